From an optimization exercise on the open Yosys and OpenROAD flow, aimed at small area, a short achievable clock period and few clock cycles per item; shortcuts taken in it are not production practice. Function was checked by simulation only, so behaviour that the tests miss may differ from the original. Order is by start time. A run may have started before the one above it ended, and the first run may already hold edits. Some runs may be left out. An edit can pass the tests and still lose a function that they never use. Power figures rest on the tool's default switching activity, not on a simulated workload.

`run.sh`:
```
#!/bin/bash
# synth_recipe.tcl (not shown) runs the flow's synth.tcl, then flattens the netlist and writes it again
# the make line also repeats each setting of config.mk as NAME=value (left out here)
make -C /OpenROAD-flow-scripts/flow DESIGN_CONFIG=/design/flow/config.mk WORK_HOME=/design/flow/orfs CLKGATE_MAP_FILE= SYNTH_SCRIPT=/design/flow/synth_recipe.tcl finish
```
`config.mk`:
```
export PLATFORM = sky130hd
export DESIGN_NAME = codec2_frame_encoder
export DESIGN_NICKNAME = codec2_frame_encoder
export VERILOG_FILES = /design/flow/design.v
export SDC_FILE = /design/flow/constraint.sdc
export NUM_CORES = 4
export LEC_CHECK = 0
export CAP_MARGIN = 20
export CORE_MARGIN = 2
export CORE_UTILIZATION = 40
export SLEW_MARGIN = 20
```
`design.v`:
```
package lsp_pkg;
	typedef logic [16-1:0] lsp_t;
	typedef logic [$clog2(16)-1:0] lsp_index_t;
	function automatic lsp_t lsp_codebook(input int row, input int entry);
		lsp_codebook = 16'hffff;
		case (row)
			0:
				case (entry)
					0: lsp_codebook = 800;
					1: lsp_codebook = 1000;
					2: lsp_codebook = 1200;
					3: lsp_codebook = 1400;
					4: lsp_codebook = 1600;
					5: lsp_codebook = 1800;
					6: lsp_codebook = 2000;
					7: lsp_codebook = 2200;
					8: lsp_codebook = 2400;
					9: lsp_codebook = 2600;
					10: lsp_codebook = 2800;
					11: lsp_codebook = 3000;
					12: lsp_codebook = 3200;
					13: lsp_codebook = 3400;
					14: lsp_codebook = 3600;
					15: lsp_codebook = 3800;
					default: lsp_codebook = 16'hffff;
				endcase
			1:
				case (entry)
					0: lsp_codebook = 1600;
					1: lsp_codebook = 1900;
					2: lsp_codebook = 2200;
					3: lsp_codebook = 2500;
					4: lsp_codebook = 2800;
					5: lsp_codebook = 3100;
					6: lsp_codebook = 3400;
					7: lsp_codebook = 3700;
					8: lsp_codebook = 4000;
					9: lsp_codebook = 4300;
					10: lsp_codebook = 4600;
					11: lsp_codebook = 4900;
					12: lsp_codebook = 5200;
					13: lsp_codebook = 5500;
					14: lsp_codebook = 5800;
					15: lsp_codebook = 6100;
					default: lsp_codebook = 16'hffff;
				endcase
			2:
				case (entry)
					0: lsp_codebook = 3000;
					1: lsp_codebook = 3400;
					2: lsp_codebook = 3800;
					3: lsp_codebook = 4200;
					4: lsp_codebook = 4600;
					5: lsp_codebook = 5000;
					6: lsp_codebook = 5400;
					7: lsp_codebook = 5800;
					8: lsp_codebook = 6200;
					9: lsp_codebook = 6600;
					10: lsp_codebook = 7000;
					11: lsp_codebook = 7400;
					12: lsp_codebook = 7800;
					13: lsp_codebook = 8200;
					14: lsp_codebook = 8600;
					15: lsp_codebook = 9000;
					default: lsp_codebook = 16'hffff;
				endcase
			3:
				case (entry)
					0: lsp_codebook = 4000;
					1: lsp_codebook = 4500;
					2: lsp_codebook = 5000;
					3: lsp_codebook = 5500;
					4: lsp_codebook = 6000;
					5: lsp_codebook = 6500;
					6: lsp_codebook = 7000;
					7: lsp_codebook = 7500;
					8: lsp_codebook = 8000;
					9: lsp_codebook = 8500;
					10: lsp_codebook = 9000;
					11: lsp_codebook = 9500;
					12: lsp_codebook = 10000;
					13: lsp_codebook = 10500;
					14: lsp_codebook = 11000;
					15: lsp_codebook = 11500;
					default: lsp_codebook = 16'hffff;
				endcase
			4:
				case (entry)
					0: lsp_codebook = 6000;
					1: lsp_codebook = 6600;
					2: lsp_codebook = 7200;
					3: lsp_codebook = 7800;
					4: lsp_codebook = 8400;
					5: lsp_codebook = 9000;
					6: lsp_codebook = 9600;
					7: lsp_codebook = 10200;
					8: lsp_codebook = 10800;
					9: lsp_codebook = 11400;
					10: lsp_codebook = 12000;
					11: lsp_codebook = 12600;
					12: lsp_codebook = 13200;
					13: lsp_codebook = 13800;
					14: lsp_codebook = 14400;
					15: lsp_codebook = 15000;
					default: lsp_codebook = 16'hffff;
				endcase
			5:
				case (entry)
					0: lsp_codebook = 8000;
					1: lsp_codebook = 8700;
					2: lsp_codebook = 9400;
					3: lsp_codebook = 10100;
					4: lsp_codebook = 10800;
					5: lsp_codebook = 11500;
					6: lsp_codebook = 12200;
					7: lsp_codebook = 12900;
					8: lsp_codebook = 13600;
					9: lsp_codebook = 14300;
					10: lsp_codebook = 15000;
					11: lsp_codebook = 15700;
					12: lsp_codebook = 16400;
					13: lsp_codebook = 17100;
					14: lsp_codebook = 17800;
					15: lsp_codebook = 18500;
					default: lsp_codebook = 16'hffff;
				endcase
			6:
				case (entry)
					0: lsp_codebook = 10000;
					1: lsp_codebook = 10800;
					2: lsp_codebook = 11600;
					3: lsp_codebook = 12400;
					4: lsp_codebook = 13200;
					5: lsp_codebook = 14000;
					6: lsp_codebook = 14800;
					7: lsp_codebook = 15600;
					8: lsp_codebook = 16400;
					9: lsp_codebook = 17200;
					10: lsp_codebook = 18000;
					11: lsp_codebook = 18800;
					12: lsp_codebook = 19600;
					13: lsp_codebook = 20400;
					14: lsp_codebook = 21200;
					15: lsp_codebook = 22000;
					default: lsp_codebook = 16'hffff;
				endcase
			7:
				case (entry)
					0: lsp_codebook = 14000;
					1: lsp_codebook = 15200;
					2: lsp_codebook = 16400;
					3: lsp_codebook = 17600;
					4: lsp_codebook = 18800;
					5: lsp_codebook = 20000;
					6: lsp_codebook = 21200;
					7: lsp_codebook = 22400;
					default: lsp_codebook = 16'hffff;
				endcase
			8:
				case (entry)
					0: lsp_codebook = 18000;
					1: lsp_codebook = 19500;
					2: lsp_codebook = 21000;
					3: lsp_codebook = 22500;
					4: lsp_codebook = 24000;
					5: lsp_codebook = 25500;
					6: lsp_codebook = 27000;
					7: lsp_codebook = 28500;
					default: lsp_codebook = 16'hffff;
				endcase
			9:
				case (entry)
					0: lsp_codebook = 24000;
					1: lsp_codebook = 28000;
					2: lsp_codebook = 32000;
					3: lsp_codebook = 36000;
					default: lsp_codebook = 16'hffff;
				endcase
			default: lsp_codebook = 16'hffff;
		endcase
	endfunction
	function automatic int lsp_cb_size(input int row);
		if (row < 7)
			lsp_cb_size = 16;
		else if (row < 9)
			lsp_cb_size = 8;
		else
			lsp_cb_size = 4;
	endfunction
	function automatic int lsp_index_bits(input int row);
		if (row < 7)
			lsp_index_bits = 4;
		else if (row < 9)
			lsp_index_bits = 3;
		else
			lsp_index_bits = 2;
	endfunction
endpackage
package frame_pkg;
	typedef enum logic [1:0]
	{
		IDLE,
		QUANT,
		DONE
	} enc_state_t;
	typedef logic [48-1:0] frame_bits_t;
	typedef logic [8-1:0] woe_index_t;
endpackage
module lsp_scalar_quantizer
#(
	parameter int unsigned lane_num = 0
)
(
	input  lsp_pkg::lsp_t value,
	output lsp_pkg::lsp_index_t gray
);
	localparam int unsigned entries = lsp_pkg::lsp_cb_size(lane_num);
	localparam int unsigned bits = lsp_pkg::lsp_index_bits(lane_num);
	logic [entries:0] t;
	always_comb
	begin
		t[0] = 1'b1;
		t[entries] = 1'b0;
		for (int k = 1; k < entries; k++)
			t[k] = ({1'b0, value} > (({1'b0, lsp_pkg::lsp_codebook(lane_num, k - 1)} +
				{1'b0, lsp_pkg::lsp_codebook(lane_num, k)}) >> 1));
	end
	always_comb
	begin
		gray = '0;
		for (int j = 0; j < bits - 1; j++)
			for (int r = 0; r < entries; r += (4 << j))
				gray[j] = gray[j] | (t[r + (1 << j)] & ~t[r + 3 * (1 << j)]);
		gray[bits - 1] = t[1 << (bits - 1)];
	end
endmodule
module frame_packer
(
	input  logic [10*16-1:0] lsp_in,
	input  logic voiced_first,
	input  logic voiced_second,
	input  frame_pkg::woe_index_t woe_index,
	output frame_pkg::frame_bits_t frame_word
);
	localparam int iw = $clog2(16);
	logic [10*iw-1:0] lane_gray;
	for (genvar g = 0; g < 10; g++)
	begin : g_lane
		lsp_scalar_quantizer #(.lane_num(g)) u_quant
		(
			.value (lsp_in[g*16 +: 16]),
			.gray (lane_gray[g*iw +: iw])
		);
	end
	always_comb
	begin
		int pos;
		frame_word = '0;
		frame_word[48-1] = voiced_first;
		frame_word[48-2] = voiced_second;
		frame_word[48-3 -: 8] = woe_index ^ (woe_index >> 1);
		pos = 48 - 2 - 8;
		for (int l = 0; l < 10; l++)
		begin
			pos = pos - lsp_pkg::lsp_index_bits(l);
			for (int b = 0; b < lsp_pkg::lsp_index_bits(l); b++)
				frame_word[pos + b] = lane_gray[l*iw + b];
		end
	end
endmodule
module codec2_frame_encoder
(
	input  logic clk,
	input  logic rst,
	input  logic start,
	input  logic [10*16-1:0] lsp_in,
	input  logic voiced_first,
	input  logic voiced_second,
	input  frame_pkg::woe_index_t woe_index,
	output frame_pkg::frame_bits_t encoded_bits,
	output logic done_frame
);
	logic busy;
	logic accept;
	frame_pkg::frame_bits_t frame_word;
	frame_pkg::frame_bits_t word_q;
	assign accept = start && !busy;
	frame_packer u_packer
	(
		.lsp_in (lsp_in),
		.voiced_first (voiced_first),
		.voiced_second (voiced_second),
		.woe_index (woe_index),
		.frame_word (frame_word)
	);
	always_ff @(posedge clk or negedge rst)
	begin
		if (!rst)
		begin
			busy <= 1'b0;
			done_frame <= 1'b0;
			word_q <= '0;
		end
		else
		begin
			busy <= accept;
			if (accept)
				done_frame <= 1'b1;
			if (accept)
				word_q <= frame_word;
		end
	end
	assign encoded_bits = word_q;
endmodule
```
`constraint.sdc`:
```
create_clock -name core_clock -period 8.0 [get_ports {clk}]
set_input_delay 1.6000 -clock core_clock [delete_from_list [all_inputs] [get_ports {clk}]]
set_output_delay 1.6000 -clock core_clock [all_outputs]
set_load 0.01 [all_outputs]
```
==> results.txt, run 1 <==
* Post-CTS Hold Buffers at 0
* Worst skew pair latency at 0.30 ns
* Post-CTS Setup Inserts at 0
* Clk sinks at 48
* Worst Skew at roughly 0.0054 ns
* Total Wirelength at 26,860 um
* Setup crit end kind: flop
* Most frequent cells in the layout: clkdlybuf4s50_1 (218), nand2_1 (120), nor2_1 (96), o21ai_0 (75), a21oi_1 (70)
* First-pass GRT wire length at approximately 44,000 um
* Crit share post-route at 0.4968
* Post-synth EDFFs at 0
* Worst min-delay path category: flop to flop
* Share of layout cells above drive strength 1 at 0.02973
* Setup WS post-layout at between 4 and 5 ns
* # fillers at ~1,800
* Syn Std Cell Area at about 7200 um^2
* Number of buffers created by CTS at 5
* WHS Path Cells at 2
* Clk network pwr share at 0.241
* Synth warnings at 12
* # setup viols final at 0
* DR vias at around 9,500
* Largest net degree at the start of global routing at 54
* CP Data Arrival Time at 4.14 ns
* Register share of total power at 0.305
* Met1 usage at 0.3795
* Detailed-route DRC error count at 0
* Post-route design area at 9439 um^2
* Initial Util at 0.4040
* CTS tree: done
* M3 GR Usage at 0.04122
* Min cycle time layout at 3.975 ns
* H-Tree Depth at 2
* Most common cell after layout, fill and taps aside: clkdlybuf4s50_1
* Setup TNS at 0 ns
* Register-to-Register Path Depth at 8
* Total power at 0.9479 mW
* Die H at approximately 140 um
* Pleak at 3.067 nW
* Status: finished clean
* Core Rows at 49
* Post-DP HPWL at between 15,000 and 20,000 um
* Slew Viols, Final at 0
* Pwr/cell area at 100.4 nW/um^2
* Sw Share at 0.3735
* Worst-path maximum fanout at 18
* Number of I/O port buffers at 219
* Maxcap violations at 0
* CP required at 8.17 ns
* Core area at 17,840 um^2
* Dpl cell area at 9283 um^2
* Peak supply drop at 0.08614 mV
* Full die area at 19,110 um^2
* Syn avg cell area at 6.636 um^2
* Area grow syn2layout at 30.97%
* Kind of critical path: input pin to flop
* Worst Setup Start Kind: input pin
* Routed vias/inst at 6.592
* I/O pins at 222
* Drt pass-1 iters at 7
* ANT nets after route at 0
* Nets at between 1,000 and 1,500
* DRT iter0 DRCs at about 850
* Wire per inst at 18.64 um
* Multi-input logic area at 5510 um^2
* Max Freq at 0.2516 GHz
* Initial antenna violation count at 1
* Seq cells post-synth at between 40 and 50
* Worst-path clk slew at around 0.07 ns
* GRT Overall Usage at 0.2689
* Ys flop type: dfrtp_1
* Net switching power at 0.3540 mW
* Sequential cell area at 1201 um^2
* Final hold slack at 0.4814 ns
* Post-synth ARST share at 1.000
* Setup WS pre-CTS at 3.805 ns
* Netlist cell types at 86
* Cell count after synthesis at 1,086
* Max clock buf depth at 2
* Placer Congestion at 0.9696
* Congestion Overflow GR at 0
* Final hold viol count at 0
* Worst slew margin at 0.3572
* Unrepaired setup endpoints after global routing: false
* Root buf cell: clkbuf_16
* Vias in the first global route at just under 9,000
* Die Wd at 138.2 um
* Worst-margin pin slew at 0.9553 ns
* Post-synthesis sequential area ratio at 0.1667
* # resized after CTS at 0
* Internal power at a little under 0.6 mW
* GR peak layer: met2
* Comb pwr share at 0.454
* GRT met2 Usage at 0.4289
-- through the flow --
stage	std cells	utilization
2_1_floorplan	1087	-
3_3_place_gp	1432	0.5203
4_1_cts	1440	0.5289
5_1_grt	1441	0.5291
3_5_place_dp	1432	0.5203
6_report	1441	0.5291
-- worst paths after layout --
check / endpoint / from / slack, ns
max: word_q[22]$_DFFE_PN0P_ / lsp_in[52] / 4.03
min: word_q[39]$_DFFE_PN0P_ / word_q[39]$_DFFE_PN0P_ / 0.48
max reg2reg: word_q[18]$_DFFE_PN0P_ / busy$_DFF_PN0_ / 5.91
min reg2reg: word_q[39]$_DFFE_PN0P_ / word_q[39]$_DFFE_PN0P_ / 0.48
max in group asynchronous: word_q[32]$_DFFE_PN0P_ / rst / 6.14
min in group asynchronous: word_q[38]$_DFFE_PN0P_ / rst / 1.42
-- cell type report --
| class | instances | area share |
|---|---|---|
| inverter | 20 | 0.007953 |
| clock buffer | 6 | 0.01471 |
| antenna | 1 | 0.0002651 |
| sequential | 48 | 0.1273 |
| multi-input combinational | 913 | 0.5838 |
| timing repair buffer | 222 | 0.2341 |
| tap | 229 | 0.03036 |
| clock inverter | 2 | 0.001591 |
-- synth_stat cells, types with 13 or more instances --
cell type    n  area [um^2]
nand2_1    120        450.4
dfrtp_1     48         1201
nand3_1     49        245.2
nor4_1      33        206.5
o31ai_1     13        97.59
a211oi_1    17        127.6
clkbuf_1    93        349.1
o21ai_0     75        375.4
a31oi_1     42        262.8
or3_1       18        112.6
nor2_1      96        360.4
inv_1       19        71.32
nand3b_1    13        97.59
o211ai_1    16        120.1
nand4_1     32        200.2
o41ai_1     14        122.6
nor3_1      51        255.2
a21oi_1     70        350.3
-- registers in the layout (all words and copies together) (netlist names) --
name and count:
word_q 46, busy 1, done_frame 1
-- per-layer routing --
| metal | up-vias | share of wire | wire length, um |
|---|---|---|---|
| met3 | 58 | 0.089 | 2404 |
| met4 | 0 | 0.021 | 573 |
| met1 | 4365 | 0.43 | 11610 |
| li1 | 4482 | - | - |
| met5 | - | 0 | 0 |
| met2 | 594 | 0.46 | 12280 |
-- power groups by stage --
stage          sequential (mW)  clock, mW  combinational, mW
2_1_floorplan            0.302          0              0.195
3_3_place_gp             0.293          0              0.427
3_5_place_dp             0.294          0              0.424
4_1_cts                  0.289      0.236              0.426
5_1_grt                  0.293      0.246              0.467
6_report                 0.289      0.229              0.430
-- worst max-delay path, stage by stage --
cell,delay (ns)
clkdlybuf4s50_1,0.87
nand2_1,0.23
or4_1,0.56
a32oi_1,0.23
nor4_1,0.08
a2111oi_0,0.47
o21ai_1,0.09
-- cells by family after synthesis --
group | synth area share
AO/OA/AOI/OAI | 0.3507
XOR/XNOR | 0.008507
buffers and inverters | 0.06962
flip-flops | 0.1667
multiplexers | 0.002778
other | 0.0005203
AND/OR/NAND/NOR | 0.4012
Testbench counts, summed over its fixed seeds: cycles 776, frames 384.
==> run 2: changes to the inputs <==
--- a/config.mk
+++ b/config.mk
@@ -9,3 +9,4 @@
 export CORE_MARGIN = 2
 export CORE_UTILIZATION = 40
+export SETUP_SLACK_MARGIN = 5
 export SLEW_MARGIN = 20
==> results.txt, run 2 <==
* Status: finished clean (unchanged)
* Top reg by flops: word_q (unchanged)
* Max clock buf depth at 2 (unchanged)
* Die Wd at 138.2 um (unchanged)
* Slew Viols, Final at 0 (unchanged)
* Max FFs per register at 46 (unchanged)
* CP required at 8.18 ns (was 8.17 ns)
* Final hold viol count at 0 (unchanged)
* GRT Overall Usage at 0.2787 (was 0.2689)
* Most common cell after layout, fill and taps aside: nand2_1 (was clkdlybuf4s50_1)
* Register-to-Register Path Depth at 9 (was 8)
* Cell count after synthesis at 1,086 (unchanged)
* Clk sinks at 48 (unchanged)
* Worst slew margin at 0.5669 (was 0.3572)
* Kind of critical path: input pin to flop (unchanged)
* Syn Std Cell Area at 7207 um^2 (unchanged)
* I/O pins at 222 (unchanged)
* Fin util at 0.5827 (was 0.5291)
* H-Tree Depth at 2 (unchanged)
* Number of buffers created by CTS at 5 (unchanged)
* Largest net degree at the start of global routing at 49 (was 54)
* Max Freq at 0.3105 GHz (was 0.2516 GHz)
* Yosys top cell by area: dfrtp_1 (unchanged)
* WHS Path Cells at 2 (unchanged)
* Core area at 17,840 um^2 (unchanged)
* Pwr/cell area at 96.53 nW/um^2 (was 100.4 nW/um^2)
* Ys flop type: dfrtp_1 (unchanged)
* ANT nets after route at 0 (unchanged)
* Post-synth EDFFs at 0 (unchanged)
* Post-synthesis sequential area ratio at 0.1667 (unchanged)
* Leading cell types by count after synthesis: nand2_1 (120), nor2_1 (96), clkbuf_1 (93), o21ai_0 (75), a21oi_1 (70) (unchanged)
* Most frequent cells in the layout: nand2_1 (117), nor2_1 (86), clkdlybuf4s50_1 (77), o21ai_0 (64), a21oi_1 (64) (was clkdlybuf4s50_1 (218), nand2_1 (120), nor2_1 (96), o21ai_0 (75), a21oi_1 (70))
* Worst-path maximum fanout at 2 (was 18)
* Initial Util at 0.4040 (unchanged)
* Initial antenna violation count at 0 (was 1)
* DRT iter0 DRCs at 963 (was 854)
* Worst hold path startpoint: word_q[36]$_DFFE_PN0P_ (was word_q[39]$_DFFE_PN0P_)
* Reg2reg start: busy$_DFF_PN0_ (unchanged)
* Detailed-route DRC error count at 0 (unchanged)
* Antenna fix cells at 0 (was 1)
* Wire per inst at 19.65 um (was 18.64 um)
* Congestion Overflow GR at 0 (unchanged)
* Peak supply drop at 0.1031 mV (was 0.08614 mV)
* CP Data Arrival Time at 3.40 ns (was 4.14 ns)
* Nets at 1,420 (was 1,383)
* Endpoint, Worst Hold: word_q[36]$_DFFE_PN0P_ (was word_q[39]$_DFFE_PN0P_)
* Crit share post-route at 0.4025 (was 0.4968)
* DR vias at 9,760 (was 9,499)
* Dpl cells at 1,433 (was 1,432)
* Syn avg cell area at 6.636 um^2 (unchanged)
* Routed vias/inst at 6.608 (was 6.592)
* Worst skew pair latency at 0.30 ns (about the same)
* Worst path max stage delay at 0.52 ns (was 0.87 ns)
* Worst-margin pin slew at 0.6497 ns (was 0.9553 ns)
* Worst Skew at 0.006095 ns (was 0.005442 ns)
* Top flop regs: word_q: 46 flops, busy: 1 flops, done_frame: 1 flops (unchanged)
* Area grow syn2layout at 44.25% (was 30.97%)
* Post-DP HPWL at 19,380 um (was 19,420 um)
* Setup TNS at 0 ns (unchanged)
* # setup viols final at 0 (unchanged)
* Register-to-Register Setup Slack at 6.25 ns (was 5.91 ns)
* Placer Congestion at 0.9387 (was 0.9696)
* Post-CTS Hold Buffers at 0 (unchanged)
* Synth area leaders: dfrtp_1 (17%), nand2_1 (6.3%), o21ai_0 (5.2%), nor2_1 (5.0%), a21oi_1 (4.9%) (unchanged)
* Worst-path clk slew at 0.07 ns (about the same)
* Full die area at 19,110 um^2 (unchanged)
* First-pass GRT wire length at 45,570 um (was 44,300 um)
* Non-Filler Instances at 1,477 (was 1,441)
* Netlist cell types at 86 (unchanged)
* Share of layout cells above drive strength 1 at 0.2196 (was 0.02973)
* Total Wirelength at 29,020 um (was 26,860 um)
* Pleak at 3.742 nW (was 3.067 nW)
* Root buf cell: clkbuf_16 (unchanged)
* Worst min-delay path category: flop to flop (unchanged)
* CTS tree: done (unchanged)
* Most frequent cell after synthesis: nand2_1 (unchanged)
* Drt pass-1 iters at 6 (was 7)
* Core Rows at 49 (unchanged)
* Synth warnings at 12 (unchanged)
* Slowest-stage cell, CP: or4_4 (was clkdlybuf4s50_1)
* Dpl cell area at 9354 um^2 (was 9283 um^2)
* Post-synth top area share at 0.1667 (unchanged)
* Unrepaired setup endpoints after global routing: true (was false)
* Worst Setup Start Kind: input pin (unchanged)
* Crit-path cells: clkbuf_2, or4_4, or3b_4, a311oi_4, nor3_4, nor4_2, o21ai_1 (was clkdlybuf4s50_1, nand2_1, or4_1, a32oi_1, nor4_1, a2111oi_0, o21ai_1)
* Vias in the first global route at 8,685 (was 8,693)
* Seq cells post-synth at 48 (unchanged)
* Reg-to-reg endpoint: word_q[6]$_DFFE_PN0P_ (was word_q[18]$_DFFE_PN0P_)
* Die H at 138.2 um (unchanged)
* Post-route design area at 10,400 um^2 (was 9439 um^2)
* Setup crit end kind: flop (unchanged)
* Number of I/O port buffers at 219 (unchanged)
* Maxcap violations at 0 (unchanged)
* Post-synth ARST share at 1.000 (unchanged)
* Min cycle time layout at 3.220 ns (was 3.975 ns)
## run 2: critical path, delay by kind of cell
family	cells	cell delay, ns
buf+inv	1	0.08
simple gates	4	1.30
compound gates	2	0.42
## run 2: logic make-up (layout without fill, tap and decap cells)
group,count (synthesis),in the layout,share of synthesized area
AOI/OAI and AO/OA,371,371,0.3507
buffers and inverters,126,287,0.06962
DFF,48,48,0.1667
and+or+nand+nor,531,531,0.4012
muxes,2,2,0.002778
xor gates and xnor gates,7,7,0.008507
other,1,2,0.0005203
## run 2: timing repair
item / 4_1_cts / 5_1_grt
cloned: 2 / 0
setup buffers: 27 / 7
pin swaps: 57 / 58
resized for setup: 412 / 215
endpoints found under the setup margin: 39 / 27
## run 2: where the power goes
part | switching [mW] | leakage [nW] | internal, mW
logic | 0.265 | 3.08 | 0.206
clock network | 0.0964 | 0.0808 | 0.147
registers | 0.0184 | 0.577 | 0.271
## run 2: layer usage
layer  GRT usage  wire (um)  vias up
li1            -          -     4560
met1      0.3985      12520     4625
met2      0.4458      13570      520
met3     0.04157       2350       55
met4     0.06230        576        0
met5           0          0        -
## run 2: stage by stage
step           hold slack, ns  setup WS (ns)  power [mW]
2_1_floorplan          0.5041          4.758      0.5010
3_3_place_gp           0.4622          3.828      0.7260
3_5_place_dp           0.4549          3.740      0.7223
4_1_cts                0.4792          4.733      0.9868
5_1_grt                0.5108          4.759       1.056
6_report               0.4817          4.780       1.004
## run 2: final cells by class
| class | count | area [um^2] |
|---|---|---|
| multi-input cells | 913 | 6306 |
| clock inverters | 2 | 35.03 |
| repair buffers | 259 | 2337 |
| well taps | 229 | 286.5 |
| inverters | 20 | 101.3 |
| flip-flops and latches | 48 | 1201 |
| fillers | 1693 | 7445 |
| clock buffers | 6 | 128.9 |
## run 2: worst max-delay path by stage
| stage | start | endpoint | slack (ns) | depth (start not counted) |
|---|---|---|---|---|
| 2_1_floorplan | lsp_in[96] | word_q[10]$_DFFE_PN0P_ | 4.76 | 6 |
| 6_report | lsp_in[96] | word_q[10]$_DFFE_PN0P_ | 4.78 | 7 |
| 3_3_place_gp | start | word_q[6]$_DFFE_PN0P_ | 3.83 | 10 |
| 4_1_cts | lsp_in[99] | word_q[10]$_DFFE_PN0P_ | 4.73 | 7 |
| 3_5_place_dp | start | word_q[6]$_DFFE_PN0P_ | 3.74 | 10 |
| 5_1_grt | lsp_in[96] | word_q[10]$_DFFE_PN0P_ | 4.76 | 7 |
==> run 3: changes to the inputs <==
--- a/config.mk
+++ b/config.mk
@@ -9,4 +9,4 @@
 export CORE_MARGIN = 2
 export CORE_UTILIZATION = 40
-export SETUP_SLACK_MARGIN = 5
+export SETUP_SLACK_MARGIN = 3
 export SLEW_MARGIN = 20
==> results.txt, run 3 <==
* Status: finished clean (unchanged)
* Syn avg cell area at 6.636 um^2 (unchanged)
* Core Rows at 49 (unchanged)
* Reg2reg start: busy$_DFF_PN0_ (unchanged)
* Synth warnings at 12 (unchanged)
* Crit share post-route at 0.4968 (was 0.4025)
* Nets at 1,383 (was 1,420)
* Vias in the first global route at 8,693 (was 8,685)
* Initial Util at 0.4040 (unchanged)
* Core area at 17,840 um^2 (unchanged)
* Max clock buf depth at 2 (unchanged)
* Final hold viol count at 0 (unchanged)
* # resized after CTS at 0 (was 412)
* Leading cell types by count after synthesis: nand2_1 (120), nor2_1 (96), clkbuf_1 (93), o21ai_0 (75), a21oi_1 (70) (unchanged)
* Maxcap violations at 0 (unchanged)
* Register-to-Register Setup Slack at 5.91 ns (was 6.25 ns)
* Most frequent cells in the layout: clkdlybuf4s50_1 (218), nand2_1 (120), nor2_1 (96), o21ai_0 (75), a21oi_1 (70) (was nand2_1 (117), nor2_1 (86), clkdlybuf4s50_1 (77), o21ai_0 (64), a21oi_1 (64))
* CP required at 8.17 ns (was 8.18 ns)
* Critical Path Source: lsp_in[52] (was lsp_in[96])
* Peak supply drop at 0.08614 mV (was 0.1031 mV)
* Pwr/cell area at 100.4 nW/um^2 (was 96.53 nW/um^2)
* Seq cells post-synth at 48 (unchanged)
* Min cycle time layout at 3.975 ns (was 3.220 ns)
* Netlist cell types at 86 (unchanged)
* Post-CTS Hold Buffers at 0 (unchanged)
* Setup crit end kind: flop (unchanged)
* Post-synth ARST share at 1.000 (unchanged)
* GRT Overall Usage at 0.2689 (was 0.2787)
* Worst Setup Start Kind: input pin (unchanged)
* Worst min-delay path category: flop to flop (unchanged)
* Max Freq at 0.2516 GHz (was 0.3105 GHz)
* Number of buffers created by CTS at 5 (unchanged)
* Slew Viols, Final at 0 (unchanged)
* Area grow syn2layout at 30.97% (was 44.25%)
* Worst-path maximum fanout at 18 (was 2)
* Syn Std Cell Area at 7207 um^2 (unchanged)
* Yosys top cell by area: dfrtp_1 (unchanged)
* First-pass GRT wire length at 44,300 um (was 45,570 um)
* Most common cell after layout, fill and taps aside: clkdlybuf4s50_1 (was nand2_1)
* Ys flop type: dfrtp_1 (unchanged)
* Most frequent cell after synthesis: nand2_1 (unchanged)
* Top reg by flops: word_q (unchanged)
* I/O pins at 222 (unchanged)
* CP Data Arrival Time at 4.14 ns (was 3.40 ns)
* Post-CTS Setup Inserts at 0 (was 27)
* ANT nets after route at 0 (unchanged)
* Number of I/O port buffers at 219 (unchanged)
* Non-Filler Instances at 1,441 (was 1,477)
* Max FFs per register at 46 (unchanged)
* DRT iter0 DRCs at 854 (was 963)
* Top flop regs: word_q: 46 flops, busy: 1 flops, done_frame: 1 flops (unchanged)
* Root buf cell: clkbuf_16 (unchanged)
* Die Wd at 138.2 um (unchanged)
* Pleak at 3.067 nW (was 3.742 nW)
* Kind of critical path: input pin to flop (unchanged)
* Total Wirelength at 26,860 um (was 29,020 um)
* DR vias at 9,499 (was 9,760)
* Post-synth top area share at 0.1667 (unchanged)
* Post-synth EDFFs at 0 (unchanged)
* Dpl cells at 1,432 (was 1,433)
* Cell count after synthesis at 1,086 (unchanged)
* CTS tree: done (unchanged)
* Worst hold path startpoint: word_q[39]$_DFFE_PN0P_ (was word_q[36]$_DFFE_PN0P_)
* Worst skew pair latency at 0.30 ns (about the same)
* Setup TNS at 0 ns (unchanged)
* Post-synthesis sequential area ratio at 0.1667 (unchanged)
* Worst-path clk slew at 0.07 ns (about the same)
* Congestion Overflow GR at 0 (unchanged)
* Share of layout cells above drive strength 1 at 0.02973 (was 0.2196)
* # setup viols final at 0 (unchanged)
* Clk sinks at 48 (unchanged)
* Synth area leaders: dfrtp_1 (17%), nand2_1 (6.3%), o21ai_0 (5.2%), nor2_1 (5.0%), a21oi_1 (4.9%) (unchanged)
* Worst-margin pin slew at 0.9553 ns (was 0.6497 ns)
* Detailed-route DRC error count at 0 (unchanged)
* Die H at 138.2 um (unchanged)
* Worst slew margin at 0.3572 (was 0.5669)
* H-Tree Depth at 2 (unchanged)
* Wire per inst at 18.64 um (was 19.65 um)
* Worst Skew at 0.005442 ns (was 0.006095 ns)
* Initial antenna violation count at 1 (was 0)
* Largest net degree at the start of global routing at 54 (was 49)
* Full die area at 19,110 um^2 (unchanged)
* Routed vias/inst at 6.592 (was 6.608)
* Unrepaired setup endpoints after global routing: false (was true)
* Placer Congestion at 0.9696 (was 0.9387)
* Post-DP HPWL at 19,420 um (was 19,380 um)
* Drt pass-1 iters at 7 (was 6)
-- run 3: cell counts after synthesis --
No cell type changed its count.
-- run 3: logic make-up (layout without fill, tap and decap cells) --
family | Yosys count | after routing | share of synthesized area
xor gates and xnor gates | 7 | 7 | 0.008507
DFF | 48 | 48 | 0.1667
buffers and inverters | 126 | 250 | 0.06962
and+or+nand+nor | 531 | 531 | 0.4012
muxes | 2 | 2 | 0.002778
other | 1 | 3 | 0.0005203
AOI/OAI and AO/OA | 371 | 371 | 0.3507
-- run 3: report_power, final --
| group | internal, mW | switching [mW] | total (mW) |
|---|---|---|---|
| Combinational | 0.199 | 0.231 | 0.430 |
| Sequential | 0.270 | 0.0188 | 0.289 |
| Clock | 0.125 | 0.104 | 0.229 |
| Total | 0.594 | 0.354 | 0.948 |
-- run 3: worst paths after layout --
path | cells past startpoint | endpoint
worst max register to register | 8 | word_q[18]$_DFFE_PN0P_
worst max-delay path | 7 | word_q[22]$_DFFE_PN0P_
worst min register to register | 2 | word_q[39]$_DFFE_PN0P_
max in group asynchronous | 2 | word_q[32]$_DFFE_PN0P_
min in group asynchronous | 2 | word_q[38]$_DFFE_PN0P_
worst min-delay path | 2 | word_q[39]$_DFFE_PN0P_
-- run 3: per-stage QoR --
step	hold slack (ns)	total power, mW	utilization	setup WS, ns	instance area, um^2
after floorplan	0.5041	0.4979	-	4.749	7211
after global placement	0.4541	0.7204	0.5203	3.814	9283
after detailed placement	0.4537	0.7175	0.5203	3.805	9283
after CTS	0.4784	0.9506	0.5289	4.039	9437
after global routing	0.4930	1.007	0.5291	3.825	9439
final	0.4814	0.9479	0.5291	4.025	9439
-- run 3: final cells by class --
cell class,count,area (um^2)
Antenna cell,1,2.502
Clock buffer,6,138.9
Clock inverter,2,15.01
Fill cell,1776,8402
Inverter,20,75.07
Multi-Input combinational cell,913,5510
Sequential cell,48,1201
Tap cell,229,286.5
Timing Repair Buffer,222,2210
-- run 3: critical path, cell delays in order --
cell and delay [ns]:
clkdlybuf4s50_1 0.87, nand2_1 0.23, or4_1 0.56, a32oi_1 0.23, nor4_1 0.08, a2111oi_0 0.47, o21ai_1 0.09
-- run 3: metal layers --
| metal | track usage | wire [um] | up-vias |
|---|---|---|---|
| met5 | 0 | 0 | - |
| li1 | - | - | 4482 |
| met2 | 0.4289 | 12280 | 594 |
| met3 | 0.04122 | 2404 | 58 |
| met1 | 0.3795 | 11610 | 4365 |
| met4 | 0.07411 | 573 | 0 |
==> run 4: changes to the inputs <==
--- a/design.v
+++ b/design.v
@@ -207,4 +207,1045 @@
 	typedef logic [8-1:0] woe_index_t;
 endpackage
+module lsp_lane0
+(
+	input  logic [15:0] value,
+	output logic [3:0] gray
+);
+	logic n21, n22, n23, n24, n25, n26, n27,
+		n28, n29, n30, n31, n32, n33, n34, n35,
+		n36, n37, n38, n39, n40, n41, n42, n43,
+		n44, n45, n46, n47, n48, n49, n50, n51,
+		n52, n53, n54, n55, n56, n57, n58, n59,
+		n60, n61, n62, n63, n64, n65, n66, n67,
+		n68, n69, n70, n71, n72, n73, n74, n76,
+		n77, n78, n79, n80, n81, n82, n83, n84,
+		n85, n86, n87, n88, n89, n90, n91, n92,
+		n93, n94, n96, n97, n98, n99, n100,
+		n101, n102, n104, n105, n106, n107;
+	assign n21 = ~value[8] & ~value[9];
+	assign n22 = ~value[0] & ~value[1];
+	assign n23 = value[2] & ~n22;
+	assign n24 = ~value[3] & ~n23;
+	assign n25 = ~value[4] & n24;
+	assign n26 = value[5] & ~n25;
+	assign n27 = ~value[6] & ~value[8];
+	assign n28 = ~n26 & n27;
+	assign n29 = ~value[7] & ~value[8];
+	assign n30 = value[9] & ~n29;
+	assign n31 = value[4] & ~n24;
+	assign n32 = ~value[5] & ~n31;
+	assign n33 = ~value[6] & n32;
+	assign n34 = ~value[7] & n33;
+	assign n35 = ~n30 & ~n34;
+	assign n36 = ~n28 & ~n35;
+	assign n37 = ~n21 & ~n36;
+	assign n38 = ~value[12] & ~value[13];
+	assign n39 = ~value[14] & ~value[15];
+	assign n40 = n38 & n39;
+	assign n41 = ~value[11] & n40;
+	assign n42 = n25 & n33;
+	assign n43 = value[7] & value[8];
+	assign n44 = ~n42 & n43;
+	assign n45 = ~value[10] & ~n44;
+	assign n46 = n41 & ~n45;
+	assign n47 = ~n37 & n46;
+	assign n48 = value[6] & value[7];
+	assign n49 = n26 & n48;
+	assign n50 = n21 & ~n49;
+	assign n51 = value[5] & n31;
+	assign n52 = value[6] & value[9];
+	assign n53 = n51 & n52;
+	assign n54 = value[11] & n40;
+	assign n55 = value[10] & n54;
+	assign n56 = ~n30 & n55;
+	assign n57 = ~n53 & n56;
+	assign n58 = ~n50 & n57;
+	assign n59 = ~value[6] & n29;
+	assign n60 = ~n51 & n59;
+	assign n61 = value[8] & n52;
+	assign n62 = ~n32 & n61;
+	assign n63 = value[6] & n43;
+	assign n64 = ~value[9] & ~n63;
+	assign n65 = ~value[5] & ~value[9];
+	assign n66 = n25 & n65;
+	assign n67 = ~n64 & ~n66;
+	assign n68 = ~n62 & n67;
+	assign n69 = ~n60 & ~n68;
+	assign n70 = ~value[10] & n54;
+	assign n71 = value[9] & n43;
+	assign n72 = n70 & ~n71;
+	assign n73 = ~n69 & n72;
+	assign n74 = ~n58 & ~n73;
+	assign gray[0] = n47 | ~n74;
+	assign n76 = value[3] & n23;
+	assign n77 = ~value[4] & ~n76;
+	assign n78 = ~value[5] & n77;
+	assign n79 = value[6] & ~n78;
+	assign n80 = ~value[7] & n21;
+	assign n81 = ~n79 & n80;
+	assign n82 = value[5] & ~n77;
+	assign n83 = n61 & n82;
+	assign n84 = value[10] & n41;
+	assign n85 = ~n71 & n84;
+	assign n86 = ~n83 & n85;
+	assign n87 = ~n81 & n86;
+	assign n88 = n27 & n78;
+	assign n89 = n30 & n70;
+	assign n90 = ~n88 & n89;
+	assign n91 = n43 & n82;
+	assign n92 = n55 & n64;
+	assign n93 = ~n91 & n92;
+	assign n94 = ~n90 & ~n93;
+	assign gray[1] = n87 | ~n94;
+	assign n96 = value[4] & n76;
+	assign n97 = n65 & ~n96;
+	assign n98 = n54 & n97;
+	assign n99 = n60 & n98;
+	assign n100 = ~n64 & n84;
+	assign n101 = ~n97 & n100;
+	assign n102 = ~n70 & ~n101;
+	assign gray[2] = n99 | ~n102;
+	assign n104 = n49 & n96;
+	assign n105 = ~value[10] & n21;
+	assign n106 = n40 & n105;
+	assign n107 = ~n104 & n106;
+	assign gray[3] = ~n41 & ~n107;
+endmodule
+module lsp_lane1
+(
+	input  logic [15:0] value,
+	output logic [3:0] gray
+);
+	logic n21, n22, n23, n24, n25, n26, n27,
+		n28, n29, n30, n31, n32, n33, n34, n35,
+		n36, n37, n38, n39, n40, n41, n42, n43,
+		n44, n45, n46, n47, n48, n49, n50, n51,
+		n52, n53, n54, n55, n56, n57, n58, n59,
+		n60, n61, n62, n63, n64, n65, n66, n67,
+		n68, n69, n70, n71, n72, n73, n74, n75,
+		n76, n77, n78, n80, n81, n82, n83, n84,
+		n85, n86, n87, n88, n89, n90, n91, n92,
+		n93, n94, n95, n96, n97, n98, n99,
+		n100, n101, n102, n103, n105, n106, n107,
+		n108, n109, n110, n111, n112, n113, n114,
+		n115, n116, n117, n119, n120, n121, n122,
+		n123;
+	assign n21 = value[0] & value[1];
+	assign n22 = value[2] & n21;
+	assign n23 = value[3] & n22;
+	assign n24 = value[4] & value[6];
+	assign n25 = value[7] & n24;
+	assign n26 = value[5] & ~value[10];
+	assign n27 = ~n25 & ~n26;
+	assign n28 = n23 & ~n27;
+	assign n29 = value[5] & value[6];
+	assign n30 = value[7] & n29;
+	assign n31 = value[4] & value[5];
+	assign n32 = ~value[10] & n31;
+	assign n33 = ~n30 & ~n32;
+	assign n34 = ~value[6] & ~value[7];
+	assign n35 = ~value[10] & ~n34;
+	assign n36 = n33 & ~n35;
+	assign n37 = ~n28 & n36;
+	assign n38 = value[8] & ~n37;
+	assign n39 = value[9] & ~n38;
+	assign n40 = value[7] & value[9];
+	assign n41 = ~value[10] & n40;
+	assign n42 = ~value[3] & ~n22;
+	assign n43 = ~value[5] & ~value[6];
+	assign n44 = ~value[4] & n43;
+	assign n45 = n42 & n44;
+	assign n46 = n41 & ~n45;
+	assign n47 = n38 & ~n46;
+	assign n48 = ~value[13] & ~value[14];
+	assign n49 = ~value[15] & n48;
+	assign n50 = ~value[12] & n49;
+	assign n51 = value[11] & n50;
+	assign n52 = ~n47 & n51;
+	assign n53 = ~n39 & n52;
+	assign n54 = value[8] & value[9];
+	assign n55 = n23 & n31;
+	assign n56 = value[10] & n34;
+	assign n57 = ~n55 & n56;
+	assign n58 = n54 & ~n57;
+	assign n59 = ~value[11] & n49;
+	assign n60 = value[12] & n59;
+	assign n61 = ~n23 & n44;
+	assign n62 = n41 & ~n61;
+	assign n63 = n60 & ~n62;
+	assign n64 = ~n58 & n63;
+	assign n65 = n25 & ~n42;
+	assign n66 = ~value[8] & ~n30;
+	assign n67 = ~n65 & n66;
+	assign n68 = value[9] & value[10];
+	assign n69 = ~value[12] & n68;
+	assign n70 = n59 & n69;
+	assign n71 = ~n67 & n70;
+	assign n72 = ~n64 & ~n71;
+	assign n73 = ~n25 & n42;
+	assign n74 = ~n33 & ~n73;
+	assign n75 = ~value[8] & ~value[9];
+	assign n76 = ~n35 & n75;
+	assign n77 = ~n74 & n76;
+	assign n78 = ~n72 & ~n77;
+	assign gray[0] = n53 | n78;
+	assign n80 = ~value[2] & ~n21;
+	assign n81 = ~value[3] & n80;
+	assign n82 = n31 & ~n81;
+	assign n83 = ~value[6] & ~n82;
+	assign n84 = value[7] & ~n83;
+	assign n85 = n75 & ~n84;
+	assign n86 = value[10] & ~n85;
+	assign n87 = ~value[4] & n81;
+	assign n88 = ~value[7] & ~value[8];
+	assign n89 = n43 & n88;
+	assign n90 = ~value[9] & ~value[10];
+	assign n91 = n89 & n90;
+	assign n92 = n87 & n91;
+	assign n93 = n51 & ~n92;
+	assign n94 = ~n86 & n93;
+	assign n95 = n29 & ~n87;
+	assign n96 = ~value[7] & ~n95;
+	assign n97 = value[8] & ~n96;
+	assign n98 = n90 & ~n97;
+	assign n99 = value[4] & ~n81;
+	assign n100 = n89 & ~n99;
+	assign n101 = n68 & ~n100;
+	assign n102 = n60 & ~n101;
+	assign n103 = ~n98 & n102;
+	assign gray[1] = n94 | n103;
+	assign n105 = ~value[10] & n60;
+	assign n106 = value[3] & ~n80;
+	assign n107 = n24 & n106;
+	assign n108 = ~value[10] & ~n29;
+	assign n109 = n88 & n108;
+	assign n110 = ~n107 & n109;
+	assign n111 = n51 & ~n90;
+	assign n112 = ~n110 & n111;
+	assign n113 = ~n105 & ~n112;
+	assign n114 = ~value[6] & ~n106;
+	assign n115 = ~value[11] & n54;
+	assign n116 = ~n114 & n115;
+	assign n117 = n84 & n116;
+	assign gray[2] = ~n113 & ~n117;
+	assign n119 = ~value[7] & n44;
+	assign n120 = ~n106 & n119;
+	assign n121 = value[10] & value[11];
+	assign n122 = n54 & n121;
+	assign n123 = ~n120 & n122;
+	assign gray[3] = ~n50 | n123;
+endmodule
+module lsp_lane2
+(
+	input  logic [15:0] value,
+	output logic [3:0] gray
+);
+	logic n21, n22, n23, n24, n25, n26, n27,
+		n28, n29, n30, n31, n32, n33, n34, n35,
+		n36, n37, n38, n39, n40, n41, n42, n43,
+		n44, n45, n46, n47, n48, n49, n50, n51,
+		n52, n53, n54, n55, n56, n57, n58, n59,
+		n60, n61, n62, n63, n64, n65, n66, n67,
+		n68, n69, n70, n71, n72, n73, n74, n75,
+		n76, n78, n79, n80, n81, n82, n83, n84,
+		n85, n86, n87, n88, n89, n90, n91, n92,
+		n93, n94, n95, n96, n97, n99, n100,
+		n101, n102, n103, n104, n105, n106, n107,
+		n109, n110, n111, n112, n113;
+	assign n21 = ~value[14] & ~value[15];
+	assign n22 = ~value[10] & ~value[11];
+	assign n23 = ~value[12] & value[13];
+	assign n24 = n22 & n23;
+	assign n25 = n21 & n24;
+	assign n26 = ~value[0] & ~value[1];
+	assign n27 = ~value[2] & ~value[3];
+	assign n28 = n26 & n27;
+	assign n29 = ~value[4] & n28;
+	assign n30 = value[5] & ~n29;
+	assign n31 = value[6] & n30;
+	assign n32 = ~value[7] & ~value[8];
+	assign n33 = ~n31 & n32;
+	assign n34 = value[9] & ~n33;
+	assign n35 = n25 & ~n34;
+	assign n36 = value[7] & value[8];
+	assign n37 = n31 & n36;
+	assign n38 = ~value[9] & ~n37;
+	assign n39 = value[10] & ~n38;
+	assign n40 = ~value[5] & n29;
+	assign n41 = value[6] & ~n40;
+	assign n42 = value[7] & value[9];
+	assign n43 = n41 & n42;
+	assign n44 = value[8] & value[9];
+	assign n45 = ~value[10] & ~n44;
+	assign n46 = ~n43 & n45;
+	assign n47 = value[12] & ~n46;
+	assign n48 = ~n39 & n47;
+	assign n49 = ~value[6] & n40;
+	assign n50 = ~value[7] & ~value[9];
+	assign n51 = n49 & n50;
+	assign n52 = ~value[10] & ~n51;
+	assign n53 = value[11] & value[12];
+	assign n54 = ~value[6] & ~n30;
+	assign n55 = ~value[9] & n32;
+	assign n56 = n54 & n55;
+	assign n57 = n53 & ~n56;
+	assign n58 = ~n52 & n57;
+	assign n59 = ~value[8] & ~value[9];
+	assign n60 = value[7] & value[10];
+	assign n61 = ~n49 & n60;
+	assign n62 = n59 & ~n61;
+	assign n63 = value[7] & n44;
+	assign n64 = ~n54 & n63;
+	assign n65 = value[10] & value[11];
+	assign n66 = ~n53 & ~n65;
+	assign n67 = ~n64 & ~n66;
+	assign n68 = ~n62 & n67;
+	assign n69 = ~n58 & ~n68;
+	assign n70 = ~n48 & n69;
+	assign n71 = ~value[13] & n21;
+	assign n72 = n41 & n44;
+	assign n73 = ~n63 & ~n72;
+	assign n74 = n58 & n73;
+	assign n75 = n71 & ~n74;
+	assign n76 = ~n70 & n75;
+	assign gray[0] = n35 | n76;
+	assign n78 = value[12] & n71;
+	assign n79 = value[4] & ~n28;
+	assign n80 = ~value[5] & ~n79;
+	assign n81 = value[6] & ~n80;
+	assign n82 = n55 & ~n81;
+	assign n83 = ~value[11] & ~n82;
+	assign n84 = ~value[6] & n80;
+	assign n85 = n42 & ~n84;
+	assign n86 = n46 & ~n85;
+	assign n87 = ~n83 & ~n86;
+	assign n88 = ~n22 & ~n87;
+	assign n89 = n78 & ~n88;
+	assign n90 = n32 & n84;
+	assign n91 = value[9] & n65;
+	assign n92 = n71 & n91;
+	assign n93 = ~n90 & n92;
+	assign n94 = value[7] & n81;
+	assign n95 = n25 & n59;
+	assign n96 = ~n94 & n95;
+	assign n97 = ~n93 & ~n96;
+	assign gray[1] = n89 | ~n97;
+	assign n99 = value[5] & n79;
+	assign n100 = ~value[6] & ~value[9];
+	assign n101 = ~n99 & n100;
+	assign n102 = ~n59 & ~n101;
+	assign n103 = n22 & ~n36;
+	assign n104 = ~n102 & n103;
+	assign n105 = ~n50 & n65;
+	assign n106 = n102 & n105;
+	assign n107 = n78 & ~n106;
+	assign gray[2] = ~n104 & n107;
+	assign n109 = ~value[7] & ~n99;
+	assign n110 = value[10] & value[12];
+	assign n111 = ~n109 & n110;
+	assign n112 = ~n73 & n111;
+	assign n113 = ~n53 & n71;
+	assign gray[3] = n112 | ~n113;
+endmodule
+module lsp_lane3
+(
+	input  logic [15:0] value,
+	output logic [3:0] gray
+);
+	logic n21, n22, n23, n24, n25, n26, n27,
+		n28, n29, n30, n31, n32, n33, n34, n35,
+		n36, n37, n38, n39, n40, n41, n42, n43,
+		n44, n45, n46, n47, n48, n49, n50, n51,
+		n52, n53, n54, n55, n56, n57, n58, n59,
+		n60, n61, n62, n63, n64, n65, n66, n67,
+		n68, n69, n70, n71, n72, n73, n74, n76,
+		n77, n78, n79, n80, n81, n82, n83, n84,
+		n85, n86, n87, n88, n89, n90, n91, n92,
+		n93, n94, n95, n96, n97, n98, n99,
+		n100, n102, n103, n104, n105, n106, n107,
+		n108, n109, n110, n111, n112, n114, n115,
+		n116, n117, n118, n119;
+	assign n21 = ~value[7] & ~value[8];
+	assign n22 = ~value[9] & n21;
+	assign n23 = value[0] & value[1];
+	assign n24 = ~value[2] & ~n23;
+	assign n25 = value[3] & ~n24;
+	assign n26 = ~value[4] & ~n25;
+	assign n27 = value[11] & ~n26;
+	assign n28 = value[5] & value[6];
+	assign n29 = n27 & n28;
+	assign n30 = n22 & ~n29;
+	assign n31 = value[4] & n25;
+	assign n32 = ~value[6] & ~value[11];
+	assign n33 = ~n31 & n32;
+	assign n34 = ~value[5] & ~value[8];
+	assign n35 = ~value[9] & n34;
+	assign n36 = n33 & n35;
+	assign n37 = value[10] & ~n36;
+	assign n38 = ~value[3] & n24;
+	assign n39 = ~value[4] & ~value[6];
+	assign n40 = n38 & n39;
+	assign n41 = value[10] & n40;
+	assign n42 = n36 & ~n41;
+	assign n43 = ~n37 & ~n42;
+	assign n44 = ~n30 & n43;
+	assign n45 = value[4] & value[6];
+	assign n46 = ~n38 & n45;
+	assign n47 = ~n28 & ~n46;
+	assign n48 = value[11] & ~n47;
+	assign n49 = value[10] & ~n48;
+	assign n50 = n30 & n49;
+	assign n51 = ~n44 & ~n50;
+	assign n52 = ~value[14] & ~value[15];
+	assign n53 = ~value[13] & n52;
+	assign n54 = value[12] & n53;
+	assign n55 = ~value[5] & ~value[6];
+	assign n56 = ~n40 & ~n55;
+	assign n57 = ~value[12] & value[13];
+	assign n58 = n52 & n57;
+	assign n59 = ~value[11] & n58;
+	assign n60 = ~value[7] & n59;
+	assign n61 = ~n56 & n60;
+	assign n62 = ~n54 & ~n61;
+	assign n63 = ~n51 & ~n62;
+	assign n64 = ~n27 & n55;
+	assign n65 = ~n33 & ~n64;
+	assign n66 = n22 & ~n65;
+	assign n67 = value[5] & value[7];
+	assign n68 = value[8] & n67;
+	assign n69 = value[9] & value[11];
+	assign n70 = n68 & n69;
+	assign n71 = n46 & n70;
+	assign n72 = ~value[10] & n58;
+	assign n73 = ~n71 & n72;
+	assign n74 = ~n66 & n73;
+	assign gray[0] = n63 | n74;
+	assign n76 = n34 & ~n58;
+	assign n77 = ~n21 & ~n76;
+	assign n78 = value[2] & n23;
+	assign n79 = value[3] & n78;
+	assign n80 = n39 & ~n79;
+	assign n81 = ~n55 & n58;
+	assign n82 = n21 & ~n81;
+	assign n83 = ~n80 & ~n82;
+	assign n84 = ~n77 & ~n83;
+	assign n85 = value[9] & ~n84;
+	assign n86 = ~value[10] & ~n85;
+	assign n87 = value[11] & ~n86;
+	assign n88 = ~n54 & ~n58;
+	assign n89 = ~n54 & n68;
+	assign n90 = ~value[9] & ~n89;
+	assign n91 = n21 & ~n28;
+	assign n92 = ~n54 & n91;
+	assign n93 = n45 & n79;
+	assign n94 = n54 & ~n91;
+	assign n95 = ~n93 & ~n94;
+	assign n96 = ~n92 & n95;
+	assign n97 = ~n90 & ~n96;
+	assign n98 = value[11] & ~n97;
+	assign n99 = n86 & ~n98;
+	assign n100 = ~n88 & ~n99;
+	assign gray[1] = ~n87 & n100;
+	assign n102 = value[9] & value[10];
+	assign n103 = ~value[3] & ~n78;
+	assign n104 = value[4] & ~n103;
+	assign n105 = n21 & ~n104;
+	assign n106 = n102 & ~n105;
+	assign n107 = ~n91 & n106;
+	assign n108 = ~value[11] & ~n107;
+	assign n109 = n54 & ~n108;
+	assign n110 = ~n55 & n102;
+	assign n111 = n59 & ~n110;
+	assign n112 = ~n106 & n111;
+	assign gray[2] = n109 | n112;
+	assign n114 = ~value[4] & n103;
+	assign n115 = value[6] & ~n114;
+	assign n116 = n91 & ~n115;
+	assign n117 = value[11] & value[12];
+	assign n118 = n102 & n117;
+	assign n119 = ~n116 & n118;
+	assign gray[3] = ~n53 | n119;
+endmodule
+module lsp_lane4
+(
+	input  logic [15:0] value,
+	output logic [3:0] gray
+);
+	logic n21, n22, n23, n24, n25, n26, n27,
+		n28, n29, n30, n31, n32, n33, n34, n35,
+		n36, n37, n38, n39, n40, n41, n42, n43,
+		n44, n45, n46, n47, n48, n49, n50, n51,
+		n52, n53, n54, n55, n56, n57, n58, n59,
+		n60, n61, n62, n63, n64, n65, n66, n67,
+		n68, n69, n70, n71, n72, n73, n74, n75,
+		n76, n77, n78, n79, n80, n81, n82, n84,
+		n85, n86, n87, n88, n89, n90, n91, n92,
+		n93, n94, n95, n96, n97, n98, n99,
+		n100, n101, n102, n103, n104, n105, n106,
+		n107, n108, n109, n111, n112, n113, n114,
+		n115, n116, n117, n118, n119, n120, n121,
+		n123, n124, n125, n126, n127, n128;
+	assign n21 = ~value[14] & ~value[15];
+	assign n22 = value[12] & n21;
+	assign n23 = ~value[5] & value[13];
+	assign n24 = value[6] & value[8];
+	assign n25 = ~n23 & n24;
+	assign n26 = value[11] & ~n25;
+	assign n27 = value[5] & ~value[13];
+	assign n28 = ~value[0] & ~value[1];
+	assign n29 = value[2] & ~n28;
+	assign n30 = value[3] & n29;
+	assign n31 = ~value[4] & ~n30;
+	assign n32 = ~n27 & n31;
+	assign n33 = ~n26 & ~n32;
+	assign n34 = value[7] & value[8];
+	assign n35 = value[11] & ~n34;
+	assign n36 = ~value[8] & ~value[10];
+	assign n37 = ~value[5] & ~value[6];
+	assign n38 = ~value[7] & n37;
+	assign n39 = n36 & n38;
+	assign n40 = ~n35 & ~n39;
+	assign n41 = ~value[10] & ~value[13];
+	assign n42 = value[10] & value[13];
+	assign n43 = ~value[9] & ~n42;
+	assign n44 = ~n41 & n43;
+	assign n45 = ~n40 & n44;
+	assign n46 = ~n33 & n45;
+	assign n47 = ~value[8] & ~value[9];
+	assign n48 = value[4] & n30;
+	assign n49 = ~n23 & n48;
+	assign n50 = ~value[6] & ~n27;
+	assign n51 = ~n49 & n50;
+	assign n52 = value[7] & ~n51;
+	assign n53 = n47 & ~n52;
+	assign n54 = value[10] & value[11];
+	assign n55 = value[11] & ~value[13];
+	assign n56 = ~n42 & ~n55;
+	assign n57 = ~n54 & ~n56;
+	assign n58 = ~n53 & n57;
+	assign n59 = ~n46 & ~n58;
+	assign n60 = n22 & ~n59;
+	assign n61 = value[5] & value[9];
+	assign n62 = ~n48 & ~n61;
+	assign n63 = n24 & ~n62;
+	assign n64 = value[9] & ~n35;
+	assign n65 = ~value[10] & ~n64;
+	assign n66 = ~n63 & n65;
+	assign n67 = value[5] & value[7];
+	assign n68 = ~n31 & n67;
+	assign n69 = value[6] & value[7];
+	assign n70 = ~value[8] & ~n69;
+	assign n71 = ~n68 & n70;
+	assign n72 = value[9] & value[10];
+	assign n73 = ~value[11] & n72;
+	assign n74 = ~n71 & n73;
+	assign n75 = value[13] & n21;
+	assign n76 = ~value[12] & n75;
+	assign n77 = ~value[9] & ~value[10];
+	assign n78 = ~value[11] & n67;
+	assign n79 = n77 & ~n78;
+	assign n80 = n76 & ~n79;
+	assign n81 = ~n74 & n80;
+	assign n82 = ~n66 & n81;
+	assign gray[0] = n60 | n82;
+	assign n84 = ~value[3] & ~n29;
+	assign n85 = value[4] & ~n84;
+	assign n86 = value[5] & n85;
+	assign n87 = n69 & n86;
+	assign n88 = n36 & ~n87;
+	assign n89 = n55 & ~n77;
+	assign n90 = n22 & n89;
+	assign n91 = ~n88 & n90;
+	assign n92 = n38 & ~n85;
+	assign n93 = value[8] & value[9];
+	assign n94 = ~n92 & n93;
+	assign n95 = value[12] & ~n94;
+	assign n96 = ~value[5] & ~n85;
+	assign n97 = value[6] & ~n96;
+	assign n98 = ~value[7] & n47;
+	assign n99 = ~n97 & n98;
+	assign n100 = value[10] & ~n99;
+	assign n101 = ~n95 & n100;
+	assign n102 = ~value[11] & n75;
+	assign n103 = ~n101 & n102;
+	assign n104 = ~n91 & ~n103;
+	assign n105 = ~value[6] & ~n86;
+	assign n106 = n34 & ~n105;
+	assign n107 = ~value[9] & ~n106;
+	assign n108 = n54 & n76;
+	assign n109 = ~n107 & n108;
+	assign gray[1] = ~n104 | n109;
+	assign n111 = ~value[4] & n84;
+	assign n112 = value[5] & ~n111;
+	assign n113 = value[6] & n112;
+	assign n114 = ~value[7] & n36;
+	assign n115 = ~n113 & n114;
+	assign n116 = ~value[6] & ~n112;
+	assign n117 = n34 & n72;
+	assign n118 = ~n116 & n117;
+	assign n119 = ~n77 & ~n118;
+	assign n120 = ~n115 & n119;
+	assign n121 = ~n104 & ~n120;
+	assign gray[2] = n76 | n121;
+	assign n123 = n38 & n111;
+	assign n124 = value[8] & ~n123;
+	assign n125 = n77 & ~n124;
+	assign n126 = value[11] & ~n125;
+	assign n127 = ~value[12] & ~n126;
+	assign n128 = value[13] & ~n127;
+	assign gray[3] = ~n21 | n128;
+endmodule
+module lsp_lane5
+(
+	input  logic [15:0] value,
+	output logic [3:0] gray
+);
+	logic n21, n22, n23, n24, n25, n26, n27,
+		n28, n29, n30, n31, n32, n33, n34, n35,
+		n36, n37, n38, n39, n40, n41, n42, n43,
+		n44, n45, n46, n47, n48, n49, n50, n51,
+		n52, n53, n54, n55, n56, n57, n58, n59,
+		n60, n61, n62, n63, n64, n65, n66, n67,
+		n68, n69, n70, n71, n72, n73, n74, n75,
+		n76, n77, n78, n79, n80, n81, n82, n83,
+		n84, n85, n86, n87, n88, n89, n91, n92,
+		n93, n94, n95, n96, n97, n98, n99,
+		n100, n101, n102, n103, n104, n105, n106,
+		n107, n108, n109, n110, n111, n112, n113,
+		n114, n115, n116, n117, n118, n120, n121,
+		n122, n123, n124, n125, n126, n127, n129,
+		n130, n131, n132, n133;
+	assign n21 = ~value[9] & ~value[10];
+	assign n22 = ~value[8] & n21;
+	assign n23 = value[5] & value[6];
+	assign n24 = value[0] & value[1];
+	assign n25 = ~value[2] & ~n24;
+	assign n26 = ~value[3] & n25;
+	assign n27 = value[6] & ~n26;
+	assign n28 = value[4] & n27;
+	assign n29 = ~n23 & ~n28;
+	assign n30 = value[7] & ~n29;
+	assign n31 = n22 & ~n30;
+	assign n32 = value[11] & ~n31;
+	assign n33 = ~value[5] & ~value[6];
+	assign n34 = value[2] & n24;
+	assign n35 = value[3] & n34;
+	assign n36 = value[4] & n35;
+	assign n37 = n33 & ~n36;
+	assign n38 = value[7] & ~n37;
+	assign n39 = n22 & ~n38;
+	assign n40 = value[9] & value[10];
+	assign n41 = ~value[3] & ~n34;
+	assign n42 = value[4] & ~n41;
+	assign n43 = ~value[7] & ~value[8];
+	assign n44 = n33 & n43;
+	assign n45 = ~n42 & n44;
+	assign n46 = n40 & ~n45;
+	assign n47 = ~n39 & ~n46;
+	assign n48 = ~n32 & ~n47;
+	assign n49 = n23 & n36;
+	assign n50 = n43 & ~n49;
+	assign n51 = n48 & ~n50;
+	assign n52 = value[8] & value[9];
+	assign n53 = value[7] & n52;
+	assign n54 = n23 & n53;
+	assign n55 = n42 & n54;
+	assign n56 = ~value[10] & value[11];
+	assign n57 = ~n55 & n56;
+	assign n58 = value[12] & ~n22;
+	assign n59 = ~value[4] & n41;
+	assign n60 = ~value[7] & n21;
+	assign n61 = ~value[6] & n60;
+	assign n62 = ~value[5] & n61;
+	assign n63 = n59 & n62;
+	assign n64 = n58 & ~n63;
+	assign n65 = ~n57 & n64;
+	assign n66 = ~n51 & n65;
+	assign n67 = ~value[14] & ~value[15];
+	assign n68 = value[13] & n67;
+	assign n69 = ~value[4] & ~n35;
+	assign n70 = n23 & ~n69;
+	assign n71 = n60 & ~n70;
+	assign n72 = ~value[11] & ~value[12];
+	assign n73 = ~value[13] & value[14];
+	assign n74 = ~value[15] & n73;
+	assign n75 = n72 & n74;
+	assign n76 = ~n71 & n75;
+	assign n77 = ~n22 & n76;
+	assign n78 = ~n68 & ~n77;
+	assign n79 = n33 & n69;
+	assign n80 = n53 & ~n79;
+	assign n81 = n57 & ~n80;
+	assign n82 = ~n48 & ~n81;
+	assign n83 = value[7] & n23;
+	assign n84 = ~n59 & n83;
+	assign n85 = ~value[8] & ~n84;
+	assign n86 = n76 & n85;
+	assign n87 = ~value[12] & ~n86;
+	assign n88 = ~n82 & n87;
+	assign n89 = ~n78 & ~n88;
+	assign gray[0] = ~n66 & n89;
+	assign n91 = n32 & n40;
+	assign n92 = value[3] & ~n25;
+	assign n93 = ~value[4] & ~n92;
+	assign n94 = ~value[5] & n93;
+	assign n95 = value[6] & ~n94;
+	assign n96 = n43 & ~n95;
+	assign n97 = n91 & ~n96;
+	assign n98 = ~value[10] & ~value[11];
+	assign n99 = ~n53 & n98;
+	assign n100 = ~n23 & ~n92;
+	assign n101 = n52 & ~n100;
+	assign n102 = ~n29 & n101;
+	assign n103 = n99 & ~n102;
+	assign n104 = ~value[12] & ~n103;
+	assign n105 = ~n97 & n104;
+	assign n106 = value[4] & value[5];
+	assign n107 = n92 & n106;
+	assign n108 = n61 & ~n107;
+	assign n109 = value[11] & n58;
+	assign n110 = ~n108 & n109;
+	assign n111 = ~n105 & ~n110;
+	assign n112 = n68 & ~n111;
+	assign n113 = value[5] & ~n93;
+	assign n114 = ~value[6] & n43;
+	assign n115 = ~n113 & n114;
+	assign n116 = value[10] & ~n115;
+	assign n117 = ~n40 & n75;
+	assign n118 = ~n116 & n117;
+	assign gray[1] = n112 | n118;
+	assign n120 = ~n26 & n106;
+	assign n121 = ~value[6] & ~value[8];
+	assign n122 = ~n120 & n121;
+	assign n123 = value[12] & ~n43;
+	assign n124 = ~n122 & n123;
+	assign n125 = n91 & n124;
+	assign n126 = ~value[12] & ~n32;
+	assign n127 = n68 & ~n126;
+	assign gray[2] = ~n125 & n127;
+	assign n129 = ~n27 & n98;
+	assign n130 = ~n95 & n129;
+	assign n131 = value[12] & value[13];
+	assign n132 = ~n99 & n131;
+	assign n133 = ~n130 & n132;
+	assign gray[3] = ~n67 | n133;
+endmodule
+module lsp_lane6
+(
+	input  logic [15:0] value,
+	output logic [3:0] gray
+);
+	logic n21, n22, n23, n24, n25, n26, n27,
+		n28, n29, n30, n31, n32, n33, n34, n35,
+		n36, n37, n38, n39, n40, n41, n42, n43,
+		n44, n45, n46, n47, n48, n49, n50, n51,
+		n52, n53, n54, n55, n56, n57, n58, n59,
+		n60, n61, n62, n63, n64, n65, n66, n67,
+		n68, n69, n70, n71, n72, n73, n74, n75,
+		n76, n77, n78, n79, n80, n81, n82, n83,
+		n84, n85, n86, n87, n89, n90, n91, n92,
+		n93, n94, n95, n97, n98, n99, n100,
+		n101, n102, n104, n105, n106, n107, n108,
+		n109;
+	assign n21 = ~value[13] & value[14];
+	assign n22 = value[8] & value[11];
+	assign n23 = value[9] & n22;
+	assign n24 = ~value[0] & ~value[1];
+	assign n25 = ~value[2] & ~value[3];
+	assign n26 = ~value[4] & n25;
+	assign n27 = n24 & n26;
+	assign n28 = ~value[5] & n27;
+	assign n29 = ~value[6] & n28;
+	assign n30 = ~value[7] & n29;
+	assign n31 = n23 & ~n30;
+	assign n32 = value[10] & value[11];
+	assign n33 = ~n31 & ~n32;
+	assign n34 = value[6] & ~n28;
+	assign n35 = value[7] & n34;
+	assign n36 = ~value[10] & ~n35;
+	assign n37 = value[13] & ~value[14];
+	assign n38 = ~n36 & n37;
+	assign n39 = ~n33 & n38;
+	assign n40 = ~n21 & ~n39;
+	assign n41 = ~value[10] & ~value[11];
+	assign n42 = ~value[8] & ~value[9];
+	assign n43 = ~value[11] & n42;
+	assign n44 = ~n35 & n43;
+	assign n45 = ~n41 & ~n44;
+	assign n46 = value[12] & ~value[15];
+	assign n47 = n37 & n46;
+	assign n48 = n45 & n47;
+	assign n49 = n40 & ~n48;
+	assign n50 = ~n40 & n45;
+	assign n51 = value[5] & ~n27;
+	assign n52 = ~value[6] & ~n51;
+	assign n53 = ~value[7] & n52;
+	assign n54 = value[8] & ~value[9];
+	assign n55 = value[10] & n54;
+	assign n56 = n53 & n55;
+	assign n57 = value[6] & n51;
+	assign n58 = ~value[7] & ~n57;
+	assign n59 = value[10] & n42;
+	assign n60 = ~n23 & ~n59;
+	assign n61 = ~n58 & ~n60;
+	assign n62 = n46 & ~n61;
+	assign n63 = ~n56 & n62;
+	assign n64 = ~n50 & n63;
+	assign n65 = ~n49 & n64;
+	assign n66 = value[9] & value[10];
+	assign n67 = value[8] & n66;
+	assign n68 = value[11] & ~n67;
+	assign n69 = n37 & n68;
+	assign n70 = ~n53 & n66;
+	assign n71 = n68 & ~n70;
+	assign n72 = n21 & ~n71;
+	assign n73 = ~n69 & ~n72;
+	assign n74 = ~value[9] & ~value[10];
+	assign n75 = ~n22 & n74;
+	assign n76 = value[7] & ~n43;
+	assign n77 = ~n52 & n76;
+	assign n78 = n75 & ~n77;
+	assign n79 = value[13] & n66;
+	assign n80 = ~value[11] & n67;
+	assign n81 = ~n79 & ~n80;
+	assign n82 = value[7] & ~n81;
+	assign n83 = n57 & n82;
+	assign n84 = ~value[12] & ~value[15];
+	assign n85 = ~n83 & n84;
+	assign n86 = ~n78 & n85;
+	assign n87 = ~n73 & n86;
+	assign gray[0] = n65 | n87;
+	assign n89 = n34 & ~n43;
+	assign n90 = n75 & ~n76;
+	assign n91 = ~n89 & n90;
+	assign n92 = n65 & n91;
+	assign n93 = n50 & n84;
+	assign n94 = ~value[11] & n47;
+	assign n95 = ~n93 & ~n94;
+	assign gray[1] = n92 | ~n95;
+	assign n97 = ~value[8] & n30;
+	assign n98 = value[9] & ~n97;
+	assign n99 = n41 & ~n98;
+	assign n100 = n47 & ~n99;
+	assign n101 = n21 & n84;
+	assign n102 = n33 & n101;
+	assign gray[2] = n100 | n102;
+	assign n104 = value[7] & ~n29;
+	assign n105 = ~value[8] & ~n104;
+	assign n106 = value[11] & value[12];
+	assign n107 = n79 & n106;
+	assign n108 = ~n105 & n107;
+	assign n109 = ~value[14] & ~value[15];
+	assign gray[3] = n108 | ~n109;
+endmodule
+module lsp_lane7
+(
+	input  logic [15:0] value,
+	output logic [3:0] gray
+);
+	logic n22, n23, n24, n25, n26, n27, n28,
+		n29, n30, n31, n32, n33, n34, n35, n36,
+		n37, n38, n39, n40, n41, n42, n43, n44,
+		n45, n46, n47, n48, n49, n50, n51, n52,
+		n53, n54, n55, n56, n57, n58, n59, n60,
+		n61, n63, n64, n65, n66, n67, n68, n69,
+		n70, n71, n72, n73, n74, n76, n77, n78,
+		n79, n80, n81, n82;
+	assign n22 = ~value[13] & ~value[15];
+	assign n23 = value[11] & value[12];
+	assign n24 = value[14] & ~n23;
+	assign n25 = n22 & n24;
+	assign n26 = ~value[0] & ~value[1];
+	assign n27 = ~value[2] & n26;
+	assign n28 = value[3] & ~n27;
+	assign n29 = ~value[4] & ~n28;
+	assign n30 = value[5] & ~n29;
+	assign n31 = value[6] & n30;
+	assign n32 = ~value[7] & ~value[8];
+	assign n33 = ~n31 & n32;
+	assign n34 = value[9] & ~n33;
+	assign n35 = ~value[5] & n29;
+	assign n36 = value[8] & value[9];
+	assign n37 = value[6] & value[7];
+	assign n38 = n36 & n37;
+	assign n39 = ~n35 & n38;
+	assign n40 = ~value[10] & ~n39;
+	assign n41 = ~value[11] & n40;
+	assign n42 = ~n34 & n41;
+	assign n43 = ~value[6] & ~value[7];
+	assign n44 = ~value[9] & n43;
+	assign n45 = ~n30 & n44;
+	assign n46 = ~value[8] & ~value[9];
+	assign n47 = value[10] & ~n46;
+	assign n48 = ~n45 & n47;
+	assign n49 = value[12] & ~n48;
+	assign n50 = value[11] & ~n40;
+	assign n51 = ~n49 & ~n50;
+	assign n52 = ~n42 & n51;
+	assign n53 = n25 & ~n52;
+	assign n54 = ~value[10] & n44;
+	assign n55 = n35 & n54;
+	assign n56 = ~value[10] & n46;
+	assign n57 = ~value[14] & ~value[15];
+	assign n58 = value[13] & n23;
+	assign n59 = n57 & n58;
+	assign n60 = ~n56 & n59;
+	assign n61 = ~n55 & n60;
+	assign gray[0] = n53 | n61;
+	assign n63 = value[4] & n28;
+	assign n64 = value[5] & n63;
+	assign n65 = value[6] & n64;
+	assign n66 = ~value[7] & n56;
+	assign n67 = ~n65 & n66;
+	assign n68 = value[12] & ~n67;
+	assign n69 = n25 & ~n68;
+	assign n70 = ~value[6] & ~n64;
+	assign n71 = value[7] & ~n70;
+	assign n72 = ~value[9] & ~n71;
+	assign n73 = n47 & n59;
+	assign n74 = ~n72 & n73;
+	assign gray[1] = n69 | n74;
+	assign n76 = ~value[5] & n43;
+	assign n77 = ~n63 & n76;
+	assign n78 = value[10] & n36;
+	assign n79 = ~n77 & n78;
+	assign n80 = ~value[11] & ~value[12];
+	assign n81 = n22 & n80;
+	assign n82 = ~n79 & n81;
+	assign gray[2] = ~n57 & ~n82;
+	assign gray[3] = 1'b0;
+endmodule
+module lsp_lane8
+(
+	input  logic [15:0] value,
+	output logic [3:0] gray
+);
+	logic n22, n23, n24, n25, n26, n27, n28,
+		n29, n30, n31, n32, n33, n34, n35, n36,
+		n37, n38, n39, n40, n41, n42, n43, n44,
+		n45, n46, n47, n48, n49, n50, n51, n52,
+		n53, n54, n55, n56, n57, n58, n59, n60,
+		n62, n63, n64, n65, n66, n67, n68, n69,
+		n70, n71, n72, n73, n74, n75, n76, n77,
+		n78, n79, n80, n81, n82, n84, n85, n86,
+		n87, n88, n89, n90, n91;
+	assign n22 = value[7] & value[13];
+	assign n23 = ~value[8] & ~value[9];
+	assign n24 = ~n22 & n23;
+	assign n25 = value[4] & value[13];
+	assign n26 = value[0] & value[1];
+	assign n27 = value[2] & n26;
+	assign n28 = ~n25 & ~n27;
+	assign n29 = ~value[4] & ~value[13];
+	assign n30 = value[5] & ~n29;
+	assign n31 = ~value[3] & ~n25;
+	assign n32 = n30 & ~n31;
+	assign n33 = ~n28 & n32;
+	assign n34 = ~value[6] & ~value[9];
+	assign n35 = ~n33 & n34;
+	assign n36 = ~n24 & ~n35;
+	assign n37 = ~value[7] & ~value[13];
+	assign n38 = value[8] & ~n37;
+	assign n39 = ~value[11] & ~value[13];
+	assign n40 = value[11] & value[13];
+	assign n41 = ~n39 & ~n40;
+	assign n42 = ~value[10] & n41;
+	assign n43 = ~n38 & n42;
+	assign n44 = ~n36 & n43;
+	assign n45 = ~value[3] & n28;
+	assign n46 = value[6] & ~n37;
+	assign n47 = n30 & n46;
+	assign n48 = ~n45 & n47;
+	assign n49 = n24 & ~n48;
+	assign n50 = value[10] & ~n41;
+	assign n51 = ~n49 & n50;
+	assign n52 = value[11] & value[12];
+	assign n53 = value[12] & ~value[13];
+	assign n54 = ~value[12] & value[13];
+	assign n55 = ~value[11] & ~n54;
+	assign n56 = ~n53 & n55;
+	assign n57 = value[14] & ~value[15];
+	assign n58 = ~n56 & n57;
+	assign n59 = ~n52 & n58;
+	assign n60 = ~n51 & n59;
+	assign gray[0] = ~n44 & n60;
+	assign n62 = ~value[2] & ~n26;
+	assign n63 = value[3] & ~n62;
+	assign n64 = ~value[5] & ~n63;
+	assign n65 = ~value[3] & n62;
+	assign n66 = value[4] & ~n65;
+	assign n67 = ~value[5] & ~n66;
+	assign n68 = ~n64 & ~n67;
+	assign n69 = ~value[6] & ~value[7];
+	assign n70 = ~n68 & n69;
+	assign n71 = value[9] & value[10];
+	assign n72 = value[8] & n71;
+	assign n73 = ~n70 & n72;
+	assign n74 = value[11] & ~n53;
+	assign n75 = ~n73 & n74;
+	assign n76 = ~value[4] & ~value[6];
+	assign n77 = n64 & n76;
+	assign n78 = value[7] & ~n77;
+	assign n79 = ~value[8] & ~n78;
+	assign n80 = value[13] & n71;
+	assign n81 = ~n79 & n80;
+	assign n82 = n58 & ~n81;
+	assign gray[1] = ~n75 & n82;
+	assign n84 = value[6] & value[7];
+	assign n85 = ~n67 & n84;
+	assign n86 = ~value[8] & ~n85;
+	assign n87 = value[9] & ~n86;
+	assign n88 = ~value[10] & ~n87;
+	assign n89 = n52 & ~n88;
+	assign n90 = ~value[13] & ~n89;
+	assign n91 = value[14] & ~n90;
+	assign gray[2] = value[15] | n91;
+	assign gray[3] = 1'b0;
+endmodule
+module lsp_lane9
+(
+	input  logic [15:0] value,
+	output logic [3:0] gray
+);
+	logic n22, n23, n24, n25, n26, n27, n28,
+		n29, n30, n31, n32, n33, n34, n35, n36,
+		n37, n38, n39, n40, n41, n42, n43, n44,
+		n45, n47, n48, n49, n50, n51, n52, n53;
+	assign n22 = value[9] & value[10];
+	assign n23 = ~value[11] & ~n22;
+	assign n24 = ~value[12] & n23;
+	assign n25 = ~value[0] & ~value[1];
+	assign n26 = ~value[2] & ~value[3];
+	assign n27 = n25 & n26;
+	assign n28 = value[4] & ~n27;
+	assign n29 = ~value[5] & ~n28;
+	assign n30 = ~value[6] & n29;
+	assign n31 = value[8] & value[10];
+	assign n32 = value[7] & n31;
+	assign n33 = ~n30 & n32;
+	assign n34 = n24 & ~n33;
+	assign n35 = value[13] & value[14];
+	assign n36 = ~value[15] & n35;
+	assign n37 = ~n34 & n36;
+	assign n38 = value[6] & value[7];
+	assign n39 = value[10] & n38;
+	assign n40 = ~n29 & n39;
+	assign n41 = ~value[13] & ~value[14];
+	assign n42 = value[15] & n41;
+	assign n43 = ~n31 & n42;
+	assign n44 = n24 & n43;
+	assign n45 = ~n40 & n44;
+	assign gray[0] = n37 | n45;
+	assign n47 = value[5] & n28;
+	assign n48 = ~value[6] & ~value[7];
+	assign n49 = ~n47 & n48;
+	assign n50 = n31 & ~n49;
+	assign n51 = n23 & ~n50;
+	assign n52 = value[12] & n35;
+	assign n53 = ~n51 & n52;
+	assign gray[1] = value[15] | n53;
+	assign gray[2] = 1'b0;
+	assign gray[3] = 1'b0;
+endmodule
 module lsp_scalar_quantizer
 #(
@@ -215,23 +1256,17 @@
 	output lsp_pkg::lsp_index_t gray
 );
-	localparam int unsigned entries = lsp_pkg::lsp_cb_size(lane_num);
-	localparam int unsigned bits = lsp_pkg::lsp_index_bits(lane_num);
-	logic [entries:0] t;
-	always_comb
-	begin
-		t[0] = 1'b1;
-		t[entries] = 1'b0;
-		for (int k = 1; k < entries; k++)
-			t[k] = ({1'b0, value} > (({1'b0, lsp_pkg::lsp_codebook(lane_num, k - 1)} +
-				{1'b0, lsp_pkg::lsp_codebook(lane_num, k)}) >> 1));
-	end
-	always_comb
-	begin
-		gray = '0;
-		for (int j = 0; j < bits - 1; j++)
-			for (int r = 0; r < entries; r += (4 << j))
-				gray[j] = gray[j] | (t[r + (1 << j)] & ~t[r + 3 * (1 << j)]);
-		gray[bits - 1] = t[1 << (bits - 1)];
-	end
+	case (lane_num)
+		0: begin : g_l0 lsp_lane0 u_lane (.value(value), .gray(gray)); end
+		1: begin : g_l1 lsp_lane1 u_lane (.value(value), .gray(gray)); end
+		2: begin : g_l2 lsp_lane2 u_lane (.value(value), .gray(gray)); end
+		3: begin : g_l3 lsp_lane3 u_lane (.value(value), .gray(gray)); end
+		4: begin : g_l4 lsp_lane4 u_lane (.value(value), .gray(gray)); end
+		5: begin : g_l5 lsp_lane5 u_lane (.value(value), .gray(gray)); end
+		6: begin : g_l6 lsp_lane6 u_lane (.value(value), .gray(gray)); end
+		7: begin : g_l7 lsp_lane7 u_lane (.value(value), .gray(gray)); end
+		8: begin : g_l8 lsp_lane8 u_lane (.value(value), .gray(gray)); end
+		9: begin : g_l9 lsp_lane9 u_lane (.value(value), .gray(gray)); end
+		default: begin : g_none assign gray = '0; end
+	endcase
 endmodule
 module frame_packer
--- a/config.mk
+++ b/config.mk
@@ -9,4 +9,4 @@
 export CORE_MARGIN = 2
 export CORE_UTILIZATION = 40
-export SETUP_SLACK_MARGIN = 3
+export SETUP_SLACK_MARGIN = 5
 export SLEW_MARGIN = 20
==> results.txt, run 4 <==
* Full die area at 14,020 um^2 (was 19,110 um^2)
* Ys flop type: dfrtp_1 (unchanged)
* CTS tree: done (unchanged)
* # fillers at 1,168 (was 1,776)
* Core area at 12,720 um^2 (was 17,840 um^2)
* Unrepaired setup endpoints after global routing: true (was false)
* Number of I/O port buffers at 219 (unchanged)
* Syn Std Cell Area at 5236 um^2 (was 7207 um^2)
* CP Data Arrival Time at 3.24 ns (was 4.14 ns)
* Max clock buf depth at 2 (unchanged)
* Mux cell area share after synthesis at 0.009558 (was 0.002778)
* Synth area leaders: dfrtp_1 (23%), nand2_1 (6.2%), a21oi_1 (5.8%), nor2_1 (5.4%), o21ai_0 (4.9%) (was dfrtp_1 (17%), nand2_1 (6.3%), o21ai_0 (5.2%), nor2_1 (5.0%), a21oi_1 (4.9%))
* Post-synth top area share at 0.2294 (was 0.1667)
* Congestion Overflow GR at 0 (unchanged)
* Detailed-route DRC error count at 0 (unchanged)
* Post-synthesis sequential area ratio at 0.2294 (was 0.1667)
* Wire per inst at 18.53 um (was 18.64 um)
* CP required at 8.22 ns (was 8.17 ns)
* Netlist cell types at 78 (was 86)
* Worst-margin pin slew at 0.6764 ns (was 0.9553 ns)
* DR vias at 6,889 (was 9,499)
* Worst path max stage delay at 0.54 ns (was 0.87 ns)
* Max Freq at 0.3319 GHz (was 0.2516 GHz)
* Xor/xnor share of the synthesized area at 0.01505 (was 0.008507)
* DRT iter0 DRCs at 541 (was 854)
* H-Tree Depth at 2 (unchanged)
* Top flop regs: word_q: 46 flops, busy: 1 flops, done_frame: 1 flops (unchanged)
* Peak supply drop at 0.08287 mV (was 0.08614 mV)
* Simple-gate share of the synthesized area at 0.3114 (was 0.4012)
* Clk sinks at 48 (unchanged)
* Placer Congestion at 0.9169 (was 0.9696)
* Adder-Cell Fraction of Synth Area at 0.003823 (was 0)
* Slowest-stage cell, CP: clkdlybuf4s50_1 (unchanged)
* Synth warnings at 2 (was 12)
* Fin util at 0.6357 (was 0.5291)
* Worst skew pair latency at 0.30 ns (about the same)
* Area grow syn2layout at 54.46% (was 30.97%)
* # setup viols final at 0 (unchanged)
* Slew Viols, Final at 0 (unchanged)
* Min cycle time layout at 3.013 ns (was 3.975 ns)
* Core Rows at 41 (was 49)
* Die H at 118.4 um (was 138.2 um)
* Main combinational cell family by area after synthesis: compound AO/OA/AOI/OAI gates (was simple AND/OR/NAND/NOR gates)
* Initial Util at 0.4116 (was 0.4040)
* Total Wirelength at 20,460 um (was 26,860 um)
* Die Wd at 118.4 um (was 138.2 um)
* Cell count after synthesis at 748 (was 1,086)
* Kind of critical path: input pin to flop (unchanged)
* Pwr/cell area at 111.9 nW/um^2 (was 100.4 nW/um^2)
* Post-synth ARST share at 1.000 (unchanged)
* Leading cell types by count after synthesis: nand2_1 (87), nor2_1 (75), a21oi_1 (61), clkbuf_1 (54), o21ai_0 (51) (was nand2_1 (120), nor2_1 (96), clkbuf_1 (93), o21ai_0 (75), a21oi_1 (70))
* Antenna fix cells at 0 (was 1)
* First-pass GRT wire length at 32,300 um (was 44,300 um)
* Yosys top cell by area: dfrtp_1 (unchanged)
* Worst-path maximum fanout at 2 (was 18)
* Family with the most delay on the worst path: compound AO/OA/AOI/OAI gates (was buffers and inverters)
* Compound-Gate Fraction of Synth Area at 0.3711 (was 0.3507)
* Dpl cell area at 7410 um^2 (was 9283 um^2)
* Syn avg cell area at 7.000 um^2 (was 6.636 um^2)
* Vias in the first global route at 6,499 (was 8,693)
* Status: finished clean (unchanged)
* Worst-path clk slew at 0.08 ns (was 0.07 ns)
* Routed vias/inst at 6.240 (was 6.592)
* Worst Setup Start Kind: input pin (unchanged)
* ANT nets after route at 0 (unchanged)
* I/O pins at 222 (unchanged)
* Maxcap violations at 0 (unchanged)
* Pleak at 3.321 nW (was 3.067 nW)
* Number of buffers created by CTS at 5 (unchanged)
* Seq cells post-synth at 48 (unchanged)
* Most frequent cells in the layout: clkdlybuf4s50_1 (115), nand2_1 (86), nor2_1 (71), a21oi_1 (56), dfrtp_1 (48) (was clkdlybuf4s50_1 (218), nand2_1 (120), nor2_1 (96), o21ai_0 (75), a21oi_1 (70))
* Final hold viol count at 0 (unchanged)
* Share of layout cells above drive strength 1 at 0.1288 (was 0.02973)
* Nets at 1,104 (was 1,383)
* Worst Skew at 0.01051 ns (was 0.005442 ns)
* Setup WS post-layout at 4.987 ns (was 4.025 ns)
* Post-synth EDFFs at 0 (unchanged)
* Worst min-delay path category: flop to flop (unchanged)
* Root buf cell: clkbuf_16 (unchanged)
* Largest net degree at the start of global routing at 66 (was 54)
* Final hold slack at 0.4683 ns (was 0.4814 ns)
* Setup TNS at 0 ns (unchanged)
* Setup crit end kind: flop (unchanged)
* Post-DP HPWL at 14,480 um (was 19,420 um)
* Crit share post-route at 0.3766 (was 0.4968)
* Setup WS pre-CTS at 4.335 ns (was 3.805 ns)
* Drt pass-1 iters at 5 (was 7)
* CP bufs+invs at 1 (unchanged)
* Top reg by flops: word_q (unchanged)
* Worst slew margin at 0.5490 (was 0.3572)
* Most frequent cell after synthesis: nand2_1 (unchanged)
* Post-route design area at 8088 um^2 (was 9439 um^2)
* GRT Overall Usage at 0.2734 (was 0.2689)
* Max FFs per register at 46 (unchanged)
* Crit-path cells: clkdlybuf4s50_1, nand2b_4, nor4_4, o41ai_2, o31ai_2, nand3_1, a22oi_1 (was clkdlybuf4s50_1, nand2_1, or4_1, a32oi_1, nor4_1, a2111oi_0, o21ai_1)
* Most common cell after layout, fill and taps aside: clkdlybuf4s50_1 (unchanged)
* Initial antenna violation count at 0 (was 1)
run 4: cell types whose count changed after synthesis, moves of 16 or more:
cell	delta
clkbuf_1	-39
nand2_1	-33
nor3_1	-24
o21ai_0	-24
nor2_1	-21
nand4_1	-19
nor4_1	-17
nand3_1	-16
run 4: area by class of cell:
| type | count | area, um^2 | share of cell area |
|---|---|---|---|
| well taps | 172 | 215.2 | 0.02661 |
| flip-flops and latches | 48 | 1201 | 0.1485 |
| clock inverters | 2 | 38.79 | 0.004796 |
| multi-input cells | 625 | 4111 | 0.5084 |
| clock buffers | 6 | 138.9 | 0.01717 |
| repair buffers | 239 | 2337 | 0.2890 |
| inverters | 12 | 45.04 | 0.005569 |
run 4: per-stage QoR:
| step | std cells | power, mW |
|---|---|---|
| after floorplan | 749 | 0.4365 |
| after global placement | 1079 | 0.6246 |
| after detailed placement | 1079 | 0.6290 |
| after CTS | 1096 | 0.8991 |
| after global routing | 1104 | 0.9493 |
| final | 1104 | 0.9052 |
run 4: cell families (layout without fill, tap and decap cells):
group	after synthesis	after routing
compound gates	285	285
flops	48	48
buf+inv	76	259
mux	5	5
simple gates	322	322
other cells	1	2
xor+xnor	9	9
fa+ha+maj	2	2
run 4: what timing repair did:
item                                    CTS  global route
setup buffers                             9             8
hold buffers                              0             0
pin swaps                                42            42
endpoints found under the setup margin   25            23
resized for setup                       131            99
hold endpoints to repair                  0             0
cloned                                    0             0
run 4: power breakdown:
group / leakage (nW) / internal, mW / switching (mW)
Combinational: 2.64 / 0.173 / 0.191
Clock: 0.0871 / 0.157 / 0.104
Sequential: 0.590 / 0.266 / 0.0143
run 4: metal layers:
layer | track usage | vias to the layer above | part of all wire
li1 | - | 3247 | -
met1 | 0.3347 | 3252 | 0.40
met2 | 0.4866 | 347 | 0.50
met3 | 0.04151 | 43 | 0.070
met4 | 0.09449 | 0 | 0.030
met5 | 0 | - | 0
run 4: path summary, 6_finish.rpt:
| check | from | to | slack [ns] | cells past startpoint |
|---|---|---|---|---|
| worst min register to register | done_frame$_DFFE_PN0P_ | done_frame$_DFFE_PN0P_ | 0.47 | 1 |
| max in group asynchronous | rst | word_q[8]$_DFFE_PN0P_ | 6.12 | 2 |
| worst min-delay path | done_frame$_DFFE_PN0P_ | done_frame$_DFFE_PN0P_ | 0.47 | 1 |
| min in group asynchronous | rst | word_q[25]$_DFFE_PN0P_ | 1.40 | 2 |
| worst max-delay path | lsp_in[94] | word_q[14]$_DFFE_PN0P_ | 4.99 | 7 |
| worst max register to register | busy$_DFF_PN0_ | word_q[10]$_DFFE_PN0P_ | 6.36 | 7 |
run 4: worst register-to-register path, delay by kind of cell (launching register included):
| family | cells | cell delay [ns] |
|---|---|---|
| buffers and inverters | 2 | 0.28 |
| AO/OA/AOI/OAI | 2 | 0.57 |
| AND/OR/NAND/NOR | 3 | 0.37 |
| flip-flops | 1 | 0.36 |
Testbench counts for the RTL of run 4, summed over its fixed seeds: cycles 776, frames 384.
==> run 5: changes to the inputs <==
==> flow/run.sh (new file) <==
#!/bin/bash
# The standard layout, with the port buffers made from the smallest plain
# buffer instead of the delay buffer buffer_ports picks by default; the
# resizer upsizes them where timing or slew needs it.
set -euo pipefail
export BUFFER_PORTS_ARGS="-buffer_cell sky130_fd_sc_hd__buf_1"
bash standard.sh SETUP_SLACK_MARGIN=5.3 finish > standard.log 2>&1
==> standard.sh (new file) <==
#!/bin/bash
# synth_recipe.tcl (not shown) runs the flow's synth.tcl, then flattens the netlist and writes it again
# the make line also repeats each setting of config.mk as NAME=value (left out here)
make -C /OpenROAD-flow-scripts/flow DESIGN_CONFIG=/design/flow/config.mk WORK_HOME=/design/flow/orfs CLKGATE_MAP_FILE= SYNTH_SCRIPT=/design/flow/synth_recipe.tcl "${@:-finish}"
removed: run.sh
==> results.txt, run 5 <==
* Post-CTS Hold Buffers at 0 (unchanged)
* Final hold viol count at 0 (unchanged)
* Internal power at 0.5611 mW (was 0.5959 mW)
* # setup viols final at 0 (unchanged)
* Clk network pwr share at 0.325 (was 0.289)
* Initial antenna violation count at 0 (unchanged)
* Dpl cell area at 6132 um^2 (was 7410 um^2)
* Post-DP HPWL at 12,520 um (was 14,480 um)
* Synth warnings at 2 (unchanged)
* First-pass GRT wire length at 27,790 um (was 32,300 um)
* Reg2reg start: busy$_DFF_PN0_ (unchanged)
* Detailed-route DRC error count at 0 (unchanged)
* DR vias at 6,753 (was 6,889)
* I/O pins at 222 (unchanged)
* CP bufs+invs at 1 (unchanged)
* Core area at 12,720 um^2 (unchanged)
* Setup crit end kind: flop (unchanged)
* Syn avg cell area at 7.000 um^2 (unchanged)
* Fin util at 0.5460 (was 0.6357)
* Register share of total power at 0.326 (was 0.310)
* GRT met2 Usage at 0.3710 (was 0.4866)
* Post-synth ARST share at 1.000 (unchanged)
* Worst slew margin at 0.5575 (was 0.5490)
* # fillers at 1,320 (was 1,168)
* Number of I/O port buffers at 219 (unchanged)
* Largest net degree at the start of global routing at 67 (was 66)
* Synth area leaders: dfrtp_1 (23%), nand2_1 (6.2%), a21oi_1 (5.8%), nor2_1 (5.4%), o21ai_0 (4.9%) (unchanged)
* Core Rows at 41 (unchanged)
* Initial Util at 0.4116 (unchanged)
* Top flop regs: word_q: 46 flops, busy: 1 flops, done_frame: 1 flops (unchanged)
* Min cycle time layout at 2.847 ns (was 3.013 ns)
* Worst Setup Start Kind: input pin (unchanged)
* H-Tree Depth at 2 (unchanged)
* Die H at 118.4 um (unchanged)
* M3 GR Usage at 0.02992 (was 0.04151)
* Critical Path Source: lsp_in[96] (was lsp_in[94])
* Worst min-delay path category: flop to flop (unchanged)
* Nets at 1,104 (unchanged)
* Worst Skew at 0.005418 ns (was 0.01051 ns)
* Drt pass-1 iters at 8 (was 5)
* Status: finished clean (unchanged)
* Cell count after synthesis at 748 (unchanged)
* Leading cell types by count after synthesis: nand2_1 (87), nor2_1 (75), a21oi_1 (61), clkbuf_1 (54), o21ai_0 (51) (unchanged)
* Max FFs per register at 46 (unchanged)
* Setup TNS at 0 ns (unchanged)
* Worst-path maximum fanout at 4 (was 2)
* Worst skew pair latency at 0.29 ns (was 0.30 ns)
* Most frequent cells in the layout: buf_1 (171), nand2_1 (86), nor2_1 (73), a21oi_1 (56), dfrtp_1 (48) (was clkdlybuf4s50_1 (115), nand2_1 (86), nor2_1 (71), a21oi_1 (56), dfrtp_1 (48))
* Total Wirelength at 18,190 um (was 20,460 um)
* Net switching power at 0.3011 mW (was 0.3093 mW)
* Syn Std Cell Area at 5236 um^2 (unchanged)
* Post-synthesis sequential area ratio at 0.2294 (unchanged)
* Slew Viols, Final at 0 (unchanged)
* CP Data Arrival Time at 3.02 ns (was 3.24 ns)
* Family with the most delay on the worst path: simple AND/OR/NAND/NOR gates (was compound AO/OA/AOI/OAI gates)
* Placer Congestion at 0.9319 (was 0.9169)
* Pwr/cell area at 124.1 nW/um^2 (was 111.9 nW/um^2)
* Root buf cell: clkbuf_16 (unchanged)
* Ys flop type: dfrtp_1 (unchanged)
* Worst hold path startpoint: word_q[46]$_DFFE_PN0P_ (was done_frame$_DFFE_PN0P_)
* Post-route design area at 6947 um^2 (was 8088 um^2)
* Worst-path clk slew at 0.07 ns (was 0.08 ns)
* Number of buffers created by CTS at 5 (unchanged)
* Die Wd at 118.4 um (unchanged)
* Full die area at 14,020 um^2 (unchanged)
* Most frequent cell after synthesis: nand2_1 (unchanged)
* Most common cell after layout, fill and taps aside: buf_1 (was clkdlybuf4s50_1)
* Pleak at 2.512 nW (was 3.321 nW)
* DRT iter0 DRCs at 775 (was 541)
* Worst-margin pin slew at 0.6637 ns (was 0.6764 ns)
* Area grow syn2layout at 32.66% (was 54.46%)
* Worst path max stage delay at 0.56 ns (was 0.54 ns)
* Met1 usage at 0.3316 (was 0.3347)
* CTS tree: done (unchanged)
* Antenna fix cells at 0 (unchanged)
* Comb pwr share at 0.349 (was 0.401)
* Wire per inst at 16.48 um (was 18.53 um)
* Clk sinks at 48 (unchanged)
* Post-synth EDFFs at 0 (unchanged)
* CP required at 8.17 ns (was 8.22 ns)
* GRT Overall Usage at 0.2310 (was 0.2734)
* Routed vias/inst at 6.117 (was 6.240)
* Maxcap violations at 0 (unchanged)
* Slowest-stage cell, CP: or4_4 (was clkdlybuf4s50_1)
* Share of layout cells above drive strength 1 at 0.1577 (was 0.1288)
* Top reg by flops: word_q (unchanged)
* Netlist cell types at 78 (unchanged)
* Max Freq at 0.3512 GHz (was 0.3319 GHz)
* GR peak layer: met2 (unchanged)
* Vias in the first global route at 5,705 (was 6,499)
* Seq cells post-synth at 48 (unchanged)
* Peak supply drop at 0.1239 mV (was 0.08287 mV)
* ANT nets after route at 0 (unchanged)
* Sw Share at 0.3492 (was 0.3417)
* Congestion Overflow GR at 0 (unchanged)
* Max clock buf depth at 2 (unchanged)
* Unrepaired setup endpoints after global routing: true (unchanged)
* Post-synth top area share at 0.2294 (unchanged)
* Crit-path cells: buf_6, or4_4, o21a_4, nor4_4, a31oi_1, o2111ai_1, nand3_1 (was clkdlybuf4s50_1, nand2b_4, nor4_4, o41ai_2, o31ai_2, nand3_1, a22oi_1)
* Kind of critical path: input pin to flop (unchanged)
* Yosys top cell by area: dfrtp_1 (unchanged)
* Crit share post-route at 0.3559 (was 0.3766)
[run 5: cell count changes in the layout (fill, tap and decap cells not counted), moves of 9 or more]
cell,delta
buf_1,+171
clkbuf_2,+20
clkdlybuf4s15_1,-9
clkdlybuf4s50_1,-115
dlygate4sd2_1,-43
dlymetal6s2s_1,-39
[run 5: what timing repair did]
item	in CTS	in global routing
pin swaps	23	27
endpoints found under the hold margin	0	0
resized for setup	38	100
gates cloned	0	3
setup buffers	9	5
setup endpoints to repair	28	27
[run 5: final cells by class]
cell class | count | area [um^2] | share of cell area
Timing Repair Buffer | 239 | 1159 | 0.1668
Clock buffer | 5 | 125.1 | 0.01801
Clock inverter | 3 | 68.82 | 0.009906
Inverter | 12 | 48.80 | 0.007024
Sequential cell | 48 | 1201 | 0.1729
Tap cell | 172 | 215.2 | 0.03098
Multi-Input combinational cell | 625 | 4129 | 0.5944
[run 5: through the flow]
stage	std cells	hold WS, ns	total power [mW]	setup WS [ns]
after floorplan	749	0.5041	0.4413	4.933
after global placement	1079	0.4573	0.5456	4.475
after detailed placement	1079	0.4630	0.5441	4.459
after CTS	1096	0.4801	0.8357	5.108
after global routing	1104	0.5015	0.9107	5.063
final	1104	0.4736	0.8622	5.153
[run 5: metal layers]
layer  routed length [um]  share of wire  up-vias
met3                 1405          0.077       18
met1                 8051           0.44     3146
met4                  250          0.014        0
met5                    0              0        -
li1                     -              -     3230
met2                 8482           0.47      359
[run 5: power groups by stage]
stage / Combinational [mW] / Clock (mW) / Sequential [mW]
floorplan: 0.147 / 0 / 0.294
global placement: 0.260 / 0 / 0.286
detailed placement: 0.258 / 0 / 0.286
CTS: 0.270 / 0.284 / 0.282
global route: 0.331 / 0.296 / 0.284
finish: 0.301 / 0.280 / 0.281
[run 5: final timing paths]
| path | endpoint | slack [ns] | cells past startpoint |
|---|---|---|---|
| setup / recovery | word_q[10]$_DFFE_PN0P_ | 5.15 | 7 |
| max in group asynchronous | word_q[29]$_DFFE_PN0P_ | 6.13 | 2 |
| setup reg to reg | word_q[10]$_DFFE_PN0P_ | 6.27 | 8 |
| min in group asynchronous | word_q[25]$_DFFE_PN0P_ | 1.42 | 2 |
| hold / removal | word_q[46]$_DFFE_PN0P_ | 0.47 | 2 |
| hold reg to reg | word_q[46]$_DFFE_PN0P_ | 0.47 | 2 |
[run 5: cells by family after synthesis]
kind of cell | Yosys count | share of synthesized area
buf+inv | 76 | 0.05902
mux | 5 | 0.009558
flops | 48 | 0.2294
other cells | 1 | 0.0007162
fa+ha+maj | 2 | 0.003823
xor+xnor | 9 | 0.01505
simple gates | 322 | 0.3114
compound gates | 285 | 0.3711
[run 5: worst min-delay path, cell delays in order, from the launching register on]
cell and delay [ns]:
dfrtp_1 0.34, nand2_1 0.05, nand2_1 0.05
==> run 6: changes to the inputs <==
--- a/flow/run.sh
+++ b/flow/run.sh
@@ -5,3 +5,3 @@
 set -euo pipefail
 export BUFFER_PORTS_ARGS="-buffer_cell sky130_fd_sc_hd__buf_1"
-bash standard.sh SETUP_SLACK_MARGIN=5.3 finish > standard.log 2>&1
+bash standard.sh SETUP_SLACK_MARGIN=5.6 finish > standard.log 2>&1
==> results.txt, run 6 <==
* Worst hold path startpoint: done_frame$_DFFE_PN0P_ (was word_q[46]$_DFFE_PN0P_)
* Share of layout cells above drive strength 1 at 0.3190 (was 0.1577)
* Endpoint, Worst Hold: done_frame$_DFFE_PN0P_ (was word_q[46]$_DFFE_PN0P_)
* Clk sinks at 48 (unchanged)
* Slew Viols, Final at 0 (unchanged)
* Number of buffers created by CTS at 5 (unchanged)
* Setup TNS at 0 ns (unchanged)
* Post-route design area at 7928 um^2 (was 6947 um^2)
* Core Rows at 41 (unchanged)
* DR vias at 7,121 (was 6,753)
* Max FFs per register at 46 (unchanged)
* Routed vias/inst at 6.192 (was 6.117)
* Cell count after synthesis at 748 (unchanged)
* Core area at 12,720 um^2 (unchanged)
* Post-synth EDFFs at 0 (unchanged)
* Full die area at 14,020 um^2 (unchanged)
* CTS tree: done (unchanged)
* Maxcap violations at 0 (unchanged)
* Register-to-Register Path Depth at 8 (unchanged)
* Most frequent cells in the layout: buf_1 (108), nand2_1 (85), nor2_1 (68), buf_4 (63) (was buf_1 (171), nand2_1 (86), nor2_1 (73), a21oi_1 (56), dfrtp_1 (48))
* Syn Std Cell Area at 5236 um^2 (unchanged)
* Yosys top cell by area: dfrtp_1 (unchanged)
* Ys flop type: dfrtp_1 (unchanged)
* Top reg by flops: word_q (unchanged)
* Register-to-Register Setup Slack at 6.39 ns (was 6.27 ns)
* Netlist cell types at 78 (unchanged)
* CP required at 8.18 ns (was 8.17 ns)
* Most common cell after layout, fill and taps aside: buf_1 (unchanged)
* Worst Setup Start Kind: input pin (unchanged)
* Number of I/O port buffers at 219 (unchanged)
* Placer Congestion at 0.9355 (was 0.9319)
* Post-synthesis sequential area ratio at 0.2294 (unchanged)
* Synth area leaders: dfrtp_1 (23%), nand2_1 (6.2%), a21oi_1 (5.8%), nor2_1 (5.4%), o21ai_0 (4.9%) (unchanged)
* Comb pwr share at 0.430 (was 0.349)
* Worst Skew at 0.006804 ns (was 0.005418 ns)
* Pwr/cell area at 110.8 nW/um^2 (was 124.1 nW/um^2)
* Worst slew margin at 0.5642 (was 0.5575)
* ANT nets after route at 0 (unchanged)
* GRT Overall Usage at 0.2589 (was 0.2310)
* Syn avg cell area at 7.000 um^2 (unchanged)
* Worst path max stage delay at 0.59 ns (was 0.56 ns)
* GRT met2 Usage at 0.4454 (was 0.3710)
* DRT iter0 DRCs at 726 (was 775)
* Max Freq at 0.3479 GHz (was 0.3512 GHz)
* Sw Share at 0.3624 (was 0.3492)
* Crit-path cells: buf_1, or4_4, and4b_2, nor3b_4, a31oi_1, a211oi_2, o22a_1 (was buf_6, or4_4, o21a_4, nor4_4, a31oi_1, o2111ai_1, nand3_1)
* Peak supply drop at 0.07519 mV (was 0.1239 mV)
* Max clock buf depth at 2 (unchanged)
* Net switching power at 0.3184 mW (was 0.3011 mW)
* Worst-margin pin slew at 0.6538 ns (was 0.6637 ns)
* Nets at 1,150 (was 1,104)
* Wire per inst at 17.31 um (was 16.48 um)
* Seq cells post-synth at 48 (unchanged)
* Die H at 118.4 um (unchanged)
* Root buf cell: clkbuf_16 (unchanged)
* Met1 usage at 0.3320 (was 0.3316)
* CP Data Arrival Time at 3.05 ns (was 3.02 ns)
* Unrepaired setup endpoints after global routing: true (unchanged)
* Antenna fix cells at 0 (unchanged)
* Reg2reg start: busy$_DFF_PN0_ (unchanged)
* Slowest-stage cell, CP: or4_4 (unchanged)
* Top flop regs: word_q: 46 flops, busy: 1 flops, done_frame: 1 flops (unchanged)
* Kind of critical path: input pin to flop (unchanged)
* I/O pins at 222 (unchanged)
* # setup viols final at 0 (unchanged)
* Internal power at 0.5601 mW (was 0.5611 mW)
* Setup crit end kind: flop (unchanged)
* Leading cell types by count after synthesis: nand2_1 (87), nor2_1 (75), a21oi_1 (61), clkbuf_1 (54), o21ai_0 (51) (unchanged)
* Die Wd at 118.4 um (unchanged)
* Worst-path clk slew at 0.06 ns (was 0.07 ns)
* M3 GR Usage at 0.03089 (was 0.02992)
* Post-CTS Hold Buffers at 0 (unchanged)
* Synth warnings at 2 (unchanged)
* Worst min-delay path category: flop to flop (unchanged)
* Post-DP HPWL at 13,190 um (was 12,520 um)
* Detailed-route DRC error count at 0 (unchanged)
* Min cycle time layout at 2.874 ns (was 2.847 ns)
* Total Wirelength at 19,900 um (was 18,190 um)
* First-pass GRT wire length at 30,790 um (was 27,790 um)
* Final hold viol count at 0 (unchanged)
* Register share of total power at 0.323 (was 0.326)
* Crit share post-route at 0.3593 (was 0.3559)
* Initial antenna violation count at 0 (unchanged)
* Drt pass-1 iters at 6 (was 8)
* Area grow syn2layout at 51.40% (was 32.66%)
* Post-synth ARST share at 1.000 (unchanged)
* Initial Util at 0.4116 (unchanged)
* Worst-path maximum fanout at 7 (was 4)
* WHS Path Cells at 1 (was 2)
* Congestion Overflow GR at 0 (unchanged)
* Vias in the first global route at 6,313 (was 5,705)
* Worst skew pair latency at 0.29 ns (about the same)
* GR peak layer: met2 (unchanged)
* Pleak at 3.055 nW (was 2.512 nW)
* Largest net degree at the start of global routing at 48 (was 67)
* Status: finished clean (unchanged)
* Most frequent cell after synthesis: nand2_1 (unchanged)
* Dpl cell area at 6243 um^2 (was 6132 um^2)
* Post-synth top area share at 0.2294 (unchanged)
* Clk network pwr share at 0.247 (was 0.325)
* H-Tree Depth at 2 (unchanged)
* Reg-to-reg endpoint: word_q[10]$_DFFE_PN0P_ (unchanged)
## run 6: stage by stage
step / power [mW] / setup slack, ns / instances / hold slack (ns) / util
after floorplan: 0.4512 / 4.933 / 749 / 0.5041 / -
after global placement: 0.5477 / 4.447 / 1079 / 0.4541 / 0.4908
after detailed placement: 0.5540 / 4.427 / 1079 / 0.4618 / 0.4908
after CTS: 0.8318 / 5.123 / 1119 / 0.4772 / 0.5676
after global routing: 0.9254 / 5.006 / 1150 / 0.4884 / 0.6231
final: 0.8785 / 5.126 / 1150 / 0.4677 / 0.6231
## run 6: worst max-delay path by stage
stage / start / to / cells past startpoint
after floorplan: lsp_in[33] / word_q[26]$_DFFE_PN0P_ / 7
after global placement: start / word_q[18]$_DFFE_PN0P_ / 9
after detailed placement: start / word_q[18]$_DFFE_PN0P_ / 9
after CTS: lsp_in[100] / word_q[11]$_DFFE_PN0P_ / 7
after global routing: lsp_in[100] / word_q[11]$_DFFE_PN0P_ / 7
final: lsp_in[33] / word_q[26]$_DFFE_PN0P_ / 7
## run 6: worst max-delay path, delay by kind of cell
| family | cells | cell delay [ns] |
|---|---|---|
| and+or+nand+nor | 3 | 0.98 |
| AOI/OAI and AO/OA | 3 | 0.40 |
| buffers and inverters | 1 | 0.07 |
## run 6: cells by family (layout without fill, tap and decap cells)
| logic type | count (synthesis) | count (layout) | share of synthesized area |
|---|---|---|---|
| AO/OA/AOI/OAI | 285 | 285 | 0.3711 |
| XOR/XNOR | 9 | 9 | 0.01505 |
| adder cells (fa/ha/maj) | 2 | 2 | 0.003823 |
| buffers and inverters | 76 | 305 | 0.05902 |
| flip-flops | 48 | 48 | 0.2294 |
| multiplexers | 5 | 5 | 0.009558 |
| other | 1 | 2 | 0.0007162 |
| AND/OR/NAND/NOR | 322 | 322 | 0.3114 |
## run 6: power by group through the flow
stage / clock, mW / combinational, mW / sequential (mW)
finish: 0.217 / 0.378 / 0.284
global route: 0.230 / 0.409 / 0.286
CTS: 0.222 / 0.327 / 0.283
detailed placement: 0 / 0.268 / 0.286
global placement: 0 / 0.262 / 0.286
floorplan: 0 / 0.157 / 0.294
## run 6: layer usage
| metal | vias up | wire length (um) |
|---|---|---|
| met5 | - | 0 |
| li1 | 3329 | - |
| met2 | 382 | 9958 |
| met4 | 0 | 580 |
| met1 | 3358 | 7881 |
| met3 | 52 | 1481 |
## run 6: layout make-up
| type | instances | area, um^2 |
|---|---|---|
| Fill cell | 1211 | 4795 |
| Multi-Input combinational cell | 625 | 4486 |
| Tap cell | 172 | 215.2 |
| Sequential cell | 48 | 1201 |
| Clock buffer | 7 | 142.6 |
| Timing Repair Buffer | 285 | 1827 |
| Inverter | 12 | 48.80 |
| Clock inverter | 1 | 7.507 |
## run 6: what timing repair did
item | in CTS | in global routing
resized for setup | 157 | 157
cloned | 3 | 0
endpoints found under the hold margin | 0 | 0
setup endpoints to repair | 84 | 82
setup buffers | 29 | 31
pin swaps | 49 | 63
==> run 7: changes to the inputs <==
--- a/flow/run.sh
+++ b/flow/run.sh
@@ -5,3 +5,3 @@
 set -euo pipefail
 export BUFFER_PORTS_ARGS="-buffer_cell sky130_fd_sc_hd__buf_1"
-bash standard.sh SETUP_SLACK_MARGIN=5.6 finish > standard.log 2>&1
+bash standard.sh finish > standard.log 2>&1
--- a/config.mk
+++ b/config.mk
@@ -9,4 +9,4 @@
 export CORE_MARGIN = 2
 export CORE_UTILIZATION = 40
-export SETUP_SLACK_MARGIN = 5
+export SETUP_SLACK_MARGIN = 4.0
 export SLEW_MARGIN = 20
==> results.txt, run 7 <==
* Die Wd at 118.4 um (unchanged)
* Worst min-delay path category: flop to flop (unchanged)
* Status: finished clean (unchanged)
* Peak supply drop at 0.1033 mV (was 0.07519 mV)
* Worst-margin pin slew at 0.7509 ns (was 0.6538 ns)
* Post-synthesis sequential area ratio at 0.2294 (unchanged)
* Post-CTS Hold Buffers at 0 (unchanged)
* Synth area leaders: dfrtp_1 (23%), nand2_1 (6.2%), a21oi_1 (5.8%), nor2_1 (5.4%), o21ai_0 (4.9%) (unchanged)
* Drt pass-1 iters at 5 (was 6)
* GRT Overall Usage at 0.2276 (was 0.2589)
* Most frequent cells in the layout: buf_1 (218), nand2_1 (87), nor2_1 (75), a21oi_1 (61), o21ai_0 (51) (was buf_1 (108), nand2_1 (85), nor2_1 (68), buf_4 (63))
* Leading cell types by count after synthesis: nand2_1 (87), nor2_1 (75), a21oi_1 (61), clkbuf_1 (54), o21ai_0 (51) (unchanged)
* Synth warnings at 2 (unchanged)
* Net switching power at 0.2754 mW (was 0.3184 mW)
* Detailed-route DRC error count at 0 (unchanged)
* CTS tree: done (unchanged)
* CP bufs+invs at 4 (was 1)
* Reg2reg start: busy$_DFF_PN0_ (unchanged)
* Maxcap violations at 0 (unchanged)
* Worst-path maximum fanout at 66 (was 7)
* Post-synth EDFFs at 0 (unchanged)
* First-pass GRT wire length at 27,140 um (was 30,790 um)
* Total power at 0.8114 mW (was 0.8785 mW)
* Final hold viol count at 0 (unchanged)
* Family with the most delay on the worst path: buffers and inverters (was simple AND/OR/NAND/NOR gates)
* Slowest-stage cell, CP: a2111oi_0 (was or4_4)
* Clk network pwr share at 0.338 (was 0.247)
* Pwr/cell area at 130.2 nW/um^2 (was 110.8 nW/um^2)
* CP required at 8.22 ns (was 8.18 ns)
* Stages on worst setup path at 9 (was 7)
* Number of buffers created by CTS at 5 (unchanged)
* Die H at 118.4 um (unchanged)
* Top layer in use: met4 (unchanged)
* Seq cells post-synth at 48 (unchanged)
* Core area at 12,720 um^2 (unchanged)
* Syn Std Cell Area at 5236 um^2 (unchanged)
* Kind of critical path: input pin to flop (unchanged)
* Number of I/O port buffers at 219 (unchanged)
* Critical Path Source: start (was lsp_in[33])
* Setup TNS at 0 ns (unchanged)
* Initial antenna violation count at 0 (unchanged)
* Crit-path cells: buf_1, nand2b_2, buf_4, clkinv_1, buf_4, nand2_1, a2111oi_0, o2111ai_1, nand3_1 (was buf_1, or4_4, and4b_2, nor3b_4, a31oi_1, a211oi_2, o22a_1)
* Placer Congestion at 0.9313 (was 0.9355)
* Share of layout cells above drive strength 1 at 0.03060 (was 0.3190)
* Nets at 1,087 (was 1,150)
* Worst slew margin at 0.4948 (was 0.5642)
* Setup WS pre-CTS at 4.591 ns (was 4.427 ns)
* DRT iter0 DRCs at 763 (was 726)
* ANT nets after route at 0 (unchanged)
* # resized after CTS at 0 (was 157)
* Setup WS post-layout at 4.921 ns (was 5.126 ns)
* Worst skew pair latency at 0.28 ns (was 0.29 ns)
* Congestion Overflow GR at 0 (unchanged)
* Met1 WL at 7426 um (was 7881 um)
* Clk sinks at 48 (unchanged)
* Unrepaired setup endpoints after global routing: false (was true)
* Area grow syn2layout at 19.04% (was 51.40%)
* Crit-path most repeated cell: buf_4
* WL met3 at 1339 um (was 1481 um)
* Max clock buf depth at 2 (unchanged)
* Worst path max stage delay at 0.41 ns (was 0.59 ns)
* Netlist cell types at 78 (unchanged)
* Post-CTS Setup Inserts at 0 (was 29)
* Syn avg cell area at 7.000 um^2 (unchanged)
* Slew Viols, Final at 0 (unchanged)
* DR vias at 6,442 (was 7,121)
* Full die area at 14,020 um^2 (unchanged)
* H-Tree Depth at 2 (unchanged)
* Wire per inst at 15.32 um (was 17.31 um)
* Pleak at 2.163 nW (was 3.055 nW)
* CP endpoint: word_q[10]$_DFFE_PN0P_ (was word_q[26]$_DFFE_PN0P_)
* Post-synth ARST share at 1.000 (unchanged)
* Antenna fix cells at 0 (unchanged)
* Min cycle time layout at 3.079 ns (was 2.874 ns)
* Reg-to-reg endpoint: word_q[10]$_DFFE_PN0P_ (unchanged)
* Post-synth top area share at 0.2294 (unchanged)
* Largest net degree at the start of global routing at 67 (was 48)
* Worst Skew at 0.005683 ns (was 0.006804 ns)
* Cell count after synthesis at 748 (unchanged)
* # setup viols final at 0 (unchanged)
* Routed vias/inst at 5.926 (was 6.192)
* Initial Util at 0.4116 (unchanged)
* Worst-path clk slew at 0.07 ns (was 0.06 ns)
* Met2 routed WL at 7618 um (was 9958 um)
* Post-DP HPWL at 12,550 um (was 13,190 um)
* Total Wirelength at 16,650 um (was 19,900 um)
* Register-to-Register Path Depth at 8 (unchanged)
* Top flop regs: word_q: 46 flops, busy: 1 flops, done_frame: 1 flops (unchanged)
* Root buf cell: clkbuf_16 (unchanged)
* Comb pwr share at 0.315 (was 0.430)
* Max Freq at 0.3248 GHz (was 0.3479 GHz)
* Worst Setup Start Kind: input pin (unchanged)
* Yosys top cell by area: dfrtp_1 (unchanged)
* Register share of total power at 0.347 (was 0.323)
* CP Data Arrival Time at 3.30 ns (was 3.05 ns)
* Register-to-Register Setup Slack at 5.85 ns (was 6.39 ns)
* Setup crit end kind: flop (unchanged)
* I/O pins at 222 (unchanged)
* Core Rows at 41 (unchanged)
* Fin util at 0.4900 (was 0.6231)
* Most common cell after layout, fill and taps aside: buf_1 (unchanged)
* Sw Share at 0.3394 (was 0.3624)
* Max FFs per register at 46 (unchanged)
* Internal power at 0.5360 mW (was 0.5601 mW)
* Most frequent cell after synthesis: nand2_1 (unchanged)
* Vias in the first global route at 5,518 (was 6,313)
* Crit share post-route at 0.3849 (was 0.3593)
* Ys flop type: dfrtp_1 (unchanged)
* Top reg by flops: word_q (unchanged)
[run 7: cell counts after synthesis]
Identical to the previous run, type by type.
[run 7: kinds of logic after synthesis]
| logic type | after synthesis | synth area share |
|---|---|---|
| muxes | 5 | 0.009558 |
| DFF | 48 | 0.2294 |
| AOI/OAI and AO/OA | 285 | 0.3711 |
| and+or+nand+nor | 322 | 0.3114 |
| other | 1 | 0.0007162 |
| buffers and inverters | 76 | 0.05902 |
| adders and majority gates | 2 | 0.003823 |
| xor gates and xnor gates | 9 | 0.01505 |
[run 7: metal layers]
metal	up-vias	track usage
li1	3190	-
met4	0	0.05208
met2	329	0.3671
met3	23	0.02413
met5	-	0
met1	2900	0.3268
[run 7: final cells by class]
class	instances	area, um^2
clock buffers	5	125.1
clock inverters	3	68.82
fillers	1368	6489
inverters	12	45.04
multi-input cells	625	3732
flip-flops and latches	48	1201
well taps	172	215.2
repair buffers	222	845.8
[run 7: worst reg2reg max path: cells and delay by family, from the launching register on]
family	cells	cell delay [ns]
buffers and inverters	3	0.78
flip-flops	1	0.37
AND/OR/NAND/NOR	3	0.36
AO/OA/AOI/OAI	2	0.57
[run 7: metrics by stage]
step | cell area, um^2 | std cells | hold WS [ns]
global placement | 6040 | 1079 | 0.4494
CTS | 6233 | 1087 | 0.4754
detailed placement | 6040 | 1079 | 0.4573
global route | 6233 | 1087 | 0.4925
finish | 6233 | 1087 | 0.4646
floorplan | 5240 | 749 | 0.5041
[run 7: worst min path at each step]
| stage | depth (start not counted) | slack [ns] | startpoint | endpoint |
|---|---|---|---|---|
| floorplan | 1 | 0.50 | done_frame$_DFFE_PN0P_ | done_frame$_DFFE_PN0P_ |
| global route | 1 | 0.49 | done_frame$_DFFE_PN0P_ | done_frame$_DFFE_PN0P_ |
| global placement | 1 | 0.45 | done_frame$_DFFE_PN0P_ | done_frame$_DFFE_PN0P_ |
| finish | 1 | 0.46 | done_frame$_DFFE_PN0P_ | done_frame$_DFFE_PN0P_ |
| CTS | 1 | 0.48 | done_frame$_DFFE_PN0P_ | done_frame$_DFFE_PN0P_ |
| detailed placement | 1 | 0.46 | done_frame$_DFFE_PN0P_ | done_frame$_DFFE_PN0P_ |
[run 7: power groups by stage]
stage | clock network (mW) | logic (mW) | registers (mW)
2_1_floorplan | 0 | 0.142 | 0.294
6_report | 0.274 | 0.256 | 0.282
4_1_cts | 0.286 | 0.255 | 0.282
3_5_place_dp | 0 | 0.254 | 0.286
5_1_grt | 0.295 | 0.286 | 0.284
3_3_place_gp | 0 | 0.255 | 0.286
==> run 8: changes to the inputs <==
--- a/config.mk
+++ b/config.mk
@@ -9,4 +9,4 @@
 export CORE_MARGIN = 2
 export CORE_UTILIZATION = 40
-export SETUP_SLACK_MARGIN = 4.0
+export SETUP_SLACK_MARGIN = 4.6
 export SLEW_MARGIN = 20
==> results.txt, run 8 <==
* H-Tree Depth at 2 (unchanged)
* Worst-margin pin slew at 0.7509 ns (unchanged)
* Yosys top cell by area: dfrtp_1 (unchanged)
* Post-synth ARST share at 1.000 (unchanged)
* Final hold viol count at 0 (unchanged)
* Die Wd at 118.4 um (unchanged)
* Most frequent cells in the layout: buf_1 (218), nand2_1 (87), nor2_1 (75), a21oi_1 (61), o21ai_0 (51) (unchanged)
* Max Freq at 0.3248 GHz (unchanged)
* Peak supply drop at 0.1033 mV (unchanged)
* Full die area at 14,020 um^2 (unchanged)
* CP Data Arrival Time at 3.30 ns (about the same)
* Share of layout cells above drive strength 1 at 0.03060 (unchanged)
* Register-to-Register Path Depth at 8 (unchanged)
* DRT iter0 DRCs at 763 (unchanged)
* Dpl cells at 1,079 (unchanged)
* Wire per inst at 15.32 um (unchanged)
* Antenna fix cells at 0 (unchanged)
* Largest net degree at the start of global routing at 67 (unchanged)
* Routed vias/inst at 5.926 (unchanged)
* Number of I/O port buffers at 219 (unchanged)
* Post-CTS Hold Buffers at 0 (unchanged)
* Post-CTS Setup Inserts at 0 (unchanged)
* # setup viols final at 0 (unchanged)
* Worst slew margin at 0.4948 (unchanged)
* Crit share post-route at 0.3849 (unchanged)
* Status: finished clean (unchanged)
* Clk sinks at 48 (unchanged)
* Fin util at 0.4900 (unchanged)
* Sequential cell area at 1201 um^2 (unchanged)
* Worst-path clk slew at 0.07 ns (about the same)
* Congestion Overflow GR at 0 (unchanged)
* Reg-to-reg endpoint: word_q[10]$_DFFE_PN0P_ (unchanged)
* ANT nets after route at 0 (unchanged)
* Ys flop type: dfrtp_1 (unchanged)
* Unrepaired setup endpoints after global routing: false (unchanged)
* Multi-input logic area at 3732 um^2 (unchanged)
* Top reg by flops: word_q (unchanged)
* Netlist cell types at 78 (unchanged)
* Root buf cell: clkbuf_16 (unchanged)
* Most frequent cell after synthesis: nand2_1 (unchanged)
* Worst min-delay path category: flop to flop (unchanged)
* Setup WS pre-CTS at 4.591 ns (unchanged)
* Nets at 1,087 (unchanged)
* Top flop regs: word_q: 46 flops, busy: 1 flops, done_frame: 1 flops (unchanged)
* Setup WS post-layout at 4.921 ns (unchanged)
* Slowest-stage cell, CP: a2111oi_0 (unchanged)
* Worst path max stage delay at 0.41 ns (about the same)
* Cell count after synthesis at 748 (unchanged)
* # fillers at 1,368 (unchanged)
* Family with the most delay on the worst path: buffers and inverters (unchanged)
* Placer Congestion at 0.9313 (unchanged)
* Min cycle time layout at 3.079 ns (unchanged)
* CP required at 8.22 ns (about the same)
* Worst hold path startpoint: done_frame$_DFFE_PN0P_ (unchanged)
* Pwr/cell area at 130.2 nW/um^2 (unchanged)
* Synth area leaders: dfrtp_1 (23%), nand2_1 (6.2%), a21oi_1 (5.8%), nor2_1 (5.4%), o21ai_0 (4.9%) (unchanged)
* Area grow syn2layout at 19.04% (unchanged)
* Post-DP HPWL at 12,550 um (unchanged)
* Register-to-Register Setup Slack at 5.85 ns (about the same)
* Reg2reg start: busy$_DFF_PN0_ (unchanged)
* Setup TNS at 0 ns (unchanged)
* Initial antenna violation count at 0 (unchanged)
* Non-Filler Instances at 1,087 (unchanged)
* Worst Setup Start Kind: input pin (unchanged)
* Slew Viols, Final at 0 (unchanged)
* Setup crit end kind: flop (unchanged)
* Most common cell after layout, fill and taps aside: buf_1 (unchanged)
* Worst skew pair latency at 0.28 ns (about the same)
* CTS tree: done (unchanged)
* Vias in the first global route at 5,518 (unchanged)
* Seq cells post-synth at 48 (unchanged)
* Post-synthesis sequential area ratio at 0.2294 (unchanged)
* Crit-path most repeated cell: buf_4 (unchanged)
* WHS Path Cells at 1 (unchanged)
* First-pass GRT wire length at 27,140 um (unchanged)
* CP bufs+invs at 4 (unchanged)
* Core area at 12,720 um^2 (unchanged)
* Syn avg cell area at 7.000 um^2 (unchanged)
* Core Rows at 41 (unchanged)
* Pleak at 2.163 nW (unchanged)
* I/O pins at 222 (unchanged)
* Die H at 118.4 um (unchanged)
* Detailed-route DRC error count at 0 (unchanged)
* Total Wirelength at 16,650 um (unchanged)
* Worst Skew at 0.005683 ns (unchanged)
* Max clock buf depth at 2 (unchanged)
* Initial Util at 0.4116 (unchanged)
* Worst-path maximum fanout at 66 (unchanged)
* # resized after CTS at 0 (unchanged)
* Max FFs per register at 46 (unchanged)
* Syn Std Cell Area at 5236 um^2 (unchanged)
* Drt pass-1 iters at 5 (unchanged)
* Number of buffers created by CTS at 5 (unchanged)
* Post-synth top area share at 0.2294 (unchanged)
* Leading cell types by count after synthesis: nand2_1 (87), nor2_1 (75), a21oi_1 (61), clkbuf_1 (54), o21ai_0 (51) (unchanged)
* Total power at 0.8114 mW (unchanged)
* Kind of critical path: input pin to flop (unchanged)
* GRT Overall Usage at 0.2276 (unchanged)
* Maxcap violations at 0 (unchanged)
* Synth warnings at 2 (unchanged)
* Crit-path cells: buf_1, nand2b_2, buf_4, clkinv_1, buf_4, nand2_1, a2111oi_0, o2111ai_1, nand3_1 (unchanged)
* DR vias at 6,442 (unchanged)
* Post-synth EDFFs at 0 (unchanged)
* Endpoint, Worst Hold: done_frame$_DFFE_PN0P_ (unchanged)
run 8: cell counts after synthesis:
Identical to the previous run, type by type.
run 8: area by class of cell:
cell class / instances / share of cell area
repair buffers: 222 / 0.1357
multi-input cells: 625 / 0.5988
inverters: 12 / 0.007226
clock buffers: 5 / 0.02007
well taps: 172 / 0.03452
clock inverters: 3 / 0.01104
flip-flops and latches: 48 / 0.1927
run 8: worst max path at each step:
stage | depth (start not counted) | start | slack (ns) | endpoint
2_1_floorplan | 7 | lsp_in[33] | 4.93 | word_q[26]$_DFFE_PN0P_
5_1_grt | 6 | lsp_in[107] | 4.75 | word_q[11]$_DFFE_PN0P_
3_5_place_dp | 9 | start | 4.59 | word_q[10]$_DFFE_PN0P_
4_1_cts | 9 | start | 4.89 | word_q[10]$_DFFE_PN0P_
6_report | 9 | start | 4.92 | word_q[10]$_DFFE_PN0P_
3_3_place_gp | 9 | start | 4.67 | word_q[10]$_DFFE_PN0P_
run 8: power breakdown:
group          leakage (nW)  switching, mW  internal [mW]
clock                0.0944         0.0941          0.180
sequential            0.590         0.0152          0.266
combinational          1.48          0.166         0.0894
run 8: cells by family (layout without fill, tap and decap cells):
| kind of cell | count (synthesis) | in the layout | share of synthesized area |
|---|---|---|---|
| AOI/OAI and AO/OA | 285 | 285 | 0.3711 |
| xor gates and xnor gates | 9 | 9 | 0.01505 |
| adders and majority gates | 2 | 2 | 0.003823 |
| buffers and inverters | 76 | 242 | 0.05902 |
| DFF | 48 | 48 | 0.2294 |
| muxes | 5 | 5 | 0.009558 |
| other | 1 | 2 | 0.0007162 |
| and+or+nand+nor | 322 | 322 | 0.3114 |
run 8: per-stage QoR:
stage	hold WS (ns)	cell area [um^2]
floorplan	0.5041	5240
global placement	0.4494	6040
detailed placement	0.4573	6040
CTS	0.4754	6233
global route	0.4925	6233
finish	0.4646	6233
run 8: worst reg2reg max path, cell delays in order, from the launching register on:
cell and delay [ns]:
dfrtp_1 0.37, nand2b_2 0.16, buf_4 0.30, clkinv_1 0.14
buf_4 0.34, nand2_1 0.09, a2111oi_0 0.41, o2111ai_1 0.16
nand3_1 0.11
run 8: per-layer routing:
metal,GRT usage,part of all wire,vias to the layer above
li1,-,-,3190
met1,0.3268,0.45,2900
met2,0.3671,0.46,329
met3,0.02413,0.080,23
met4,0.05208,0.016,0
met5,0,0,-
==> run 9: changes to the inputs <==
--- a/config.mk
+++ b/config.mk
@@ -9,4 +9,4 @@
 export CORE_MARGIN = 2
 export CORE_UTILIZATION = 40
-export SETUP_SLACK_MARGIN = 4.6
+export SETUP_SLACK_MARGIN = 5
 export SLEW_MARGIN = 20
==> results.txt, run 9 <==
* Status: finished clean (unchanged)
* Setup TNS at 0 ns (unchanged)
* Dpl cell area at 6046 um^2 (was 6040 um^2)
* Min cycle time layout at 2.936 ns (was 3.079 ns)
* Synth area leaders: dfrtp_1 (23%), nand2_1 (6.2%), a21oi_1 (5.8%), nor2_1 (5.4%), o21ai_0 (4.9%) (unchanged)
* Pwr/cell area at 126.4 nW/um^2 (was 130.2 nW/um^2)
* I/O pins at 222 (unchanged)
* CTS tree: done (unchanged)
* CP bufs+invs at 1 (was 4)
* Dpl cells at 1,079 (unchanged)
* Post-CTS Setup Inserts at 0 (unchanged)
* Worst-path clk slew at 0.06 ns (was 0.07 ns)
* Worst path max stage delay at 0.69 ns (was 0.41 ns)
* Family with the most delay on the worst path: compound AO/OA/AOI/OAI gates (was buffers and inverters)
* Simple-gate share of the synthesized area at 0.3114 (unchanged)
* Worst-margin pin slew at 0.7774 ns (was 0.7509 ns)
* Kind of critical path: input pin to flop (unchanged)
* Full die area at 14,020 um^2 (unchanged)
* Max Freq at 0.3406 GHz (was 0.3248 GHz)
* H-Tree Depth at 2 (unchanged)
* Crit-path cells: buf_1, nor4_1, o311ai_0, a21oi_1, a31oi_1, a21oi_1 (was buf_1, nand2b_2, buf_4, clkinv_1, buf_4, nand2_1, a2111oi_0, o2111ai_1, nand3_1)
* Antenna fix cells at 0 (unchanged)
* Compound-Gate Fraction of Synth Area at 0.3711 (unchanged)
* Nets at 1,087 (unchanged)
* Sequential cell area at 1201 um^2 (unchanged)
* Multi-input logic area at 3757 um^2 (was 3732 um^2)
* Worst-path maximum fanout at 4 (was 66)
* Ys flop type: dfrtp_1 (unchanged)
* Main combinational cell family by area after synthesis: compound AO/OA/AOI/OAI gates (unchanged)
* Max clock buf depth at 2 (unchanged)
* Worst slew margin at 0.4769 (was 0.4948)
* DR vias at 6,541 (was 6,442)
* Core area at 12,720 um^2 (unchanged)
* Most frequent cell after synthesis: nand2_1 (unchanged)
* Mux cell area share after synthesis at 0.009558 (unchanged)
* Xor/xnor share of the synthesized area at 0.01505 (unchanged)
* Adder-Cell Fraction of Synth Area at 0.003823 (unchanged)
* Unrepaired setup endpoints after global routing: true (was false)
* Post-synth ARST share at 1.000 (unchanged)
* Worst Skew at 0.004967 ns (was 0.005683 ns)
* CP required at 8.21 ns (was 8.22 ns)
* Most common cell after layout, fill and taps aside: buf_1 (unchanged)
* Post-DP HPWL at 12,420 um (was 12,550 um)
* Top flop regs: word_q: 46 flops, busy: 1 flops, done_frame: 1 flops (unchanged)
* First-pass GRT wire length at 27,180 um (was 27,140 um)
* Maxcap violations at 0 (unchanged)
* Initial antenna violation count at 0 (unchanged)
* Die Wd at 118.4 um (unchanged)
* Worst skew pair latency at 0.29 ns (was 0.28 ns)
* CP Data Arrival Time at 3.14 ns (was 3.30 ns)
* Slowest-stage cell, CP: nor4_1 (was a2111oi_0)
* Most frequent cells in the layout: buf_1 (215), nand2_1 (87), nor2_1 (75), a21oi_1 (61), o21ai_0 (51) (was buf_1 (218), nand2_1 (87), nor2_1 (75), a21oi_1 (61), o21ai_0 (51))
* Post-synthesis sequential area ratio at 0.2294 (unchanged)
* Post-synth EDFFs at 0 (unchanged)
* DRT iter0 DRCs at 742 (was 763)
* Routed vias/inst at 6.017 (was 5.926)
* GRT Overall Usage at 0.2266 (was 0.2276)
* Crit share post-route at 0.3671 (was 0.3849)
* Leading cell types by count after synthesis: nand2_1 (87), nor2_1 (75), a21oi_1 (61), clkbuf_1 (54), o21ai_0 (51) (unchanged)
* Setup crit end kind: flop (unchanged)
* Clk sinks at 48 (unchanged)
* Vias in the first global route at 5,579 (was 5,518)
* Crit-path most repeated cell: a21oi_1 (was buf_4)
* Congestion Overflow GR at 0 (unchanged)
* Total Wirelength at 16,750 um (was 16,650 um)
* Initial Util at 0.4116 (unchanged)
* Syn Std Cell Area at 5236 um^2 (unchanged)
* Wire per inst at 15.41 um (was 15.32 um)
* Top reg by flops: word_q (unchanged)
* Max FFs per register at 46 (unchanged)
* Netlist cell types at 78 (unchanged)
* Seq cells post-synth at 48 (unchanged)
* Peak supply drop at 0.1268 mV (was 0.1033 mV)
* Syn avg cell area at 7.000 um^2 (unchanged)
* Final hold slack at 0.4643 ns (was 0.4646 ns)
* Share of layout cells above drive strength 1 at 0.03825 (was 0.03060)
* Post-route design area at 6251 um^2 (was 6233 um^2)
* Yosys top cell by area: dfrtp_1 (unchanged)
* Core Rows at 41 (unchanged)
* Final hold viol count at 0 (unchanged)
* Synth warnings at 2 (unchanged)
* Placer Congestion at 0.9251 (was 0.9313)
* Detailed-route DRC error count at 0 (unchanged)
* Area grow syn2layout at 19.38% (was 19.04%)
* Worst min-delay path category: flop to flop (unchanged)
* Non-Filler Instances at 1,087 (unchanged)
* Post-synth top area share at 0.2294 (unchanged)
* Drt pass-1 iters at 5 (unchanged)
* ANT nets after route at 0 (unchanged)
* # setup viols final at 0 (unchanged)
* Cell count after synthesis at 748 (unchanged)
* Largest net degree at the start of global routing at 66 (was 67)
* Die H at 118.4 um (unchanged)
* Slew Viols, Final at 0 (unchanged)
* Worst Setup Start Kind: input pin (unchanged)
* Number of buffers created by CTS at 5 (unchanged)
* Root buf cell: clkbuf_16 (unchanged)
* # fillers at 1,356 (was 1,368)
* Pleak at 2.174 nW (was 2.163 nW)
* Number of I/O port buffers at 219 (unchanged)
run 9: area by class of cell:
type                            count  share of cell area
Sequential cell                    48              0.1922
Clock buffer                        6             0.02222
Timing Repair Buffer              222              0.1365
Multi-Input combinational cell    625              0.6011
Clock inverter                      2            0.006205
Inverter                           12            0.007406
Tap cell                          172             0.03443
run 9: repair_timing:
action / in CTS / in global routing
setup endpoints to repair: 1 / 6
resized for setup: 1 / 7
hold buffers: 0 / 0
run 9: per-stage QoR:
step | utilization | power (mW) | setup WS [ns]
2_1_floorplan | - | 0.4365 | 4.933
3_3_place_gp | 0.4752 | 0.5410 | 4.720
3_5_place_dp | 0.4752 | 0.5392 | 4.669
4_1_cts | 0.4893 | 0.7979 | 5.038
5_1_grt | 0.4913 | 0.8418 | 4.955
6_report | 0.4913 | 0.7900 | 5.064
run 9: metal layers:
| metal | part of all wire | GRT usage |
|---|---|---|
| met1 | 0.45 | 0.3236 |
| met2 | 0.46 | 0.3645 |
| met3 | 0.072 | 0.03523 |
| met4 | 0.013 | 0.04167 |
| met5 | 0 | 0 |
run 9: kinds of logic after synthesis:
| logic type | after synthesis |
|---|---|
| other cells | 1 |
| xor+xnor | 9 |
| compound gates | 285 |
| fa+ha+maj | 2 |
| simple gates | 322 |
| flops | 48 |
| mux | 5 |
| buf+inv | 76 |
run 9: worst reg2reg max path, cell delays in order, from the launching register on:
cell and delay, ns:
dfrtp_1 0.36, nand2b_2 0.18, clkinv_2 0.22, buf_6 0.25, nand2_1 0.07, a2111oi_0 0.44, o2111ai_1 0.17, nand3_1 0.11
run 9: power breakdown:
group	switching, mW	total [mW]	leakage (nW)	internal (mW)
Sequential	0.0141	0.280	0.590	0.266
Combinational	0.167	0.258	1.50	0.0901
Clock	0.0953	0.252	0.0871	0.157
Total	0.277	0.790	2.17	0.513
run 9: path summary, 6_finish.rpt:
check	from	end	slack (ns)	cells past startpoint
max	lsp_in[30]	word_q[30]$_DFFE_PN0P_	5.06	6
max reg2reg	busy$_DFF_PN0_	word_q[10]$_DFFE_PN0P_	6.13	7
min in group asynchronous	rst	word_q[25]$_DFFE_PN0P_	1.42	2
max in group asynchronous	rst	done_frame$_DFFE_PN0P_	6.12	2
min	done_frame$_DFFE_PN0P_	done_frame$_DFFE_PN0P_	0.46	1
min reg2reg	done_frame$_DFFE_PN0P_	done_frame$_DFFE_PN0P_	0.46	1
==> run 10: changes to the inputs <==
--- a/config.mk
+++ b/config.mk
@@ -6,4 +6,5 @@
 export NUM_CORES = 4
 export LEC_CHECK = 0
+export ABC_AREA = 1
 export CAP_MARGIN = 20
 export CORE_MARGIN = 2
==> results.txt, run 10 <==
* Status: finished clean (unchanged)
* Most common cell after layout, fill and taps aside: nand2_1 (was buf_1)
* Simple-gate share of the synthesized area at 0.4290 (was 0.3114)
* Total Wirelength at 16,000 um (was 16,750 um)
* Setup WS pre-CTS at 4.529 ns (was 4.669 ns)
* Share of layout cells above drive strength 1 at 0.05306 (was 0.03825)
* Antenna fix cells at 0 (unchanged)
* Total power at 0.7924 mW (was 0.7900 mW)
* Worst slew margin at 0.5753 (was 0.4769)
* Core area at 12,570 um^2 (was 12,720 um^2)
* Min cycle time layout at 2.767 ns (was 2.936 ns)
* Register-to-Register Setup Slack at 6.25 ns (was 6.13 ns)
* Post-synth top area share at 0.2349 (was 0.2294)
* Max FFs per register at 46 (unchanged)
* Ys flop type: dfrtp_1 (unchanged)
* Family with the most delay on the worst path: buffers and inverters (was compound AO/OA/AOI/OAI gates)
* Most frequent cell after synthesis: nand2_1 (unchanged)
* Unrepaired setup endpoints after global routing: false (was true)
* Full die area at 13,700 um^2 (was 14,020 um^2)
* Detailed-route DRC error count at 0 (unchanged)
* Slew Viols, Final at 0 (unchanged)
* Vias in the first global route at 5,722 (was 5,579)
* Worst-path clk slew at 0.07 ns (was 0.06 ns)
* Yosys top cell by area: dfrtp_1 (unchanged)
* Number of I/O port buffers at 219 (unchanged)
* Net switching power at 0.2846 mW (was 0.2769 mW)
* Most frequent cells in the layout: nand2_1 (229), buf_1 (218), inv_1 (116), nor2_1 (98), nand3_1 (91) (was buf_1 (215), nand2_1 (87), nor2_1 (75), a21oi_1 (61), o21ai_0 (51))
* Internal power at 0.5077 mW (was 0.5131 mW)
* CP Data Arrival Time at 2.98 ns (was 3.14 ns)
* Worst-path maximum fanout at 48 (was 4)
* Die Wd at 117.1 um (was 118.4 um)
* Worst-margin pin slew at 0.6371 ns (was 0.7774 ns)
* Initial Util at 0.4068 (was 0.4116)
* ANT nets after route at 0 (unchanged)
* Final hold slack at 0.4725 ns (was 0.4643 ns)
* Worst Setup Start Kind: input pin (unchanged)
* I/O pins at 222 (unchanged)
* Compound-Gate Fraction of Synth Area at 0.2078 (was 0.3711)
* Placer Congestion at 0.9534 (was 0.9251)
* Netlist cell types at 50 (was 78)
* Clk sinks at 48 (unchanged)
* Clk network pwr share at 0.305 (was 0.319)
* Worst Skew at 0.002408 ns (was 0.004967 ns)
* CP bufs+invs at 4 (was 1)
* Seq cells post-synth at 48 (unchanged)
* Initial antenna violation count at 0 (unchanged)
* Main combinational cell family by area after synthesis: simple AND/OR/NAND/NOR gates (was compound AO/OA/AOI/OAI gates)
* Post-route design area at 6265 um^2 (was 6251 um^2)
* Setup TNS at 0 ns (unchanged)
* Kind of critical path: input pin to flop (unchanged)
* CP required at 8.22 ns (was 8.21 ns)
* DRT iter0 DRCs at 463 (was 742)
* Setup crit end kind: flop (unchanged)
* Die H at 117.1 um (was 118.4 um)
* Sw Share at 0.3592 (was 0.3505)
* Crit share post-route at 0.3459 (was 0.3671)
* Maxcap violations at 0 (unchanged)
* Worst min-delay path category: flop to flop (unchanged)
* Mux cell area share after synthesis at 0 (was 0.009558)
* Syn Std Cell Area at 5112 um^2 (was 5236 um^2)
* Max clock buf depth at 2 (unchanged)
* Peak supply drop at 0.08722 mV (was 0.1268 mV)
* Max Freq at 0.3613 GHz (was 0.3406 GHz)
* Area grow syn2layout at 22.54% (was 19.38%)
* Post-CTS Setup Inserts at 0 (unchanged)
* Slowest-stage cell, CP: buf_8 (was nor4_1)
* Final hold viol count at 0 (unchanged)
* Number of buffers created by CTS at 5 (unchanged)
* Synth warnings at 2 (unchanged)
* Worst skew pair latency at 0.29 ns (about the same)
* CTS tree: done (unchanged)
* Post-DP HPWL at 12,980 um (was 12,420 um)
* DR vias at 6,454 (was 6,541)
* Core Rows at 41 (unchanged)
* Syn avg cell area at 5.810 um^2 (was 7.000 um^2)
* Congestion Overflow GR at 0 (unchanged)
* Worst path max stage delay at 0.28 ns (was 0.69 ns)
* Post-synthesis sequential area ratio at 0.2349 (was 0.2294)
* Xor/xnor share of the synthesized area at 0.01371 (was 0.01505)
* Top flop regs: word_q: 46 flops, busy: 1 flops, done_frame: 1 flops (unchanged)
* Root buf cell: clkbuf_16 (unchanged)
* Post-synth EDFFs at 0 (unchanged)
* Drt pass-1 iters at 6 (was 5)
* Largest net degree at the start of global routing at 49 (was 66)
* GRT Overall Usage at 0.2247 (was 0.2266)
* Post-synth ARST share at 1.000 (unchanged)
* Register share of total power at 0.366 (was 0.355)
* Leading cell types by count after synthesis: nand2_1 (229), inv_1 (116), nor2_1 (99), nand3_1 (91), a21oi_1 (57) (was nand2_1 (87), nor2_1 (75), a21oi_1 (61), clkbuf_1 (54), o21ai_0 (51))
* Cell count after synthesis at 880 (was 748)
* First-pass GRT wire length at 25,340 um (was 27,180 um)
* Setup WS post-layout at 5.233 ns (was 5.064 ns)
* Wire per inst at 12.65 um (was 15.41 um)
* Post-CTS Hold Buffers at 0 (unchanged)
* Routed vias/inst at 5.102 (was 6.017)
* Adder-Cell Fraction of Synth Area at 0 (was 0.003823)
* Crit-path most repeated cell: nor2_1 (was a21oi_1)
* Crit-path cells: buf_1, inv_1, nor2_4, buf_8, inv_4, nor2_1, nand3_1, nor2_1, o21ai_0, o21ai_1 (was buf_1, nor4_1, o311ai_0, a21oi_1, a31oi_1, a21oi_1)
* Comb pwr share at 0.330 (was 0.326)
* Pleak at 2.888 nW (was 2.174 nW)
* Top reg by flops: word_q (unchanged)
* Pwr/cell area at 126.5 nW/um^2 (was 126.4 nW/um^2)
* Dpl cell area at 6083 um^2 (was 6046 um^2)
* # setup viols final at 0 (unchanged)
* Nets at 1,265 (was 1,087)
* H-Tree Depth at 2 (unchanged)
* Synth area leaders: dfrtp_1 (23%), nand2_1 (17%), nand3_1 (8.9%), inv_1 (8.5%), nor2_1 (7.3%) (was dfrtp_1 (23%), nand2_1 (6.2%), a21oi_1 (5.8%), nor2_1 (5.4%), o21ai_0 (4.9%))
run 10: cell types whose count changed after synthesis, sizes merged, moves of 14 or more:
| cell | delta |
|---|---|
| nand2 | +147 |
| inv | +119 |
| nand3 | +60 |
| clkbuf | -50 |
| nor2 | +33 |
| a31oi | -15 |
| a211oi | -14 |
run 10: kinds of logic (layout without fill, tap and decap cells):
family	count (synthesis)	after routing
other	1	2
DFF	48	48
buffers and inverters	147	359
AOI/OAI and AO/OA	178	178
and+or+nand+nor	498	498
xor gates and xnor gates	8	8
run 10: worst reg2reg max path, cell delays in order (launching register included):
cell and delay [ns]:
dfrtp_1 0.40, nor2_4 0.12, buf_8 0.28, inv_4 0.27
nor2_1 0.21, nand3_1 0.12, nor2_1 0.09, o21ai_0 0.08
o21ai_1 0.12
run 10: metrics by stage:
stage                     std cells  utilization
after global routing           1265       0.4985
after global placement         1257       0.4840
final                          1265       0.4985
after detailed placement       1257       0.4840
after CTS                      1265       0.4982
after floorplan                 881            -
run 10: area by class of cell:
type / count / area [um^2]
clock inverters: 3 / 46.29
inverters: 130 / 490.5
fillers: 1378 / 6304
multi-input cells: 686 / 3341
well taps: 172 / 215.2
clock buffers: 5 / 125.1
flip-flops and latches: 48 / 1201
repair buffers: 221 / 845.8
run 10: power by group through the flow:
stage          combinational (mW)  clock (mW)  sequential (mW)
3_3_place_gp                0.260           0            0.295
2_1_floorplan               0.140           0            0.301
3_5_place_dp                0.259           0            0.294
4_1_cts                     0.261       0.251            0.289
5_1_grt                     0.299       0.262            0.292
6_report                    0.261       0.241            0.290
run 10: metal layers:
layer	part of all wire	wire [um]	GRT usage	vias up
met4	0.018	295	0.06118	0
met3	0.065	1039	0.02163	30
met2	0.46	7328	0.3769	262
met1	0.46	7341	0.3103	2806
li1	-	-	-	3356
met5	0	0	0	-
run 10: final timing paths:
path	startpoint	endpoint	cells past startpoint
max reg2reg	busy$_DFF_PN0_	word_q[4]$_DFFE_PN0P_	8
max in group asynchronous	rst	word_q[40]$_DFFE_PN0P_	2
min in group asynchronous	rst	word_q[22]$_DFFE_PN0P_	2
min reg2reg	done_frame$_DFFE_PN0P_	done_frame$_DFFE_PN0P_	1
max	start	word_q[4]$_DFFE_PN0P_	10
min	done_frame$_DFFE_PN0P_	done_frame$_DFFE_PN0P_	1
run 10: what timing repair did:
| action | 4_1_cts | 5_1_grt |
|---|---|---|
| endpoints found under the setup margin | 2 | 1 |
| resized for setup | 2 | 2 |
| endpoints found under the hold margin | 0 | 0 |
==> run 11: changes to the inputs <==
==> design.v (replaced) <==
package lsp_pkg;
	typedef logic [16-1:0] lsp_t;
	typedef logic [$clog2(16)-1:0] lsp_index_t;
	function automatic lsp_t lsp_codebook(input int row, input int entry);
		lsp_codebook = 16'hffff;
		case (row)
			0:
				case (entry)
					0: lsp_codebook = 800;
					1: lsp_codebook = 1000;
					2: lsp_codebook = 1200;
					3: lsp_codebook = 1400;
					4: lsp_codebook = 1600;
					5: lsp_codebook = 1800;
					6: lsp_codebook = 2000;
					7: lsp_codebook = 2200;
					8: lsp_codebook = 2400;
					9: lsp_codebook = 2600;
					10: lsp_codebook = 2800;
					11: lsp_codebook = 3000;
					12: lsp_codebook = 3200;
					13: lsp_codebook = 3400;
					14: lsp_codebook = 3600;
					15: lsp_codebook = 3800;
					default: lsp_codebook = 16'hffff;
				endcase
			1:
				case (entry)
					0: lsp_codebook = 1600;
					1: lsp_codebook = 1900;
					2: lsp_codebook = 2200;
					3: lsp_codebook = 2500;
					4: lsp_codebook = 2800;
					5: lsp_codebook = 3100;
					6: lsp_codebook = 3400;
					7: lsp_codebook = 3700;
					8: lsp_codebook = 4000;
					9: lsp_codebook = 4300;
					10: lsp_codebook = 4600;
					11: lsp_codebook = 4900;
					12: lsp_codebook = 5200;
					13: lsp_codebook = 5500;
					14: lsp_codebook = 5800;
					15: lsp_codebook = 6100;
					default: lsp_codebook = 16'hffff;
				endcase
			2:
				case (entry)
					0: lsp_codebook = 3000;
					1: lsp_codebook = 3400;
					2: lsp_codebook = 3800;
					3: lsp_codebook = 4200;
					4: lsp_codebook = 4600;
					5: lsp_codebook = 5000;
					6: lsp_codebook = 5400;
					7: lsp_codebook = 5800;
					8: lsp_codebook = 6200;
					9: lsp_codebook = 6600;
					10: lsp_codebook = 7000;
					11: lsp_codebook = 7400;
					12: lsp_codebook = 7800;
					13: lsp_codebook = 8200;
					14: lsp_codebook = 8600;
					15: lsp_codebook = 9000;
					default: lsp_codebook = 16'hffff;
				endcase
			3:
				case (entry)
					0: lsp_codebook = 4000;
					1: lsp_codebook = 4500;
					2: lsp_codebook = 5000;
					3: lsp_codebook = 5500;
					4: lsp_codebook = 6000;
					5: lsp_codebook = 6500;
					6: lsp_codebook = 7000;
					7: lsp_codebook = 7500;
					8: lsp_codebook = 8000;
					9: lsp_codebook = 8500;
					10: lsp_codebook = 9000;
					11: lsp_codebook = 9500;
					12: lsp_codebook = 10000;
					13: lsp_codebook = 10500;
					14: lsp_codebook = 11000;
					15: lsp_codebook = 11500;
					default: lsp_codebook = 16'hffff;
				endcase
			4:
				case (entry)
					0: lsp_codebook = 6000;
					1: lsp_codebook = 6600;
					2: lsp_codebook = 7200;
					3: lsp_codebook = 7800;
					4: lsp_codebook = 8400;
					5: lsp_codebook = 9000;
					6: lsp_codebook = 9600;
					7: lsp_codebook = 10200;
					8: lsp_codebook = 10800;
					9: lsp_codebook = 11400;
					10: lsp_codebook = 12000;
					11: lsp_codebook = 12600;
					12: lsp_codebook = 13200;
					13: lsp_codebook = 13800;
					14: lsp_codebook = 14400;
					15: lsp_codebook = 15000;
					default: lsp_codebook = 16'hffff;
				endcase
			5:
				case (entry)
					0: lsp_codebook = 8000;
					1: lsp_codebook = 8700;
					2: lsp_codebook = 9400;
					3: lsp_codebook = 10100;
					4: lsp_codebook = 10800;
					5: lsp_codebook = 11500;
					6: lsp_codebook = 12200;
					7: lsp_codebook = 12900;
					8: lsp_codebook = 13600;
					9: lsp_codebook = 14300;
					10: lsp_codebook = 15000;
					11: lsp_codebook = 15700;
					12: lsp_codebook = 16400;
					13: lsp_codebook = 17100;
					14: lsp_codebook = 17800;
					15: lsp_codebook = 18500;
					default: lsp_codebook = 16'hffff;
				endcase
			6:
				case (entry)
					0: lsp_codebook = 10000;
					1: lsp_codebook = 10800;
					2: lsp_codebook = 11600;
					3: lsp_codebook = 12400;
					4: lsp_codebook = 13200;
					5: lsp_codebook = 14000;
					6: lsp_codebook = 14800;
					7: lsp_codebook = 15600;
					8: lsp_codebook = 16400;
					9: lsp_codebook = 17200;
					10: lsp_codebook = 18000;
					11: lsp_codebook = 18800;
					12: lsp_codebook = 19600;
					13: lsp_codebook = 20400;
					14: lsp_codebook = 21200;
					15: lsp_codebook = 22000;
					default: lsp_codebook = 16'hffff;
				endcase
			7:
				case (entry)
					0: lsp_codebook = 14000;
					1: lsp_codebook = 15200;
					2: lsp_codebook = 16400;
					3: lsp_codebook = 17600;
					4: lsp_codebook = 18800;
					5: lsp_codebook = 20000;
					6: lsp_codebook = 21200;
					7: lsp_codebook = 22400;
					default: lsp_codebook = 16'hffff;
				endcase
			8:
				case (entry)
					0: lsp_codebook = 18000;
					1: lsp_codebook = 19500;
					2: lsp_codebook = 21000;
					3: lsp_codebook = 22500;
					4: lsp_codebook = 24000;
					5: lsp_codebook = 25500;
					6: lsp_codebook = 27000;
					7: lsp_codebook = 28500;
					default: lsp_codebook = 16'hffff;
				endcase
			9:
				case (entry)
					0: lsp_codebook = 24000;
					1: lsp_codebook = 28000;
					2: lsp_codebook = 32000;
					3: lsp_codebook = 36000;
					default: lsp_codebook = 16'hffff;
				endcase
			default: lsp_codebook = 16'hffff;
		endcase
	endfunction
	function automatic int lsp_cb_size(input int row);
		if (row < 7)
			lsp_cb_size = 16;
		else if (row < 9)
			lsp_cb_size = 8;
		else
			lsp_cb_size = 4;
	endfunction
	function automatic int lsp_index_bits(input int row);
		if (row < 7)
			lsp_index_bits = 4;
		else if (row < 9)
			lsp_index_bits = 3;
		else
			lsp_index_bits = 2;
	endfunction
endpackage
package frame_pkg;
	typedef enum logic [1:0]
	{
		IDLE,
		QUANT,
		DONE
	} enc_state_t;
	typedef logic [48-1:0] frame_bits_t;
	typedef logic [8-1:0] woe_index_t;
endpackage
module lsp_lane0
(
	input  logic [15:0] value,
	output logic [3:0] gray
);
	logic n21, n22, n23, n24, n25, n26, n27,
		n28, n29, n30, n31, n32, n33, n34, n35,
		n36, n37, n38, n39, n40, n41, n42, n43,
		n44, n45, n46, n47, n48, n49, n50, n51,
		n52, n53, n54, n55, n56, n57, n58, n59,
		n60, n61, n62, n64, n65, n66, n67, n68,
		n69, n70, n71, n72, n73, n74, n75, n76,
		n77, n78, n79, n80, n81, n82, n83, n84,
		n85, n87, n88, n89, n90, n91, n92, n93,
		n94, n95, n96, n97, n99, n100, n101;
	assign n21 = value[8] & value[10];
	assign n22 = ~value[5] & ~value[8];
	assign n23 = ~value[0] & ~value[1];
	assign n24 = value[2] & ~n23;
	assign n25 = ~value[3] & ~n24;
	assign n26 = value[5] & value[8];
	assign n27 = ~value[4] & ~n26;
	assign n28 = n25 & n27;
	assign n29 = ~n22 & ~n28;
	assign n30 = value[6] & value[7];
	assign n31 = n29 & n30;
	assign n32 = ~n21 & ~n31;
	assign n33 = ~value[9] & ~n32;
	assign n34 = value[4] & ~n22;
	assign n35 = ~n25 & n34;
	assign n36 = ~n26 & ~n35;
	assign n37 = value[6] & ~n36;
	assign n38 = ~value[7] & value[9];
	assign n39 = ~n21 & n38;
	assign n40 = ~n37 & n39;
	assign n41 = ~value[8] & ~value[10];
	assign n42 = value[11] & ~n41;
	assign n43 = ~n40 & n42;
	assign n44 = ~n33 & n43;
	assign n45 = ~value[6] & ~n29;
	assign n46 = value[7] & ~n41;
	assign n47 = ~n45 & n46;
	assign n48 = ~value[9] & value[10];
	assign n49 = ~value[11] & ~n21;
	assign n50 = ~n48 & n49;
	assign n51 = ~n47 & n50;
	assign n52 = ~value[12] & ~value[13];
	assign n53 = ~value[14] & ~value[15];
	assign n54 = n52 & n53;
	assign n55 = ~value[6] & ~value[7];
	assign n56 = n36 & n55;
	assign n57 = ~value[8] & value[10];
	assign n58 = ~value[9] & ~n57;
	assign n59 = ~n42 & n58;
	assign n60 = ~n56 & n59;
	assign n61 = n54 & ~n60;
	assign n62 = ~n51 & n61;
	assign gray[0] = ~n44 & n62;
	assign n64 = value[3] & n24;
	assign n65 = ~value[4] & ~n64;
	assign n66 = value[6] & ~value[11];
	assign n67 = ~value[7] & ~n66;
	assign n68 = value[5] & ~n67;
	assign n69 = ~n65 & n68;
	assign n70 = value[7] & ~value[11];
	assign n71 = ~n30 & ~n70;
	assign n72 = value[8] & n71;
	assign n73 = ~n69 & n72;
	assign n74 = ~value[5] & n71;
	assign n75 = n65 & n74;
	assign n76 = ~value[8] & ~n67;
	assign n77 = ~n75 & n76;
	assign n78 = ~n73 & ~n77;
	assign n79 = gray[0] & n78;
	assign n80 = ~value[10] & ~value[11];
	assign n81 = value[10] & value[11];
	assign n82 = ~n80 & ~n81;
	assign n83 = value[9] & n82;
	assign n84 = ~n48 & ~n83;
	assign n85 = n54 & ~n84;
	assign gray[1] = ~n79 & n85;
	assign n87 = value[4] & n64;
	assign n88 = ~value[5] & ~n87;
	assign n89 = value[8] & n30;
	assign n90 = ~n88 & n89;
	assign n91 = ~value[9] & ~value[11];
	assign n92 = ~n90 & n91;
	assign n93 = ~value[9] & n22;
	assign n94 = n55 & n93;
	assign n95 = ~n87 & n94;
	assign n96 = ~n82 & ~n95;
	assign n97 = n54 & ~n96;
	assign gray[2] = ~n92 & n97;
	assign n99 = n31 & n87;
	assign n100 = n59 & ~n99;
	assign n101 = value[11] & ~n100;
	assign gray[3] = ~n54 | n101;
endmodule
module lsp_lane1
(
	input  logic [15:0] value,
	output logic [3:0] gray
);
	logic n21, n22, n23, n24, n25, n26, n27,
		n28, n29, n30, n31, n32, n33, n34, n35,
		n36, n37, n38, n39, n40, n41, n42, n43,
		n44, n45, n46, n47, n48, n49, n50, n51,
		n52, n53, n54, n55, n56, n57, n58, n59,
		n60, n61, n62, n63, n64, n65, n66, n67,
		n68, n69, n70, n71, n72, n73, n74, n75,
		n76, n77, n78, n79, n80, n82, n83, n84,
		n85, n86, n87, n88, n89, n90, n91, n92,
		n93, n94, n95, n96, n97, n98, n99,
		n100, n101, n102, n103, n104, n105, n106,
		n107, n109, n110, n111, n112, n113, n114,
		n115, n116, n117, n118, n119, n120, n122,
		n123, n124, n125, n126;
	assign n21 = ~value[13] & ~value[14];
	assign n22 = ~value[15] & n21;
	assign n23 = ~value[12] & n22;
	assign n24 = value[9] & value[10];
	assign n25 = ~value[11] & n24;
	assign n26 = n23 & n25;
	assign n27 = value[4] & value[6];
	assign n28 = value[7] & n27;
	assign n29 = value[0] & value[1];
	assign n30 = value[2] & n29;
	assign n31 = ~value[3] & ~n30;
	assign n32 = n28 & ~n31;
	assign n33 = value[5] & value[6];
	assign n34 = value[7] & n33;
	assign n35 = ~value[8] & ~n34;
	assign n36 = ~n32 & n35;
	assign n37 = n26 & ~n36;
	assign n38 = value[8] & value[9];
	assign n39 = value[4] & value[5];
	assign n40 = value[2] & value[3];
	assign n41 = n29 & n40;
	assign n42 = n39 & n41;
	assign n43 = ~value[6] & ~value[7];
	assign n44 = value[10] & n43;
	assign n45 = ~n42 & n44;
	assign n46 = n38 & ~n45;
	assign n47 = value[7] & value[9];
	assign n48 = ~value[10] & n47;
	assign n49 = ~value[5] & ~value[6];
	assign n50 = ~value[4] & n49;
	assign n51 = ~n41 & n50;
	assign n52 = n48 & ~n51;
	assign n53 = ~value[11] & value[12];
	assign n54 = n22 & n53;
	assign n55 = ~n52 & n54;
	assign n56 = ~n46 & n55;
	assign n57 = ~n37 & ~n56;
	assign n58 = value[5] & ~value[10];
	assign n59 = value[4] & n58;
	assign n60 = ~n34 & ~n59;
	assign n61 = ~n28 & n31;
	assign n62 = ~n60 & ~n61;
	assign n63 = ~value[10] & ~n43;
	assign n64 = ~value[8] & ~value[9];
	assign n65 = ~n63 & n64;
	assign n66 = ~n62 & n65;
	assign n67 = ~n57 & ~n66;
	assign n68 = ~n28 & ~n58;
	assign n69 = n41 & ~n68;
	assign n70 = n60 & ~n63;
	assign n71 = ~n69 & n70;
	assign n72 = value[8] & ~n71;
	assign n73 = value[11] & n23;
	assign n74 = n31 & n50;
	assign n75 = n48 & ~n74;
	assign n76 = n73 & n75;
	assign n77 = n72 & n76;
	assign n78 = ~value[9] & n73;
	assign n79 = ~n72 & n78;
	assign n80 = ~n77 & ~n79;
	assign gray[0] = n67 | ~n80;
	assign n82 = ~value[2] & ~n29;
	assign n83 = ~value[3] & n82;
	assign n84 = n39 & ~n83;
	assign n85 = ~value[6] & ~n84;
	assign n86 = value[7] & ~n85;
	assign n87 = value[10] & n86;
	assign n88 = ~value[4] & n83;
	assign n89 = ~value[9] & ~value[10];
	assign n90 = ~value[7] & ~value[8];
	assign n91 = n49 & n90;
	assign n92 = n89 & n91;
	assign n93 = n88 & n92;
	assign n94 = value[10] & ~n64;
	assign n95 = n73 & ~n94;
	assign n96 = ~n93 & n95;
	assign n97 = ~n87 & n96;
	assign n98 = value[8] & n33;
	assign n99 = ~n88 & n98;
	assign n100 = value[7] & value[8];
	assign n101 = n89 & ~n100;
	assign n102 = ~n99 & n101;
	assign n103 = value[4] & ~n83;
	assign n104 = n91 & ~n103;
	assign n105 = n24 & ~n104;
	assign n106 = n54 & ~n105;
	assign n107 = ~n102 & n106;
	assign gray[1] = n97 | n107;
	assign n109 = value[3] & ~n82;
	assign n110 = n27 & n109;
	assign n111 = ~n33 & n90;
	assign n112 = ~value[10] & n111;
	assign n113 = ~n110 & n112;
	assign n114 = n73 & ~n89;
	assign n115 = ~n113 & n114;
	assign n116 = ~value[6] & ~n109;
	assign n117 = n38 & ~n116;
	assign n118 = n86 & n117;
	assign n119 = ~value[10] & n54;
	assign n120 = ~n118 & n119;
	assign gray[2] = n115 | n120;
	assign n122 = ~value[7] & n50;
	assign n123 = ~n109 & n122;
	assign n124 = value[10] & value[11];
	assign n125 = n38 & n124;
	assign n126 = ~n123 & n125;
	assign gray[3] = ~n23 | n126;
endmodule
module lsp_lane2
(
	input  logic [15:0] value,
	output logic [3:0] gray
);
	logic n21, n22, n23, n24, n25, n26, n27,
		n28, n29, n30, n31, n32, n33, n34, n35,
		n36, n37, n38, n39, n40, n41, n42, n43,
		n44, n45, n46, n47, n48, n49, n50, n51,
		n52, n53, n54, n55, n56, n57, n58, n59,
		n60, n61, n62, n63, n64, n65, n66, n67,
		n68, n69, n70, n71, n72, n73, n74, n75,
		n76, n77, n78, n79, n80, n81, n82, n83,
		n84, n85, n86, n87, n88, n89, n90, n91,
		n92, n93, n94, n95, n96, n97, n99,
		n100, n101, n102, n103, n104, n105, n106,
		n107, n108, n109, n110, n111, n112, n113,
		n115, n116, n117, n118, n119, n120, n121,
		n122, n124, n125, n126, n127, n128;
	assign n21 = ~value[0] & ~value[1];
	assign n22 = ~value[2] & ~value[3];
	assign n23 = n21 & n22;
	assign n24 = value[4] & value[5];
	assign n25 = ~n23 & n24;
	assign n26 = ~value[6] & ~value[7];
	assign n27 = ~value[9] & n26;
	assign n28 = ~n25 & n27;
	assign n29 = ~value[4] & ~value[5];
	assign n30 = n23 & n29;
	assign n31 = value[12] & n30;
	assign n32 = n28 & n31;
	assign n33 = value[10] & value[12];
	assign n34 = ~n32 & ~n33;
	assign n35 = ~value[4] & ~value[6];
	assign n36 = n23 & n35;
	assign n37 = ~value[5] & ~value[6];
	assign n38 = ~n36 & ~n37;
	assign n39 = ~value[8] & ~value[9];
	assign n40 = ~value[7] & n39;
	assign n41 = ~n38 & n40;
	assign n42 = value[8] & value[9];
	assign n43 = value[6] & n42;
	assign n44 = ~n30 & n43;
	assign n45 = value[7] & n42;
	assign n46 = ~n44 & ~n45;
	assign n47 = ~n41 & n46;
	assign n48 = ~n34 & n47;
	assign n49 = ~value[10] & n39;
	assign n50 = value[11] & ~n49;
	assign n51 = ~n48 & n50;
	assign n52 = ~value[14] & ~value[15];
	assign n53 = ~value[13] & n52;
	assign n54 = value[12] & n53;
	assign n55 = ~value[6] & n39;
	assign n56 = n30 & n55;
	assign n57 = value[10] & value[11];
	assign n58 = n53 & n57;
	assign n59 = ~n40 & n58;
	assign n60 = ~n56 & n59;
	assign n61 = n38 & n45;
	assign n62 = n60 & ~n61;
	assign n63 = ~n54 & ~n62;
	assign n64 = n51 & ~n63;
	assign n65 = value[4] & ~n23;
	assign n66 = ~value[5] & ~n65;
	assign n67 = ~value[10] & ~n42;
	assign n68 = ~value[6] & n67;
	assign n69 = n66 & n68;
	assign n70 = ~value[9] & n67;
	assign n71 = ~value[7] & n67;
	assign n72 = ~n70 & ~n71;
	assign n73 = ~n69 & n72;
	assign n74 = ~value[4] & n23;
	assign n75 = value[5] & value[6];
	assign n76 = value[7] & value[8];
	assign n77 = n75 & n76;
	assign n78 = ~n74 & n77;
	assign n79 = ~value[9] & ~value[11];
	assign n80 = ~n78 & n79;
	assign n81 = value[6] & ~value[10];
	assign n82 = ~n30 & n81;
	assign n83 = value[8] & ~value[10];
	assign n84 = ~n82 & ~n83;
	assign n85 = ~n80 & n84;
	assign n86 = n73 & ~n85;
	assign n87 = ~n63 & n86;
	assign n88 = ~n74 & n75;
	assign n89 = ~value[7] & ~value[8];
	assign n90 = ~n88 & n89;
	assign n91 = value[9] & ~n90;
	assign n92 = ~value[10] & ~value[11];
	assign n93 = ~value[12] & value[13];
	assign n94 = n52 & n93;
	assign n95 = n92 & n94;
	assign n96 = ~n91 & n95;
	assign n97 = ~n87 & ~n96;
	assign gray[0] = n64 | ~n97;
	assign n99 = ~value[8] & n26;
	assign n100 = n66 & n99;
	assign n101 = value[9] & n58;
	assign n102 = ~n100 & n101;
	assign n103 = value[6] & ~n66;
	assign n104 = value[7] & n103;
	assign n105 = n39 & n95;
	assign n106 = ~n104 & n105;
	assign n107 = ~n102 & ~n106;
	assign n108 = n40 & ~n103;
	assign n109 = ~value[11] & ~n108;
	assign n110 = n54 & n73;
	assign n111 = ~n109 & n110;
	assign n112 = n107 & ~n111;
	assign n113 = n54 & n92;
	assign gray[1] = ~n112 | n113;
	assign n115 = ~n28 & ~n39;
	assign n116 = n92 & ~n115;
	assign n117 = ~value[6] & ~value[9];
	assign n118 = ~n25 & n117;
	assign n119 = ~value[9] & ~n76;
	assign n120 = n57 & ~n119;
	assign n121 = ~n118 & n120;
	assign n122 = n54 & ~n121;
	assign gray[2] = ~n116 & n122;
	assign n124 = ~value[7] & ~n25;
	assign n125 = ~n47 & ~n124;
	assign n126 = ~n34 & n125;
	assign n127 = value[11] & value[12];
	assign n128 = n53 & ~n127;
	assign gray[3] = n126 | ~n128;
endmodule
module lsp_lane3
(
	input  logic [15:0] value,
	output logic [3:0] gray
);
	logic n21, n22, n23, n24, n25, n26, n27,
		n28, n29, n30, n31, n32, n33, n34, n35,
		n36, n37, n38, n39, n40, n41, n42, n43,
		n44, n45, n46, n47, n48, n49, n50, n51,
		n52, n53, n54, n55, n56, n57, n58, n59,
		n60, n61, n62, n63, n64, n65, n66, n67,
		n68, n69, n70, n71, n73, n74, n75, n76,
		n77, n78, n79, n80, n81, n82, n83, n84,
		n85, n86, n87, n88, n89, n90, n92, n93,
		n94, n95, n96, n97, n98, n99, n100,
		n101, n102, n104, n105, n106, n107, n108,
		n109;
	assign n21 = ~value[14] & ~value[15];
	assign n22 = ~value[12] & value[13];
	assign n23 = n21 & n22;
	assign n24 = ~value[5] & ~value[6];
	assign n25 = n23 & ~n24;
	assign n26 = ~value[7] & ~value[8];
	assign n27 = ~n25 & n26;
	assign n28 = ~value[5] & ~n23;
	assign n29 = value[7] & ~n28;
	assign n30 = ~value[6] & ~value[8];
	assign n31 = ~n29 & n30;
	assign n32 = value[0] & value[1];
	assign n33 = ~value[2] & ~n32;
	assign n34 = value[3] & ~n33;
	assign n35 = value[4] & n34;
	assign n36 = ~value[11] & ~n35;
	assign n37 = n31 & n36;
	assign n38 = ~n27 & ~n37;
	assign n39 = value[5] & value[6];
	assign n40 = ~n23 & ~n39;
	assign n41 = value[11] & ~n40;
	assign n42 = ~value[4] & ~n34;
	assign n43 = n41 & ~n42;
	assign n44 = ~value[9] & ~n43;
	assign n45 = ~n38 & n44;
	assign n46 = ~value[13] & n21;
	assign n47 = value[12] & n46;
	assign n48 = value[5] & value[7];
	assign n49 = value[8] & n48;
	assign n50 = ~n47 & n49;
	assign n51 = ~value[3] & n33;
	assign n52 = value[4] & value[6];
	assign n53 = value[11] & n52;
	assign n54 = ~n51 & n53;
	assign n55 = value[9] & n54;
	assign n56 = n50 & n55;
	assign n57 = ~n23 & ~n47;
	assign n58 = ~n56 & ~n57;
	assign n59 = ~n45 & n58;
	assign n60 = ~value[11] & n23;
	assign n61 = ~value[4] & n51;
	assign n62 = value[5] & ~n61;
	assign n63 = n60 & ~n62;
	assign n64 = ~value[7] & ~n54;
	assign n65 = ~n61 & ~n64;
	assign n66 = ~n41 & n47;
	assign n67 = ~n65 & n66;
	assign n68 = ~n63 & ~n67;
	assign n69 = value[10] & ~n68;
	assign n70 = ~n59 & ~n69;
	assign n71 = value[10] & n59;
	assign gray[0] = ~n70 & ~n71;
	assign n73 = value[2] & n32;
	assign n74 = value[3] & n73;
	assign n75 = ~value[4] & ~n74;
	assign n76 = n31 & n75;
	assign n77 = value[9] & ~n27;
	assign n78 = ~n76 & n77;
	assign n79 = ~value[10] & ~n78;
	assign n80 = ~value[11] & ~n79;
	assign n81 = ~value[9] & ~n50;
	assign n82 = n52 & n74;
	assign n83 = ~n81 & n82;
	assign n84 = n26 & ~n39;
	assign n85 = n47 & n84;
	assign n86 = value[9] & ~n85;
	assign n87 = ~value[10] & value[11];
	assign n88 = ~n86 & n87;
	assign n89 = ~n83 & n88;
	assign n90 = ~n80 & ~n89;
	assign gray[1] = ~n57 & ~n90;
	assign n92 = ~value[3] & ~n73;
	assign n93 = value[4] & ~n92;
	assign n94 = n26 & ~n93;
	assign n95 = value[9] & value[10];
	assign n96 = ~n94 & n95;
	assign n97 = ~n84 & n96;
	assign n98 = ~value[11] & ~n97;
	assign n99 = n47 & ~n98;
	assign n100 = ~n24 & n95;
	assign n101 = n60 & ~n100;
	assign n102 = ~n96 & n101;
	assign gray[2] = n99 | n102;
	assign n104 = value[6] & ~n92;
	assign n105 = ~n52 & n84;
	assign n106 = ~n104 & n105;
	assign n107 = value[11] & value[12];
	assign n108 = n95 & n107;
	assign n109 = ~n106 & n108;
	assign gray[3] = ~n46 | n109;
endmodule
module lsp_lane4
(
	input  logic [15:0] value,
	output logic [3:0] gray
);
	logic n21, n22, n23, n24, n25, n26, n27,
		n28, n29, n30, n31, n32, n33, n34, n35,
		n36, n37, n38, n39, n40, n41, n42, n43,
		n44, n45, n46, n47, n48, n49, n50, n51,
		n52, n53, n54, n55, n56, n57, n58, n59,
		n60, n61, n62, n63, n64, n65, n66, n67,
		n68, n69, n70, n71, n72, n73, n74, n75,
		n76, n77, n78, n80, n81, n82, n83, n84,
		n85, n86, n87, n88, n89, n90, n91, n92,
		n93, n94, n95, n96, n97, n98, n99,
		n100, n101, n102, n103, n104, n105, n106,
		n107, n108, n109, n110, n112, n113, n114,
		n115, n116, n117, n119, n120, n121, n122,
		n123;
	assign n21 = ~value[14] & ~value[15];
	assign n22 = ~value[13] & n21;
	assign n23 = value[11] & n22;
	assign n24 = value[10] & ~n23;
	assign n25 = value[13] & n21;
	assign n26 = ~value[10] & ~n25;
	assign n27 = ~n24 & ~n26;
	assign n28 = value[6] & value[8];
	assign n29 = ~value[0] & ~value[1];
	assign n30 = value[2] & ~n29;
	assign n31 = value[3] & n30;
	assign n32 = ~value[4] & ~n31;
	assign n33 = value[5] & ~n32;
	assign n34 = value[13] & ~n33;
	assign n35 = n28 & ~n34;
	assign n36 = value[11] & ~n35;
	assign n37 = ~value[5] & ~value[7];
	assign n38 = n32 & n37;
	assign n39 = ~n36 & ~n38;
	assign n40 = ~value[6] & ~value[8];
	assign n41 = value[7] & value[8];
	assign n42 = value[11] & ~n41;
	assign n43 = ~n40 & ~n42;
	assign n44 = ~value[9] & ~n43;
	assign n45 = ~n39 & n44;
	assign n46 = n27 & ~n45;
	assign n47 = value[5] & value[11];
	assign n48 = ~value[5] & ~value[11];
	assign n49 = value[4] & ~n48;
	assign n50 = n31 & n49;
	assign n51 = ~n47 & ~n50;
	assign n52 = ~value[9] & n40;
	assign n53 = n51 & n52;
	assign n54 = ~value[11] & n25;
	assign n55 = ~n23 & ~n54;
	assign n56 = ~value[7] & ~value[8];
	assign n57 = ~value[9] & n56;
	assign n58 = ~n55 & ~n57;
	assign n59 = ~n53 & n58;
	assign n60 = ~n27 & ~n59;
	assign n61 = value[12] & ~n60;
	assign n62 = ~n46 & n61;
	assign n63 = value[7] & ~value[11];
	assign n64 = ~value[9] & ~n63;
	assign n65 = n28 & ~n64;
	assign n66 = ~n51 & n65;
	assign n67 = ~value[9] & ~value[10];
	assign n68 = ~value[10] & n42;
	assign n69 = ~n67 & ~n68;
	assign n70 = ~n66 & ~n69;
	assign n71 = ~n33 & n40;
	assign n72 = value[9] & value[10];
	assign n73 = ~value[11] & ~n56;
	assign n74 = n72 & n73;
	assign n75 = ~n71 & n74;
	assign n76 = ~value[12] & n25;
	assign n77 = ~n75 & n76;
	assign n78 = ~n70 & n77;
	assign gray[0] = n62 | n78;
	assign n80 = ~value[3] & ~n30;
	assign n81 = value[4] & ~n80;
	assign n82 = ~value[6] & ~n81;
	assign n83 = n37 & n82;
	assign n84 = value[8] & ~n83;
	assign n85 = value[9] & n84;
	assign n86 = value[12] & ~n85;
	assign n87 = ~value[5] & ~n81;
	assign n88 = value[6] & ~n87;
	assign n89 = n57 & ~n88;
	assign n90 = value[10] & ~n89;
	assign n91 = ~n86 & n90;
	assign n92 = n54 & ~n91;
	assign n93 = ~value[4] & n80;
	assign n94 = value[5] & ~n93;
	assign n95 = value[6] & n94;
	assign n96 = value[7] & n81;
	assign n97 = n95 & n96;
	assign n98 = ~value[8] & ~value[10];
	assign n99 = ~n97 & n98;
	assign n100 = value[12] & ~n67;
	assign n101 = n23 & n100;
	assign n102 = ~n99 & n101;
	assign n103 = ~n92 & ~n102;
	assign n104 = ~value[6] & ~n94;
	assign n105 = n41 & ~n104;
	assign n106 = ~n82 & n105;
	assign n107 = ~value[9] & ~n106;
	assign n108 = value[11] & n76;
	assign n109 = ~n107 & n108;
	assign n110 = n91 & n109;
	assign gray[1] = ~n103 | n110;
	assign n112 = n72 & n105;
	assign n113 = ~value[10] & n56;
	assign n114 = ~n95 & n113;
	assign n115 = ~n67 & ~n114;
	assign n116 = ~n112 & n115;
	assign n117 = ~n103 & ~n116;
	assign gray[2] = n76 | n117;
	assign n119 = value[8] & ~n93;
	assign n120 = n67 & ~n119;
	assign n121 = ~n84 & n120;
	assign n122 = value[11] & ~n121;
	assign n123 = n76 & ~n122;
	assign gray[3] = ~n22 & ~n123;
endmodule
module lsp_lane5
(
	input  logic [15:0] value,
	output logic [3:0] gray
);
	logic n21, n22, n23, n24, n25, n26, n27,
		n28, n29, n30, n31, n32, n33, n34, n35,
		n36, n37, n38, n39, n40, n41, n42, n43,
		n44, n45, n46, n47, n48, n49, n50, n51,
		n52, n53, n54, n55, n56, n57, n58, n59,
		n60, n61, n62, n63, n64, n65, n66, n67,
		n68, n69, n70, n71, n72, n73, n74, n75,
		n76, n77, n78, n79, n80, n81, n82, n83,
		n84, n86, n87, n88, n89, n90, n91, n92,
		n93, n94, n95, n96, n97, n98, n99,
		n100, n101, n102, n103, n104, n105, n106,
		n107, n108, n109, n110, n111, n112, n113,
		n114, n115, n116, n117, n118, n119, n121,
		n122, n123, n124, n125, n126, n127, n128,
		n129, n131, n132, n133, n134;
	assign n21 = value[0] & value[1];
	assign n22 = value[2] & n21;
	assign n23 = ~value[3] & ~n22;
	assign n24 = value[4] & ~n23;
	assign n25 = value[5] & value[6];
	assign n26 = value[8] & value[9];
	assign n27 = value[7] & n26;
	assign n28 = n25 & n27;
	assign n29 = n24 & n28;
	assign n30 = ~value[4] & n23;
	assign n31 = ~value[9] & ~value[10];
	assign n32 = ~value[7] & n31;
	assign n33 = ~value[6] & n32;
	assign n34 = ~value[5] & n33;
	assign n35 = n30 & n34;
	assign n36 = ~value[8] & n31;
	assign n37 = ~value[10] & value[11];
	assign n38 = ~n36 & ~n37;
	assign n39 = ~n35 & n38;
	assign n40 = ~n29 & ~n39;
	assign n41 = ~value[7] & ~value[8];
	assign n42 = value[3] & n22;
	assign n43 = value[4] & n42;
	assign n44 = n25 & n43;
	assign n45 = n41 & ~n44;
	assign n46 = value[11] & ~n40;
	assign n47 = ~value[5] & ~value[6];
	assign n48 = ~value[4] & ~n42;
	assign n49 = n47 & n48;
	assign n50 = n27 & ~n49;
	assign n51 = ~n43 & n47;
	assign n52 = value[7] & ~n51;
	assign n53 = n36 & ~n52;
	assign n54 = ~value[11] & ~n53;
	assign n55 = ~n50 & ~n54;
	assign n56 = value[9] & value[10];
	assign n57 = n41 & n47;
	assign n58 = ~n24 & n57;
	assign n59 = n56 & ~n58;
	assign n60 = ~n55 & ~n59;
	assign n61 = ~n46 & ~n60;
	assign n62 = ~n45 & n61;
	assign n63 = ~n40 & ~n62;
	assign n64 = value[7] & n25;
	assign n65 = ~n30 & n64;
	assign n66 = ~value[8] & ~n65;
	assign n67 = ~n63 & ~n66;
	assign n68 = n25 & ~n48;
	assign n69 = n32 & ~n68;
	assign n70 = ~value[11] & ~value[12];
	assign n71 = ~value[13] & value[14];
	assign n72 = ~value[15] & n71;
	assign n73 = n70 & n72;
	assign n74 = ~n36 & n73;
	assign n75 = ~n69 & n74;
	assign n76 = ~n67 & n75;
	assign n77 = ~value[14] & ~value[15];
	assign n78 = value[12] & value[13];
	assign n79 = n77 & n78;
	assign n80 = ~n63 & n79;
	assign n81 = ~value[12] & value[13];
	assign n82 = n77 & n81;
	assign n83 = ~n61 & n82;
	assign n84 = ~n80 & ~n83;
	assign gray[0] = n76 | ~n84;
	assign n86 = ~value[2] & ~n21;
	assign n87 = value[3] & ~n86;
	assign n88 = ~value[4] & ~n87;
	assign n89 = value[5] & ~n88;
	assign n90 = ~value[6] & ~value[8];
	assign n91 = ~value[7] & ~value[9];
	assign n92 = n90 & n91;
	assign n93 = ~n89 & n92;
	assign n94 = value[10] & ~n93;
	assign n95 = n73 & ~n94;
	assign n96 = ~value[10] & ~value[11];
	assign n97 = ~n27 & n96;
	assign n98 = ~value[3] & n86;
	assign n99 = value[6] & ~n98;
	assign n100 = value[4] & n99;
	assign n101 = ~n25 & ~n100;
	assign n102 = ~value[5] & ~n87;
	assign n103 = n26 & ~n102;
	assign n104 = ~n101 & n103;
	assign n105 = n97 & ~n104;
	assign n106 = value[11] & n56;
	assign n107 = ~value[5] & n88;
	assign n108 = value[6] & ~n107;
	assign n109 = n41 & ~n108;
	assign n110 = n106 & ~n109;
	assign n111 = n82 & ~n110;
	assign n112 = value[4] & value[5];
	assign n113 = n87 & n112;
	assign n114 = n33 & ~n113;
	assign n115 = value[11] & ~n36;
	assign n116 = n79 & n115;
	assign n117 = ~n114 & n116;
	assign n118 = ~n111 & ~n117;
	assign n119 = ~n105 & ~n118;
	assign gray[1] = n95 | n119;
	assign n121 = ~n98 & n112;
	assign n122 = n90 & ~n121;
	assign n123 = ~n41 & n106;
	assign n124 = ~n122 & n123;
	assign n125 = n79 & ~n124;
	assign n126 = value[7] & ~n101;
	assign n127 = n36 & ~n126;
	assign n128 = value[11] & n82;
	assign n129 = ~n127 & n128;
	assign gray[2] = n125 | n129;
	assign n131 = n96 & ~n99;
	assign n132 = ~n108 & n131;
	assign n133 = n78 & ~n97;
	assign n134 = ~n132 & n133;
	assign gray[3] = ~n77 | n134;
endmodule
module lsp_lane6
(
	input  logic [15:0] value,
	output logic [3:0] gray
);
	logic n21, n22, n23, n24, n25, n26, n27,
		n28, n29, n30, n31, n32, n33, n34, n35,
		n36, n37, n38, n39, n40, n41, n42, n43,
		n44, n45, n46, n47, n48, n49, n50, n51,
		n52, n53, n54, n55, n56, n57, n58, n59,
		n60, n61, n62, n63, n64, n65, n66, n67,
		n68, n69, n70, n71, n72, n73, n74, n75,
		n77, n78, n79, n80, n81, n82, n83, n84,
		n85, n86, n87, n88, n89, n90, n91, n92,
		n93, n94, n95, n96, n97, n98, n99,
		n100, n101, n102, n103, n104, n106, n107,
		n108, n109, n110, n111, n112, n114, n115,
		n116, n117, n118, n119, n120, n121;
	assign n21 = value[10] & value[12];
	assign n22 = value[11] & n21;
	assign n23 = value[13] & ~value[15];
	assign n24 = ~value[14] & n23;
	assign n25 = ~n22 & n24;
	assign n26 = ~value[3] & ~value[4];
	assign n27 = ~value[1] & ~value[2];
	assign n28 = ~value[0] & n27;
	assign n29 = n26 & n28;
	assign n30 = value[5] & ~n29;
	assign n31 = ~value[6] & ~value[7];
	assign n32 = ~n30 & n31;
	assign n33 = value[8] & ~n32;
	assign n34 = ~value[9] & ~n33;
	assign n35 = n21 & ~n34;
	assign n36 = value[5] & value[6];
	assign n37 = ~n29 & n36;
	assign n38 = ~value[7] & ~n37;
	assign n39 = value[12] & ~n38;
	assign n40 = ~value[10] & ~n39;
	assign n41 = value[8] & value[9];
	assign n42 = ~n40 & n41;
	assign n43 = ~value[6] & ~n30;
	assign n44 = value[7] & ~n43;
	assign n45 = ~value[10] & ~value[12];
	assign n46 = ~value[8] & ~value[9];
	assign n47 = n45 & n46;
	assign n48 = ~n44 & n47;
	assign n49 = value[9] & value[10];
	assign n50 = value[7] & n36;
	assign n51 = n49 & n50;
	assign n52 = ~n29 & n51;
	assign n53 = value[11] & ~n52;
	assign n54 = ~n48 & n53;
	assign n55 = ~n42 & n54;
	assign n56 = ~n35 & ~n55;
	assign n57 = n25 & ~n56;
	assign n58 = ~value[9] & n45;
	assign n59 = ~n44 & n58;
	assign n60 = value[14] & ~value[15];
	assign n61 = ~value[13] & n60;
	assign n62 = ~n47 & n61;
	assign n63 = ~n59 & n62;
	assign n64 = ~value[8] & n31;
	assign n65 = ~n30 & n64;
	assign n66 = n49 & ~n65;
	assign n67 = value[11] & ~n66;
	assign n68 = value[8] & ~value[11];
	assign n69 = n52 & n68;
	assign n70 = ~n21 & ~n69;
	assign n71 = ~value[7] & n46;
	assign n72 = ~n37 & n71;
	assign n73 = ~n70 & ~n72;
	assign n74 = ~n67 & ~n73;
	assign n75 = n63 & n74;
	assign gray[0] = n57 | n75;
	assign n77 = value[11] & value[12];
	assign n78 = ~value[5] & n29;
	assign n79 = value[6] & value[7];
	assign n80 = ~n78 & n79;
	assign n81 = n45 & ~n80;
	assign n82 = ~n77 & ~n81;
	assign n83 = value[6] & ~n78;
	assign n84 = n71 & ~n83;
	assign n85 = ~n82 & ~n84;
	assign n86 = ~value[11] & ~value[12];
	assign n87 = ~value[5] & n31;
	assign n88 = n29 & n87;
	assign n89 = n41 & ~n88;
	assign n90 = n45 & ~n89;
	assign n91 = ~n86 & ~n90;
	assign n92 = n25 & n91;
	assign n93 = ~n85 & n92;
	assign n94 = ~value[7] & ~n83;
	assign n95 = n68 & ~n94;
	assign n96 = ~n86 & ~n95;
	assign n97 = n46 & ~n80;
	assign n98 = value[10] & ~n97;
	assign n99 = ~n96 & ~n98;
	assign n100 = ~value[10] & ~value[11];
	assign n101 = ~value[9] & n100;
	assign n102 = value[12] & ~n101;
	assign n103 = n61 & ~n102;
	assign n104 = ~n99 & n103;
	assign gray[1] = n93 | n104;
	assign n106 = n61 & ~n91;
	assign n107 = ~value[5] & ~value[8];
	assign n108 = n100 & n107;
	assign n109 = n31 & n108;
	assign n110 = n29 & n109;
	assign n111 = n24 & n102;
	assign n112 = ~n110 & n111;
	assign gray[2] = n106 | n112;
	assign n114 = ~value[5] & ~value[6];
	assign n115 = n29 & n114;
	assign n116 = value[7] & ~n115;
	assign n117 = ~value[8] & ~n116;
	assign n118 = value[13] & n77;
	assign n119 = n49 & n118;
	assign n120 = ~n117 & n119;
	assign n121 = ~value[14] & ~value[15];
	assign gray[3] = n120 | ~n121;
endmodule
module lsp_lane7
(
	input  logic [15:0] value,
	output logic [3:0] gray
);
	logic n22, n23, n24, n25, n26, n27, n28,
		n29, n30, n31, n32, n33, n34, n35, n36,
		n37, n38, n39, n40, n41, n42, n43, n44,
		n45, n46, n47, n48, n49, n50, n51, n52,
		n53, n54, n55, n56, n57, n58, n59, n60,
		n61, n62, n63, n64, n65, n66, n67, n68,
		n69, n70, n71, n72, n73, n75, n76, n77,
		n78, n79, n80, n81, n82, n83, n84, n85,
		n86, n87, n88, n89, n90, n91, n92, n94,
		n95, n96, n97, n98, n99, n100, n101;
	assign n22 = ~value[0] & ~value[1];
	assign n23 = ~value[2] & ~value[4];
	assign n24 = n22 & n23;
	assign n25 = ~value[3] & ~value[4];
	assign n26 = value[5] & ~n25;
	assign n27 = ~n24 & n26;
	assign n28 = value[6] & value[9];
	assign n29 = ~value[12] & n28;
	assign n30 = n27 & n29;
	assign n31 = ~value[7] & ~value[8];
	assign n32 = value[9] & ~value[12];
	assign n33 = ~n31 & n32;
	assign n34 = value[9] & value[10];
	assign n35 = ~n33 & ~n34;
	assign n36 = ~n30 & n35;
	assign n37 = ~value[6] & ~value[7];
	assign n38 = value[12] & value[14];
	assign n39 = n37 & n38;
	assign n40 = ~n27 & n39;
	assign n41 = ~value[8] & value[12];
	assign n42 = value[14] & n41;
	assign n43 = ~value[10] & value[14];
	assign n44 = ~n42 & ~n43;
	assign n45 = ~n40 & n44;
	assign n46 = n36 & ~n45;
	assign n47 = ~n24 & ~n25;
	assign n48 = ~value[9] & ~value[10];
	assign n49 = n37 & n48;
	assign n50 = ~value[5] & n49;
	assign n51 = ~n47 & n50;
	assign n52 = value[11] & value[12];
	assign n53 = value[13] & n52;
	assign n54 = ~value[8] & n48;
	assign n55 = n53 & ~n54;
	assign n56 = ~n51 & n55;
	assign n57 = ~n46 & ~n56;
	assign n58 = ~value[13] & ~value[15];
	assign n59 = ~value[11] & n58;
	assign n60 = ~value[14] & ~value[15];
	assign n61 = ~n59 & ~n60;
	assign n62 = ~n57 & ~n61;
	assign n63 = ~value[12] & value[14];
	assign n64 = n58 & n63;
	assign n65 = value[11] & ~n48;
	assign n66 = n64 & n65;
	assign n67 = value[7] & value[8];
	assign n68 = value[6] & n67;
	assign n69 = ~value[10] & ~n68;
	assign n70 = n66 & ~n69;
	assign n71 = ~value[5] & ~value[10];
	assign n72 = ~n47 & n71;
	assign n73 = n70 & ~n72;
	assign gray[0] = n62 | n73;
	assign n75 = ~n56 & ~n73;
	assign n76 = ~n46 & n75;
	assign n77 = n31 & n48;
	assign n78 = ~value[2] & n22;
	assign n79 = value[3] & value[4];
	assign n80 = value[5] & n79;
	assign n81 = ~n78 & n80;
	assign n82 = value[6] & n81;
	assign n83 = n77 & ~n82;
	assign n84 = value[10] & n67;
	assign n85 = n81 & n84;
	assign n86 = value[6] & n84;
	assign n87 = ~n34 & ~n86;
	assign n88 = ~n85 & n87;
	assign n89 = ~n83 & n88;
	assign n90 = n61 & ~n73;
	assign n91 = ~n89 & ~n90;
	assign n92 = ~n76 & n91;
	assign gray[1] = n64 | n92;
	assign n94 = ~n78 & n79;
	assign n95 = ~value[5] & n37;
	assign n96 = ~n94 & n95;
	assign n97 = value[8] & value[9];
	assign n98 = value[10] & n97;
	assign n99 = ~n96 & n98;
	assign n100 = ~value[12] & n59;
	assign n101 = ~n99 & n100;
	assign gray[2] = ~n60 & ~n101;
	assign gray[3] = 1'b0;
endmodule
module lsp_lane8
(
	input  logic [15:0] value,
	output logic [3:0] gray
);
	logic n22, n23, n24, n25, n26, n27, n28,
		n29, n30, n31, n32, n33, n34, n35, n36,
		n37, n38, n39, n40, n41, n42, n43, n44,
		n45, n46, n47, n48, n49, n50, n51, n52,
		n53, n54, n55, n56, n57, n58, n59, n61,
		n62, n63, n64, n65, n66, n67, n68, n69,
		n70, n71, n72, n73, n74, n75, n76, n77,
		n78, n79, n80, n82, n83, n84, n85, n86,
		n87, n88, n89, n90, n91, n92;
	assign n22 = ~value[11] & ~value[13];
	assign n23 = ~value[9] & ~value[10];
	assign n24 = value[11] & value[13];
	assign n25 = n23 & ~n24;
	assign n26 = ~value[7] & ~value[13];
	assign n27 = value[8] & ~n26;
	assign n28 = n25 & ~n27;
	assign n29 = value[7] & value[13];
	assign n30 = ~value[8] & ~n29;
	assign n31 = value[4] & value[7];
	assign n32 = value[0] & value[1];
	assign n33 = value[2] & n32;
	assign n34 = ~value[4] & ~value[13];
	assign n35 = value[3] & ~n34;
	assign n36 = n33 & n35;
	assign n37 = ~n31 & ~n36;
	assign n38 = value[5] & ~n37;
	assign n39 = ~value[6] & ~n38;
	assign n40 = ~n30 & ~n39;
	assign n41 = n28 & ~n40;
	assign n42 = ~value[12] & ~n41;
	assign n43 = ~n22 & ~n42;
	assign n44 = value[5] & value[6];
	assign n45 = ~value[3] & ~n33;
	assign n46 = ~value[4] & n45;
	assign n47 = value[11] & ~n46;
	assign n48 = n31 & ~n45;
	assign n49 = ~n47 & ~n48;
	assign n50 = n44 & ~n49;
	assign n51 = ~value[9] & n30;
	assign n52 = ~n50 & n51;
	assign n53 = ~n22 & ~n24;
	assign n54 = value[10] & ~n53;
	assign n55 = ~n52 & n54;
	assign n56 = value[14] & ~value[15];
	assign n57 = ~value[12] & n22;
	assign n58 = n56 & ~n57;
	assign n59 = ~n55 & n58;
	assign gray[0] = ~n43 & n59;
	assign n61 = value[8] & value[9];
	assign n62 = value[7] & value[9];
	assign n63 = ~value[2] & ~n32;
	assign n64 = value[3] & ~n63;
	assign n65 = ~value[5] & ~value[6];
	assign n66 = ~value[4] & n65;
	assign n67 = ~n64 & n66;
	assign n68 = n62 & ~n67;
	assign n69 = ~n61 & ~n68;
	assign n70 = value[10] & ~n69;
	assign n71 = ~value[11] & ~value[12];
	assign n72 = ~n70 & n71;
	assign n73 = value[4] & n64;
	assign n74 = ~value[7] & n65;
	assign n75 = ~n73 & n74;
	assign n76 = value[10] & n61;
	assign n77 = ~n75 & n76;
	assign n78 = ~value[12] & ~n77;
	assign n79 = ~value[13] & ~n78;
	assign n80 = ~n72 & ~n79;
	assign gray[1] = n58 & ~n80;
	assign n82 = ~value[3] & n63;
	assign n83 = value[4] & ~n82;
	assign n84 = ~value[5] & ~n83;
	assign n85 = value[6] & n62;
	assign n86 = ~n84 & n85;
	assign n87 = ~value[10] & ~n61;
	assign n88 = ~n86 & n87;
	assign n89 = ~n22 & ~n88;
	assign n90 = ~n42 & n89;
	assign n91 = ~value[13] & ~n90;
	assign n92 = value[14] & ~n91;
	assign gray[2] = value[15] | n92;
	assign gray[3] = 1'b0;
endmodule
module lsp_lane9
(
	input  logic [15:0] value,
	output logic [3:0] gray
);
	logic n22, n23, n24, n25, n26, n27, n28,
		n29, n30, n31, n32, n33, n34, n35, n36,
		n37, n38, n39, n40, n41, n42, n43, n44,
		n45, n47, n48, n49, n50, n51, n52, n53;
	assign n22 = value[9] & value[10];
	assign n23 = ~value[11] & ~n22;
	assign n24 = ~value[12] & n23;
	assign n25 = ~value[0] & ~value[1];
	assign n26 = ~value[2] & ~value[3];
	assign n27 = n25 & n26;
	assign n28 = value[4] & ~n27;
	assign n29 = ~value[5] & ~n28;
	assign n30 = ~value[6] & n29;
	assign n31 = value[8] & value[10];
	assign n32 = value[7] & n31;
	assign n33 = ~n30 & n32;
	assign n34 = n24 & ~n33;
	assign n35 = value[13] & value[14];
	assign n36 = ~value[15] & n35;
	assign n37 = ~n34 & n36;
	assign n38 = value[6] & value[7];
	assign n39 = value[10] & n38;
	assign n40 = ~n29 & n39;
	assign n41 = ~value[13] & ~value[14];
	assign n42 = value[15] & n41;
	assign n43 = ~n31 & n42;
	assign n44 = n24 & n43;
	assign n45 = ~n40 & n44;
	assign gray[0] = n37 | n45;
	assign n47 = value[5] & n28;
	assign n48 = ~value[6] & ~value[7];
	assign n49 = ~n47 & n48;
	assign n50 = n31 & ~n49;
	assign n51 = n23 & ~n50;
	assign n52 = value[12] & n35;
	assign n53 = ~n51 & n52;
	assign gray[1] = value[15] | n53;
	assign gray[2] = 1'b0;
	assign gray[3] = 1'b0;
endmodule
module lsp_scalar_quantizer
#(
	parameter int unsigned lane_num = 0
)
(
	input  lsp_pkg::lsp_t value,
	output lsp_pkg::lsp_index_t gray
);
	case (lane_num)
		0: begin : g_l0 lsp_lane0 u_lane (.value(value), .gray(gray)); end
		1: begin : g_l1 lsp_lane1 u_lane (.value(value), .gray(gray)); end
		2: begin : g_l2 lsp_lane2 u_lane (.value(value), .gray(gray)); end
		3: begin : g_l3 lsp_lane3 u_lane (.value(value), .gray(gray)); end
		4: begin : g_l4 lsp_lane4 u_lane (.value(value), .gray(gray)); end
		5: begin : g_l5 lsp_lane5 u_lane (.value(value), .gray(gray)); end
		6: begin : g_l6 lsp_lane6 u_lane (.value(value), .gray(gray)); end
		7: begin : g_l7 lsp_lane7 u_lane (.value(value), .gray(gray)); end
		8: begin : g_l8 lsp_lane8 u_lane (.value(value), .gray(gray)); end
		9: begin : g_l9 lsp_lane9 u_lane (.value(value), .gray(gray)); end
		default: begin : g_none assign gray = '0; end
	endcase
endmodule
module frame_packer
(
	input  logic [10*16-1:0] lsp_in,
	input  logic voiced_first,
	input  logic voiced_second,
	input  frame_pkg::woe_index_t woe_index,
	output frame_pkg::frame_bits_t frame_word
);
	localparam int iw = $clog2(16);
	logic [10*iw-1:0] lane_gray;
	for (genvar g = 0; g < 10; g++)
	begin : g_lane
		lsp_scalar_quantizer #(.lane_num(g)) u_quant
		(
			.value (lsp_in[g*16 +: 16]),
			.gray (lane_gray[g*iw +: iw])
		);
	end
	always_comb
	begin
		int pos;
		frame_word = '0;
		frame_word[48-1] = voiced_first;
		frame_word[48-2] = voiced_second;
		frame_word[48-3 -: 8] = woe_index ^ (woe_index >> 1);
		pos = 48 - 2 - 8;
		for (int l = 0; l < 10; l++)
		begin
			pos = pos - lsp_pkg::lsp_index_bits(l);
			for (int b = 0; b < lsp_pkg::lsp_index_bits(l); b++)
				frame_word[pos + b] = lane_gray[l*iw + b];
		end
	end
endmodule
module codec2_frame_encoder
(
	input  logic clk,
	input  logic rst,
	input  logic start,
	input  logic [10*16-1:0] lsp_in,
	input  logic voiced_first,
	input  logic voiced_second,
	input  frame_pkg::woe_index_t woe_index,
	output frame_pkg::frame_bits_t encoded_bits,
	output logic done_frame
);
	logic busy;
	logic accept;
	frame_pkg::frame_bits_t frame_word;
	frame_pkg::frame_bits_t word_q;
	assign accept = start && !busy;
	frame_packer u_packer
	(
		.lsp_in (lsp_in),
		.voiced_first (voiced_first),
		.voiced_second (voiced_second),
		.woe_index (woe_index),
		.frame_word (frame_word)
	);
	always_ff @(posedge clk or negedge rst)
	begin
		if (!rst)
		begin
			busy <= 1'b0;
			done_frame <= 1'b0;
			word_q <= '0;
		end
		else
		begin
			busy <= accept;
			if (accept)
				done_frame <= 1'b1;
			if (accept)
				word_q <= frame_word;
		end
	end
	assign encoded_bits = word_q;
endmodule
==> results.txt, run 11 <==
* Post-synth top area share at 0.2465 (was 0.2349)
* Top reg by flops: word_q (unchanged)
* Seq cells post-synth at 48 (unchanged)
* Worst-path clk slew at 0.07 ns (about the same)
* Cell count after synthesis at 839 (was 880)
* Share of layout cells above drive strength 1 at 0.03125 (was 0.05306)
* ANT nets after route at 0 (unchanged)
* Adder-Cell Fraction of Synth Area at 0.005136 (was 0)
* Final hold viol count at 0 (unchanged)
* Post-CTS Hold Buffers at 0 (unchanged)
* Peak supply drop at 0.09665 mV (was 0.08722 mV)
* DRT iter0 DRCs at 741 (was 463)
* Mux cell area share after synthesis at 0 (unchanged)
* Worst skew pair latency at 0.28 ns (was 0.29 ns)
* Root buf cell: clkbuf_16 (unchanged)
* Die H at 114.4 um (was 117.1 um)
* Placer Congestion at 0.9451 (was 0.9534)
* GRT Overall Usage at 0.2291 (was 0.2247)
* Setup crit end kind: flop (unchanged)
* Xor/xnor share of the synthesized area at 0.01438 (was 0.01371)
* Min cycle time layout at 2.645 ns (was 2.767 ns)
* Congestion Overflow GR at 0 (unchanged)
* Internal power at 0.4798 mW (was 0.5077 mW)
* Clk sinks at 48 (unchanged)
* Number of I/O port buffers at 219 (unchanged)
* Post-CTS Setup Inserts at 0 (unchanged)
* Worst Setup Start Kind: input pin (unchanged)
* Worst Skew at 0.005915 ns (was 0.002408 ns)
* H-Tree Depth at 2 (unchanged)
* Dpl cells at 1,195 (was 1,257)
* Die Wd at 114.4 um (was 117.1 um)
* CP Data Arrival Time at 2.83 ns (was 2.98 ns)
* Max Freq at 0.3780 GHz (was 0.3613 GHz)
* Initial Util at 0.4073 (was 0.4068)
* Crit share post-route at 0.3306 (was 0.3459)
* Pleak at 2.763 nW (was 2.888 nW)
* Net switching power at 0.2710 mW (was 0.2846 mW)
* Main combinational cell family by area after synthesis: simple AND/OR/NAND/NOR gates (unchanged)
* Setup TNS at 0 ns (unchanged)
* Initial antenna violation count at 0 (unchanged)
* I/O pins at 222 (unchanged)
* Simple-gate share of the synthesized area at 0.4027 (was 0.4290)
* Compound-Gate Fraction of Synth Area at 0.2244 (was 0.2078)
* DR vias at 6,232 (was 6,454)
* Area grow syn2layout at 23.22% (was 22.54%)
* Most frequent cell after synthesis: nand2_1 (unchanged)
* Drt pass-1 iters at 6 (unchanged)
* Synth warnings at 2 (unchanged)
* Worst-margin pin slew at 0.6203 ns (was 0.6371 ns)
* Nets at 1,230 (was 1,265)
* Maxcap violations at 0 (unchanged)
* Max clock buf depth at 2 (unchanged)
* Status: finished clean (unchanged)
* Syn Std Cell Area at 4872 um^2 (was 5112 um^2)
* Post-synth ARST share at 1.000 (unchanged)
* Wire per inst at 12.49 um (was 12.65 um)
* Max FFs per register at 46 (unchanged)
* Top flop regs: word_q: 46 flops, busy: 1 flops, done_frame: 1 flops (unchanged)
* Pwr/cell area at 125.1 nW/um^2 (was 126.5 nW/um^2)
* CP required at 8.18 ns (was 8.22 ns)
* First-pass GRT wire length at 24,930 um (was 25,340 um)
* Most common cell after layout, fill and taps aside: buf_1 (was nand2_1)
* Total Wirelength at 15,030 um (was 16,000 um)
* Worst slew margin at 0.5865 (was 0.5753)
* Syn avg cell area at 5.807 um^2 (was 5.810 um^2)
* Vias in the first global route at 5,497 (was 5,722)
* Leading cell types by count after synthesis: nand2_1 (210), inv_1 (112), nor2_1 (106), nand3_1 (73), a21oi_1 (52) (was nand2_1 (229), inv_1 (116), nor2_1 (99), nand3_1 (91), a21oi_1 (57))
* # setup viols final at 0 (unchanged)
* Routed vias/inst at 5.180 (was 5.102)
* # fillers at 1,288 (was 1,378)
* # resized after CTS at 0 (was 2)
* Core area at 11,960 um^2 (was 12,570 um^2)
* Detailed-route DRC error count at 0 (unchanged)
* Largest net degree at the start of global routing at 50 (was 49)
* Post-synth EDFFs at 0 (unchanged)
* Post-DP HPWL at 12,360 um (was 12,980 um)
* Ys flop type: dfrtp_1 (unchanged)
* Yosys top cell by area: dfrtp_1 (unchanged)
* Core Rows at 40 (was 41)
* Synth area leaders: dfrtp_1 (25%), nand2_1 (16%), inv_1 (8.6%), nor2_1 (8.2%), nand3_1 (7.5%) (was dfrtp_1 (23%), nand2_1 (17%), nand3_1 (8.9%), inv_1 (8.5%), nor2_1 (7.3%))
* CTS tree: done (unchanged)
* Kind of critical path: input pin to flop (unchanged)
* Clk network pwr share at 0.288 (was 0.305)
* Register share of total power at 0.379 (was 0.366)
* Comb pwr share at 0.333 (was 0.330)
* Number of buffers created by CTS at 5 (unchanged)
* Full die area at 13,080 um^2 (was 13,700 um^2)
* Antenna fix cells at 0 (unchanged)
* Worst-path maximum fanout at 29 (was 48)
* Non-Filler Instances at 1,203 (was 1,265)
* Worst min-delay path category: flop to flop (unchanged)
* Most frequent cells in the layout: buf_1 (218), nand2_1 (210), inv_1 (112), nor2_1 (105), nand3_1 (73) (was nand2_1 (229), buf_1 (218), inv_1 (116), nor2_1 (98), nand3_1 (91))
* Unrepaired setup endpoints after global routing: false (unchanged)
* Sw Share at 0.3609 (was 0.3592)
* Netlist cell types at 45 (was 50)
* Post-synthesis sequential area ratio at 0.2465 (was 0.2349)
* Slew Viols, Final at 0 (unchanged)
run 11: final timing paths:
check | from | to | slack [ns] | cells after the start
min in group asynchronous | rst | word_q[19]$_DFFE_PN0P_ | 1.40 | 2
max in group asynchronous | rst | word_q[25]$_DFFE_PN0P_ | 6.17 | 2
worst min register to register | word_q[46]$_DFFE_PN0P_ | word_q[46]$_DFFE_PN0P_ | 0.47 | 2
worst min-delay path | word_q[46]$_DFFE_PN0P_ | word_q[46]$_DFFE_PN0P_ | 0.47 | 2
worst max-delay path | start | word_q[5]$_DFFE_PN0P_ | 5.35 | 7
worst max register to register | busy$_DFF_PN0_ | word_q[5]$_DFFE_PN0P_ | 6.46 | 5
run 11: through the flow:
stage	setup WS, ns	hold WS, ns	total power [mW]	area (um^2)	util
2_1_floorplan	5.356	0.5086	0.4277	4876	-
3_3_place_gp	5.046	0.4542	0.5407	5851	0.4891
3_5_place_dp	5.036	0.4494	0.5378	5851	0.4891
4_1_cts	5.352	0.4738	0.7563	6003	0.5019
5_1_grt	5.196	0.4947	0.8084	6003	0.5019
6_report	5.355	0.4705	0.7508	6003	0.5019
run 11: layout make-up:
type                       count  area (um^2)  area share
timing repair buffer         222        845.8      0.1409
inverter                     121        454.2     0.07566
sequential                    48         1201      0.2001
tap                          147        183.9     0.03064
multi-input combinational    657         3166      0.5273
clock buffer                   6        138.9     0.02313
clock inverter                 2        13.76    0.002293
run 11: worst max-delay path, cell delays in order:
cell    delay (ns)
buf_1         0.07
inv_1         0.10
nor2_4        0.04
inv_1         0.33
buf_4         0.38
nor3_1        0.11
a22o_1        0.20
run 11: kinds of logic after synthesis:
group | count (synthesis)
buffers and inverters | 135
adders and majority gates | 2
and+or+nand+nor | 454
xor gates and xnor gates | 8
AOI/OAI and AO/OA | 191
DFF | 48
other | 1
run 11: power by group through the flow:
stage | sequential (mW) | clock [mW] | combinational [mW]
floorplan | 0.299 | 0 | 0.129
global placement | 0.290 | 0 | 0.251
detailed placement | 0.289 | 0 | 0.249
CTS | 0.285 | 0.222 | 0.250
global route | 0.288 | 0.234 | 0.287
finish | 0.284 | 0.216 | 0.250
run 11: layer usage:
layer | up-vias | GRT usage | share of wire
met5 | - | 0 | 0
met2 | 223 | 0.3766 | 0.45
li1 | 3253 | - | -
met1 | 2742 | 0.3111 | 0.46
met3 | 14 | 0.05506 | 0.080
met4 | 0 | 0.03984 | 0.0093
Testbench counts for the RTL of run 11, summed over its fixed seeds: cycles 776, frames 384.
==> run 12: changes to the inputs <==
--- a/config.mk
+++ b/config.mk
@@ -10,4 +10,5 @@
 export CORE_MARGIN = 2
 export CORE_UTILIZATION = 40
+export CTS_BUF_LIST = sky130_fd_sc_hd__clkbuf_8
 export SETUP_SLACK_MARGIN = 5
 export SLEW_MARGIN = 20
==> results.txt, run 12 <==
* First-pass GRT wire length at 24,910 um (was 24,930 um)
* Total Wirelength at 15,000 um (was 15,030 um)
* Detailed-route DRC error count at 0 (unchanged)
* Register-to-Register Setup Slack at 6.45 ns (was 6.46 ns)
* Critical Path Source: start (unchanged)
* Routed vias/inst at 5.194 (was 5.180)
* Min cycle time layout at 2.629 ns (was 2.645 ns)
* Max Freq at 0.3803 GHz (was 0.3780 GHz)
* Kind of critical path: input pin to flop (unchanged)
* Comb pwr share at 0.363 (was 0.333)
* Crit share post-route at 0.3286 (was 0.3306)
* Reg2reg start: busy$_DFF_PN0_ (unchanged)
* Status: finished clean (unchanged)
* Worst Skew at 0.009267 ns (was 0.005915 ns)
* Register-to-Register Path Depth at 5 (unchanged)
* Final hold viol count at 0 (unchanged)
* Reg-to-reg endpoint: word_q[5]$_DFFE_PN0P_ (unchanged)
* Setup crit end kind: flop (unchanged)
* Maxcap violations at 0 (unchanged)
* Endpoint, Worst Hold: word_q[46]$_DFFE_PN0P_ (unchanged)
* Setup TNS at 0 ns (unchanged)
* DR vias at 6,248 (was 6,232)
* Most common cell after layout, fill and taps aside: buf_1 (unchanged)
* Most frequent cells in the layout: buf_1 (218), nand2_1 (210), inv_1 (112), nor2_1 (105), nand3_1 (73) (unchanged)
* CP required at 8.21 ns (was 8.18 ns)
* Core area at 11,960 um^2 (unchanged)
* Worst path max stage delay at 0.38 ns (about the same)
* Vias in the first global route at 5,503 (was 5,497)
* Yosys top cell by area: dfrtp_1 (unchanged)
* Synth warnings at 2 (unchanged)
* Multi-input logic area at 3166 um^2 (unchanged)
* Top reg by flops: word_q (unchanged)
* Syn avg cell area at 5.807 um^2 (unchanged)
* Die H at 114.4 um (unchanged)
* Post-DP HPWL at 12,360 um (unchanged)
* Post-synth EDFFs at 0 (unchanged)
* Peak supply drop at 0.06603 mV (was 0.09665 mV)
* Largest net degree at the start of global routing at 50 (unchanged)
* Max FFs per register at 46 (unchanged)
* Sw Share at 0.3829 (was 0.3609)
* Root buf cell: clkbuf_8 (was clkbuf_16)
* Post-synth top area share at 0.2465 (unchanged)
* Congestion Overflow GR at 0 (unchanged)
* Worst-path maximum fanout at 29 (unchanged)
* Core Rows at 40 (unchanged)
* Pwr/cell area at 115.9 nW/um^2 (was 125.1 nW/um^2)
* Most frequent cell after synthesis: nand2_1 (unchanged)
* Cell count after synthesis at 839 (unchanged)
* Slew Viols, Final at 0 (unchanged)
* Top flop regs: word_q: 46 flops, busy: 1 flops, done_frame: 1 flops (unchanged)
* Worst hold path startpoint: word_q[46]$_DFFE_PN0P_ (unchanged)
* Synth area leaders: dfrtp_1 (25%), nand2_1 (16%), inv_1 (8.6%), nor2_1 (8.2%), nand3_1 (7.5%) (unchanged)
* Post-CTS Setup Inserts at 0 (unchanged)
* Register share of total power at 0.412 (was 0.379)
* Net switching power at 0.2639 mW (was 0.2710 mW)
* Crit-path most repeated cell: inv_1 (unchanged)
* Internal power at 0.4253 mW (was 0.4798 mW)
* ANT nets after route at 0 (unchanged)
* Worst Setup Start Kind: input pin (unchanged)
* Initial Util at 0.4073 (unchanged)
* Syn Std Cell Area at 4872 um^2 (unchanged)
* Number of buffers created by CTS at 5 (unchanged)
* Clk network pwr share at 0.225 (was 0.288)
* Worst skew pair latency at 0.31 ns (was 0.28 ns)
* DRT iter0 DRCs at 650 (was 741)
* Clk sinks at 48 (unchanged)
* Nets at 1,230 (unchanged)
* Slowest-stage cell, CP: buf_4 (unchanged)
* Number of I/O port buffers at 219 (unchanged)
* Pleak at 2.738 nW (was 2.763 nW)
* Wire per inst at 12.47 um (was 12.49 um)
* H-Tree Depth at 2 (unchanged)
* Max clock buf depth at 2 (unchanged)
* Die Wd at 114.4 um (unchanged)
* I/O pins at 222 (unchanged)
* # resized after CTS at 0 (unchanged)
* Post-CTS Hold Buffers at 0 (unchanged)
* Dpl cell area at 5851 um^2 (unchanged)
* Antenna fix cells at 0 (unchanged)
* Final hold slack at 0.4782 ns (was 0.4705 ns)
* Share of layout cells above drive strength 1 at 0.03125 (unchanged)
* Netlist cell types at 45 (unchanged)
* Ys flop type: dfrtp_1 (unchanged)
* Crit-path cells: buf_1, inv_1, nor2_4, inv_1, buf_4, nor3_1, a22o_1 (unchanged)
* Area grow syn2layout at 22.06% (was 23.22%)
* WHS Path Cells at 2 (unchanged)
* CP Data Arrival Time at 2.84 ns (was 2.83 ns)
* GRT Overall Usage at 0.2289 (was 0.2291)
* # fillers at 1,297 (was 1,288)
* Post-route design area at 5947 um^2 (was 6003 um^2)
* Worst-path clk slew at 0.10 ns (was 0.07 ns)
* Worst-margin pin slew at 0.6191 ns (was 0.6203 ns)
* Initial antenna violation count at 0 (unchanged)
* Worst min-delay path category: flop to flop (unchanged)
* Seq cells post-synth at 48 (unchanged)
* Placer Congestion at 0.9451 (unchanged)
* # setup viols final at 0 (unchanged)
* Worst slew margin at 0.5872 (was 0.5865)
* Drt pass-1 iters at 7 (was 6)
* Sequential cell area at 1201 um^2 (unchanged)
* Post-synth ARST share at 1.000 (unchanged)
* CTS tree: done (unchanged)
* Post-synthesis sequential area ratio at 0.2465 (unchanged)
* Leading cell types by count after synthesis: nand2_1 (210), inv_1 (112), nor2_1 (106), nand3_1 (73), a21oi_1 (52) (unchanged)
* Unrepaired setup endpoints after global routing: false (unchanged)
* Full die area at 13,080 um^2 (unchanged)
[run 12: power by group through the flow]
stage,registers [mW],clock network (mW),logic [mW]
6_report,0.284,0.155,0.250
5_1_grt,0.288,0.172,0.287
3_5_place_dp,0.289,0,0.249
3_3_place_gp,0.290,0,0.251
4_1_cts,0.285,0.161,0.250
2_1_floorplan,0.299,0,0.129
[run 12: worst max path at each step]
stage	end	slack, ns
global placement	word_q[5]$_DFFE_PN0P_	5.05
floorplan	word_q[27]$_DFFE_PN0P_	5.36
detailed placement	word_q[5]$_DFFE_PN0P_	5.04
finish	word_q[5]$_DFFE_PN0P_	5.37
CTS	word_q[5]$_DFFE_PN0P_	5.38
global route	word_q[4]$_DFFE_PN0P_	5.23
[run 12: critical path, delay by kind of cell]
family,cells,cell delay (ns)
buffers and inverters,4,0.89
AO/OA/AOI/OAI,1,0.20
AND/OR/NAND/NOR,2,0.15
[run 12: logic make-up (layout without fill, tap and decap cells)]
kind of cell,after synthesis,after routing,synth area share
and+or+nand+nor,454,454,0.4027
xor gates and xnor gates,8,8,0.01438
other,1,2,0.0007697
adders and majority gates,2,2,0.005135
AOI/OAI and AO/OA,191,191,0.2244
DFF,48,48,0.2465
buffers and inverters,135,351,0.1061
[run 12: final cells by class]
cell class,instances,share of cell area
clock inverter,2,0.002314
tap,147,0.03093
clock buffer,6,0.01389
sequential,48,0.2020
timing repair buffer,222,0.1422
multi-input combinational,657,0.5323
inverter,121,0.07637
[run 12: metrics by stage]
step           cells  utilization  setup slack (ns)  power (mW)
6_report        1203       0.4972             5.371      0.6892
5_1_grt         1203       0.4972             5.230      0.7465
3_5_place_dp    1195       0.4891             5.036      0.5378
2_1_floorplan    840            -             5.356      0.4277
4_1_cts         1203       0.4972             5.381      0.6951
3_3_place_gp    1195       0.4891             5.046      0.5407
[run 12: metal layers]
metal,vias up,wire (um),global-route usage,share of wire
li1,3255,-,-,-
met1,2744,6892,0.3105,0.46
met2,228,6742,0.3766,0.45
met3,21,1192,0.05188,0.079
met4,0,176,0.04472,0.012
met5,-,0,0,0
==> run 13: changes to the inputs <==
--- a/design.v
+++ b/design.v
@@ -1373,5 +1373,5 @@
 		begin
 			busy <= accept;
-			if (accept)
+			if (busy)
 				done_frame <= 1'b1;
 			if (accept)
==> results.txt, run 13 <==
* Total power at 0.7014 mW (was 0.6892 mW)
* Status: finished clean (unchanged)
* Initial antenna violation count at 0 (unchanged)
* Core Rows at 40 (unchanged)
* H-Tree Depth at 2 (unchanged)
* Die H at 114.4 um (about the same)
* Initial Util at 0.4072 (was 0.4073)
* Post-DP HPWL at 11,980 um (was 12,360 um)
* Dpl cells at 1,191 (was 1,195)
* Worst-path maximum fanout at 48 (was 29)
* Vias in the first global route at 5,501 (was 5,503)
* Worst-margin pin slew at 0.6103 ns (was 0.6191 ns)
* Compound-Gate Fraction of Synth Area at 0.2286 (was 0.2244)
* Cell count after synthesis at 836 (was 839)
* Max clock buf depth at 2 (unchanged)
* Main combinational cell family by area after synthesis: simple AND/OR/NAND/NOR gates (unchanged)
* Routed vias/inst at 5.173 (was 5.194)
* Post-synth ARST share at 1.000 (unchanged)
* Largest net degree at the start of global routing at 49 (was 50)
* Most frequent cells in the layout: buf_1 (218), nand2_1 (209), inv_1 (108), nor2_1 (105), nand3_1 (73) (was buf_1 (218), nand2_1 (210), inv_1 (112), nor2_1 (105), nand3_1 (73))
* Mux cell area share after synthesis at 0 (unchanged)
* Ys flop type: dfrtp_1 (unchanged)
* Non-Filler Instances at 1,199 (was 1,203)
* Syn avg cell area at 5.826 um^2 (was 5.807 um^2)
* Wire per inst at 12.24 um (was 12.47 um)
* Setup crit end kind: flop (unchanged)
* Final hold viol count at 0 (unchanged)
* Total Wirelength at 14,680 um (was 15,000 um)
* Root buf cell: clkbuf_8 (unchanged)
* Peak supply drop at 0.06025 mV (was 0.06603 mV)
* Worst slew margin at 0.5932 (was 0.5872)
* Max FFs per register at 46 (unchanged)
* Yosys top cell by area: dfrtp_1 (unchanged)
* Detailed-route DRC error count at 0 (unchanged)
* Adder-Cell Fraction of Synth Area at 0.005137 (was 0.005136)
* First-pass GRT wire length at 24,240 um (was 24,910 um)
* Simple-gate share of the synthesized area at 0.3997 (was 0.4027)
* Post-CTS Hold Buffers at 0 (unchanged)
* Worst Skew at 0.005876 ns (was 0.009267 ns)
* Full die area at 13,080 um^2 (about the same)
* Placer Congestion at 0.9215 (was 0.9451)
* Max Freq at 0.3798 GHz (was 0.3803 GHz)
* Number of buffers created by CTS at 5 (unchanged)
* Number of I/O port buffers at 219 (unchanged)
* CP required at 8.19 ns (was 8.21 ns)
* ANT nets after route at 0 (unchanged)
* Synth warnings at 2 (unchanged)
* DRT iter0 DRCs at 585 (was 650)
* Worst Setup Start Kind: input pin (unchanged)
* Fin util at 0.4969 (was 0.4972)
* Pwr/cell area at 118.0 nW/um^2 (was 115.9 nW/um^2)
* Post-synthesis sequential area ratio at 0.2466 (was 0.2465)
* Congestion Overflow GR at 0 (unchanged)
* Worst-path clk slew at 0.09 ns (was 0.10 ns)
* I/O pins at 222 (unchanged)
* CP Data Arrival Time at 2.83 ns (was 2.84 ns)
* Share of layout cells above drive strength 1 at 0.03137 (was 0.03125)
* Drt pass-1 iters at 6 (was 7)
* Xor/xnor share of the synthesized area at 0.01438 (about the same)
* Seq cells post-synth at 48 (unchanged)
* Area grow syn2layout at 22.01% (was 22.06%)
* Synth area leaders: dfrtp_1 (25%), nand2_1 (16%), inv_1 (8.3%), nor2_1 (8.1%), nand3_1 (7.5%) (was dfrtp_1 (25%), nand2_1 (16%), inv_1 (8.6%), nor2_1 (8.2%), nand3_1 (7.5%))
* # fillers at 1,303 (was 1,297)
* Antenna fix cells at 0 (unchanged)
* Top reg by flops: word_q (unchanged)
* Setup TNS at 0 ns (unchanged)
* Crit share post-route at 0.3291 (was 0.3286)
* Maxcap violations at 0 (unchanged)
* Pleak at 2.726 nW (was 2.738 nW)
* Most frequent cell after synthesis: nand2_1 (unchanged)
* Most common cell after layout, fill and taps aside: buf_1 (unchanged)
* Core area at 11,960 um^2 (unchanged)
* Syn Std Cell Area at 4871 um^2 (was 4872 um^2)
* # setup viols final at 0 (unchanged)
* Leading cell types by count after synthesis: nand2_1 (209), inv_1 (108), nor2_1 (105), nand3_1 (73), a21oi_1 (55) (was nand2_1 (210), inv_1 (112), nor2_1 (106), nand3_1 (73), a21oi_1 (52))
* Worst min-delay path category: flop to flop (unchanged)
* Post-synth top area share at 0.2466 (was 0.2465)
* Nets at 1,226 (was 1,230)
* GRT Overall Usage at 0.2203 (was 0.2289)
* CTS tree: done (unchanged)
* Kind of critical path: input pin to flop (unchanged)
* # resized after CTS at 0 (unchanged)
* DR vias at 6,202 (was 6,248)
* Netlist cell types at 48 (was 45)
* Unrepaired setup endpoints after global routing: false (unchanged)
* Post-CTS Setup Inserts at 0 (unchanged)
* Clk sinks at 48 (unchanged)
* Post-synth EDFFs at 0 (unchanged)
* Slew Viols, Final at 0 (unchanged)
* Die Wd at 114.4 um (about the same)
* Top flop regs: word_q: 46 flops, busy: 1 flops, done_frame: 1 flops (unchanged)
* Worst skew pair latency at 0.29 ns (was 0.31 ns)
* Min cycle time layout at 2.633 ns (was 2.629 ns)
-- run 13: cell families (layout without fill, tap and decap cells) --
| family | after synthesis | after routing |
|---|---|---|
| compound gates | 194 | 194 |
| buf+inv | 133 | 348 |
| xor+xnor | 8 | 8 |
| other cells | 1 | 2 |
| flops | 48 | 48 |
| fa+ha+maj | 2 | 2 |
| simple gates | 450 | 450 |
-- run 13: power by group --
part | total, mW | switching, mW | internal (mW)
logic | 0.247 | 0.162 | 0.0856
clock network | 0.170 | 0.0782 | 0.0916
registers | 0.284 | 0.0156 | 0.268
total | 0.701 | 0.256 | 0.446
-- run 13: worst paths after layout --
kind                                              from                     end  slack, ns  cells past startpoint
worst max-delay path                             start  word_q[35]$_DFFE_PN0P_       5.37                      8
worst min-delay path            done_frame$_DFFE_PN0P_  done_frame$_DFFE_PN0P_       0.47                      1
worst max register to register          busy$_DFF_PN0_  word_q[36]$_DFFE_PN0P_       6.33                      8
worst min register to register  done_frame$_DFFE_PN0P_  done_frame$_DFFE_PN0P_       0.47                      1
max in group asynchronous                          rst  word_q[22]$_DFFE_PN0P_       6.19                      2
min in group asynchronous                          rst  word_q[21]$_DFFE_PN0P_       1.40                      2
-- run 13: final cells by class --
class	count	area [um^2]	share of cell area
clock inverter	3	38.79	0.006526
tap	147	183.9	0.03095
clock buffer	5	68.82	0.01158
inverter	119	449.2	0.07558
multi-input combinational	656	3163	0.5322
sequential	48	1201	0.2021
timing repair buffer	221	838.3	0.1411
-- run 13: routing by layer --
layer	up-vias	share of wire	track usage
met4	0	0.019	0.04390
met2	253	0.44	0.3599
li1	3246	-	-
met1	2671	0.46	0.3018
met3	32	0.082	0.04764
met5	-	0	0
-- run 13: through the flow --
step / cell area (um^2) / setup slack (ns) / hold WS [ns]
final: 5943 / 5.367 / 0.4670
after global routing: 5943 / 5.211 / 0.5045
after CTS: 5941 / 5.168 / 0.4733
after detailed placement: 5833 / 4.846 / 0.4480
after global placement: 5833 / 4.879 / 0.4501
after floorplan: 4875 / 5.356 / 0.4396
-- run 13: critical path, stage by stage --
cell and delay [ns]:
buf_1 0.07, nand2_1 0.05, buf_4 0.39, inv_4 0.31
nand2_1 0.18, inv_1 0.07, nand3_1 0.08, nand2_1 0.05
Testbench counts for the RTL of run 13, summed over its fixed seeds: cycles 776, frames 384.
==> run 14: changes to the inputs <==
--- a/design.v
+++ b/design.v
@@ -1352,5 +1352,7 @@
 	logic accept;
 	frame_pkg::frame_bits_t frame_word;
-	frame_pkg::frame_bits_t word_q;
+	logic [48-1:2] word_q;
+	logic have_word;
+	logic hold;
 	assign accept = start && !busy;
 	frame_packer u_packer
@@ -1368,5 +1370,4 @@
 			busy <= 1'b0;
 			done_frame <= 1'b0;
-			word_q <= '0;
 		end
 		else
@@ -1375,8 +1376,11 @@
 			if (busy)
 				done_frame <= 1'b1;
-			if (accept)
-				word_q <= frame_word;
 		end
 	end
-	assign encoded_bits = word_q;
+	assign have_word = done_frame || busy;
+	assign hold = !accept && have_word;
+	always_ff @(posedge clk)
+		word_q <= ({(48-2){accept}} & frame_word[48-1:2]) |
+			({(48-2){hold}} & word_q);
+	assign encoded_bits = {word_q, 2'b00};
 endmodule
==> results.txt, run 14 <==
* Reg2reg start: busy$_DFF_PN0_ (unchanged)
* Worst min-delay path category: flop to flop (unchanged)
* Synth area leaders: dfxtp_1 (19%), nand2_1 (19%), inv_1 (9.0%), nor2_1 (6.5%), nand3_1 (6.2%) (was dfrtp_1 (25%), nand2_1 (16%), inv_1 (8.3%), nor2_1 (8.1%), nand3_1 (7.5%))
* Kind of critical path: input pin to flop (unchanged)
* Detailed-route DRC error count at 0 (unchanged)
* First-pass GRT wire length at 23,970 um (was 24,240 um)
* CP required at 8.23 ns (was 8.19 ns)
* Total Wirelength at 15,130 um (was 14,680 um)
* WHS Path Cells at 2 (was 1)
* Cell count after synthesis at 847 (was 836)
* Setup TNS at 0 ns (unchanged)
* Max clock buf depth at 2 (unchanged)
* Drt pass-1 iters at 5 (was 6)
* ANT nets after route at 0 (unchanged)
* # setup viols final at 0 (unchanged)
* Slowest-stage cell, CP: inv_4 (was buf_4)
* Most common cell after layout, fill and taps aside: nand2_1 (was buf_1)
* Root buf cell: clkbuf_8 (unchanged)
* CP bufs+invs at 2 (was 4)
* Post-synthesis sequential area ratio at 0.2052 (was 0.2466)
* Max FFs per register at 46 (unchanged)
* I/O pins at 222 (unchanged)
* Final hold viol count at 0 (unchanged)
* Synth warnings at 2 (unchanged)
* Nets at 1,239 (was 1,226)
* Worst path max stage delay at 0.39 ns (about the same)
* Setup WS post-layout at 5.344 ns (was 5.367 ns)
* Syn avg cell area at 5.585 um^2 (was 5.826 um^2)
* Clk sinks at 48 (unchanged)
* Sequential cell area at 970.9 um^2 (was 1201 um^2)
* Worst Setup Start Kind: input pin (unchanged)
* Post-synth top area share at 0.1947 (was 0.2466)
* Maxcap violations at 0 (unchanged)
* Die H at 112.8 um (was 114.4 um)
* Setup WS pre-CTS at 4.473 ns (was 4.846 ns)
* # fillers at 1,262 (was 1,303)
* Crit share post-route at 0.3321 (was 0.3291)
* Worst-path clk slew at 0.08 ns (was 0.09 ns)
* Placer Congestion at 0.9585 (was 0.9215)
* CP Data Arrival Time at 2.89 ns (was 2.83 ns)
* Number of I/O port buffers at 219 (unchanged)
* Worst-path maximum fanout at 46 (was 48)
* Post-route design area at 5794 um^2 (was 5943 um^2)
* Wire per inst at 12.52 um (was 12.24 um)
* Core Rows at 39 (was 40)
* Crit-path most repeated cell: nand2_1 (unchanged)
* Congestion Overflow GR at 0 (unchanged)
* Endpoint, Worst Hold: word_q[19]$_DFF_P_ (was done_frame$_DFFE_PN0P_)
* Full die area at 12,710 um^2 (was 13,080 um^2)
* Largest net degree at the start of global routing at 47 (was 49)
* Number of buffers created by CTS at 5 (unchanged)
* Post-DP HPWL at 12,220 um (was 11,980 um)
* Crit-path cells: buf_1, nand2_2, nand2_1, inv_4, nand2_1, o21ai_0, o21bai_1 (was buf_1, nand2_1, buf_4, inv_4, nand2_1, inv_1, nand3_1, nand2_1)
* Most frequent cells in the layout: nand2_1 (244), buf_1 (219), inv_1 (114), nor2_1 (82) (was buf_1 (218), nand2_1 (209), inv_1 (108), nor2_1 (105), nand3_1 (73))
* DRT iter0 DRCs at 603 (was 585)
* Reg-to-reg endpoint: word_q[8]$_DFF_P_ (was word_q[36]$_DFFE_PN0P_)
* Top flop regs: word_q: 46 flops, busy: 1 flops, done_frame: 1 flops (unchanged)
* Syn Std Cell Area at 4731 um^2 (was 4871 um^2)
* Setup crit end kind: flop (unchanged)
* Routed vias/inst at 5.181 (was 5.173)
* Leading cell types by count after synthesis: nand2_1 (245), inv_1 (113), nor2_1 (82), nand3_1 (59), o21ai_0 (59) (was nand2_1 (209), inv_1 (108), nor2_1 (105), nand3_1 (73), a21oi_1 (55))
* Ys flop type: dfxtp_1 (was dfrtp_1)
* Final hold slack at 0.4545 ns (was 0.4670 ns)
* Worst skew pair latency at 0.29 ns (about the same)
* Top reg by flops: word_q (unchanged)
* Antenna fix cells at 0 (unchanged)
* Slew Viols, Final at 0 (unchanged)
* Yosys top cell by area: dfxtp_1 (was dfrtp_1)
* Family with the most delay on the worst path: simple AND/OR/NAND/NOR gates (was buffers and inverters)
* Dpl cell area at 5665 um^2 (was 5833 um^2)
* Worst slew margin at 0.5486 (was 0.5932)
* GRT Overall Usage at 0.2214 (was 0.2203)
* Post-synth ARST share at 0.04167 (was 1.000)
* DR vias at 6,259 (was 6,202)
* Worst hold path startpoint: word_q[19]$_DFF_P_ (was done_frame$_DFFE_PN0P_)
* Vias in the first global route at 5,385 (was 5,501)
* Netlist cell types at 56 (was 48)
* CTS tree: done (unchanged)
* Register-to-Register Path Depth at 7 (was 8)
* Most frequent cell after synthesis: nand2_1 (unchanged)
* Pwr/cell area at 114.1 nW/um^2 (was 118.0 nW/um^2)
* Initial antenna violation count at 0 (unchanged)
* Min cycle time layout at 2.656 ns (was 2.633 ns)
* Register-to-Register Setup Slack at 6.33 ns (about the same)
* Post-synth EDFFs at 0 (unchanged)
* Worst-margin pin slew at 0.6708 ns (was 0.6103 ns)
* Pleak at 2.620 nW (was 2.726 nW)
* Post-CTS Hold Buffers at 0 (unchanged)
* Seq cells post-synth at 48 (unchanged)
* Core area at 11,470 um^2 (was 11,960 um^2)
* Die Wd at 112.8 um (was 114.4 um)
* Initial Util at 0.4125 (was 0.4072)
* Worst Skew at 0.004082 ns (was 0.005876 ns)
* Max Freq at 0.3764 GHz (was 0.3798 GHz)
* Multi-input logic area at 3238 um^2 (was 3163 um^2)
* Share of layout cells above drive strength 1 at 0.04601 (was 0.03137)
* H-Tree Depth at 2 (unchanged)
* Status: finished clean (unchanged)
* Area grow syn2layout at 22.48% (was 22.01%)
* Unrepaired setup endpoints after global routing: false (unchanged)
* Peak supply drop at 0.06451 mV (was 0.06025 mV)
run 14: layout make-up:
type                            count  area share
Clock buffer                        6     0.01425
Clock inverter                      2    0.001296
Inverter                          122     0.08011
Multi-Input combinational cell    664      0.5588
Sequential cell                    48      0.1676
Tap cell                          143     0.03088
Timing Repair Buffer              222      0.1458
Timing Repair inverter              1    0.001296
run 14: cell families (layout without fill, tap and decap cells):
family                   after synthesis  after routing  synth area share
XOR/XNOR                               1              1          0.001852
AND/OR/NAND/NOR                      461            461            0.4221
adder cells (fa/ha/maj)                2              2          0.005289
other                                  1              2         0.0007927
AO/OA/AOI/OAI                        198            198            0.2531
buffers and inverters                136            353            0.1116
flip-flops                            48             48            0.2052
run 14: what timing repair did:
item                                    in CTS  in global routing
endpoints found under the setup margin      30                 26
setup buffers                                3                  0
gates resized for setup                      3                  1
gates cloned                                 1                  0
run 14: report_power, final:
part	internal, mW	total [mW]	switching (mW)
sequential	0.264	0.278	0.0145
combinational	0.0851	0.240	0.155
clock	0.0680	0.143	0.0749
total	0.417	0.661	0.245
run 14: how the worst max path moves through the flow:
stage	start	endpoint	slack (ns)	depth (start not counted)
after floorplan	lsp_in[35]	word_q[26]$_DFF_P_	5.39	12
after global placement	start	word_q[35]$_DFF_P_	4.52	6
after detailed placement	start	word_q[35]$_DFF_P_	4.47	6
after CTS	start	word_q[8]$_DFF_P_	5.03	7
after global routing	lsp_in[80]	word_q[15]$_DFF_P_	5.15	11
final	start	word_q[8]$_DFF_P_	5.34	7
run 14: per-layer routing:
layer	part of all wire	up-vias	wire [um]	track usage
met5	0	-	0	0
met4	0.018	0	269	0.06423
met3	0.077	21	1160	0.03160
met2	0.45	242	6878	0.3848
met1	0.45	2725	6819	0.2858
li1	-	3271	-	-
run 14: worst register-to-register path, cell delays in order (launching register included):
cell	delay, ns
dfrtp_1	0.35
inv_1	0.05
nand2_2	0.35
nand2_1	0.17
inv_4	0.39
nand2_1	0.09
o21ai_0	0.08
o21bai_1	0.12
run 14: through the flow:
step	std cells	util	total power, mW
global placement	1196	0.4941	0.5200
global route	1208	0.5053	0.7095
detailed placement	1196	0.4941	0.5188
CTS	1208	0.5051	0.6650
finish	1208	0.5053	0.6612
floorplan	848	-	0.4192
Testbench counts for the RTL of run 14, summed over its fixed seeds: cycles 776, frames 384.
==> run 15: changes to the inputs <==
--- a/design.v
+++ b/design.v
@@ -217,17 +217,18 @@
 		n44, n45, n46, n47, n48, n49, n50, n51,
 		n52, n53, n54, n55, n56, n57, n58, n59,
-		n60, n61, n62, n64, n65, n66, n67, n68,
+		n60, n61, n62, n63, n65, n66, n67, n68,
 		n69, n70, n71, n72, n73, n74, n75, n76,
 		n77, n78, n79, n80, n81, n82, n83, n84,
-		n85, n87, n88, n89, n90, n91, n92, n93,
-		n94, n95, n96, n97, n99, n100, n101;
+		n85, n86, n87, n89, n90, n91, n92, n93,
+		n94, n95, n96, n97, n98, n99, n100,
+		n102, n103, n104, n105;
 	assign n21 = value[8] & value[10];
 	assign n22 = ~value[5] & ~value[8];
 	assign n23 = ~value[0] & ~value[1];
 	assign n24 = value[2] & ~n23;
-	assign n25 = ~value[3] & ~n24;
-	assign n26 = value[5] & value[8];
-	assign n27 = ~value[4] & ~n26;
-	assign n28 = n25 & n27;
+	assign n25 = value[5] & value[8];
+	assign n26 = ~value[3] & ~value[4];
+	assign n27 = ~n25 & n26;
+	assign n28 = ~n24 & n27;
 	assign n29 = ~n22 & ~n28;
 	assign n30 = value[6] & value[7];
@@ -235,73 +236,77 @@
 	assign n32 = ~n21 & ~n31;
 	assign n33 = ~value[9] & ~n32;
-	assign n34 = value[4] & ~n22;
-	assign n35 = ~n25 & n34;
-	assign n36 = ~n26 & ~n35;
-	assign n37 = value[6] & ~n36;
-	assign n38 = ~value[7] & value[9];
-	assign n39 = ~n21 & n38;
-	assign n40 = ~n37 & n39;
-	assign n41 = ~value[8] & ~value[10];
-	assign n42 = value[11] & ~n41;
-	assign n43 = ~n40 & n42;
-	assign n44 = ~n33 & n43;
-	assign n45 = ~value[6] & ~n29;
-	assign n46 = value[7] & ~n41;
-	assign n47 = ~n45 & n46;
-	assign n48 = ~value[9] & value[10];
-	assign n49 = ~value[11] & ~n21;
-	assign n50 = ~n48 & n49;
-	assign n51 = ~n47 & n50;
-	assign n52 = ~value[12] & ~value[13];
+	assign n34 = ~value[3] & ~n24;
+	assign n35 = value[4] & ~n22;
+	assign n36 = ~n34 & n35;
+	assign n37 = ~n25 & ~n36;
+	assign n38 = value[6] & ~n37;
+	assign n39 = ~value[7] & value[9];
+	assign n40 = ~n21 & n39;
+	assign n41 = ~n38 & n40;
+	assign n42 = ~value[8] & ~value[10];
+	assign n43 = value[11] & ~n42;
+	assign n44 = ~n41 & n43;
+	assign n45 = ~n33 & n44;
+	assign n46 = ~value[6] & ~n29;
+	assign n47 = value[7] & ~n42;
+	assign n48 = ~n46 & n47;
+	assign n49 = ~value[9] & value[10];
+	assign n50 = ~value[11] & ~n49;
+	assign n51 = ~n21 & n50;
+	assign n52 = ~n48 & n51;
 	assign n53 = ~value[14] & ~value[15];
-	assign n54 = n52 & n53;
-	assign n55 = ~value[6] & ~value[7];
-	assign n56 = n36 & n55;
-	assign n57 = ~value[8] & value[10];
-	assign n58 = ~value[9] & ~n57;
-	assign n59 = ~n42 & n58;
-	assign n60 = ~n56 & n59;
-	assign n61 = n54 & ~n60;
-	assign n62 = ~n51 & n61;
-	assign gray[0] = ~n44 & n62;
-	assign n64 = value[3] & n24;
-	assign n65 = ~value[4] & ~n64;
-	assign n66 = value[6] & ~value[11];
-	assign n67 = ~value[7] & ~n66;
-	assign n68 = value[5] & ~n67;
-	assign n69 = ~n65 & n68;
-	assign n70 = value[7] & ~value[11];
-	assign n71 = ~n30 & ~n70;
-	assign n72 = value[8] & n71;
-	assign n73 = ~n69 & n72;
-	assign n74 = ~value[5] & n71;
-	assign n75 = n65 & n74;
-	assign n76 = ~value[8] & ~n67;
-	assign n77 = ~n75 & n76;
-	assign n78 = ~n73 & ~n77;
-	assign n79 = gray[0] & n78;
-	assign n80 = ~value[10] & ~value[11];
-	assign n81 = value[10] & value[11];
-	assign n82 = ~n80 & ~n81;
-	assign n83 = value[9] & n82;
-	assign n84 = ~n48 & ~n83;
-	assign n85 = n54 & ~n84;
-	assign gray[1] = ~n79 & n85;
-	assign n87 = value[4] & n64;
-	assign n88 = ~value[5] & ~n87;
-	assign n89 = value[8] & n30;
-	assign n90 = ~n88 & n89;
-	assign n91 = ~value[9] & ~value[11];
-	assign n92 = ~n90 & n91;
-	assign n93 = ~value[9] & n22;
-	assign n94 = n55 & n93;
-	assign n95 = ~n87 & n94;
-	assign n96 = ~n82 & ~n95;
-	assign n97 = n54 & ~n96;
-	assign gray[2] = ~n92 & n97;
-	assign n99 = n31 & n87;
-	assign n100 = n59 & ~n99;
-	assign n101 = value[11] & ~n100;
-	assign gray[3] = ~n54 | n101;
+	assign n54 = ~value[12] & ~value[13];
+	assign n55 = n53 & n54;
+	assign n56 = ~value[6] & ~value[7];
+	assign n57 = n37 & n56;
+	assign n58 = ~value[8] & value[10];
+	assign n59 = ~value[9] & ~n58;
+	assign n60 = ~n43 & n59;
+	assign n61 = ~n57 & n60;
+	assign n62 = n55 & ~n61;
+	assign n63 = ~n52 & n62;
+	assign gray[0] = ~n45 & n63;
+	assign n65 = value[3] & n24;
+	assign n66 = ~value[4] & ~n65;
+	assign n67 = value[6] & ~value[11];
+	assign n68 = ~value[7] & ~n67;
+	assign n69 = value[5] & ~n68;
+	assign n70 = ~n66 & n69;
+	assign n71 = value[7] & ~value[11];
+	assign n72 = ~n30 & ~n71;
+	assign n73 = value[8] & n72;
+	assign n74 = ~n70 & n73;
+	assign n75 = ~value[4] & ~value[5];
+	assign n76 = n72 & n75;
+	assign n77 = ~n65 & n76;
+	assign n78 = ~value[8] & ~n68;
+	assign n79 = ~n77 & n78;
+	assign n80 = ~n74 & ~n79;
+	assign n81 = gray[0] & n80;
+	assign n82 = ~value[10] & value[11];
+	assign n83 = value[10] & ~value[11];
+	assign n84 = ~n82 & ~n83;
+	assign n85 = value[9] & ~n84;
+	assign n86 = ~n49 & ~n85;
+	assign n87 = n55 & ~n86;
+	assign gray[1] = ~n81 & n87;
+	assign n89 = value[3] & value[4];
+	assign n90 = n24 & n89;
+	assign n91 = ~value[5] & ~n90;
+	assign n92 = value[8] & n30;
+	assign n93 = ~n91 & n92;
+	assign n94 = ~value[9] & ~value[11];
+	assign n95 = ~n93 & n94;
+	assign n96 = ~value[9] & n56;
+	assign n97 = n22 & n96;
+	assign n98 = ~n90 & n97;
+	assign n99 = n84 & ~n98;
+	assign n100 = n55 & ~n99;
+	assign gray[2] = ~n95 & n100;
+	assign n102 = n30 & n90;
+	assign n103 = n29 & n102;
+	assign n104 = n60 & ~n103;
+	assign n105 = value[11] & ~n104;
+	assign gray[3] = ~n55 | n105;
 endmodule
 module lsp_lane1
@@ -317,118 +322,115 @@
 		n60, n61, n62, n63, n64, n65, n66, n67,
 		n68, n69, n70, n71, n72, n73, n74, n75,
-		n76, n77, n78, n79, n80, n82, n83, n84,
+		n76, n77, n78, n80, n81, n82, n83, n84,
 		n85, n86, n87, n88, n89, n90, n91, n92,
 		n93, n94, n95, n96, n97, n98, n99,
-		n100, n101, n102, n103, n104, n105, n106,
-		n107, n109, n110, n111, n112, n113, n114,
-		n115, n116, n117, n118, n119, n120, n122,
-		n123, n124, n125, n126;
-	assign n21 = ~value[13] & ~value[14];
-	assign n22 = ~value[15] & n21;
-	assign n23 = ~value[12] & n22;
-	assign n24 = value[9] & value[10];
-	assign n25 = ~value[11] & n24;
-	assign n26 = n23 & n25;
-	assign n27 = value[4] & value[6];
-	assign n28 = value[7] & n27;
-	assign n29 = value[0] & value[1];
-	assign n30 = value[2] & n29;
-	assign n31 = ~value[3] & ~n30;
-	assign n32 = n28 & ~n31;
-	assign n33 = value[5] & value[6];
-	assign n34 = value[7] & n33;
-	assign n35 = ~value[8] & ~n34;
-	assign n36 = ~n32 & n35;
-	assign n37 = n26 & ~n36;
-	assign n38 = value[8] & value[9];
-	assign n39 = value[4] & value[5];
-	assign n40 = value[2] & value[3];
-	assign n41 = n29 & n40;
-	assign n42 = n39 & n41;
-	assign n43 = ~value[6] & ~value[7];
-	assign n44 = value[10] & n43;
-	assign n45 = ~n42 & n44;
-	assign n46 = n38 & ~n45;
-	assign n47 = value[7] & value[9];
-	assign n48 = ~value[10] & n47;
-	assign n49 = ~value[5] & ~value[6];
-	assign n50 = ~value[4] & n49;
-	assign n51 = ~n41 & n50;
-	assign n52 = n48 & ~n51;
-	assign n53 = ~value[11] & value[12];
-	assign n54 = n22 & n53;
-	assign n55 = ~n52 & n54;
-	assign n56 = ~n46 & n55;
-	assign n57 = ~n37 & ~n56;
-	assign n58 = value[5] & ~value[10];
-	assign n59 = value[4] & n58;
-	assign n60 = ~n34 & ~n59;
-	assign n61 = ~n28 & n31;
-	assign n62 = ~n60 & ~n61;
-	assign n63 = ~value[10] & ~n43;
-	assign n64 = ~value[8] & ~value[9];
-	assign n65 = ~n63 & n64;
-	assign n66 = ~n62 & n65;
-	assign n67 = ~n57 & ~n66;
-	assign n68 = ~n28 & ~n58;
-	assign n69 = n41 & ~n68;
-	assign n70 = n60 & ~n63;
-	assign n71 = ~n69 & n70;
-	assign n72 = value[8] & ~n71;
-	assign n73 = value[11] & n23;
-	assign n74 = n31 & n50;
-	assign n75 = n48 & ~n74;
-	assign n76 = n73 & n75;
-	assign n77 = n72 & n76;
-	assign n78 = ~value[9] & n73;
-	assign n79 = ~n72 & n78;
-	assign n80 = ~n77 & ~n79;
-	assign gray[0] = n67 | ~n80;
-	assign n82 = ~value[2] & ~n29;
-	assign n83 = ~value[3] & n82;
-	assign n84 = n39 & ~n83;
-	assign n85 = ~value[6] & ~n84;
-	assign n86 = value[7] & ~n85;
-	assign n87 = value[10] & n86;
-	assign n88 = ~value[4] & n83;
-	assign n89 = ~value[9] & ~value[10];
-	assign n90 = ~value[7] & ~value[8];
-	assign n91 = n49 & n90;
-	assign n92 = n89 & n91;
-	assign n93 = n88 & n92;
-	assign n94 = value[10] & ~n64;
-	assign n95 = n73 & ~n94;
-	assign n96 = ~n93 & n95;
-	assign n97 = ~n87 & n96;
-	assign n98 = value[8] & n33;
-	assign n99 = ~n88 & n98;
-	assign n100 = value[7] & value[8];
-	assign n101 = n89 & ~n100;
-	assign n102 = ~n99 & n101;
-	assign n103 = value[4] & ~n83;
-	assign n104 = n91 & ~n103;
-	assign n105 = n24 & ~n104;
-	assign n106 = n54 & ~n105;
-	assign n107 = ~n102 & n106;
-	assign gray[1] = n97 | n107;
-	assign n109 = value[3] & ~n82;
-	assign n110 = n27 & n109;
-	assign n111 = ~n33 & n90;
-	assign n112 = ~value[10] & n111;
-	assign n113 = ~n110 & n112;
-	assign n114 = n73 & ~n89;
-	assign n115 = ~n113 & n114;
-	assign n116 = ~value[6] & ~n109;
-	assign n117 = n38 & ~n116;
-	assign n118 = n86 & n117;
-	assign n119 = ~value[10] & n54;
-	assign n120 = ~n118 & n119;
-	assign gray[2] = n115 | n120;
-	assign n122 = ~value[7] & n50;
-	assign n123 = ~n109 & n122;
-	assign n124 = value[10] & value[11];
-	assign n125 = n38 & n124;
-	assign n126 = ~n123 & n125;
-	assign gray[3] = ~n23 | n126;
+		n100, n101, n102, n103, n105, n106, n107,
+		n108, n109, n110, n111, n112, n113, n114,
+		n115, n116, n117, n119, n120, n121, n122,
+		n123;
+	assign n21 = value[0] & value[1];
+	assign n22 = value[2] & n21;
+	assign n23 = value[3] & n22;
+	assign n24 = value[4] & value[6];
+	assign n25 = value[7] & n24;
+	assign n26 = value[5] & ~value[10];
+	assign n27 = ~n25 & ~n26;
+	assign n28 = n23 & ~n27;
+	assign n29 = value[5] & value[6];
+	assign n30 = value[7] & n29;
+	assign n31 = value[4] & value[5];
+	assign n32 = ~value[10] & n31;
+	assign n33 = ~n30 & ~n32;
+	assign n34 = ~value[6] & ~value[7];
+	assign n35 = ~value[10] & ~n34;
+	assign n36 = n33 & ~n35;
+	assign n37 = ~n28 & n36;
+	assign n38 = value[8] & ~n37;
+	assign n39 = value[9] & ~n38;
+	assign n40 = value[7] & value[9];
+	assign n41 = ~value[10] & n40;
+	assign n42 = ~value[3] & ~n22;
+	assign n43 = ~value[5] & ~value[6];
+	assign n44 = ~value[4] & n43;
+	assign n45 = n42 & n44;
+	assign n46 = n41 & ~n45;
+	assign n47 = n38 & ~n46;
+	assign n48 = ~value[13] & ~value[14];
+	assign n49 = ~value[15] & n48;
+	assign n50 = ~value[12] & n49;
+	assign n51 = value[11] & n50;
+	assign n52 = ~n47 & n51;
+	assign n53 = ~n39 & n52;
+	assign n54 = value[8] & value[9];
+	assign n55 = n23 & n31;
+	assign n56 = value[10] & n34;
+	assign n57 = ~n55 & n56;
+	assign n58 = n54 & ~n57;
+	assign n59 = ~value[11] & n49;
+	assign n60 = value[12] & n59;
+	assign n61 = ~n23 & n44;
+	assign n62 = n41 & ~n61;
+	assign n63 = n60 & ~n62;
+	assign n64 = ~n58 & n63;
+	assign n65 = n25 & ~n42;
+	assign n66 = ~value[8] & ~n30;
+	assign n67 = ~n65 & n66;
+	assign n68 = value[9] & value[10];
+	assign n69 = ~value[12] & n68;
+	assign n70 = n59 & n69;
+	assign n71 = ~n67 & n70;
+	assign n72 = ~n64 & ~n71;
+	assign n73 = ~n25 & n42;
+	assign n74 = ~n33 & ~n73;
+	assign n75 = ~value[8] & ~value[9];
+	assign n76 = ~n35 & n75;
+	assign n77 = ~n74 & n76;
+	assign n78 = ~n72 & ~n77;
+	assign gray[0] = n53 | n78;
+	assign n80 = ~value[2] & ~n21;
+	assign n81 = ~value[3] & n80;
+	assign n82 = n31 & ~n81;
+	assign n83 = ~value[6] & ~n82;
+	assign n84 = value[7] & ~n83;
+	assign n85 = n75 & ~n84;
+	assign n86 = value[10] & ~n85;
+	assign n87 = ~value[4] & n81;
+	assign n88 = ~value[7] & ~value[8];
+	assign n89 = n43 & n88;
+	assign n90 = ~value[9] & ~value[10];
+	assign n91 = n89 & n90;
+	assign n92 = n87 & n91;
+	assign n93 = n51 & ~n92;
+	assign n94 = ~n86 & n93;
+	assign n95 = n29 & ~n87;
+	assign n96 = ~value[7] & ~n95;
+	assign n97 = value[8] & ~n96;
+	assign n98 = n90 & ~n97;
+	assign n99 = value[4] & ~n81;
+	assign n100 = n89 & ~n99;
+	assign n101 = n68 & ~n100;
+	assign n102 = n60 & ~n101;
+	assign n103 = ~n98 & n102;
+	assign gray[1] = n94 | n103;
+	assign n105 = ~value[10] & n60;
+	assign n106 = value[3] & ~n80;
+	assign n107 = n24 & n106;
+	assign n108 = ~value[10] & ~n29;
+	assign n109 = n88 & n108;
+	assign n110 = ~n107 & n109;
+	assign n111 = n51 & ~n90;
+	assign n112 = ~n110 & n111;
+	assign n113 = ~n105 & ~n112;
+	assign n114 = ~value[6] & ~n106;
+	assign n115 = ~value[11] & n54;
+	assign n116 = ~n114 & n115;
+	assign n117 = n84 & n116;
+	assign gray[2] = ~n113 & ~n117;
+	assign n119 = ~value[7] & n44;
+	assign n120 = ~n106 & n119;
+	assign n121 = value[10] & value[11];
+	assign n122 = n54 & n121;
+	assign n123 = ~n120 & n122;
+	assign gray[3] = ~n50 | n123;
 endmodule
 module lsp_lane2
@@ -444,120 +446,100 @@
 		n60, n61, n62, n63, n64, n65, n66, n67,
 		n68, n69, n70, n71, n72, n73, n74, n75,
-		n76, n77, n78, n79, n80, n81, n82, n83,
-		n84, n85, n86, n87, n88, n89, n90, n91,
-		n92, n93, n94, n95, n96, n97, n99,
-		n100, n101, n102, n103, n104, n105, n106,
-		n107, n108, n109, n110, n111, n112, n113,
-		n115, n116, n117, n118, n119, n120, n121,
-		n122, n124, n125, n126, n127, n128;
-	assign n21 = ~value[0] & ~value[1];
-	assign n22 = ~value[2] & ~value[3];
-	assign n23 = n21 & n22;
-	assign n24 = value[4] & value[5];
-	assign n25 = ~n23 & n24;
-	assign n26 = ~value[6] & ~value[7];
-	assign n27 = ~value[9] & n26;
-	assign n28 = ~n25 & n27;
-	assign n29 = ~value[4] & ~value[5];
-	assign n30 = n23 & n29;
-	assign n31 = value[12] & n30;
-	assign n32 = n28 & n31;
-	assign n33 = value[10] & value[12];
-	assign n34 = ~n32 & ~n33;
-	assign n35 = ~value[4] & ~value[6];
-	assign n36 = n23 & n35;
-	assign n37 = ~value[5] & ~value[6];
-	assign n38 = ~n36 & ~n37;
-	assign n39 = ~value[8] & ~value[9];
-	assign n40 = ~value[7] & n39;
-	assign n41 = ~n38 & n40;
-	assign n42 = value[8] & value[9];
-	assign n43 = value[6] & n42;
-	assign n44 = ~n30 & n43;
-	assign n45 = value[7] & n42;
-	assign n46 = ~n44 & ~n45;
-	assign n47 = ~n41 & n46;
-	assign n48 = ~n34 & n47;
-	assign n49 = ~value[10] & n39;
-	assign n50 = value[11] & ~n49;
-	assign n51 = ~n48 & n50;
-	assign n52 = ~value[14] & ~value[15];
-	assign n53 = ~value[13] & n52;
-	assign n54 = value[12] & n53;
-	assign n55 = ~value[6] & n39;
-	assign n56 = n30 & n55;
-	assign n57 = value[10] & value[11];
-	assign n58 = n53 & n57;
-	assign n59 = ~n40 & n58;
-	assign n60 = ~n56 & n59;
-	assign n61 = n38 & n45;
-	assign n62 = n60 & ~n61;
-	assign n63 = ~n54 & ~n62;
-	assign n64 = n51 & ~n63;
-	assign n65 = value[4] & ~n23;
-	assign n66 = ~value[5] & ~n65;
-	assign n67 = ~value[10] & ~n42;
-	assign n68 = ~value[6] & n67;
-	assign n69 = n66 & n68;
-	assign n70 = ~value[9] & n67;
-	assign n71 = ~value[7] & n67;
-	assign n72 = ~n70 & ~n71;
-	assign n73 = ~n69 & n72;
-	assign n74 = ~value[4] & n23;
-	assign n75 = value[5] & value[6];
-	assign n76 = value[7] & value[8];
-	assign n77 = n75 & n76;
-	assign n78 = ~n74 & n77;
-	assign n79 = ~value[9] & ~value[11];
-	assign n80 = ~n78 & n79;
-	assign n81 = value[6] & ~value[10];
-	assign n82 = ~n30 & n81;
-	assign n83 = value[8] & ~value[10];
-	assign n84 = ~n82 & ~n83;
-	assign n85 = ~n80 & n84;
-	assign n86 = n73 & ~n85;
-	assign n87 = ~n63 & n86;
-	assign n88 = ~n74 & n75;
-	assign n89 = ~value[7] & ~value[8];
-	assign n90 = ~n88 & n89;
-	assign n91 = value[9] & ~n90;
-	assign n92 = ~value[10] & ~value[11];
-	assign n93 = ~value[12] & value[13];
-	assign n94 = n52 & n93;
-	assign n95 = n92 & n94;
-	assign n96 = ~n91 & n95;
-	assign n97 = ~n87 & ~n96;
-	assign gray[0] = n64 | ~n97;
-	assign n99 = ~value[8] & n26;
-	assign n100 = n66 & n99;
-	assign n101 = value[9] & n58;
-	assign n102 = ~n100 & n101;
-	assign n103 = value[6] & ~n66;
-	assign n104 = value[7] & n103;
-	assign n105 = n39 & n95;
-	assign n106 = ~n104 & n105;
-	assign n107 = ~n102 & ~n106;
-	assign n108 = n40 & ~n103;
-	assign n109 = ~value[11] & ~n108;
-	assign n110 = n54 & n73;
-	assign n111 = ~n109 & n110;
-	assign n112 = n107 & ~n111;
-	assign n113 = n54 & n92;
-	assign gray[1] = ~n112 | n113;
-	assign n115 = ~n28 & ~n39;
-	assign n116 = n92 & ~n115;
-	assign n117 = ~value[6] & ~value[9];
-	assign n118 = ~n25 & n117;
-	assign n119 = ~value[9] & ~n76;
-	assign n120 = n57 & ~n119;
-	assign n121 = ~n118 & n120;
-	assign n122 = n54 & ~n121;
-	assign gray[2] = ~n116 & n122;
-	assign n124 = ~value[7] & ~n25;
-	assign n125 = ~n47 & ~n124;
-	assign n126 = ~n34 & n125;
-	assign n127 = value[11] & value[12];
-	assign n128 = n53 & ~n127;
-	assign gray[3] = n126 | ~n128;
+		n76, n77, n78, n79, n80, n82, n83, n84,
+		n85, n86, n87, n88, n89, n90, n91, n92,
+		n93, n94, n95, n96, n97, n98, n99,
+		n101, n102, n103, n104, n106, n107, n108,
+		n109, n110;
+	assign n21 = ~value[14] & ~value[15];
+	assign n22 = ~value[13] & n21;
+	assign n23 = value[12] & n22;
+	assign n24 = value[10] & value[11];
+	assign n25 = ~value[0] & ~value[1];
+	assign n26 = ~value[2] & ~value[3];
+	assign n27 = n25 & n26;
+	assign n28 = ~value[4] & n27;
+	assign n29 = value[5] & ~n28;
+	assign n30 = ~value[6] & ~n29;
+	assign n31 = ~value[7] & ~value[8];
+	assign n32 = ~value[9] & n31;
+	assign n33 = n30 & n32;
+	assign n34 = value[7] & value[8];
+	assign n35 = value[9] & n34;
+	assign n36 = value[6] & value[9];
+	assign n37 = ~value[5] & n28;
+	assign n38 = value[8] & ~n37;
+	assign n39 = n36 & n38;
+	assign n40 = ~n35 & ~n39;
+	assign n41 = ~n33 & n40;
+	assign n42 = n24 & n41;
+	assign n43 = n23 & ~n42;
+	assign n44 = ~value[8] & n37;
+	assign n45 = value[4] & ~n27;
+	assign n46 = value[5] & n45;
+	assign n47 = ~value[6] & ~n46;
+	assign n48 = ~value[9] & n47;
+	assign n49 = n44 & n48;
+	assign n50 = ~n30 & n35;
+	assign n51 = n22 & n24;
+	assign n52 = ~value[12] & ~n32;
+	assign n53 = n51 & n52;
+	assign n54 = ~n50 & n53;
+	assign n55 = ~n49 & n54;
+	assign n56 = ~n43 & ~n55;
+	assign n57 = ~value[9] & ~n34;
+	assign n58 = value[8] & ~n47;
+	assign n59 = n57 & ~n58;
+	assign n60 = ~n38 & n59;
+	assign n61 = value[9] & ~n31;
+	assign n62 = ~value[6] & ~value[8];
+	assign n63 = ~value[10] & ~n62;
+	assign n64 = n61 & n63;
+	assign n65 = ~n44 & n64;
+	assign n66 = ~value[11] & ~n65;
+	assign n67 = ~n60 & ~n66;
+	assign n68 = value[6] & n34;
+	assign n69 = n29 & n68;
+	assign n70 = ~value[9] & value[10];
+	assign n71 = ~n69 & n70;
+	assign n72 = ~n67 & ~n71;
+	assign n73 = ~n56 & ~n72;
+	assign n74 = n29 & n36;
+	assign n75 = ~value[10] & ~value[11];
+	assign n76 = ~value[12] & value[13];
+	assign n77 = n21 & n76;
+	assign n78 = n75 & n77;
+	assign n79 = ~n61 & n78;
+	assign n80 = ~n74 & n79;
+	assign gray[0] = n73 | n80;
+	assign n82 = ~value[5] & ~n45;
+	assign n83 = n62 & n82;
+	assign n84 = n61 & ~n83;
+	assign n85 = value[11] & ~n84;
+	assign n86 = value[6] & ~n82;
+	assign n87 = n32 & ~n86;
+	assign n88 = value[10] & ~n87;
+	assign n89 = ~n85 & ~n88;
+	assign n90 = ~n24 & ~n89;
+	assign n91 = n23 & ~n90;
+	assign n92 = value[7] & n86;
+	assign n93 = ~value[8] & ~value[9];
+	assign n94 = n78 & n93;
+	assign n95 = ~n92 & n94;
+	assign n96 = ~value[7] & n83;
+	assign n97 = value[9] & n51;
+	assign n98 = ~n96 & n97;
+	assign n99 = ~n95 & ~n98;
+	assign gray[1] = n91 | ~n99;
+	assign n101 = n59 & n75;
+	assign n102 = n24 & ~n57;
+	assign n103 = ~n48 & n102;
+	assign n104 = n23 & ~n103;
+	assign gray[2] = ~n101 & n104;
+	assign n106 = ~value[7] & ~n46;
+	assign n107 = ~n41 & ~n106;
+	assign n108 = ~value[11] & ~n107;
+	assign n109 = value[12] & ~n75;
+	assign n110 = ~n108 & n109;
+	assign gray[3] = ~n22 | n110;
 endmodule
 module lsp_lane3
@@ -572,100 +554,112 @@
 		n52, n53, n54, n55, n56, n57, n58, n59,
 		n60, n61, n62, n63, n64, n65, n66, n67,
-		n68, n69, n70, n71, n73, n74, n75, n76,
+		n68, n69, n70, n71, n72, n73, n74, n76,
 		n77, n78, n79, n80, n81, n82, n83, n84,
-		n85, n86, n87, n88, n89, n90, n92, n93,
-		n94, n95, n96, n97, n98, n99, n100,
-		n101, n102, n104, n105, n106, n107, n108,
-		n109;
+		n85, n86, n87, n88, n89, n90, n91, n92,
+		n93, n94, n95, n96, n97, n99, n100,
+		n101, n102, n103, n104, n105, n106, n107,
+		n108, n109, n110, n111, n112, n114, n115,
+		n116, n117, n118, n119, n120;
 	assign n21 = ~value[14] & ~value[15];
-	assign n22 = ~value[12] & value[13];
+	assign n22 = value[12] & ~value[13];
 	assign n23 = n21 & n22;
-	assign n24 = ~value[5] & ~value[6];
+	assign n24 = value[5] & value[6];
 	assign n25 = n23 & ~n24;
-	assign n26 = ~value[7] & ~value[8];
-	assign n27 = ~n25 & n26;
-	assign n28 = ~value[5] & ~n23;
-	assign n29 = value[7] & ~n28;
-	assign n30 = ~value[6] & ~value[8];
-	assign n31 = ~n29 & n30;
-	assign n32 = value[0] & value[1];
-	assign n33 = ~value[2] & ~n32;
-	assign n34 = value[3] & ~n33;
-	assign n35 = value[4] & n34;
-	assign n36 = ~value[11] & ~n35;
-	assign n37 = n31 & n36;
-	assign n38 = ~n27 & ~n37;
-	assign n39 = value[5] & value[6];
-	assign n40 = ~n23 & ~n39;
-	assign n41 = value[11] & ~n40;
-	assign n42 = ~value[4] & ~n34;
-	assign n43 = n41 & ~n42;
-	assign n44 = ~value[9] & ~n43;
-	assign n45 = ~n38 & n44;
-	assign n46 = ~value[13] & n21;
-	assign n47 = value[12] & n46;
-	assign n48 = value[5] & value[7];
-	assign n49 = value[8] & n48;
-	assign n50 = ~n47 & n49;
-	assign n51 = ~value[3] & n33;
-	assign n52 = value[4] & value[6];
-	assign n53 = value[11] & n52;
-	assign n54 = ~n51 & n53;
-	assign n55 = value[9] & n54;
-	assign n56 = n50 & n55;
-	assign n57 = ~n23 & ~n47;
-	assign n58 = ~n56 & ~n57;
-	assign n59 = ~n45 & n58;
-	assign n60 = ~value[11] & n23;
-	assign n61 = ~value[4] & n51;
-	assign n62 = value[5] & ~n61;
-	assign n63 = n60 & ~n62;
-	assign n64 = ~value[7] & ~n54;
-	assign n65 = ~n61 & ~n64;
-	assign n66 = ~n41 & n47;
-	assign n67 = ~n65 & n66;
-	assign n68 = ~n63 & ~n67;
-	assign n69 = value[10] & ~n68;
-	assign n70 = ~n59 & ~n69;
-	assign n71 = value[10] & n59;
-	assign gray[0] = ~n70 & ~n71;
-	assign n73 = value[2] & n32;
-	assign n74 = value[3] & n73;
-	assign n75 = ~value[4] & ~n74;
-	assign n76 = n31 & n75;
-	assign n77 = value[9] & ~n27;
-	assign n78 = ~n76 & n77;
-	assign n79 = ~value[10] & ~n78;
-	assign n80 = ~value[11] & ~n79;
-	assign n81 = ~value[9] & ~n50;
-	assign n82 = n52 & n74;
-	assign n83 = ~n81 & n82;
-	assign n84 = n26 & ~n39;
-	assign n85 = n47 & n84;
-	assign n86 = value[9] & ~n85;
-	assign n87 = ~value[10] & value[11];
-	assign n88 = ~n86 & n87;
-	assign n89 = ~n83 & n88;
-	assign n90 = ~n80 & ~n89;
-	assign gray[1] = ~n57 & ~n90;
-	assign n92 = ~value[3] & ~n73;
-	assign n93 = value[4] & ~n92;
-	assign n94 = n26 & ~n93;
-	assign n95 = value[9] & value[10];
-	assign n96 = ~n94 & n95;
-	assign n97 = ~n84 & n96;
-	assign n98 = ~value[11] & ~n97;
-	assign n99 = n47 & ~n98;
-	assign n100 = ~n24 & n95;
-	assign n101 = n60 & ~n100;
-	assign n102 = ~n96 & n101;
-	assign gray[2] = n99 | n102;
-	assign n104 = value[6] & ~n92;
-	assign n105 = ~n52 & n84;
-	assign n106 = ~n104 & n105;
-	assign n107 = value[11] & value[12];
-	assign n108 = n95 & n107;
-	assign n109 = ~n106 & n108;
-	assign gray[3] = ~n46 | n109;
+	assign n26 = value[11] & ~n25;
+	assign n27 = value[0] & value[1];
+	assign n28 = ~value[2] & ~n27;
+	assign n29 = value[3] & ~n28;
+	assign n30 = ~value[4] & ~n29;
+	assign n31 = n26 & ~n30;
+	assign n32 = ~value[9] & ~n31;
+	assign n33 = ~value[7] & ~value[8];
+	assign n34 = ~value[5] & ~value[6];
+	assign n35 = ~value[12] & value[13];
+	assign n36 = n21 & n35;
+	assign n37 = ~n34 & n36;
+	assign n38 = n33 & ~n37;
+	assign n39 = ~value[6] & ~value[8];
+	assign n40 = ~value[5] & n39;
+	assign n41 = ~n36 & n40;
+	assign n42 = ~value[7] & n39;
+	assign n43 = ~n41 & ~n42;
+	assign n44 = value[3] & value[4];
+	assign n45 = ~n28 & n44;
+	assign n46 = ~value[11] & ~n45;
+	assign n47 = ~n43 & n46;
+	assign n48 = ~n38 & ~n47;
+	assign n49 = n32 & ~n48;
+	assign n50 = value[5] & ~n23;
+	assign n51 = value[7] & n23;
+	assign n52 = ~n50 & ~n51;
+	assign n53 = ~value[2] & ~value[3];
+	assign n54 = ~n27 & n53;
+	assign n55 = ~value[4] & n54;
+	assign n56 = ~n52 & ~n55;
+	assign n57 = value[4] & value[6];
+	assign n58 = value[11] & n57;
+	assign n59 = ~n54 & n58;
+	assign n60 = value[10] & ~n59;
+	assign n61 = ~n26 & n60;
+	assign n62 = ~n56 & n61;
+	assign n63 = n49 & ~n62;
+	assign n64 = value[10] & ~n32;
+	assign n65 = value[7] & value[8];
+	assign n66 = n50 & n65;
+	assign n67 = value[9] & n59;
+	assign n68 = n66 & n67;
+	assign n69 = ~n23 & ~n36;
+	assign n70 = ~n68 & ~n69;
+	assign n71 = value[10] & ~n38;
+	assign n72 = ~n47 & n71;
+	assign n73 = n70 & ~n72;
+	assign n74 = ~n64 & n73;
+	assign gray[0] = ~n63 & n74;
+	assign n76 = value[2] & value[3];
+	assign n77 = n27 & n76;
+	assign n78 = ~value[4] & ~n77;
+	assign n79 = ~value[10] & n78;
+	assign n80 = ~n43 & n79;
+	assign n81 = ~value[10] & n33;
+	assign n82 = ~n37 & n81;
+	assign n83 = ~value[9] & ~value[10];
+	assign n84 = ~n82 & ~n83;
+	assign n85 = ~n80 & n84;
+	assign n86 = ~value[7] & ~n24;
+	assign n87 = n23 & ~n86;
+	assign n88 = ~n23 & n86;
+	assign n89 = ~n87 & ~n88;
+	assign n90 = n57 & n77;
+	assign n91 = n89 & ~n90;
+	assign n92 = ~value[9] & ~n66;
+	assign n93 = ~n91 & ~n92;
+	assign n94 = value[11] & ~n93;
+	assign n95 = ~n85 & ~n94;
+	assign n96 = value[11] & n85;
+	assign n97 = ~n69 & ~n96;
+	assign gray[1] = ~n95 & n97;
+	assign n99 = value[2] & n27;
+	assign n100 = ~value[3] & ~n99;
+	assign n101 = value[4] & ~n100;
+	assign n102 = n33 & ~n101;
+	assign n103 = value[9] & value[10];
+	assign n104 = ~n102 & n103;
+	assign n105 = ~value[11] & ~n104;
+	assign n106 = ~n24 & n33;
+	assign n107 = ~value[11] & n106;
+	assign n108 = n23 & ~n107;
+	assign n109 = ~n105 & n108;
+	assign n110 = ~n34 & n103;
+	assign n111 = n36 & ~n110;
+	assign n112 = n105 & n111;
+	assign gray[2] = n109 | n112;
+	assign n114 = ~n57 & n106;
+	assign n115 = value[6] & ~n100;
+	assign n116 = n114 & ~n115;
+	assign n117 = value[11] & value[12];
+	assign n118 = n103 & n117;
+	assign n119 = ~n116 & n118;
+	assign n120 = ~value[13] & n21;
+	assign gray[3] = n119 | ~n120;
 endmodule
 module lsp_lane4
@@ -941,112 +935,121 @@
 		n60, n61, n62, n63, n64, n65, n66, n67,
 		n68, n69, n70, n71, n72, n73, n74, n75,
-		n77, n78, n79, n80, n81, n82, n83, n84,
+		n76, n77, n78, n79, n80, n81, n82, n84,
 		n85, n86, n87, n88, n89, n90, n91, n92,
 		n93, n94, n95, n96, n97, n98, n99,
-		n100, n101, n102, n103, n104, n106, n107,
-		n108, n109, n110, n111, n112, n114, n115,
-		n116, n117, n118, n119, n120, n121;
-	assign n21 = value[10] & value[12];
-	assign n22 = value[11] & n21;
-	assign n23 = value[13] & ~value[15];
-	assign n24 = ~value[14] & n23;
-	assign n25 = ~n22 & n24;
-	assign n26 = ~value[3] & ~value[4];
-	assign n27 = ~value[1] & ~value[2];
-	assign n28 = ~value[0] & n27;
-	assign n29 = n26 & n28;
-	assign n30 = value[5] & ~n29;
-	assign n31 = ~value[6] & ~value[7];
-	assign n32 = ~n30 & n31;
-	assign n33 = value[8] & ~n32;
-	assign n34 = ~value[9] & ~n33;
-	assign n35 = n21 & ~n34;
-	assign n36 = value[5] & value[6];
-	assign n37 = ~n29 & n36;
-	assign n38 = ~value[7] & ~n37;
-	assign n39 = value[12] & ~n38;
-	assign n40 = ~value[10] & ~n39;
-	assign n41 = value[8] & value[9];
-	assign n42 = ~n40 & n41;
-	assign n43 = ~value[6] & ~n30;
-	assign n44 = value[7] & ~n43;
-	assign n45 = ~value[10] & ~value[12];
-	assign n46 = ~value[8] & ~value[9];
-	assign n47 = n45 & n46;
-	assign n48 = ~n44 & n47;
-	assign n49 = value[9] & value[10];
-	assign n50 = value[7] & n36;
-	assign n51 = n49 & n50;
-	assign n52 = ~n29 & n51;
-	assign n53 = value[11] & ~n52;
-	assign n54 = ~n48 & n53;
-	assign n55 = ~n42 & n54;
-	assign n56 = ~n35 & ~n55;
-	assign n57 = n25 & ~n56;
-	assign n58 = ~value[9] & n45;
-	assign n59 = ~n44 & n58;
-	assign n60 = value[14] & ~value[15];
-	assign n61 = ~value[13] & n60;
-	assign n62 = ~n47 & n61;
-	assign n63 = ~n59 & n62;
-	assign n64 = ~value[8] & n31;
-	assign n65 = ~n30 & n64;
-	assign n66 = n49 & ~n65;
-	assign n67 = value[11] & ~n66;
-	assign n68 = value[8] & ~value[11];
-	assign n69 = n52 & n68;
-	assign n70 = ~n21 & ~n69;
-	assign n71 = ~value[7] & n46;
-	assign n72 = ~n37 & n71;
-	assign n73 = ~n70 & ~n72;
-	assign n74 = ~n67 & ~n73;
-	assign n75 = n63 & n74;
-	assign gray[0] = n57 | n75;
-	assign n77 = value[11] & value[12];
-	assign n78 = ~value[5] & n29;
-	assign n79 = value[6] & value[7];
-	assign n80 = ~n78 & n79;
-	assign n81 = n45 & ~n80;
-	assign n82 = ~n77 & ~n81;
-	assign n83 = value[6] & ~n78;
-	assign n84 = n71 & ~n83;
-	assign n85 = ~n82 & ~n84;
-	assign n86 = ~value[11] & ~value[12];
-	assign n87 = ~value[5] & n31;
-	assign n88 = n29 & n87;
-	assign n89 = n41 & ~n88;
-	assign n90 = n45 & ~n89;
-	assign n91 = ~n86 & ~n90;
-	assign n92 = n25 & n91;
-	assign n93 = ~n85 & n92;
-	assign n94 = ~value[7] & ~n83;
-	assign n95 = n68 & ~n94;
-	assign n96 = ~n86 & ~n95;
-	assign n97 = n46 & ~n80;
-	assign n98 = value[10] & ~n97;
-	assign n99 = ~n96 & ~n98;
-	assign n100 = ~value[10] & ~value[11];
-	assign n101 = ~value[9] & n100;
-	assign n102 = value[12] & ~n101;
-	assign n103 = n61 & ~n102;
-	assign n104 = ~n99 & n103;
-	assign gray[1] = n93 | n104;
-	assign n106 = n61 & ~n91;
-	assign n107 = ~value[5] & ~value[8];
-	assign n108 = n100 & n107;
-	assign n109 = n31 & n108;
-	assign n110 = n29 & n109;
-	assign n111 = n24 & n102;
+		n100, n101, n102, n103, n104, n105, n106,
+		n107, n108, n109, n110, n111, n112, n113,
+		n114, n115, n116, n118, n119, n120, n121,
+		n122, n124, n125, n126, n127, n128, n129;
+	assign n21 = ~value[2] & ~value[3];
+	assign n22 = ~value[4] & n21;
+	assign n23 = ~value[0] & ~value[1];
+	assign n24 = n22 & n23;
+	assign n25 = value[5] & value[6];
+	assign n26 = ~n24 & n25;
+	assign n27 = ~value[7] & ~value[10];
+	assign n28 = ~n26 & n27;
+	assign n29 = value[8] & value[9];
+	assign n30 = ~value[10] & ~value[12];
+	assign n31 = n29 & ~n30;
+	assign n32 = ~n28 & n31;
+	assign n33 = ~value[6] & n23;
+	assign n34 = n22 & n33;
+	assign n35 = ~value[5] & ~value[6];
+	assign n36 = value[7] & ~n35;
+	assign n37 = ~n34 & n36;
+	assign n38 = ~value[8] & ~value[9];
+	assign n39 = n30 & n38;
+	assign n40 = ~n37 & n39;
+	assign n41 = value[9] & value[10];
+	assign n42 = n25 & n41;
+	assign n43 = value[7] & n42;
+	assign n44 = ~n24 & n43;
+	assign n45 = ~value[14] & ~value[15];
+	assign n46 = value[13] & n45;
+	assign n47 = value[10] & value[12];
+	assign n48 = value[11] & n47;
+	assign n49 = n46 & ~n48;
+	assign n50 = value[11] & n49;
+	assign n51 = ~n44 & n50;
+	assign n52 = ~n40 & n51;
+	assign n53 = ~n32 & n52;
+	assign n54 = value[5] & ~n24;
+	assign n55 = ~value[6] & ~value[7];
+	assign n56 = ~value[9] & n55;
+	assign n57 = ~n54 & n56;
+	assign n58 = ~n38 & n47;
+	assign n59 = ~n57 & n58;
+	assign n60 = n49 & n59;
+	assign n61 = ~n53 & ~n60;
+	assign n62 = ~value[13] & value[14];
+	assign n63 = ~value[15] & n62;
+	assign n64 = ~n39 & n63;
+	assign n65 = ~value[9] & n30;
+	assign n66 = ~n37 & n65;
+	assign n67 = n64 & ~n66;
+	assign n68 = value[11] & ~n41;
+	assign n69 = ~value[8] & value[11];
+	assign n70 = n55 & n69;
+	assign n71 = ~n54 & n70;
+	assign n72 = ~n68 & ~n71;
+	assign n73 = value[8] & ~value[11];
+	assign n74 = value[7] & n73;
+	assign n75 = n42 & n74;
+	assign n76 = ~n24 & n75;
+	assign n77 = ~n47 & ~n76;
+	assign n78 = ~value[7] & n38;
+	assign n79 = ~n26 & n78;
+	assign n80 = ~n77 & ~n79;
+	assign n81 = n72 & ~n80;
+	assign n82 = n67 & n81;
+	assign gray[0] = ~n61 | n82;
+	assign n84 = ~value[5] & n24;
+	assign n85 = value[6] & value[7];
+	assign n86 = ~n84 & n85;
+	assign n87 = n38 & ~n86;
+	assign n88 = ~value[10] & ~value[11];
+	assign n89 = ~value[9] & n88;
+	assign n90 = value[12] & ~n89;
+	assign n91 = n63 & ~n90;
+	assign n92 = value[10] & n91;
+	assign n93 = ~n87 & n92;
+	assign n94 = value[6] & n73;
+	assign n95 = ~n84 & n94;
+	assign n96 = ~value[11] & ~value[12];
+	assign n97 = ~n74 & ~n96;
+	assign n98 = ~n95 & n97;
+	assign n99 = n91 & n98;
+	assign n100 = ~n93 & ~n99;
+	assign n101 = value[6] & ~n84;
+	assign n102 = n78 & ~n101;
+	assign n103 = value[11] & value[12];
+	assign n104 = n85 & ~n103;
+	assign n105 = ~n84 & n104;
+	assign n106 = ~n30 & ~n103;
+	assign n107 = ~n105 & ~n106;
+	assign n108 = ~n102 & n107;
+	assign n109 = ~value[7] & n35;
+	assign n110 = n24 & n109;
+	assign n111 = n29 & ~n96;
 	assign n112 = ~n110 & n111;
-	assign gray[2] = n106 | n112;
-	assign n114 = ~value[5] & ~value[6];
-	assign n115 = n29 & n114;
-	assign n116 = value[7] & ~n115;
-	assign n117 = ~value[8] & ~n116;
-	assign n118 = value[13] & n77;
-	assign n119 = n49 & n118;
-	assign n120 = ~n117 & n119;
-	assign n121 = ~value[14] & ~value[15];
-	assign gray[3] = n120 | ~n121;
+	assign n113 = ~n30 & ~n96;
+	assign n114 = ~n112 & ~n113;
+	assign n115 = n49 & ~n114;
+	assign n116 = ~n108 & n115;
+	assign gray[1] = ~n100 | n116;
+	assign n118 = ~value[8] & n88;
+	assign n119 = n110 & n118;
+	assign n120 = n46 & n90;
+	assign n121 = ~n119 & n120;
+	assign n122 = n63 & n114;
+	assign gray[2] = n121 | n122;
+	assign n124 = ~value[6] & n84;
+	assign n125 = value[7] & ~n124;
+	assign n126 = ~value[8] & ~n125;
+	assign n127 = n41 & n103;
+	assign n128 = value[13] & n127;
+	assign n129 = ~n126 & n128;
+	assign gray[3] = ~n45 | n129;
 endmodule
 module lsp_lane7
@@ -1157,81 +1160,79 @@
 		n37, n38, n39, n40, n41, n42, n43, n44,
 		n45, n46, n47, n48, n49, n50, n51, n52,
-		n53, n54, n55, n56, n57, n58, n59, n61,
+		n53, n54, n55, n56, n57, n58, n60, n61,
 		n62, n63, n64, n65, n66, n67, n68, n69,
 		n70, n71, n72, n73, n74, n75, n76, n77,
-		n78, n79, n80, n82, n83, n84, n85, n86,
-		n87, n88, n89, n90, n91, n92;
-	assign n22 = ~value[11] & ~value[13];
-	assign n23 = ~value[9] & ~value[10];
-	assign n24 = value[11] & value[13];
-	assign n25 = n23 & ~n24;
-	assign n26 = ~value[7] & ~value[13];
-	assign n27 = value[8] & ~n26;
-	assign n28 = n25 & ~n27;
-	assign n29 = value[7] & value[13];
-	assign n30 = ~value[8] & ~n29;
-	assign n31 = value[4] & value[7];
-	assign n32 = value[0] & value[1];
-	assign n33 = value[2] & n32;
-	assign n34 = ~value[4] & ~value[13];
-	assign n35 = value[3] & ~n34;
-	assign n36 = n33 & n35;
-	assign n37 = ~n31 & ~n36;
-	assign n38 = value[5] & ~n37;
-	assign n39 = ~value[6] & ~n38;
-	assign n40 = ~n30 & ~n39;
-	assign n41 = n28 & ~n40;
-	assign n42 = ~value[12] & ~n41;
-	assign n43 = ~n22 & ~n42;
-	assign n44 = value[5] & value[6];
-	assign n45 = ~value[3] & ~n33;
-	assign n46 = ~value[4] & n45;
-	assign n47 = value[11] & ~n46;
-	assign n48 = n31 & ~n45;
-	assign n49 = ~n47 & ~n48;
-	assign n50 = n44 & ~n49;
-	assign n51 = ~value[9] & n30;
+		n78, n79, n81, n82, n83, n84, n85, n86,
+		n87, n88, n89, n90;
+	assign n22 = value[7] & value[13];
+	assign n23 = ~value[8] & ~n22;
+	assign n24 = value[4] & value[13];
+	assign n25 = value[0] & value[1];
+	assign n26 = value[2] & n25;
+	assign n27 = ~value[4] & ~value[13];
+	assign n28 = value[3] & ~n27;
+	assign n29 = n26 & n28;
+	assign n30 = ~n24 & ~n29;
+	assign n31 = value[5] & ~n30;
+	assign n32 = ~value[7] & ~value[13];
+	assign n33 = value[8] & ~n32;
+	assign n34 = ~value[6] & ~n33;
+	assign n35 = ~n31 & n34;
+	assign n36 = ~n23 & ~n35;
+	assign n37 = ~value[11] & ~value[13];
+	assign n38 = value[11] & value[13];
+	assign n39 = ~n37 & ~n38;
+	assign n40 = ~value[9] & ~value[10];
+	assign n41 = n39 & n40;
+	assign n42 = ~n36 & n41;
+	assign n43 = ~value[3] & ~n24;
+	assign n44 = ~n26 & n43;
+	assign n45 = value[5] & value[6];
+	assign n46 = ~n32 & n45;
+	assign n47 = ~n27 & n46;
+	assign n48 = ~n44 & n47;
+	assign n49 = ~value[9] & n23;
+	assign n50 = ~n48 & n49;
+	assign n51 = value[10] & ~n39;
 	assign n52 = ~n50 & n51;
-	assign n53 = ~n22 & ~n24;
-	assign n54 = value[10] & ~n53;
-	assign n55 = ~n52 & n54;
-	assign n56 = value[14] & ~value[15];
-	assign n57 = ~value[12] & n22;
-	assign n58 = n56 & ~n57;
-	assign n59 = ~n55 & n58;
-	assign gray[0] = ~n43 & n59;
-	assign n61 = value[8] & value[9];
-	assign n62 = value[7] & value[9];
-	assign n63 = ~value[2] & ~n32;
-	assign n64 = value[3] & ~n63;
-	assign n65 = ~value[5] & ~value[6];
-	assign n66 = ~value[4] & n65;
-	assign n67 = ~n64 & n66;
-	assign n68 = n62 & ~n67;
-	assign n69 = ~n61 & ~n68;
-	assign n70 = value[10] & ~n69;
-	assign n71 = ~value[11] & ~value[12];
-	assign n72 = ~n70 & n71;
-	assign n73 = value[4] & n64;
-	assign n74 = ~value[7] & n65;
-	assign n75 = ~n73 & n74;
-	assign n76 = value[10] & n61;
-	assign n77 = ~n75 & n76;
-	assign n78 = ~value[12] & ~n77;
-	assign n79 = ~value[13] & ~n78;
-	assign n80 = ~n72 & ~n79;
-	assign gray[1] = n58 & ~n80;
-	assign n82 = ~value[3] & n63;
-	assign n83 = value[4] & ~n82;
-	assign n84 = ~value[5] & ~n83;
-	assign n85 = value[6] & n62;
-	assign n86 = ~n84 & n85;
-	assign n87 = ~value[10] & ~n61;
-	assign n88 = ~n86 & n87;
-	assign n89 = ~n22 & ~n88;
-	assign n90 = ~n42 & n89;
-	assign n91 = ~value[13] & ~n90;
-	assign n92 = value[14] & ~n91;
-	assign gray[2] = value[15] | n92;
+	assign n53 = value[12] & ~n37;
+	assign n54 = ~value[12] & n37;
+	assign n55 = value[14] & ~value[15];
+	assign n56 = ~n54 & n55;
+	assign n57 = ~n53 & n56;
+	assign n58 = ~n52 & n57;
+	assign gray[0] = ~n42 & n58;
+	assign n60 = ~value[2] & ~n25;
+	assign n61 = value[3] & ~n60;
+	assign n62 = value[4] & n61;
+	assign n63 = ~value[5] & ~value[6];
+	assign n64 = ~value[7] & n63;
+	assign n65 = ~n62 & n64;
+	assign n66 = value[8] & value[9];
+	assign n67 = value[10] & n66;
+	assign n68 = ~n65 & n67;
+	assign n69 = ~value[12] & ~n68;
+	assign n70 = ~value[13] & ~n69;
+	assign n71 = value[7] & value[9];
+	assign n72 = ~value[4] & n63;
+	assign n73 = ~n61 & n72;
+	assign n74 = n71 & ~n73;
+	assign n75 = ~n66 & ~n74;
+	assign n76 = value[10] & ~n75;
+	assign n77 = ~value[11] & ~value[12];
+	assign n78 = ~n76 & n77;
+	assign n79 = ~n70 & ~n78;
+	assign gray[1] = n56 & ~n79;
+	assign n81 = ~value[3] & n60;
+	assign n82 = value[4] & ~n81;
+	assign n83 = ~value[5] & ~n82;
+	assign n84 = value[6] & n71;
+	assign n85 = ~n83 & n84;
+	assign n86 = ~value[10] & ~n66;
+	assign n87 = ~n85 & n86;
+	assign n88 = n53 & ~n87;
+	assign n89 = ~value[13] & ~n88;
+	assign n90 = value[14] & ~n89;
+	assign gray[2] = value[15] | n90;
 	assign gray[3] = 1'b0;
 endmodule
==> results.txt, run 15 <==
* Initial Util at 0.4091 (was 0.4125)
* Main combinational cell family by area after synthesis: simple AND/OR/NAND/NOR gates (unchanged)
* Share of layout cells above drive strength 1 at 0.03279 (was 0.04601)
* Worst slew margin at 0.5607 (was 0.5486)
* Setup TNS at 0 ns (unchanged)
* CTS tree: done (unchanged)
* Simple-gate share of the synthesized area at 0.4235 (was 0.4221)
* ANT nets after route at 0 (unchanged)
* Mux cell area share after synthesis at 0 (unchanged)
* Post-synth top area share at 0.1972 (was 0.1947)
* Worst path max stage delay at 0.36 ns (was 0.39 ns)
* Worst-path clk slew at 0.08 ns (about the same)
* Leading cell types by count after synthesis: nand2_1 (233), inv_1 (113), nor2_1 (77), o21ai_0 (67), nand3_1 (57) (was nand2_1 (245), inv_1 (113), nor2_1 (82), nand3_1 (59), o21ai_0 (59))
* Largest net degree at the start of global routing at 47 (unchanged)
* Worst min-delay path category: flop to flop (unchanged)
* CP Data Arrival Time at 3.04 ns (was 2.89 ns)
* Wire per inst at 12.28 um (was 12.52 um)
* Setup crit end kind: flop (unchanged)
* Netlist cell types at 55 (was 56)
* Number of I/O port buffers at 219 (unchanged)
* Crit-path most repeated cell: nand2_1 (unchanged)
* Register share of total power at 0.386 (was 0.421)
* DRT iter0 DRCs at 504 (was 603)
* Most frequent cells in the layout: nand2_1 (233), buf_1 (219), inv_1 (114), nor2_1 (77), o21ai_0 (67) (was nand2_1 (244), buf_1 (219), inv_1 (114), nor2_1 (82))
* H-Tree Depth at 2 (unchanged)
* Vias in the first global route at 5,327 (was 5,385)
* Slew Viols, Final at 0 (unchanged)
* Register-to-Register Setup Slack at 6.16 ns (was 6.33 ns)
* Pleak at 2.532 nW (was 2.620 nW)
* CP required at 8.24 ns (was 8.23 ns)
* Post-synthesis sequential area ratio at 0.2079 (was 0.2052)
* Worst-margin pin slew at 0.6529 ns (was 0.6708 ns)
* Min cycle time layout at 2.791 ns (was 2.656 ns)
* Worst skew pair latency at 0.30 ns (was 0.29 ns)
* Top flop regs: word_q: 46 flops, busy: 1 flops, done_frame: 1 flops (unchanged)
* Syn Std Cell Area at 4671 um^2 (was 4731 um^2)
* Number of buffers created by CTS at 5 (unchanged)
* Full die area at 12,560 um^2 (was 12,710 um^2)
* Ys flop type: dfxtp_1 (unchanged)
* Detailed-route DRC error count at 0 (unchanged)
* First-pass GRT wire length at 23,800 um (was 23,970 um)
* Core area at 11,420 um^2 (was 11,470 um^2)
* Peak supply drop at 0.08663 mV (was 0.06451 mV)
* GRT Overall Usage at 0.2205 (was 0.2214)
* Worst-path maximum fanout at 35 (was 46)
* # fillers at 1,271 (was 1,262)
* Cell count after synthesis at 825 (was 847)
* Clk network pwr share at 0.288 (was 0.216)
* # setup viols final at 0 (unchanged)
* Max clock buf depth at 2 (unchanged)
* Net switching power at 0.2481 mW (was 0.2445 mW)
* Comb pwr share at 0.326 (was 0.363)
* Core Rows at 39 (unchanged)
* Worst Setup Start Kind: input pin (unchanged)
* Post-CTS Hold Buffers at 0 (unchanged)
* Total Wirelength at 14,490 um (was 15,130 um)
* Worst Skew at 0.01182 ns (was 0.004082 ns)
* Max Freq at 0.3583 GHz (was 0.3764 GHz)
* Area grow syn2layout at 22.77% (was 22.48%)
* Post-synth EDFFs at 0 (unchanged)
* Post-DP HPWL at 11,900 um (was 12,220 um)
* Syn avg cell area at 5.661 um^2 (was 5.585 um^2)
* Non-Filler Instances at 1,180 (was 1,208)
* DR vias at 6,091 (was 6,259)
* Congestion Overflow GR at 0 (unchanged)
* Maxcap violations at 0 (unchanged)
* Sw Share at 0.3446 (was 0.3698)
* I/O pins at 222 (unchanged)
* Most common cell after layout, fill and taps aside: nand2_1 (unchanged)
* Compound-Gate Fraction of Synth Area at 0.2502 (was 0.2531)
* Clk sinks at 48 (unchanged)
* Crit share post-route at 0.3489 (was 0.3321)
* Adder-Cell Fraction of Synth Area at 0.002679 (was 0.005290)
* Yosys top cell by area: dfxtp_1 (unchanged)
* Slowest-stage cell, CP: clkinv_4 (was inv_4)
* Most frequent cell after synthesis: nand2_1 (unchanged)
* Xor/xnor share of the synthesized area at 0.001875 (was 0.001851)
* Root buf cell: clkbuf_8 (unchanged)
* Seq cells post-synth at 48 (unchanged)
* Final hold viol count at 0 (unchanged)
* Dpl cells at 1,172 (was 1,196)
* Die H at 112.1 um (was 112.8 um)
* Placer Congestion at 0.8948 (was 0.9585)
* Unrepaired setup endpoints after global routing: false (unchanged)
* Kind of critical path: input pin to flop (unchanged)
* Synth warnings at 2 (unchanged)
* Drt pass-1 iters at 5 (unchanged)
* Post-CTS Setup Inserts at 0 (was 3)
* Routed vias/inst at 5.162 (was 5.181)
* Max FFs per register at 46 (unchanged)
* Crit-path cells: buf_1, nand2_1, clkinv_4, nand2_1, a211oi_1, o2111ai_1, nand2_1 (was buf_1, nand2_2, nand2_1, inv_4, nand2_1, o21ai_0, o21bai_1)
* Status: finished clean (unchanged)
* Nets at 1,210 (was 1,239)
* Post-synth ARST share at 0.04167 (unchanged)
* Antenna fix cells at 0 (unchanged)
* Synth area leaders: dfxtp_1 (20%), nand2_1 (19%), inv_1 (9.1%), o21ai_0 (7.2%), nor2_1 (6.2%) (was dfxtp_1 (19%), nand2_1 (19%), inv_1 (9.0%), nor2_1 (6.5%), nand3_1 (6.2%))
* Internal power at 0.4719 mW (was 0.4166 mW)
* Initial antenna violation count at 0 (unchanged)
* Pwr/cell area at 125.6 nW/um^2 (was 114.1 nW/um^2)
* Die Wd at 112.1 um (was 112.8 um)
* Top reg by flops: word_q (unchanged)
[run 15: cell count changes after synthesis, moves of 5 or more]
cell,change
a21oi_1,-7
inv_2,-5
nand2_1,-12
nor2_1,-5
nor3_1,+11
o21ai_0,+8
o21ai_1,-21
o311ai_0,+5
[run 15: kinds of logic after synthesis]
| family | count (synthesis) |
|---|---|
| compound gates | 186 |
| fa+ha+maj | 1 |
| buf+inv | 135 |
| xor+xnor | 1 |
| flops | 48 |
| other cells | 1 |
| simple gates | 453 |
[run 15: power by group through the flow]
stage | clock network (mW) | registers (mW) | logic [mW]
2_1_floorplan | 0 | 0.293 | 0.128
3_3_place_gp | 0 | 0.284 | 0.234
5_1_grt | 0.222 | 0.280 | 0.267
4_1_cts | 0.214 | 0.278 | 0.235
3_5_place_dp | 0 | 0.284 | 0.234
6_report | 0.207 | 0.278 | 0.235
[run 15: critical path: cells and delay by family]
family | cells | cell delay, ns
simple gates | 3 | 0.55
buf+inv | 2 | 0.43
compound gates | 2 | 0.43
[run 15: path summary, 6_finish.rpt]
path,from,endpoint,cells past startpoint
setup / recovery,start,word_q[4]$_DFF_P_,7
hold / removal,word_q[25]$_DFF_P_,word_q[25]$_DFF_P_,2
setup reg to reg,busy$_DFF_PN0_,word_q[4]$_DFF_P_,7
hold reg to reg,word_q[25]$_DFF_P_,word_q[25]$_DFF_P_,2
max in group asynchronous,rst,done_frame$_DFFE_PN0P_,1
min in group asynchronous,rst,busy$_DFF_PN0_,1
[run 15: per-layer routing]
layer,routed length (um),part of all wire,track usage,vias to the layer above
li1,-,-,-,3218
met1,6600,0.46,0.3064,2600
met2,6572,0.45,0.3681,255
met3,1081,0.075,0.02862,18
met4,235,0.016,0.04878,0
met5,0,0,0,-
[run 15: per-stage QoR]
stage | area [um^2] | hold WS (ns) | worst slack [ns] | util | power, mW
2_1_floorplan | 4674 | 0.4497 | 5.332 | - | 0.4208
3_3_place_gp | 5594 | 0.4402 | 4.174 | 0.4899 | 0.5180
3_5_place_dp | 5594 | 0.4387 | 4.091 | 0.4899 | 0.5171
4_1_cts | 5732 | 0.4573 | 5.038 | 0.5020 | 0.7274
5_1_grt | 5734 | 0.4794 | 5.046 | 0.5022 | 0.7700
6_report | 5734 | 0.4523 | 5.209 | 0.5022 | 0.7200
[run 15: area by class of cell]
type | instances | area (um^2) | area share
Sequential cell | 48 | 970.9 | 0.1693
Inverter | 119 | 454.2 | 0.07921
Clock inverter | 3 | 63.81 | 0.01113
Tap cell | 143 | 178.9 | 0.03120
Clock buffer | 5 | 68.82 | 0.01200
Multi-Input combinational cell | 643 | 3176 | 0.5538
Timing Repair Buffer | 219 | 822.0 | 0.1434
[run 15: repair_timing]
action,in CTS,in global routing
setup endpoints to repair,36,33
gates resized for setup,2,2
hold endpoints to repair,0,0
Testbench counts for the RTL of run 15, summed over its fixed seeds: cycles 776, frames 384.

[afterwards: timing with drivers on the ports]
In the flow no input, the clock included, has a driving cell. The finished layouts below were timed again as built, in two steps.
Step 1 assumes that a clkbuf_16 drives the clock port and a buf_2 every other input.
Step 2 adds t to the input delays and takes it off the output delays; t is the mean of the earliest and latest rising clock arrival at the registers after step 1. Input paths then give back, and output paths get back, about the clock's delay inside the block.
Three values: ideal ports, drivers, drivers and shift; two values: the first two.
| run | shift t [ns] | setup slack, ns | worst hold slack (ns) |
|---|---|---|---|
| run 1 | 0.335 | 4.025 / 4.037 / 3.702 | 0.481 / 0.481 / 0.481 |
| run 2 | 0.339 | 4.780 / 4.800 / 4.462 | 0.482 / 0.482 / 0.482 |
| run 3 | 0.335 | 4.025 / 4.037 / 3.702 | 0.481 / 0.481 / 0.481 |
| run 4 | 0.335 | 4.987 / 4.983 / 4.649 | 0.468 / 0.468 / 0.468 |
| run 5 | 0.320 | 5.153 / 5.149 / 4.830 | 0.474 / 0.474 / 0.474 |
| run 6 | 0.322 | 5.126 / 5.137 / 4.815 | 0.468 / 0.468 / 0.468 |
| run 7 | 0.321 | 4.921 / 4.933 / 4.612 | 0.465 / 0.465 / 0.465 |
| run 8 | 0.321 | 4.921 / 4.933 / 4.612 | 0.465 / 0.465 / 0.465 |
| run 9 | 0.323 | 5.064 / 5.079 / 4.756 | 0.464 / 0.464 / 0.464 |
| run 10 | 0.318 | 5.233 / 5.245 / 4.927 | 0.472 / 0.472 / 0.472 |
| run 11 | 0.321 | 5.355 / 5.369 / 5.048 | 0.470 / 0.470 / 0.470 |
| run 12 | 0.333 | 5.371 / 5.379 / 5.046 | 0.478 / 0.478 / 0.478 |
| run 13 | 0.320 | 5.367 / 5.375 / 5.055 | 0.467 / 0.467 / 0.467 |
| run 14 | 0.321 | 5.344 / 5.343 / 5.023 | 0.454 / 0.454 / 0.454 |
| run 15 | 0.329 | 5.209 / 5.215 / 4.886 | 0.452 / 0.452 / 0.452 |
After both steps every run listed still meets setup and hold. For run 4, which loses most, drivers alone change the setup slack by -0.004 ns; drivers and shift together by -0.338 ns.
